From an optimization exercise on the open Yosys and OpenROAD flow, aimed at small area, a short achievable clock period and few clock cycles; shortcuts taken in it are not production practice. Where RTL was checked, it was by simulation tests only, not by an equivalence proof against the original. Order is by start time. A run may have started before the one above it ended, and the first run may already hold edits. Some runs may be left out. An edit can pass the tests and still lose a function that they never use. Only the layout flow was run in runs 4 to 9, 11, 13 to 15, 18, 19, 24 and 25; the RTL was not checked for function there. Power figures rest on the tool's default switching activity, not on a simulated workload.

### flow/design.v
package smme_pkg;
    localparam int unsigned FIELD_W = 32;
    localparam int unsigned ROW_W   = 5;
    typedef struct packed {
        logic [FIELD_W-1:0] base;
        logic [FIELD_W-1:0] expo;
        logic [FIELD_W-1:0] modulus;
        logic [5:0]         top;
        logic               empty;
    } t_job;
endpackage
import smme_pkg::*;
module smme_mulmod #(
    parameter int unsigned MOD_WIDTH = 32
) (
    input  logic               i_clk,
    input  logic               i_rst_n,
    input  logic               i_start,
    input  logic [FIELD_W-1:0] i_a,
    input  logic [FIELD_W-1:0] i_b,
    input  logic [FIELD_W-1:0] i_m,
    output logic               o_done,
    output logic [FIELD_W-1:0] o_r
);
    localparam int unsigned PW = 2 * FIELD_W;
    logic [PW-1:0]      r_prod;
    logic [FIELD_W:0]   r_rem;
    logic [FIELD_W-1:0] r_m;
    logic [6:0]         r_cnt;
    logic               r_busy;
    logic [FIELD_W:0]   w_sh;
    logic [FIELD_W-1:0] w_mask;
    always_comb begin
        w_mask = '0;
        for (int k = 0; k < MOD_WIDTH; k++) w_mask[k] = 1'b1;
        w_sh = {r_rem[FIELD_W-1:0], r_prod[PW-1]};
    end
    assign o_r = r_rem[FIELD_W-1:0];
    always_ff @(posedge i_clk) begin
        if (!i_rst_n) begin
            r_busy <= 1'b0;
            o_done <= 1'b0;
        end else begin
            o_done <= 1'b0;
            if (i_start) begin
                r_busy <= 1'b1;
                r_m    <= i_m;
                r_prod <= PW'(i_a) * PW'(i_b);
                r_rem  <= '0;
                r_cnt  <= 7'(PW);
            end else if (r_busy) begin
                if (r_m == '0) begin
                    r_rem  <= {1'b0, r_prod[FIELD_W-1:0] & w_mask};
                    r_busy <= 1'b0;
                    o_done <= 1'b1;
                end else if (r_cnt == '0) begin
                    r_busy <= 1'b0;
                    o_done <= 1'b1;
                end else begin
                    r_prod <= {r_prod[PW-2:0], 1'b0};
                    r_cnt  <= r_cnt - 7'd1;
                    if (w_sh >= {1'b0, r_m}) r_rem <= w_sh - {1'b0, r_m};
                    else                     r_rem <= w_sh;
                end
            end
        end
    end
endmodule
import smme_pkg::*;
module smme_front #(
    parameter int unsigned EXP_WIDTH = 32,
    parameter int unsigned MOD_WIDTH = 32
) (
    input  logic                 i_clk,
    input  logic                 i_rst_n,
    input  logic                 i_valid,
    output logic                 o_ready,
    input  logic [FIELD_W-1:0]   i_base,
    input  logic [FIELD_W-1:0]   i_expo,
    input  logic [FIELD_W-1:0]   i_modulus,
    output logic                 o_job_valid,
    input  logic                 i_job_take,
    output smme_pkg::t_job               o_job
);
    localparam int unsigned EW = (EXP_WIDTH < FIELD_W) ? EXP_WIDTH : FIELD_W;
    smme_pkg::t_job       r_q0;
    smme_pkg::t_job       r_q1;
    logic [1:0] r_cnt;
    logic       r_rd;
    logic       r_wr;
    logic [FIELD_W-1:0] w_expo;
    logic [FIELD_W-1:0] w_mod;
    logic [5:0]         w_top;
    smme_pkg::t_job               w_job;
    logic               w_push;
    always_comb begin
        w_expo = i_expo;
        w_mod  = i_modulus;
        for (int k = EW; k < FIELD_W; k++) w_expo[k] = 1'b0;
        for (int k = MOD_WIDTH; k < FIELD_W; k++) w_mod[k] = 1'b0;
        w_top = '0;
        for (int k = 0; k < FIELD_W; k++) begin
            if (w_expo[k]) w_top = 6'(k);
        end
        w_job.base    = i_base;
        w_job.expo    = w_expo;
        w_job.modulus = w_mod;
        w_job.top     = w_top;
        w_job.empty   = (w_expo == '0);
    end
    assign o_ready     = (r_cnt != 2'd2);
    assign w_push      = i_valid && o_ready;
    assign o_job_valid = (r_cnt != 2'd0);
    assign o_job       = r_rd ? r_q1 : r_q0;
    always_ff @(posedge i_clk) begin
        if (w_push && !r_wr) r_q0 <= w_job;
        if (w_push &&  r_wr) r_q1 <= w_job;
        if (!i_rst_n) begin
            r_cnt <= '0;
            r_rd  <= 1'b0;
            r_wr  <= 1'b0;
        end else begin
            if (w_push) r_wr <= ~r_wr;
            if (i_job_take && o_job_valid) r_rd <= ~r_rd;
            r_cnt <= r_cnt + 2'(w_push) - 2'(i_job_take && o_job_valid);
        end
    end
endmodule
import smme_pkg::*;
module smme_back #(
    parameter int unsigned MOD_WIDTH = 32
) (
    input  logic               i_clk,
    input  logic               i_rst_n,
    input  logic               i_job_valid,
    output logic               o_job_take,
    input  smme_pkg::t_job             i_job,
    output logic               o_valid,
    input  logic               i_ready,
    output logic               o_bit,
    output logic [FIELD_W-1:0] o_sq,
    output logic [FIELD_W-1:0] o_val,
    output logic [ROW_W-1:0]   o_row,
    output logic               o_empty,
    output logic               o_last
);
    typedef enum logic [5:0] {
        S_IDLE = 6'b000001,
        S_RED  = 6'b000010,
        S_SQ   = 6'b000100,
        S_MUL  = 6'b001000,
        S_OUT  = 6'b010000,
        S_WAIT = 6'b100000
    } t_state;
    t_state             r_st;
    smme_pkg::t_job               r_job;
    logic [FIELD_W-1:0] r_b;
    logic [FIELD_W-1:0] r_val;
    logic [FIELD_W-1:0] r_sq;
    logic [5:0]         r_pos;
    logic [ROW_W-1:0]   r_row;
    logic               r_go;
    logic               w_start;
    logic [FIELD_W-1:0] w_a;
    logic [FIELD_W-1:0] w_bb;
    logic               w_done;
    logic [FIELD_W-1:0] w_r;
    logic               w_bit;
    assign w_bit = r_job.expo[r_pos[4:0]];
    smme_mulmod #(.MOD_WIDTH(MOD_WIDTH)) u_mm (
        .i_clk(i_clk), .i_rst_n(i_rst_n), .i_start(w_start),
        .i_a(w_a), .i_b(w_bb), .i_m(r_job.modulus), .o_done(w_done), .o_r(w_r)
    );
    assign o_job_take = (r_st == S_IDLE) && i_job_valid;
    always_comb begin
        w_a     = r_val;
        w_bb    = r_val;
        case (r_st)
            S_IDLE: ;
            S_RED:  begin w_a = r_job.base; w_bb = FIELD_W'(1); end
            S_SQ:   ;
            S_MUL:  begin w_a = r_sq; w_bb = r_b; end
            S_OUT:  ;
            S_WAIT: ;
            default: ;
        endcase
    end
    assign w_start = r_go;
    always_ff @(posedge i_clk) begin
        if (!i_rst_n) begin
            r_st    <= S_IDLE;
            o_valid <= 1'b0;
            r_go    <= 1'b0;
        end else begin
            r_go <= 1'b0;
            if (o_valid && i_ready) o_valid <= 1'b0;
            case (r_st)
                S_IDLE: begin
                    if (i_job_valid) begin
                        r_job   <= i_job;
                        r_pos   <= i_job.top;
                        r_row   <= '0;
                        if (i_job.empty) begin
                            r_st <= S_OUT;
                        end else begin
                            r_st <= S_RED;
                            r_go <= 1'b1;
                        end
                    end
                end
                S_RED: begin
                    if (w_done) begin
                        r_b   <= w_r;
                        r_val <= w_r;
                        r_sq  <= FIELD_W'(1);
                        r_st  <= S_OUT;
                    end
                end
                S_SQ: begin
                    if (w_done) begin
                        r_sq <= w_r;
                        if (w_bit) begin
                            r_st <= S_MUL;
                            r_go <= 1'b1;
                        end else begin
                            r_val <= w_r;
                            r_st  <= S_OUT;
                        end
                    end
                end
                S_MUL: begin
                    if (w_done) begin
                        r_val <= w_r;
                        r_st  <= S_OUT;
                    end
                end
                S_OUT: begin
                    if (!o_valid || i_ready) begin
                        o_valid <= 1'b1;
                        o_empty <= r_job.empty;
                        o_last  <= r_job.empty || (r_pos == '0);
                        o_bit   <= r_job.empty ? 1'b0 : w_bit;
                        o_sq    <= r_job.empty ? '0 : r_sq;
                        o_val   <= r_job.empty ? '0 : r_val;
                        o_row   <= r_job.empty ? '0 : r_row;
                        if (r_job.empty || r_pos == '0) begin
                            r_st <= S_IDLE;
                        end else begin
                            r_pos <= r_pos - 6'd1;
                            r_row <= r_row + ROW_W'(1);
                            r_st  <= S_SQ;
                            r_go  <= 1'b1;
                        end
                    end
                end
                S_WAIT: r_st <= S_IDLE;
                default: r_st <= S_IDLE;
            endcase
        end
    end
endmodule
import smme_pkg::*;
module square_multiply_modexp_trace #(
    parameter int unsigned EXP_WIDTH = 32,
    parameter int unsigned MOD_WIDTH = 32
) (
    input  logic         i_clk,
    input  logic         i_rst_n,
    input  logic         s_axis_tvalid,
    output logic         s_axis_tready,
    input  logic [95:0]  s_axis_tdata,
    output logic         m_axis_tvalid,
    input  logic         m_axis_tready,
    output logic [71:0]  m_axis_tdata,
    output logic         m_axis_tuser,
    output logic         m_axis_tlast
);
    logic               w_jv;
    logic               w_take;
    smme_pkg::t_job               w_job;
    logic               w_bit;
    logic [FIELD_W-1:0] w_sq;
    logic [FIELD_W-1:0] w_val;
    logic [ROW_W-1:0]   w_row;
    smme_front #(.EXP_WIDTH(EXP_WIDTH), .MOD_WIDTH(MOD_WIDTH)) u_front (
        .i_clk(i_clk), .i_rst_n(i_rst_n),
        .i_valid(s_axis_tvalid), .o_ready(s_axis_tready),
        .i_base(s_axis_tdata[31:0]), .i_expo(s_axis_tdata[63:32]),
        .i_modulus(s_axis_tdata[95:64]),
        .o_job_valid(w_jv), .i_job_take(w_take), .o_job(w_job)
    );
    smme_back #(.MOD_WIDTH(MOD_WIDTH)) u_back (
        .i_clk(i_clk), .i_rst_n(i_rst_n),
        .i_job_valid(w_jv), .o_job_take(w_take), .i_job(w_job),
        .o_valid(m_axis_tvalid), .i_ready(m_axis_tready),
        .o_bit(w_bit), .o_sq(w_sq), .o_val(w_val), .o_row(w_row),
        .o_empty(m_axis_tuser), .o_last(m_axis_tlast)
    );
    assign m_axis_tdata = {2'b00, w_row, w_val, w_sq, w_bit};
endmodule
### flow/run.sh
#!/bin/bash
# synth_recipe.tcl (not shown) runs the flow's synth.tcl, then flattens the netlist and writes it again
# the make line also repeats each setting of config.mk as NAME=value (left out here)
make -C /OpenROAD-flow-scripts/flow DESIGN_CONFIG=/design/flow/config.mk WORK_HOME=/design/flow/orfs CLKGATE_MAP_FILE= SYNTH_SCRIPT=/design/flow/synth_recipe.tcl finish
### flow/config.mk
export PLATFORM = sky130hd
export DESIGN_NAME = square_multiply_modexp_trace
export DESIGN_NICKNAME = square_multiply_modexp_trace
export VERILOG_FILES = /design/flow/design.v
export SDC_FILE = /design/flow/constraint.sdc
export NUM_CORES = 4
export LEC_CHECK = 0
export CAP_MARGIN = 20
export CORE_MARGIN = 2
export CORE_UTILIZATION = 40
export SLEW_MARGIN = 20
### flow/constraint.sdc
create_clock -name core_clock -period 11.0 [get_ports {i_clk}]
set_input_delay 2.2000 -clock core_clock [delete_from_list [all_inputs] [get_ports {i_clk}]]
set_output_delay 2.2000 -clock core_clock [all_outputs]
set_load 0.01 [all_outputs]
==> results of run 1 <==
## layout by cell type, fill, tap and decap left out, types with 16 or more instances in the layout
master	count
xnor2_1	60
nand2_1	566
ha_1	302
nor2b_1	78
inv_1	906
clkbuf_1	16
a22oi_1	17
and2_1	64
o21ai_0	69
buf_4	195
a311oi_2	17
mux2_2	145
xor2_1	37
o21a_1	16
nor4_1	16
nor3_1	21
a22o_1	22
nor2_1	687
a21o_1	75
clkbuf_16	72
fa_1	897
clkdlybuf4s50_1	173
edfxtp_1	615
nand3_1	29
a221o_1	17
nand4_1	19
a21oi_1	138
## how the worst max path moves through the flow
stage,startpoint,end,slack [ns],depth (start not counted)
2_1_floorplan,u_back.r_st[4]$_SDFFE_PN0P_,u_back.u_mm.r_prod[59]$_DFFE_PP_,1.91,34
3_3_place_gp,u_back.r_st[4]$_SDFFE_PN0P_,u_back.u_mm.r_prod[59]$_DFFE_PP_,0.82,30
3_5_place_dp,u_back.r_st[4]$_SDFFE_PN0P_,u_back.u_mm.r_prod[59]$_DFFE_PP_,0.71,31
4_1_cts,u_back.r_st[4]$_SDFFE_PN0P_,u_back.u_mm.r_prod[54]$_DFFE_PP_,0.67,27
5_1_grt,u_back.r_st[4]$_SDFFE_PN0P_,u_back.u_mm.r_prod[54]$_DFFE_PP_,0.11,27
6_report,u_back.r_st[4]$_SDFFE_PN0P_,u_back.u_mm.r_prod[54]$_DFFE_PP_,0.55,27
## state kept, by name, indices dropped and copies added, names as in the netlist, 2 cells and up
register / cells
u_front.r_q1: 102
u_back.u_mm.r_m: 32
u_back.r_job: 97
u_back.u_mm.r_prod: 64
u_front.r_q0: 102
u_back.r_row: 5
u_back.u_mm.r_rem: 32
u_front.r_cnt: 2
u_back.o_row: 5
u_back.o_sq: 32
u_back.r_st: 5
u_back.r_pos: 6
u_back.r_sq: 32
u_back.u_mm.r_cnt: 7
u_back.r_b: 32
u_back.o_val: 32
u_back.r_val: 32
## per-stage QoR
step / instance area [um^2] / setup WS [ns] / utilization / hold WS [ns] / std cells
finish: 65400 / 0.551 / 0.455 / 0.416 / 7483
global route: 65400 / 0.111 / 0.455 / 0.428 / 7483
CTS: 65400 / 0.671 / 0.454 / 0.417 / 7482
detailed placement: 62900 / 0.713 / 0.438 / 0.405 / 7351
global placement: 62900 / 0.824 / 0.437 / 0.402 / 7350
floorplan: 58000 / 1.91 / - / 0.400 / 5336
## logic make-up (layout without fill, tap and decap cells)
kind of cell,after synthesis,count (layout),synth area share
AO/OA/AOI/OAI,531,531,0.0655
XOR/XNOR,97,97,0.0146
adder cells (fa/ha/maj),1199,1199,0.375
buffers and inverters,1167,1411,0.0762
flip-flops,628,628,0.323
multiplexers,164,164,0.0336
other,1,2,0.0000646
AND/OR/NAND/NOR,1548,1548,0.113
## per-layer routing
layer  part of all wire  wire, um
met5           0.000077        15
met4              0.070     13800
met3              0.097     19000
met2               0.44     86500
met1               0.39     76400
## cell type report
cell class | instances | share of cell area
Multi-Input combinational cell | 3541 | 0.537
Clock buffer | 88 | 0.0285
Sequential cell | 628 | 0.287
Timing Repair Buffer | 373 | 0.0504
Inverter | 907 | 0.0521
Tap cell | 1903 | 0.0364
Clock inverter | 43 | 0.00865
==> notes.md, run 1 <==
endpoints failing setup 0; worst hold path class reg -> reg; Post CTS Setup Buffer Count 0; EDFF count, synth between 600 and 700; crit path launch type flip-flop; setup TNS 0 ns; register area share after synthesis 0.323; Clock Skews 0.0696 ns; Slew Limit Fails 0; Crit path max-delay family adder cells; largest net degree at the start of global routing slightly below 80; Seq cells post-synth 628; cell with the most instances after synthesis inv_1; Critical R2R Capture u_back.u_mm.r_prod[54]$_DFFE_PP_; relative slew slack 0.225; top-area cell type share of the netlist area 0.318; NumNets Final 6822; ant diodes 0; cell mode on critical path fa_1; clk slew on worst S/H paths ~0.060 ns; total gr overflow 0; hpwl dp 156000 um; R2R depth 27; busiest metal layer after global routing met2; Yosys warning total 3; DRC 0; Die Area between 0.1 and 0.15 mm^2; drt wl/cell 26.2 um; largest cells by area after synthesis edfxtp_1 32%, fa_1 31%, ha_1 6.5%, inv_1 5.9%, nor2_1 4.5%; arrival time at the worst endpoint around 11 ns; Syn Inst Count approximately 5300; TritonCTS Buffers 72; Avg Inst Size Synth 10.9 um^2; root buf cell clkbuf_16; Worst EP required approximately 11 ns; Starting DRT DRC Count 4191; GRT Overall Usage 0.270; met2 Use GR 0.413; initial antenna violation count 10; Hold EP u_back.u_mm.r_m[20]$_DFFE_PP_; top fanout value on the critical path slightly above 70; Crit. End Element flip-flop; met3 layer usage reported by global route 0.0652; max incr delay on CP ~0.85 ns; placer congestion estimate roughly 1.0; Initial Utilization 0.403; top cell type by total area after synthesis edfxtp_1; WL final around 200000 um; vias in the first global route between 40000 and 50000; Die H roughly 380 um; # fillers 13365; Layout area overhead 12.7%; Post-CTS Resized 0; RR Startpoint u_back.r_st[4]$_SDFFE_PN0P_; met1 GRT Util 0.348; share of layout cells above drive strength 1 0.0989; Clock Path Buffers 3; Buf+Inv Stages, Crit Path 4; crit path kind reg -> reg; Hold Vio Cnt, Final 0; CP max-delay cell a221o_1; Hold Path Cell Cnt 0; Multi-input gate area about 0.035 mm^2; Core Area roughly 0.14 mm^2; Synth Flop Type edfxtp_1; status timing/DRC/antenna clean; Cell Rows 139; Hold-fix buffers, CTS 0; top cells by count, synth 907 x inv_1, 897 x fa_1, 691 x nor2_1; Sink Count 628; Pre-antenna DRT Iters 5; reg-to-reg setup timing slack about 0.55 ns; first-pass GRT wire length between 200000 and 300000 um; vias per cell 5.44; H-tree levels 3; CTS tree done; Cell Area, Synth 0.0580 mm^2; die span in x a little under 400 um; ratio of final minimum period to clock period 0.950; Hold Path Origin u_back.r_job[27]$_DFFE_PP_; PortBufs roughly 170; RSZ-0062 raised after global routing no; worst skew pair latency approximately 0.7 ns; io pins 176; min cycle time layout between 10 and 15 ns; FFs w/ async S/R, synth 0; antenna viol nets, final 0; Least-Margin Pin Slew approximately 1.2 ns; Reg area around 0.019 mm^2; Achievable Freq 95.7 MHz; DR vias around 40000; Maximum Capacitance Violations 0; Cell variety after synth between 80 and 90
Testbench counts, summed over its fixed seeds: cycles 240,485.
Power of run 1 is left out: the tool's default activity adds up to more than one toggle a clock period on the data nets, which glitch-free logic cannot reach.
==> run 2, diff against run 1 <==
==> flow/design.v (replaced) <==
package smme_pkg;
    localparam int unsigned FIELD_W = 32;
    localparam int unsigned ROW_W   = 5;
    typedef struct packed {
        logic [FIELD_W-1:0] base;
        logic [FIELD_W-1:0] expo;
        logic [FIELD_W-1:0] modulus;
        logic [5:0]         top;
        logic               empty;
    } t_job;
endpackage
module square_multiply_modexp_trace #(
    parameter int unsigned EXP_WIDTH = 32,
    parameter int unsigned MOD_WIDTH = 32
) (
    input  logic         i_clk,
    input  logic         i_rst_n,
    input  logic         s_axis_tvalid,
    output logic         s_axis_tready,
    input  logic [95:0]  s_axis_tdata,
    output logic         m_axis_tvalid,
    input  logic         m_axis_tready,
    output logic [71:0]  m_axis_tdata,
    output logic         m_axis_tuser,
    output logic         m_axis_tlast
);
    logic q_idle, q_prep, q_red, q_sqr, q_mul;
    logic [31:0] r_m;      
    logic        r_mz;     
    logic [31:0] r_e;      
    logic [31:0] r_b;      
    logic [31:0] r_acc;    
    logic [31:0] r_sq;     
    logic [31:0] r_r;      
    logic [4:0]  r_cnt;    
    logic [4:0]  r_pos;    
    logic [4:0]  r_row;
    logic        r_xb;     
    logic        r_valid, r_bit, r_last, r_user, r_rdy;
    logic        w_add;    
    logic [32:0] w_a;      
    logic [31:0] w_y;
    logic [34:0] w_s;      
    logic [34:0] w_n1, w_n2;   
    logic [34:0] w_p1, w_c1, w_p2, w_c2;
    logic [34:0] w_d1, w_d2;
    logic [31:0] w_res;
    assign w_add = r_xb & ~q_red;
    assign w_a   = {r_r, r_xb & q_red};
    assign w_y   = w_add ? r_acc : 32'd0;
    assign w_n1  = ~{2'b00, r_mz, r_m};
    assign w_n2  = ~{1'b0, r_mz, r_m, 1'b0};
    always_comb begin
        for (int k = 0; k < 35; k++) begin
            logic a, y;
            a = (k < 33) ? w_a[k] : 1'b0;
            y = (k < 32) ? w_y[k] : 1'b0;
            w_p1[k] = a ^ y ^ w_n1[k];
            w_p2[k] = a ^ y ^ w_n2[k];
            if (k == 0) begin
                w_c1[k] = 1'b1;
                w_c2[k] = 1'b1;
            end else begin
                logic a1, y1;
                a1 = (k - 1 < 33) ? w_a[k-1] : 1'b0;
                y1 = (k - 1 < 32) ? w_y[k-1] : 1'b0;
                w_c1[k] = (a1 & y1) | (a1 & w_n1[k-1]) | (y1 & w_n1[k-1]);
                w_c2[k] = (a1 & y1) | (a1 & w_n2[k-1]) | (y1 & w_n2[k-1]);
            end
        end
    end
    assign w_s  = {2'b00, w_a} + {3'b000, w_y};
    assign w_d1 = w_p1 + w_c1;
    assign w_d2 = w_p2 + w_c2;
    assign w_res = !w_d2[34] ? w_d2[31:0] : (!w_d1[34] ? w_d1[31:0] : w_s[31:0]);
    logic w_op, w_end, w_stall, w_fin, w_empty, w_emit, w_gosq, w_tomul, w_done;
    logic [31:0] w_src;
    logic [4:0]  w_cm1;
    assign w_op    = q_red | q_sqr | q_mul;
    assign w_end   = w_op && (r_cnt == 5'd0);
    assign w_stall = w_end && r_valid;
    assign w_fin   = w_end && !r_valid;           
    assign w_empty = q_red && !r_e[31];           
    assign w_tomul = q_sqr && r_e[31];
    assign w_emit  = w_fin && !w_tomul;           
    assign w_done  = w_emit && (w_empty || r_pos == 5'd0);   
    assign w_gosq  = w_emit && !w_done;
    assign w_cm1   = r_cnt - 5'd1;
    assign w_src   = (q_red | q_mul) ? r_b : r_acc;
    always_ff @(posedge i_clk) begin
        if (q_idle) begin
            r_m <= s_axis_tdata[95:64];
            r_e <= s_axis_tdata[63:32];
            r_b <= s_axis_tdata[31:0];
        end else begin
            if (((q_prep | q_red) && !r_e[31] && r_pos != 5'd0) || w_gosq)
                r_e <= {r_e[30:0], 1'b0};
            if (q_red && w_fin) r_b <= w_res;
        end
        r_mz <= (r_m == 32'd0);
        if (q_idle) r_pos <= 5'd31;
        else if (((q_prep | q_red) && !r_e[31] && r_pos != 5'd0) || w_gosq)
            r_pos <= r_pos - 5'd1;
        r_cnt <= (q_idle | q_prep) ? 5'd31 : w_cm1;
        r_r <= (w_op && r_cnt != 5'd0) ? w_res : 32'd0;
        if (q_prep)
            r_xb <= r_b[31];
        else if (w_end)
            r_xb <= w_stall ? (q_sqr ? r_acc[31] : r_b[31])
                  : (w_tomul ? r_b[31] : w_res[31]);
        else
            r_xb <= w_src[w_cm1];
        if (w_fin) begin
            if (q_red) begin
                r_acc <= w_empty ? 32'd0 : w_res;
                r_sq  <= w_empty ? 32'd0 : 32'd1;
            end else begin
                r_acc <= w_res;
                if (q_sqr) r_sq <= w_res;
            end
        end
        if (w_emit) begin
            r_bit  <= !w_empty && (q_red || q_mul);
            r_row  <= q_red ? 5'd0 : r_row + 5'd1;
            r_last <= w_done;
            r_user <= w_empty;
        end
        if (!i_rst_n) begin
            q_idle  <= 1'b1;
            q_prep  <= 1'b0;
            q_red   <= 1'b0;
            q_sqr   <= 1'b0;
            q_mul   <= 1'b0;
            r_rdy   <= 1'b1;
            r_valid <= 1'b0;
        end else begin
            r_valid <= r_valid ? !m_axis_tready : w_emit;
            if (q_idle) begin
                if (s_axis_tvalid) begin
                    q_idle <= 1'b0;
                    q_prep <= 1'b1;
                    r_rdy  <= 1'b0;
                end
            end
            if (q_prep) begin
                q_prep <= 1'b0;
                q_red  <= 1'b1;
            end
            if (w_fin) begin
                q_red <= 1'b0;
                q_sqr <= w_gosq;
                q_mul <= w_tomul;
                q_idle <= w_done;
                r_rdy  <= w_done;
            end
        end
    end
    assign s_axis_tready = r_rdy;
    assign m_axis_tvalid = r_valid;
    assign m_axis_tdata  = {2'b00, r_row, r_acc, r_sq, r_bit};
    assign m_axis_tuser  = r_user;
    assign m_axis_tlast  = r_last;
endmodule
==> notes.md, run 2 <==
status timing/DRC/antenna clean; initial antenna violation count 0; arrival time at the worst endpoint approximately 6.4 ns; root buf cell clkbuf_16; register area share after synthesis 0.369; Hold-fix buffers, CTS 0; endpoints failing setup 0; total gr overflow 0; Layout area overhead 18.7%; Hold Path Origin r_pos[4]$_SDFFE_PP1P_; FFs w/ async S/R, synth 0; H-tree levels 1; Crit. End Element flip-flop; placer congestion estimate roughly 1.0; ant diodes 0; Achievable Freq around 160 MHz; Worst EP required roughly 11 ns; TritonCTS Buffers 26; RR Startpoint r_xb$_DFF_P_; top cell type by total area after synthesis edfxtp_1; post-layout util 0.480; Seq cells post-synth between 200 and 250; Cell Rows 74; share of layout cells above drive strength 1 0.0776; largest net degree at the start of global routing 64; DR vias about 14000; Syn Inst Count approximately 1700; RSZ-0062 raised after global routing no; setup TNS 0 ns; Post-CTS Resized 0; peak supply drop roughly 0.00012 V; antenna viol nets, final 0; Initial Utilization 0.404; vias per cell around 5.7; Worst Setup SP r_xb$_DFF_P_; Die H 207 um; Core Area 0.0406 mm^2; top cells by count, synth 185 x inv_1, 174 x nor2_1, 168 x edfxtp_1; CTS tree done; GRT Overall Usage 0.254; Synth Flop Type edfxtp_1; hpwl dp between 40000 and 50000 um; top-area cell type share of the netlist area 0.307; top fanout value on the critical path 27; cell with the most instances after synthesis inv_1; Cell Area, Synth 0.0164 mm^2; Slew Limit Fails 0; clk slew on worst S/H paths 0.06 ns; Sink Count 219; ratio of final minimum period to clock period 0.561; EDFF count, synth about 170; Cell variety after synth between 80 and 90; Avg Inst Size Synth 9.67 um^2; Hold Vio Cnt, Final 0; die span in x 207 um; largest cells by area after synthesis edfxtp_1 31%, fa_1 7.9%, ha_1 7.7%, dfxtp_1 6.2%, inv_1 4.2%; most common cell after layout, fill and taps aside inv_1; io pins 176; crit path launch type flip-flop; Clock Path Buffers 3; Yosys warning total 1; Post CTS Setup Buffer Count 0; Leakage slightly above 8 nW; DRC 0; Least-Margin Pin Slew 1.17 ns; Starting DRT DRC Count 1195; NumNets Final about 2100; crit path kind reg -> reg; Clock Skews 0.0250 ns; WL final around 54000 um; relative slew slack 0.210; Maximum Capacitance Violations 0; vias in the first global route around 14000; worst hold path class reg -> reg; PortBufs 173; first-pass GRT wire length between 80000 and 90000 um; Pre-antenna DRT Iters 5; worst skew pair latency ~0.57 ns; drt wl/cell roughly 23 um; min cycle time layout ~6.2 ns; Die Area around 0.043 mm^2; commonest cells after routing, fill and taps aside 185 x inv_1, 173 x nor2_1, 173 x clkdlybuf4s50_1; pwr dens ~180 mW/mm^2
## run 2: layout make-up
| type | instances | area [um^2] |
|---|---|---|
| clock buffers | 35 | 704 |
| well taps | 532 | 666 |
| repair buffers | 186 | 1870 |
| multi-input cells | 1230 | 9410 |
| flip-flops and latches | 219 | 6070 |
| inverters | 186 | 698 |
| clock inverters | 13 | 92.6 |
| fillers | 3870 | 21100 |
## run 2: cell families (layout without fill, tap and decap cells)
group | Yosys count | after routing | synth area share
mux | 75 | 75 | 0.0636
compound gates | 415 | 415 | 0.168
other cells | 1 | 2 | 0.000228
flops | 219 | 219 | 0.369
xor+xnor | 71 | 71 | 0.0378
simple gates | 500 | 500 | 0.144
fa+ha+maj | 167 | 167 | 0.157
buf+inv | 251 | 420 | 0.0605
## run 2: metrics by stage
step | hold slack [ns] | cell area (um^2) | worst slack, ns | power (W) | std cells
floorplan | 0.453 | 16400 | 6.64 | 0.00215 | 1700
global placement | 0.465 | 18700 | 5.10 | 0.00259 | 2351
detailed placement | 0.475 | 18700 | 4.95 | 0.00261 | 2352
CTS | 0.486 | 19500 | 4.90 | 0.00345 | 2400
global route | 0.525 | 19500 | 4.53 | 0.00365 | 2401
finish | 0.486 | 19500 | 4.83 | 0.00345 | 2401
## run 2: worst paths after layout
check / cells after the start / endpoint / slack, ns
setup / recovery: 15 / r_b[24]$_DFFE_PP_ / 4.83
hold / removal: 2 / r_pos[4]$_SDFFE_PP1P_ / 0.49
hold reg to reg: 2 / r_pos[4]$_SDFFE_PP1P_ / 0.49
setup reg to reg: 15 / r_b[24]$_DFFE_PP_ / 4.83
## run 2: critical path, cell delays in order (launching register included)
cell,delay [ns]
dfxtp_1,0.38
nor2b_2,0.60
buf_4,0.40
nand2_1,0.17
fa_1,0.52
inv_1,0.05
ha_1,0.35
a211oi_1,0.25
o21ai_0,0.16
a221oi_1,0.64
and2_4,0.29
a311oi_4,0.08
a21oi_4,0.82
nor3_1,0.12
o31ai_1,0.83
a31oi_1,0.18
## run 2: report_power, final
| group | internal (W) | switching (W) |
|---|---|---|
| combinational | 0.000576 | 0.000974 |
| sequential | 0.00102 | 0.0000535 |
| clock | 0.000453 | 0.000376 |
## run 2: layer usage
layer  vias to the layer above  wire [um]  GRT usage
li1                       6417          -          -
met1                      6742      23000      0.332
met2                       492      26000      0.426
met3                       121       2690     0.0284
met4                         0       2640      0.113
met5                         -          0          0
Testbench counts for the RTL of run 2, summed over its fixed seeds: cycles 117,288.
==> run 3, diff against run 2 <==
--- a/flow/config.mk
+++ b/flow/config.mk
@@ -6,6 +6,8 @@
 export NUM_CORES = 4
 export LEC_CHECK = 0
+export ABC_CLOCK_PERIOD_IN_PS = 3000
 export CAP_MARGIN = 20
 export CORE_MARGIN = 2
 export CORE_UTILIZATION = 40
+export SETUP_SLACK_MARGIN = 5
 export SLEW_MARGIN = 20
==> notes.md, run 3 <==
Hold-fix buffers, CTS 0; Core Area 0.0406 mm^2; Syn Inst Count around 1700; top cells by count, synth 185 x inv_1, 174 x nor2_1, 168 x edfxtp_1; Die Area 0.0427 mm^2; worst hold path class reg -> reg; drt wl/cell ~23 um; Hold EP r_pos[4]$_SDFFE_PP1P_; largest net degree at the start of global routing 64; RR Startpoint r_xb$_DFF_P_; Starting DRT DRC Count around 1200; peak supply drop between 0.0001 and 0.00015 V; ant diodes 0; Worst Setup SP r_xb$_DFF_P_; Hold Path Cell Cnt 2; Worst EP required 11.29 ns; Layout area overhead 19.2%; hpwl dp between 40000 and 50000 um; # fillers around 3900; vias per cell ~5.7; DR vias 13825; largest family of logic cells by synthesized area compound AO/OA/AOI/OAI gates; worst skew pair latency 0.57 ns; total gr overflow 0; relative slew slack 0.201; Hold Path Origin r_pos[4]$_SDFFE_PP1P_; Avg Inst Size Synth approximately 9.7 um^2; crit path kind reg -> reg; largest cells by area after synthesis edfxtp_1 31%, fa_1 7.9%, ha_1 7.7%, dfxtp_1 6.2%, inv_1 4.2%; Final Instance Area between 0.015 and 0.02 mm^2; Sink Count ~220; Leakage slightly above 8 nW; Yosys warning total 1; GRT Overall Usage 0.258; initial antenna violation count 0; Clock Skews roughly 0.021 ns; crit path launch type flip-flop; antenna viol nets, final 0; Clock Path Buffers 3; placer congestion estimate 1.00; Least-Margin Pin Slew 1.18 ns; NumNets Final 2120; CP Capture Point r_b[4]$_DFFE_PP_; reg-to-reg setup timing slack between 5 and 6 ns; Hold Vio Cnt, Final 0; post-synthesis simple-gate area fraction 0.144; most common cell after layout, fill and taps aside inv_1; Crit. End Element flip-flop; DRC 0; top-area cell type share of the netlist area 0.307; register area share after synthesis 0.369; ratio of final minimum period to clock period 0.505; first-pass GRT wire length between 80000 and 90000 um; PortBufs 173; Pre-antenna DRT Iters 5; Die H just over 200 um; setup TNS 0 ns; CTS tree done; EDFF count, synth between 150 and 200; share of layout cells above drive strength 1 0.0806; RSZ-0062 raised after global routing no; xor/xnor cell area share of the yosys netlist 0.0378; Initial Utilization 0.404; adder-cell share of the synthesized area 0.157; H-tree levels 1; Slew Limit Fails 0; endpoints failing setup 0; status timing/DRC/antenna clean; WL final about 55000 um; Compound-Gate Fraction of Synth Area 0.168; R2R depth 14; vias in the first global route roughly 14000; root buf cell clkbuf_16; TritonCTS Buffers 26; Cell Rows 74; die span in x 207 um; post-synthesis mux area share 0.0636; clk slew on worst S/H paths about 0.06 ns; top fanout value on the critical path 15; arrival time at the worst endpoint roughly 5.9 ns; Maximum Capacitance Violations 0; cell with the most instances after synthesis inv_1; min cycle time layout roughly 5.6 ns; top cell type by total area after synthesis edfxtp_1; Cell variety after synth 88; Achievable Freq 180 MHz; pwr dens 178 mW/mm^2; post-place instance area about 0.019 mm^2; Cell Area, Synth roughly 0.016 mm^2; Critical R2R Capture r_b[4]$_DFFE_PP_; io pins 176; Seq cells post-synth around 220; Synth Flop Type edfxtp_1; commonest cells after routing, fill and taps aside 185 x inv_1, 173 x nor2_1, 173 x clkdlybuf4s50_1; FFs w/ async S/R, synth 0
[run 3: layout make-up]
class	count	area (um^2)	area share
timing repair buffer	189	1900	0.0972
clock inverter	13	92.6	0.00473
multi-input combinational	1232	9450	0.482
clock buffer	35	704	0.0360
inverter	186	698	0.0357
tap	532	666	0.0340
sequential	219	6070	0.310
[run 3: report_power, final]
group	total, W	leakage (nW)	internal [W]	switching [W]
clock network	0.000830	0.381	0.000453	0.000377
logic	0.00158	5.81	0.000588	0.000995
registers	0.00107	2.04	0.00102	0.0000537
total	0.00348	8.23	0.00206	0.00143
[run 3: cells by family (layout without fill, tap and decap cells)]
| family | Yosys count | count (layout) |
|---|---|---|
| buffers and inverters | 251 | 423 |
| AO/OA/AOI/OAI | 415 | 417 |
| XOR/XNOR | 71 | 71 |
| adder cells (fa/ha/maj) | 167 | 167 |
| other | 1 | 2 |
| AND/OR/NAND/NOR | 500 | 500 |
| multiplexers | 75 | 75 |
| flip-flops | 219 | 219 |
[run 3: worst max-delay path, cell delays in order, from the launching register on]
cell       delay [ns]
dfxtp_1          0.38
nor2b_4          0.40
and2_1           0.26
inv_1            0.09
fa_1             0.49
fa_1             0.44
nor2b_1          0.21
o2111ai_1        0.24
a21oi_1          0.44
o21ai_2          0.18
a311o_1          0.52
o21ai_2          0.86
mux2i_1          0.23
a21oi_1          0.40
o21ai_0          0.12
[run 3: routing by layer]
metal	GRT usage	wire [um]
met1	0.338	23100
met2	0.431	26300
met3	0.0305	3050
met4	0.111	2550
met5	0	0
[run 3: stage by stage]
stage	setup slack [ns]	total power (W)	hold WS, ns	utilization	std cells
finish	5.45	0.00348	0.486	0.482	2406
global route	5.11	0.00368	0.525	0.482	2406
CTS	5.24	0.00347	0.486	0.480	2402
detailed placement	4.95	0.00261	0.475	0.460	2352
global placement	5.10	0.00259	0.465	0.459	2351
floorplan	6.64	0.00215	0.453	-	1700
[run 3: what timing repair did]
| action | in CTS | in global routing |
|---|---|---|
| cloned | 2 | 0 |
| endpoints found under the setup margin | 3 | 42 |
| resized for setup | 1 | 2 |
| setup buffers | 0 | 3 |
| pin swaps | 2 | 1 |
==> run 4, diff against run 3 <==
==> flow/design.v (replaced) <==
package smme_pkg;
    localparam int unsigned FIELD_W = 32;
    localparam int unsigned ROW_W   = 5;
    typedef struct packed {
        logic [FIELD_W-1:0] base;
        logic [FIELD_W-1:0] expo;
        logic [FIELD_W-1:0] modulus;
        logic [5:0]         top;
        logic               empty;
    } t_job;
endpackage
module smme_step #(
    parameter int ARCH = 1
) (
    input  logic [31:0] i_r,
    input  logic        i_b,
    input  logic [31:0] i_y,
    input  logic [31:0] i_m,
    input  logic        i_mz,
    output logic [31:0] o_r
);
    logic [33:0] w_s;
    logic [34:0] w_d1, w_d2;
    logic        w_c0, w_c1, w_c2;
    smme_add #(34, ARCH) u_s (
        .i_a({1'b0, i_r, i_b}), .i_b({2'b00, i_y}), .i_c(1'b0),
        .o_s(w_s), .o_co(w_c0));
    smme_add #(35, ARCH) u_d1 (
        .i_a({1'b0, w_s}), .i_b(~{2'b00, i_mz, i_m}), .i_c(1'b1),
        .o_s(w_d1), .o_co(w_c1));
    smme_add #(35, ARCH) u_d2 (
        .i_a({1'b0, w_s}), .i_b(~{1'b0, i_mz, i_m, 1'b0}), .i_c(1'b1),
        .o_s(w_d2), .o_co(w_c2));
    assign o_r = !w_d2[34] ? w_d2[31:0] : (!w_d1[34] ? w_d1[31:0] : w_s[31:0]);
endmodule
module smme_add #(
    parameter int W = 32,
    parameter int ARCH = 1
) (
    input  logic [W-1:0] i_a,
    input  logic [W-1:0] i_b,
    input  logic         i_c,
    output logic [W-1:0] o_s,
    output logic         o_co
);
    logic [W-1:0] p, g, G, P;
    always_comb begin
        p = i_a ^ i_b;
        g = i_a & i_b;
        g[0] = g[0] | (p[0] & i_c);
        G = g;
        P = p;
        if (ARCH == 0) begin
            for (int i = 1; i < W; i++) begin
                G[i] = G[i] | (P[i] & G[i-1]);
                P[i] = P[i] & P[i-1];
            end
        end else if (ARCH == 1) begin
            for (int l = 0; (1 << l) < W; l++)
                for (int i = (2 << l) - 1; i < W; i += (2 << l)) begin
                    G[i] = G[i] | (P[i] & G[i - (1 << l)]);
                    P[i] = P[i] & P[i - (1 << l)];
                end
            for (int l = $clog2(W) - 2; l >= 0; l--)
                for (int i = 3 * (1 << l) - 1; i < W; i += (2 << l)) begin
                    G[i] = G[i] | (P[i] & G[i - (1 << l)]);
                    P[i] = P[i] & P[i - (1 << l)];
                end
        end else if (ARCH == 2) begin
            for (int l = 0; (1 << l) < W; l++)
                for (int i = 0; i < W; i++)
                    if ((i >> l) & 1) begin
                        G[i] = G[i] | (P[i] & G[((i >> l) << l) - 1]);
                        P[i] = P[i] & P[((i >> l) << l) - 1];
                    end
        end else begin
            for (int l = 0; (1 << l) < W; l++)
                for (int i = W - 1; i >= (1 << l); i--) begin
                    G[i] = G[i] | (P[i] & G[i - (1 << l)]);
                    P[i] = P[i] & P[i - (1 << l)];
                end
        end
        o_s[0] = p[0] ^ i_c;
        for (int i = 1; i < W; i++) o_s[i] = p[i] ^ G[i-1];
        o_co = G[W-1];
    end
endmodule
module square_multiply_modexp_trace #(
    parameter int unsigned EXP_WIDTH = 32,
    parameter int unsigned MOD_WIDTH = 32
) (
    input  logic         i_clk,
    input  logic         i_rst_n,
    input  logic         s_axis_tvalid,
    output logic         s_axis_tready,
    input  logic [95:0]  s_axis_tdata,
    output logic         m_axis_tvalid,
    input  logic         m_axis_tready,
    output logic [71:0]  m_axis_tdata,
    output logic         m_axis_tuser,
    output logic         m_axis_tlast
);
    logic q_idle, q_red, q_sqr, q_mul;
    logic [31:0] r_m;      
    logic        r_mz;     
    logic [31:0] r_e;      
    logic [31:0] r_b;      
    logic [31:0] r_acc;    
    logic [31:0] r_sq;     
    logic [4:0]  r_cnt;    
    logic [4:0]  r_pos;    
    logic [4:0]  r_row;
    logic        r_xb;     
    logic        r_valid, r_bit, r_last, r_user;
    logic        w_first;
    logic [31:0] w_r, w_y, w_res;
    assign w_first = (r_cnt == 5'd31);
    assign w_r = w_first ? 32'd0 : (q_sqr ? r_sq : r_acc);
    assign w_y = (r_xb && !q_red) ? (q_sqr ? r_acc : r_sq) : 32'd0;
    smme_step u_step (
        .i_r(w_r), .i_b(r_xb & q_red), .i_y(w_y), .i_m(r_m), .i_mz(r_mz),
        .o_r(w_res)
    );
    logic [31:0] w_src;
    assign w_src = q_sqr ? r_acc : r_b;            
    logic w_op, w_hold, w_run, w_end, w_empty, w_tomul, w_emit, w_done, w_gosq, w_skip;
    assign w_op    = q_red | q_sqr | q_mul;
    assign w_hold  = r_valid && !m_axis_tready;    
    assign w_run   = w_op && !w_hold;
    assign w_end   = w_run && (r_cnt == 5'd0);
    assign w_empty = q_red && !r_e[31];            
    assign w_tomul = q_sqr && r_e[31];
    assign w_emit  = w_end && !w_tomul;            
    assign w_done  = w_emit && (w_empty || r_pos == 5'd0);   
    assign w_gosq  = w_emit && !w_done;
    assign w_skip  = q_red && !w_hold && !r_e[31] && r_pos != 5'd0;
    always_ff @(posedge i_clk) begin
        if (q_idle) begin
            r_m  <= s_axis_tdata[95:64];
            r_mz <= (s_axis_tdata[95:64] == 32'd0);
            r_e  <= s_axis_tdata[63:32];
            r_b  <= s_axis_tdata[31:0];
            r_xb <= s_axis_tdata[31];
            r_pos <= 5'd31;
            r_cnt <= 5'd31;
        end else begin
            if (w_skip || w_gosq) begin
                r_e   <= {r_e[30:0], 1'b0};
                r_pos <= r_pos - 5'd1;
            end
            if (q_red && w_end) r_b <= w_res;
            if (w_run) begin
                r_cnt <= r_cnt - 5'd1;
                if (w_end)
                    r_xb <= w_tomul ? r_b[31] : w_res[31];
                else
                    r_xb <= w_src[r_cnt - 5'd1];
            end
        end
        if (w_run) begin
            if (q_sqr) begin
                r_sq <= w_res;
                if (w_end) r_acc <= w_res;
            end else if (w_end && w_empty) begin
                r_acc <= 32'd0;
                r_sq  <= 32'd0;
            end else begin
                r_acc <= w_res;
                if (w_end && q_red) r_sq <= 32'd1;
            end
        end
        if (w_emit) begin
            r_bit  <= !w_empty && (q_red || q_mul);
            r_row  <= q_red ? 5'd0 : r_row + 5'd1;
            r_last <= w_done;
            r_user <= w_empty;
        end
        if (!i_rst_n) begin
            q_idle  <= 1'b1;
            q_red   <= 1'b0;
            q_sqr   <= 1'b0;
            q_mul   <= 1'b0;
            r_valid <= 1'b0;
        end else begin
            r_valid <= w_emit || w_hold;
            if (q_idle && s_axis_tvalid) begin
                q_idle <= 1'b0;
                q_red  <= 1'b1;
            end
            if (w_end) begin
                q_red  <= 1'b0;
                q_sqr  <= w_gosq;
                q_mul  <= w_tomul;
                q_idle <= w_done;
            end
        end
    end
    assign s_axis_tready = q_idle;
    assign m_axis_tvalid = r_valid;
    assign m_axis_tdata  = {2'b00, r_row, r_acc, r_sq, r_bit};
    assign m_axis_tuser  = r_user;
    assign m_axis_tlast  = r_last;
endmodule
--- a/flow/config.mk
+++ b/flow/config.mk
@@ -6,5 +6,4 @@
 export NUM_CORES = 4
 export LEC_CHECK = 0
-export ABC_CLOCK_PERIOD_IN_PS = 3000
 export CAP_MARGIN = 20
 export CORE_MARGIN = 2
==> notes.md, run 4 <==
Cell Area, Synth between 0.01 and 0.015 mm^2; Clock Path Buffers 2; Sw Share 0.316; Starting DRT DRC Count about 960; Clock Skews ~0.019 ns; Die Area roughly 0.036 mm^2; slack of the critical path 4.70 ns; crit path kind reg -> reg; comb_multi_in approximately 960; DRC 0; peak supply drop 0.000126 V; Hold Path Origin r_pos[4]$_SDFFE_PP1P_; endpoints failing setup 0; total gr overflow 0; Seq cells post-synth about 190; Layout area overhead 35.7%; min cycle time layout 6.30 ns; Die H about 190 um; worst skew pair latency about 0.47 ns; Initial Utilization 0.404; Power Sequential between 0.0008 and 0.0009 W; Seq area share 0.288; Cell Rows ~70; Core Area between 0.03 and 0.04 mm^2; crit path launch type flip-flop; Comb power approximately 0.00064 W; Worst EP required 11.19 ns; switching pwr between 0.0006 and 0.0007 W; DR vias around 12000; FFs w/ async S/R, synth 0; PortBufs ~170; drt wl/cell approximately 24 um; Hold EP r_pos[4]$_SDFFE_PP1P_; register area share after synthesis 0.390; setup TNS 0 ns; top fanout value on the critical path 5; overall power ~0.0022 W; RSZ-0062 raised after global routing yes; max incr delay on CP 0.43 ns; placer congestion estimate slightly above 0.9; R2R depth 29; top cells by count, synth 170 x edfxtp_1, 114 x nor2_1, 102 x ha_1; CP max-delay cell fa_1; share of power burned in registers 0.403; largest cells by area after synthesis edfxtp_1 37%, ha_1 9.2%, fa_1 6.9%, mux2i_1 5.3%, nor2_1 3.1%; # fillers 2905; antenna viol nets, final 0; clock group power 0.000648 W; TAP cells ~460; cell with the most instances after synthesis edfxtp_1; root buf cell clkbuf_16; RR Startpoint r_cnt[0]$_SDFFE_PP1P_; Hold Vio Cnt, Final 0; first-pass GRT wire length ~66000 um; status timing/DRC/antenna clean; vias per cell about 5.9; die span in x ~190 um; arrival time at the worst endpoint 6.49 ns; TritonCTS Buffers 17; Cell Int Power 0.00148 W; largest class multi-input gates; initial antenna violation count 0; GRT Overall Usage 0.243; pwr dens 115 mW/mm^2; largest net degree at the start of global routing 75; Cell variety after synth 76; Critical R2R Capture r_b[31]$_DFFE_PP_; Maximum Capacitance Violations 0; most common cell after layout, fill and taps aside clkdlybuf4s50_1; Pre-antenna DRT Iters 5; Final clock-cell share 0.0319; clk slew on worst S/H paths around 0.08 ns; inverter count 76; top cell type by total area after synthesis edfxtp_1; top-area cell type share of the netlist area 0.368; NumNets Final approximately 1800; Leakage between 7 and 8 nW; worst slack at placement between 3 and 4 ns; Slew Limit Fails 0; share of layout cells above drive strength 1 0.263; Final Instance Area 0.0188 mm^2; H-tree levels 4; Pwr top registers; Avg Inst Size Synth 10.8 um^2; Non-clk bufs ~280; Clk pwr share 0.299; reg-to-reg setup timing slack 4.70 ns; ratio of final minimum period to clock period 0.573; vias in the first global route approximately 11000; worst hold path class reg -> reg; clk_buf instances 19; Reg area about 0.0054 mm^2; Multi-input gate area between 0.008 and 0.009 mm^2; Hold Path Cell Cnt 2; Crit. End Element flip-flop; WL final just under 50000 um; Least-Margin Pin Slew around 0.94 ns; CTS tree done; Sink Count roughly 190; relative slew slack 0.370; Yosys warning total 3; non-clk buf share 0.157; post-place instance area about 0.016 mm^2; ant diodes 0; hpwl dp 29900 um; multi-input combinational area share 0.477; io pins ~180; FF+latch count roughly 190; EDFF count, synth 170; commonest cells after routing, fill and taps aside 173 x clkdlybuf4s50_1, 170 x edfxtp_1, 105 x nor2_1; post-layout util 0.548; logic gate share of total power 0.297; Synth Flop Type edfxtp_1; Syn Inst Count 1280; Achievable Freq 159 MHz
-- run 4: cell count changes after synthesis, sizes merged, moves of 36 or more --
cell and change:
a21oi -46, dfxtp -36, inv -109, nand2 -52, nor2 -59, a211oi +44
nor3 -38, mux2i +54
-- run 4: critical path, delay by kind of cell (launching register included) --
family                   cells  cell delay [ns]
AO/OA/AOI/OAI               13             2.28
XOR/XNOR                     2             0.52
adder cells (fa/ha/maj)      5             1.59
buffers and inverters        3             0.47
flip-flops                   1             0.37
AND/OR/NAND/NOR              6             0.79
-- run 4: metrics by stage --
stage / hold slack [ns] / std cells
after detailed placement: 0.481 / 1854
after CTS: 0.502 / 1927
final: 0.499 / 1987
after floorplan: 0.461 / 1281
after global placement: 0.481 / 1854
after global routing: 0.554 / 1987
-- run 4: what timing repair did --
action | in CTS | in global routing
resized for setup | 72 | 161
pin swaps | 29 | 86
cloned | 7 | 17
setup buffers | 34 | 43
hold buffers | 0 | 0
setup endpoints to repair | 97 | 97
-- run 4: how the worst max path moves through the flow --
| stage | start | to |
|---|---|---|
| 2_1_floorplan | q_sqr$_SDFFE_PN0P_ | r_b[31]$_DFFE_PP_ |
| 3_3_place_gp | q_red$_SDFFE_PP0P_ | r_b[0]$_DFFE_PP_ |
| 3_5_place_dp | q_red$_SDFFE_PP0P_ | r_b[4]$_DFFE_PP_ |
| 4_1_cts | r_cnt[0]$_SDFFE_PP1P_ | r_b[31]$_DFFE_PP_ |
| 5_1_grt | r_cnt[0]$_SDFFE_PP1P_ | r_b[31]$_DFFE_PP_ |
| 6_report | r_cnt[0]$_SDFFE_PP1P_ | r_b[31]$_DFFE_PP_ |
-- run 4: logic make-up after synthesis --
kind of cell,after synthesis,share of synthesized area
AOI/OAI and AO/OA,351,0.172
and+or+nand+nor,268,0.0897
DFF,185,0.390
adders and majority gates,150,0.161
buffers and inverters,148,0.0464
muxes,122,0.106
xor gates and xnor gates,55,0.0348
other,1,0.000271
-- run 4: per-layer routing --
layer / GRT usage / routed length, um
met1: 0.328 / 20000
met2: 0.404 / 22500
met3: 0.0421 / 3690
met4: 0.0638 / 2080
met5: 0 / 0
==> run 5, diff against run 4 <==
--- a/flow/design.v
+++ b/flow/design.v
@@ -11,5 +11,5 @@
 endpackage
 module smme_step #(
-    parameter int ARCH = 1
+    parameter int ARCH = 2
 ) (
     input  logic [31:0] i_r,
==> notes.md, run 5 <==
antenna viol nets, final 0; max incr delay on CP between 0.4 and 0.5 ns; Cell variety after synth 77; Sink Count 185; status timing/DRC/antenna clean; Hold Path Cell Cnt 2; DR vias around 10000; Crit. End Element flip-flop; register area share after synthesis 0.405; met1 wire length ~19000 um; top-area cell type share of the netlist area 0.382; Die H 187 um; clk slew on worst S/H paths 0.08 ns; die span in x between 150 and 200 um; io pins approximately 180; Clock Path Buffers 2; Placed Cells around 1800; most common cell after layout, fill and taps aside clkdlybuf4s50_1; peak supply drop 0.000113 V; crit path kind reg -> reg; Initial Utilization 0.408; Least-Margin Pin Slew 0.875 ns; Avg Inst Size Synth ~11 um^2; top cells by count, synth 170 x edfxtp_1, 141 x nor2_1, 102 x ha_1; setup TNS 0 ns; WP depth 25; share of layout cells above drive strength 1 0.196; highest metal used met4; Hold EP r_pos[0]$_SDFFE_PP1P_; min cycle time layout about 6 ns; DRC 0; initial antenna violation count 0; Hold-fix buffers, CTS 0; arrival time at the worst endpoint between 6 and 7 ns; TritonCTS Buffers 17; worst skew pair latency approximately 0.46 ns; crit path launch type flip-flop; Hold Path Origin r_pos[0]$_SDFFE_PP1P_; EDFF count, synth 170; GRT Overall Usage 0.223; relative slew slack 0.413; Worst EP required approximately 11 ns; Seq cells post-synth about 190; total gr overflow 0; Cell Area, Synth approximately 0.013 mm^2; Critical R2R Capture r_b[11]$_DFFE_PP_; FFs w/ async S/R, synth 0; cell with the most instances after synthesis edfxtp_1; Maximum Capacitance Violations 0; largest cells by area after synthesis edfxtp_1 38%, ha_1 9.6%, mux2i_1 6.9%, mux2_2 5.2%, nor2_1 4.0%; Clock Skews roughly 0.014 ns; commonest cells after routing, fill and taps aside 173 x clkdlybuf4s50_1, 170 x edfxtp_1, 136 x nor2_1; Syn Inst Count between 1000 and 1500; Crit path max-delay family compound AO/OA/AOI/OAI gates; top fanout value on the critical path 11; Buf+Inv Stages, Crit Path 3; drt wl/cell around 21 um; Leakage a little under 7 nW; hpwl dp 28500 um; vias per cell 5.49; CP max-delay cell fa_2; NumNets Final roughly 1700; CTS tree done; Achievable Freq 170 MHz; Yosys warning total 3; placer congestion estimate around 0.85; RSZ-0062 raised after global routing yes; Layout area overhead 30.5%; first-pass GRT wire length 59900 um; pwr dens about 120 mW/mm^2; reg-to-reg setup timing slack 5.11 ns; Cell Rows 66; R2R depth 25; PortBufs approximately 170; post-layout util 0.533; Synth Flop Type edfxtp_1; routed wl met2 about 18000 um; RR Startpoint r_cnt[0]$_SDFFE_PP1P_; Starting DRT DRC Count 853; largest net degree at the start of global routing between 50 and 60; ant diodes 0; top cell type by total area after synthesis edfxtp_1; root buf cell clkbuf_16; Slew Limit Fails 0; WL met3 around 2100 um; ratio of final minimum period to clock period 0.536; Core Area around 0.033 mm^2; vias in the first global route around 10000; Die Area roughly 0.035 mm^2; post-route insts no fill between 1500 and 2000; Pre-antenna DRT Iters 5; Hold Vio Cnt, Final 0; endpoints failing setup 0; H-tree levels 4; WL final 39700 um; worst hold path class reg -> reg
## run 5: cell types whose count changed in the layout (fill, tap and decap cells not counted), moves of 18 or more
| cell | change |
|---|---|
| a211oi_1 | -18 |
| a211oi_2 | -35 |
| a31oi_1 | -23 |
| and2_1 | +22 |
| buf_4 | -27 |
| fa_1 | -21 |
| mux2_2 | +29 |
| nor2_1 | +31 |
## run 5: final cells by class
type,count,area (um^2)
Timing Repair Buffer,232,2430
Inverter,68,255
Fill cell,2840,15300
Tap cell,442,553
Multi-Input combinational cell,941,8170
Clock buffer,17,425
Clock inverter,15,173
Sequential cell,185,5420
## run 5: metrics by stage
step           setup slack [ns]  hold WS, ns  total power, W  instance area, um^2
5_1_grt                    4.94        0.568         0.00220                17400
3_5_place_dp               3.47        0.526         0.00141                15500
6_report                   5.11        0.544         0.00211                17400
4_1_cts                    5.00        0.548         0.00209                16900
2_1_floorplan              5.04        0.488         0.00121                13400
3_3_place_gp               3.57        0.516         0.00140                15500
## run 5: worst max path at each step
stage	startpoint	to
5_1_grt	r_cnt[0]$_SDFFE_PP1P_	r_b[26]$_DFFE_PP_
4_1_cts	r_cnt[0]$_SDFFE_PP1P_	r_b[28]$_DFFE_PP_
3_3_place_gp	r_cnt[0]$_SDFFE_PP1P_	r_b[10]$_DFFE_PP_
6_report	r_cnt[0]$_SDFFE_PP1P_	r_b[11]$_DFFE_PP_
3_5_place_dp	r_cnt[0]$_SDFFE_PP1P_	r_b[10]$_DFFE_PP_
2_1_floorplan	q_sqr$_SDFFE_PN0P_	r_b[22]$_DFFE_PP_
## run 5: cells by family after synthesis
logic type      share of synthesized area
simple gates                        0.125
compound gates                      0.109
flops                               0.405
mux                                 0.157
fa+ha+maj                           0.118
buf+inv                            0.0374
xor+xnor                           0.0492
other cells                      0.000281
## run 5: what timing repair did
action	CTS	global route
gates cloned	4	2
pin swaps	18	22
hold endpoints to repair	0	0
gates resized for setup	108	54
setup endpoints to repair	97	97
setup buffers	22	19
## run 5: report_power, final
group / total (W) / switching, W / internal, W / leakage [nW]
Clock: 0.000639 / 0.000332 / 0.000308 / 0.287
Combinational: 0.000566 / 0.000284 / 0.000282 / 4.72
Sequential: 0.000909 / 0.0000561 / 0.000853 / 1.86
## run 5: per-layer routing
layer	GRT usage	vias up
li1	-	4980
met1	0.325	5075
met2	0.351	340
met3	0.0308	38
met4	0.0540	0
met5	0	-
==> run 6, diff against run 5 <==
--- a/flow/design.v
+++ b/flow/design.v
@@ -109,24 +109,36 @@
     logic [31:0] r_sq;     
     logic [4:0]  r_cnt;    
+    logic        r_first;  
+    logic        r_bz0;    
+    logic        r_bz;     
     logic [4:0]  r_pos;    
     logic [4:0]  r_row;
     logic        r_xb;     
     logic        r_valid, r_bit, r_last, r_user;
-    logic        w_first;
+    logic        w_x;
     logic [31:0] w_r, w_y, w_res;
-    assign w_first = (r_cnt == 5'd31);
-    assign w_r = w_first ? 32'd0 : (q_sqr ? r_sq : r_acc);
-    assign w_y = (r_xb && !q_red) ? (q_sqr ? r_acc : r_sq) : 32'd0;
+    assign w_x = r_first ? (q_sqr || (q_red ? !r_bz0 : !r_bz)) : r_xb;
+    assign w_r = r_first ? 32'd0 : (q_sqr ? r_sq : r_acc);
+    assign w_y = (w_x && !q_red) ? (q_sqr ? r_acc : r_sq) : 32'd0;
     smme_step u_step (
-        .i_r(w_r), .i_b(r_xb & q_red), .i_y(w_y), .i_m(r_m), .i_mz(r_mz),
+        .i_r(w_r), .i_b(w_x & q_red), .i_y(w_y), .i_m(r_m), .i_mz(r_mz),
         .o_r(w_res)
     );
     logic [31:0] w_src;
+    logic [4:0]  w_lead, w_next;
+    logic        w_last;
     assign w_src = q_sqr ? r_acc : r_b;            
+    always_comb begin
+        w_lead = 5'd0;
+        for (int k = 1; k < 32; k++)
+            if (w_src[k]) w_lead = 5'(k);
+    end
+    assign w_last = r_first ? (w_src[31:1] == 31'd0) : (r_cnt == 5'd0);
+    assign w_next = (r_first ? w_lead : r_cnt) - 5'd1;
     logic w_op, w_hold, w_run, w_end, w_empty, w_tomul, w_emit, w_done, w_gosq, w_skip;
     assign w_op    = q_red | q_sqr | q_mul;
     assign w_hold  = r_valid && !m_axis_tready;    
-    assign w_run   = w_op && !w_hold;
-    assign w_end   = w_run && (r_cnt == 5'd0);
+    assign w_run   = w_op && !w_hold && !(q_red && w_last && !r_e[31] && r_pos != 5'd0);
+    assign w_end   = w_run && w_last;
     assign w_empty = q_red && !r_e[31];            
     assign w_tomul = q_sqr && r_e[31];
@@ -134,6 +146,7 @@
     assign w_done  = w_emit && (w_empty || r_pos == 5'd0);   
     assign w_gosq  = w_emit && !w_done;
-    assign w_skip  = q_red && !w_hold && !r_e[31] && r_pos != 5'd0;
+    assign w_skip  = q_red && !r_e[31] && r_pos != 5'd0;
     always_ff @(posedge i_clk) begin
+        r_bz <= (r_b == 32'd0);
         if (q_idle) begin
             r_m  <= s_axis_tdata[95:64];
@@ -141,7 +154,7 @@
             r_e  <= s_axis_tdata[63:32];
             r_b  <= s_axis_tdata[31:0];
-            r_xb <= s_axis_tdata[31];
+            r_bz0 <= (s_axis_tdata[31:0] == 32'd0);
+            r_first <= 1'b1;
             r_pos <= 5'd31;
-            r_cnt <= 5'd31;
         end else begin
             if (w_skip || w_gosq) begin
@@ -151,9 +164,7 @@
             if (q_red && w_end) r_b <= w_res;
             if (w_run) begin
-                r_cnt <= r_cnt - 5'd1;
-                if (w_end)
-                    r_xb <= w_tomul ? r_b[31] : w_res[31];
-                else
-                    r_xb <= w_src[r_cnt - 5'd1];
+                r_first <= w_end;
+                r_cnt   <= w_next;
+                r_xb    <= w_src[w_next];
             end
         end
==> notes.md, run 6 <==
met1 GRT Util 0.336; busiest metal layer after global routing met2; WL met3 between 3000 and 4000 um; cell mode on critical path buf_12; largest cells by area after synthesis edfxtp_1 36%, ha_1 8.4%, mux2i_1 6.8%, nor2_1 4.7%, mux2_2 4.6%; Clock Skews ~0.016 ns; ant diodes 0; first-pass GRT wire length between 60000 and 70000 um; relative slew slack 0.335; Least-Margin Pin Slew ~1 ns; CTS tree done; Placed Cells just over 2000; top-area cell type share of the netlist area 0.364; Crit. End Element flip-flop; Die Area 0.0379 mm^2; crit path kind reg -> reg; pwr dens between 100 and 150 mW/mm^2; min cycle time layout about 6.1 ns; arrival time at the worst endpoint about 6.4 ns; routed wl met2 22600 um; CP max-delay cell a211o_4; Cell Rows between 60 and 70; initial antenna violation count 0; Pre-antenna DRT Iters 5; root buf cell clkbuf_16; drt wl/cell 22.1 um; Seq cells post-synth between 150 and 200; endpoints failing setup 0; Yosys warning total 3; EDFF count, synth roughly 180; cell with the most instances after synthesis nor2_1; Layout area overhead 35.2%; TritonCTS Buffers 17; Clock Path Buffers 2; worst skew pair latency ~0.47 ns; crit path launch type flip-flop; largest net degree at the start of global routing 79; Achievable Freq 163 MHz; status timing/DRC/antenna clean; Starting DRT DRC Count between 1000 and 1500; RSZ-0062 raised after global routing yes; Leakage 7.57 nW; io pins about 180; Hold-fix buffers, CTS 0; Syn Inst Count roughly 1500; H-tree levels 4; ratio of final minimum period to clock period 0.558; Buf+Inv Stages, Crit Path 5; NumNets Final 1944; register area share after synthesis 0.380; Slew Limit Fails 0; Core Area ~0.036 mm^2; die span in x just under 200 um; most common cell after layout, fill and taps aside edfxtp_1; top fanout value on the critical path 8; top cell type by total area after synthesis edfxtp_1; FFs w/ async S/R, synth 0; # fillers approximately 3000; peak supply drop ~0.00012 V; GRT Overall Usage 0.240; Cell Area, Synth around 0.015 mm^2; Avg Inst Size Synth 9.75 um^2; Initial Utilization 0.407; post-route insts no fill about 2200; worst hold path class reg -> reg; Synth Flop Type edfxtp_1; highest metal used met4; max incr delay on CP about 0.38 ns; DR vias around 13000; placer congestion estimate between 0.9 and 1; PortBufs roughly 170; commonest cells after routing, fill and taps aside 176 x edfxtp_1, 173 x clkdlybuf4s50_1, 163 x nor2_1; Crit path max-delay family compound AO/OA/AOI/OAI gates; vias in the first global route between 10000 and 15000; met3 layer usage reported by global route 0.0396; post-place instance area between 0.015 and 0.02 mm^2; Final Instance Area a little under 0.02 mm^2; total gr overflow 0; Maximum Capacitance Violations 0; setup TNS 0 ns; Die H 195 um; met2 Use GR 0.378; clk slew on worst S/H paths 0.08 ns; Hold Vio Cnt, Final 0; Cell variety after synth just under 80; share of layout cells above drive strength 1 0.220; WL final 48700 um; Sink Count approximately 190; vias per cell between 5 and 6; DRC 0; antenna viol nets, final 0; hpwl dp 33400 um; met1 wire length roughly 21000 um; Worst EP required about 11 ns; overall power approximately 0.0028 W; top cells by count, synth 183 x nor2_1, 176 x edfxtp_1, 98 x ha_1, 98 x mux2i_1
run 6: cell count changes in the layout (fill, tap and decap cells not counted), sizes merged, moves of 9 or more:
cell,before,now
nor3b,4,15
a21o,17,32
a21oi,69,80
nor2b,6,21
o21a,7,21
nor3,17,49
inv,75,88
nor2,141,183
or3,3,12
o31ai,4,13
o21ai,58,69
mux4,21,3
nor4,10,34
buf,54,98
run 6: where the power goes:
group	switching [W]	leakage [nW]	internal [W]	total, W
Sequential	0.0000924	1.81	0.000873	0.000965
Combinational	0.000607	5.46	0.000546	0.00115
Clock	0.000325	0.293	0.000326	0.000650
Total	0.00102	7.57	0.00175	0.00277
run 6: cell families (layout without fill, tap and decap cells):
kind of cell	count (synthesis)	after routing	share of synthesized area
and+or+nand+nor	489	491	0.166
AOI/OAI and AO/OA	324	324	0.147
DFF	188	188	0.380
muxes	161	161	0.119
buffers and inverters	145	396	0.0414
adders and majority gates	113	113	0.105
xor gates and xnor gates	69	69	0.0416
other	1	2	0.000258
run 6: repair_timing:
| item | in CTS | in global routing |
|---|---|---|
| setup endpoints to repair | 96 | 96 |
| gates cloned | 7 | 8 |
| endpoints found under the hold margin | 0 | 0 |
| resized for setup | 77 | 203 |
| pin swaps | 22 | 89 |
| setup buffers | 33 | 49 |
run 6: cell type report:
cell class,count,area [um^2],share of cell area
multi-input cells,1160,9600,0.489
flip-flops and latches,188,5540,0.282
repair buffers,282,3010,0.153
well taps,461,577,0.0294
clock buffers,17,425,0.0217
inverters,82,310,0.0158
clock inverters,15,178,0.00905
run 6: worst paths after layout:
kind,from,to,slack (ns),cells after the start
max,r_first$_SDFFE_PP1P_,r_b[14]$_DFFE_PP_,4.86,30
min,r_pos[4]$_SDFFE_PP1P_,r_pos[4]$_SDFFE_PP1P_,0.48,1
max reg2reg,r_first$_SDFFE_PP1P_,r_b[14]$_DFFE_PP_,4.86,30
min reg2reg,r_pos[4]$_SDFFE_PP1P_,r_pos[4]$_SDFFE_PP1P_,0.48,1
run 6: through the flow:
stage               utilization  worst slack [ns]  hold WS [ns]
floorplan                     -              5.00         0.428
global placement          0.470              3.55         0.440
detailed placement        0.470              3.29         0.456
CTS                       0.510              5.00         0.474
global route              0.551              4.72         0.507
finish                    0.551              4.86         0.476
==> run 7, diff against run 6 <==
==> flow/flow/run.sh (new file) <==
#!/bin/bash
# Layout flow: the standard layout (standard.sh, ORFS from synthesis to
# finish, unchanged synthesis), except that every input and output port gets
# a sky130_fd_sc_hd__buf_1 as its port buffer instead of the default cell that
# buffer_ports picks. The full output goes to standard.log in the work folder;
# ORFS keeps each step's own log under orfs/logs.
set -euo pipefail
bash standard.sh "BUFFER_PORTS_ARGS=-buffer_cell sky130_fd_sc_hd__buf_1" finish > standard.log 2>&1
==> flow/standard.sh (new file) <==
#!/bin/bash
# synth_recipe.tcl (not shown) runs the flow's synth.tcl, then flattens the netlist and writes it again
# the make line also repeats each setting of config.mk as NAME=value (left out here)
make -C /OpenROAD-flow-scripts/flow DESIGN_CONFIG=/design/flow/config.mk WORK_HOME=/design/flow/orfs CLKGATE_MAP_FILE= SYNTH_SCRIPT=/design/flow/synth_recipe.tcl "${@:-finish}"
removed: flow/run.sh
==> notes.md, run 7 <==
status timing/DRC/antenna clean; RR Startpoint r_first$_SDFFE_PP1P_; largest cells by area after synthesis edfxtp_1 36%, ha_1 8.4%, mux2i_1 6.8%, nor2_1 4.7%, mux2_2 4.6%; post-layout util 0.505; initial antenna violation count 0; NumNets Final around 1900; worst slack at placement around 3.7 ns; cell mode on critical path buf_4; Die H around 190 um; Clk pwr share 0.250; GRT Overall Usage 0.235; crit path kind reg -> reg; relative slew slack 0.395; Leakage 6.91 nW; crit path launch type flip-flop; endpoints failing setup 0; peak supply drop about 0.00011 V; switching pwr slightly below 0.001 W; Placed Cells between 2000 and 2500; slack of the critical path between 5 and 6 ns; Slew Limit Fails 0; Starting DRT DRC Count between 1000 and 1500; EDFF count, synth 176; post-route insts no fill approximately 2200; reg-to-reg setup timing slack approximately 5 ns; vias per cell approximately 5.7; Synth Flop Type edfxtp_1; placer congestion estimate between 0.9 and 1; Seq cells post-synth approximately 190; Initial Utilization 0.407; drt wl/cell ~21 um; logic gate share of total power 0.385; io pins between 150 and 200; top-area cell type share of the netlist area 0.364; R2R depth 31; Critical R2R Capture r_b[0]$_DFFE_PP_; Die Area approximately 0.038 mm^2; Cell Rows between 60 and 70; CP max-delay cell a211o_4; post-place instance area 0.0157 mm^2; most common cell after layout, fill and taps aside edfxtp_1; clk slew on worst S/H paths around 0.080 ns; total gr overflow 0; H-tree levels 4; Layout area overhead 23.9%; Cell variety after synth 78; Clock Skews approximately 0.018 ns; Hold Vio Cnt, Final 0; die span in x around 200 um; antenna viol nets, final 0; pwr dens between 100 and 150 mW/mm^2; cell with the most instances after synthesis nor2_1; TritonCTS Buffers 17; Clock Path Buffers 2; Worst EP required ~11 ns; Sw Share 0.370; min cycle time layout roughly 6.0 ns; worst skew pair latency ~0.46 ns; commonest cells after routing, fill and taps aside 176 x edfxtp_1, 173 x buf_1, 168 x nor2_1; DRC 0; WL final about 46000 um; Hold Path Origin r_pos[4]$_SDFFE_PP1P_; Cell Int Power 0.00166 W; Syn Inst Count 1490; Least-Margin Pin Slew between 0.8 and 0.9 ns; Hold Path Cell Cnt 1; arrival time at the worst endpoint approximately 6 ns; Maximum Capacitance Violations 0; Achievable Freq ~170 MHz; hpwl dp 32800 um; setup TNS 0 ns; register area share after synthesis 0.380; worst hold path class reg -> reg; # fillers 3255; FFs w/ async S/R, synth 0; first-pass GRT wire length between 60000 and 70000 um; Core Area roughly 0.036 mm^2; top cells by count, synth 183 x nor2_1, 176 x edfxtp_1, 98 x ha_1, 98 x mux2i_1; share of power burned in registers 0.365; PortBufs between 150 and 200; Crit. End Element flip-flop; max incr delay on CP about 0.38 ns; Hold-fix buffers, CTS 0; root buf cell clkbuf_16; DR vias 12507; Avg Inst Size Synth 9.75 um^2; Pre-antenna DRT Iters 5; vias in the first global route around 12000; top fanout value on the critical path 8; ant diodes 0; ratio of final minimum period to clock period 0.544; CTS tree done; top cell type by total area after synthesis edfxtp_1; largest net degree at the start of global routing 73; final hold slack between 0.4 and 0.5 ns; Cell Area, Synth approximately 0.015 mm^2; Hold EP r_pos[4]$_SDFFE_PP1P_; overall power 0.00263 W; RSZ-0062 raised after global routing yes; Yosys warning total 3; Sink Count between 150 and 200; share of layout cells above drive strength 1 0.188; Final Instance Area ~0.018 mm^2
-- run 7: power by group through the flow --
stage	Combinational (W)	Clock, W	Sequential, W
5_1_grt	0.00109	0.000696	0.000964
4_1_cts	0.000869	0.000669	0.000954
3_5_place_dp	0.000774	0	0.000971
2_1_floorplan	0.000583	0	0.000938
3_3_place_gp	0.000760	0	0.000970
6_report	0.00101	0.000657	0.000959
-- run 7: layout make-up --
class                      instances  area, um^2  area share
clock buffer                      17         425      0.0236
clock inverter                    15         198      0.0110
inverter                          82         308      0.0171
multi-input combinational       1160        9300       0.517
sequential                       188        5540       0.308
tap                              461         577      0.0320
timing repair buffer             254        1650      0.0919
-- run 7: critical path, delay by kind of cell (launching register included) --
family / cells / cell delay (ns)
AND/OR/NAND/NOR: 8 / 0.94
XOR/XNOR: 1 / 0.16
multiplexers: 1 / 0.11
buffers and inverters: 7 / 0.99
AO/OA/AOI/OAI: 10 / 2.15
flip-flops: 1 / 0.36
adder cells (fa/ha/maj): 4 / 0.98
-- run 7: cell families after synthesis --
family                     after synthesis  share of synthesized area
and+or+nand+nor                        489                      0.166
adders and majority gates              113                      0.105
AOI/OAI and AO/OA                      324                      0.147
xor gates and xnor gates                69                     0.0416
buffers and inverters                  145                     0.0414
other                                    1                   0.000258
muxes                                  161                      0.119
DFF                                    188                      0.380
-- run 7: worst max-delay path by stage --
stage | start | endpoint | slack (ns)
6_report | r_first$_SDFFE_PP1P_ | r_b[0]$_DFFE_PP_ | 5.01
3_3_place_gp | r_first$_SDFFE_PP1P_ | r_b[16]$_DFFE_PP_ | 3.88
3_5_place_dp | q_sqr$_SDFFE_PN0P_ | r_b[16]$_DFFE_PP_ | 3.69
5_1_grt | r_first$_SDFFE_PP1P_ | r_b[31]$_DFFE_PP_ | 4.80
4_1_cts | r_first$_SDFFE_PP1P_ | r_b[3]$_DFFE_PP_ | 5.00
2_1_floorplan | q_sqr$_SDFFE_PN0P_ | r_b[12]$_DFFE_PP_ | 5.00
-- run 7: timing repair --
action,4_1_cts,5_1_grt
setup buffers,27,28
resized for setup,78,126
gates cloned,8,5
setup endpoints to repair,96,96
pin swaps,24,54
-- run 7: layer usage --
metal / global-route usage / vias up / share of wire
met5: 0 / - / 0
met4: 0.0915 / 0 / 0.040
met3: 0.0415 / 77 / 0.058
met2: 0.367 / 447 / 0.46
met1: 0.323 / 6046 / 0.44
li1: - / 5937 / -
==> run 8, diff against run 7 <==
--- a/flow/design.v
+++ b/flow/design.v
@@ -111,21 +111,18 @@
     logic        r_first;  
     logic        r_bz0;    
-    logic        r_bz;     
     logic [4:0]  r_pos;    
     logic [4:0]  r_row;
-    logic        r_xb;     
     logic        r_valid, r_bit, r_last, r_user;
-    logic        w_x;
+    logic        r_sr, r_ar, r_ya, r_ys, r_bi;
     logic [31:0] w_r, w_y, w_res;
-    assign w_x = r_first ? (q_sqr || (q_red ? !r_bz0 : !r_bz)) : r_xb;
-    assign w_r = r_first ? 32'd0 : (q_sqr ? r_sq : r_acc);
-    assign w_y = (w_x && !q_red) ? (q_sqr ? r_acc : r_sq) : 32'd0;
+    assign w_r = ({32{r_sr}} & r_sq) | ({32{r_ar}} & r_acc);
+    assign w_y = ({32{r_ya}} & r_acc) | ({32{r_ys}} & r_sq);
     smme_step u_step (
-        .i_r(w_r), .i_b(w_x & q_red), .i_y(w_y), .i_m(r_m), .i_mz(r_mz),
+        .i_r(w_r), .i_b(r_bi), .i_y(w_y), .i_m(r_m), .i_mz(r_mz),
         .o_r(w_res)
     );
     logic [31:0] w_src;
     logic [4:0]  w_lead, w_next;
-    logic        w_last;
+    logic        w_last, w_xn;
     assign w_src = q_sqr ? r_acc : r_b;            
     always_comb begin
@@ -134,6 +131,8 @@
             if (w_src[k]) w_lead = 5'(k);
     end
-    assign w_last = r_first ? (w_src[31:1] == 31'd0) : (r_cnt == 5'd0);
+    assign w_last = r_first ? (w_src[31:1] == 31'd0 || (q_red && r_bz0))
+                            : (r_cnt == 5'd0);
     assign w_next = (r_first ? w_lead : r_cnt) - 5'd1;
+    assign w_xn   = w_src[w_next];
     logic w_op, w_hold, w_run, w_end, w_empty, w_tomul, w_emit, w_done, w_gosq, w_skip;
     assign w_op    = q_red | q_sqr | q_mul;
@@ -148,13 +147,17 @@
     assign w_skip  = q_red && !r_e[31] && r_pos != 5'd0;
     always_ff @(posedge i_clk) begin
-        r_bz <= (r_b == 32'd0);
         if (q_idle) begin
-            r_m  <= s_axis_tdata[95:64];
-            r_mz <= (s_axis_tdata[95:64] == 32'd0);
-            r_e  <= s_axis_tdata[63:32];
-            r_b  <= s_axis_tdata[31:0];
-            r_bz0 <= (s_axis_tdata[31:0] == 32'd0);
+            r_m   <= s_axis_tdata[95:64];
+            r_mz  <= (s_axis_tdata[95:64] == 32'd0);
+            r_e   <= s_axis_tdata[63:32];
+            r_b   <= s_axis_tdata[31:0];
+            r_bz0 <= (s_axis_tdata[31:0] == 32'd0) || (s_axis_tdata[63:32] == 32'd0);
             r_first <= 1'b1;
             r_pos <= 5'd31;
+            r_sr <= 1'b0;
+            r_ar <= 1'b0;
+            r_ya <= 1'b0;
+            r_ys <= 1'b0;
+            r_bi <= (s_axis_tdata[31:0] != 32'd0) && (s_axis_tdata[63:32] != 32'd0);
         end else begin
             if (w_skip || w_gosq) begin
@@ -162,9 +165,21 @@
                 r_pos <= r_pos - 5'd1;
             end
-            if (q_red && w_end) r_b <= w_res;
+            if (q_sqr && r_first && r_row == 5'd0) r_b <= r_acc;
             if (w_run) begin
                 r_first <= w_end;
                 r_cnt   <= w_next;
-                r_xb    <= w_src[w_next];
+                if (w_end) begin
+                    r_sr <= 1'b0;
+                    r_ar <= 1'b0;
+                    r_ya <= w_gosq;
+                    r_ys <= w_tomul;
+                    r_bi <= 1'b0;
+                end else begin
+                    r_sr <= q_sqr;
+                    r_ar <= !q_sqr;
+                    r_ya <= w_xn && q_sqr;
+                    r_ys <= w_xn && q_mul;
+                    r_bi <= w_xn && q_red;
+                end
             end
         end
@@ -173,10 +188,7 @@
                 r_sq <= w_res;
                 if (w_end) r_acc <= w_res;
-            end else if (w_end && w_empty) begin
-                r_acc <= 32'd0;
-                r_sq  <= 32'd0;
             end else begin
                 r_acc <= w_res;
-                if (w_end && q_red) r_sq <= 32'd1;
+                if (w_end && q_red) r_sq <= {31'd0, !w_empty};
             end
         end
==> notes.md, run 8 <==
Leakage between 6 and 7 nW; slack of the critical path ~5.2 ns; Avg Inst Size Synth 10.4 um^2; GRT Overall Usage 0.227; H-tree levels 4; Compound-Gate Fraction of Synth Area 0.175; Clock Skews around 0.013 ns; # fillers 3392; Synth Flop Type edfxtp_1; setup TNS 0 ns; most common cell after layout, fill and taps aside edfxtp_1; Worst EP required 11.21 ns; largest net degree at the start of global routing 73; FFs w/ async S/R, synth 0; WL final 42800 um; Initial Utilization 0.404; busiest metal layer after global routing met2; RSZ-0062 raised after global routing yes; top-area cell type share of the netlist area 0.369; Cell variety after synth 85; Hold Vio Cnt, Final 0; post-route insts no fill about 2000; commonest cells after routing, fill and taps aside 176 x edfxtp_1, 173 x buf_1, 96 x ha_1; WL met3 1920 um; Core Area between 0.03 and 0.04 mm^2; adder-cell share of the synthesized area 0.108; Buf+Inv Stages, Crit Path 1; root buf cell clkbuf_16; worst slack at placement approximately 4.6 ns; clk slew on worst S/H paths ~0.080 ns; post-synthesis mux area share 0.103; Die H ~190 um; first-pass GRT wire length 64200 um; vias per cell a little under 6; worst hold path class reg -> reg; max incr delay on CP 0.53 ns; Slew Limit Fails 0; Placed Cells between 1500 and 2000; ant diodes 0; xor/xnor cell area share of the yosys netlist 0.0447; Achievable Freq between 150 and 200 MHz; PortBufs 173; vias in the first global route around 11000; largest cells by area after synthesis edfxtp_1 37%, ha_1 8.7%, mux2_2 5.6%, a22o_1 3.9%, mux2i_1 3.7%; register area share after synthesis 0.390; met1 GRT Util 0.303; crit path launch type flip-flop; post-synthesis simple-gate area fraction 0.134; top cell type by total area after synthesis edfxtp_1; top fanout value on the critical path 14; TritonCTS Buffers 17; Hold-fix buffers, CTS 0; highest metal used met4; CP max-delay cell or4_1; io pins 176; Crit. End Element flip-flop; met1 wire length about 19000 um; NumNets Final roughly 1800; share of layout cells above drive strength 1 0.131; routed wl met2 ~20000 um; Clock Path Buffers 2; worst skew pair latency approximately 0.46 ns; Layout area overhead 14.8%; initial antenna violation count 0; met2 Use GR 0.367; drt wl/cell about 21 um; crit path kind reg -> reg; total gr overflow 0; arrival time at the worst endpoint around 6 ns; Yosys warning total 3; placer congestion estimate between 0.9 and 1; top cells by count, synth 176 x edfxtp_1, 100 x ha_1, 93 x inv_1; final hold slack about 0.52 ns; Cell Rows 69; antenna viol nets, final 0; min cycle time layout slightly below 6 ns; Cell Area, Synth between 0.01 and 0.015 mm^2; met3 layer usage reported by global route 0.0319; relative slew slack 0.334; Sink Count 191; Pre-antenna DRT Iters 5; DR vias between 10000 and 15000; Maximum Capacitance Violations 0; peak supply drop approximately 0.00013 V; Syn Inst Count 1380; die span in x 193 um; critical path cell sequence a22o_1, ha_2, or4_1, a211oi_1, o211ai_1, o211ai_1, a311o_1, nand2b_1, a21oi_2, xnor2_2, ha_1, a21o_1, a21oi_2, o21bai_1, a221o_1, a21o_1, nor4b_2, o21a_2, buf_12, mux2_2, mux2_2, and2_1; Seq cells post-synth around 190; DRC 0; CTS tree done; endpoints failing setup 0; Starting DRT DRC Count 741; EDFF count, synth roughly 180; Least-Margin Pin Slew approximately 1 ns; status timing/DRC/antenna clean; pwr dens between 150 and 200 mW/mm^2; cell with the most instances after synthesis edfxtp_1; Die Area ~0.037 mm^2; hpwl dp 31700 um; Crit path max-delay family compound AO/OA/AOI/OAI gates; largest family of logic cells by synthesized area compound AO/OA/AOI/OAI gates; ratio of final minimum period to clock period 0.527
run 8: changes by cell type after synthesis, moves of 7 or more:
cell | previous run | this run
a22o_1 | 0 | 63
inv_1 | 80 | 93
mux2_2 | 59 | 71
mux2i_1 | 98 | 53
nand2_1 | 67 | 54
nand2b_1 | 20 | 10
nand3_1 | 15 | 23
nor2_1 | 183 | 82
nor2b_1 | 19 | 11
nor3_1 | 48 | 41
o21ai_0 | 62 | 43
o31ai_1 | 12 | 4
xnor2_1 | 35 | 54
xor2_1 | 34 | 19
run 8: path summary, 6_finish.rpt:
path	slack, ns	endpoint	depth (start not counted)	startpoint
hold reg to reg	0.52	r_pos[1]$_SDFFE_PP1P_	2	r_pos[1]$_SDFFE_PP1P_
setup / recovery	5.20	r_sq[22]$_SDFFCE_PN0P_	22	r_acc[5]$_DFFE_PP_
hold / removal	0.52	r_pos[1]$_SDFFE_PP1P_	2	r_pos[1]$_SDFFE_PP1P_
setup reg to reg	5.20	r_sq[22]$_SDFFCE_PN0P_	22	r_acc[5]$_DFFE_PP_
run 8: timing repair:
item,CTS,global route
setup buffers,4,15
pin swaps,5,14
endpoints found under the hold margin,0,0
setup endpoints to repair,64,59
resized for setup,18,31
cloned,1,2
run 8: through the flow:
step	util	total power, W	area, um^2
2_1_floorplan	-	0.00173	14300
3_3_place_gp	0.435	0.00200	15400
3_5_place_dp	0.435	0.00202	15400
4_1_cts	0.456	0.00267	16100
5_1_grt	0.464	0.00287	16400
6_report	0.464	0.00272	16400
run 8: kinds of logic after synthesis:
family                   Yosys count
AO/OA/AOI/OAI                    356
AND/OR/NAND/NOR                  359
XOR/XNOR                          73
adder cells (fa/ha/maj)          115
multiplexers                     131
buffers and inverters            154
flip-flops                       191
other                              1
run 8: layout make-up:
cell class | count | area (um^2) | share of cell area
clock inverters | 14 | 151 | 0.00921
multi-input cells | 1036 | 8320 | 0.507
flip-flops and latches | 191 | 5590 | 0.340
well taps | 461 | 577 | 0.0351
clock buffers | 18 | 429 | 0.0261
inverters | 95 | 357 | 0.0217
repair buffers | 207 | 1000 | 0.0609
run 8: power breakdown:
group	leakage (nW)	internal (W)	switching [W]
sequential	1.85	0.000914	0.000112
clock	0.277	0.000303	0.000317
combinational	4.33	0.000458	0.000613
==> run 9, diff against run 8 <==
--- a/flow/design.v
+++ b/flow/design.v
@@ -20,16 +20,17 @@
     output logic [31:0] o_r
 );
-    logic [33:0] w_s;
-    logic [34:0] w_d1, w_d2;
-    logic        w_c0, w_c1, w_c2;
-    smme_add #(34, ARCH) u_s (
-        .i_a({1'b0, i_r, i_b}), .i_b({2'b00, i_y}), .i_c(1'b0),
-        .o_s(w_s), .o_co(w_c0));
-    smme_add #(35, ARCH) u_d1 (
-        .i_a({1'b0, w_s}), .i_b(~{2'b00, i_mz, i_m}), .i_c(1'b1),
-        .o_s(w_d1), .o_co(w_c1));
-    smme_add #(35, ARCH) u_d2 (
-        .i_a({1'b0, w_s}), .i_b(~{1'b0, i_mz, i_m, 1'b0}), .i_c(1'b1),
-        .o_s(w_d2), .o_co(w_c2));
+    logic [34:0] w_s, w_d1, w_d2, w_a, w_yy, w_n1, w_n2, w_p1, w_c1, w_p2, w_c2;
+    logic        w_c0, w_co1, w_co2;
+    assign w_a  = {2'b00, i_r, i_b};
+    assign w_yy = {3'b000, i_y};
+    assign w_n1 = ~{2'b00, i_mz, i_m};
+    assign w_n2 = ~{1'b0, i_mz, i_m, 1'b0};
+    assign w_p1 = w_a ^ w_yy ^ w_n1;
+    assign w_p2 = w_a ^ w_yy ^ w_n2;
+    assign w_c1 = {(w_a[33:0] & w_yy[33:0]) | (w_a[33:0] & w_n1[33:0]) | (w_yy[33:0] & w_n1[33:0]), 1'b1};
+    assign w_c2 = {(w_a[33:0] & w_yy[33:0]) | (w_a[33:0] & w_n2[33:0]) | (w_yy[33:0] & w_n2[33:0]), 1'b1};
+    smme_add #(35, ARCH) u_s (.i_a(w_a), .i_b(w_yy), .i_c(1'b0), .o_s(w_s), .o_co(w_c0));
+    smme_add #(35, ARCH) u_d1 (.i_a(w_p1), .i_b(w_c1), .i_c(1'b0), .o_s(w_d1), .o_co(w_co1));
+    smme_add #(35, ARCH) u_d2 (.i_a(w_p2), .i_b(w_c2), .i_c(1'b0), .o_s(w_d2), .o_co(w_co2));
     assign o_r = !w_d2[34] ? w_d2[31:0] : (!w_d1[34] ? w_d1[31:0] : w_s[31:0]);
 endmodule
==> notes.md, run 9 <==
Die H 207 um; WL final 52500 um; share of layout cells above drive strength 1 0.0901; commonest cells after routing, fill and taps aside 210 x inv_1, 176 x edfxtp_1, 173 x buf_1; RSZ-0062 raised after global routing yes; Hold Path Cell Cnt 2; met1 GRT Util 0.324; clk slew on worst S/H paths approximately 0.080 ns; initial antenna violation count 1; Crit. End Element flip-flop; Critical R2R Capture r_acc[0]$_DFFE_PP_; Synth Flop Type edfxtp_1; top fanout value on the critical path 31; antenna viol nets, final 0; cell with the most instances after synthesis inv_1; max incr delay on CP 0.94 ns; total gr overflow 0; Starting DRT DRC Count between 900 and 1000; Leakage between 7 and 8 nW; vias per cell between 5 and 6; hpwl dp approximately 40000 um; ant diodes 0; TritonCTS Buffers 17; Slew Limit Fails 0; EDFF count, synth 176; first-pass GRT wire length around 78000 um; Clock Skews 0.0126 ns; crit path launch type flip-flop; Sink Count 191; Pre-antenna DRT Iters 7; die span in x 207 um; Yosys warning total 2; Cell Rows 74; critical path cell sequence buf_4, a22o_1, inv_1, fa_1, inv_1, ha_1, nor2b_1, o21a_1, o21ai_0, a21oi_1, nand3b_1, o21ai_0, buf_4, a211oi_1, o21ai_4, nand2_1, o31ai_1; Hold Vio Cnt, Final 0; status timing/DRC/antenna clean; met3 layer usage reported by global route 0.0482; Avg Inst Size Synth 10.1 um^2; DRC 0; R2R depth 17; Cell variety after synth 88; Initial Utilization 0.404; Hold Path Origin r_pos[1]$_SDFFE_PP1P_; GRT Overall Usage 0.247; DR vias approximately 14000; met2 Use GR 0.407; min cycle time layout approximately 5.8 ns; drt wl/cell 22.6 um; NumNets Final slightly above 2000; # fillers a little under 4000; pwr dens roughly 120 mW/mm^2; worst skew pair latency about 0.51 ns; Worst EP required between 10 and 15 ns; slack of the critical path 5.21 ns; io pins approximately 180; top cell type by total area after synthesis edfxtp_1; Core Area 0.0407 mm^2; Die Area 0.0428 mm^2; PortBufs approximately 170; root buf cell clkbuf_16; largest net degree at the start of global routing between 50 and 60; reg-to-reg setup timing slack approximately 5.2 ns; peak supply drop just under 0.00009 V; register area share after synthesis 0.339; endpoints failing setup 0; CP Capture Point r_acc[0]$_DFFE_PP_; worst hold path class reg -> reg; CP max-delay cell o21ai_4; overall power 0.00221 W; Achievable Freq between 150 and 200 MHz; worst slack at placement 4.89 ns; Maximum Capacitance Violations 0; vias in the first global route between 10000 and 15000; Cell Area, Synth 0.0165 mm^2; Worst Setup SP r_ar$_SDFFE_PP0P_; Syn Inst Count around 1600; Seq cells post-synth 191; largest cells by area after synthesis edfxtp_1 32%, fa_1 9.6%, ha_1 7.7%, inv_1 4.8%, mux2_2 4.7%; most common cell after layout, fill and taps aside inv_1; FFs w/ async S/R, synth 0; top cells by count, synth 210 x inv_1, 176 x edfxtp_1, 101 x ha_1; Hold EP r_pos[1]$_SDFFE_PP1P_; H-tree levels 4; RR Startpoint r_ar$_SDFFE_PP0P_; Multi-input gate area ~0.0099 mm^2; Clock Path Buffers 2; Reg area approximately 0.0056 mm^2; Least-Margin Pin Slew between 1 and 1.5 ns; crit path kind reg -> reg; top-area cell type share of the netlist area 0.321; relative slew slack 0.229; placer congestion estimate between 0.9 and 1; arrival time at the worst endpoint between 6 and 7 ns; CTS tree done; busiest metal layer after global routing met2; Layout area overhead 11.2%; ratio of final minimum period to clock period 0.526; setup TNS 0 ns
## run 9: cell count changes after synthesis, moves of 8 or more
cell      change
a211oi_1     +25
and2_1       -23
and3_1       +12
clkbuf_1      +8
fa_1         +64
inv_1       +117
mux2i_1      -28
nor2_1       -14
nor2b_1      +19
o21ai_0      +11
or3_1        +10
xnor2_1      -18
## run 9: cell type report
type                    instances  area share
multi-input cells            1162       0.540
flip-flops and latches        191       0.306
inverters                     211      0.0433
repair buffers                190      0.0425
well taps                     532      0.0364
clock buffers                  17      0.0233
clock inverters                15     0.00923
## run 9: kinds of logic (layout without fill, tap and decap cells)
group / Yosys count / count (layout) / share of synthesized area
xor+xnor: 59 / 59 / 0.0314
fa+ha+maj: 180 / 180 / 0.173
buf+inv: 272 / 433 / 0.0650
flops: 191 / 191 / 0.339
mux: 104 / 104 / 0.0777
compound gates: 429 / 429 / 0.185
simple gates: 388 / 388 / 0.128
other cells: 1 / 2 / 0.000228
## run 9: through the flow
stage / hold WS [ns] / instance area, um^2 / instances / utilization
detailed placement: 0.496 / 17700 / 2286 / 0.434
CTS: 0.520 / 18300 / 2318 / 0.449
global placement: 0.486 / 17700 / 2286 / 0.434
global route: 0.547 / 18300 / 2318 / 0.449
floorplan: 0.466 / 16500 / 1625 / -
finish: 0.522 / 18300 / 2318 / 0.449
## run 9: critical path: cells and delay by family (launching register included)
family | cells | cell delay, ns
AO/OA/AOI/OAI | 8 | 2.54
AND/OR/NAND/NOR | 3 | 0.96
adder cells (fa/ha/maj) | 2 | 0.80
buffers and inverters | 4 | 0.69
flip-flops | 1 | 0.61
## run 9: layer usage
metal  vias up  part of all wire  wire [um]
li1       6316                 -          -
met1      6764              0.43      22800
met2       457              0.47      24900
met3        95             0.065       3390
met4         2             0.027       1430
met5         -           0.00025         13
## run 9: what timing repair did
item	CTS	global route
setup buffers	0	0
hold buffers	0	0
hold endpoints to repair	0	0
endpoints found under the setup margin	7	41
cloned	0	0
pin swaps	0	0
resized for setup	2	2
## run 9: power by group
part / switching [W] / internal (W) / total (W)
logic: 0.000341 / 0.000239 / 0.000580
clock network: 0.000345 / 0.000306 / 0.000650
registers: 0.000101 / 0.000883 / 0.000984
total: 0.000787 / 0.00143 / 0.00221
==> run 10, diff against run 9 <==
--- a/flow/design.v
+++ b/flow/design.v
@@ -20,17 +20,16 @@
     output logic [31:0] o_r
 );
-    logic [34:0] w_s, w_d1, w_d2, w_a, w_yy, w_n1, w_n2, w_p1, w_c1, w_p2, w_c2;
-    logic        w_c0, w_co1, w_co2;
-    assign w_a  = {2'b00, i_r, i_b};
-    assign w_yy = {3'b000, i_y};
-    assign w_n1 = ~{2'b00, i_mz, i_m};
-    assign w_n2 = ~{1'b0, i_mz, i_m, 1'b0};
-    assign w_p1 = w_a ^ w_yy ^ w_n1;
-    assign w_p2 = w_a ^ w_yy ^ w_n2;
-    assign w_c1 = {(w_a[33:0] & w_yy[33:0]) | (w_a[33:0] & w_n1[33:0]) | (w_yy[33:0] & w_n1[33:0]), 1'b1};
-    assign w_c2 = {(w_a[33:0] & w_yy[33:0]) | (w_a[33:0] & w_n2[33:0]) | (w_yy[33:0] & w_n2[33:0]), 1'b1};
-    smme_add #(35, ARCH) u_s (.i_a(w_a), .i_b(w_yy), .i_c(1'b0), .o_s(w_s), .o_co(w_c0));
-    smme_add #(35, ARCH) u_d1 (.i_a(w_p1), .i_b(w_c1), .i_c(1'b0), .o_s(w_d1), .o_co(w_co1));
-    smme_add #(35, ARCH) u_d2 (.i_a(w_p2), .i_b(w_c2), .i_c(1'b0), .o_s(w_d2), .o_co(w_co2));
+    logic [33:0] w_s;
+    logic [34:0] w_d1, w_d2;
+    logic        w_c0, w_c1, w_c2;
+    smme_add #(34, ARCH) u_s (
+        .i_a({1'b0, i_r, i_b}), .i_b({2'b00, i_y}), .i_c(1'b0),
+        .o_s(w_s), .o_co(w_c0));
+    smme_add #(35, ARCH) u_d1 (
+        .i_a({1'b0, w_s}), .i_b(~{2'b00, i_mz, i_m}), .i_c(1'b1),
+        .o_s(w_d1), .o_co(w_c1));
+    smme_add #(35, ARCH) u_d2 (
+        .i_a({1'b0, w_s}), .i_b(~{1'b0, i_mz, i_m, 1'b0}), .i_c(1'b1),
+        .o_s(w_d2), .o_co(w_c2));
     assign o_r = !w_d2[34] ? w_d2[31:0] : (!w_d1[34] ? w_d1[31:0] : w_s[31:0]);
 endmodule
@@ -63,5 +62,5 @@
                     P[i] = P[i] & P[i - (1 << l)];
                 end
-            for (int l = $clog2(W) - 2; l >= 0; l--)
+            for (int l = 6; l >= 0; l--)
                 for (int i = 3 * (1 << l) - 1; i < W; i += (2 << l)) begin
                     G[i] = G[i] | (P[i] & G[i - (1 << l)]);
==> notes.md, run 10 <==
status timing/DRC/antenna clean; reg-to-reg setup timing slack approximately 5.2 ns; clk slew on worst S/H paths 0.08 ns; slack of the critical path ~5.2 ns; post-route insts no fill 2022; DR vias between 10000 and 15000; # fillers between 3000 and 4000; ant diodes 0; peak supply drop 0.000130 V; DRC 0; vias per cell around 5.8; Cell variety after synth 85; crit path launch type flip-flop; Yosys warning total 3; commonest cells after routing, fill and taps aside 176 x edfxtp_1, 173 x buf_1, 96 x ha_1; EDFF count, synth around 180; worst slack at placement 4.58 ns; Least-Margin Pin Slew approximately 1 ns; top fanout value on the critical path 14; top cell type by total area after synthesis edfxtp_1; post-place instance area around 0.015 mm^2; initial antenna violation count 0; final hold slack 0.519 ns; TritonCTS Buffers 17; H-tree levels 4; Clock Skews 0.0130 ns; Syn Inst Count between 1000 and 1500; Pre-antenna DRT Iters 5; drt wl/cell approximately 21 um; Starting DRT DRC Count 741; arrival time at the worst endpoint 6.01 ns; relative slew slack 0.334; Die H between 150 and 200 um; overall power ~0.0027 W; top-area cell type share of the netlist area 0.369; Core Area ~0.035 mm^2; top cells by count, synth 176 x edfxtp_1, 100 x ha_1, 93 x inv_1; Slew Limit Fails 0; Clock Path Buffers 2; post-layout util 0.464; ratio of final minimum period to clock period 0.527; Sink Count around 190; Reg area between 0.005 and 0.006 mm^2; die span in x 193 um; total gr overflow 0; CTS tree done; Synth Flop Type edfxtp_1; crit path kind reg -> reg; share of layout cells above drive strength 1 0.131; NumNets Final about 1800; WL final between 40000 and 50000 um; Die Area ~0.037 mm^2; Maximum Capacitance Violations 0; io pins around 180; FFs w/ async S/R, synth 0; Cell Area, Synth around 0.014 mm^2; Avg Inst Size Synth 10.4 um^2; vias in the first global route 11315; Final Instance Area around 0.016 mm^2; antenna viol nets, final 0; largest net degree at the start of global routing between 70 and 80; hpwl dp 31700 um; most common cell after layout, fill and taps aside edfxtp_1; PortBufs between 150 and 200; pwr dens between 150 and 200 mW/mm^2; endpoints failing setup 0; Worst EP required between 10 and 15 ns; largest cells by area after synthesis edfxtp_1 37%, ha_1 8.7%, mux2_2 5.6%, a22o_1 3.9%, mux2i_1 3.7%; Achievable Freq 172 MHz; register area share after synthesis 0.390; Placed Cells 1968; Crit. End Element flip-flop; cell with the most instances after synthesis edfxtp_1; first-pass GRT wire length between 60000 and 70000 um; worst hold path class reg -> reg; Layout area overhead 14.8%; Initial Utilization 0.404; Hold-fix buffers, CTS 0; worst skew pair latency 0.46 ns; placer congestion estimate 0.917; Seq cells post-synth roughly 190; Leakage 6.45 nW; Cell Rows roughly 70; Hold Vio Cnt, Final 0; min cycle time layout slightly below 6 ns; GRT Overall Usage 0.227; Multi-input gate area roughly 0.0083 mm^2; root buf cell clkbuf_16; RSZ-0062 raised after global routing yes; setup TNS 0 ns
[run 10: where the power goes]
group	total (W)	internal, W	switching (W)	leakage (nW)
clock network	0.000620	0.000303	0.000317	0.277
registers	0.00103	0.000914	0.000112	1.85
logic	0.00107	0.000458	0.000613	4.33
[run 10: logic make-up (layout without fill, tap and decap cells)]
group                      Yosys count  after routing  synth area share
and+or+nand+nor                    359            359             0.134
AOI/OAI and AO/OA                  356            356             0.175
DFF                                191            191             0.390
buffers and inverters              154            334            0.0447
muxes                              131            131             0.103
adders and majority gates          115            115             0.108
xor gates and xnor gates            73             73            0.0447
other                                1              2          0.000262
[run 10: area by class of cell]
| cell class | instances | share of cell area |
|---|---|---|
| multi-input cells | 1036 | 0.507 |
| flip-flops and latches | 191 | 0.340 |
| repair buffers | 207 | 0.0609 |
| well taps | 461 | 0.0351 |
| clock buffers | 18 | 0.0261 |
| inverters | 95 | 0.0217 |
| clock inverters | 14 | 0.00921 |
[run 10: critical path: stages, from the launching register on]
cell and delay, ns:
edfxtp_1 0.52, a22o_1 0.24, ha_2 0.22, or4_1 0.53, a211oi_1 0.23, o211ai_1 0.18
o211ai_1 0.19, a311o_1 0.32, nand2b_1 0.14, a21oi_2 0.19, xnor2_2 0.16, ha_1 0.28
a21o_1 0.19, a21oi_2 0.15, o21bai_1 0.12, a221o_1 0.36, a21o_1 0.20, nor4b_2 0.22
o21a_2 0.19, buf_12 0.16, mux2_2 0.34, mux2_2 0.27, and2_1 0.15
[run 10: worst paths after layout]
kind | from | end | cells past startpoint
hold reg to reg | r_pos[1]$_SDFFE_PP1P_ | r_pos[1]$_SDFFE_PP1P_ | 2
setup reg to reg | r_acc[5]$_DFFE_PP_ | r_sq[22]$_SDFFCE_PN0P_ | 22
setup / recovery | r_acc[5]$_DFFE_PP_ | r_sq[22]$_SDFFCE_PN0P_ | 22
hold / removal | r_pos[1]$_SDFFE_PP1P_ | r_pos[1]$_SDFFE_PP1P_ | 2
[run 10: layer usage]
metal	GRT usage	up-vias	wire length (um)
li1	-	5562	-
met1	0.303	5812	19000
met2	0.367	344	20500
met3	0.0319	67	1920
met4	0.100	0	1380
met5	0	-	0
[run 10: repair_timing]
| item | in CTS | in global routing |
|---|---|---|
| endpoints found under the setup margin | 64 | 59 |
| pin swaps | 5 | 14 |
| resized for setup | 18 | 31 |
| cloned | 1 | 2 |
| setup buffers | 4 | 15 |
Testbench counts for the RTL of run 10, summed over its fixed seeds: cycles 106,295.
==> run 11, diff against run 10 <==
--- a/flow/design.v
+++ b/flow/design.v
@@ -111,11 +111,12 @@
     logic        r_first;  
     logic        r_bz0;    
+    logic        r_mbig;   
     logic [4:0]  r_pos;    
     logic [4:0]  r_row;
     logic        r_valid, r_bit, r_last, r_user;
-    logic        r_sr, r_ar, r_ya, r_ys, r_bi;
+    logic        r_sr, r_ar, r_ya, r_ys, r_yb, r_bi;
     logic [31:0] w_r, w_y, w_res;
     assign w_r = ({32{r_sr}} & r_sq) | ({32{r_ar}} & r_acc);
-    assign w_y = ({32{r_ya}} & r_acc) | ({32{r_ys}} & r_sq);
+    assign w_y = ({32{r_ya}} & r_acc) | ({32{r_ys}} & r_sq) | ({32{r_yb}} & r_b);
     smme_step u_step (
         .i_r(w_r), .i_b(r_bi), .i_y(w_y), .i_m(r_m), .i_mz(r_mz),
@@ -124,6 +125,7 @@
     logic [31:0] w_src;
     logic [4:0]  w_lead, w_next;
-    logic        w_last, w_xn;
-    assign w_src = q_sqr ? r_acc : r_b;            
+    logic        w_last, w_xn, w_mskip, w_jump;
+    assign w_mskip = q_sqr && !r_first && r_cnt == 5'd0 && r_e[31];
+    assign w_src = (q_sqr && !w_mskip) ? r_acc : r_b;   
     always_comb begin
         w_lead = 5'd0;
@@ -131,7 +133,8 @@
             if (w_src[k]) w_lead = 5'(k);
     end
-    assign w_last = r_first ? (w_src[31:1] == 31'd0 || (q_red && r_bz0))
+    assign w_last = r_first ? (w_src[31:1] == 31'd0 || (q_red && (r_bz0 || r_mbig)))
                             : (r_cnt == 5'd0);
-    assign w_next = (r_first ? w_lead : r_cnt) - 5'd1;
+    assign w_jump = w_mskip && w_lead != 5'd0;
+    assign w_next = (r_first || w_mskip ? w_lead : r_cnt) - 5'd1;
     assign w_xn   = w_src[w_next];
     logic w_op, w_hold, w_run, w_end, w_empty, w_tomul, w_emit, w_done, w_gosq, w_skip;
@@ -153,4 +156,5 @@
             r_b   <= s_axis_tdata[31:0];
             r_bz0 <= (s_axis_tdata[31:0] == 32'd0) || (s_axis_tdata[63:32] == 32'd0);
+            r_mbig <= s_axis_tdata[95] || (s_axis_tdata[95:64] == 32'd0);
             r_first <= 1'b1;
             r_pos <= 5'd31;
@@ -159,5 +163,8 @@
             r_ya <= 1'b0;
             r_ys <= 1'b0;
-            r_bi <= (s_axis_tdata[31:0] != 32'd0) && (s_axis_tdata[63:32] != 32'd0);
+            r_yb <= (s_axis_tdata[95] || (s_axis_tdata[95:64] == 32'd0))
+                    && (s_axis_tdata[63:32] != 32'd0);
+            r_bi <= !(s_axis_tdata[95] || (s_axis_tdata[95:64] == 32'd0))
+                    && (s_axis_tdata[31:0] != 32'd0) && (s_axis_tdata[63:32] != 32'd0);
         end else begin
             if (w_skip || w_gosq) begin
@@ -167,7 +174,14 @@
             if (q_sqr && r_first && r_row == 5'd0) r_b <= r_acc;
             if (w_run) begin
-                r_first <= w_end;
+                r_first <= w_end && !w_jump;
                 r_cnt   <= w_next;
-                if (w_end) begin
+                r_yb    <= 1'b0;
+                if (w_jump) begin
+                    r_sr <= 1'b0;
+                    r_ar <= 1'b1;
+                    r_ya <= 1'b0;
+                    r_ys <= w_xn;
+                    r_bi <= 1'b0;
+                end else if (w_end) begin
                     r_sr <= 1'b0;
                     r_ar <= 1'b0;
==> notes.md, run 11 <==
setup TNS 0 ns; worst hold path class reg -> reg; Achievable Freq around 170 MHz; EDFF count, synth 178; NumNets Final between 1500 and 2000; met3 layer usage reported by global route 0.0340; post-synthesis simple-gate area fraction 0.151; Cell variety after synth 86; met1 wire length ~20000 um; placer congestion estimate 0.953; min cycle time layout 6.03 ns; TritonCTS Buffers 17; hpwl dp about 34000 um; Sink Count 193; worst skew pair latency roughly 0.46 ns; vias in the first global route roughly 12000; largest cells by area after synthesis edfxtp_1 36%, ha_1 8.6%, mux2_2 4.7%, inv_1 3.2%, nand2_1 2.9%; cell with the most instances after synthesis edfxtp_1; Cell Rows 70; top-area cell type share of the netlist area 0.363; xor/xnor cell area share of the yosys netlist 0.0416; Slew Limit Fails 0; Die Area 0.0384 mm^2; peak supply drop 0.000109 V; Avg Inst Size Synth roughly 9.8 um^2; Pre-antenna DRT Iters 6; FFs w/ async S/R, synth 0; crit path launch type flip-flop; top cells by count, synth 178 x edfxtp_1, 126 x inv_1, 114 x nand2_1; most common cell after layout, fill and taps aside edfxtp_1; Least-Margin Pin Slew 1.01 ns; Hold-fix buffers, CTS 0; pwr dens ~190 mW/mm^2; relative slew slack 0.326; CTS tree done; H-tree levels 4; met1 GRT Util 0.323; vias per cell ~6; clk slew on worst S/H paths approximately 0.080 ns; Hold Vio Cnt, Final 0; post-synthesis mux area share 0.0693; Layout area overhead 18.3%; Starting DRT DRC Count 1403; ratio of final minimum period to clock period 0.548; root buf cell clkbuf_16; endpoints failing setup 0; die span in x about 200 um; adder-cell share of the synthesized area 0.106; Seq cells post-synth 193; Clock Skews about 0.015 ns; GRT Overall Usage 0.240; Placed Cells around 2100; top fanout value on the critical path 21; Die H about 200 um; RSZ-0062 raised after global routing yes; busiest metal layer after global routing met2; Cell Area, Synth between 0.01 and 0.015 mm^2; PortBufs about 170; status timing/DRC/antenna clean; crit path kind reg -> reg; WL final approximately 48000 um; antenna viol nets, final 0; largest net degree at the start of global routing 78; post-route insts no fill between 2000 and 2500; arrival time at the worst endpoint around 6.2 ns; drt wl/cell 22.0 um; io pins ~180; Initial Utilization 0.404; Synth Flop Type edfxtp_1; Maximum Capacitance Violations 0; Compound-Gate Fraction of Synth Area 0.194; Yosys warning total 3; post-layout util 0.478; met2 Use GR 0.388; Leakage around 7.1 nW; Core Area 0.0364 mm^2; routed wl met2 around 22000 um; Clock Path Buffers 2; WL met3 3210 um; initial antenna violation count 0; first-pass GRT wire length about 70000 um; ant diodes 0; share of layout cells above drive strength 1 0.155; top cell type by total area after synthesis edfxtp_1; slack of the critical path around 5.0 ns; DRC 0; total gr overflow 0; DR vias between 10000 and 15000; commonest cells after routing, fill and taps aside 178 x edfxtp_1, 173 x buf_1, 125 x inv_1; worst slack at placement a little under 4 ns; register area share after synthesis 0.383; Crit. End Element flip-flop; Syn Inst Count around 1500; Worst EP required between 10 and 15 ns; highest metal used met4; largest family of logic cells by synthesized area compound AO/OA/AOI/OAI gates
## run 11: area by class of cell
cell class | count | area [um^2]
fill | 3434 | 19000
multi-input combinational | 1119 | 8870
sequential | 193 | 5660
timing repair buffer | 234 | 1220
tap | 468 | 586
inverter | 128 | 483
clock buffer | 18 | 439
clock inverter | 14 | 170
## run 11: per-stage QoR
step / cell area [um^2] / power (W) / hold WS [ns]
2_1_floorplan: 14800 / 0.00200 / 0.451
3_3_place_gp: 15800 / 0.00238 / 0.466
3_5_place_dp: 15800 / 0.00240 / 0.473
4_1_cts: 16900 / 0.00315 / 0.496
5_1_grt: 17400 / 0.00346 / 0.512
6_report: 17400 / 0.00329 / 0.493
## run 11: final timing paths
kind,start,endpoint,slack (ns),cells after the start
hold reg to reg,r_pos[4]$_SDFFE_PP1P_,r_pos[4]$_SDFFE_PP1P_,0.49,2
hold / removal,r_pos[4]$_SDFFE_PP1P_,r_pos[4]$_SDFFE_PP1P_,0.49,2
setup / recovery,r_sq[0]$_DFFE_PP_,r_sq[31]$_SDFFCE_PN0P_,4.97,26
setup reg to reg,r_sq[0]$_DFFE_PP_,r_sq[31]$_SDFFCE_PN0P_,4.97,26
## run 11: cells by family after synthesis
| family | count (synthesis) |
|---|---|
| buf+inv | 204 |
| simple gates | 439 |
| fa+ha+maj | 116 |
| mux | 91 |
| compound gates | 397 |
| xor+xnor | 70 |
| flops | 193 |
| other cells | 1 |
## run 11: where the power goes
part           internal (W)  switching (W)
sequential         0.000955       0.000167
clock              0.000332       0.000326
combinational      0.000627       0.000887
total               0.00191        0.00138
## run 11: what timing repair did
item,4_1_cts,5_1_grt
cloned,3,4
endpoints found under the hold margin,0,0
endpoints found under the setup margin,64,64
pin swaps,14,28
resized for setup,51,66
setup buffers,21,25
## run 11: critical path: stages, from the launching register on
cell and delay [ns]:
edfxtp_1 0.44, a222oi_1 0.33, inv_1 0.08, ha_2 0.18
fa_2 0.34, a21o_1 0.17, a21o_1 0.20, a2111oi_4 0.44
o41ai_4 0.15, nand2_1 0.12, nand2_2 0.07, a21o_1 0.18
fa_2 0.54, buf_6 0.16, ha_4 0.26, o21a_1 0.12
o21ai_2 0.06, a21oi_2 0.18, o22ai_2 0.10, o31a_1 0.35
a31oi_4 0.22, a41o_4 0.28, o221ai_4 0.15, buf_12 0.21
o2111ai_1 0.14, o21ai_1 0.15, and2_1 0.18
==> run 12, diff against run 11 <==
==> flow/design.v: back to that of run 10 <==
--- a/flow/config.mk
+++ b/flow/config.mk
@@ -8,5 +8,5 @@
 export CAP_MARGIN = 20
 export CORE_MARGIN = 2
-export CORE_UTILIZATION = 40
+export CORE_UTILIZATION = 45
 export SETUP_SLACK_MARGIN = 5
 export SLEW_MARGIN = 20
==> notes.md, run 12 <==
status timing/DRC/antenna clean; clk slew on worst S/H paths around 0.080 ns; Synth Flop Type edfxtp_1; Clock Skews 0.0158 ns; Cell variety after synth between 80 and 90; final hold slack 0.530 ns; Multi-input gate area between 0.008 and 0.009 mm^2; Hold-fix buffers, CTS 0; # fillers 2876; Compound-Gate Fraction of Synth Area 0.175; Hold EP r_pos[4]$_SDFFE_PP1P_; first-pass GRT wire length between 60000 and 70000 um; worst hold path class reg -> reg; ratio of final minimum period to clock period 0.530; critical path cell sequence buf_6, a22o_1, ha_1, fa_1, a21o_1, a21oi_4, o211ai_1, o211ai_1, a311o_1, nand2b_1, a21oi_2, xnor2_2, ha_1, a21o_1, a21oi_2, o21bai_1, a221o_1, a21o_1, nor4b_4, buf_6, o21a_4, a21oi_1, mux2i_1, and2_1; setup TNS 0 ns; largest family of logic cells by synthesized area compound AO/OA/AOI/OAI gates; Seq cells post-synth 191; Slew Limit Fails 0; Starting DRT DRC Count roughly 1000; overall power approximately 0.0028 W; initial antenna violation count 0; Yosys warning total 3; Crit. End Element flip-flop; Core Area 0.0315 mm^2; WL met3 2290 um; total gr overflow 0; antenna viol nets, final 0; worst skew pair latency approximately 0.46 ns; RSZ-0062 raised after global routing no; Die Area about 0.033 mm^2; max incr delay on CP ~0.4 ns; peak supply drop between 0.0001 and 0.00015 V; FFs w/ async S/R, synth 0; Avg Inst Size Synth a little over 10 um^2; ant diodes 0; top-area cell type share of the netlist area 0.369; CP max-delay cell dfxtp_4; H-tree levels 4; cell mode on critical path a21o_1; Leakage 6.53 nW; slack of the critical path ~5.2 ns; Hold Path Origin r_pos[4]$_SDFFE_PP1P_; CTS tree done; Pre-antenna DRT Iters 5; Die H ~180 um; PortBufs 173; Cell Area, Synth ~0.014 mm^2; routed wl met2 between 20000 and 25000 um; endpoints failing setup 0; commonest cells after routing, fill and taps aside 176 x edfxtp_1, 173 x buf_1, 95 x ha_1; WL final 42300 um; cell with the most instances after synthesis edfxtp_1; largest net degree at the start of global routing 70; vias in the first global route between 10000 and 15000; placer congestion estimate 0.928; TritonCTS Buffers 17; Buf+Inv Stages, Crit Path 2; pwr dens around 170 mW/mm^2; post-synthesis mux area share 0.103; vias per cell 5.94; Reg area roughly 0.0056 mm^2; crit path kind reg -> reg; Crit path max-delay family compound AO/OA/AOI/OAI gates; share of layout cells above drive strength 1 0.142; DRC 0; met1 wire length approximately 19000 um; Hold Path Cell Cnt 2; most common cell after layout, fill and taps aside edfxtp_1; xor/xnor cell area share of the yosys netlist 0.0447; io pins 176; post-route insts no fill 1971; NumNets Final 1771; top fanout value on the critical path 20; DR vias ~12000; Achievable Freq approximately 170 MHz; Layout area overhead 15.4%; Cell Rows 65; EDFF count, synth ~180; Least-Margin Pin Slew around 1.0 ns; arrival time at the worst endpoint slightly above 6 ns; Initial Utilization 0.455; top cell type by total area after synthesis edfxtp_1; Maximum Capacitance Violations 0; top cells by count, synth 176 x edfxtp_1, 100 x ha_1, 93 x inv_1; Worst EP required 11.33 ns; Hold Vio Cnt, Final 0; drt wl/cell ~21 um; crit path launch type flip-flop; die span in x between 150 and 200 um; RR Startpoint r_ys$_SDFFE_PP0P_; root buf cell clkbuf_16; min cycle time layout 5.83 ns; relative slew slack 0.332; hpwl dp between 30000 and 40000 um; post-synthesis simple-gate area fraction 0.134; register area share after synthesis 0.390; Syn Inst Count 1380; Clock Path Buffers 2; Final Instance Area between 0.015 and 0.02 mm^2; R2R depth 24; GRT Overall Usage 0.252; post-layout util 0.525; Sink Count approximately 190; post-place instance area between 0.015 and 0.02 mm^2; highest metal used met4; adder-cell share of the synthesized area 0.108; Placed Cells ~1900; worst slack at placement 4.18 ns; largest cells by area after synthesis edfxtp_1 37%, ha_1 8.7%, mux2_2 5.6%, a22o_1 3.9%, mux2i_1 3.7%; Critical R2R Capture r_sq[19]$_SDFFCE_PN0P_; reg-to-reg setup timing slack 5.17 ns
run 12: cell count changes in the layout (fill, tap and decap cells not counted), moves of 10 or more:
cell / change
o22ai_1: +11
nand3_1: -24
buf_4: -21
a21o_1: +11
mux2i_1: +27
nand2_1: -56
nor3b_1: +13
inv_1: -32
a222oi_1: -32
nor4_1: -16
nor3_1: +17
a22o_1: +32
o21a_1: -10
run 12: routing by layer:
layer  vias to the layer above  global-route usage
li1                       5600                   -
met1                      5697               0.340
met2                       365               0.420
met3                        53              0.0403
met4                         0              0.0723
met5                         -                   0
run 12: worst register-to-register path, delay by kind of cell, from the launching register on:
family	cells	cell delay (ns)
flops	1	0.41
compound gates	14	2.89
fa+ha+maj	3	0.87
xor+xnor	1	0.16
mux	1	0.38
buf+inv	2	0.38
simple gates	3	0.61
run 12: repair_timing:
action | 4_1_cts | 5_1_grt
cloned | 4 | 2
endpoints found under the hold margin | 0 | 0
resized for setup | 21 | 42
endpoints found under the setup margin | 64 | 64
setup buffers | 4 | 19
pin swaps | 4 | 11
run 12: report_power, final:
| group | switching [W] | internal, W | total, W |
|---|---|---|---|
| Clock | 0.000335 | 0.000312 | 0.000647 |
| Combinational | 0.000619 | 0.000468 | 0.00109 |
| Sequential | 0.000119 | 0.000914 | 0.00103 |
| Total | 0.00107 | 0.00169 | 0.00277 |
run 12: cell type report:
| type | count | area share |
|---|---|---|
| multi-input combinational | 1041 | 0.511 |
| tap | 402 | 0.0304 |
| sequential | 191 | 0.339 |
| clock inverter | 15 | 0.0114 |
| inverter | 95 | 0.0216 |
| clock buffer | 17 | 0.0257 |
| timing repair buffer | 210 | 0.0612 |
run 12: how the worst max path moves through the flow:
stage | startpoint | endpoint | slack, ns | cells past startpoint
after floorplan | r_sr$_SDFFE_PP0P_ | r_sq[0]$_DFFE_PP_ | 5.52 | 24
after global placement | r_ys$_SDFFE_PP0P_ | r_sq[22]$_SDFFCE_PN0P_ | 4.34 | 23
after detailed placement | r_ys$_SDFFE_PP0P_ | r_sq[22]$_SDFFCE_PN0P_ | 4.18 | 22
after CTS | r_ys$_SDFFE_PP0P_ | r_sq[22]$_SDFFCE_PN0P_ | 5.00 | 22
after global routing | r_ys$_SDFFE_PP0P_ | r_sq[6]$_SDFFCE_PN0P_ | 4.92 | 26
final | r_ys$_SDFFE_PP0P_ | r_sq[19]$_SDFFCE_PN0P_ | 5.17 | 24
Testbench counts for the RTL of run 12, summed over its fixed seeds: cycles 106,295.
==> run 13, diff against run 12 <==
==> flow/design.v: back to that of run 11 <==
==> notes.md, run 13 <==
drt wl/cell 22.8 um; top-area cell type share of the netlist area 0.363; Syn Inst Count ~1500; Initial Utilization 0.455; Clock Skews between 0.015 and 0.02 ns; DR vias about 13000; post-layout util 0.552; share of layout cells above drive strength 1 0.170; Pre-antenna DRT Iters 11; Pwr top combinational logic; Worst EP required about 11 ns; Die H about 180 um; H-tree levels 4; switching pwr about 0.0014 W; pwr dens between 150 and 200 mW/mm^2; DRC 0; Compound-Gate Fraction of Synth Area 0.194; Sink Count a little under 200; peak supply drop 0.000128 V; relative slew slack 0.341; Achievable Freq 164 MHz; largest family of logic cells by synthesized area compound AO/OA/AOI/OAI gates; top fanout value on the critical path 8; Cell Rows between 60 and 70; Hold-fix buffers, CTS 0; register area share after synthesis 0.383; largest net degree at the start of global routing 68; Crit. End Element flip-flop; RSZ-0062 raised after global routing yes; Layout area overhead 21.4%; clk slew on worst S/H paths 0.08 ns; min cycle time layout between 6 and 7 ns; largest cells by area after synthesis edfxtp_1 36%, ha_1 8.6%, mux2_2 4.7%, inv_1 3.2%, nand2_1 2.9%; xor/xnor cell area share of the yosys netlist 0.0416; GRT Overall Usage 0.273; vias per cell about 6.2; top cell type by total area after synthesis edfxtp_1; cell with the most instances after synthesis edfxtp_1; ratio of final minimum period to clock period 0.555; first-pass GRT wire length 70900 um; PortBufs roughly 170; logic gate share of total power 0.482; io pins 176; crit path kind reg -> reg; post-place instance area 0.0158 mm^2; Cell Area, Synth between 0.01 and 0.015 mm^2; placer congestion estimate just over 0.9; antenna viol nets, final 0; root buf cell clkbuf_16; Least-Margin Pin Slew about 0.99 ns; WL final 49000 um; Yosys warning total 3; post-synthesis mux area share 0.0693; Comb power between 0.0015 and 0.002 W; cell mode on critical path a21o_1; Final Instance Area 0.0179 mm^2; initial antenna violation count 0; Seq cells post-synth 193; EDFF count, synth between 150 and 200; Power Sequential between 0.001 and 0.0015 W; share of power burned in registers 0.332; Synth Flop Type edfxtp_1; Clock Path Buffers 2; Die Area ~0.034 mm^2; endpoints failing setup 0; Hold Vio Cnt, Final 0; max incr delay on CP about 0.64 ns; total gr overflow 0; Maximum Capacitance Violations 0; top cells by count, synth 178 x edfxtp_1, 126 x inv_1, 114 x nand2_1; clock group power 0.000634 W; post-synthesis simple-gate area fraction 0.151; worst hold path class reg -> reg; die span in x 185 um; status timing/DRC/antenna clean; TritonCTS Buffers 17; NumNets Final 1913; commonest cells after routing, fill and taps aside 178 x edfxtp_1, 173 x buf_1, 126 x inv_1; Sw Share 0.425; hpwl dp between 30000 and 40000 um; ant diodes 0; Slew Limit Fails 0; arrival time at the worst endpoint 6.33 ns; adder-cell share of the synthesized area 0.106; Starting DRT DRC Count between 1000 and 1500; CP max-delay cell fa_2; Buf+Inv Stages, Crit Path 3; crit path launch type flip-flop; most common cell after layout, fill and taps aside edfxtp_1; vias in the first global route around 12000; Clk pwr share 0.186; setup TNS 0 ns; CTS tree done; FFs w/ async S/R, synth 0; Cell variety after synth 86; Cell Int Power slightly below 0.002 W; Avg Inst Size Synth approximately 10 um^2; worst skew pair latency 0.47 ns; Leakage 7.27 nW; Crit path max-delay family compound AO/OA/AOI/OAI gates; Core Area approximately 0.032 mm^2
## run 13: per-layer routing
layer	track usage	routed length [um]	vias to the layer above
met5	0	0	-
met4	0.110	2480	0
met2	0.437	22600	610
met1	0.368	20600	6431
li1	-	-	6098
met3	0.0466	3270	140
## run 13: what timing repair did
item,CTS,global route
endpoints found under the hold margin,0,0
cloned,6,8
setup buffers,21,20
resized for setup,60,104
pin swaps,19,18
endpoints found under the setup margin,64,64
## run 13: final cells by class
cell class | instances | area, um^2
Multi-Input combinational cell | 1119 | 9140
Fill cell | 2912 | 14500
Clock buffer | 17 | 425
Tap cell | 442 | 553
Clock inverter | 15 | 164
Inverter | 128 | 483
Sequential cell | 193 | 5660
Timing Repair Buffer | 238 | 1460
## run 13: final timing paths
| check | slack [ns] | cells past startpoint | start | end |
|---|---|---|---|---|
| worst max-delay path | 4.89 | 26 | r_yb$_SDFFCE_PN0P_ | r_sq[28]$_SDFFCE_PN0P_ |
| worst min-delay path | 0.49 | 2 | r_pos[4]$_SDFFE_PP1P_ | r_pos[4]$_SDFFE_PP1P_ |
| worst max register to register | 4.89 | 26 | r_yb$_SDFFCE_PN0P_ | r_sq[28]$_SDFFCE_PN0P_ |
| worst min register to register | 0.49 | 2 | r_pos[4]$_SDFFE_PP1P_ | r_pos[4]$_SDFFE_PP1P_ |
## run 13: cell families (layout without fill, tap and decap cells)
logic type | count (synthesis) | in the layout
AOI/OAI and AO/OA | 397 | 401
buffers and inverters | 204 | 398
adders and majority gates | 116 | 116
muxes | 91 | 91
and+or+nand+nor | 439 | 439
xor gates and xnor gates | 70 | 70
DFF | 193 | 193
other | 1 | 2
## run 13: stage by stage
| stage | worst slack, ns | power, W | cells | hold slack [ns] |
|---|---|---|---|---|
| floorplan | 5.02 | 0.00200 | 1512 | 0.451 |
| global placement | 4.04 | 0.00239 | 2065 | 0.465 |
| detailed placement | 3.93 | 0.00240 | 2065 | 0.465 |
| CTS | 5.01 | 0.00316 | 2124 | 0.491 |
| global route | 4.69 | 0.00358 | 2152 | 0.526 |
| finish | 4.89 | 0.00341 | 2152 | 0.492 |
==> run 14, diff against run 13 <==
--- a/flow/design.v
+++ b/flow/design.v
@@ -116,4 +116,5 @@
     logic        r_valid, r_bit, r_last, r_user;
     logic        r_sr, r_ar, r_ya, r_ys, r_yb, r_bi;
+    logic        r_srcb;   
     logic [31:0] w_r, w_y, w_res;
     assign w_r = ({32{r_sr}} & r_sq) | ({32{r_ar}} & r_acc);
@@ -126,6 +127,6 @@
     logic [4:0]  w_lead, w_next;
     logic        w_last, w_xn, w_mskip, w_jump;
-    assign w_mskip = q_sqr && !r_first && r_cnt == 5'd0 && r_e[31];
-    assign w_src = (q_sqr && !w_mskip) ? r_acc : r_b;   
+    assign w_mskip = q_sqr && r_srcb;
+    assign w_src = r_srcb ? r_b : r_acc;           
     always_comb begin
         w_lead = 5'd0;
@@ -159,4 +160,5 @@
             r_first <= 1'b1;
             r_pos <= 5'd31;
+            r_srcb <= 1'b1;
             r_sr <= 1'b0;
             r_ar <= 1'b0;
@@ -177,4 +179,8 @@
                 r_cnt   <= w_next;
                 r_yb    <= 1'b0;
+                if (w_end)
+                    r_srcb <= w_tomul;
+                else
+                    r_srcb <= !q_sqr || (w_next == 5'd0 && r_e[31]);
                 if (w_jump) begin
                     r_sr <= 1'b0;
--- a/flow/config.mk
+++ b/flow/config.mk
@@ -8,5 +8,5 @@
 export CAP_MARGIN = 20
 export CORE_MARGIN = 2
-export CORE_UTILIZATION = 45
+export CORE_UTILIZATION = 40
 export SETUP_SLACK_MARGIN = 5
 export SLEW_MARGIN = 20
==> notes.md, run 14 <==
status timing/DRC/antenna clean; total gr overflow 0; critical path cell sequence buf_12, a222oi_1, inv_1, ha_2, fa_2, a21o_1, a21o_1, a2111oi_4, o21ai_2, a211o_1, a2111o_1, o211ai_1, ha_1, a21o_1, a221o_1, a211oi_2, a311oi_2, o22ai_2, o21a_4, buf_12, buf_16, a31oi_4, and2_1; Worst EP required between 10 and 15 ns; top fanout value on the critical path 16; EDFF count, synth approximately 180; ratio of final minimum period to clock period 0.558; Avg Inst Size Synth 10.2 um^2; top-area cell type share of the netlist area 0.362; relative slew slack 0.342; max incr delay on CP between 0.4 and 0.5 ns; hpwl dp roughly 35000 um; Seq cells post-synth approximately 190; post-route insts no fill about 2100; Hold-fix buffers, CTS 0; worst hold path class reg -> reg; worst slack at placement ~4.0 ns; Crit path max-delay family compound AO/OA/AOI/OAI gates; largest net degree at the start of global routing 75; met3 layer usage reported by global route 0.0387; setup TNS 0 ns; CTS tree done; Clock Path Buffers 2; Core Area 0.0364 mm^2; Achievable Freq between 150 and 200 MHz; busiest metal layer after global routing met2; Cell variety after synth 94; Pre-antenna DRT Iters 6; Starting DRT DRC Count ~1400; RR Startpoint r_ys$_SDFFE_PP0P_; Initial Utilization 0.405; crit path kind reg -> reg; final hold slack 0.517 ns; peak supply drop 0.000109 V; top cells by count, synth 178 x edfxtp_1, 119 x inv_1, 102 x ha_1; Synth Flop Type edfxtp_1; DR vias 12767; register area share after synthesis 0.384; RSZ-0062 raised after global routing yes; vias in the first global route 12011; reg-to-reg setup timing slack 4.86 ns; arrival time at the worst endpoint roughly 6.4 ns; most common cell after layout, fill and taps aside edfxtp_1; Buf+Inv Stages, Crit Path 4; Die Area between 0.03 and 0.04 mm^2; Critical R2R Capture r_sq[18]$_SDFFCE_PN0P_; Sink Count 194; endpoints failing setup 0; overall power approximately 0.0032 W; WP depth 23; Final Instance Area 0.0178 mm^2; commonest cells after routing, fill and taps aside 178 x edfxtp_1, 173 x buf_1, 119 x inv_1; ant diodes 0; Leakage between 7 and 8 nW; Clock Skews around 0.012 ns; Syn Inst Count 1452; worst skew pair latency 0.46 ns; Hold Vio Cnt, Final 0; crit path launch type flip-flop; Least-Margin Pin Slew about 1 ns; io pins ~180; clk slew on worst S/H paths 0.08 ns; Yosys warning total 3; pwr dens 179 mW/mm^2; WL final between 40000 and 50000 um; DRC 0; H-tree levels 4; cell with the most instances after synthesis edfxtp_1; top cell type by total area after synthesis edfxtp_1; Cell Area, Synth 0.0148 mm^2; Die H 196 um; Slew Limit Fails 0; Maximum Capacitance Violations 0; min cycle time layout approximately 6.1 ns; met2 Use GR 0.383; Placed Cells a little over 2000; root buf cell clkbuf_16; CP max-delay cell a2111oi_4; Cell Rows 70; Worst Setup SP r_ys$_SDFFE_PP0P_; met1 GRT Util 0.342; TritonCTS Buffers 17; share of layout cells above drive strength 1 0.181; Layout area overhead 20.7%; post-place instance area between 0.015 and 0.02 mm^2; antenna viol nets, final 0; die span in x between 150 and 200 um; CP Capture Point r_sq[18]$_SDFFCE_PN0P_; GRT Overall Usage 0.242; PortBufs roughly 170; largest cells by area after synthesis edfxtp_1 36%, ha_1 8.7%, mux2_2 4.8%, inv_1 3.0%, a21oi_1 2.8%; initial antenna violation count 0; NumNets Final ~1900; post-layout util 0.489; first-pass GRT wire length slightly above 70000 um; vias per cell about 6.0; R2R depth 23; slack of the critical path 4.86 ns; cell mode on critical path a21o_1; drt wl/cell approximately 23 um; placer congestion estimate ~0.93; Crit. End Element flip-flop; FFs w/ async S/R, synth 0
## run 14: changes by cell type after synthesis, moves of 9 or more
cell / previous run / this run
clkbuf_1: 60 / 35
buf_2: 3 / 12
nor4_1: 49 / 31
xnor2_1: 46 / 36
nor3_1: 23 / 38
nand3_1: 47 / 28
nand2_1: 114 / 61
a21o_1: 22 / 32
## run 14: cells by family after synthesis
family,share of synthesized area
fa+ha+maj,0.107
xor+xnor,0.0368
compound gates,0.202
simple gates,0.138
mux,0.0823
buf+inv,0.0501
flops,0.384
other cells,0.000254
## run 14: timing repair
action | CTS | global route
hold endpoints to repair | 0 | 0
endpoints found under the setup margin | 64 | 64
pin swaps | 22 | 47
gates resized for setup | 42 | 101
cloned | 5 | 7
setup buffers | 28 | 22
## run 14: power breakdown
part	switching (W)	internal (W)	total (W)
Sequential	0.000154	0.000949	0.00110
Combinational	0.000817	0.000602	0.00142
Clock	0.000326	0.000347	0.000674
Total	0.00130	0.00190	0.00320
## run 14: layer usage
metal	part of all wire	vias to the layer above
met2	0.47	518
met5	0	-
li1	-	5980
met4	0.025	0
met1	0.45	6206
met3	0.063	63
## run 14: layout make-up
cell class	instances	area [um^2]
fill	3393	18600
multi-input combinational	1081	9020
sequential	194	5670
timing repair buffer	246	1470
tap	468	586
inverter	120	450
clock buffer	17	425
clock inverter	15	188
## run 14: how the worst min path moves through the flow
| stage | startpoint | endpoint | slack, ns | depth (start not counted) |
|---|---|---|---|---|
| 2_1_floorplan | r_pos[4]$_SDFFE_PP1P_ | r_pos[4]$_SDFFE_PP1P_ | 0.46 | 2 |
| 3_3_place_gp | r_pos[4]$_SDFFE_PP1P_ | r_pos[4]$_SDFFE_PP1P_ | 0.49 | 2 |
| 3_5_place_dp | r_pos[4]$_SDFFE_PP1P_ | r_pos[4]$_SDFFE_PP1P_ | 0.50 | 2 |
| 4_1_cts | q_mul$_SDFFE_PN0P_ | q_mul$_SDFFE_PN0P_ | 0.52 | 2 |
| 5_1_grt | q_mul$_SDFFE_PN0P_ | q_mul$_SDFFE_PN0P_ | 0.54 | 2 |
| 6_report | r_pos[4]$_SDFFE_PP1P_ | r_pos[4]$_SDFFE_PP1P_ | 0.52 | 2 |
==> run 15, diff against run 14 <==
--- a/flow/design.v
+++ b/flow/design.v
@@ -111,13 +111,11 @@
     logic        r_first;  
     logic        r_bz0;    
-    logic        r_mbig;   
     logic [4:0]  r_pos;    
     logic [4:0]  r_row;
     logic        r_valid, r_bit, r_last, r_user;
-    logic        r_sr, r_ar, r_ya, r_ys, r_yb, r_bi;
-    logic        r_srcb;   
+    logic        r_sr, r_ar, r_ya, r_ys, r_bi;
     logic [31:0] w_r, w_y, w_res;
     assign w_r = ({32{r_sr}} & r_sq) | ({32{r_ar}} & r_acc);
-    assign w_y = ({32{r_ya}} & r_acc) | ({32{r_ys}} & r_sq) | ({32{r_yb}} & r_b);
+    assign w_y = ({32{r_ya}} & r_acc) | ({32{r_ys}} & r_sq);
     smme_step u_step (
         .i_r(w_r), .i_b(r_bi), .i_y(w_y), .i_m(r_m), .i_mz(r_mz),
@@ -126,7 +124,6 @@
     logic [31:0] w_src;
     logic [4:0]  w_lead, w_next;
-    logic        w_last, w_xn, w_mskip, w_jump;
-    assign w_mskip = q_sqr && r_srcb;
-    assign w_src = r_srcb ? r_b : r_acc;           
+    logic        w_last, w_xn;
+    assign w_src = q_sqr ? r_acc : r_b;            
     always_comb begin
         w_lead = 5'd0;
@@ -134,8 +131,7 @@
             if (w_src[k]) w_lead = 5'(k);
     end
-    assign w_last = r_first ? (w_src[31:1] == 31'd0 || (q_red && (r_bz0 || r_mbig)))
+    assign w_last = r_first ? (w_src[31:1] == 31'd0 || (q_red && r_bz0))
                             : (r_cnt == 5'd0);
-    assign w_jump = w_mskip && w_lead != 5'd0;
-    assign w_next = (r_first || w_mskip ? w_lead : r_cnt) - 5'd1;
+    assign w_next = (r_first ? w_lead : r_cnt) - 5'd1;
     assign w_xn   = w_src[w_next];
     logic w_op, w_hold, w_run, w_end, w_empty, w_tomul, w_emit, w_done, w_gosq, w_skip;
@@ -157,16 +153,11 @@
             r_b   <= s_axis_tdata[31:0];
             r_bz0 <= (s_axis_tdata[31:0] == 32'd0) || (s_axis_tdata[63:32] == 32'd0);
-            r_mbig <= s_axis_tdata[95] || (s_axis_tdata[95:64] == 32'd0);
             r_first <= 1'b1;
             r_pos <= 5'd31;
-            r_srcb <= 1'b1;
             r_sr <= 1'b0;
             r_ar <= 1'b0;
             r_ya <= 1'b0;
             r_ys <= 1'b0;
-            r_yb <= (s_axis_tdata[95] || (s_axis_tdata[95:64] == 32'd0))
-                    && (s_axis_tdata[63:32] != 32'd0);
-            r_bi <= !(s_axis_tdata[95] || (s_axis_tdata[95:64] == 32'd0))
-                    && (s_axis_tdata[31:0] != 32'd0) && (s_axis_tdata[63:32] != 32'd0);
+            r_bi <= (s_axis_tdata[31:0] != 32'd0) && (s_axis_tdata[63:32] != 32'd0);
         end else begin
             if (w_skip || w_gosq) begin
@@ -176,18 +167,7 @@
             if (q_sqr && r_first && r_row == 5'd0) r_b <= r_acc;
             if (w_run) begin
-                r_first <= w_end && !w_jump;
+                r_first <= w_end;
                 r_cnt   <= w_next;
-                r_yb    <= 1'b0;
-                if (w_end)
-                    r_srcb <= w_tomul;
-                else
-                    r_srcb <= !q_sqr || (w_next == 5'd0 && r_e[31]);
-                if (w_jump) begin
-                    r_sr <= 1'b0;
-                    r_ar <= 1'b1;
-                    r_ya <= 1'b0;
-                    r_ys <= w_xn;
-                    r_bi <= 1'b0;
-                end else if (w_end) begin
+                if (w_end) begin
                     r_sr <= 1'b0;
                     r_ar <= 1'b0;
@@ -210,5 +190,4 @@
             end else begin
                 r_acc <= w_res;
-                if (w_end && q_red) r_sq <= {31'd0, !w_empty};
             end
         end
@@ -241,5 +220,6 @@
     assign s_axis_tready = q_idle;
     assign m_axis_tvalid = r_valid;
-    assign m_axis_tdata  = {2'b00, r_row, r_acc, r_sq, r_bit};
+    assign m_axis_tdata  = {2'b00, r_row, r_acc,
+                            (r_row == 5'd0) ? {31'd0, !r_user} : r_sq, r_bit};
     assign m_axis_tuser  = r_user;
     assign m_axis_tlast  = r_last;
==> notes.md, run 15 <==
status timing/DRC/antenna clean; total gr overflow 0; FFs w/ async S/R, synth 0; Layout area overhead 18.6%; cell with the most instances after synthesis edfxtp_1; NumNets Final approximately 1800; DRC 0; Maximum Capacitance Violations 0; Avg Inst Size Synth approximately 10 um^2; clk slew on worst S/H paths about 0.080 ns; share of layout cells above drive strength 1 0.158; relative slew slack 0.338; Clock Path Buffers 2; TritonCTS Buffers 17; initial antenna violation count 1; vias in the first global route 10954; ratio of final minimum period to clock period 0.547; CP Capture Point r_sq[24]$_DFFE_PP_; placer congestion estimate around 0.88; Hold Vio Cnt, Final 0; Yosys warning total 3; RR Startpoint r_ys$_SDFFE_PP0P_; Worst EP required ~11 ns; Hold EP r_pos[4]$_SDFFE_PP1P_; Syn Inst Count approximately 1400; Leakage ~6.5 nW; die span in x about 190 um; Hold Path Origin r_pos[4]$_SDFFE_PP1P_; Core Area 0.0347 mm^2; Seq cells post-synth roughly 190; R2R depth 28; worst hold path class reg -> reg; Crit. End Element flip-flop; root buf cell clkbuf_16; largest cells by area after synthesis edfxtp_1 37%, ha_1 8.8%, mux2_2 5.2%, a22o_1 3.9%, xnor2_1 3.2%; Cell variety after synth between 90 and 100; antenna viol nets, final 0; WP depth 28; register area share after synthesis 0.394; pwr dens 169 mW/mm^2; Die Area roughly 0.037 mm^2; H-tree levels 4; Cell Area, Synth ~0.014 mm^2; io pins 176; cell mode on critical path buf_4; crit path kind reg -> reg; reg-to-reg setup timing slack 4.98 ns; hpwl dp between 30000 and 40000 um; top fanout value on the critical path 8; Worst Setup SP r_ys$_SDFFE_PP0P_; vias per cell about 5.8; Sink Count roughly 190; GRT Overall Usage 0.222; Crit path max-delay family compound AO/OA/AOI/OAI gates; DR vias around 12000; CP max-delay cell fa_2; CTS tree done; Cell Rows 68; worst skew pair latency about 0.47 ns; WL final approximately 43000 um; arrival time at the worst endpoint between 6 and 7 ns; most common cell after layout, fill and taps aside edfxtp_1; EDFF count, synth roughly 180; Hold-fix buffers, CTS 0; Buf+Inv Stages, Crit Path 5; Starting DRT DRC Count approximately 1100; commonest cells after routing, fill and taps aside 176 x edfxtp_1, 173 x buf_1, 97 x ha_1; largest net degree at the start of global routing 78; Clock Skews 0.0138 ns; post-layout util 0.484; RSZ-0062 raised after global routing yes; max incr delay on CP around 0.52 ns; top-area cell type share of the netlist area 0.373; top cell type by total area after synthesis edfxtp_1; # fillers roughly 3200; endpoints failing setup 0; Pre-antenna DRT Iters 5; crit path launch type flip-flop; Hold Path Cell Cnt 2; top cells by count, synth 176 x edfxtp_1, 100 x ha_1, 83 x o21ai_0; peak supply drop between 0.0001 and 0.00015 V; Least-Margin Pin Slew roughly 1 ns; drt wl/cell about 21 um; Slew Limit Fails 0; Initial Utilization 0.408; Achievable Freq 166 MHz; first-pass GRT wire length around 62000 um; Synth Flop Type edfxtp_1; Die H 192 um; setup TNS 0 ns; PortBufs between 150 and 200; min cycle time layout around 6 ns; Critical R2R Capture r_sq[24]$_DFFE_PP_
-- run 15: changes by cell type after synthesis, sizes merged, moves of 11 or more --
cell    previous run  this run
xnor2             36        52
inv              119        80
o21ai             70        84
nor2b             15        53
and2              28         4
a22o              31        63
a21oi             85        57
a222oi            32         0
nand2             61        83
o211ai            11        22
-- run 15: per-stage QoR --
step | setup WS, ns | area (um^2) | power (W) | instances | hold WS (ns)
detailed placement | 3.91 | 15300 | 0.00203 | 1959 | 0.482
finish | 4.98 | 16800 | 0.00285 | 2036 | 0.499
CTS | 4.96 | 16100 | 0.00271 | 1997 | 0.504
global placement | 4.13 | 15300 | 0.00202 | 1959 | 0.476
floorplan | 5.01 | 14200 | 0.00174 | 1380 | 0.458
global route | 4.77 | 16800 | 0.00299 | 2036 | 0.532
-- run 15: what timing repair did --
action,in CTS,in global routing
resized for setup,42,70
endpoints found under the setup margin,64,64
hold endpoints to repair,0,0
pin swaps,5,36
setup buffers,5,27
gates cloned,1,11
-- run 15: area by class of cell --
cell class / count / area [um^2] / area share
inverter: 82 / 310 / 0.0185
antenna: 1 / 2.50 / 0.000149
clock inverter: 15 / 166 / 0.00990
multi-input combinational: 1046 / 8400 / 0.499
clock buffer: 17 / 425 / 0.0253
tap: 455 / 569 / 0.0339
timing repair buffer: 229 / 1350 / 0.0803
sequential: 191 / 5600 / 0.333
-- run 15: kinds of logic after synthesis --
logic type / synth area share
mux: 0.0738
simple gates: 0.143
xor+xnor: 0.0476
fa+ha+maj: 0.109
buf+inv: 0.0424
flops: 0.394
other cells: 0.000264
compound gates: 0.190
-- run 15: power breakdown --
group	switching [W]	internal (W)	total (W)
combinational	0.000661	0.000497	0.00116
sequential	0.000119	0.000935	0.00105
clock	0.000332	0.000306	0.000638
total	0.00111	0.00174	0.00285
-- run 15: metal layers --
| metal | up-vias | GRT usage | share of wire | wire, um |
|---|---|---|---|---|
| li1 | 5622 | - | - | - |
| met1 | 5730 | 0.309 | 0.44 | 19200 |
| met2 | 399 | 0.350 | 0.47 | 20500 |
| met3 | 65 | 0.0375 | 0.054 | 2340 |
| met4 | 0 | 0.0740 | 0.030 | 1310 |
| met5 | - | 0 | 0 | 0 |
==> run 16, diff against run 15 <==
--- a/flow/design.v
+++ b/flow/design.v
@@ -115,4 +115,5 @@
     logic        r_valid, r_bit, r_last, r_user;
     logic        r_sr, r_ar, r_ya, r_ys, r_bi;
+    logic        r_srcb;   
     logic [31:0] w_r, w_y, w_res;
     assign w_r = ({32{r_sr}} & r_sq) | ({32{r_ar}} & r_acc);
@@ -124,6 +125,7 @@
     logic [31:0] w_src;
     logic [4:0]  w_lead, w_next;
-    logic        w_last, w_xn;
-    assign w_src = q_sqr ? r_acc : r_b;            
+    logic        w_last, w_xn, w_mskip, w_jump;
+    assign w_mskip = q_sqr && r_srcb;
+    assign w_src = r_srcb ? r_b : r_acc;           
     always_comb begin
         w_lead = 5'd0;
@@ -133,5 +135,6 @@
     assign w_last = r_first ? (w_src[31:1] == 31'd0 || (q_red && r_bz0))
                             : (r_cnt == 5'd0);
-    assign w_next = (r_first ? w_lead : r_cnt) - 5'd1;
+    assign w_jump = w_mskip && w_lead != 5'd0;
+    assign w_next = (r_first || w_mskip ? w_lead : r_cnt) - 5'd1;
     assign w_xn   = w_src[w_next];
     logic w_op, w_hold, w_run, w_end, w_empty, w_tomul, w_emit, w_done, w_gosq, w_skip;
@@ -155,4 +158,5 @@
             r_first <= 1'b1;
             r_pos <= 5'd31;
+            r_srcb <= 1'b1;
             r_sr <= 1'b0;
             r_ar <= 1'b0;
@@ -167,7 +171,17 @@
             if (q_sqr && r_first && r_row == 5'd0) r_b <= r_acc;
             if (w_run) begin
-                r_first <= w_end;
+                r_first <= w_end && !w_jump;
                 r_cnt   <= w_next;
-                if (w_end) begin
+                if (w_end)
+                    r_srcb <= w_tomul;
+                else
+                    r_srcb <= !q_sqr || (w_next == 5'd0 && r_e[31]);
+                if (w_jump) begin
+                    r_sr <= 1'b0;
+                    r_ar <= 1'b1;
+                    r_ya <= 1'b0;
+                    r_ys <= w_xn;
+                    r_bi <= 1'b0;
+                end else if (w_end) begin
                     r_sr <= 1'b0;
                     r_ar <= 1'b0;
==> notes.md, run 16 <==
status timing/DRC/antenna clean; peak supply drop about 0.00012 V; Die Area 0.0370 mm^2; Starting DRT DRC Count between 1000 and 1500; Pre-antenna DRT Iters 5; worst hold path class reg -> reg; arrival time at the worst endpoint between 5 and 6 ns; drt wl/cell around 21 um; ratio of final minimum period to clock period 0.525; Placed Cells between 1500 and 2000; antenna viol nets, final 0; largest net degree at the start of global routing 71; Hold Vio Cnt, Final 0; post-layout util 0.461; Crit. End Element flip-flop; post-synthesis mux area share 0.0847; Synth Flop Type edfxtp_1; adder-cell share of the synthesized area 0.111; pwr dens about 130 mW/mm^2; Worst EP required roughly 11 ns; met1 wire length 18700 um; crit path kind reg -> reg; post-route insts no fill roughly 2000; DRC 0; Clock Path Buffers 2; overall power approximately 0.0021 W; Leakage around 6.5 nW; Syn Inst Count approximately 1400; FFs w/ async S/R, synth 0; WL met3 2410 um; largest cells by area after synthesis edfxtp_1 37%, ha_1 9.0%, mux2_2 5.2%, a22o_1 3.9%, xnor2_1 3.2%; Crit path max-delay family compound AO/OA/AOI/OAI gates; Yosys warning total 3; GRT Overall Usage 0.222; crit path launch type flip-flop; io pins roughly 180; vias in the first global route 10942; final hold slack 0.525 ns; Cell Rows 69; ant diodes 0; CP max-delay cell or3_4; Layout area overhead 14.4%; Seq cells post-synth between 150 and 200; register area share after synthesis 0.395; EDFF count, synth roughly 180; top cells by count, synth 176 x edfxtp_1, 102 x ha_1, 87 x inv_1; Core Area approximately 0.035 mm^2; Compound-Gate Fraction of Synth Area 0.182; largest family of logic cells by synthesized area compound AO/OA/AOI/OAI gates; root buf cell clkbuf_16; Initial Utilization 0.403; min cycle time layout about 5.8 ns; RSZ-0062 raised after global routing no; WL final just over 40000 um; Clock Skews roughly 0.016 ns; Achievable Freq between 150 and 200 MHz; # fillers ~3400; H-tree levels 4; top-area cell type share of the netlist area 0.372; share of layout cells above drive strength 1 0.119; hpwl dp ~31000 um; total gr overflow 0; NumNets Final 1737; first-pass GRT wire length around 62000 um; Cell variety after synth 82; commonest cells after routing, fill and taps aside 176 x edfxtp_1, 173 x buf_1, 99 x ha_1; Hold-fix buffers, CTS 0; top cell type by total area after synthesis edfxtp_1; worst skew pair latency around 0.46 ns; cell with the most instances after synthesis edfxtp_1; top fanout value on the critical path 33; Cell Area, Synth roughly 0.014 mm^2; Avg Inst Size Synth around 10 um^2; PortBufs around 170; vias per cell ~5.8; highest metal used met4; placer congestion estimate between 0.9 and 1; relative slew slack 0.439; endpoints failing setup 0; CTS tree done; max incr delay on CP just under 0.4 ns; setup TNS 0 ns; Sink Count approximately 190; xor/xnor cell area share of the yosys netlist 0.0486; TritonCTS Buffers 17; die span in x about 190 um; Die H roughly 190 um; Buf+Inv Stages, Crit Path 5; initial antenna violation count 0; Maximum Capacitance Violations 0; routed wl met2 19200 um; most common cell after layout, fill and taps aside edfxtp_1; clk slew on worst S/H paths ~0.08 ns; Slew Limit Fails 0; DR vias 11467; post-synthesis simple-gate area fraction 0.136; Least-Margin Pin Slew about 0.84 ns
-- run 16: changes by cell type after synthesis, moves of 6 or more --
cell,previous run,this run
o211ai_1,22,9
a21oi_1,55,78
a211oi_1,12,28
nand2_1,82,61
inv_1,79,87
a31oi_1,16,7
o21ai_0,83,44
o21bai_1,4,10
buf_2,10,4
mux2i_1,19,29
nand2b_1,13,21
-- run 16: worst paths after layout --
path	startpoint	to	slack [ns]	cells after the start
worst max register to register	r_ys$_SDFFE_PP0P_	r_sq[23]$_DFFE_PP_	5.23	26
worst min register to register	r_pos[4]$_SDFFE_PP1P_	r_pos[4]$_SDFFE_PP1P_	0.53	2
worst min-delay path	r_pos[4]$_SDFFE_PP1P_	r_pos[4]$_SDFFE_PP1P_	0.53	2
worst max-delay path	r_ys$_SDFFE_PP0P_	r_sq[23]$_DFFE_PP_	5.23	26
-- run 16: final cells by class --
cell class	instances	area, um^2	area share
clock buffers	17	425	0.0262
repair buffers	195	920	0.0566
inverters	88	330	0.0203
well taps	461	577	0.0355
flip-flops and latches	192	5610	0.345
multi-input cells	1026	8230	0.507
clock inverters	15	151	0.00932
-- run 16: through the flow --
stage	instance area (um^2)	setup WS [ns]
floorplan	14200	5.02
global placement	15300	4.35
detailed placement	15300	4.16
global route	16200	4.98
finish	16200	5.23
CTS	16000	5.01
-- run 16: cells by family after synthesis --
| group | Yosys count |
|---|---|
| XOR/XNOR | 78 |
| other | 1 |
| buffers and inverters | 145 |
| adder cells (fa/ha/maj) | 117 |
| multiplexers | 102 |
| AND/OR/NAND/NOR | 367 |
| AO/OA/AOI/OAI | 360 |
| flip-flops | 192 |
-- run 16: routing by layer --
metal,up-vias,track usage
met5,-,0
met4,0,0.0796
met3,62,0.0331
met2,398,0.348
met1,5526,0.313
li1,5481,-
-- run 16: timing repair --
item	in CTS	in global routing
cloned	2	1
pin swaps	4	6
setup buffers	3	2
gates resized for setup	16	33
setup endpoints to repair	64	65
-- run 16: power by group --
part / total (W) / switching, W / internal [W]
Clock: 0.000634 / 0.000315 / 0.000319
Sequential: 0.000935 / 0.0000609 / 0.000874
Combinational: 0.000560 / 0.000324 / 0.000236
Total: 0.00213 / 0.000700 / 0.00143
Testbench counts for the RTL of run 16, summed over its fixed seeds: cycles 105,102.
==> run 17, diff against run 16 <==
--- a/flow/config.mk
+++ b/flow/config.mk
@@ -9,4 +9,6 @@
 export CORE_MARGIN = 2
 export CORE_UTILIZATION = 40
+export CTS_BUF_LIST = sky130_fd_sc_hd__clkbuf_8
+export CTS_CLUSTER_SIZE = 10
 export SETUP_SLACK_MARGIN = 5
 export SLEW_MARGIN = 20
==> notes.md, run 17 <==
status timing/DRC/antenna clean; H-tree levels 4; worst slack at placement about 4.2 ns; ratio of final minimum period to clock period 0.525; slack of the critical path around 5.2 ns; RSZ-0062 raised after global routing no; min cycle time layout slightly below 6 ns; top fanout value on the critical path 33; xor/xnor cell area share of the yosys netlist 0.0486; largest family of logic cells by synthesized area compound AO/OA/AOI/OAI gates; vias in the first global route roughly 11000; # fillers ~3400; crit path kind reg -> reg; PortBufs 173; largest net degree at the start of global routing approximately 70; cell with the most instances after synthesis edfxtp_1; crit path launch type flip-flop; worst skew pair latency between 0.5 and 0.6 ns; Cell Int Power between 0.001 and 0.0015 W; Cell Area, Synth ~0.014 mm^2; Starting DRT DRC Count just under 1000; EDFF count, synth 176; relative slew slack 0.439; Crit. End Element flip-flop; die span in x ~190 um; Layout area overhead 13.1%; Final Instance Area 0.0161 mm^2; Reg area about 0.0056 mm^2; Hold Path Origin r_pos[4]$_SDFFE_PP1P_; adder-cell share of the synthesized area 0.111; Initial Utilization 0.403; first-pass GRT wire length ~62000 um; Sw Share 0.344; WL final between 40000 and 50000 um; Clock Path Buffers 2; Maximum Capacitance Violations 0; Seq cells post-synth about 190; top cells by count, synth 176 x edfxtp_1, 102 x ha_1, 87 x inv_1; antenna viol nets, final 0; Pre-antenna DRT Iters 5; Die H about 190 um; Achievable Freq around 170 MHz; Compound-Gate Fraction of Synth Area 0.182; worst hold path class reg -> reg; share of layout cells above drive strength 1 0.120; post-route insts no fill between 1500 and 2000; Leakage approximately 6.4 nW; pwr dens between 100 and 150 mW/mm^2; register area share after synthesis 0.395; clk slew on worst S/H paths between 0.1 and 0.15 ns; post-synthesis simple-gate area fraction 0.136; Placed Cells approximately 2000; DR vias around 11000; max incr delay on CP around 0.4 ns; Buf+Inv Stages, Crit Path 5; placer congestion estimate 0.953; io pins 176; Synth Flop Type edfxtp_1; Syn Inst Count approximately 1400; TritonCTS Buffers 17; Slew Limit Fails 0; top-area cell type share of the netlist area 0.372; commonest cells after routing, fill and taps aside 176 x edfxtp_1, 173 x buf_1, 99 x ha_1; total gr overflow 0; Crit path max-delay family compound AO/OA/AOI/OAI gates; hpwl dp ~31000 um; arrival time at the worst endpoint between 6 and 7 ns; initial antenna violation count 0; Multi-input gate area slightly above 0.008 mm^2; Core Area roughly 0.035 mm^2; Sink Count between 150 and 200; Clock Skews roughly 0.028 ns; Die Area between 0.03 and 0.04 mm^2; Cell variety after synth 82; CP max-delay cell or3_4; RR Startpoint r_ya$_SDFFE_PP0P_; Worst EP required ~11 ns; most common cell after layout, fill and taps aside edfxtp_1; Yosys warning total 3; FFs w/ async S/R, synth 0; vias per cell between 5 and 6; GRT Overall Usage 0.222; Worst Setup SP r_ya$_SDFFE_PP0P_; setup TNS 0 ns; ant diodes 0; endpoints failing setup 0; Hold-fix buffers, CTS 0; Avg Inst Size Synth 10.4 um^2; post-place instance area roughly 0.015 mm^2; peak supply drop roughly 0.000079 V; Least-Margin Pin Slew roughly 0.84 ns; Hold Vio Cnt, Final 0; drt wl/cell around 21 um; logic gate share of total power 0.283; root buf cell clkbuf_8; Clk pwr share 0.244; switching pwr roughly 0.00068 W; Cell Rows 69; top cell type by total area after synthesis edfxtp_1; largest cells by area after synthesis edfxtp_1 37%, ha_1 9.0%, mux2_2 5.2%, a22o_1 3.9%, xnor2_1 3.2%; CTS tree done; post-synthesis mux area share 0.0847; NumNets Final approximately 1700; DRC 0; share of power burned in registers 0.473
-- run 17: cell counts after synthesis --
No cell type changed its count.
-- run 17: worst paths after layout --
| check | to | slack, ns | cells past startpoint |
|---|---|---|---|
| max | r_sq[23]$_DFFE_PP_ | 5.23 | 26 |
| min | r_pos[4]$_SDFFE_PP1P_ | 0.53 | 2 |
| max reg2reg | r_sq[23]$_DFFE_PP_ | 5.23 | 26 |
| min reg2reg | r_pos[4]$_SDFFE_PP1P_ | 0.53 | 2 |
-- run 17: layout make-up --
| class | count | share of cell area |
|---|---|---|
| clock buffers | 17 | 0.0146 |
| clock inverters | 15 | 0.00943 |
| inverters | 88 | 0.0206 |
| multi-input cells | 1026 | 0.513 |
| flip-flops and latches | 192 | 0.349 |
| well taps | 461 | 0.0359 |
| repair buffers | 196 | 0.0570 |
-- run 17: cell families after synthesis --
| kind of cell | after synthesis |
|---|---|
| mux | 102 |
| flops | 192 |
| simple gates | 367 |
| buf+inv | 145 |
| xor+xnor | 78 |
| other cells | 1 |
| fa+ha+maj | 117 |
| compound gates | 360 |
-- run 17: power by group through the flow --
stage	Sequential (W)	Clock, W	Combinational (W)
after global placement	0.000949	0	0.000523
after detailed placement	0.000950	0	0.000528
final	0.000935	0.000482	0.000558
after floorplan	0.000927	0	0.000388
after CTS	0.000934	0.000494	0.000543
after global routing	0.000941	0.000518	0.000611
-- run 17: metrics by stage --
step	utilization	hold slack, ns	power (W)
after detailed placement	0.435	0.496	0.00148
final	0.456	0.531	0.00198
after global placement	0.435	0.480	0.00147
after CTS	0.450	0.530	0.00197
after global routing	0.456	0.565	0.00207
after floorplan	-	0.466	0.00131
-- run 17: worst reg2reg max path, delay by kind of cell (launching register included) --
kind                     cells  cell delay, ns
AND/OR/NAND/NOR              3            0.58
flip-flops                   1            0.32
adder cells (fa/ha/maj)      3            0.89
buffers and inverters        5            0.90
XOR/XNOR                     1            0.22
AO/OA/AOI/OAI               14            2.60
-- run 17: layer usage --
layer,up-vias,track usage,wire (um)
met5,-,0,0
met1,5536,0.311,18900
met2,356,0.351,19100
met4,0,0.0790,1110
li1,5481,-,-
met3,59,0.0298,2190
-- run 17: timing repair --
item / in CTS / in global routing
gates cloned: 2 / 1
resized for setup: 17 / 30
setup endpoints to repair: 64 / 65
setup buffers: 3 / 3
pin swaps: 4 / 7
==> run 18, diff against run 17 <==
--- a/flow/design.v
+++ b/flow/design.v
@@ -104,5 +104,6 @@
     logic [31:0] r_m;      
     logic        r_mz;     
-    logic [31:0] r_e;      
+    logic [32:0] r_e;      
+    logic        r_ez;     
     logic [31:0] r_b;      
     logic [31:0] r_acc;    
@@ -111,5 +112,4 @@
     logic        r_first;  
     logic        r_bz0;    
-    logic [4:0]  r_pos;    
     logic [4:0]  r_row;
     logic        r_valid, r_bit, r_last, r_user;
@@ -139,23 +139,26 @@
     assign w_xn   = w_src[w_next];
     logic w_op, w_hold, w_run, w_end, w_empty, w_tomul, w_emit, w_done, w_gosq, w_skip;
+    logic w_ebit, w_elast;
+    assign w_ebit  = r_e[32];                      
+    assign w_elast = (r_e[31:0] == 32'h8000_0000);   
     assign w_op    = q_red | q_sqr | q_mul;
     assign w_hold  = r_valid && !m_axis_tready;    
-    assign w_run   = w_op && !w_hold && !(q_red && w_last && !r_e[31] && r_pos != 5'd0);
+    assign w_run   = w_op && !w_hold && !(q_red && w_last && !w_ebit && !r_ez);
     assign w_end   = w_run && w_last;
-    assign w_empty = q_red && !r_e[31];            
-    assign w_tomul = q_sqr && r_e[31];
+    assign w_empty = q_red && r_ez;                
+    assign w_tomul = q_sqr && w_ebit;
     assign w_emit  = w_end && !w_tomul;            
-    assign w_done  = w_emit && (w_empty || r_pos == 5'd0);   
+    assign w_done  = w_emit && (w_empty || w_elast);   
     assign w_gosq  = w_emit && !w_done;
-    assign w_skip  = q_red && !r_e[31] && r_pos != 5'd0;
+    assign w_skip  = q_red && !w_ebit && !r_ez;
     always_ff @(posedge i_clk) begin
         if (q_idle) begin
             r_m   <= s_axis_tdata[95:64];
             r_mz  <= (s_axis_tdata[95:64] == 32'd0);
-            r_e   <= s_axis_tdata[63:32];
+            r_e   <= {s_axis_tdata[63:32], 1'b1};
+            r_ez  <= (s_axis_tdata[63:32] == 32'd0);
             r_b   <= s_axis_tdata[31:0];
             r_bz0 <= (s_axis_tdata[31:0] == 32'd0) || (s_axis_tdata[63:32] == 32'd0);
             r_first <= 1'b1;
-            r_pos <= 5'd31;
             r_srcb <= 1'b1;
             r_sr <= 1'b0;
@@ -165,8 +168,5 @@
             r_bi <= (s_axis_tdata[31:0] != 32'd0) && (s_axis_tdata[63:32] != 32'd0);
         end else begin
-            if (w_skip || w_gosq) begin
-                r_e   <= {r_e[30:0], 1'b0};
-                r_pos <= r_pos - 5'd1;
-            end
+            if (w_skip || w_gosq) r_e <= {r_e[31:0], 1'b0};
             if (q_sqr && r_first && r_row == 5'd0) r_b <= r_acc;
             if (w_run) begin
@@ -176,5 +176,5 @@
                     r_srcb <= w_tomul;
                 else
-                    r_srcb <= !q_sqr || (w_next == 5'd0 && r_e[31]);
+                    r_srcb <= !q_sqr || (w_next == 5'd0 && w_ebit);
                 if (w_jump) begin
                     r_sr <= 1'b0;
--- a/flow/config.mk
+++ b/flow/config.mk
@@ -9,6 +9,4 @@
 export CORE_MARGIN = 2
 export CORE_UTILIZATION = 40
-export CTS_BUF_LIST = sky130_fd_sc_hd__clkbuf_8
-export CTS_CLUSTER_SIZE = 10
 export SETUP_SLACK_MARGIN = 5
 export SLEW_MARGIN = 20
==> notes.md, run 18 <==
Cell variety after synth 87; Die Area 0.0369 mm^2; WL met3 approximately 2200 um; max reg flops 33; Leakage between 6 and 7 nW; DRC 0; CTS tree done; Compound-Gate Fraction of Synth Area 0.183; vias in the first global route roughly 11000; reg-to-reg setup timing slack between 5 and 6 ns; Clk pwr share 0.335; Largest Register r_e; Hold Vio Cnt, Final 0; status timing/DRC/antenna clean; Slew Limit Fails 0; NumNets Final approximately 1800; placer congestion estimate between 0.9 and 1; met1 wire length around 20000 um; TritonCTS Buffers 17; Critical R2R Capture r_acc[12]$_DFFE_PP_; Hold Path Origin r_e[0]$_SDFFE_PP1N_; ratio of final minimum period to clock period 0.525; post-route insts no fill just over 2000; post-synthesis simple-gate area fraction 0.159; Hold EP r_e[0]$_SDFFE_PP1N_; Die H between 150 and 200 um; Cell Rows a little under 70; Worst EP required 11.22 ns; Cell Area, Synth 0.0141 mm^2; xor/xnor cell area share of the yosys netlist 0.0413; Yosys warning total 3; PortBufs around 170; antenna viol nets, final 0; GRT Overall Usage 0.222; peak supply drop about 0.00011 V; clk slew on worst S/H paths around 0.08 ns; DR vias 11781; largest family of logic cells by synthesized area compound AO/OA/AOI/OAI gates; Initial Utilization 0.407; Layout area overhead 14.3%; crit path launch type flip-flop; cell mode on critical path o21ai_0; Synth Flop Type edfxtp_1; endpoints failing setup 0; hpwl dp between 30000 and 40000 um; RSZ-0062 raised after global routing no; Maximum Capacitance Violations 0; Hold-fix buffers, CTS 0; largest net degree at the start of global routing 77; FFs w/ async S/R, synth 0; cell with the most instances after synthesis edfxtp_1; routed wl met2 between 15000 and 20000 um; share of power burned in registers 0.454; H-tree levels 4; vias per cell between 5 and 6; Avg Inst Size Synth ~10 um^2; switching pwr 0.000621 W; worst hold path class reg -> reg; post-synthesis mux area share 0.0681; drt wl/cell around 20 um; crit path kind reg -> reg; Seq cells post-synth ~190; Clock Path Buffers 2; top-area cell type share of the netlist area 0.376; EDFF count, synth around 180; register area share after synthesis 0.393; CP max-delay cell dfxtp_2; Sw Share 0.307; relative slew slack 0.370; first-pass GRT wire length roughly 63000 um; top cells by count, synth 177 x edfxtp_1, 136 x nand2_1, 100 x ha_1; Core Area between 0.03 and 0.04 mm^2; Sink Count between 150 and 200; Crit. End Element flip-flop; RR Startpoint r_ya$_SDFFE_PP0P_; setup TNS 0 ns; R2R depth 24; min cycle time layout just under 6 ns; top cell type by total area after synthesis edfxtp_1; critical path cell sequence buf_6, a22o_1, ha_1, a21oi_1, nor2b_1, o21ai_0, nand2_1, o21ai_0, o21ai_0, a211o_1, xor2_2, ha_1, a21o_1, a21oi_1, inv_1, a21o_1, a21oi_1, nor3b_1, o31a_1, o211ai_1, buf_4, clkbuf_16, mux2i_1, o21ai_0; largest cells by area after synthesis edfxtp_1 38%, ha_1 8.8%, a22o_1 4.0%, nand2_1 3.6%, o21ai_0 2.5%; Syn Inst Count around 1400; top fanout value on the critical path 22; initial antenna violation count 0; Pre-antenna DRT Iters 5; Placed Cells between 1500 and 2000; adder-cell share of the synthesized area 0.110; worst skew pair latency ~0.46 ns; Hold Path Cell Cnt 2; root buf cell clkbuf_16; ant diodes 0; logic gate share of total power 0.211; arrival time at the worst endpoint around 6 ns; # fillers 3339; Achievable Freq between 150 and 200 MHz; max incr delay on CP slightly below 0.5 ns; Clock Skews approximately 0.016 ns; Starting DRT DRC Count roughly 1100; post-place instance area ~0.015 mm^2; WL final about 42000 um; Least-Margin Pin Slew roughly 0.95 ns; pwr dens between 100 and 150 mW/mm^2; die span in x about 190 um; total gr overflow 0; highest metal used met4; share of layout cells above drive strength 1 0.105; commonest cells after routing, fill and taps aside 177 x edfxtp_1, 173 x buf_1, 136 x nand2_1; most common cell after layout, fill and taps aside edfxtp_1; Final Instance Area approximately 0.016 mm^2; io pins around 180; overall power 0.00203 W; Cell Int Power between 0.001 and 0.0015 W
run 18: worst max-delay path, delay by kind of cell, from the launching register on:
family          cells  cell delay, ns
compound gates     13            2.83
buf+inv             4            0.70
fa+ha+maj           2            0.66
flops               1            0.49
simple gates        3            0.37
xor+xnor            1            0.31
mux                 1            0.13
run 18: how the worst max path moves through the flow:
stage / startpoint / to
global placement: r_ys$_SDFFE_PP0P_ / r_acc[31]$_DFFE_PP_
detailed placement: r_ys$_SDFFE_PP0P_ / r_acc[31]$_DFFE_PP_
global route: r_ys$_SDFFE_PP0P_ / r_acc[30]$_DFFE_PP_
CTS: r_ys$_SDFFE_PP0P_ / r_acc[30]$_DFFE_PP_
floorplan: r_ys$_SDFFE_PP0P_ / r_acc[31]$_DFFE_PP_
finish: r_ya$_SDFFE_PP0P_ / r_acc[12]$_DFFE_PP_
run 18: routing by layer:
layer | up-vias | track usage
met5 | - | 0
met4 | 0 | 0.0652
met3 | 43 | 0.0329
met2 | 355 | 0.348
met1 | 5788 | 0.318
li1 | 5595 | -
run 18: timing repair:
action | CTS | global route
setup buffers | 2 | 6
setup endpoints to repair | 64 | 64
gates resized for setup | 13 | 45
pin swaps | 2 | 9
hold endpoints to repair | 0 | 0
cloned | 0 | 3
run 18: power by group through the flow:
stage | Combinational [W] | Sequential [W] | Clock, W
after floorplan | 0.000294 | 0.000909 | 0
after global placement | 0.000401 | 0.000932 | 0
after detailed placement | 0.000405 | 0.000933 | 0
after CTS | 0.000411 | 0.000917 | 0.000691
after global routing | 0.000470 | 0.000925 | 0.000713
final | 0.000428 | 0.000919 | 0.000679
run 18: cell type report:
type | instances | area [um^2] | share of cell area
multi-input cells | 1078 | 8190 | 0.507
flip-flops and latches | 189 | 5560 | 0.344
well taps | 455 | 569 | 0.0352
clock inverters | 14 | 195 | 0.0121
inverters | 86 | 323 | 0.0200
repair buffers | 197 | 900 | 0.0556
clock buffers | 18 | 429 | 0.0265
run 18: through the flow:
stage / worst slack, ns / utilization / hold slack (ns)
floorplan: 5.46 / - / 0.455
global placement: 4.70 / 0.437 / 0.489
detailed placement: 4.57 / 0.437 / 0.504
CTS: 5.00 / 0.457 / 0.517
global route: 4.97 / 0.466 / 0.557
finish: 5.23 / 0.466 / 0.510
==> run 19, diff against run 18 <==
--- a/flow/config.mk
+++ b/flow/config.mk
@@ -9,4 +9,6 @@
 export CORE_MARGIN = 2
 export CORE_UTILIZATION = 40
+export CTS_BUF_LIST = sky130_fd_sc_hd__clkbuf_8
+export CTS_CLUSTER_SIZE = 8
 export SETUP_SLACK_MARGIN = 5
 export SLEW_MARGIN = 20
==> notes.md, run 19 <==
Leakage 6.34 nW; first-pass GRT wire length around 63000 um; Clk pwr share 0.281; worst hold path class reg -> reg; NumNets Final 1792; Comb power ~0.00043 W; max reg flops 33; DR vias 11795; met1 wire length 19400 um; Avg Inst Size Synth between 9 and 10 um^2; status timing/DRC/antenna clean; largest net degree at the start of global routing just under 80; Die H between 150 and 200 um; Power Sequential about 0.00092 W; FFs w/ async S/R, synth 0; top cell type by total area after synthesis edfxtp_1; Sw Share 0.322; Hold Vio Cnt, Final 0; CTS tree done; busiest metal layer after global routing met2; crit path kind reg -> reg; Cell Int Power between 0.001 and 0.0015 W; EDFF count, synth about 180; Achievable Freq between 150 and 200 MHz; antenna viol nets, final 0; Die Area between 0.03 and 0.04 mm^2; Hold-fix buffers, CTS 0; vias per cell approximately 5.8; Cell Area, Synth 0.0141 mm^2; Worst EP required roughly 11 ns; clock group power 0.000527 W; Crit. End Element flip-flop; PortBufs 173; Clock Path Buffers 2; share of layout cells above drive strength 1 0.109; H-tree levels 4; Pre-antenna DRT Iters 6; hpwl dp approximately 30000 um; min cycle time layout 5.81 ns; Initial Utilization 0.407; share of power burned in registers 0.490; DRC 0; worst skew pair latency 0.52 ns; setup TNS 0 ns; GRT Overall Usage 0.221; largest cells by area after synthesis edfxtp_1 38%, ha_1 8.8%, a22o_1 4.0%, nand2_1 3.6%, o21ai_0 2.5%; pwr dens ~120 mW/mm^2; ant diodes 0; Slew Limit Fails 0; initial antenna violation count 0; Maximum Capacitance Violations 0; arrival time at the worst endpoint 6.14 ns; vias in the first global route 11238; Core Area roughly 0.035 mm^2; TritonCTS Buffers 17; Largest Register r_e; drt wl/cell around 20 um; ratio of final minimum period to clock period 0.528; crit path launch type flip-flop; root buf cell clkbuf_8; Cell variety after synth 87; met2 Use GR 0.346; Least-Margin Pin Slew around 0.96 ns; placer congestion estimate between 0.9 and 1; peak supply drop 0.0000807 V; overall power roughly 0.0019 W; relative slew slack 0.359; Starting DRT DRC Count approximately 1100; Cell Rows 68; WL final 41700 um; die span in x 192 um; routed wl met2 19200 um; WL met3 roughly 2300 um; register area share after synthesis 0.393; Seq cells post-synth 189; commonest cells after routing, fill and taps aside 177 x edfxtp_1, 173 x buf_1, 136 x nand2_1; Clock Skews ~0.026 ns; Syn Inst Count between 1000 and 1500; cell with the most instances after synthesis edfxtp_1; Synth Flop Type edfxtp_1; logic gate share of total power 0.229; switching pwr 0.000603 W; top fanout value on the critical path 26; met1 GRT Util 0.317; endpoints failing setup 0; Layout area overhead 13.6%; top-area cell type share of the netlist area 0.376; most common cell after layout, fill and taps aside edfxtp_1; highest metal used met4; RSZ-0062 raised after global routing no; io pins approximately 180; met3 layer usage reported by global route 0.0362; clk slew on worst S/H paths 0.12 ns; top cells by count, synth 177 x edfxtp_1, 136 x nand2_1, 100 x ha_1; Pwr top registers; total gr overflow 0; Sink Count between 150 and 200; Yosys warning total 3
## run 19: worst paths after layout
kind                             from             endpoint  depth (start not counted)  slack [ns]
setup / recovery    r_sr$_SDFFE_PP0P_   r_sq[30]$_DFFE_PP_                         24        5.19
hold / removal    r_e[0]$_SDFFE_PP1N_  r_e[0]$_SDFFE_PP1N_                          2        0.52
setup reg to reg    r_sr$_SDFFE_PP0P_   r_sq[30]$_DFFE_PP_                         24        5.19
hold reg to reg   r_e[0]$_SDFFE_PP1N_  r_e[0]$_SDFFE_PP1N_                          2        0.52
## run 19: cell families (layout without fill, tap and decap cells)
family,after synthesis,in the layout,synth area share
AND/OR/NAND/NOR,440,440,0.159
AO/OA/AOI/OAI,381,381,0.183
flip-flops,189,189,0.393
buffers and inverters,149,323,0.0458
adder cells (fa/ha/maj),115,115,0.110
multiplexers,75,75,0.0681
XOR/XNOR,65,65,0.0413
other,1,2,0.000265
## run 19: timing repair
item                       CTS  global route
setup endpoints to repair   64            64
pin swaps                    3            15
resized for setup           15            45
hold endpoints to repair     0             0
gates cloned                 0             3
setup buffers                2            14
## run 19: critical path, cell delays in order (launching register included)
cell	delay [ns]
dfxtp_2	0.40
buf_6	0.20
a22o_1	0.23
ha_1	0.40
a21oi_1	0.21
nor2b_1	0.06
o21ai_0	0.17
nand2_1	0.09
o21ai_0	0.30
o21ai_0	0.23
a211o_1	0.43
xor2_4	0.20
ha_1	0.35
a21o_1	0.20
a21oi_1	0.19
inv_1	0.09
a21o_1	0.18
a21oi_1	0.22
nor3b_1	0.22
o31a_1	0.17
o211ai_1	0.15
buf_4	0.20
buf_12	0.16
or2_2	0.32
o221ai_1	0.22
## run 19: stage by stage
| stage | setup WS, ns | cells | instance area [um^2] | util | hold WS (ns) |
|---|---|---|---|---|---|
| global route | 4.91 | 2045 | 16100 | 0.463 | 0.562 |
| floorplan | 5.46 | 1416 | 14100 | - | 0.455 |
| detailed placement | 4.57 | 1994 | 15200 | 0.437 | 0.504 |
| CTS | 5.02 | 2028 | 15700 | 0.452 | 0.522 |
| global placement | 4.70 | 1994 | 15200 | 0.437 | 0.489 |
| finish | 5.19 | 2045 | 16100 | 0.463 | 0.517 |
## run 19: area by class of cell
class	count	area [um^2]
multi-input combinational	1078	8210
inverter	86	323
clock inverter	15	199
sequential	189	5560
timing repair buffer	205	965
fill	3357	18700
tap	455	569
clock buffer	17	234
==> run 20, diff against run 19 <==
--- a/flow/design.v
+++ b/flow/design.v
@@ -17,5 +17,4 @@
     input  logic [31:0] i_y,
     input  logic [31:0] i_m,
-    input  logic        i_mz,
     output logic [31:0] o_r
 );
@@ -27,8 +26,8 @@
         .o_s(w_s), .o_co(w_c0));
     smme_add #(35, ARCH) u_d1 (
-        .i_a({1'b0, w_s}), .i_b(~{2'b00, i_mz, i_m}), .i_c(1'b1),
+        .i_a({1'b0, w_s}), .i_b(~{3'b000, i_m}), .i_c(1'b1),
         .o_s(w_d1), .o_co(w_c1));
     smme_add #(35, ARCH) u_d2 (
-        .i_a({1'b0, w_s}), .i_b(~{1'b0, i_mz, i_m, 1'b0}), .i_c(1'b1),
+        .i_a({1'b0, w_s}), .i_b(~{2'b00, i_m, 1'b0}), .i_c(1'b1),
         .o_s(w_d2), .o_co(w_c2));
     assign o_r = !w_d2[34] ? w_d2[31:0] : (!w_d1[34] ? w_d1[31:0] : w_s[31:0]);
@@ -103,5 +102,4 @@
     logic q_idle, q_red, q_sqr, q_mul;
     logic [31:0] r_m;      
-    logic        r_mz;     
     logic [32:0] r_e;      
     logic        r_ez;     
@@ -120,5 +118,5 @@
     assign w_y = ({32{r_ya}} & r_acc) | ({32{r_ys}} & r_sq);
     smme_step u_step (
-        .i_r(w_r), .i_b(r_bi), .i_y(w_y), .i_m(r_m), .i_mz(r_mz),
+        .i_r(w_r), .i_b(r_bi), .i_y(w_y), .i_m(r_m),
         .o_r(w_res)
     );
@@ -155,5 +153,4 @@
         if (q_idle) begin
             r_m   <= s_axis_tdata[95:64];
-            r_mz  <= (s_axis_tdata[95:64] == 32'd0);
             r_e   <= {s_axis_tdata[63:32], 1'b1};
             r_ez  <= (s_axis_tdata[63:32] == 32'd0);
--- a/flow/config.mk
+++ b/flow/config.mk
@@ -9,6 +9,4 @@
 export CORE_MARGIN = 2
 export CORE_UTILIZATION = 40
-export CTS_BUF_LIST = sky130_fd_sc_hd__clkbuf_8
-export CTS_CLUSTER_SIZE = 8
 export SETUP_SLACK_MARGIN = 5
 export SLEW_MARGIN = 20
==> notes.md, run 20 <==
status timing/DRC/antenna clean; register area share after synthesis 0.394; R2R depth 22; RR Startpoint r_sq[0]$_DFFE_PP_; Clock Skews 0.0124 ns; Cell variety after synth 92; Hold Path Origin r_e[0]$_SDFFE_PP1N_; Compound-Gate Fraction of Synth Area 0.198; most common cell after layout, fill and taps aside edfxtp_1; cell mode on critical path a21o_1; Hold-fix buffers, CTS 0; total gr overflow 0; critical path cell sequence a22o_1, ha_1, fa_2, a21oi_2, nor2_2, or3_4, a21o_1, a21oi_2, fa_1, inv_2, ha_1, a21o_1, a21o_1, a311oi_4, a211oi_4, o2111ai_2, a21oi_4, nor4_4, buf_4, o311a_4, mux2_2, mux2_2; cell with the most instances after synthesis edfxtp_1; reg-to-reg setup timing slack about 5.2 ns; Final Instance Area roughly 0.016 mm^2; Worst EP required between 10 and 15 ns; crit path kind reg -> reg; met1 wire length approximately 19000 um; Core Area between 0.03 and 0.04 mm^2; PortBufs 173; worst hold path class reg -> reg; largest cells by area after synthesis edfxtp_1 38%, ha_1 8.8%, a22o_1 4.1%, a21oi_1 3.4%, nand2_1 3.0%; top cell type by total area after synthesis edfxtp_1; Seq cells post-synth 188; crit path launch type flip-flop; clk slew on worst S/H paths about 0.080 ns; max incr delay on CP 0.46 ns; DR vias roughly 12000; Maximum Capacitance Violations 0; io pins roughly 180; Leakage about 6.3 nW; post-place instance area ~0.015 mm^2; die span in x ~190 um; Clk pwr share 0.288; top cells by count, synth 176 x edfxtp_1, 112 x nand2_1, 99 x ha_1; peak supply drop between 0.0001 and 0.00015 V; Initial Utilization 0.406; xor/xnor cell area share of the yosys netlist 0.0461; RSZ-0062 raised after global routing no; TritonCTS Buffers 17; CP max-delay cell fa_1; Sw Share 0.337; share of power burned in registers 0.443; DRC 0; Syn Inst Count 1391; switching pwr roughly 0.00073 W; Avg Inst Size Synth just over 10 um^2; root buf cell clkbuf_16; Die H about 190 um; first-pass GRT wire length around 61000 um; share of layout cells above drive strength 1 0.114; routed wl met2 around 18000 um; max reg flops 33; Slew Limit Fails 0; NumNets Final 1763; Hold EP r_e[0]$_SDFFE_PP1N_; Sink Count roughly 190; placer congestion estimate 0.876; WL met3 around 2300 um; FFs w/ async S/R, synth 0; Synth Flop Type edfxtp_1; ant diodes 0; Hold Path Cell Cnt 2; arrival time at the worst endpoint ~6 ns; relative slew slack 0.416; setup TNS 0 ns; Starting DRT DRC Count around 1200; post-synthesis simple-gate area fraction 0.153; Cell Rows approximately 70; CTS tree done; hpwl dp around 30000 um; min cycle time layout roughly 5.8 ns; top fanout value on the critical path 4; ratio of final minimum period to clock period 0.530; Cell Int Power ~0.0014 W; Die Area 0.0365 mm^2; Worst Setup SP r_sq[0]$_DFFE_PP_; vias per cell ~5.7; Yosys warning total 3; top-area cell type share of the netlist area 0.377; GRT Overall Usage 0.219; drt wl/cell around 20 um; logic gate share of total power 0.269; EDFF count, synth 176; Least-Margin Pin Slew around 0.86 ns; Layout area overhead 14.8%; Clock Path Buffers 2; largest family of logic cells by synthesized area compound AO/OA/AOI/OAI gates; commonest cells after routing, fill and taps aside 176 x edfxtp_1, 173 x buf_1, 112 x nand2_1; H-tree levels 4; highest metal used met4; antenna viol nets, final 0; Largest Register r_e; endpoints failing setup 0; Critical R2R Capture r_sq[27]$_DFFE_PP_; Pre-antenna DRT Iters 5; Hold Vio Cnt, Final 0; worst skew pair latency ~0.46 ns; pwr dens 135 mW/mm^2; WL final approximately 40000 um; post-synthesis mux area share 0.0547; adder-cell share of the synthesized area 0.110; Achievable Freq roughly 170 MHz; Cell Area, Synth approximately 0.014 mm^2; vias in the first global route 10924; Crit. End Element flip-flop; initial antenna violation count 0; largest net degree at the start of global routing a little under 90
-- run 20: per-stage QoR --
stage / total power [W] / hold WS, ns / util / std cells / setup slack [ns]
after global routing: 0.00229 / 0.539 / 0.466 / 2017 / 4.93
after detailed placement: 0.00152 / 0.496 / 0.436 / 1966 / 3.71
after floorplan: 0.00135 / 0.455 / - / 1392 / 5.08
final: 0.00218 / 0.510 / 0.466 / 2017 / 5.17
after global placement: 0.00151 / 0.498 / 0.436 / 1966 / 3.70
after CTS: 0.00217 / 0.511 / 0.459 / 2006 / 5.00
-- run 20: final cells by class --
| cell class | count | area (um^2) |
|---|---|---|
| fillers | 3312 | 18500 |
| well taps | 455 | 569 |
| clock inverters | 15 | 150 |
| inverters | 79 | 297 |
| multi-input cells | 1061 | 8200 |
| clock buffers | 17 | 425 |
| flip-flops and latches | 188 | 5530 |
| repair buffers | 202 | 916 |
-- run 20: timing repair --
item | CTS | global route
setup buffers | 6 | 9
pin swaps | 4 | 12
cloned | 2 | 2
resized for setup | 26 | 26
endpoints found under the setup margin | 64 | 64
-- run 20: power groups by stage --
| stage | clock [W] | sequential (W) | combinational [W] |
|---|---|---|---|
| final | 0.000626 | 0.000965 | 0.000585 |
| after global routing | 0.000669 | 0.000973 | 0.000645 |
| after CTS | 0.000639 | 0.000963 | 0.000566 |
| after detailed placement | 0 | 0.000979 | 0.000541 |
| after global placement | 0 | 0.000978 | 0.000535 |
| after floorplan | 0 | 0.000945 | 0.000404 |
-- run 20: routing by layer --
metal,up-vias,GRT usage
met4,0,0.0731
li1,5566,-
met5,-,0
met1,5541,0.322
met3,47,0.0308
met2,413,0.331
-- run 20: how the worst max path moves through the flow --
stage                     endpoint  slack (ns)  cells after the start
2_1_floorplan  r_acc[27]$_DFFE_PP_        5.08                     24
4_1_cts          r_sq[1]$_DFFE_PP_        5.00                     23
6_report        r_sq[27]$_DFFE_PP_        5.17                     22
3_3_place_gp   r_acc[27]$_DFFE_PP_        3.70                     21
3_5_place_dp    r_sq[27]$_DFFE_PP_        3.71                     21
5_1_grt         r_sq[27]$_DFFE_PP_        4.93                     22
-- run 20: critical path, delay by kind of cell, from the launching register on --
kind,cells,cell delay [ns]
and+or+nand+nor,3,0.73
adders and majority gates,4,1.24
buffers and inverters,2,0.27
muxes,2,0.60
DFF,1,0.42
AOI/OAI and AO/OA,11,2.30
Testbench counts for the RTL of run 20, summed over its fixed seeds: cycles 105,102.
==> run 21, diff against run 20 <==
--- a/flow/config.mk
+++ b/flow/config.mk
@@ -6,7 +6,10 @@
 export NUM_CORES = 4
 export LEC_CHECK = 0
+export ABC_AREA = 1
 export CAP_MARGIN = 20
 export CORE_MARGIN = 2
 export CORE_UTILIZATION = 40
+export CTS_BUF_LIST = sky130_fd_sc_hd__clkbuf_8
+export CTS_CLUSTER_SIZE = 8
 export SETUP_SLACK_MARGIN = 5
 export SLEW_MARGIN = 20
==> notes.md, run 21 <==
worst slack at placement between 3 and 4 ns; die span in x ~190 um; Sink Count roughly 190; register area share after synthesis 0.406; FFs w/ async S/R, synth 0; vias per cell 5.15; crit path launch type flip-flop; Achievable Freq between 150 and 200 MHz; Placed Cells approximately 2200; Die H 188 um; Hold Path Origin r_ya$_SDFFE_PP0P_; crit path kind reg -> reg; Die Area 0.0355 mm^2; Clock Path Buffers 2; TritonCTS Buffers 17; Initial Utilization 0.406; commonest cells after routing, fill and taps aside 285 x nand2_1, 241 x inv_1, 176 x edfxtp_1; first-pass GRT wire length slightly above 60000 um; Cell variety after synth 56; PortBufs roughly 170; share of layout cells above drive strength 1 0.159; post-synthesis mux area share 0; Largest Register r_e; final hold slack just under 0.5 ns; R2R depth 41; initial antenna violation count 0; largest cells by area after synthesis edfxtp_1 39%, ha_1 9.1%, nand2_1 8.4%, inv_1 7.1%, nand3_1 3.9%; Leakage 7.46 nW; DR vias 11958; top fanout value on the critical path 5; share of power burned in registers 0.410; Least-Margin Pin Slew 0.815 ns; ant diodes 0; Yosys warning total 3; top-area cell type share of the netlist area 0.389; Clk pwr share 0.188; Core Area 0.0335 mm^2; largest family of logic cells by synthesized area simple AND/OR/NAND/NOR gates; post-place instance area about 0.015 mm^2; RSZ-0062 raised after global routing yes; ratio of final minimum period to clock period 0.533; DRC 0; cell mode on critical path nand2_2; antenna viol nets, final 0; xor/xnor cell area share of the yosys netlist 0.0443; Hold Vio Cnt, Final 0; H-tree levels 4; Starting DRT DRC Count 1031; EDFF count, synth 176; status timing/DRC/antenna clean; post-route insts no fill 2322; Syn Inst Count approximately 1600; adder-cell share of the synthesized area 0.113; CP max-delay cell edfxtp_1; top cell type by total area after synthesis edfxtp_1; GRT Overall Usage 0.221; RR Startpoint r_sq[0]$_DFFE_PP_; Compound-Gate Fraction of Synth Area 0.133; Hold Path Cell Cnt 2; Maximum Capacitance Violations 0; Avg Inst Size Synth ~8.3 um^2; Sw Share 0.400; NumNets Final 2075; Clock Skews 0.0154 ns; setup TNS 0 ns; min cycle time layout a little under 6 ns; drt wl/cell around 17 um; endpoints failing setup 0; hpwl dp approximately 29000 um; Hold-fix buffers, CTS 0; Cell Rows between 60 and 70; Hold EP r_ya$_SDFFE_PP0P_; peak supply drop approximately 0.00008 V; WL final a little over 40000 um; pwr dens 146 mW/mm^2; relative slew slack 0.456; cell with the most instances after synthesis nand2_1; clk slew on worst S/H paths around 0.11 ns; CTS tree done; max reg flops 33; Synth Flop Type edfxtp_1; top cells by count, synth 303 x nand2_1, 259 x inv_1, 176 x edfxtp_1; arrival time at the worst endpoint slightly above 6 ns; reg-to-reg setup timing slack around 5 ns; post-synthesis simple-gate area fraction 0.202; max incr delay on CP between 0.4 and 0.5 ns; root buf cell clkbuf_8; largest net degree at the start of global routing 87; post-layout util 0.493; Slew Limit Fails 0; total gr overflow 0; overall power roughly 0.0024 W; Worst EP required 11.23 ns; vias in the first global route between 10000 and 15000; Seq cells post-synth approximately 190; logic gate share of total power 0.402; worst skew pair latency approximately 0.50 ns; Pre-antenna DRT Iters 5; Layout area overhead 21.5%; Cell Area, Synth 0.0136 mm^2; Crit. End Element flip-flop; Cell Int Power 0.00145 W; Final Instance Area between 0.015 and 0.02 mm^2; io pins between 150 and 200; most common cell after layout, fill and taps aside nand2_1; placer congestion estimate about 0.91; switching pwr a little under 0.001 W; slack of the critical path between 5 and 6 ns; # fillers around 3200; worst hold path class reg -> reg; Critical R2R Capture r_acc[9]$_DFFE_PP_
==> run 21: cells by family after synthesis <==
kind of cell	after synthesis
and+or+nand+nor	619
buffers and inverters	336
adders and majority gates	114
DFF	188
xor gates and xnor gates	68
AOI/OAI and AO/OA	311
other	1
==> run 21: power groups by stage <==
stage	clock [W]	combinational, W	sequential (W)
after floorplan	0	0.000583	0.000989
after global placement	0	0.000786	0.00100
after detailed placement	0	0.000798	0.00101
after CTS	0.000467	0.000882	0.000990
after global routing	0.000492	0.00108	0.000998
final	0.000453	0.000972	0.000991
==> run 21: per-layer routing <==
layer  global-route usage  vias to the layer above  share of wire
li1                     -                     5953              -
met1                0.297                     5616           0.45
met2                0.365                      335           0.48
met3               0.0270                       54          0.043
met4               0.0868                        0          0.030
met5                    0                        -              0
==> run 21: worst max path at each step <==
stage,start,endpoint,slack [ns],cells after the start
global route,r_sq[0]$_DFFE_PP_,r_sq[9]$_DFFE_PP_,4.87,41
CTS,r_ys$_SDFFE_PP0P_,r_acc[9]$_DFFE_PP_,4.99,43
finish,r_sq[0]$_DFFE_PP_,r_acc[9]$_DFFE_PP_,5.14,41
global placement,r_ar$_SDFFE_PP0P_,r_acc[16]$_DFFE_PP_,3.60,43
detailed placement,r_ar$_SDFFE_PP0P_,r_acc[9]$_DFFE_PP_,3.38,41
floorplan,r_sr$_SDFFE_PP0P_,r_acc[25]$_DFFE_PP_,5.08,42
==> run 21: timing repair <==
item	in CTS	in global routing
gates resized for setup	85	95
setup endpoints to repair	64	64
pin swaps	40	68
setup buffers	42	25
hold endpoints to repair	0	0
gates cloned	7	3
==> run 21: cell type report <==
| class | count | area, um^2 | share of cell area |
|---|---|---|---|
| clock buffers | 17 | 234 | 0.0142 |
| flip-flops and latches | 188 | 5530 | 0.335 |
| clock inverters | 15 | 131 | 0.00795 |
| well taps | 448 | 561 | 0.0339 |
| inverters | 277 | 1080 | 0.0656 |
| repair buffers | 258 | 1530 | 0.0927 |
| multi-input cells | 1115 | 7420 | 0.449 |
| repair inverters | 4 | 36.3 | 0.00220 |
==> run 21: critical path: cells and delay by family (launching register included) <==
family / cells / cell delay, ns
AO/OA/AOI/OAI: 11 / 1.43
flip-flops: 1 / 0.47
XOR/XNOR: 1 / 0.25
adder cells (fa/ha/maj): 3 / 0.90
buffers and inverters: 8 / 0.85
AND/OR/NAND/NOR: 18 / 1.69
==> run 22, diff against run 21 <==
--- a/flow/config.mk
+++ b/flow/config.mk
@@ -10,6 +10,4 @@
 export CORE_MARGIN = 2
 export CORE_UTILIZATION = 40
-export CTS_BUF_LIST = sky130_fd_sc_hd__clkbuf_8
-export CTS_CLUSTER_SIZE = 8
 export SETUP_SLACK_MARGIN = 5
 export SLEW_MARGIN = 20
==> notes.md, run 22 <==
top-area cell type share of the netlist area 0.389; CP Capture Point r_acc[5]$_DFFE_PP_; WL met3 1560 um; setup TNS 0 ns; ratio of final minimum period to clock period 0.530; Cell variety after synth 56; top cells by count, synth 303 x nand2_1, 259 x inv_1, 176 x edfxtp_1; Die H 188 um; crit path kind reg -> reg; TritonCTS Buffers 17; Cell Area, Synth around 0.014 mm^2; status timing/DRC/antenna clean; placer congestion estimate about 0.91; arrival time at the worst endpoint 6.03 ns; busiest metal layer after global routing met2; top cell type by total area after synthesis edfxtp_1; root buf cell clkbuf_16; Die Area between 0.03 and 0.04 mm^2; cell with the most instances after synthesis nand2_1; DRC 0; EDFF count, synth about 180; vias in the first global route 11318; RSZ-0062 raised after global routing yes; NumNets Final ~2100; crit path launch type flip-flop; Worst Setup SP r_ys$_SDFFE_PP0P_; R2R depth 43; pwr dens ~150 mW/mm^2; reg-to-reg setup timing slack about 5.2 ns; min cycle time layout 5.83 ns; CP max-delay cell dfxtp_2; Hold Vio Cnt, Final 0; initial antenna violation count 0; Clock Path Buffers 2; Sink Count ~190; largest net degree at the start of global routing between 80 and 90; ant diodes 0; Final Instance Area around 0.017 mm^2; Crit. End Element flip-flop; Starting DRT DRC Count approximately 930; total gr overflow 0; cell mode on critical path nand2_2; CTS tree done; routed wl met2 ~19000 um; DR vias roughly 12000; max reg flops 33; met2 Use GR 0.365; Yosys warning total 3; GRT Overall Usage 0.221; RR Startpoint r_ys$_SDFFE_PP0P_; highest metal used met4; FFs w/ async S/R, synth 0; endpoints failing setup 0; share of layout cells above drive strength 1 0.151; Cell Rows between 60 and 70; PortBufs between 150 and 200; register area share after synthesis 0.406; Leakage ~7.5 nW; Achievable Freq approximately 170 MHz; Critical R2R Capture r_acc[5]$_DFFE_PP_; peak supply drop approximately 0.00012 V; H-tree levels 4; die span in x 188 um; Synth Flop Type edfxtp_1; Initial Utilization 0.406; relative slew slack 0.445; top fanout value on the critical path 8; Core Area 0.0335 mm^2; largest cells by area after synthesis edfxtp_1 39%, ha_1 9.1%, nand2_1 8.4%, inv_1 7.1%, nand3_1 3.9%; met3 layer usage reported by global route 0.0322; io pins around 180; first-pass GRT wire length 61000 um; most common cell after layout, fill and taps aside nand2_1; antenna viol nets, final 0; max incr delay on CP 0.35 ns; commonest cells after routing, fill and taps aside 286 x nand2_1, 242 x inv_1, 176 x edfxtp_1; Layout area overhead 21.5%; Seq cells post-synth roughly 190; worst skew pair latency ~0.46 ns; WL final just under 40000 um; vias per cell 5.13; Syn Inst Count around 1600; Clock Skews 0.0148 ns; Least-Margin Pin Slew around 0.83 ns; post-layout util 0.493; Pre-antenna DRT Iters 5; clk slew on worst S/H paths 0.08 ns; met1 GRT Util 0.296; post-place instance area roughly 0.015 mm^2; worst hold path class reg -> reg; Hold-fix buffers, CTS 0; Slew Limit Fails 0; Maximum Capacitance Violations 0; Largest Register r_e; final hold slack roughly 0.48 ns; Worst EP required 11.20 ns; drt wl/cell ~17 um; met1 wire length 18100 um; Avg Inst Size Synth about 8.3 um^2; hpwl dp roughly 29000 um
==> run 22: kinds of logic (layout without fill, tap and decap cells) <==
kind of cell,count (synthesis),in the layout,share of synthesized area
and+or+nand+nor,619,620,0.202
buffers and inverters,336,563,0.100
AOI/OAI and AO/OA,311,311,0.133
DFF,188,188,0.406
adders and majority gates,114,114,0.113
xor gates and xnor gates,68,68,0.0443
other,1,2,0.000276
==> run 22: stage by stage <==
| step | worst slack (ns) | cells | total power (W) |
|---|---|---|---|
| after floorplan | 5.08 | 1638 | 0.00157 |
| after global placement | 3.60 | 2212 | 0.00179 |
| after detailed placement | 3.38 | 2212 | 0.00180 |
| after CTS | 4.99 | 2291 | 0.00249 |
| after global routing | 4.83 | 2314 | 0.00269 |
| final | 5.17 | 2314 | 0.00253 |
==> run 22: final cells by class <==
type	instances	area, um^2
clock buffers	17	425
repair buffers	252	1430
fillers	3224	17000
flip-flops and latches	188	5530
well taps	448	561
clock inverters	15	131
multi-input cells	1115	7360
inverters	277	1070
repair inverters	2	21.3
==> run 22: how the worst min path moves through the flow <==
stage	start	end	slack (ns)	cells past startpoint
CTS	r_ya$_SDFFE_PP0P_	r_ya$_SDFFE_PP0P_	0.47	2
floorplan	r_ys$_SDFFE_PP0P_	r_ys$_SDFFE_PP0P_	0.43	2
detailed placement	r_ya$_SDFFE_PP0P_	r_ya$_SDFFE_PP0P_	0.45	2
finish	r_ya$_SDFFE_PP0P_	r_ya$_SDFFE_PP0P_	0.48	2
global route	r_ya$_SDFFE_PP0P_	r_ya$_SDFFE_PP0P_	0.49	2
global placement	r_ya$_SDFFE_PP0P_	r_ya$_SDFFE_PP0P_	0.44	2
==> run 22: power by group <==
part	total [W]	internal [W]	switching, W
combinational	0.000936	0.000344	0.000591
sequential	0.000992	0.000922	0.0000697
clock	0.000607	0.000299	0.000309
total	0.00253	0.00156	0.000970
==> run 22: worst max-delay path: cells and delay by family (launching register included) <==
family | cells | cell delay [ns]
simple gates | 19 | 1.83
compound gates | 12 | 1.61
buf+inv | 9 | 1.03
fa+ha+maj | 2 | 0.56
flops | 1 | 0.35
xor+xnor | 1 | 0.16
==> run 22: what timing repair did <==
| action | in CTS | in global routing |
|---|---|---|
| setup endpoints to repair | 64 | 64 |
| pin swaps | 40 | 60 |
| cloned | 7 | 0 |
| resized for setup | 86 | 78 |
| setup buffers | 40 | 22 |
==> run 23, diff against run 22 <==
--- a/flow/config.mk
+++ b/flow/config.mk
@@ -6,8 +6,9 @@
 export NUM_CORES = 4
 export LEC_CHECK = 0
-export ABC_AREA = 1
 export CAP_MARGIN = 20
 export CORE_MARGIN = 2
 export CORE_UTILIZATION = 40
+export CTS_BUF_LIST = sky130_fd_sc_hd__clkbuf_8
+export CTS_CLUSTER_SIZE = 8
 export SETUP_SLACK_MARGIN = 5
 export SLEW_MARGIN = 20
==> notes.md, run 23 <==
status timing/DRC/antenna clean; CTS tree done; Yosys warning total 3; first-pass GRT wire length 61500 um; post-place instance area around 0.015 mm^2; Hold Path Cell Cnt 2; Hold Vio Cnt, Final 0; H-tree levels 4; Largest Register r_e; setup TNS 0 ns; crit path kind reg -> reg; Leakage 6.29 nW; Starting DRT DRC Count around 1200; vias in the first global route between 10000 and 15000; endpoints failing setup 0; DR vias 11626; Achievable Freq between 150 and 200 MHz; EDFF count, synth 176; ratio of final minimum period to clock period 0.530; Layout area overhead 14.0%; io pins 176; RSZ-0062 raised after global routing no; Least-Margin Pin Slew slightly below 0.9 ns; cell with the most instances after synthesis edfxtp_1; Die Area 0.0365 mm^2; Die H ~190 um; Worst Setup SP r_sq[0]$_DFFE_PP_; total gr overflow 0; Maximum Capacitance Violations 0; Sink Count approximately 190; ant diodes 0; root buf cell clkbuf_8; TritonCTS Buffers 17; share of layout cells above drive strength 1 0.122; Avg Inst Size Synth just over 10 um^2; max reg flops 33; reg-to-reg setup timing slack between 5 and 6 ns; Seq cells post-synth 188; top-area cell type share of the netlist area 0.377; CP Capture Point r_acc[27]$_DFFE_PP_; WL final just over 40000 um; Reg area about 0.0055 mm^2; Syn Inst Count approximately 1400; DRC 0; RR Startpoint r_sq[0]$_DFFE_PP_; R2R depth 22; GRT Overall Usage 0.219; worst hold path class reg -> reg; top cell type by total area after synthesis edfxtp_1; Cell Area, Synth around 0.014 mm^2; Core Area about 0.035 mm^2; most common cell after layout, fill and taps aside edfxtp_1; Slew Limit Fails 0; Crit. End Element flip-flop; largest cells by area after synthesis edfxtp_1 38%, ha_1 8.8%, a22o_1 4.1%, a21oi_1 3.4%, nand2_1 3.0%; top cells by count, synth 176 x edfxtp_1, 112 x nand2_1, 99 x ha_1; Hold EP r_e[0]$_SDFFE_PP1N_; antenna viol nets, final 0; FFs w/ async S/R, synth 0; min cycle time layout between 5 and 6 ns; initial antenna violation count 0; Hold-fix buffers, CTS 0; largest net degree at the start of global routing 89; register area share after synthesis 0.394; placer congestion estimate 0.876; arrival time at the worst endpoint a little over 6 ns; worst slack at placement about 3.7 ns; worst skew pair latency 0.50 ns; clk slew on worst S/H paths approximately 0.11 ns; Final Instance Area about 0.016 mm^2; relative slew slack 0.408; top fanout value on the critical path 4; crit path launch type flip-flop; PortBufs around 170; Cell variety after synth 92; Multi-input gate area just over 0.008 mm^2; Clock Skews roughly 0.018 ns; Synth Flop Type edfxtp_1; pwr dens between 100 and 150 mW/mm^2; NumNets Final between 1500 and 2000; die span in x between 150 and 200 um; Cell Rows 68; # fillers 3338; hpwl dp ~30000 um; Critical R2R Capture r_acc[27]$_DFFE_PP_; slack of the critical path between 5 and 6 ns; Hold Path Origin r_e[0]$_SDFFE_PP1N_; Initial Utilization 0.406; commonest cells after routing, fill and taps aside 176 x edfxtp_1, 173 x buf_1, 112 x nand2_1; Clock Path Buffers 2; peak supply drop 0.0000759 V; drt wl/cell approximately 20 um; vias per cell ~5.7; Worst EP required 11.25 ns; Pre-antenna DRT Iters 6
[run 23: routing by layer]
layer,global-route usage,wire (um),up-vias,share of wire
met5,0,0,-,0
met4,0.0678,906,0,0.022
met3,0.0314,2510,42,0.062
met2,0.332,18400,445,0.45
met1,0.322,18900,5565,0.46
li1,-,-,5574,-
[run 23: final cells by class]
cell class / instances / share of cell area
tap: 455 / 0.0356
multi-input combinational: 1061 / 0.515
clock buffer: 17 / 0.0147
timing repair buffer: 209 / 0.0603
clock inverter: 15 / 0.00940
sequential: 188 / 0.347
inverter: 79 / 0.0186
[run 23: where the power goes]
part	total (W)	internal [W]	switching (W)
combinational	0.000598	0.000248	0.000350
sequential	0.000960	0.000877	0.0000826
clock	0.000471	0.000188	0.000283
total	0.00203	0.00131	0.000716
[run 23: per-stage QoR]
| stage | hold slack [ns] | util | total power [W] | cells |
|---|---|---|---|---|
| 3_3_place_gp | 0.498 | 0.436 | 0.00151 | 1966 |
| 3_5_place_dp | 0.496 | 0.436 | 0.00152 | 1966 |
| 4_1_cts | 0.516 | 0.454 | 0.00202 | 2006 |
| 5_1_grt | 0.544 | 0.462 | 0.00214 | 2024 |
| 2_1_floorplan | 0.455 | - | 0.00135 | 1392 |
| 6_report | 0.513 | 0.462 | 0.00203 | 2024 |
[run 23: kinds of logic after synthesis]
logic type               after synthesis  synth area share
adder cells (fa/ha/maj)              114             0.110
flip-flops                           188             0.394
buffers and inverters                146            0.0443
AO/OA/AOI/OAI                        395             0.198
multiplexers                          56            0.0547
XOR/XNOR                              72            0.0461
other                                  1          0.000268
AND/OR/NAND/NOR                      419             0.153
[run 23: worst max-delay path, stage by stage (launching register included)]
cell	delay (ns)
edfxtp_1	0.44
a22o_1	0.26
ha_1	0.19
fa_2	0.36
a21oi_2	0.18
nor2_2	0.09
or3_4	0.39
a21o_1	0.20
a21oi_2	0.16
fa_1	0.46
inv_2	0.11
ha_1	0.24
a21o_1	0.19
a21o_1	0.21
a311oi_4	0.36
a211oi_4	0.14
o2111ai_2	0.31
a21oi_4	0.12
nor4_4	0.24
buf_4	0.17
o311a_4	0.18
mux2_2	0.33
mux2_2	0.27
[run 23: repair_timing]
action | in CTS | in global routing
cloned | 2 | 3
setup buffers | 6 | 15
gates resized for setup | 27 | 33
endpoints found under the setup margin | 64 | 64
pin swaps | 5 | 13
==> run 24, diff against run 23 <==
--- a/flow/design.v
+++ b/flow/design.v
@@ -109,5 +109,4 @@
     logic [4:0]  r_cnt;    
     logic        r_first;  
-    logic        r_bz0;    
     logic [4:0]  r_row;
     logic        r_valid, r_bit, r_last, r_user;
@@ -131,5 +130,5 @@
             if (w_src[k]) w_lead = 5'(k);
     end
-    assign w_last = r_first ? (w_src[31:1] == 31'd0 || (q_red && r_bz0))
+    assign w_last = r_first ? (w_lead == 5'd0 || (q_red && r_ez))
                             : (r_cnt == 5'd0);
     assign w_jump = w_mskip && w_lead != 5'd0;
@@ -156,5 +155,4 @@
             r_ez  <= (s_axis_tdata[63:32] == 32'd0);
             r_b   <= s_axis_tdata[31:0];
-            r_bz0 <= (s_axis_tdata[31:0] == 32'd0) || (s_axis_tdata[63:32] == 32'd0);
             r_first <= 1'b1;
             r_srcb <= 1'b1;
--- a/flow/config.mk
+++ b/flow/config.mk
@@ -11,4 +11,5 @@
 export CTS_BUF_LIST = sky130_fd_sc_hd__clkbuf_8
 export CTS_CLUSTER_SIZE = 8
+export PLACE_DENSITY = 0.85
 export SETUP_SLACK_MARGIN = 5
 export SLEW_MARGIN = 20
==> notes.md, run 24 <==
endpoints failing setup 0; post-place instance area around 0.015 mm^2; arrival time at the worst endpoint approximately 6.5 ns; Leakage between 6 and 7 nW; post-layout util 0.483; top-area cell type share of the netlist area 0.375; pwr dens approximately 120 mW/mm^2; share of layout cells above drive strength 1 0.150; Die Area roughly 0.037 mm^2; Hold-fix buffers, CTS 0; post-route insts no fill about 2100; Hold EP r_e[0]$_SDFFE_PP1N_; die span in x 191 um; relative slew slack 0.272; ratio of final minimum period to clock period 0.574; Syn Inst Count 1421; Placed Cells around 2000; WL final between 40000 and 50000 um; Least-Margin Pin Slew 1.09 ns; top fanout value on the critical path 8; max incr delay on CP 0.42 ns; register area share after synthesis 0.392; initial antenna violation count 0; first-pass GRT wire length 65100 um; worst skew pair latency 0.51 ns; Seq cells post-synth around 190; R2R depth 25; CP max-delay cell edfxtp_1; antenna viol nets, final 0; clk slew on worst S/H paths ~0.11 ns; Core Area 0.0345 mm^2; Yosys warning total 3; crit path kind reg -> reg; Cell Area, Synth approximately 0.014 mm^2; Critical R2R Capture r_acc[23]$_DFFE_PP_; top cell type by total area after synthesis edfxtp_1; Cell variety after synth 75; DR vias about 13000; post-synthesis mux area share 0.0603; Worst EP required between 10 and 15 ns; placer congestion estimate between 0.9 and 1; met1 GRT Util 0.282; Cell Rows slightly below 70; Crit path max-delay family compound AO/OA/AOI/OAI gates; Hold Path Cell Cnt 2; most common cell after layout, fill and taps aside edfxtp_1; WL met3 4300 um; cell with the most instances after synthesis edfxtp_1; TritonCTS Buffers 17; drt wl/cell 22.3 um; busiest metal layer after global routing met2; Largest Register r_e; Final Instance Area approximately 0.017 mm^2; Compound-Gate Fraction of Synth Area 0.195; Slew Limit Fails 0; reg-to-reg setup timing slack about 4.7 ns; Sink Count approximately 190; Hold Path Origin r_e[0]$_SDFFE_PP1N_; largest cells by area after synthesis edfxtp_1 38%, ha_1 8.8%, a22o_1 3.9%, nand2_1 3.5%, o21ai_0 3.1%; H-tree levels 4; Die H 191 um; largest net degree at the start of global routing about 110; met2 Use GR 0.388; routed wl met2 between 20000 and 25000 um; highest metal used met4; RSZ-0062 raised after global routing yes; hpwl dp approximately 30000 um; total gr overflow 0; xor/xnor cell area share of the yosys netlist 0.0431; CTS tree done; worst hold path class reg -> reg; FFs w/ async S/R, synth 0; Clock Path Buffers 2; Clock Skews roughly 0.024 ns; peak supply drop about 0.000078 V; Initial Utilization 0.406; Synth Flop Type edfxtp_1; Hold Vio Cnt, Final 0; Maximum Capacitance Violations 0; Starting DRT DRC Count about 1600; max reg flops 33; min cycle time layout approximately 6.3 ns; status timing/DRC/antenna clean; met1 wire length about 17000 um; final hold slack between 0.5 and 0.6 ns; DRC 0; top cells by count, synth 175 x edfxtp_1, 129 x nand2_1, 99 x ha_1; vias in the first global route 12081; Avg Inst Size Synth between 9 and 10 um^2; commonest cells after routing, fill and taps aside 175 x edfxtp_1, 173 x buf_1, 113 x nand2_1; GRT Overall Usage 0.230; largest family of logic cells by synthesized area compound AO/OA/AOI/OAI gates; EDFF count, synth between 150 and 200; vias per cell 6.23; adder-cell share of the synthesized area 0.110; Achievable Freq about 160 MHz; io pins between 150 and 200; post-synthesis simple-gate area fraction 0.157; RR Startpoint r_sq[0]$_DFFE_PP_; root buf cell clkbuf_8; Layout area overhead 19.0%; setup TNS 0 ns; NumNets Final 1827; Pre-antenna DRT Iters 7; met3 layer usage reported by global route 0.0415; Crit. End Element flip-flop; Buf+Inv Stages, Crit Path 3; PortBufs between 150 and 200; crit path launch type flip-flop
[run 24: cell types whose count changed after synthesis, sizes merged, moves of 16 or more]
cell,delta
nor2,-22
a211oi,-21
mux2i,+16
o211ai,+20
a21oi,-24
nand2,+16
[run 24: cell type report]
type | instances | area [um^2]
Fill cell | 3034 | 17900
Multi-Input combinational cell | 1084 | 8470
Sequential cell | 187 | 5510
Timing Repair Buffer | 237 | 1410
Tap cell | 455 | 569
Inverter | 86 | 323
Clock buffer | 17 | 234
Clock inverter | 15 | 159
Antenna cell | 1 | 2.50
[run 24: metrics by stage]
stage                     setup slack, ns  power, W
after floorplan                      5.02   0.00130
after global placement               3.91   0.00145
after detailed placement             3.55   0.00147
after CTS                            4.99   0.00197
after global routing                 4.49   0.00213
final                                4.68   0.00206
[run 24: worst max-delay path by stage]
| stage | endpoint | slack, ns | depth (start not counted) | from |
|---|---|---|---|---|
| global placement | r_acc[7]$_DFFE_PP_ | 3.91 | 23 | r_ys$_SDFFE_PP0N_ |
| floorplan | r_acc[20]$_DFFE_PP_ | 5.02 | 26 | r_ys$_SDFFE_PP0N_ |
| finish | r_acc[23]$_DFFE_PP_ | 4.68 | 25 | r_sq[0]$_DFFE_PP_ |
| global route | r_acc[23]$_DFFE_PP_ | 4.49 | 25 | r_sq[0]$_DFFE_PP_ |
| detailed placement | r_sq[3]$_DFFE_PP_ | 3.55 | 25 | r_ys$_SDFFE_PP0N_ |
| CTS | r_sq[26]$_DFFE_PP_ | 4.99 | 22 | r_sr$_SDFFE_PP0N_ |
[run 24: repair_timing]
item	in CTS	in global routing
cloned	3	7
pin swaps	7	36
gates resized for setup	45	102
endpoints found under the setup margin	64	64
setup buffers	20	22
[run 24: cell families (layout without fill, tap and decap cells)]
kind of cell,count (synthesis),count (layout)
and+or+nand+nor,435,435
AOI/OAI and AO/OA,394,394
DFF,187,187
buffers and inverters,151,355
adders and majority gates,114,114
muxes,70,70
xor gates and xnor gates,69,69
other,1,3
[run 24: where the power goes]
part | switching [W] | leakage (nW) | internal [W]
clock | 0.000288 | 0.198 | 0.000187
combinational | 0.000361 | 4.64 | 0.000263
sequential | 0.0000865 | 1.82 | 0.000871
[run 24: tightest hold or removal path, delay by kind of cell, from the launching register on]
kind / cells / cell delay, ns
flip-flops: 1 / 0.35
AO/OA/AOI/OAI: 1 / 0.07
buffers and inverters: 1 / 0.05
==> run 25, diff against run 24 <==
--- a/flow/design.v
+++ b/flow/design.v
@@ -130,5 +130,5 @@
             if (w_src[k]) w_lead = 5'(k);
     end
-    assign w_last = r_first ? (w_lead == 5'd0 || (q_red && r_ez))
+    assign w_last = r_first ? (w_src[31:1] == 31'd0 || (q_red && r_ez))
                             : (r_cnt == 5'd0);
     assign w_jump = w_mskip && w_lead != 5'd0;
--- a/flow/config.mk
+++ b/flow/config.mk
@@ -9,7 +9,5 @@
 export CORE_MARGIN = 2
 export CORE_UTILIZATION = 40
-export CTS_BUF_LIST = sky130_fd_sc_hd__clkbuf_8
-export CTS_CLUSTER_SIZE = 8
-export PLACE_DENSITY = 0.85
+export PLACE_DENSITY = 0.75
 export SETUP_SLACK_MARGIN = 5
 export SLEW_MARGIN = 20
==> notes.md, run 25 <==
setup TNS 0 ns; Cell Rows between 60 and 70; EDFF count, synth between 150 and 200; max reg flops 33; Pre-antenna DRT Iters 6; met3 layer usage reported by global route 0.0329; WL met3 between 3000 and 4000 um; met1 GRT Util 0.293; clk slew on worst S/H paths ~0.08 ns; overall power approximately 0.0021 W; Clock Skews 0.0139 ns; met1 wire length between 15000 and 20000 um; min cycle time layout approximately 6.1 ns; RSZ-0062 raised after global routing yes; GRT Overall Usage 0.228; share of layout cells above drive strength 1 0.128; antenna viol nets, final 0; CTS tree done; post-layout util 0.472; total gr overflow 0; largest net degree at the start of global routing 105; top-area cell type share of the netlist area 0.364; Die H between 150 and 200 um; first-pass GRT wire length between 60000 and 70000 um; worst skew pair latency 0.46 ns; Least-Margin Pin Slew between 1 and 1.5 ns; status timing/DRC/antenna clean; Syn Inst Count ~1400; DRC 0; ratio of final minimum period to clock period 0.557; arrival time at the worst endpoint around 6.3 ns; met2 Use GR 0.388; cell with the most instances after synthesis edfxtp_1; FFs w/ async S/R, synth 0; NumNets Final about 1800; crit path kind reg -> reg; vias in the first global route 12295; Avg Inst Size Synth approximately 10 um^2; io pins about 180; Achievable Freq around 160 MHz; largest cells by area after synthesis edfxtp_1 36%, ha_1 8.6%, mux2i_1 4.4%, a22o_1 3.9%, xnor2_1 3.0%; peak supply drop between 0.0001 and 0.00015 V; Core Area 0.0356 mm^2; Seq cells post-synth approximately 190; placer congestion estimate a little over 0.9; Crit. End Element flip-flop; TritonCTS Buffers 17; top fanout value on the critical path 6; post-route insts no fill roughly 2100; vias per cell around 6.0; worst slack at placement approximately 4.2 ns; die span in x 194 um; post-place instance area 0.0155 mm^2; Worst EP required 11.19 ns; # fillers 3247; Clock Path Buffers 2; routed wl met2 21500 um; top cell type by total area after synthesis edfxtp_1; root buf cell clkbuf_16; busiest metal layer after global routing met2; register area share after synthesis 0.381; PortBufs 173; H-tree levels 4; WL final 44800 um; Cell variety after synth 91; Sink Count about 190; Placed Cells around 2000; endpoints failing setup 0; Starting DRT DRC Count ~1200; slack of the critical path 4.87 ns; Leakage around 7 nW; pwr dens about 120 mW/mm^2; Largest Register r_e; final hold slack approximately 0.54 ns; commonest cells after routing, fill and taps aside 175 x edfxtp_1, 173 x buf_1, 110 x nand2_1; top cells by count, synth 175 x edfxtp_1, 115 x nand2_1, 99 x ha_1; drt wl/cell about 22 um; Initial Utilization 0.406; Hold Vio Cnt, Final 0; Cell Area, Synth between 0.01 and 0.015 mm^2; crit path launch type flip-flop; Die Area 0.0376 mm^2; Slew Limit Fails 0; Synth Flop Type edfxtp_1; most common cell after layout, fill and taps aside edfxtp_1; Maximum Capacitance Violations 0; Final Instance Area 0.0168 mm^2; highest metal used met4; DR vias between 10000 and 15000; worst hold path class reg -> reg; hpwl dp between 30000 and 40000 um; Yosys warning total 3; Layout area overhead 16.5%; relative slew slack 0.272; initial antenna violation count 1
[run 25: critical path: stages (launching register included)]
cell and delay [ns]:
edfxtp_1 0.42, a22o_1 0.26, ha_2 0.17, fa_2 0.34, a21o_1 0.16, a21o_1 0.20, a2111oi_4 0.34, o21ai_2 0.11
a21oi_2 0.19, a21oi_2 0.09, or2_4 0.26, fa_2 0.39, xor2_4 0.21, ha_4 0.23, a21o_1 0.17, a21o_1 0.18
a221o_1 0.34, a22oi_2 0.17, o31ai_2 0.11, a221o_1 0.40, a211oi_2 0.31, o21ai_4 0.16, buf_12 0.18, clkbuf_16 0.16
mux2i_1 0.16, mux2i_1 0.13
[run 25: repair_timing]
item,4_1_cts,5_1_grt
gates resized for setup,28,66
endpoints found under the hold margin,0,0
pin swaps,7,12
hold buffers,0,0
setup endpoints to repair,64,96
setup buffers,12,9
cloned,4,2
[run 25: cells by family (layout without fill, tap and decap cells)]
kind of cell               Yosys count  after routing  synth area share
buffers and inverters              142            324            0.0430
adders and majority gates          114            114             0.107
xor gates and xnor gates            74             74            0.0449
and+or+nand+nor                    423            423             0.151
muxes                              105            105            0.0798
DFF                                187            187             0.381
other                                1              3          0.000260
AOI/OAI and AO/OA                  389            389             0.194
[run 25: layout make-up]
type | instances | area, um^2 | share of cell area
Antenna cell | 1 | 2.50 | 0.000149
Tap cell | 461 | 577 | 0.0343
Clock buffer | 17 | 425 | 0.0253
Clock inverter | 15 | 196 | 0.0117
Timing Repair Buffer | 215 | 1130 | 0.0675
Sequential cell | 187 | 5500 | 0.328
Inverter | 77 | 294 | 0.0175
Multi-Input combinational cell | 1107 | 8670 | 0.516
[run 25: power breakdown]
group          internal [W]  switching [W]
clock              0.000330       0.000325
combinational      0.000222       0.000305
sequential         0.000849      0.0000644
[run 25: worst paths after layout]
| kind | from | to | slack [ns] | cells past startpoint |
|---|---|---|---|---|
| setup / recovery | r_sq[0]$_DFFE_PP_ | r_sq[23]$_DFFE_PP_ | 4.87 | 25 |
| hold / removal | r_e[0]$_SDFFE_PP1N_ | r_e[0]$_SDFFE_PP1N_ | 0.54 | 1 |
| setup reg to reg | r_sq[0]$_DFFE_PP_ | r_sq[23]$_DFFE_PP_ | 4.87 | 25 |
| hold reg to reg | r_e[0]$_SDFFE_PP1N_ | r_e[0]$_SDFFE_PP1N_ | 0.54 | 1 |
==> run 26, diff against run 25 <==
--- a/flow/design.v
+++ b/flow/design.v
@@ -109,4 +109,5 @@
     logic [4:0]  r_cnt;    
     logic        r_first;  
+    logic        r_bz0;    
     logic [4:0]  r_row;
     logic        r_valid, r_bit, r_last, r_user;
@@ -130,5 +131,5 @@
             if (w_src[k]) w_lead = 5'(k);
     end
-    assign w_last = r_first ? (w_src[31:1] == 31'd0 || (q_red && r_ez))
+    assign w_last = r_first ? (w_src[31:1] == 31'd0 || (q_red && r_bz0))
                             : (r_cnt == 5'd0);
     assign w_jump = w_mskip && w_lead != 5'd0;
@@ -155,4 +156,5 @@
             r_ez  <= (s_axis_tdata[63:32] == 32'd0);
             r_b   <= s_axis_tdata[31:0];
+            r_bz0 <= (s_axis_tdata[31:0] == 32'd0) || (s_axis_tdata[63:32] == 32'd0);
             r_first <= 1'b1;
             r_srcb <= 1'b1;
--- a/flow/config.mk
+++ b/flow/config.mk
@@ -9,4 +9,6 @@
 export CORE_MARGIN = 2
 export CORE_UTILIZATION = 40
+export CTS_BUF_LIST = sky130_fd_sc_hd__clkbuf_8
+export CTS_CLUSTER_SIZE = 8
 export PLACE_DENSITY = 0.75
 export SETUP_SLACK_MARGIN = 5
==> notes.md, run 26 <==
status timing/DRC/antenna clean; WL final 39300 um; DRC 0; DR vias between 10000 and 15000; relative slew slack 0.357; Hold Path Cell Cnt 2; Reg area approximately 0.0055 mm^2; switching pwr a little under 0.0007 W; vias in the first global route around 11000; Multi-input gate area roughly 0.0082 mm^2; Sw Share 0.338; H-tree levels 4; Die Area between 0.03 and 0.04 mm^2; Slew Limit Fails 0; pwr dens approximately 130 mW/mm^2; Worst EP required ~11 ns; RSZ-0062 raised after global routing no; slack of the critical path between 5 and 6 ns; post-place instance area ~0.015 mm^2; Leakage about 6.2 nW; Hold EP r_e[0]$_SDFFE_PP1N_; largest net degree at the start of global routing roughly 110; vias per cell 5.85; clk slew on worst S/H paths 0.10 ns; NumNets Final ~1800; endpoints failing setup 0; Clk pwr share 0.238; Cell Rows slightly below 70; root buf cell clkbuf_8; largest family of logic cells by synthesized area compound AO/OA/AOI/OAI gates; Avg Inst Size Synth 10.1 um^2; Crit. End Element flip-flop; Pre-antenna DRT Iters 5; CP Capture Point r_sq[27]$_DFFE_PP_; largest cells by area after synthesis edfxtp_1 38%, ha_1 8.8%, a22o_1 4.1%, a21oi_1 3.4%, nand2_1 3.0%; Achievable Freq 172 MHz; ratio of final minimum period to clock period 0.528; CTS tree done; reg-to-reg setup timing slack around 5.2 ns; register area share after synthesis 0.394; commonest cells after routing, fill and taps aside 176 x edfxtp_1, 173 x buf_1, 112 x nand2_1; share of power burned in registers 0.472; EDFF count, synth 176; R2R depth 22; Cell Int Power ~0.0013 W; post-synthesis simple-gate area fraction 0.153; cell with the most instances after synthesis edfxtp_1; xor/xnor cell area share of the yosys netlist 0.0461; Cell Area, Synth around 0.014 mm^2; Cell variety after synth 92; top-area cell type share of the netlist area 0.377; Critical R2R Capture r_sq[27]$_DFFE_PP_; antenna viol nets, final 0; first-pass GRT wire length between 60000 and 70000 um; setup TNS 0 ns; crit path kind reg -> reg; Placed Cells 1965; Starting DRT DRC Count ~1100; RR Startpoint r_sq[0]$_DFFE_PP_; overall power ~0.0020 W; Sink Count 188; min cycle time layout 5.80 ns; crit path launch type flip-flop; logic gate share of total power 0.290; Core Area ~0.035 mm^2; Hold Vio Cnt, Final 0; Synth Flop Type edfxtp_1; max reg flops 33; top cells by count, synth 176 x edfxtp_1, 112 x nand2_1, 99 x ha_1; most common cell after layout, fill and taps aside edfxtp_1; adder-cell share of the synthesized area 0.110; drt wl/cell about 20 um; # fillers ~3300; arrival time at the worst endpoint 6.04 ns; post-layout util 0.460; Worst Setup SP r_sq[0]$_DFFE_PP_; Final Instance Area around 0.016 mm^2; FFs w/ async S/R, synth 0; Seq cells post-synth around 190; post-synthesis mux area share 0.0547; Least-Margin Pin Slew 0.964 ns; final hold slack around 0.52 ns; Maximum Capacitance Violations 0; Die H 191 um; Initial Utilization 0.406; io pins 176; top cell type by total area after synthesis edfxtp_1; peak supply drop approximately 0.00009 V; Clock Path Buffers 2; Syn Inst Count approximately 1400; share of layout cells above drive strength 1 0.108; Yosys warning total 3; total gr overflow 0; worst hold path class reg -> reg; Hold Path Origin r_e[0]$_SDFFE_PP1N_; TritonCTS Buffers 17; top fanout value on the critical path 5; worst slack at placement 3.57 ns; initial antenna violation count 0; Compound-Gate Fraction of Synth Area 0.198; ant diodes 0; PortBufs 173; Layout area overhead 13.5%; GRT Overall Usage 0.212; Largest Register r_e; post-route insts no fill 2015; hpwl dp between 20000 and 30000 um; Clock Skews 0.0220 ns; worst skew pair latency between 0.4 and 0.5 ns; placer congestion estimate approximately 0.94; die span in x between 150 and 200 um; Hold-fix buffers, CTS 0
[run 26: cell count changes in the layout (fill, tap and decap cells not counted), moves of 11 or more]
cell and delta:
mux2i_1 -48, a21oi_1 +38, clkbuf_16 -20, clkbuf_8 +17, o211ai_1 -13, nor2_1 +12
o21ai_2 -12, xnor2_1 -12, a211oi_1 +11
[run 26: timing repair]
| item | in CTS | in global routing |
|---|---|---|
| pin swaps | 4 | 11 |
| gates resized for setup | 26 | 22 |
| setup buffers | 6 | 8 |
| cloned | 2 | 1 |
| setup endpoints to repair | 64 | 64 |
[run 26: worst max-delay path, stage by stage (launching register included)]
cell	delay, ns
edfxtp_1	0.43
a22o_1	0.26
ha_1	0.20
fa_2	0.39
a21oi_4	0.14
nor2_2	0.08
or3_1	0.38
a21o_1	0.20
a21oi_2	0.15
fa_1	0.44
inv_2	0.12
ha_1	0.26
a21o_1	0.19
a21o_1	0.21
a311oi_4	0.41
a211oi_4	0.14
o2111ai_2	0.31
a21oi_4	0.11
nor4_4	0.14
buf_4	0.20
o311a_4	0.20
mux2_2	0.33
mux2_2	0.26
[run 26: power groups by stage]
stage                     sequential [W]  clock [W]  combinational, W
after floorplan                 0.000945          0          0.000404
after global placement          0.000972          0          0.000525
after detailed placement        0.000974          0          0.000545
after CTS                       0.000957   0.000495          0.000570
after global routing            0.000967   0.000518          0.000644
final                           0.000960   0.000484          0.000589
[run 26: per-layer routing]
metal,up-vias,track usage,wire length [um]
met5,-,0,0
met4,0,0.0941,1460
met3,81,0.0283,2850
met2,534,0.333,17900
met1,5618,0.292,17100
li1,5558,-,-
[run 26: kinds of logic (layout without fill, tap and decap cells)]
| logic type | count (synthesis) | count (layout) |
|---|---|---|
| other cells | 1 | 2 |
| compound gates | 395 | 398 |
| xor+xnor | 72 | 72 |
| buf+inv | 146 | 311 |
| flops | 188 | 188 |
| fa+ha+maj | 114 | 114 |
| simple gates | 419 | 419 |
| mux | 56 | 56 |
[run 26: layout make-up]
| class | instances | share of cell area |
|---|---|---|
| clock buffers | 17 | 0.0147 |
| clock inverters | 15 | 0.0108 |
| inverters | 79 | 0.0186 |
| multi-input cells | 1061 | 0.513 |
| flip-flops and latches | 188 | 0.348 |
| well taps | 455 | 0.0358 |
| repair buffers | 200 | 0.0586 |
Testbench counts for the RTL of run 26, summed over its fixed seeds: cycles 105,102.
==> run 27, diff against run 26 <==
--- a/flow/config.mk
+++ b/flow/config.mk
@@ -8,8 +8,8 @@
 export CAP_MARGIN = 20
 export CORE_MARGIN = 2
-export CORE_UTILIZATION = 40
+export CORE_UTILIZATION = 60
 export CTS_BUF_LIST = sky130_fd_sc_hd__clkbuf_8
 export CTS_CLUSTER_SIZE = 8
-export PLACE_DENSITY = 0.75
+export PLACE_DENSITY = 0.8
 export SETUP_SLACK_MARGIN = 5
 export SLEW_MARGIN = 20
==> notes.md, run 27 <==
Sink Count between 150 and 200; Pre-antenna DRT Iters 5; Clock Skews 0.0174 ns; reg-to-reg setup timing slack just over 5 ns; die span in x about 160 um; top cell type by total area after synthesis edfxtp_1; Maximum Capacitance Violations 0; Cell Area, Synth roughly 0.014 mm^2; Hold Vio Cnt, Final 0; Die Area roughly 0.025 mm^2; FFs w/ async S/R, synth 0; Syn Inst Count ~1400; commonest cells after routing, fill and taps aside 176 x edfxtp_1, 173 x buf_1, 112 x nand2_1; share of power burned in registers 0.462; Placed Cells roughly 1800; Post CTS Setup Buffer Count 9; Avg Inst Size Synth 10.1 um^2; share of layout cells above drive strength 1 0.113; crit path launch type flip-flop; H-tree levels 4; clock group power ~0.00053 W; clk slew on worst S/H paths approximately 0.10 ns; CP max-delay cell o311a_2; Post-CTS Resized 26; max incr delay on CP approximately 0.50 ns; Least-Margin Pin Slew just over 1 ns; total gr overflow 0; register area share after synthesis 0.394; min cycle time layout around 5.9 ns; Comb power ~0.00059 W; Core Area ~0.023 mm^2; Clock Path Buffers 2; top cells by count, synth 176 x edfxtp_1, 112 x nand2_1, 99 x ha_1; RR Startpoint r_sq[0]$_DFFE_PP_; ant diodes 0; Achievable Freq 171 MHz; WL final approximately 38000 um; Cell Int Power between 0.001 and 0.0015 W; Hold-fix buffers, CTS 0; status timing/DRC/antenna clean; Crit. End Element flip-flop; Die H 157 um; cell with the most instances after synthesis edfxtp_1; Layout area overhead 12.5%; worst skew pair latency ~0.49 ns; Cell Rows 55; post-layout util 0.692; Synth Flop Type edfxtp_1; setup TNS 0 ns; DRC 0; largest net degree at the start of global routing around 100; post-place instance area roughly 0.015 mm^2; pwr dens about 130 mW/mm^2; vias in the first global route 11073; root buf cell clkbuf_8; placer congestion estimate 0.948; Cell variety after synth 92; GRT Overall Usage 0.304; Slew Limit Fails 0; R2R depth 22; # fillers 1768; Hold Path Origin r_e[0]$_SDFFE_PP1N_; drt wl/cell 20.5 um; Critical R2R Capture r_acc[13]$_DFFE_PP_; critical path cell sequence a22o_1, ha_1, fa_2, a21oi_2, nor2_1, o31ai_2, a31o_2, a21oi_1, a21o_1, a21o_1, a21oi_2, xnor2_2, ha_1, nand4_1, a211oi_2, o2111ai_2, a21oi_2, nor4_4, buf_4, o311a_2, a211oi_1, a21oi_1; worst hold path class reg -> reg; hpwl dp roughly 27000 um; Sw Share 0.347; Hold EP r_e[0]$_SDFFE_PP1N_; top fanout value on the critical path 13; io pins between 150 and 200; Worst EP required 11.23 ns; vias per cell about 6.4; relative slew slack 0.315; Clk pwr share 0.254; initial antenna violation count 0; Pwr top registers; max reg flops 33; top-area cell type share of the netlist area 0.377; ratio of final minimum period to clock period 0.532; CTS tree done; NumNets Final around 1800; crit path kind reg -> reg; EDFF count, synth 176; logic gate share of total power 0.284; TritonCTS Buffers 17; post-route insts no fill about 1900; Multi-input gate area 0.00817 mm^2; switching pwr 0.000721 W; most common cell after layout, fill and taps aside edfxtp_1; antenna viol nets, final 0; Yosys warning total 3; Power Sequential 0.000960 W; arrival time at the worst endpoint just over 6 ns; Seq cells post-synth 188; Hold Path Cell Cnt 2; first-pass GRT wire length around 58000 um; Initial Utilization 0.615; RSZ-0062 raised after global routing no; DR vias between 10000 and 15000; Leakage 6.26 nW; Starting DRT DRC Count 1320; cell mode on critical path a21oi_2; PortBufs roughly 170; endpoints failing setup 0; largest cells by area after synthesis edfxtp_1 38%, ha_1 8.8%, a22o_1 4.1%, a21oi_1 3.4%, nand2_1 3.0%; Reg area between 0.005 and 0.006 mm^2; overall power 0.00208 W; Final Instance Area ~0.016 mm^2; peak supply drop a little over 0.00009 V; Largest Register r_e
-- run 27: cell counts after synthesis --
No cell type changed its count.
-- run 27: worst max-delay path: cells and delay by family, from the launching register on --
kind	cells	cell delay, ns
AND/OR/NAND/NOR	3	0.35
flip-flops	1	0.45
adder cells (fa/ha/maj)	3	0.94
buffers and inverters	1	0.17
XOR/XNOR	1	0.15
AO/OA/AOI/OAI	14	3.54
-- run 27: layer usage --
metal | share of wire | wire length [um] | vias up | global-route usage
met2 | 0.46 | 17900 | 612 | 0.471
met4 | 0.021 | 816 | 0 | 0.100
met3 | 0.094 | 3600 | 77 | 0.0554
met5 | 0 | 0 | - | 0
li1 | - | - | 5543 | -
met1 | 0.42 | 16200 | 5677 | 0.431
-- run 27: final cells by class --
cell class	count	area share
Sequential cell	188	0.352
Tap cell	313	0.0249
Multi-Input combinational cell	1061	0.518
Clock buffer	17	0.0148
Timing Repair Buffer	198	0.0573
Clock inverter	15	0.0142
Inverter	79	0.0188
-- run 27: cells by family after synthesis --
group | count (synthesis) | synth area share
xor gates and xnor gates | 72 | 0.0461
muxes | 56 | 0.0547
buffers and inverters | 146 | 0.0443
and+or+nand+nor | 419 | 0.153
DFF | 188 | 0.394
AOI/OAI and AO/OA | 395 | 0.198
other | 1 | 0.000268
adders and majority gates | 114 | 0.110
-- run 27: how the worst max path moves through the flow --
stage / from / to / slack (ns) / cells past startpoint
2_1_floorplan: r_ys$_SDFFE_PP0P_ / r_acc[27]$_DFFE_PP_ / 5.08 / 24
6_report: r_sq[0]$_DFFE_PP_ / r_acc[13]$_DFFE_PP_ / 5.15 / 22
3_5_place_dp: r_ya$_SDFFE_PP0P_ / r_acc[27]$_DFFE_PP_ / 3.58 / 21
4_1_cts: r_sq[0]$_DFFE_PP_ / r_sq[0]$_DFFE_PP_ / 5.00 / 23
3_3_place_gp: r_ya$_SDFFE_PP0P_ / r_acc[27]$_DFFE_PP_ / 3.81 / 21
5_1_grt: r_sq[0]$_DFFE_PP_ / r_sq[13]$_DFFE_PP_ / 4.93 / 24
-- run 27: metrics by stage --
stage	hold WS, ns	setup WS, ns
after global placement	0.485	3.81
after floorplan	0.455	5.08
final	0.519	5.15
after detailed placement	0.492	3.58
after global routing	0.550	4.93
after CTS	0.514	5.00
==> run 28, diff against run 27 <==
--- a/flow/config.mk
+++ b/flow/config.mk
@@ -8,8 +8,6 @@
 export CAP_MARGIN = 20
 export CORE_MARGIN = 2
-export CORE_UTILIZATION = 60
-export CTS_BUF_LIST = sky130_fd_sc_hd__clkbuf_8
-export CTS_CLUSTER_SIZE = 8
-export PLACE_DENSITY = 0.8
+export CORE_UTILIZATION = 50
+export PLACE_DENSITY = 0.75
 export SETUP_SLACK_MARGIN = 5
 export SLEW_MARGIN = 20
==> notes.md, run 28 <==
status timing/DRC/antenna clean; Seq area share 0.347; crit path kind reg -> reg; worst slack at placement between 3 and 4 ns; slack of the critical path roughly 5.2 ns; Hold Path Origin r_e[0]$_SDFFE_PP1N_; Cell Int Power between 0.001 and 0.0015 W; Layout area overhead 14.0%; relative slew slack 0.389; antenna viol nets, final 0; Maximum Capacitance Violations 0; Seq cells post-synth between 150 and 200; drt wl/cell about 20 um; switching pwr roughly 0.0007 W; non-clk buf share 0.0546; share of layout cells above drive strength 1 0.108; TritonCTS Buffers 17; clk slew on worst S/H paths ~0.07 ns; Compound-Gate Fraction of Synth Area 0.198; RSZ-0062 raised after global routing no; Syn Inst Count around 1400; vias per cell between 6 and 7; hpwl dp about 28000 um; Clk pwr share 0.296; Leakage around 6.3 nW; initial antenna violation count 0; post-synthesis mux area share 0.0547; Final clock-cell share 0.0380; Multi-input gate area just over 0.008 mm^2; # fillers approximately 2400; multi-input combinational area share 0.512; critical path cell sequence a22o_1, ha_1, or3_1, o31ai_4, a31o_2, nand2_1, fa_1, xor2_1, ha_1, nor2b_1, o21ai_0, o2bb2ai_1, o2111ai_2, a21oi_4, nor4_4, buf_4, o311a_4, mux2_2, mux2_2; adder-cell share of the synthesized area 0.110; min cycle time layout 5.83 ns; Pre-antenna DRT Iters 5; Cell variety after synth about 90; top cells by count, synth 176 x edfxtp_1, 112 x nand2_1, 99 x ha_1; Cell Rows slightly above 60; worst skew pair latency between 0.4 and 0.5 ns; max reg flops 33; Sink Count about 190; FFs w/ async S/R, synth 0; largest family of logic cells by synthesized area compound AO/OA/AOI/OAI gates; Hold EP r_e[0]$_SDFFE_PP1N_; Initial Utilization 0.506; Sw Share 0.325; R2R depth 19; io pins between 150 and 200; Critical R2R Capture r_sq[27]$_DFFE_PP_; NumNets Final 1756; peak supply drop between 0.0001 and 0.00015 V; Reg area 0.00553 mm^2; largest net degree at the start of global routing between 90 and 100; Avg Inst Size Synth between 10 and 15 um^2; Cell Area, Synth around 0.014 mm^2; TAP cells 378; Clock Skews about 0.0094 ns; H-tree levels 4; DR vias about 12000; top-area cell type share of the netlist area 0.377; Hold Vio Cnt, Final 0; arrival time at the worst endpoint ~6 ns; Least-Margin Pin Slew about 0.92 ns; root buf cell clkbuf_16; logic gate share of total power 0.266; FF+latch count approximately 190; crit path launch type flip-flop; Buf+Inv Stages, Crit Path 1; ratio of final minimum period to clock period 0.530; register area share after synthesis 0.394; met3 layer usage reported by global route 0.0370; DRC 0; highest metal used met4; busiest metal layer after global routing met2; max incr delay on CP 0.58 ns; Die H about 170 um; Hold Path Cell Cnt 2; Non-clk bufs 195; Starting DRT DRC Count 1287; Achievable Freq between 150 and 200 MHz; CP max-delay cell edfxtp_1; share of power burned in registers 0.438; vias in the first global route between 10000 and 15000; Yosys warning total 3; Worst EP required around 11 ns; total gr overflow 0; clk_buf instances 19; met1 wire length 17300 um; GRT Overall Usage 0.262; pwr dens ~140 mW/mm^2; post-synthesis simple-gate area fraction 0.153; largest cells by area after synthesis edfxtp_1 38%, ha_1 8.8%, a22o_1 4.1%, a21oi_1 3.4%, nand2_1 3.0%; EDFF count, synth approximately 180; die span in x 171 um; met1 GRT Util 0.374; Synth Flop Type edfxtp_1; Core Area between 0.02 and 0.03 mm^2; first-pass GRT wire length roughly 60000 um; setup TNS 0 ns; Crit path max-delay family compound AO/OA/AOI/OAI gates; WL met3 between 2000 and 3000 um; top fanout value on the critical path 7; inverter count around 80; placer congestion estimate ~0.94; met2 Use GR 0.415; top cell type by total area after synthesis edfxtp_1; Slew Limit Fails 0; worst hold path class reg -> reg; CTS tree done; commonest cells after routing, fill and taps aside 176 x edfxtp_1, 173 x buf_1, 112 x nand2_1; endpoints failing setup 0; RR Startpoint r_acc[5]$_DFFE_PP_; reg-to-reg setup timing slack roughly 5.2 ns; Die Area between 0.02 and 0.03 mm^2; PortBufs 173; Clock Path Buffers 2; largest class multi-input gates; most common cell after layout, fill and taps aside edfxtp_1; routed wl met2 around 18000 um; WP depth 19; Largest Register r_e; comb_multi_in 1061; cell with the most instances after synthesis edfxtp_1; WL final approximately 40000 um; xor/xnor cell area share of the yosys netlist 0.0461; Crit. End Element flip-flop; ant diodes 1
[run 28: cell count changes in the layout (fill, tap and decap cells not counted), moves of 3 or more]
cell	delta
a21oi_2	-3
clkinv_2	+3
buf_4	-5
buf_6	+3
clkbuf_16	+17
clkinv_8	-3
inv_8	-3
clkbuf_8	-16
[run 28: power groups by stage]
stage | combinational, W | sequential, W | clock [W]
after floorplan | 0.000404 | 0.000945 | 0
after global placement | 0.000529 | 0.000971 | 0
after detailed placement | 0.000541 | 0.000974 | 0
after CTS | 0.000564 | 0.000958 | 0.000655
after global routing | 0.000640 | 0.000969 | 0.000680
final | 0.000585 | 0.000962 | 0.000651
[run 28: worst max path at each step]
stage                     endpoint  slack, ns                from
2_1_floorplan  r_acc[27]$_DFFE_PP_       5.08   r_ys$_SDFFE_PP0P_
3_3_place_gp   r_acc[27]$_DFFE_PP_       3.75   r_ys$_SDFFE_PP0P_
3_5_place_dp   r_acc[27]$_DFFE_PP_       3.56   r_ys$_SDFFE_PP0P_
4_1_cts         r_sq[27]$_DFFE_PP_       4.98   r_ys$_SDFFE_PP0P_
5_1_grt        r_acc[19]$_DFFE_PP_       4.93   r_sq[0]$_DFFE_PP_
6_report        r_sq[27]$_DFFE_PP_       5.17  r_acc[5]$_DFFE_PP_
[run 28: tightest hold or removal path, cell delays in order, from the launching register on]
cell	delay, ns
dfxtp_1	0.34
inv_1	0.06
o21ai_0	0.07
[run 28: metrics by stage]
stage | area, um^2 | hold WS (ns) | cells | util | total power [W]
3_3_place_gp | 15000 | 0.493 | 1889 | 0.540 | 0.00150
6_report | 16000 | 0.514 | 1934 | 0.576 | 0.00220
3_5_place_dp | 15000 | 0.493 | 1889 | 0.540 | 0.00152
2_1_floorplan | 14000 | 0.455 | 1392 | - | 0.00135
5_1_grt | 16000 | 0.572 | 1933 | 0.576 | 0.00229
4_1_cts | 15700 | 0.507 | 1928 | 0.568 | 0.00218
[run 28: what timing repair did]
| item | in CTS | in global routing |
|---|---|---|
| pin swaps | 5 | 7 |
| gates resized for setup | 21 | 26 |
| cloned | 2 | 2 |
| setup buffers | 5 | 3 |
| setup endpoints to repair | 64 | 64 |
| hold buffers | 0 | 0 |
==> run 29, diff against run 28 <==
--- a/flow/config.mk
+++ b/flow/config.mk
@@ -9,4 +9,6 @@
 export CORE_MARGIN = 2
 export CORE_UTILIZATION = 50
+export CTS_BUF_LIST = sky130_fd_sc_hd__clkbuf_8
+export CTS_CLUSTER_SIZE = 8
 export PLACE_DENSITY = 0.75
 export SETUP_SLACK_MARGIN = 5
==> notes.md, run 29 <==
status timing/DRC/antenna clean; logic gate share of total power 0.285; EDFF count, synth about 180; Cell Int Power 0.00135 W; die span in x between 150 and 200 um; share of layout cells above drive strength 1 0.107; register area share after synthesis 0.394; most common cell after layout, fill and taps aside edfxtp_1; top cell type by total area after synthesis edfxtp_1; hpwl dp between 20000 and 30000 um; Core Area ~0.028 mm^2; first-pass GRT wire length roughly 60000 um; clk slew on worst S/H paths 0.10 ns; Placed Cells roughly 1900; largest net degree at the start of global routing 93; min cycle time layout around 5.8 ns; worst hold path class reg -> reg; NumNets Final between 1500 and 2000; top cells by count, synth 176 x edfxtp_1, 112 x nand2_1, 99 x ha_1; Power Sequential slightly below 0.001 W; Comb power 0.000582 W; switching pwr between 0.0006 and 0.0007 W; placer congestion estimate roughly 0.94; endpoints failing setup 0; Largest Register r_e; Clock Skews around 0.015 ns; largest cells by area after synthesis edfxtp_1 38%, ha_1 8.8%, a22o_1 4.1%, a21oi_1 3.4%, nand2_1 3.0%; io pins 176; Seq cells post-synth roughly 190; CTS tree done; Worst EP required roughly 11 ns; # fillers 2408; Least-Margin Pin Slew 0.888 ns; FFs w/ async S/R, synth 0; Clk pwr share 0.245; Syn Inst Count approximately 1400; root buf cell clkbuf_8; total gr overflow 0; Cell variety after synth 92; Initial Utilization 0.506; Hold-fix buffers, CTS 0; TritonCTS Buffers 17; Achievable Freq about 170 MHz; Layout area overhead 12.4%; busiest metal layer after global routing met2; Synth Flop Type edfxtp_1; clock group power 0.000500 W; Crit. End Element flip-flop; relative slew slack 0.396; Avg Inst Size Synth about 10 um^2; RSZ-0062 raised after global routing no; drt wl/cell between 20 and 25 um; ratio of final minimum period to clock period 0.529; Clock Path Buffers 2; commonest cells after routing, fill and taps aside 176 x edfxtp_1, 173 x buf_1, 112 x nand2_1; met3 layer usage reported by global route 0.0391; Sink Count 188; met2 Use GR 0.414; vias per cell slightly above 6; antenna viol nets, final 0; arrival time at the worst endpoint between 6 and 7 ns; GRT Overall Usage 0.263; WL met3 slightly above 3000 um; max reg flops 33; post-place instance area between 0.01 and 0.015 mm^2; Pwr top registers; Slew Limit Fails 0; Leakage 6.22 nW; pwr dens 130 mW/mm^2; Sw Share 0.340; peak supply drop 0.0000731 V; cell with the most instances after synthesis edfxtp_1; Die H around 170 um; Starting DRT DRC Count 1324; worst skew pair latency 0.49 ns; met1 GRT Util 0.376; routed wl met2 approximately 18000 um; Pre-antenna DRT Iters 6; initial antenna violation count 0; WL final a little under 40000 um; vias in the first global route 11024; top fanout value on the critical path 33; Maximum Capacitance Violations 0; highest metal used met4; Cell Area, Synth 0.0140 mm^2; met1 wire length about 17000 um; DR vias roughly 12000; post-layout util 0.568; H-tree levels 4; PortBufs 173; Final Instance Area 0.0157 mm^2; Cell Rows roughly 60; setup TNS 0 ns; crit path kind reg -> reg; crit path launch type flip-flop; Hold Vio Cnt, Final 0; top-area cell type share of the netlist area 0.377; Yosys warning total 3; share of power burned in registers 0.470; Die Area around 0.03 mm^2; post-route insts no fill about 1900; DRC 0
run 29: cell type report:
class	count	area (um^2)	area share
clock buffer	18	248	0.0157
antenna	1	2.50	0.000159
multi-input combinational	1061	8160	0.518
inverter	79	297	0.0188
sequential	188	5540	0.352
tap	378	473	0.0300
timing repair buffer	194	861	0.0547
clock inverter	14	168	0.0107
run 29: path summary, 6_finish.rpt:
check | startpoint | endpoint | slack, ns | cells past startpoint
hold reg to reg | r_e[0]$_SDFFE_PP1N_ | r_e[0]$_SDFFE_PP1N_ | 0.52 | 2
setup reg to reg | r_ar$_SDFFE_PP0P_ | r_sq[27]$_DFFE_PP_ | 5.18 | 22
hold / removal | r_e[0]$_SDFFE_PP1N_ | r_e[0]$_SDFFE_PP1N_ | 0.52 | 2
setup / recovery | r_ar$_SDFFE_PP0P_ | r_sq[27]$_DFFE_PP_ | 5.18 | 22
run 29: through the flow:
step / worst slack, ns / hold slack (ns) / total power (W)
4_1_cts: 5.01 / 0.511 / 0.00202
2_1_floorplan: 5.08 / 0.455 / 0.00135
5_1_grt: 4.95 / 0.571 / 0.00214
3_3_place_gp: 3.75 / 0.493 / 0.00150
6_report: 5.18 / 0.515 / 0.00204
3_5_place_dp: 3.56 / 0.493 / 0.00152
run 29: logic make-up after synthesis:
group	after synthesis	synth area share
xor+xnor	72	0.0461
mux	56	0.0547
simple gates	419	0.153
other cells	1	0.000268
buf+inv	146	0.0443
flops	188	0.394
compound gates	395	0.198
fa+ha+maj	114	0.110
run 29: what timing repair did:
item | CTS | global route
hold endpoints to repair | 0 | 0
setup endpoints to repair | 64 | 64
setup buffers | 6 | 1
gates cloned | 2 | 2
pin swaps | 5 | 6
gates resized for setup | 20 | 25
run 29: worst max-delay path, cell delays in order (launching register included):
cell,delay (ns)
dfxtp_1,0.31
buf_4,0.24
a22o_1,0.26
fa_1,0.46
a21oi_2,0.19
nor2_1,0.12
or3_4,0.40
a21o_1,0.22
a21oi_2,0.15
fa_1,0.43
inv_2,0.11
ha_1,0.25
a21o_1,0.18
a21o_1,0.20
a311oi_4,0.30
a211oi_2,0.18
o2111ai_2,0.27
a21oi_4,0.11
nor4_4,0.25
buf_4,0.16
o311a_4,0.18
mux2_2,0.33
mux2_2,0.27
==> run 30, diff against run 29 <==
--- a/flow/config.mk
+++ b/flow/config.mk
@@ -11,4 +11,5 @@
 export CTS_BUF_LIST = sky130_fd_sc_hd__clkbuf_8
 export CTS_CLUSTER_SIZE = 8
+export GPL_ROUTABILITY_DRIVEN = 0
 export PLACE_DENSITY = 0.75
 export SETUP_SLACK_MARGIN = 5
==> notes.md, run 30 <==
status timing/DRC/antenna clean; Syn Inst Count ~1400; cell with the most instances after synthesis edfxtp_1; Crit. End Element flip-flop; vias per cell a little over 6; Buf+Inv Stages, Crit Path 2; top cell type by total area after synthesis edfxtp_1; arrival time at the worst endpoint roughly 6.1 ns; max incr delay on CP 0.44 ns; Seq cells post-synth 188; pwr dens approximately 130 mW/mm^2; drt wl/cell approximately 20 um; post-route insts no fill approximately 1900; worst slack at placement 3.58 ns; Clk pwr share 0.250; Cell Int Power around 0.0014 W; overall power between 0.002 and 0.0025 W; H-tree levels 4; Cell variety after synth 92; Starting DRT DRC Count 1493; share of layout cells above drive strength 1 0.117; peak supply drop approximately 0.000093 V; top-area cell type share of the netlist area 0.377; commonest cells after routing, fill and taps aside 176 x edfxtp_1, 173 x buf_1, 112 x nand2_1; Initial Utilization 0.506; slack of the critical path between 5 and 6 ns; crit path launch type flip-flop; DR vias between 10000 and 15000; FFs w/ async S/R, synth 0; min cycle time layout ~5.9 ns; xor/xnor cell area share of the yosys netlist 0.0461; Slew Limit Fails 0; share of power burned in registers 0.465; Cell Area, Synth approximately 0.014 mm^2; crit path kind reg -> reg; Pre-antenna DRT Iters 7; first-pass GRT wire length roughly 59000 um; Clock Path Buffers 2; antenna viol nets, final 0; Clock Skews about 0.013 ns; post-synthesis simple-gate area fraction 0.153; Leakage between 6 and 7 nW; Synth Flop Type edfxtp_1; top cells by count, synth 176 x edfxtp_1, 112 x nand2_1, 99 x ha_1; Sink Count around 190; Die Area slightly below 0.03 mm^2; largest cells by area after synthesis edfxtp_1 38%, ha_1 8.8%, a22o_1 4.1%, a21oi_1 3.4%, nand2_1 3.0%; setup TNS 0 ns; GRT Overall Usage 0.260; met1 wire length 16700 um; WL final 39500 um; Compound-Gate Fraction of Synth Area 0.198; NumNets Final around 1800; die span in x roughly 170 um; logic gate share of total power 0.285; Avg Inst Size Synth between 10 and 15 um^2; post-synthesis mux area share 0.0547; largest net degree at the start of global routing 94; io pins between 150 and 200; endpoints failing setup 0; Placed Cells between 1500 and 2000; # fillers ~2400; Die H roughly 170 um; adder-cell share of the synthesized area 0.110; initial antenna violation count 2; DRC 0; Layout area overhead 13.7%; hpwl dp approximately 28000 um; clk slew on worst S/H paths roughly 0.11 ns; Worst EP required roughly 11 ns; Achievable Freq between 150 and 200 MHz; Sw Share 0.342; Core Area roughly 0.028 mm^2; CTS tree done; Yosys warning total 3; worst skew pair latency around 0.48 ns; highest metal used met4; ratio of final minimum period to clock period 0.537; largest family of logic cells by synthesized area compound AO/OA/AOI/OAI gates; Hold Vio Cnt, Final 0; PortBufs between 150 and 200; Largest Register r_e; relative slew slack 0.373; Crit path max-delay family compound AO/OA/AOI/OAI gates; TritonCTS Buffers 17; WL met3 3420 um; routed wl met2 18100 um; RSZ-0062 raised after global routing yes; register area share after synthesis 0.394; Least-Margin Pin Slew roughly 0.94 ns; EDFF count, synth approximately 180; Cell Rows 61; root buf cell clkbuf_8; Maximum Capacitance Violations 0; max reg flops 33; most common cell after layout, fill and taps aside edfxtp_1; top fanout value on the critical path 31; switching pwr slightly above 0.0007 W; worst hold path class reg -> reg; Hold-fix buffers, CTS 0; CP max-delay cell dfxtp_4; total gr overflow 0; vias in the first global route about 11000
[run 30: cell types whose count changed in the layout (fill, tap and decap cells not counted), sizes merged]
cell    before  now
inv         83   84
diode        1    2
clkinv       5    3
buf        193  201
clkbuf      19   20
[run 30: power groups by stage]
stage	clock network [W]	registers, W	logic (W)
floorplan	0	0.000945	0.000404
global placement	0	0.000975	0.000521
detailed placement	0	0.000977	0.000535
CTS	0.000525	0.000960	0.000561
global route	0.000545	0.000972	0.000643
finish	0.000518	0.000965	0.000592
[run 30: final timing paths]
| path | from | end | slack (ns) | cells after the start |
|---|---|---|---|---|
| worst max-delay path | r_ys$_SDFFE_PP0P_ | r_sq[18]$_DFFE_PP_ | 5.09 | 25 |
| worst max register to register | r_ys$_SDFFE_PP0P_ | r_sq[18]$_DFFE_PP_ | 5.09 | 25 |
| worst min register to register | r_e[0]$_SDFFE_PP1N_ | r_e[0]$_SDFFE_PP1N_ | 0.52 | 2 |
| worst min-delay path | r_e[0]$_SDFFE_PP1N_ | r_e[0]$_SDFFE_PP1N_ | 0.52 | 2 |
[run 30: routing by layer]
layer,global-route usage,vias to the layer above
met5,0,-
met3,0.0407,108
met2,0.413,659
li1,-,5549
met1,0.358,5755
met4,0.0987,0
[run 30: timing repair]
action,in CTS,in global routing
resized for setup,27,32
pin swaps,5,13
endpoints found under the hold margin,0,0
cloned,3,2
setup buffers,7,8
endpoints found under the setup margin,64,64
[run 30: tightest hold or removal path, cell delays in order (launching register included)]
cell     delay [ns]
dfxtp_1        0.35
inv_1          0.05
o21ai_0        0.07
[run 30: cell families after synthesis]
logic type                 count (synthesis)
muxes                                     56
other                                      1
DFF                                      188
adders and majority gates                114
and+or+nand+nor                          419
buffers and inverters                    146
xor gates and xnor gates                  72
AOI/OAI and AO/OA                        395
[run 30: area by class of cell]
type	count	area, um^2	area share
clock buffers	19	262	0.0164
clock inverters	13	181	0.0114
multi-input cells	1061	8240	0.518
well taps	378	473	0.0297
inverters	79	297	0.0186
repair buffers	202	928	0.0583
diodes	2	5.00	0.000314
flip-flops and latches	188	5540	0.348
[run 30: metrics by stage]
step                utilization  cell area [um^2]  hold slack, ns
floorplan                     -             14000           0.455
global placement          0.540             14900           0.489
detailed placement        0.540             14900           0.504
CTS                       0.564             15600           0.526
global route              0.575             15900           0.560
finish                    0.575             15900           0.522
==> run 31, diff against run 30 <==
--- a/flow/config.mk
+++ b/flow/config.mk
@@ -8,9 +8,8 @@
 export CAP_MARGIN = 20
 export CORE_MARGIN = 2
-export CORE_UTILIZATION = 50
+export CORE_UTILIZATION = 45
 export CTS_BUF_LIST = sky130_fd_sc_hd__clkbuf_8
 export CTS_CLUSTER_SIZE = 8
-export GPL_ROUTABILITY_DRIVEN = 0
-export PLACE_DENSITY = 0.75
+export PLACE_DENSITY = 0.7
 export SETUP_SLACK_MARGIN = 5
 export SLEW_MARGIN = 20
==> notes.md, run 31 <==
status timing/DRC/antenna clean; logic gate share of total power 0.290; Hold Vio Cnt, Final 0; most common cell after layout, fill and taps aside edfxtp_1; Cell Area, Synth approximately 0.014 mm^2; WP depth 25; TritonCTS Buffers 17; Post CTS Setup Buffer Count 2; Cell Rows 64; register area share after synthesis 0.394; max incr delay on CP 0.43 ns; crit path launch type flip-flop; Layout area overhead 12.6%; min cycle time layout roughly 5.8 ns; Core Area between 0.03 and 0.04 mm^2; top cell type by total area after synthesis edfxtp_1; top-area cell type share of the netlist area 0.377; root buf cell clkbuf_8; placer congestion estimate 0.940; Initial Utilization 0.458; Leakage 6.22 nW; DRC 0; pwr dens 128 mW/mm^2; Buf+Inv Stages, Crit Path 2; Cell Int Power 0.00131 W; Least-Margin Pin Slew slightly above 0.9 ns; met1 GRT Util 0.332; R2R depth 25; worst skew pair latency 0.50 ns; met1 wire length ~18000 um; Worst EP required roughly 11 ns; Slew Limit Fails 0; clock group power 0.000472 W; ratio of final minimum period to clock period 0.523; slack of the critical path ~5.2 ns; Avg Inst Size Synth between 10 and 15 um^2; EDFF count, synth roughly 180; DR vias roughly 12000; CP max-delay cell edfxtp_1; Achievable Freq ~170 MHz; Maximum Capacitance Violations 0; Die Area approximately 0.033 mm^2; share of layout cells above drive strength 1 0.109; Crit. End Element flip-flop; arrival time at the worst endpoint ~6.0 ns; peak supply drop about 0.00008 V; WL met3 about 2600 um; die span in x between 150 and 200 um; H-tree levels 4; Clock Skews 0.0268 ns; RSZ-0062 raised after global routing yes; met3 layer usage reported by global route 0.0338; share of power burned in registers 0.477; Post-CTS Resized 27; crit path kind reg -> reg; met2 Use GR 0.371; PortBufs 173; initial antenna violation count 2; Clock Path Buffers 2; vias in the first global route around 11000; NumNets Final approximately 1800; Cell variety after synth approximately 90; busiest metal layer after global routing met2; first-pass GRT wire length just over 60000 um; Hold-fix buffers, CTS 0; highest metal used met4; top cells by count, synth 176 x edfxtp_1, 112 x nand2_1, 99 x ha_1; commonest cells after routing, fill and taps aside 176 x edfxtp_1, 173 x buf_1, 112 x nand2_1; FFs w/ async S/R, synth 0; Die H roughly 180 um; Comb power 0.000586 W; Crit path max-delay family compound AO/OA/AOI/OAI gates; vias per cell 6.01; drt wl/cell around 20 um; Syn Inst Count 1391; Yosys warning total 3; WL final between 30000 and 40000 um; endpoints failing setup 0; hpwl dp around 29000 um; Sink Count around 190; io pins ~180; CTS tree done; Pwr top registers; routed wl met2 between 15000 and 20000 um; worst slack at placement 3.56 ns; Largest Register r_e; clk slew on worst S/H paths ~0.11 ns; switching pwr between 0.0007 and 0.0008 W; Power Sequential between 0.0009 and 0.001 W; Pre-antenna DRT Iters 6; relative slew slack 0.382; worst hold path class reg -> reg; Seq cells post-synth between 150 and 200; Clk pwr share 0.233; total gr overflow 0; Sw Share 0.352; max reg flops 33; Hold Path Cell Cnt 2; largest net degree at the start of global routing between 90 and 100; setup TNS 0 ns; Starting DRT DRC Count 1295; largest cells by area after synthesis edfxtp_1 38%, ha_1 8.8%, a22o_1 4.1%, a21oi_1 3.4%, nand2_1 3.0%; Synth Flop Type edfxtp_1; antenna viol nets, final 0; GRT Overall Usage 0.236; top fanout value on the critical path 63; cell with the most instances after synthesis edfxtp_1
[run 31: cell types whose count changed in the layout (fill, tap and decap cells not counted), moves of 2 or more]
| cell | delta |
|---|---|
| buf_4 | -5 |
| a211oi_1 | +2 |
| dfxtp_4 | +2 |
| bufinv_16 | -2 |
| clkinvlp_4 | -2 |
| clkinv_4 | +3 |
| a211oi_2 | -2 |
| clkbuf_8 | -2 |
| a21oi_1 | +2 |
[run 31: final timing paths]
| check | startpoint | endpoint | slack (ns) |
|---|---|---|---|
| setup / recovery | r_sq[0]$_DFFE_PP_ | r_acc[0]$_DFFE_PP_ | 5.24 |
| hold / removal | r_e[0]$_SDFFE_PP1N_ | r_e[0]$_SDFFE_PP1N_ | 0.51 |
| setup reg to reg | r_sq[0]$_DFFE_PP_ | r_acc[0]$_DFFE_PP_ | 5.24 |
| hold reg to reg | r_e[0]$_SDFFE_PP1N_ | r_e[0]$_SDFFE_PP1N_ | 0.51 |
[run 31: worst min-delay path: stages (launching register included)]
cell     delay, ns
dfxtp_1       0.35
inv_1         0.05
o21ai_0       0.07
[run 31: logic make-up (layout without fill, tap and decap cells)]
group / after synthesis / after routing / synth area share
other: 1 / 4 / 0.000268
XOR/XNOR: 72 / 72 / 0.0461
AND/OR/NAND/NOR: 419 / 419 / 0.153
flip-flops: 188 / 188 / 0.394
multiplexers: 56 / 56 / 0.0547
AO/OA/AOI/OAI: 395 / 399 / 0.198
adder cells (fa/ha/maj): 114 / 114 / 0.110
buffers and inverters: 146 / 307 / 0.0443
[run 31: stage by stage]
stage	cells	cell area, um^2	total power [W]	hold WS (ns)	utilization
3_5_place_dp	1905	15000	0.00151	0.491	0.489
4_1_cts	1943	15600	0.00201	0.510	0.509
2_1_floorplan	1392	14000	0.00135	0.455	-
3_3_place_gp	1905	15000	0.00150	0.491	0.489
5_1_grt	1955	15800	0.00212	0.541	0.516
6_report	1955	15800	0.00202	0.513	0.516
[run 31: cell type report]
type | instances | area (um^2)
fillers | 2821 | 14800
multi-input cells | 1062 | 8190
flip-flops and latches | 188 | 5540
repair buffers | 196 | 858
well taps | 396 | 495
inverters | 79 | 297
clock buffers | 17 | 234
clock inverters | 15 | 156
diodes | 2 | 5.00
==> run 32, diff against run 31 <==
--- a/flow/config.mk
+++ b/flow/config.mk
@@ -8,8 +8,8 @@
 export CAP_MARGIN = 20
 export CORE_MARGIN = 2
-export CORE_UTILIZATION = 45
+export CORE_UTILIZATION = 50
 export CTS_BUF_LIST = sky130_fd_sc_hd__clkbuf_8
-export CTS_CLUSTER_SIZE = 8
-export PLACE_DENSITY = 0.7
+export CTS_CLUSTER_SIZE = 6
+export PLACE_DENSITY = 0.75
 export SETUP_SLACK_MARGIN = 5
 export SLEW_MARGIN = 20
==> notes.md, run 32 <==
arrival time at the worst endpoint between 6 and 7 ns; top cells by count, synth 176 x edfxtp_1, 112 x nand2_1, 99 x ha_1; Layout area overhead 12.4%; clk slew on worst S/H paths roughly 0.1 ns; placer congestion estimate approximately 0.94; most common cell after layout, fill and taps aside edfxtp_1; Hold Path Origin r_e[0]$_SDFFE_PP1N_; Cell Rows between 60 and 70; Hold EP r_e[0]$_SDFFE_PP1N_; Crit. End Element flip-flop; highest metal used met4; Clock Path Buffers 2; Cell variety after synth 92; Sink Count 188; DR vias around 12000; die span in x 171 um; total gr overflow 0; NumNets Final between 1500 and 2000; busiest metal layer after global routing met2; WL met3 3020 um; top cell type by total area after synthesis edfxtp_1; status timing/DRC/antenna clean; worst hold path class reg -> reg; min cycle time layout 5.82 ns; Synth Flop Type edfxtp_1; H-tree levels 4; post-route insts no fill between 1500 and 2000; met1 wire length between 15000 and 20000 um; first-pass GRT wire length ~60000 um; GRT Overall Usage 0.263; Critical R2R Capture r_sq[27]$_DFFE_PP_; DRC 0; ratio of final minimum period to clock period 0.529; vias in the first global route approximately 11000; commonest cells after routing, fill and taps aside 176 x edfxtp_1, 173 x buf_1, 112 x nand2_1; # fillers roughly 2400; Avg Inst Size Synth between 10 and 15 um^2; io pins between 150 and 200; vias per cell roughly 6; EDFF count, synth between 150 and 200; largest family of logic cells by synthesized area compound AO/OA/AOI/OAI gates; Cell Area, Synth between 0.01 and 0.015 mm^2; Placed Cells 1889; TritonCTS Buffers 17; Least-Margin Pin Slew between 0.8 and 0.9 ns; reg-to-reg setup timing slack about 5.2 ns; root buf cell clkbuf_8; worst skew pair latency approximately 0.49 ns; FFs w/ async S/R, synth 0; Syn Inst Count around 1400; Core Area approximately 0.028 mm^2; adder-cell share of the synthesized area 0.110; Initial Utilization 0.506; Die Area 0.0294 mm^2; Hold Vio Cnt, Final 0; hpwl dp 28400 um; routed wl met2 between 15000 and 20000 um; endpoints failing setup 0; initial antenna violation count 0; share of layout cells above drive strength 1 0.107; top-area cell type share of the netlist area 0.377; final hold slack around 0.5 ns; Achievable Freq 172 MHz; post-synthesis simple-gate area fraction 0.153; Starting DRT DRC Count between 1000 and 1500; Pre-antenna DRT Iters 6; WL final 39100 um; largest net degree at the start of global routing 93; max reg flops 33; cell with the most instances after synthesis edfxtp_1; xor/xnor cell area share of the yosys netlist 0.0461; CTS tree done; top fanout value on the critical path 33; Maximum Capacitance Violations 0; Hold Path Cell Cnt 2; Leakage roughly 6.2 nW; peak supply drop between 0.00007 and 0.00008 V; Clock Skews 0.0153 ns; setup TNS 0 ns; met1 GRT Util 0.376; register area share after synthesis 0.394; Slew Limit Fails 0; drt wl/cell roughly 20 um; post-synthesis mux area share 0.0547; pwr dens about 130 mW/mm^2; crit path kind reg -> reg; met3 layer usage reported by global route 0.0391; Compound-Gate Fraction of Synth Area 0.198; Seq cells post-synth ~190; Yosys warning total 3; Worst EP required roughly 11 ns; met2 Use GR 0.414; largest cells by area after synthesis edfxtp_1 38%, ha_1 8.8%, a22o_1 4.1%, a21oi_1 3.4%, nand2_1 3.0%; RSZ-0062 raised after global routing no; antenna viol nets, final 0; Die H around 170 um; R2R depth 22; PortBufs between 150 and 200; relative slew slack 0.396; Largest Register r_e; RR Startpoint r_ar$_SDFFE_PP0P_; crit path launch type flip-flop
run 32: cell counts after synthesis:
Identical to the previous run, type by type.
run 32: what timing repair did:
action | CTS | global route
endpoints found under the setup margin | 64 | 64
gates resized for setup | 20 | 25
cloned | 2 | 2
pin swaps | 5 | 6
setup buffers | 6 | 1
hold buffers | 0 | 0
run 32: final cells by class:
cell class                 count  area [um^2]  area share
antenna                        1         2.50    0.000159
clock buffer                  18          248      0.0157
clock inverter                14          168      0.0107
inverter                      79          297      0.0188
multi-input combinational   1061         8160       0.518
sequential                   188         5540       0.352
tap                          378          473      0.0300
timing repair buffer         194          861      0.0547
run 32: worst max path at each step:
stage / from / endpoint / cells after the start
after floorplan: r_ys$_SDFFE_PP0P_ / r_acc[27]$_DFFE_PP_ / 24
after global placement: r_ys$_SDFFE_PP0P_ / r_acc[27]$_DFFE_PP_ / 21
after detailed placement: r_ys$_SDFFE_PP0P_ / r_acc[27]$_DFFE_PP_ / 21
after CTS: r_sq[0]$_DFFE_PP_ / r_sq[27]$_DFFE_PP_ / 24
after global routing: r_sq[0]$_DFFE_PP_ / r_sq[18]$_DFFE_PP_ / 25
final: r_ar$_SDFFE_PP0P_ / r_sq[27]$_DFFE_PP_ / 22
run 32: per-stage QoR:
stage | setup slack [ns] | power (W) | util | area (um^2)
after floorplan | 5.08 | 0.00135 | - | 14000
after global placement | 3.75 | 0.00150 | 0.540 | 15000
after detailed placement | 3.56 | 0.00152 | 0.540 | 15000
after CTS | 5.01 | 0.00202 | 0.562 | 15600
after global routing | 4.95 | 0.00214 | 0.568 | 15700
final | 5.18 | 0.00204 | 0.568 | 15700
run 32: worst max-delay path, cell delays in order, from the launching register on:
cell and delay [ns]:
dfxtp_1 0.31, buf_4 0.24, a22o_1 0.26, fa_1 0.46
a21oi_2 0.19, nor2_1 0.12, or3_4 0.40, a21o_1 0.22
a21oi_2 0.15, fa_1 0.43, inv_2 0.11, ha_1 0.25
a21o_1 0.18, a21o_1 0.20, a311oi_4 0.30, a211oi_2 0.18
o2111ai_2 0.27, a21oi_4 0.11, nor4_4 0.25, buf_4 0.16
o311a_4 0.18, mux2_2 0.33, mux2_2 0.27
run 32: report_power, final:
part	total (W)	leakage (nW)	switching, W	internal (W)
logic	0.000582	4.18	0.000342	0.000240
registers	0.000961	1.83	0.0000841	0.000877
clock network	0.000500	0.211	0.000268	0.000232
==> run 33, diff against run 32 <==
--- a/flow/config.mk
+++ b/flow/config.mk
@@ -8,8 +8,8 @@
 export CAP_MARGIN = 20
 export CORE_MARGIN = 2
-export CORE_UTILIZATION = 50
+export CORE_UTILIZATION = 45
 export CTS_BUF_LIST = sky130_fd_sc_hd__clkbuf_8
 export CTS_CLUSTER_SIZE = 6
-export PLACE_DENSITY = 0.75
+export PLACE_DENSITY = 0.7
 export SETUP_SLACK_MARGIN = 5
 export SLEW_MARGIN = 20
==> notes.md, run 33 <==
status timing/DRC/antenna clean; WL final between 30000 and 40000 um; vias in the first global route ~11000; top-area cell type share of the netlist area 0.377; DR vias about 12000; FFs w/ async S/R, synth 0; die span in x between 150 and 200 um; EDFF count, synth about 180; Die Area 0.0326 mm^2; io pins ~180; CTS tree done; crit path kind reg -> reg; Final Instance Area 0.0158 mm^2; Starting DRT DRC Count 1295; largest cells by area after synthesis edfxtp_1 38%, ha_1 8.8%, a22o_1 4.1%, a21oi_1 3.4%, nand2_1 3.0%; crit path launch type flip-flop; cell with the most instances after synthesis edfxtp_1; total gr overflow 0; Crit path max-delay family compound AO/OA/AOI/OAI gates; Clock Skews 0.0268 ns; first-pass GRT wire length 61100 um; max reg flops 33; worst hold path class reg -> reg; overall power between 0.002 and 0.0025 W; Achievable Freq roughly 170 MHz; setup TNS 0 ns; Cell Area, Synth 0.0140 mm^2; max incr delay on CP roughly 0.43 ns; Sink Count 188; relative slew slack 0.382; final hold slack roughly 0.51 ns; pwr dens 128 mW/mm^2; Cell Rows 64; Layout area overhead 12.6%; RSZ-0062 raised after global routing yes; Buf+Inv Stages, Crit Path 2; commonest cells after routing, fill and taps aside 176 x edfxtp_1, 173 x buf_1, 112 x nand2_1; antenna viol nets, final 0; TritonCTS Buffers 17; Syn Inst Count 1391; Maximum Capacitance Violations 0; drt wl/cell about 20 um; Hold-fix buffers, CTS 0; min cycle time layout 5.76 ns; H-tree levels 4; NumNets Final between 1500 and 2000; clk slew on worst S/H paths 0.11 ns; ratio of final minimum period to clock period 0.523; top cell type by total area after synthesis edfxtp_1; Clock Path Buffers 2; register area share after synthesis 0.394; Initial Utilization 0.458; Synth Flop Type edfxtp_1; Least-Margin Pin Slew a little over 0.9 ns; CP max-delay cell edfxtp_1; PortBufs about 170; Slew Limit Fails 0; hpwl dp approximately 29000 um; endpoints failing setup 0; Worst EP required about 11 ns; share of layout cells above drive strength 1 0.109; GRT Overall Usage 0.236; worst skew pair latency 0.50 ns; top cells by count, synth 176 x edfxtp_1, 112 x nand2_1, 99 x ha_1; placer congestion estimate between 0.9 and 1; Reg area between 0.005 and 0.006 mm^2; Crit. End Element flip-flop; root buf cell clkbuf_8; most common cell after layout, fill and taps aside edfxtp_1; Hold Vio Cnt, Final 0; post-place instance area between 0.01 and 0.015 mm^2; Multi-input gate area 0.00819 mm^2; Seq cells post-synth 188; top fanout value on the critical path 63; Pre-antenna DRT Iters 6; largest net degree at the start of global routing 94; Largest Register r_e; Avg Inst Size Synth 10.1 um^2; initial antenna violation count 2; arrival time at the worst endpoint ~6 ns; Core Area 0.0306 mm^2; Die H about 180 um; # fillers about 2800; vias per cell approximately 6.0; DRC 0; Yosys warning total 3; peak supply drop 0.0000800 V; Leakage between 6 and 7 nW; Cell variety after synth a little over 90
[run 33: power breakdown]
group | internal (W) | total [W] | switching, W | leakage, nW
clock network | 0.000188 | 0.000472 | 0.000284 | 0.204
registers | 0.000877 | 0.000963 | 0.0000866 | 1.83
logic | 0.000244 | 0.000586 | 0.000342 | 4.19
[run 33: path summary, 6_finish.rpt]
path | start | end | slack, ns | cells past startpoint
min | r_e[0]$_SDFFE_PP1N_ | r_e[0]$_SDFFE_PP1N_ | 0.51 | 2
max reg2reg | r_sq[0]$_DFFE_PP_ | r_acc[0]$_DFFE_PP_ | 5.24 | 25
max | r_sq[0]$_DFFE_PP_ | r_acc[0]$_DFFE_PP_ | 5.24 | 25
min reg2reg | r_e[0]$_SDFFE_PP1N_ | r_e[0]$_SDFFE_PP1N_ | 0.51 | 2
[run 33: worst register-to-register path, delay by kind of cell (launching register included)]
family          cells  cell delay (ns)
flops               1             0.43
simple gates        4             0.53
compound gates     15             3.19
fa+ha+maj           3             0.87
xor+xnor            1             0.20
buf+inv             2             0.29
[run 33: what timing repair did]
action                                  4_1_cts  5_1_grt
cloned                                        4        0
endpoints found under the setup margin       64       64
setup buffers                                 2       10
pin swaps                                     4        7
resized for setup                            27       23
[run 33: cells by family after synthesis]
group           synth area share
buf+inv                   0.0443
flops                      0.394
fa+ha+maj                  0.110
simple gates               0.153
compound gates             0.198
mux                       0.0547
xor+xnor                  0.0461
other cells             0.000268
[run 33: cell type report]
type                    count  share of cell area
diodes                      2            0.000317
clock buffers              17              0.0148
clock inverters            15             0.00991
inverters                  79              0.0188
multi-input cells        1062               0.519
flip-flops and latches    188               0.351
well taps                 396              0.0314
repair buffers            196              0.0544
[run 33: metrics by stage]
step | util | worst slack, ns | std cells
5_1_grt | 0.516 | 4.94 | 1955
4_1_cts | 0.509 | 5.01 | 1943
3_5_place_dp | 0.489 | 3.56 | 1905
2_1_floorplan | - | 5.08 | 1392
3_3_place_gp | 0.489 | 3.74 | 1905
6_report | 0.516 | 5.24 | 1955
[run 33: layer usage]
metal	global-route usage	up-vias	routed length, um
met5	0	-	0
met4	0.0897	0	1160
met3	0.0338	62	2560
met2	0.371	458	18000
met1	0.332	5684	17500
li1	-	5555	-
==> run 34, diff against run 33 <==
--- a/flow/config.mk
+++ b/flow/config.mk
@@ -10,5 +10,6 @@
 export CORE_UTILIZATION = 45
 export CTS_BUF_LIST = sky130_fd_sc_hd__clkbuf_8
-export CTS_CLUSTER_SIZE = 6
+export CTS_CLUSTER_DIAMETER = 40
+export CTS_CLUSTER_SIZE = 8
 export PLACE_DENSITY = 0.7
 export SETUP_SLACK_MARGIN = 5
==> notes.md, run 34 <==
Synth Flop Type edfxtp_1; arrival time at the worst endpoint about 6 ns; most common cell after layout, fill and taps aside edfxtp_1; R2R depth 25; Core Area roughly 0.031 mm^2; register area share after synthesis 0.394; Yosys warning total 3; Cell Int Power ~0.0013 W; Cell Area, Synth roughly 0.014 mm^2; pwr dens about 130 mW/mm^2; H-tree levels 4; worst skew pair latency 0.50 ns; Largest Register r_e; adder-cell share of the synthesized area 0.110; ratio of final minimum period to clock period 0.523; switching pwr between 0.0007 and 0.0008 W; Least-Margin Pin Slew around 0.93 ns; Reg area between 0.005 and 0.006 mm^2; setup TNS 0 ns; commonest cells after routing, fill and taps aside 176 x edfxtp_1, 173 x buf_1, 112 x nand2_1; vias per cell 6.01; initial antenna violation count 2; Sw Share 0.352; DRC 0; max incr delay on CP between 0.4 and 0.5 ns; top fanout value on the critical path 63; Clock Skews 0.0268 ns; post-place instance area between 0.01 and 0.015 mm^2; TritonCTS Buffers 17; endpoints failing setup 0; largest cells by area after synthesis edfxtp_1 38%, ha_1 8.8%, a22o_1 4.1%, a21oi_1 3.4%, nand2_1 3.0%; PortBufs approximately 170; Syn Inst Count 1391; vias in the first global route between 10000 and 15000; Worst EP required 11.24 ns; max reg flops 33; peak supply drop ~0.00008 V; Avg Inst Size Synth 10.1 um^2; Maximum Capacitance Violations 0; xor/xnor cell area share of the yosys netlist 0.0461; largest net degree at the start of global routing 94; root buf cell clkbuf_8; post-route insts no fill 1955; Final Instance Area about 0.016 mm^2; top-area cell type share of the netlist area 0.377; top cell type by total area after synthesis edfxtp_1; RSZ-0062 raised after global routing yes; reg-to-reg setup timing slack between 5 and 6 ns; Placed Cells around 1900; NumNets Final between 1500 and 2000; Sink Count between 150 and 200; largest family of logic cells by synthesized area compound AO/OA/AOI/OAI gates; relative slew slack 0.382; Hold EP r_e[0]$_SDFFE_PP1N_; first-pass GRT wire length around 61000 um; io pins between 150 and 200; CP max-delay cell edfxtp_1; post-synthesis simple-gate area fraction 0.153; Initial Utilization 0.458; Die H around 180 um; crit path launch type flip-flop; Layout area overhead 12.6%; overall power around 0.0020 W; Slew Limit Fails 0; Compound-Gate Fraction of Synth Area 0.198; total gr overflow 0; antenna viol nets, final 0; CTS tree done; Leakage 6.22 nW; EDFF count, synth roughly 180; share of power burned in registers 0.477; die span in x between 150 and 200 um; Hold-fix buffers, CTS 0; logic gate share of total power 0.290; drt wl/cell roughly 20 um; Cell Rows 64; Critical R2R Capture r_acc[0]$_DFFE_PP_; post-synthesis mux area share 0.0547; placer congestion estimate 0.940; Hold Path Origin r_e[0]$_SDFFE_PP1N_; Crit. End Element flip-flop; GRT Overall Usage 0.236; worst slack at placement roughly 3.6 ns; share of layout cells above drive strength 1 0.109; WL final between 30000 and 40000 um; Multi-input gate area just over 0.008 mm^2; final hold slack slightly above 0.5 ns; # fillers around 2800; status timing/DRC/antenna clean; min cycle time layout around 5.8 ns; Clock Path Buffers 2; hpwl dp between 20000 and 30000 um; Seq cells post-synth 188; Pre-antenna DRT Iters 6; top cells by count, synth 176 x edfxtp_1, 112 x nand2_1, 99 x ha_1; clk slew on worst S/H paths 0.11 ns; Cell variety after synth between 90 and 100; Achievable Freq 174 MHz; DR vias roughly 12000; RR Startpoint r_sq[0]$_DFFE_PP_; crit path kind reg -> reg; worst hold path class reg -> reg; post-layout util 0.516; slack of the critical path 5.24 ns; Starting DRT DRC Count between 1000 and 1500; FFs w/ async S/R, synth 0; Hold Path Cell Cnt 2; Clk pwr share 0.233; cell with the most instances after synthesis edfxtp_1; Hold Vio Cnt, Final 0; Die Area 0.0326 mm^2
run 34: cell counts after synthesis:
Identical to the previous run, type by type.
run 34: cell type report:
| class | count | share of cell area |
|---|---|---|
| Clock buffer | 17 | 0.0148 |
| Inverter | 79 | 0.0188 |
| Multi-Input combinational cell | 1062 | 0.519 |
| Timing Repair Buffer | 196 | 0.0544 |
| Tap cell | 396 | 0.0314 |
| Clock inverter | 15 | 0.00991 |
| Antenna cell | 2 | 0.000317 |
| Sequential cell | 188 | 0.351 |
run 34: power by group through the flow:
stage | clock network [W] | registers [W] | logic [W]
after floorplan | 0 | 0.000945 | 0.000404
after global routing | 0.000507 | 0.000970 | 0.000642
after CTS | 0.000482 | 0.000960 | 0.000565
after detailed placement | 0 | 0.000977 | 0.000538
final | 0.000472 | 0.000963 | 0.000586
after global placement | 0 | 0.000975 | 0.000528
run 34: worst max path at each step:
stage | cells past startpoint | endpoint | from | slack (ns)
finish | 25 | r_acc[0]$_DFFE_PP_ | r_sq[0]$_DFFE_PP_ | 5.24
global route | 23 | r_acc[7]$_DFFE_PP_ | r_sq[0]$_DFFE_PP_ | 4.94
CTS | 22 | r_sq[28]$_DFFE_PP_ | r_ys$_SDFFE_PP0P_ | 5.01
detailed placement | 20 | r_acc[27]$_DFFE_PP_ | r_sr$_SDFFE_PP0P_ | 3.56
global placement | 21 | r_acc[27]$_DFFE_PP_ | r_ys$_SDFFE_PP0P_ | 3.74
floorplan | 24 | r_acc[27]$_DFFE_PP_ | r_ys$_SDFFE_PP0P_ | 5.08
run 34: kinds of logic after synthesis:
logic type	count (synthesis)
xor+xnor	72
fa+ha+maj	114
simple gates	419
other cells	1
mux	56
buf+inv	146
compound gates	395
flops	188
run 34: metal layers:
metal	share of wire	GRT usage	vias up	wire, um
li1	-	-	5555	-
met3	0.065	0.0338	62	2560
met1	0.45	0.332	5684	17500
met4	0.029	0.0897	0	1160
met2	0.46	0.371	458	18000
met5	0	0	-	0
run 34: timing repair:
action,4_1_cts,5_1_grt
pin swaps,4,7
cloned,4,0
resized for setup,27,23
setup endpoints to repair,64,64
setup buffers,2,10
run 34: worst max-delay path: cells and delay by family, from the launching register on:
kind / cells / cell delay [ns]
buf+inv: 2 / 0.29
flops: 1 / 0.43
xor+xnor: 1 / 0.20
compound gates: 15 / 3.14
fa+ha+maj: 3 / 0.87
simple gates: 4 / 0.53
==> run 35, diff against run 34 <==
--- a/flow/design.v
+++ b/flow/design.v
@@ -13,23 +13,35 @@
     parameter int ARCH = 2
 ) (
-    input  logic [31:0] i_r,
-    input  logic        i_b,
-    input  logic [31:0] i_y,
+    input  logic [33:0] i_a,
+    input  logic [31:0] i_d,
     input  logic [31:0] i_m,
     output logic [31:0] o_r
 );
-    logic [33:0] w_s;
-    logic [34:0] w_d1, w_d2;
-    logic        w_c0, w_c1, w_c2;
-    smme_add #(34, ARCH) u_s (
-        .i_a({1'b0, i_r, i_b}), .i_b({2'b00, i_y}), .i_c(1'b0),
+    logic [34:0] w_s;
+    logic [33:0] w_m3;
+    logic [35:0] w_d1, w_d2, w_d3, w_d4;
+    logic        w_c0, w_c1, w_c2, w_c3, w_c4, w_c5;
+    smme_add #(35, ARCH) u_s (
+        .i_a({1'b0, i_a}), .i_b({3'b000, i_d}), .i_c(1'b0),
         .o_s(w_s), .o_co(w_c0));
-    smme_add #(35, ARCH) u_d1 (
-        .i_a({1'b0, w_s}), .i_b(~{3'b000, i_m}), .i_c(1'b1),
+    smme_add #(34, ARCH) u_m3 (
+        .i_a({2'b00, i_m}), .i_b({1'b0, i_m, 1'b0}), .i_c(1'b0),
+        .o_s(w_m3), .o_co(w_c5));
+    smme_add #(36, ARCH) u_d1 (
+        .i_a({1'b0, w_s}), .i_b(~{4'b0000, i_m}), .i_c(1'b1),
         .o_s(w_d1), .o_co(w_c1));
-    smme_add #(35, ARCH) u_d2 (
-        .i_a({1'b0, w_s}), .i_b(~{2'b00, i_m, 1'b0}), .i_c(1'b1),
+    smme_add #(36, ARCH) u_d2 (
+        .i_a({1'b0, w_s}), .i_b(~{3'b000, i_m, 1'b0}), .i_c(1'b1),
         .o_s(w_d2), .o_co(w_c2));
-    assign o_r = !w_d2[34] ? w_d2[31:0] : (!w_d1[34] ? w_d1[31:0] : w_s[31:0]);
+    smme_add #(36, ARCH) u_d3 (
+        .i_a({1'b0, w_s}), .i_b(~{2'b00, w_m3}), .i_c(1'b1),
+        .o_s(w_d3), .o_co(w_c3));
+    smme_add #(36, ARCH) u_d4 (
+        .i_a({1'b0, w_s}), .i_b(~{2'b00, i_m, 2'b00}), .i_c(1'b1),
+        .o_s(w_d4), .o_co(w_c4));
+    assign o_r = !w_d4[35] ? w_d4[31:0] :
+                 !w_d3[35] ? w_d3[31:0] :
+                 !w_d2[35] ? w_d2[31:0] :
+                 !w_d1[35] ? w_d1[31:0] : w_s[31:0];
 endmodule
 module smme_add #(
@@ -107,33 +119,35 @@
     logic [31:0] r_acc;    
     logic [31:0] r_sq;     
-    logic [4:0]  r_cnt;    
-    logic        r_first;  
-    logic        r_bz0;    
+    logic [31:0] r_p2;     
+    logic [31:0] r_p3;     
+    logic [3:0]  r_cnt;    
+    logic        r_pre2;   
+    logic        r_pre3;   
     logic [4:0]  r_row;
     logic        r_valid, r_bit, r_last, r_user;
-    logic        r_sr, r_ar, r_ya, r_ys, r_bi;
-    logic        r_srcb;   
-    logic [31:0] w_r, w_y, w_res;
-    assign w_r = ({32{r_sr}} & r_sq) | ({32{r_ar}} & r_acc);
-    assign w_y = ({32{r_ya}} & r_acc) | ({32{r_ys}} & r_sq);
-    smme_step u_step (
-        .i_r(w_r), .i_b(r_bi), .i_y(w_y), .i_m(r_m),
-        .o_r(w_res)
-    );
+    logic        r_as4, r_aa4, r_aa2, r_as2;
+    logic        r_da, r_ds, r_d2, r_d3;
+    logic [1:0]  r_rd;
+    logic [33:0] w_a;
+    logic [31:0] w_d, w_res;
+    assign w_a = ({34{r_as4}} & {r_sq, 2'b00}) | ({34{r_aa4}} & {r_acc, 2'b00})
+               | ({34{r_aa2}} & {1'b0, r_acc, 1'b0}) | ({34{r_as2}} & {1'b0, r_sq, 1'b0});
+    assign w_d = ({32{r_da}} & r_acc) | ({32{r_ds}} & r_sq)
+               | ({32{r_d2}} & r_p2) | ({32{r_d3}} & r_p3) | {30'd0, r_rd};
+    smme_step u_step (.i_a(w_a), .i_d(w_d), .i_m(r_m), .o_r(w_res));
     logic [31:0] w_src;
-    logic [4:0]  w_lead, w_next;
-    logic        w_last, w_xn, w_mskip, w_jump;
-    assign w_mskip = q_sqr && r_srcb;
-    assign w_src = r_srcb ? r_b : r_acc;           
+    logic [3:0]  w_lead, w_next;
+    logic [1:0]  w_dn;
+    logic        w_pre, w_last;
+    assign w_src = q_sqr ? r_acc : r_b;            
+    assign w_pre = r_pre2 | r_pre3;
     always_comb begin
-        w_lead = 5'd0;
-        for (int k = 1; k < 32; k++)
-            if (w_src[k]) w_lead = 5'(k);
+        w_lead = 4'd0;
+        for (int k = 1; k < 16; k++)
+            if (w_src[2*k +: 2] != 2'b00) w_lead = 4'(k);
     end
-    assign w_last = r_first ? (w_src[31:1] == 31'd0 || (q_red && r_bz0))
-                            : (r_cnt == 5'd0);
-    assign w_jump = w_mskip && w_lead != 5'd0;
-    assign w_next = (r_first || w_mskip ? w_lead : r_cnt) - 5'd1;
-    assign w_xn   = w_src[w_next];
+    assign w_last = !w_pre && r_cnt == 4'd0;
+    assign w_next = r_pre3 ? w_lead : r_cnt - 4'd1;
+    assign w_dn   = w_src[2*w_next +: 2];
     logic w_op, w_hold, w_run, w_end, w_empty, w_tomul, w_emit, w_done, w_gosq, w_skip;
     logic w_ebit, w_elast;
@@ -156,45 +170,44 @@
             r_ez  <= (s_axis_tdata[63:32] == 32'd0);
             r_b   <= s_axis_tdata[31:0];
-            r_bz0 <= (s_axis_tdata[31:0] == 32'd0) || (s_axis_tdata[63:32] == 32'd0);
-            r_first <= 1'b1;
-            r_srcb <= 1'b1;
-            r_sr <= 1'b0;
-            r_ar <= 1'b0;
-            r_ya <= 1'b0;
-            r_ys <= 1'b0;
-            r_bi <= (s_axis_tdata[31:0] != 32'd0) && (s_axis_tdata[63:32] != 32'd0);
+            r_cnt <= 4'd15;
+            r_pre2 <= 1'b0;
+            r_pre3 <= 1'b0;
+            {r_as4, r_aa4, r_aa2, r_as2} <= 4'b0000;
+            {r_da, r_ds, r_d2, r_d3} <= 4'b0000;
+            r_rd <= (s_axis_tdata[63:32] != 32'd0) ? s_axis_tdata[31:30] : 2'b00;
         end else begin
             if (w_skip || w_gosq) r_e <= {r_e[31:0], 1'b0};
-            if (q_sqr && r_first && r_row == 5'd0) r_b <= r_acc;
+            if (q_sqr && r_pre2 && r_row == 5'd0) r_b <= r_acc;
             if (w_run) begin
-                r_first <= w_end && !w_jump;
-                r_cnt   <= w_next;
-                if (w_end)
-                    r_srcb <= w_tomul;
-                else
-                    r_srcb <= !q_sqr || (w_next == 5'd0 && w_ebit);
-                if (w_jump) begin
-                    r_sr <= 1'b0;
-                    r_ar <= 1'b1;
-                    r_ya <= 1'b0;
-                    r_ys <= w_xn;
-                    r_bi <= 1'b0;
-                end else if (w_end) begin
-                    r_sr <= 1'b0;
-                    r_ar <= 1'b0;
-                    r_ya <= w_gosq;
-                    r_ys <= w_tomul;
-                    r_bi <= 1'b0;
+                r_pre2 <= w_end;
+                r_pre3 <= r_pre2;
+                r_cnt  <= w_next;
+                r_rd   <= 2'b00;
+                if (w_end) begin
+                    {r_as4, r_aa4} <= 2'b00;
+                    r_aa2 <= w_gosq;
+                    r_as2 <= w_tomul;
+                    {r_da, r_ds, r_d2, r_d3} <= 4'b0000;
+                end else if (r_pre2) begin
+                    {r_da, r_ds} <= {q_sqr, q_mul};
+                    {r_d2, r_d3} <= 2'b00;
                 end else begin
-                    r_sr <= q_sqr;
-                    r_ar <= !q_sqr;
-                    r_ya <= w_xn && q_sqr;
-                    r_ys <= w_xn && q_mul;
-                    r_bi <= w_xn && q_red;
+                    r_as4 <= q_sqr && !r_pre3;
+                    r_aa4 <= !q_sqr && !r_pre3;
+                    {r_aa2, r_as2} <= 2'b00;
+                    r_da <= q_sqr && w_dn == 2'd1;
+                    r_ds <= q_mul && w_dn == 2'd1;
+                    r_d2 <= !q_red && w_dn == 2'd2;
+                    r_d3 <= !q_red && w_dn == 2'd3;
+                    r_rd <= (q_red && !r_ez) ? w_dn : 2'b00;
                 end
             end
         end
         if (w_run) begin
-            if (q_sqr) begin
+            if (r_pre2) begin
+                r_p2 <= w_res;
+            end else if (r_pre3) begin
+                r_p3 <= w_res;
+            end else if (q_sqr) begin
                 r_sq <= w_res;
                 if (w_end) r_acc <= w_res;
--- a/flow/config.mk
+++ b/flow/config.mk
@@ -10,5 +10,4 @@
 export CORE_UTILIZATION = 45
 export CTS_BUF_LIST = sky130_fd_sc_hd__clkbuf_8
-export CTS_CLUSTER_DIAMETER = 40
 export CTS_CLUSTER_SIZE = 8
 export PLACE_DENSITY = 0.7
==> notes.md, run 35 <==
status timing/DRC/antenna clean; crit path launch type flip-flop; TAP cells 600; Pre-antenna DRT Iters 6; Slew Limit Fails 0; relative slew slack 0.332; Clock Path Buffers 3; Cell Int Power around 0.0022 W; ant diodes 0; top fanout value on the critical path 7; peak supply drop between 0.00009 and 0.0001 V; clk_buf instances 53; Starting DRT DRC Count roughly 2400; non-clk buf share 0.0734; antenna viol nets, final 0; met3 layer usage reported by global route 0.0359; Reg area approximately 0.0075 mm^2; WL final just under 70000 um; hpwl dp around 48000 um; DRC 0; top cell type by total area after synthesis edfxtp_1; min cycle time layout 6.10 ns; Multi-input gate area 0.0134 mm^2; Achievable Freq ~160 MHz; Non-clk bufs just under 300; Final clock-cell share 0.0408; Seq cells post-synth around 260; root buf cell clkbuf_8; Cell Rows between 70 and 80; FF+latch count 255; setup TNS 0 ns; WL met3 about 6000 um; placer congestion estimate between 0.9 and 1; max reg flops 33; Post CTS Setup Buffer Count 33; routed wl met2 roughly 31000 um; Least-Margin Pin Slew between 0.9 and 1 ns; total gr overflow 0; Syn Inst Count between 2000 and 2500; Seq area share 0.301; met2 Use GR 0.429; GRT Overall Usage 0.272; Die H between 200 and 250 um; Post-CTS Resized 98; ratio of final minimum period to clock period 0.554; vias in the first global route ~17000; commonest cells after routing, fill and taps aside 235 x edfxtp_1, 202 x nand2_1, 184 x ha_1; Leakage 10.3 nW; Core Area 0.0451 mm^2; Synth Flop Type edfxtp_1; share of layout cells above drive strength 1 0.176; endpoints failing setup 0; initial antenna violation count 0; cell mode on critical path a21o_1; Crit path max-delay family compound AO/OA/AOI/OAI gates; pwr dens between 100 and 150 mW/mm^2; Crit. End Element flip-flop; register area share after synthesis 0.365; switching pwr approximately 0.0012 W; worst skew pair latency 0.66 ns; met1 GRT Util 0.384; Maximum Capacitance Violations 0; max incr delay on CP 0.44 ns; inverter count 91; clk slew on worst S/H paths 0.06 ns; met1 wire length 28900 um; drt wl/cell 22.9 um; worst hold path class reg -> reg; Initial Utilization 0.454; Yosys warning total 4; highest metal used met4; # fillers 3933; CTS tree done; Hold-fix buffers, CTS 0; Avg Inst Size Synth just under 10 um^2; multi-input combinational area share 0.541; TritonCTS Buffers between 40 and 50; die span in x approximately 220 um; arrival time at the worst endpoint between 6 and 7 ns; Clock Skews between 0.02 and 0.025 ns; Layout area overhead 21.5%; comb_multi_in 1671; largest net degree at the start of global routing 93; vias per cell around 6.2; Clk pwr share 0.285; crit path kind reg -> reg; first-pass GRT wire length approximately 100000 um; Worst EP required between 10 and 15 ns; post-route insts no fill ~3000; Sw Share 0.358; DR vias around 19000; H-tree levels 2; Cell variety after synth slightly above 90; Largest Register r_e; Die Area approximately 0.047 mm^2; cell with the most instances after synthesis edfxtp_1; Buf+Inv Stages, Crit Path 3; Sink Count between 200 and 300; largest class multi-input gates; share of power burned in registers 0.362; logic gate share of total power 0.353; most common cell after layout, fill and taps aside edfxtp_1; PortBufs approximately 170; largest cells by area after synthesis edfxtp_1 34%, ha_1 12%, a22oi_1 4.7%, nand2_1 3.8%, xnor2_1 3.7%; Cell Area, Synth 0.0205 mm^2; busiest metal layer after global routing met2; Placed Cells 2811; top cells by count, synth 235 x edfxtp_1, 208 x nand2_1, 196 x ha_1; top-area cell type share of the netlist area 0.345; EDFF count, synth between 200 and 250; FFs w/ async S/R, synth 0; CP max-delay cell edfxtp_1; io pins 176; NumNets Final ~2700; RSZ-0062 raised after global routing yes; Hold Vio Cnt, Final 0
-- run 35: cell types whose count changed after synthesis, sizes merged, moves of 22 or more --
| cell | previous run | this run |
|---|---|---|
| a22oi | 2 | 129 |
| ha | 99 | 196 |
| nand2 | 113 | 208 |
| a22o | 65 | 3 |
| edfxtp | 176 | 235 |
| xnor2 | 38 | 86 |
| a21oi | 95 | 140 |
| a21o | 32 | 72 |
| nand3 | 13 | 37 |
| o21ai | 80 | 104 |
| xor2 | 34 | 56 |
-- run 35: stage by stage --
step	area, um^2	hold slack [ns]	worst slack, ns	total power, W	utilization
3_3_place_gp	21700	0.470	3.85	0.00222	0.482
2_1_floorplan	20500	0.453	5.06	0.00194	-
3_5_place_dp	21700	0.478	3.71	0.00224	0.482
4_1_cts	23500	0.489	5.00	0.00330	0.521
6_report	24800	0.491	4.90	0.00347	0.551
5_1_grt	24800	0.538	4.74	0.00361	0.551
-- run 35: worst paths after layout --
check / end / depth (start not counted) / from / slack (ns)
hold / removal: r_e[0]$_SDFFE_PP1N_ / 2 / r_e[0]$_SDFFE_PP1N_ / 0.49
hold reg to reg: r_e[0]$_SDFFE_PP1N_ / 2 / r_e[0]$_SDFFE_PP1N_ / 0.49
setup / recovery: r_acc[5]$_DFFE_PP_ / 26 / r_sq[1]$_DFFE_PP_ / 4.90
setup reg to reg: r_acc[5]$_DFFE_PP_ / 26 / r_sq[1]$_DFFE_PP_ / 4.90
-- run 35: power groups by stage --
stage	sequential [W]	combinational [W]	clock, W
after floorplan	0.00125	0.000687	0
after global placement	0.00128	0.000944	0
after detailed placement	0.00128	0.000965	0
after CTS	0.00126	0.00104	0.00100
after global routing	0.00126	0.00131	0.00104
final	0.00126	0.00122	0.000989
-- run 35: cell families (layout without fill, tap and decap cells) --
family | after synthesis | after routing | share of synthesized area
AO/OA/AOI/OAI | 634 | 635 | 0.212
XOR/XNOR | 142 | 142 | 0.0608
adder cells (fa/ha/maj) | 221 | 221 | 0.144
buffers and inverters | 179 | 470 | 0.0352
flip-flops | 255 | 255 | 0.365
multiplexers | 67 | 67 | 0.0377
other | 1 | 2 | 0.000183
AND/OR/NAND/NOR | 602 | 604 | 0.145
-- run 35: worst min-delay path, stage by stage, from the launching register on --
cell and delay (ns):
dfxtp_1 0.32, inv_1 0.05, o21bai_1 0.06
Testbench counts for the RTL of run 35, summed over its fixed seeds: cycles 61,419.
==> run 36, diff against run 35 <==
--- a/flow/config.mk
+++ b/flow/config.mk
@@ -8,8 +8,8 @@
 export CAP_MARGIN = 20
 export CORE_MARGIN = 2
-export CORE_UTILIZATION = 45
+export CORE_UTILIZATION = 40
 export CTS_BUF_LIST = sky130_fd_sc_hd__clkbuf_8
 export CTS_CLUSTER_SIZE = 8
-export PLACE_DENSITY = 0.7
+export PLACE_DENSITY = 0.6
 export SETUP_SLACK_MARGIN = 5
 export SLEW_MARGIN = 20
==> notes.md, run 36 <==
status timing/DRC/antenna clean; Maximum Capacitance Violations 0; DRC 0; top cell type by total area after synthesis edfxtp_1; Cell Int Power 0.00219 W; switching pwr 0.00127 W; post-synthesis mux area share 0.0377; drt wl/cell ~23 um; GRT Overall Usage 0.253; Crit path max-delay family compound AO/OA/AOI/OAI gates; busiest metal layer after global routing met2; ratio of final minimum period to clock period 0.553; TritonCTS Buffers slightly below 50; cell mode on critical path a21o_1; largest family of logic cells by synthesized area compound AO/OA/AOI/OAI gates; commonest cells after routing, fill and taps aside 235 x edfxtp_1, 203 x nand2_1, 182 x ha_1; clk slew on worst S/H paths around 0.06 ns; endpoints failing setup 0; top cells by count, synth 235 x edfxtp_1, 208 x nand2_1, 196 x ha_1; peak supply drop ~0.00008 V; xor/xnor cell area share of the yosys netlist 0.0608; die span in x around 230 um; Crit. End Element flip-flop; post-route insts no fill about 3100; Hold-fix buffers, CTS 0; Initial Utilization 0.407; max reg flops 33; Sink Count between 200 and 300; initial antenna violation count 0; Slew Limit Fails 0; total gr overflow 0; Achievable Freq 164 MHz; DR vias ~19000; Starting DRT DRC Count approximately 1800; io pins between 150 and 200; Cell Rows between 80 and 90; share of layout cells above drive strength 1 0.174; Clk pwr share 0.271; logic gate share of total power 0.365; Cell Area, Synth a little over 0.02 mm^2; Largest Register r_e; cell with the most instances after synthesis edfxtp_1; met2 Use GR 0.405; antenna viol nets, final 0; Cell variety after synth 92; first-pass GRT wire length around 100000 um; Die Area roughly 0.053 mm^2; overall power 0.00346 W; Hold Vio Cnt, Final 0; WL final between 70000 and 80000 um; reg-to-reg setup timing slack slightly below 5 ns; largest net degree at the start of global routing 80; ant diodes 0; vias in the first global route about 18000; Buf+Inv Stages, Crit Path 4; Clock Skews around 0.035 ns; Core Area 0.0503 mm^2; min cycle time layout about 6.1 ns; met3 layer usage reported by global route 0.0379; met1 GRT Util 0.350; relative slew slack 0.337; hpwl dp 49500 um; RSZ-0062 raised after global routing yes; Seq cells post-synth about 260; post-synthesis simple-gate area fraction 0.145; # fillers between 4000 and 5000; Syn Inst Count about 2100; Layout area overhead 22.7%; Leakage between 10 and 15 nW; FFs w/ async S/R, synth 0; share of power burned in registers 0.365; final hold slack around 0.50 ns; Pre-antenna DRT Iters 7; adder-cell share of the synthesized area 0.144; Least-Margin Pin Slew just under 1 ns; placer congestion estimate ~0.91; largest cells by area after synthesis edfxtp_1 34%, ha_1 12%, a22oi_1 4.7%, nand2_1 3.8%, xnor2_1 3.7%; PortBufs roughly 170; vias per cell 6.02; top fanout value on the critical path 8; pwr dens approximately 140 mW/mm^2; EDFF count, synth roughly 240; Worst EP required about 11 ns; Placed Cells 2884; worst skew pair latency between 0.6 and 0.7 ns; Clock Path Buffers 3; setup TNS 0 ns; Synth Flop Type edfxtp_1; Yosys warning total 4; Compound-Gate Fraction of Synth Area 0.212; CTS tree done; H-tree levels 2; crit path kind reg -> reg; Comb power between 0.001 and 0.0015 W; top-area cell type share of the netlist area 0.345; root buf cell clkbuf_8; arrival time at the worst endpoint about 6.5 ns; Pwr top registers; CP max-delay cell dfxtp_4; register area share after synthesis 0.365; Sw Share 0.367; Power Sequential 0.00126 W; max incr delay on CP between 0.3 and 0.4 ns; Avg Inst Size Synth 9.74 um^2; NumNets Final about 2700; Die H roughly 230 um; worst hold path class reg -> reg; clock group power 0.000937 W; most common cell after layout, fill and taps aside edfxtp_1; crit path launch type flip-flop
[run 36: changes by cell type in the layout (fill, tap and decap cells not counted), moves of 5 or more]
cell,before,now
a21oi_4,10,5
buf_4,86,72
o21ai_0,81,76
inv_1,98,106
buf_6,12,24
[run 36: through the flow]
stage           util  worst slack, ns  instance area (um^2)
2_1_floorplan      -             5.06                 20500
6_report       0.499             4.92                 25100
4_1_cts        0.473             4.97                 23800
3_5_place_dp   0.434             3.43                 21800
5_1_grt        0.499             4.76                 25100
3_3_place_gp   0.434             3.55                 21800
[run 36: area by class of cell]
type | count | area [um^2] | share of cell area
clock inverters | 40 | 248 | 0.00987
flip-flops and latches | 255 | 7470 | 0.297
multi-input cells | 1671 | 13500 | 0.537
well taps | 672 | 841 | 0.0335
repair buffers | 295 | 2030 | 0.0810
clock buffers | 51 | 702 | 0.0280
inverters | 91 | 345 | 0.0138
[run 36: worst register-to-register path, cell delays in order (launching register included)]
cell       delay, ns
dfxtp_4         0.37
buf_12          0.14
a222oi_1        0.35
nand2_1         0.10
ha_2            0.19
a211oi_2        0.23
o21a_1          0.19
o211ai_1        0.20
and2_4          0.24
and3_4          0.18
nor2_4          0.08
inv_2           0.05
fa_2            0.37
xor2_4          0.22
ha_4            0.24
a21o_1          0.18
a21o_1          0.16
a21o_1          0.20
a2111oi_4       0.29
a21oi_1         0.07
a31o_2          0.24
a21o_4          0.23
a311oi_4        0.37
buf_6           0.23
nand3_4         0.23
buf_6           0.20
o221a_4         0.25
[run 36: timing repair]
action                                 in CTS  in global routing
pin swaps                                  31                 60
gates cloned                                6                  9
setup buffers                              38                 47
gates resized for setup                   116                162
setup endpoints to repair                 128                128
endpoints found under the hold margin       0                  0
[run 36: final timing paths]
check / startpoint / end / cells past startpoint
max: r_ds$_SDFFE_PP0P_ / r_p3[24]$_DFFE_PP_ / 26
min: r_e[0]$_SDFFE_PP1N_ / r_e[0]$_SDFFE_PP1N_ / 2
max reg2reg: r_ds$_SDFFE_PP0P_ / r_p3[24]$_DFFE_PP_ / 26
min reg2reg: r_e[0]$_SDFFE_PP1N_ / r_e[0]$_SDFFE_PP1N_ / 2
[run 36: metal layers]
layer / vias to the layer above / wire [um]
met2: 893 / 32500
met4: 0 / 2610
met1: 8957 / 30700
li1: 8481 / -
met5: - / 0
met3: 172 / 5580
==> run 37, diff against run 36 <==
--- a/flow/config.mk
+++ b/flow/config.mk
@@ -8,8 +8,8 @@
 export CAP_MARGIN = 20
 export CORE_MARGIN = 2
-export CORE_UTILIZATION = 40
+export CORE_UTILIZATION = 50
 export CTS_BUF_LIST = sky130_fd_sc_hd__clkbuf_8
 export CTS_CLUSTER_SIZE = 8
-export PLACE_DENSITY = 0.6
+export PLACE_DENSITY = 0.75
 export SETUP_SLACK_MARGIN = 5
 export SLEW_MARGIN = 20
==> notes.md, run 37 <==
drt wl/cell around 23 um; top-area cell type share of the netlist area 0.345; Worst EP required around 11 ns; Core Area 0.0406 mm^2; endpoints failing setup 0; commonest cells after routing, fill and taps aside 235 x edfxtp_1, 203 x nand2_1, 189 x ha_1; Critical R2R Capture r_p3[3]$_DFFE_PP_; largest net degree at the start of global routing 93; reg-to-reg setup timing slack approximately 4.9 ns; Clock Path Buffers 3; overall power 0.00343 W; Layout area overhead 19.2%; Placed Cells 2741; RSZ-0062 raised after global routing yes; Cell variety after synth just over 90; Avg Inst Size Synth roughly 9.7 um^2; RR Startpoint r_d2$_SDFFE_PP0P_; max incr delay on CP 0.57 ns; vias in the first global route ~17000; Slew Limit Fails 0; routed wl met2 29800 um; cell mode on critical path a21o_1; worst skew pair latency approximately 0.66 ns; Seq cells post-synth about 260; setup TNS 0 ns; slack of the critical path roughly 4.9 ns; Hold Path Cell Cnt 2; Yosys warning total 4; H-tree levels 2; post-layout util 0.600; DR vias ~19000; Largest Register r_e; crit path launch type flip-flop; Crit. End Element flip-flop; worst slack at placement ~3.4 ns; CTS tree done; io pins 176; vias per cell ~6.4; Pre-antenna DRT Iters 7; EDFF count, synth 235; die span in x about 210 um; Hold-fix buffers, CTS 0; WL final 66200 um; max reg flops 33; total gr overflow 0; Synth Flop Type edfxtp_1; Cell Rows 74; Cell Area, Synth approximately 0.02 mm^2; Hold Vio Cnt, Final 0; Hold EP r_e[0]$_SDFFE_PP1N_; top cells by count, synth 235 x edfxtp_1, 208 x nand2_1, 196 x ha_1; ratio of final minimum period to clock period 0.553; Initial Utilization 0.503; clk slew on worst S/H paths around 0.060 ns; peak supply drop 0.0000749 V; Starting DRT DRC Count about 2000; Hold Path Origin r_e[0]$_SDFFE_PP1N_; initial antenna violation count 0; TritonCTS Buffers 46; Maximum Capacitance Violations 0; Clock Skews 0.0465 ns; Achievable Freq 164 MHz; FFs w/ async S/R, synth 0; Least-Margin Pin Slew between 0.9 and 1 ns; placer congestion estimate around 1; # fillers approximately 3400; largest cells by area after synthesis edfxtp_1 34%, ha_1 12%, a22oi_1 4.7%, nand2_1 3.8%, xnor2_1 3.7%; R2R depth 28; WL met3 around 6000 um; Syn Inst Count approximately 2100; CP max-delay cell a311o_2; ant diodes 0; status timing/DRC/antenna clean; Die Area between 0.04 and 0.05 mm^2; PortBufs approximately 170; pwr dens 141 mW/mm^2; Leakage ~10 nW; DRC 0; first-pass GRT wire length around 97000 um; Sink Count roughly 260; post-place instance area between 0.02 and 0.025 mm^2; GRT Overall Usage 0.296; hpwl dp between 40000 and 50000 um; Post-CTS Resized between 80 and 90; highest metal used met4; min cycle time layout just over 6 ns; antenna viol nets, final 0; register area share after synthesis 0.365; post-route insts no fill ~2900; crit path kind reg -> reg; most common cell after layout, fill and taps aside edfxtp_1; top cell type by total area after synthesis edfxtp_1; relative slew slack 0.341; share of layout cells above drive strength 1 0.158; cell with the most instances after synthesis edfxtp_1; Post CTS Setup Buffer Count 28; NumNets Final 2661; final hold slack approximately 0.48 ns; met1 wire length 27600 um; Final Instance Area between 0.02 and 0.025 mm^2; top fanout value on the critical path 8; root buf cell clkbuf_8; Die H just over 200 um; worst hold path class reg -> reg; arrival time at the worst endpoint about 6.5 ns
run 37: cell types whose count changed in the layout (fill, tap and decap cells not counted), moves of 5 or more:
cell | before | now
ha_1 | 182 | 189
buf_6 | 24 | 18
clkbuf_16 | 8 | 2
inv_1 | 106 | 100
a21oi_1 | 107 | 112
xnor2_1 | 76 | 81
run 37: layout make-up:
class | instances | area, um^2 | area share
repair buffers | 275 | 1670 | 0.0686
clock buffers | 52 | 716 | 0.0293
multi-input cells | 1671 | 13300 | 0.544
well taps | 532 | 666 | 0.0273
clock inverters | 32 | 231 | 0.00949
flip-flops and latches | 255 | 7480 | 0.307
inverters | 91 | 345 | 0.0142
run 37: where the power goes:
part	leakage [nW]	internal [W]	switching [W]
clock	0.523	0.000507	0.000438
combinational	7.24	0.000505	0.000719
sequential	2.44	0.00118	0.0000777
total	10.2	0.00219	0.00124
run 37: cells by family (layout without fill, tap and decap cells):
logic type / Yosys count / in the layout / share of synthesized area
AO/OA/AOI/OAI: 634 / 635 / 0.212
AND/OR/NAND/NOR: 602 / 604 / 0.145
flip-flops: 255 / 255 / 0.365
adder cells (fa/ha/maj): 221 / 221 / 0.144
buffers and inverters: 179 / 450 / 0.0352
XOR/XNOR: 142 / 142 / 0.0608
multiplexers: 67 / 67 / 0.0377
other: 1 / 2 / 0.000183
run 37: critical path, delay by kind of cell, from the launching register on:
kind                       cells  cell delay, ns
AOI/OAI and AO/OA             15            3.11
xor gates and xnor gates       1            0.23
adders and majority gates      3            0.93
buffers and inverters          5            0.73
DFF                            1            0.36
and+or+nand+nor                4            0.49
run 37: worst max-delay path by stage:
stage,start,endpoint,slack [ns],depth (start not counted)
finish,r_d2$_SDFFE_PP0P_,r_p3[3]$_DFFE_PP_,4.92,28
global route,r_acc[9]$_DFFE_PP_,r_acc[28]$_DFFE_PP_,4.69,27
CTS,r_d2$_SDFFE_PP0P_,r_sq[4]$_DFFE_PP_,5.00,26
detailed placement,r_as2$_SDFFE_PP0P_,r_p2[29]$_DFFE_PP_,3.39,24
global placement,r_as2$_SDFFE_PP0P_,r_p2[29]$_DFFE_PP_,3.59,24
floorplan,r_ds$_SDFFE_PP0P_,r_acc[17]$_DFFE_PP_,5.06,27
run 37: routing by layer:
layer	up-vias	GRT usage
li1	8422	-
met4	0	0.107
met1	8901	0.408
met3	185	0.0442
met2	1022	0.473
met5	-	0
==> run 38, diff against run 37 <==
--- a/flow/config.mk
+++ b/flow/config.mk
@@ -9,6 +9,4 @@
 export CORE_MARGIN = 2
 export CORE_UTILIZATION = 50
-export CTS_BUF_LIST = sky130_fd_sc_hd__clkbuf_8
-export CTS_CLUSTER_SIZE = 8
 export PLACE_DENSITY = 0.75
 export SETUP_SLACK_MARGIN = 5
==> notes.md, run 38 <==
placer congestion estimate 0.998; commonest cells after routing, fill and taps aside 235 x edfxtp_1, 203 x nand2_1, 185 x ha_1; Worst EP required around 11 ns; Die H roughly 210 um; post-route insts no fill ~2900; Synth Flop Type edfxtp_1; setup TNS 0 ns; Clock Path Buffers 3; Starting DRT DRC Count between 2000 and 2500; crit path kind reg -> reg; arrival time at the worst endpoint 6.31 ns; Core Area 0.0406 mm^2; register area share after synthesis 0.365; # fillers 3364; Hold Vio Cnt, Final 0; relative slew slack 0.341; Syn Inst Count between 2000 and 2500; pwr dens 141 mW/mm^2; CTS tree done; Die Area around 0.043 mm^2; top cells by count, synth 235 x edfxtp_1, 208 x nand2_1, 196 x ha_1; Sink Count between 200 and 300; Maximum Capacitance Violations 0; Reg area about 0.0075 mm^2; EDFF count, synth 235; ratio of final minimum period to clock period 0.546; overall power about 0.0034 W; FFs w/ async S/R, synth 0; Final Instance Area 0.0243 mm^2; Cell Area, Synth 0.0205 mm^2; Clock Skews between 0.015 and 0.02 ns; Avg Inst Size Synth 9.74 um^2; Seq cells post-synth roughly 260; final hold slack between 0.4 and 0.5 ns; endpoints failing setup 0; Initial Utilization 0.503; GRT Overall Usage 0.292; slack of the critical path around 5.0 ns; highest metal used met4; min cycle time layout 6.01 ns; Placed Cells between 2000 and 3000; Hold-fix buffers, CTS 0; Layout area overhead 18.7%; vias in the first global route roughly 17000; most common cell after layout, fill and taps aside edfxtp_1; status timing/DRC/antenna clean; post-place instance area about 0.022 mm^2; DR vias 18458; clk slew on worst S/H paths around 0.06 ns; Achievable Freq roughly 170 MHz; DRC 0; max reg flops 33; Largest Register r_e; Cell variety after synth 92; worst skew pair latency around 0.60 ns; ant diodes 0; Least-Margin Pin Slew around 0.99 ns; die span in x ~210 um; H-tree levels 1; routed wl met2 about 29000 um; root buf cell clkbuf_16; worst slack at placement 3.39 ns; drt wl/cell approximately 23 um; top cell type by total area after synthesis edfxtp_1; post-layout util 0.597; Crit. End Element flip-flop; Cell Rows 74; total gr overflow 0; peak supply drop 0.000130 V; Pre-antenna DRT Iters 6; largest cells by area after synthesis edfxtp_1 34%, ha_1 12%, a22oi_1 4.7%, nand2_1 3.8%, xnor2_1 3.7%; share of layout cells above drive strength 1 0.152; WL met3 between 6000 and 7000 um; Yosys warning total 4; cell with the most instances after synthesis edfxtp_1; crit path launch type flip-flop; worst hold path class reg -> reg; top fanout value on the critical path 7; initial antenna violation count 0; largest net degree at the start of global routing between 90 and 100; vias per cell around 6.4; Leakage 10.1 nW; WL final approximately 65000 um; io pins between 150 and 200; PortBufs roughly 170; hpwl dp ~46000 um; antenna viol nets, final 0; Slew Limit Fails 0; TritonCTS Buffers 30; NumNets Final approximately 2600; Multi-input gate area roughly 0.013 mm^2; first-pass GRT wire length ~97000 um; top-area cell type share of the netlist area 0.345; met1 wire length between 20000 and 30000 um; RSZ-0062 raised after global routing yes
## run 38: final timing paths
| check | slack [ns] | endpoint | from | cells past startpoint |
|---|---|---|---|---|
| setup reg to reg | 4.99 | r_sq[28]$_DFFE_PP_ | r_d2$_SDFFE_PP0P_ | 26 |
| setup / recovery | 4.99 | r_sq[28]$_DFFE_PP_ | r_d2$_SDFFE_PP0P_ | 26 |
| hold / removal | 0.48 | r_e[0]$_SDFFE_PP1N_ | r_e[0]$_SDFFE_PP1N_ | 2 |
| hold reg to reg | 0.48 | r_e[0]$_SDFFE_PP1N_ | r_e[0]$_SDFFE_PP1N_ | 2 |
## run 38: timing repair
action	CTS	global route
setup buffers	38	38
pin swaps	19	54
gates resized for setup	89	123
setup endpoints to repair	128	128
gates cloned	5	4
## run 38: metal layers
layer / global-route usage / vias to the layer above
met5: 0 / -
met4: 0.108 / 0
met3: 0.0429 / 195
met2: 0.463 / 1038
met1: 0.406 / 8833
li1: - / 8392
## run 38: logic make-up (layout without fill, tap and decap cells)
logic type,count (synthesis),count (layout),share of synthesized area
buf+inv,179,420,0.0352
flops,255,255,0.365
mux,67,67,0.0377
simple gates,602,604,0.145
other cells,1,2,0.000183
compound gates,634,635,0.212
xor+xnor,142,142,0.0608
fa+ha+maj,221,221,0.144
## run 38: power breakdown
part           switching [W]  internal, W  total, W
combinational       0.000691     0.000481   0.00117
clock               0.000425     0.000572  0.000996
sequential         0.0000772      0.00118   0.00126
## run 38: cell type report
cell class | instances | share of cell area
sequential | 255 | 0.308
multi-input combinational | 1671 | 0.541
clock inverter | 20 | 0.00896
timing repair buffer | 277 | 0.0690
inverter | 91 | 0.0141
clock buffer | 32 | 0.0312
tap | 532 | 0.0274
## run 38: critical path: stages (launching register included)
cell       delay (ns)
dfxtp_4          0.36
buf_12           0.14
buf_4            0.14
a22oi_1          0.18
nand2_1          0.09
ha_1             0.36
a21oi_1          0.18
o21a_1           0.17
o21ai_1          0.17
and2_4           0.20
and3_4           0.17
nor2_4           0.10
inv_2            0.05
fa_2             0.38
xor2_4           0.27
ha_4             0.25
a21o_1           0.15
a21o_1           0.15
a21o_1           0.20
a2111oi_4        0.32
a21oi_2          0.05
a31o_2           0.26
a21o_4           0.25
a311o_2          0.54
nand3_4          0.19
nor2_1           0.07
a211o_1          0.33
==> run 39, diff against run 38 <==
--- a/flow/config.mk
+++ b/flow/config.mk
@@ -9,4 +9,5 @@
 export CORE_MARGIN = 2
 export CORE_UTILIZATION = 50
+export CTS_BUF_LIST = sky130_fd_sc_hd__clkbuf_8
 export PLACE_DENSITY = 0.75
 export SETUP_SLACK_MARGIN = 5
==> notes.md, run 39 <==
Least-Margin Pin Slew 1.03 ns; hpwl dp approximately 46000 um; crit path kind reg -> reg; # fillers roughly 3400; vias in the first global route between 15000 and 20000; Pre-antenna DRT Iters 6; Maximum Capacitance Violations 0; slack of the critical path around 4.8 ns; Initial Utilization 0.503; Post-CTS Resized just over 80; post-route insts no fill 2916; arrival time at the worst endpoint 6.60 ns; Cell Rows 74; antenna viol nets, final 0; WL final about 66000 um; CP max-delay cell a311o_2; most common cell after layout, fill and taps aside edfxtp_1; Synth Flop Type edfxtp_1; Hold-fix buffers, CTS 0; TritonCTS Buffers 46; worst slack at placement around 3.4 ns; initial antenna violation count 0; setup TNS 0 ns; Die Area 0.0426 mm^2; Crit. End Element flip-flop; Cell variety after synth slightly above 90; CTS tree done; top cells by count, synth 235 x edfxtp_1, 208 x nand2_1, 196 x ha_1; Clock Skews between 0.04 and 0.05 ns; clk slew on worst S/H paths roughly 0.060 ns; io pins approximately 180; top cell type by total area after synthesis edfxtp_1; met3 layer usage reported by global route 0.0498; status timing/DRC/antenna clean; DR vias ~19000; min cycle time layout roughly 6.2 ns; Die H a little over 200 um; routed wl met2 about 30000 um; drt wl/cell around 23 um; met1 GRT Util 0.403; H-tree levels 2; Sink Count about 260; crit path launch type flip-flop; EDFF count, synth 235; placer congestion estimate between 0.9 and 1; max incr delay on CP about 0.46 ns; relative slew slack 0.315; RSZ-0062 raised after global routing yes; Largest Register r_e; post-place instance area roughly 0.022 mm^2; worst skew pair latency between 0.6 and 0.7 ns; largest net degree at the start of global routing 93; WL met3 6240 um; Leakage ~10 nW; Starting DRT DRC Count slightly above 2000; highest metal used met4; Syn Inst Count around 2100; Hold Vio Cnt, Final 0; Placed Cells approximately 2700; peak supply drop ~0.000085 V; total gr overflow 0; GRT Overall Usage 0.293; FFs w/ async S/R, synth 0; Final Instance Area 0.0244 mm^2; max reg flops 33; PortBufs ~170; Worst EP required between 10 and 15 ns; top-area cell type share of the netlist area 0.345; largest cells by area after synthesis edfxtp_1 34%, ha_1 12%, a22oi_1 4.7%, nand2_1 3.8%, xnor2_1 3.7%; top fanout value on the critical path 8; Cell Area, Synth between 0.02 and 0.025 mm^2; DRC 0; met1 wire length approximately 27000 um; die span in x 206 um; register area share after synthesis 0.365; met2 Use GR 0.458; Post CTS Setup Buffer Count 28; Seq cells post-synth ~260; Layout area overhead 19.3%; Yosys warning total 4; root buf cell clkbuf_8; pwr dens ~140 mW/mm^2; NumNets Final roughly 2700; Slew Limit Fails 0; Core Area 0.0406 mm^2; commonest cells after routing, fill and taps aside 235 x edfxtp_1, 203 x nand2_1, 191 x ha_1; vias per cell 6.39; first-pass GRT wire length 96500 um; busiest metal layer after global routing met2; worst hold path class reg -> reg; Achievable Freq 161 MHz; share of layout cells above drive strength 1 0.161; cell with the most instances after synthesis edfxtp_1; overall power approximately 0.0035 W; endpoints failing setup 0; Avg Inst Size Synth 9.74 um^2; Clock Path Buffers 3; ant diodes 0; ratio of final minimum period to clock period 0.563
[run 39: changes by cell type in the layout (fill, tap and decap cells not counted), sizes merged]
cell      delta
bufbuf       -1
clkbuf      +21
bufinv       +1
clkinvlp     +3
buf          +4
inv          +9
clkinv       +1
[run 39: worst max-delay path, delay by kind of cell (launching register included)]
kind,cells,cell delay (ns)
flops,1,0.36
buf+inv,5,0.76
xor+xnor,1,0.37
simple gates,6,0.84
fa+ha+maj,2,0.63
compound gates,14,2.96
[run 39: cell families (layout without fill, tap and decap cells)]
| kind of cell | Yosys count | in the layout | synth area share |
|---|---|---|---|
| AOI/OAI and AO/OA | 634 | 635 | 0.212 |
| xor gates and xnor gates | 142 | 142 | 0.0608 |
| adders and majority gates | 221 | 221 | 0.144 |
| buffers and inverters | 179 | 458 | 0.0352 |
| DFF | 255 | 255 | 0.365 |
| muxes | 67 | 67 | 0.0377 |
| other | 1 | 2 | 0.000183 |
| and+or+nand+nor | 602 | 604 | 0.145 |
[run 39: final timing paths]
| kind | startpoint | slack (ns) | end | cells after the start |
|---|---|---|---|---|
| max | r_d2$_SDFFE_PP0P_ | 4.80 | r_p3[29]$_DFFE_PP_ | 28 |
| min | r_e[0]$_SDFFE_PP1N_ | 0.48 | r_e[0]$_SDFFE_PP1N_ | 2 |
| max reg2reg | r_d2$_SDFFE_PP0P_ | 4.80 | r_p3[29]$_DFFE_PP_ | 28 |
| min reg2reg | r_e[0]$_SDFFE_PP1N_ | 0.48 | r_e[0]$_SDFFE_PP1N_ | 2 |
[run 39: through the flow]
step           hold slack, ns  utilization
2_1_floorplan           0.453            -
3_3_place_gp            0.470        0.532
3_5_place_dp            0.470        0.532
4_1_cts                 0.481        0.573
5_1_grt                 0.510        0.601
6_report                0.480        0.601
[run 39: power breakdown]
group	switching (W)	internal (W)	leakage (nW)
Clock	0.000455	0.000537	0.542
Sequential	0.0000767	0.00118	2.44
Combinational	0.000713	0.000501	7.25
[run 39: area by class of cell]
type                    instances  area, um^2  share of cell area
clock buffers                  52         716              0.0293
clock inverters                34         284              0.0116
inverters                      91         345              0.0141
multi-input cells            1671       13200               0.540
flip-flops and latches        255        7480               0.306
well taps                     532         666              0.0273
repair buffers                281        1730              0.0707
==> run 40, diff against run 39 <==
--- a/flow/design.v
+++ b/flow/design.v
@@ -138,6 +138,6 @@
     logic [31:0] w_src;
     logic [3:0]  w_lead, w_next;
-    logic [1:0]  w_dn;
-    logic        w_pre, w_last;
+    logic [1:0]  w_dn, w_dv;
+    logic        w_pre, w_last, w_jmp, w_acc_pre;
     assign w_src = q_sqr ? r_acc : r_b;            
     assign w_pre = r_pre2 | r_pre3;
@@ -148,5 +148,8 @@
     end
     assign w_last = !w_pre && r_cnt == 4'd0;
-    assign w_next = r_pre3 ? w_lead : r_cnt - 4'd1;
+    assign w_dv   = w_src[2*w_lead +: 2];
+    assign w_jmp  = r_pre3 && w_lead != 4'd0;
+    assign w_acc_pre = w_lead != 4'd0 && ((r_pre2 && w_dv == 2'd2) || (r_pre3 && w_dv == 2'd3));
+    assign w_next = r_pre3 ? (w_jmp ? w_lead - 4'd1 : 4'd0) : r_cnt - 4'd1;
     assign w_dn   = w_src[2*w_next +: 2];
     logic w_op, w_hold, w_run, w_end, w_empty, w_tomul, w_emit, w_done, w_gosq, w_skip;
@@ -193,6 +196,6 @@
                     {r_d2, r_d3} <= 2'b00;
                 end else begin
-                    r_as4 <= q_sqr && !r_pre3;
-                    r_aa4 <= !q_sqr && !r_pre3;
+                    r_as4 <= r_pre3 ? (w_jmp && (q_sqr ^ (w_dv == 2'd1))) : q_sqr;
+                    r_aa4 <= r_pre3 ? (w_jmp && !(q_sqr ^ (w_dv == 2'd1))) : !q_sqr;
                     {r_aa2, r_as2} <= 2'b00;
                     r_da <= q_sqr && w_dn == 2'd1;
@@ -205,8 +208,11 @@
         end
         if (w_run) begin
-            if (r_pre2) begin
-                r_p2 <= w_res;
-            end else if (r_pre3) begin
-                r_p3 <= w_res;
+            if (r_pre2) r_p2 <= w_res;
+            if (r_pre3) r_p3 <= w_res;
+            if (w_pre) begin
+                if (w_acc_pre) begin
+                    if (q_sqr) r_sq <= w_res;
+                    else       r_acc <= w_res;
+                end
             end else if (q_sqr) begin
                 r_sq <= w_res;
--- a/flow/config.mk
+++ b/flow/config.mk
@@ -9,5 +9,4 @@
 export CORE_MARGIN = 2
 export CORE_UTILIZATION = 50
-export CTS_BUF_LIST = sky130_fd_sc_hd__clkbuf_8
 export PLACE_DENSITY = 0.75
 export SETUP_SLACK_MARGIN = 5
==> notes.md, run 40 <==
Syn Inst Count roughly 2100; Clock Skews a little under 0.04 ns; vias per cell roughly 6.6; most common cell after layout, fill and taps aside edfxtp_1; Comb power 0.00169 W; switching pwr roughly 0.0016 W; Yosys warning total 4; Hold Path Cell Cnt 2; arrival time at the worst endpoint ~6.6 ns; Seq cells post-synth roughly 260; worst hold path class reg -> reg; post-place instance area around 0.022 mm^2; crit path launch type flip-flop; Cell Area, Synth approximately 0.021 mm^2; setup TNS 0 ns; ant diodes 0; PortBufs between 150 and 200; largest net degree at the start of global routing 65; logic gate share of total power 0.404; relative slew slack 0.256; Sink Count ~260; Die Area 0.0434 mm^2; ratio of final minimum period to clock period 0.569; Achievable Freq 160 MHz; post-synthesis simple-gate area fraction 0.133; Slew Limit Fails 0; Cell variety after synth a little over 90; FFs w/ async S/R, synth 0; H-tree levels 1; WP depth 26; placer congestion estimate just under 1; Compound-Gate Fraction of Synth Area 0.206; Maximum Capacitance Violations 0; clk slew on worst S/H paths roughly 0.07 ns; first-pass GRT wire length about 110000 um; Starting DRT DRC Count approximately 2100; top cell type by total area after synthesis edfxtp_1; endpoints failing setup 0; total gr overflow 0; Pre-antenna DRT Iters 6; Cell Int Power between 0.002 and 0.003 W; share of layout cells above drive strength 1 0.178; Crit path max-delay family compound AO/OA/AOI/OAI gates; drt wl/cell around 24 um; commonest cells after routing, fill and taps aside 235 x edfxtp_1, 192 x nand2_1, 173 x buf_1; vias in the first global route 18519; Layout area overhead 23.0%; register area share after synthesis 0.357; largest family of logic cells by synthesized area compound AO/OA/AOI/OAI gates; TritonCTS Buffers 30; max incr delay on CP 0.47 ns; post-synthesis mux area share 0.0642; NumNets Final 2684; Core Area just over 0.04 mm^2; Sw Share 0.372; root buf cell clkbuf_16; Clk pwr share 0.279; EDFF count, synth ~240; Largest Register r_e; die span in x ~210 um; Die H between 200 and 250 um; Clock Path Buffers 3; status timing/DRC/antenna clean; WL final between 70000 and 80000 um; DR vias slightly below 20000; hpwl dp 47900 um; Power Sequential roughly 0.0013 W; Hold Vio Cnt, Final 0; RSZ-0062 raised after global routing yes; Hold-fix buffers, CTS 0; Avg Inst Size Synth a little under 10 um^2; antenna viol nets, final 0; crit path kind reg -> reg; Cell Rows 74; pwr dens roughly 160 mW/mm^2; xor/xnor cell area share of the yosys netlist 0.0584; Leakage approximately 10 nW; Pwr top combinational logic; Initial Utilization 0.509; worst skew pair latency 0.62 ns; Synth Flop Type edfxtp_1; peak supply drop approximately 0.00014 V; R2R depth 26; top cells by count, synth 235 x edfxtp_1, 197 x ha_1, 195 x nand2_1; Worst EP required ~11 ns; cell with the most instances after synthesis edfxtp_1; CTS tree done; Final Instance Area roughly 0.026 mm^2; top-area cell type share of the netlist area 0.338; Least-Margin Pin Slew approximately 1.1 ns; largest cells by area after synthesis edfxtp_1 34%, ha_1 12%, a22oi_1 4.6%, xnor2_1 3.6%, nand2_1 3.5%; top fanout value on the critical path 7; max reg flops 33; DRC 0; min cycle time layout approximately 6.3 ns; CP max-delay cell or3_4; clock group power 0.00117 W; Buf+Inv Stages, Crit Path 4; GRT Overall Usage 0.306; initial antenna violation count 0; io pins approximately 180; share of power burned in registers 0.317; Crit. End Element flip-flop; adder-cell share of the synthesized area 0.142
[run 40: changes by cell type after synthesis, moves of 9 or more]
cell      change
a21o_1        -9
o211ai_1     +11
and3_1       -17
a21oi_1      -16
nand2_1      -13
mux2i_1      +33
nor3b_1      +10
mux4_2        +9
inv_1        +14
[run 40: timing repair]
action                                  CTS  global route
endpoints found under the setup margin  128           134
pin swaps                                29            49
setup buffers                            47            37
cloned                                    8             6
gates resized for setup                 167           119
[run 40: path summary, 6_finish.rpt]
check	startpoint	slack (ns)	to
min reg2reg	q_mul$_SDFFE_PN0P_	0.51	r_ds$_SDFFE_PP0P_
max reg2reg	r_ds$_SDFFE_PP0P_	4.74	r_sq[14]$_DFFE_PP_
min	q_mul$_SDFFE_PN0P_	0.51	r_ds$_SDFFE_PP0P_
max	r_ds$_SDFFE_PP0P_	4.74	r_sq[14]$_DFFE_PP_
[run 40: worst min-delay path: stages, from the launching register on]
cell	delay, ns
dfxtp_1	0.35
nand2_1	0.07
o21ai_1	0.05
[run 40: final cells by class]
| cell class | instances | area [um^2] |
|---|---|---|
| timing repair buffer | 286 | 1730 |
| tap | 532 | 666 |
| clock inverter | 25 | 414 |
| multi-input combinational | 1682 | 14200 |
| inverter | 107 | 407 |
| clock buffer | 30 | 751 |
| fill | 3192 | 15400 |
| sequential | 255 | 7480 |
[run 40: cells by family (layout without fill, tap and decap cells)]
kind of cell             Yosys count  after routing
XOR/XNOR                         139            139
AO/OA/AOI/OAI                    628            629
multiplexers                     112            112
buffers and inverters            195            448
adder cells (fa/ha/maj)          222            222
other                              1              2
AND/OR/NAND/NOR                  570            578
flip-flops                       255            255
[run 40: per-layer routing]
layer,part of all wire,global-route usage
met1,0.39,0.415
met2,0.45,0.495
met3,0.10,0.0507
met4,0.050,0.110
met5,0,0
[run 40: per-stage QoR]
| step | hold WS [ns] | worst slack, ns | cells | power (W) | util |
|---|---|---|---|---|---|
| 2_1_floorplan | 0.459 | 5.02 | 2123 | 0.00221 | - |
| 4_1_cts | 0.500 | 5.00 | 2874 | 0.00394 | 0.600 |
| 3_5_place_dp | 0.504 | 2.40 | 2764 | 0.00261 | 0.537 |
| 5_1_grt | 0.542 | 4.59 | 2917 | 0.00434 | 0.626 |
| 6_report | 0.506 | 4.74 | 2917 | 0.00419 | 0.626 |
| 3_3_place_gp | 0.480 | 2.58 | 2764 | 0.00257 | 0.537 |
Testbench counts for the RTL of run 40, summed over its fixed seeds: cycles 57,882.
==> run 41, diff against run 40 <==
--- a/flow/config.mk
+++ b/flow/config.mk
@@ -8,6 +8,6 @@
 export CAP_MARGIN = 20
 export CORE_MARGIN = 2
-export CORE_UTILIZATION = 50
-export PLACE_DENSITY = 0.75
+export CORE_UTILIZATION = 45
+export PLACE_DENSITY = 0.7
 export SETUP_SLACK_MARGIN = 5
 export SLEW_MARGIN = 20
==> notes.md, run 41 <==
status timing/DRC/antenna clean; Initial Utilization 0.458; GRT Overall Usage 0.280; Hold Vio Cnt, Final 0; Hold Path Cell Cnt 2; DR vias 19296; Sink Count ~260; Starting DRT DRC Count roughly 2300; commonest cells after routing, fill and taps aside 235 x edfxtp_1, 191 x nand2_1, 173 x buf_1; top cell type by total area after synthesis edfxtp_1; relative slew slack 0.209; Placed Cells between 2000 and 3000; pwr dens approximately 160 mW/mm^2; RR Startpoint r_sq[1]$_DFFE_PP_; Largest Register r_e; WL met3 about 7100 um; arrival time at the worst endpoint around 6.5 ns; Layout area overhead 25.9%; setup TNS 0 ns; slack of the critical path slightly below 5 ns; worst slack at placement 2.33 ns; Cell variety after synth about 90; top-area cell type share of the netlist area 0.338; EDFF count, synth around 240; Seq cells post-synth 255; post-route insts no fill a little over 3000; Hold Path Origin r_e[0]$_SDFFE_PP1N_; FFs w/ async S/R, synth 0; Core Area about 0.046 mm^2; Clock Path Buffers 3; reg-to-reg setup timing slack 4.81 ns; ant diodes 0; Synth Flop Type edfxtp_1; final hold slack ~0.5 ns; CTS tree done; CP max-delay cell or4_4; largest cells by area after synthesis edfxtp_1 34%, ha_1 12%, a22oi_1 4.6%, xnor2_1 3.6%, nand2_1 3.5%; Die Area approximately 0.048 mm^2; crit path kind reg -> reg; R2R depth 25; max reg flops 33; first-pass GRT wire length ~100000 um; routed wl met2 between 30000 and 40000 um; met1 wire length 29400 um; post-place instance area between 0.02 and 0.025 mm^2; Cell Rows 78; most common cell after layout, fill and taps aside edfxtp_1; vias in the first global route 18088; top cells by count, synth 235 x edfxtp_1, 197 x ha_1, 195 x nand2_1; drt wl/cell between 20 and 25 um; Die H approximately 220 um; hpwl dp 49600 um; largest net degree at the start of global routing 63; ratio of final minimum period to clock period 0.562; Syn Inst Count 2122; cell with the most instances after synthesis edfxtp_1; worst skew pair latency 0.60 ns; Worst EP required about 11 ns; share of layout cells above drive strength 1 0.205; RSZ-0062 raised after global routing yes; top fanout value on the critical path 6; WL final ~73000 um; root buf cell clkbuf_16; Crit. End Element flip-flop; NumNets Final 2743; overall power between 0.004 and 0.005 W; worst hold path class reg -> reg; TritonCTS Buffers 30; Avg Inst Size Synth 9.83 um^2; Leakage between 10 and 15 nW; Hold EP r_e[0]$_SDFFE_PP1N_; peak supply drop around 0.00013 V; endpoints failing setup 0; placer congestion estimate 0.968; cell mode on critical path buf_4; Least-Margin Pin Slew 1.19 ns; Slew Limit Fails 0; min cycle time layout about 6.2 ns; Achievable Freq between 150 and 200 MHz; register area share after synthesis 0.357; max incr delay on CP between 0.5 and 0.6 ns; Cell Area, Synth 0.0209 mm^2; Critical R2R Capture r_acc[17]$_DFFE_PP_; Clock Skews 0.0283 ns; Pre-antenna DRT Iters 6; crit path launch type flip-flop; total gr overflow 0; highest metal used met4; Hold-fix buffers, CTS 0; Maximum Capacitance Violations 0; antenna viol nets, final 0; initial antenna violation count 0; io pins 176; Yosys warning total 4; clk slew on worst S/H paths ~0.06 ns; PortBufs around 170; DRC 0; H-tree levels 1; die span in x 219 um; Final Instance Area between 0.02 and 0.03 mm^2; post-layout util 0.576; vias per cell 6.34
## run 41: changes by cell type in the layout (fill, tap and decap cells not counted), moves of 6 or more
cell	delta
clkinv_2	+7
a22oi_1	-6
clkbuf_8	+6
buf_4	+43
a22oi_2	+6
buf_6	+14
bufinv_16	-6
## run 41: critical path, delay by kind of cell, from the launching register on
kind,cells,cell delay [ns]
AND/OR/NAND/NOR,11,2.82
AO/OA/AOI/OAI,9,1.51
adder cells (fa/ha/maj),2,0.56
buffers and inverters,3,0.54
flip-flops,1,0.47
## run 41: power breakdown
| group | leakage, nW | total (W) | switching (W) | internal (W) |
|---|---|---|---|---|
| Sequential | 2.43 | 0.00133 | 0.000108 | 0.00122 |
| Combinational | 7.85 | 0.00175 | 0.00101 | 0.000749 |
| Clock | 0.525 | 0.00104 | 0.000414 | 0.000626 |
## run 41: worst max path at each step
stage	from	endpoint	cells after the start
after global placement	r_as2$_SDFFE_PP0P_	r_sq[0]$_DFFE_PP_	21
final	r_sq[1]$_DFFE_PP_	r_acc[17]$_DFFE_PP_	25
after floorplan	r_d2$_SDFFE_PP0P_	r_acc[4]$_DFFE_PP_	26
after CTS	r_ds$_SDFFE_PP0P_	r_p3[3]$_DFFE_PP_	27
after global routing	r_sq[1]$_DFFE_PP_	r_p2[17]$_DFFE_PP_	23
after detailed placement	r_as2$_SDFFE_PP0P_	r_acc[0]$_DFFE_PP_	21
## run 41: cell families after synthesis
| family | share of synthesized area |
|---|---|
| xor+xnor | 0.0584 |
| other cells | 0.000180 |
| mux | 0.0642 |
| fa+ha+maj | 0.142 |
| flops | 0.357 |
| compound gates | 0.206 |
| buf+inv | 0.0385 |
| simple gates | 0.133 |
## run 41: layer usage
| metal | up-vias | GRT usage |
|---|---|---|
| met5 | - | 0 |
| met3 | 238 | 0.0402 |
| met1 | 9272 | 0.385 |
| met2 | 1151 | 0.445 |
| li1 | 8635 | - |
| met4 | 0 | 0.111 |
## run 41: repair_timing
item | in CTS | in global routing
endpoints found under the setup margin | 128 | 128
pin swaps | 40 | 80
setup buffers | 66 | 82
cloned | 8 | 3
resized for setup | 163 | 160
## run 41: area by class of cell
class,instances,area [um^2]
Clock buffer,41,873
Clock inverter,15,178
Fill cell,3762,19300
Inverter,107,407
Multi-Input combinational cell,1680,14300
Sequential cell,255,7470
Tap cell,600,751
Timing Repair Buffer,347,2290
==> run 42, diff against run 41 <==
--- a/flow/config.mk
+++ b/flow/config.mk
@@ -8,6 +8,6 @@
 export CAP_MARGIN = 20
 export CORE_MARGIN = 2
-export CORE_UTILIZATION = 45
-export PLACE_DENSITY = 0.7
+export CORE_UTILIZATION = 40
+export PLACE_DENSITY = 0.6
 export SETUP_SLACK_MARGIN = 5
 export SLEW_MARGIN = 20
==> notes.md, run 42 <==
min cycle time layout about 6.3 ns; Starting DRT DRC Count between 1500 and 2000; Sink Count around 260; post-route insts no fill just over 3000; setup TNS 0 ns; hpwl dp 50500 um; top cells by count, synth 235 x edfxtp_1, 197 x ha_1, 195 x nand2_1; largest cells by area after synthesis edfxtp_1 34%, ha_1 12%, a22oi_1 4.6%, xnor2_1 3.6%, nand2_1 3.5%; Die H between 200 and 250 um; Hold Vio Cnt, Final 0; crit path launch type flip-flop; Slew Limit Fails 0; Cell Rows 83; Crit path max-delay family compound AO/OA/AOI/OAI gates; worst hold path class reg -> reg; relative slew slack 0.357; critical path cell sequence buf_12, a222oi_1, nand2_1, ha_2, a211oi_2, o21a_1, nor3_4, o41ai_2, o21ai_2, a41o_1, a211oi_2, or4b_4, nand3_4, ha_4, nand4_1, or4_4, o21bai_4, nor2b_4, o211ai_1, buf_4, and3_4, or3_4, buf_4, o2111ai_4; PortBufs approximately 170; largest net degree at the start of global routing 97; Pre-antenna DRT Iters 6; top cell type by total area after synthesis edfxtp_1; post-place instance area 0.0222 mm^2; top fanout value on the critical path 6; arrival time at the worst endpoint approximately 6.7 ns; Achievable Freq 160 MHz; CP max-delay cell or3_4; R2R depth 24; Maximum Capacitance Violations 0; io pins 176; Clock Skews 0.0174 ns; RR Startpoint r_ds$_SDFFE_PP0P_; share of layout cells above drive strength 1 0.192; DRC 0; Post-CTS Resized roughly 190; Initial Utilization 0.406; status timing/DRC/antenna clean; vias per cell roughly 6.0; Die Area around 0.054 mm^2; CTS tree done; FFs w/ async S/R, synth 0; die span in x ~230 um; total gr overflow 0; clk slew on worst S/H paths 0.06 ns; RSZ-0062 raised after global routing yes; # fillers roughly 4600; Cell variety after synth 92; vias in the first global route roughly 18000; antenna viol nets, final 0; Hold-fix buffers, CTS 0; NumNets Final 2728; Syn Inst Count ~2100; ratio of final minimum period to clock period 0.569; GRT Overall Usage 0.255; Avg Inst Size Synth ~9.8 um^2; crit path kind reg -> reg; Hold EP r_e[0]$_SDFFE_PP1N_; Least-Margin Pin Slew around 0.96 ns; Cell Area, Synth around 0.021 mm^2; H-tree levels 1; placer congestion estimate about 0.95; DR vias 18678; endpoints failing setup 0; initial antenna violation count 0; peak supply drop approximately 0.00011 V; Crit. End Element flip-flop; Leakage 10.7 nW; register area share after synthesis 0.357; commonest cells after routing, fill and taps aside 235 x edfxtp_1, 192 x nand2_1, 176 x ha_1; Layout area overhead 24.6%; top-area cell type share of the netlist area 0.338; most common cell after layout, fill and taps aside edfxtp_1; max incr delay on CP 0.49 ns; pwr dens 157 mW/mm^2; Worst EP required about 11 ns; ant diodes 0; Yosys warning total 4; Hold Path Cell Cnt 2; Critical R2R Capture r_p2[15]$_DFFE_PP_; drt wl/cell between 20 and 25 um; Seq cells post-synth around 260; overall power 0.00408 W; first-pass GRT wire length 106000 um; Core Area slightly above 0.05 mm^2; Hold Path Origin r_e[0]$_SDFFE_PP1N_; Largest Register r_e; TritonCTS Buffers 31; WL final 71900 um; Placed Cells 2910; Synth Flop Type edfxtp_1; Post CTS Setup Buffer Count 84; Buf+Inv Stages, Crit Path 3; Clock Path Buffers 3; cell with the most instances after synthesis edfxtp_1; root buf cell clkbuf_16; worst skew pair latency ~0.61 ns; reg-to-reg setup timing slack ~4.7 ns; Final Instance Area 0.0260 mm^2; EDFF count, synth 235; max reg flops 33
run 42: worst max path at each step:
stage | start | cells after the start | slack [ns] | end
3_5_place_dp | r_as2$_SDFFE_PP0P_ | 21 | 2.43 | r_acc[0]$_DFFE_PP_
6_report | r_ds$_SDFFE_PP0P_ | 24 | 4.74 | r_p2[15]$_DFFE_PP_
3_3_place_gp | r_as2$_SDFFE_PP0P_ | 22 | 2.48 | r_acc[0]$_DFFE_PP_
2_1_floorplan | r_d2$_SDFFE_PP0P_ | 26 | 5.02 | r_acc[4]$_DFFE_PP_
4_1_cts | r_ds$_SDFFE_PP0P_ | 27 | 4.93 | r_p2[3]$_DFFE_PP_
5_1_grt | r_ds$_SDFFE_PP0P_ | 24 | 4.63 | r_p2[15]$_DFFE_PP_
run 42: routing by layer:
metal,vias to the layer above,global-route usage,part of all wire
met5,-,0,0
met4,0,0.0909,0.041
met2,798,0.403,0.45
met3,175,0.0324,0.066
li1,8612,-,-
met1,9093,0.356,0.45
run 42: kinds of logic after synthesis:
logic type | Yosys count | synth area share
AO/OA/AOI/OAI | 628 | 0.206
XOR/XNOR | 139 | 0.0584
adder cells (fa/ha/maj) | 222 | 0.142
buffers and inverters | 195 | 0.0385
flip-flops | 255 | 0.357
multiplexers | 112 | 0.0642
other | 1 | 0.000180
AND/OR/NAND/NOR | 570 | 0.133
run 42: power breakdown:
part | switching [W] | leakage (nW) | internal (W)
registers | 0.000108 | 2.43 | 0.00122
logic | 0.000982 | 7.75 | 0.000740
clock network | 0.000440 | 0.498 | 0.000589
total | 0.00153 | 10.7 | 0.00255
run 42: area by class of cell:
class	count	area, um^2	share of cell area
Clock inverter	24	233	0.00895
Tap cell	680	851	0.0327
Timing Repair Buffer	333	2150	0.0826
Sequential cell	255	7480	0.288
Multi-Input combinational cell	1678	14100	0.542
Inverter	107	407	0.0156
Clock buffer	32	779	0.0300
run 42: tightest hold or removal path, delay by kind of cell (launching register included):
family	cells	cell delay [ns]
flip-flops	1	0.32
buffers and inverters	1	0.05
AO/OA/AOI/OAI	1	0.07
run 42: metrics by stage:
stage / worst slack [ns] / util / hold WS, ns
2_1_floorplan: 5.02 / - / 0.459
3_3_place_gp: 2.48 / 0.432 / 0.482
3_5_place_dp: 2.43 / 0.432 / 0.497
4_1_cts: 4.93 / 0.487 / 0.504
5_1_grt: 4.63 / 0.506 / 0.541
6_report: 4.74 / 0.506 / 0.496
==> run 43, diff against run 42 <==
--- a/flow/config.mk
+++ b/flow/config.mk
@@ -12,2 +12,3 @@
 export SETUP_SLACK_MARGIN = 5
 export SLEW_MARGIN = 20
+export SYNTH_HIERARCHICAL = 1
==> notes.md, run 43 <==
logic gate share of total power 0.497; Layout area overhead 17.1%; final hold slack between 0.4 and 0.5 ns; Achievable Freq about 170 MHz; max reg flops 33; worst skew pair latency between 0.6 and 0.7 ns; switching pwr 0.00200 W; NumNets Final 2951; Die Area around 0.06 mm^2; first-pass GRT wire length approximately 110000 um; Clock Skews roughly 0.036 ns; commonest cells after routing, fill and taps aside 235 x edfxtp_1, 214 x nand2_1, 210 x inv_1; die span in x roughly 250 um; arrival time at the worst endpoint slightly above 6 ns; H-tree levels 1; ratio of final minimum period to clock period 0.529; min cycle time layout between 5 and 6 ns; vias per cell approximately 5.9; Leakage about 11 nW; TritonCTS Buffers 31; max incr delay on CP roughly 0.4 ns; Clock Path Buffers 3; drt wl/cell ~22 um; share of layout cells above drive strength 1 0.175; largest net degree at the start of global routing 105; RSZ-0062 raised after global routing no; post-place instance area between 0.02 and 0.025 mm^2; crit path kind reg -> reg; met3 layer usage reported by global route 0.0312; busiest metal layer after global routing met2; hpwl dp ~55000 um; Largest Register r_e; DR vias about 20000; root buf cell clkbuf_16; Die H 245 um; Cell Area, Synth roughly 0.023 mm^2; Avg Inst Size Synth 9.72 um^2; Sw Share 0.407; Starting DRT DRC Count about 1700; Cell Int Power approximately 0.0029 W; initial antenna violation count 4; Reg area around 0.0075 mm^2; Hold Vio Cnt, Final 0; Initial Utilization 0.404; Crit. End Element flip-flop; share of power burned in registers 0.296; met1 GRT Util 0.328; CP max-delay cell ha_1; io pins 176; Pre-antenna DRT Iters 8; worst hold path class reg -> reg; Slew Limit Fails 0; Worst EP required between 10 and 15 ns; R2R depth 24; pwr dens 180 mW/mm^2; WP depth 24; Core Area 0.0577 mm^2; Yosys warning total 10; top fanout value on the critical path 32; antenna viol nets, final 0; critical path cell sequence buf_6, a22oi_1, nand2_1, ha_1, a21oi_1, o21ai_0, a32oi_1, and2_4, o211ai_1, a21o_1, buf_4, xor2_4, ha_1, and3_2, and4_2, o211ai_1, a31o_2, nand3_1, a211o_1, nand3_4, nand2b_4, buf_12, o22ai_2, a21oi_2; most common cell after layout, fill and taps aside edfxtp_1; Buf+Inv Stages, Crit Path 3; status timing/DRC/antenna clean; PortBufs 173; # fillers approximately 5400; Syn Inst Count between 2000 and 2500; DRC 0; met2 Use GR 0.390; Cell Rows ~90; CTS tree done; GRT Overall Usage 0.239; setup TNS 0 ns; Maximum Capacitance Violations 0; peak supply drop 0.000138 V; relative slew slack 0.313; Least-Margin Pin Slew ~1 ns; crit path launch type flip-flop; endpoints failing setup 0; clk slew on worst S/H paths about 0.060 ns; Sink Count around 260; Multi-input gate area ~0.016 mm^2; vias in the first global route 19624; total gr overflow 0; placer congestion estimate a little over 0.9; Crit path max-delay family compound AO/OA/AOI/OAI gates; Hold Path Cell Cnt 2; WL final 75100 um; Clk pwr share 0.207; Final Instance Area 0.0273 mm^2
-- run 43: cell types whose count changed in the layout (fill, tap and decap cells not counted), moves of 23 or more --
cell and change:
a21o_1 -28, mux2_4 +30, nor2_1 +23, o22ai_2 +60, inv_1 +107, buf_4 -86
mux2i_1 -49, conb_1 +34
-- run 43: worst min-delay path: cells and delay by family, from the launching register on --
kind / cells / cell delay (ns)
DFF: 1 / 0.32
buffers and inverters: 1 / 0.05
AOI/OAI and AO/OA: 1 / 0.06
-- run 43: path summary, 6_finish.rpt --
check | start | to | slack [ns]
max | r_d2$_SDFFE_PP0P_ | r_sq[14]$_DFFE_PP_ | 5.18
min | r_e[0]$_SDFFE_PP1N_ | r_e[0]$_SDFFE_PP1N_ | 0.48
max reg2reg | r_d2$_SDFFE_PP0P_ | r_sq[14]$_DFFE_PP_ | 5.18
min reg2reg | r_e[0]$_SDFFE_PP1N_ | r_e[0]$_SDFFE_PP1N_ | 0.48
-- run 43: through the flow --
stage	setup WS, ns	cells	utilization	power [W]
final	5.18	3399	0.473	0.00490
after floorplan	5.76	2432	-	0.00289
after detailed placement	3.32	3298	0.429	0.00343
after global routing	4.97	3399	0.473	0.00516
after CTS	5.00	3376	0.460	0.00474
after global placement	2.95	3298	0.429	0.00338
-- run 43: cell type report --
cell class              instances  share of cell area
diodes                          4            0.000367
well taps                     765              0.0351
repair buffers                237              0.0526
clock inverters                20             0.00720
flip-flops and latches        255               0.274
clock buffers                  35              0.0290
multi-input cells            1871               0.573
inverters                     212              0.0293
-- run 43: power by group through the flow --
stage	Clock, W	Sequential (W)	Combinational [W]
global route	0.00106	0.00146	0.00263
global placement	0	0.00147	0.00191
CTS	0.00103	0.00145	0.00226
finish	0.00101	0.00145	0.00244
detailed placement	0	0.00147	0.00196
floorplan	0	0.00140	0.00148
-- run 43: what timing repair did --
| item | 4_1_cts | 5_1_grt |
|---|---|---|
| setup buffers | 17 | 16 |
| gates resized for setup | 104 | 98 |
| pin swaps | 8 | 28 |
| hold buffers | 0 | 0 |
| setup endpoints to repair | 128 | 133 |
| gates cloned | 6 | 3 |
-- run 43: layer usage --
layer / up-vias / wire length, um
met3: 148 / 4930
met1: 9799 / 32900
met5: - / 0
li1: 9448 / -
met4: 0 / 2560
met2: 794 / 34700
==> run 44, diff against run 43 <==
--- a/flow/config.mk
+++ b/flow/config.mk
@@ -8,6 +8,6 @@
 export CAP_MARGIN = 20
 export CORE_MARGIN = 2
-export CORE_UTILIZATION = 40
-export PLACE_DENSITY = 0.6
+export CORE_UTILIZATION = 50
+export PLACE_DENSITY = 0.75
 export SETUP_SLACK_MARGIN = 5
 export SLEW_MARGIN = 20
==> notes.md, run 44 <==
pwr dens between 150 and 200 mW/mm^2; worst skew pair latency between 0.6 and 0.7 ns; vias in the first global route slightly below 20000; Hold Vio Cnt, Final 0; setup TNS 0 ns; relative slew slack 0.282; Crit. End Element flip-flop; peak supply drop between 0.00015 and 0.0002 V; total gr overflow 0; post-place instance area 0.0245 mm^2; Maximum Capacitance Violations 0; first-pass GRT wire length about 110000 um; initial antenna violation count 0; crit path launch type flip-flop; Sink Count ~260; WL final slightly above 70000 um; hpwl dp ~52000 um; status timing/DRC/antenna clean; GRT Overall Usage 0.279; worst hold path class reg -> reg; top fanout value on the critical path 33; most common cell after layout, fill and taps aside edfxtp_1; Cell Area, Synth about 0.023 mm^2; Initial Utilization 0.504; CTS tree done; Clock Path Buffers 3; Hold-fix buffers, CTS 0; Least-Margin Pin Slew 1.07 ns; Placed Cells 3141; PortBufs roughly 170; NumNets Final between 2000 and 3000; Die H 220 um; overall power approximately 0.0048 W; H-tree levels 1; Starting DRT DRC Count approximately 1800; DRC 0; Worst EP required approximately 11 ns; Core Area ~0.046 mm^2; Final Instance Area roughly 0.027 mm^2; arrival time at the worst endpoint 6.17 ns; crit path kind reg -> reg; placer congestion estimate approximately 0.95; TritonCTS Buffers 30; die span in x approximately 220 um; DR vias approximately 20000; Layout area overhead 15.7%; Largest Register r_e; vias per cell between 6 and 7; Syn Inst Count ~2400; Leakage between 10 and 15 nW; root buf cell clkbuf_16; RSZ-0062 raised after global routing no; Slew Limit Fails 0; clk slew on worst S/H paths about 0.060 ns; post-layout util 0.583; final hold slack just under 0.5 ns; min cycle time layout between 5 and 6 ns; drt wl/cell 21.8 um; Avg Inst Size Synth 9.72 um^2; Cell Rows between 70 and 80; Achievable Freq between 150 and 200 MHz; worst slack at placement ~2.9 ns; Pre-antenna DRT Iters 6; Clock Skews between 0.02 and 0.03 ns; Yosys warning total 10; commonest cells after routing, fill and taps aside 235 x edfxtp_1, 214 x nand2_1, 210 x inv_1; slack of the critical path about 5 ns; max reg flops 33; share of layout cells above drive strength 1 0.174; io pins ~180; antenna viol nets, final 0; post-route insts no fill between 3000 and 4000; endpoints failing setup 0; largest net degree at the start of global routing 80; ratio of final minimum period to clock period 0.532; Die Area 0.0484 mm^2
run 44: cell count changes in the layout (fill, tap and decap cells not counted), moves of 4 or more:
cell,previous run,this run
buf_12,10,5
o22ai_1,8,12
xnor2_2,7,3
ha_1,194,190
buf_4,41,48
ha_4,9,14
run 44: worst paths after layout:
| path | slack [ns] | from | end | depth (start not counted) |
|---|---|---|---|---|
| worst max register to register | 5.15 | r_ds$_SDFFE_PP0P_ | r_sq[24]$_DFFE_PP_ | 25 |
| worst max-delay path | 5.15 | r_ds$_SDFFE_PP0P_ | r_sq[24]$_DFFE_PP_ | 25 |
| worst min register to register | 0.48 | r_e[0]$_SDFFE_PP1N_ | r_e[0]$_SDFFE_PP1N_ | 2 |
| worst min-delay path | 0.48 | r_e[0]$_SDFFE_PP1N_ | r_e[0]$_SDFFE_PP1N_ | 2 |
run 44: report_power, final:
group          internal, W  total [W]  switching [W]
logic              0.00101    0.00239        0.00137
clock network     0.000552   0.000975       0.000423
registers          0.00128    0.00144       0.000161
total              0.00285    0.00480        0.00196
run 44: routing by layer:
layer / GRT usage / up-vias / part of all wire
li1: - / 9426 / -
met1: 0.365 / 9844 / 0.40
met2: 0.471 / 987 / 0.47
met3: 0.0353 / 176 / 0.083
met4: 0.102 / 0 / 0.041
met5: 0 / - / 0
run 44: area by class of cell:
cell class / instances / area, um^2
Clock inverter: 22 / 210
Inverter: 212 / 800
Antenna cell: 1 / 2.50
Timing Repair Buffer: 238 / 1350
Sequential cell: 255 / 7470
Multi-Input combinational cell: 1871 / 15600
Fill cell: 3887 / 19300
Clock buffer: 33 / 762
Tap cell: 607 / 759
run 44: worst max-delay path: stages (launching register included):
cell,delay (ns)
dfxtp_1,0.30
buf_6,0.19
a222oi_1,0.38
nand2_1,0.12
fa_2,0.39
a211oi_4,0.30
buf_4,0.16
o21ai_0,0.08
and2_1,0.21
o21a_1,0.20
nor2_2,0.14
fa_2,0.28
xnor2_4,0.19
ha_1,0.36
a21oi_1,0.25
o21ai_0,0.22
a21oi_4,0.29
a31o_2,0.19
nand3_1,0.12
a211o_1,0.30
nand3_2,0.17
clkbuf_16,0.20
nand3_4,0.07
buf_4,0.20
o22ai_2,0.16
a21oi_2,0.07
run 44: what timing repair did:
item                       in CTS  in global routing
pin swaps                       4                 22
resized for setup             111                 84
setup endpoints to repair     133                133
cloned                          4                  4
setup buffers                  12                 22
==> run 45, diff against run 44 <==
--- a/flow/design.v
+++ b/flow/design.v
@@ -138,6 +138,6 @@
     logic [31:0] w_src;
     logic [3:0]  w_lead, w_next;
-    logic [1:0]  w_dn, w_dv;
-    logic        w_pre, w_last, w_jmp, w_acc_pre;
+    logic [1:0]  w_dn;
+    logic        w_pre, w_last;
     assign w_src = q_sqr ? r_acc : r_b;            
     assign w_pre = r_pre2 | r_pre3;
@@ -148,8 +148,5 @@
     end
     assign w_last = !w_pre && r_cnt == 4'd0;
-    assign w_dv   = w_src[2*w_lead +: 2];
-    assign w_jmp  = r_pre3 && w_lead != 4'd0;
-    assign w_acc_pre = w_lead != 4'd0 && ((r_pre2 && w_dv == 2'd2) || (r_pre3 && w_dv == 2'd3));
-    assign w_next = r_pre3 ? (w_jmp ? w_lead - 4'd1 : 4'd0) : r_cnt - 4'd1;
+    assign w_next = r_pre3 ? w_lead : r_cnt - 4'd1;
     assign w_dn   = w_src[2*w_next +: 2];
     logic w_op, w_hold, w_run, w_end, w_empty, w_tomul, w_emit, w_done, w_gosq, w_skip;
@@ -196,6 +193,6 @@
                     {r_d2, r_d3} <= 2'b00;
                 end else begin
-                    r_as4 <= r_pre3 ? (w_jmp && (q_sqr ^ (w_dv == 2'd1))) : q_sqr;
-                    r_aa4 <= r_pre3 ? (w_jmp && !(q_sqr ^ (w_dv == 2'd1))) : !q_sqr;
+                    r_as4 <= q_sqr && !r_pre3;
+                    r_aa4 <= !q_sqr && !r_pre3;
                     {r_aa2, r_as2} <= 2'b00;
                     r_da <= q_sqr && w_dn == 2'd1;
@@ -208,11 +205,8 @@
         end
         if (w_run) begin
-            if (r_pre2) r_p2 <= w_res;
-            if (r_pre3) r_p3 <= w_res;
-            if (w_pre) begin
-                if (w_acc_pre) begin
-                    if (q_sqr) r_sq <= w_res;
-                    else       r_acc <= w_res;
-                end
+            if (r_pre2) begin
+                r_p2 <= w_res;
+            end else if (r_pre3) begin
+                r_p3 <= w_res;
             end else if (q_sqr) begin
                 r_sq <= w_res;
--- a/flow/config.mk
+++ b/flow/config.mk
@@ -8,7 +8,6 @@
 export CAP_MARGIN = 20
 export CORE_MARGIN = 2
-export CORE_UTILIZATION = 50
-export PLACE_DENSITY = 0.75
+export CORE_UTILIZATION = 45
+export PLACE_DENSITY = 0.7
 export SETUP_SLACK_MARGIN = 5
 export SLEW_MARGIN = 20
-export SYNTH_HIERARCHICAL = 1
==> notes.md, run 45 <==
status timing/DRC/antenna clean; NumNets Final ~2700; H-tree levels 1; Hold Vio Cnt, Final 0; Leakage approximately 10 nW; RR Startpoint r_d2$_SDFFE_PP0P_; Die Area between 0.04 and 0.05 mm^2; Slew Limit Fails 0; worst hold path class reg -> reg; largest cells by area after synthesis edfxtp_1 34%, ha_1 12%, a22oi_1 4.7%, nand2_1 3.8%, xnor2_1 3.7%; Sink Count around 260; root buf cell clkbuf_16; io pins roughly 180; top cells by count, synth 235 x edfxtp_1, 208 x nand2_1, 196 x ha_1; Clock Path Buffers 3; CP max-delay cell a311o_2; DRC 0; peak supply drop roughly 0.00013 V; vias per cell ~6.2; Initial Utilization 0.454; RSZ-0062 raised after global routing yes; Hold Path Origin r_e[0]$_SDFFE_PP1N_; vias in the first global route approximately 17000; CTS tree done; worst skew pair latency approximately 0.6 ns; Hold-fix buffers, CTS 0; commonest cells after routing, fill and taps aside 235 x edfxtp_1, 205 x nand2_1, 188 x ha_1; post-place instance area around 0.022 mm^2; most common cell after layout, fill and taps aside edfxtp_1; crit path launch type flip-flop; max incr delay on CP around 0.52 ns; total gr overflow 0; die span in x about 220 um; worst slack at placement roughly 3.7 ns; Starting DRT DRC Count 2407; Yosys warning total 4; top-area cell type share of the netlist area 0.345; clk slew on worst S/H paths about 0.070 ns; Crit. End Element flip-flop; min cycle time layout about 6.2 ns; Syn Inst Count 2101; arrival time at the worst endpoint 6.52 ns; placer congestion estimate 0.925; Seq cells post-synth about 260; setup TNS 0 ns; register area share after synthesis 0.365; Cell Rows a little under 80; antenna viol nets, final 0; Largest Register r_e; ratio of final minimum period to clock period 0.563; Achievable Freq 162 MHz; drt wl/cell around 23 um; Cell Area, Synth approximately 0.020 mm^2; PortBufs 173; Final Instance Area roughly 0.025 mm^2; Synth Flop Type edfxtp_1; share of layout cells above drive strength 1 0.166; largest net degree at the start of global routing slightly above 90; Worst EP required 11.33 ns; Hold Path Cell Cnt 2; Pre-antenna DRT Iters 6; Die H around 220 um; TritonCTS Buffers 30; first-pass GRT wire length ~99000 um; top cell type by total area after synthesis edfxtp_1; relative slew slack 0.133; Avg Inst Size Synth 9.74 um^2; Cell variety after synth between 90 and 100; top fanout value on the critical path 7; Layout area overhead 20.9%; Critical R2R Capture r_p2[31]$_DFFE_PP_; GRT Overall Usage 0.268; endpoints failing setup 0; DR vias 18415; EDFF count, synth approximately 240; crit path kind reg -> reg; slack of the critical path about 4.8 ns; max reg flops 33; ant diodes 0; Maximum Capacitance Violations 0; Core Area approximately 0.045 mm^2; overall power between 0.003 and 0.004 W; pwr dens about 140 mW/mm^2; FFs w/ async S/R, synth 0; cell with the most instances after synthesis edfxtp_1; WL final 68100 um; hpwl dp 47600 um; R2R depth 28; reg-to-reg setup timing slack 4.81 ns; Hold EP r_e[0]$_SDFFE_PP1N_; cell mode on critical path a21o_1; Clock Skews around 0.031 ns; Least-Margin Pin Slew roughly 1.3 ns; initial antenna violation count 0
-- run 45: worst max-delay path, delay by kind of cell (launching register included) --
kind,cells,cell delay [ns]
adders and majority gates,3,0.96
xor gates and xnor gates,1,0.26
buffers and inverters,6,0.89
AOI/OAI and AO/OA,12,2.52
and+or+nand+nor,6,0.89
DFF,1,0.37
-- run 45: cell type report --
type	instances	area [um^2]
clock buffers	30	751
multi-input cells	1673	13300
fillers	3968	20300
clock inverters	26	273
inverters	91	345
repair buffers	287	1820
well taps	600	751
flip-flops and latches	255	7470
-- run 45: power by group --
group | total, W | switching [W] | internal, W
clock | 0.00102 | 0.000453 | 0.000562
sequential | 0.00126 | 0.0000756 | 0.00118
combinational | 0.00123 | 0.000722 | 0.000504
-- run 45: cells by family after synthesis --
logic type | share of synthesized area
buffers and inverters | 0.0352
multiplexers | 0.0377
AND/OR/NAND/NOR | 0.145
AO/OA/AOI/OAI | 0.212
XOR/XNOR | 0.0608
adder cells (fa/ha/maj) | 0.144
other | 0.000183
flip-flops | 0.365
-- run 45: worst max-delay path by stage --
stage	from	cells past startpoint	end	slack, ns
6_report	r_d2$_SDFFE_PP0P_	28	r_p2[31]$_DFFE_PP_	4.81
5_1_grt	r_da$_SDFFE_PP0P_	28	r_p3[31]$_DFFE_PP_	4.69
4_1_cts	r_d2$_SDFFE_PP0P_	26	r_p3[11]$_DFFE_PP_	4.99
3_5_place_dp	r_ds$_SDFFE_PP0P_	25	r_sq[29]$_DFFE_PP_	3.71
3_3_place_gp	r_d2$_SDFFE_PP0P_	25	r_sq[29]$_DFFE_PP_	3.85
2_1_floorplan	r_ds$_SDFFE_PP0P_	27	r_acc[17]$_DFFE_PP_	5.06
-- run 45: metrics by stage --
stage / util / hold slack, ns / std cells
after floorplan: - / 0.453 / 2102
after global placement: 0.482 / 0.470 / 2811
after detailed placement: 0.482 / 0.478 / 2811
after CTS: 0.523 / 0.489 / 2905
after global routing: 0.549 / 0.539 / 2962
final: 0.549 / 0.494 / 2962
-- run 45: routing by layer --
layer,share of wire,global-route usage,vias to the layer above
met1,0.42,0.382,8850
met3,0.089,0.0363,183
met4,0.042,0.0872,0
met2,0.45,0.423,986
li1,-,-,8396
met5,0,0,-
-- run 45: timing repair --
item / CTS / global route
gates cloned: 7 / 8
setup endpoints to repair: 128 / 128
resized for setup: 101 / 136
pin swaps: 23 / 61
setup buffers: 31 / 49
Testbench counts for the RTL of run 45, summed over its fixed seeds: cycles 61,419.
==> run 46, diff against run 45 <==
--- a/flow/config.mk
+++ b/flow/config.mk
@@ -8,6 +8,6 @@
 export CAP_MARGIN = 20
 export CORE_MARGIN = 2
-export CORE_UTILIZATION = 45
-export PLACE_DENSITY = 0.7
+export CORE_UTILIZATION = 55
+export PLACE_DENSITY = 0.8
 export SETUP_SLACK_MARGIN = 5
 export SLEW_MARGIN = 20
==> notes.md, run 46 <==
clock group power 0.000934 W; pwr dens around 140 mW/mm^2; TritonCTS Buffers 29; Hold Path Origin r_e[0]$_SDFFE_PP1N_; top fanout value on the critical path 8; Avg Inst Size Synth just under 10 um^2; hpwl dp 44800 um; Largest Register r_e; Clock Path Buffers 3; Sink Count between 200 and 300; top cell type by total area after synthesis edfxtp_1; CTS tree done; overall power about 0.0034 W; H-tree levels 1; Clock Skews roughly 0.027 ns; Power Sequential roughly 0.0013 W; die span in x roughly 200 um; Sw Share 0.360; max reg flops 33; Worst EP required 11.41 ns; commonest cells after routing, fill and taps aside 235 x edfxtp_1, 205 x nand2_1, 189 x ha_1; crit path kind reg -> reg; NumNets Final 2671; Cell variety after synth 92; Hold EP r_e[0]$_SDFFE_PP1N_; slack of the critical path 4.47 ns; Synth Flop Type edfxtp_1; min cycle time layout 6.53 ns; largest net degree at the start of global routing 95; peak supply drop between 0.0001 and 0.00015 V; Cell Int Power roughly 0.0022 W; initial antenna violation count 0; Die H between 150 and 200 um; Yosys warning total 4; most common cell after layout, fill and taps aside edfxtp_1; root buf cell clkbuf_16; DR vias between 15000 and 20000; share of power burned in registers 0.365; setup TNS 0 ns; io pins between 150 and 200; DRC 0; Pre-antenna DRT Iters 8; relative slew slack 0.285; Hold Path Cell Cnt 2; clk slew on worst S/H paths 0.06 ns; crit path launch type flip-flop; Slew Limit Fails 0; R2R depth 26; endpoints failing setup 0; GRT Overall Usage 0.316; worst slack at placement around 3.5 ns; RSZ-0062 raised after global routing yes; worst hold path class reg -> reg; vias per cell approximately 6.7; Pwr top registers; EDFF count, synth around 240; Syn Inst Count 2101; CP max-delay cell edfxtp_1; Core Area between 0.03 and 0.04 mm^2; highest metal used met5; cell with the most instances after synthesis edfxtp_1; largest cells by area after synthesis edfxtp_1 34%, ha_1 12%, a22oi_1 4.7%, nand2_1 3.8%, xnor2_1 3.7%; ant diodes 0; Crit. End Element flip-flop; vias in the first global route 17283; register area share after synthesis 0.365; logic gate share of total power 0.363; FFs w/ async S/R, synth 0; arrival time at the worst endpoint ~6.9 ns; status timing/DRC/antenna clean; placer congestion estimate around 0.97; Cell Area, Synth between 0.02 and 0.025 mm^2; Clk pwr share 0.272; final hold slack 0.482 ns; Initial Utilization 0.559; switching pwr ~0.0012 W; met1 wire length around 26000 um; Die Area around 0.039 mm^2; share of layout cells above drive strength 1 0.157; WL met3 about 8400 um; Leakage 10.2 nW; Hold Vio Cnt, Final 0; top-area cell type share of the netlist area 0.345; Comb power ~0.0013 W; ratio of final minimum period to clock period 0.593; Least-Margin Pin Slew around 1.1 ns; reg-to-reg setup timing slack about 4.5 ns; Starting DRT DRC Count 2050; Layout area overhead 19.6%; top cells by count, synth 235 x edfxtp_1, 208 x nand2_1, 196 x ha_1; total gr overflow 0; worst skew pair latency around 0.6 ns; max incr delay on CP about 0.47 ns; Achievable Freq around 150 MHz; RR Startpoint r_sq[1]$_DFFE_PP_; Critical R2R Capture r_sq[23]$_DFFE_PP_; Seq cells post-synth 255; Cell Rows 70; antenna viol nets, final 0; drt wl/cell between 20 and 25 um; PortBufs around 170; routed wl met2 about 30000 um; Maximum Capacitance Violations 0; first-pass GRT wire length ~96000 um; WL final a little under 70000 um
## run 46: cell counts after synthesis
Identical to the previous run, type by type.
## run 46: area by class of cell
| class | count | area [um^2] |
|---|---|---|
| clock inverters | 20 | 158 |
| well taps | 468 | 586 |
| repair buffers | 301 | 1900 |
| fillers | 2710 | 12100 |
| inverters | 91 | 345 |
| flip-flops and latches | 255 | 7470 |
| clock buffers | 34 | 744 |
| multi-input cells | 1672 | 13300 |
## run 46: metrics by stage
step,instance area [um^2],util,cells
2_1_floorplan,20500,-,2102
3_3_place_gp,21500,0.588,2674
3_5_place_dp,21500,0.588,2674
4_1_cts,23000,0.629,2764
5_1_grt,24500,0.668,2841
6_report,24500,0.668,2841
## run 46: what timing repair did
item                       CTS  global route
pin swaps                   12            55
gates cloned                 4             7
gates resized for setup     76           149
setup endpoints to repair  128           128
hold buffers                 0             0
setup buffers               32            70
## run 46: worst max-delay path by stage
stage,startpoint,to,slack [ns],depth (start not counted)
after floorplan,r_ds$_SDFFE_PP0P_,r_acc[17]$_DFFE_PP_,5.06,27
after global placement,r_as2$_SDFFE_PP0P_,r_p2[29]$_DFFE_PP_,3.69,24
after detailed placement,r_as2$_SDFFE_PP0P_,r_acc[29]$_DFFE_PP_,3.54,24
after CTS,r_sq[1]$_DFFE_PP_,r_p3[30]$_DFFE_PP_,5.00,24
after global routing,r_sq[1]$_DFFE_PP_,r_p3[29]$_DFFE_PP_,4.39,26
final,r_sq[1]$_DFFE_PP_,r_sq[23]$_DFFE_PP_,4.47,26
## run 46: per-layer routing
metal | GRT usage | vias to the layer above
li1 | - | 8425
met1 | 0.440 | 8992
met2 | 0.510 | 1402
met3 | 0.0438 | 280
met4 | 0.104 | 2
met5 | 0.00128 | -
## run 46: critical path, delay by kind of cell (launching register included)
| family | cells | cell delay, ns |
|---|---|---|
| simple gates | 4 | 0.69 |
| flops | 1 | 0.47 |
| fa+ha+maj | 3 | 0.87 |
| xor+xnor | 1 | 0.26 |
| buf+inv | 3 | 0.41 |
| compound gates | 15 | 3.63 |
## run 46: kinds of logic after synthesis
kind of cell / synth area share
other: 0.000183
multiplexers: 0.0377
XOR/XNOR: 0.0608
AO/OA/AOI/OAI: 0.212
flip-flops: 0.365
buffers and inverters: 0.0352
adder cells (fa/ha/maj): 0.144
AND/OR/NAND/NOR: 0.145
==> run 47, diff against run 46 <==
--- a/flow/design.v
+++ b/flow/design.v
@@ -124,4 +124,6 @@
     logic        r_pre2;   
     logic        r_pre3;   
+    logic        r_j1;     
+    logic        r_j3;     
     logic [4:0]  r_row;
     logic        r_valid, r_bit, r_last, r_user;
@@ -138,6 +140,6 @@
     logic [31:0] w_src;
     logic [3:0]  w_lead, w_next;
-    logic [1:0]  w_dn;
-    logic        w_pre, w_last;
+    logic [1:0]  w_dn, w_dv;
+    logic        w_pre, w_last, w_jmp;
     assign w_src = q_sqr ? r_acc : r_b;            
     assign w_pre = r_pre2 | r_pre3;
@@ -148,5 +150,7 @@
     end
     assign w_last = !w_pre && r_cnt == 4'd0;
-    assign w_next = r_pre3 ? w_lead : r_cnt - 4'd1;
+    assign w_dv   = w_src[2*w_lead +: 2];          
+    assign w_jmp  = r_pre3 && (r_j1 || r_j3);
+    assign w_next = r_pre3 ? (w_jmp ? w_lead - 4'd1 : w_lead) : r_cnt - 4'd1;
     assign w_dn   = w_src[2*w_next +: 2];
     logic w_op, w_hold, w_run, w_end, w_empty, w_tomul, w_emit, w_done, w_gosq, w_skip;
@@ -179,4 +183,8 @@
             if (w_skip || w_gosq) r_e <= {r_e[31:0], 1'b0};
             if (q_sqr && r_pre2 && r_row == 5'd0) r_b <= r_acc;
+            if (w_run && r_pre2) begin
+                r_j1 <= w_lead != 4'd0 && w_dv == 2'd1;
+                r_j3 <= w_lead != 4'd0 && w_dv == 2'd3;
+            end
             if (w_run) begin
                 r_pre2 <= w_end;
@@ -193,6 +201,6 @@
                     {r_d2, r_d3} <= 2'b00;
                 end else begin
-                    r_as4 <= q_sqr && !r_pre3;
-                    r_aa4 <= !q_sqr && !r_pre3;
+                    r_as4 <= r_pre3 ? (w_jmp && (q_sqr ^ r_j1)) : q_sqr;
+                    r_aa4 <= r_pre3 ? (w_jmp && !(q_sqr ^ r_j1)) : !q_sqr;
                     {r_aa2, r_as2} <= 2'b00;
                     r_da <= q_sqr && w_dn == 2'd1;
@@ -209,4 +217,8 @@
             end else if (r_pre3) begin
                 r_p3 <= w_res;
+                if (r_j3) begin
+                    if (q_sqr) r_sq <= w_res;
+                    else       r_acc <= w_res;
+                end
             end else if (q_sqr) begin
                 r_sq <= w_res;
--- a/flow/config.mk
+++ b/flow/config.mk
@@ -8,6 +8,6 @@
 export CAP_MARGIN = 20
 export CORE_MARGIN = 2
-export CORE_UTILIZATION = 55
-export PLACE_DENSITY = 0.8
+export CORE_UTILIZATION = 50
+export PLACE_DENSITY = 0.75
 export SETUP_SLACK_MARGIN = 5
 export SLEW_MARGIN = 20
==> notes.md, run 47 <==
vias per cell around 6.3; initial antenna violation count 0; Least-Margin Pin Slew approximately 1.1 ns; H-tree levels 1; drt wl/cell approximately 23 um; CP max-delay cell edfxtp_1; post-route insts no fill roughly 3100; R2R depth 25; Cell Rows between 70 and 80; max reg flops 33; Hold Path Cell Cnt 2; largest family of logic cells by synthesized area compound AO/OA/AOI/OAI gates; DRC 0; Placed Cells a little under 3000; share of layout cells above drive strength 1 0.185; cell with the most instances after synthesis edfxtp_1; max incr delay on CP around 0.5 ns; Slew Limit Fails 0; xor/xnor cell area share of the yosys netlist 0.0545; worst hold path class reg -> reg; arrival time at the worst endpoint 6.74 ns; largest net degree at the start of global routing 70; vias in the first global route 19302; Multi-input gate area roughly 0.014 mm^2; crit path kind reg -> reg; Pre-antenna DRT Iters 8; Cell variety after synth 100; Buf+Inv Stages, Crit Path 3; clk slew on worst S/H paths ~0.06 ns; register area share after synthesis 0.347; min cycle time layout around 6.4 ns; Largest Register r_e; antenna viol nets, final 0; Achievable Freq between 150 and 200 MHz; Hold Vio Cnt, Final 0; most common cell after layout, fill and taps aside edfxtp_1; post-layout util 0.616; Leakage around 11 nW; io pins 176; root buf cell clkbuf_16; top fanout value on the critical path 7; Worst EP required 11.33 ns; status timing/DRC/antenna clean; Clock Path Buffers 3; TritonCTS Buffers 31; WP depth 25; GRT Overall Usage 0.310; first-pass GRT wire length 108000 um; Cell Area, Synth around 0.022 mm^2; crit path launch type flip-flop; pwr dens around 140 mW/mm^2; ant diodes 0; peak supply drop 0.000140 V; post-synthesis simple-gate area fraction 0.147; top cells by count, synth 237 x edfxtp_1, 220 x nand2_1, 198 x ha_1; commonest cells after routing, fill and taps aside 237 x edfxtp_1, 216 x nand2_1, 182 x ha_1; Layout area overhead 22.0%; worst skew pair latency around 0.6 ns; Maximum Capacitance Violations 0; Sink Count approximately 260; CTS tree done; FFs w/ async S/R, synth 0; # fillers 3493; relative slew slack 0.242; hpwl dp about 49000 um; Clock Skews approximately 0.017 ns; Crit. End Element flip-flop; Avg Inst Size Synth 9.70 um^2; final hold slack 0.500 ns; endpoints failing setup 0; DR vias 19747; PortBufs 173; Crit path max-delay family compound AO/OA/AOI/OAI gates; Starting DRT DRC Count between 1500 and 2000; Initial Utilization 0.505; NumNets Final 2826; placer congestion estimate around 0.97; post-synthesis mux area share 0.0650; Seq cells post-synth ~260; ratio of final minimum period to clock period 0.583; cell mode on critical path a221oi_4; RSZ-0062 raised after global routing yes; EDFF count, synth ~240; total gr overflow 0; Die Area around 0.045 mm^2; die span in x 212 um; Core Area ~0.043 mm^2; top cell type by total area after synthesis edfxtp_1; Compound-Gate Fraction of Synth Area 0.209; Synth Flop Type edfxtp_1; WL final between 70000 and 80000 um; top-area cell type share of the netlist area 0.328; largest cells by area after synthesis edfxtp_1 33%, ha_1 11%, a22oi_1 4.3%, nand2_1 3.8%, mux2i_1 3.0%; adder-cell share of the synthesized area 0.137; overall power about 0.0036 W; Syn Inst Count between 2000 and 2500; Yosys warning total 4; Reg area about 0.0075 mm^2; setup TNS 0 ns; Die H 212 um
[run 47: cell count changes after synthesis, moves of 9 or more]
cell     previous run  this run
nor2_1            114       138
a31oi_1             9        25
or2_2               6        15
o22ai_1            18         6
mux2_2             31        50
o21a_1             20        39
inv_1              91       103
xnor2_1            86        71
nand2_1           208       220
mux2i_1            31        64
a21oi_1           138       113
[run 47: cell families after synthesis]
family | Yosys count
AO/OA/AOI/OAI | 646
AND/OR/NAND/NOR | 651
XOR/XNOR | 135
multiplexers | 123
other | 1
buffers and inverters | 199
adder cells (fa/ha/maj) | 223
flip-flops | 257
[run 47: cell type report]
class | instances | area share
multi-input cells | 1781 | 0.546
well taps | 585 | 0.0277
clock buffers | 34 | 0.0305
inverters | 105 | 0.0150
repair buffers | 327 | 0.0853
flip-flops and latches | 257 | 0.285
clock inverters | 24 | 0.0110
[run 47: routing by layer]
layer | track usage | share of wire
met1 | 0.411 | 0.41
met4 | 0.151 | 0.052
met5 | 0 | 0
met2 | 0.498 | 0.45
met3 | 0.0455 | 0.086
[run 47: worst paths after layout]
check / from / endpoint / slack, ns
hold / removal: r_e[0]$_SDFFE_PP1N_ / r_e[0]$_SDFFE_PP1N_ / 0.50
setup / recovery: r_sq[8]$_DFFE_PP_ / r_p3[4]$_DFFE_PP_ / 4.59
setup reg to reg: r_sq[8]$_DFFE_PP_ / r_p3[4]$_DFFE_PP_ / 4.59
hold reg to reg: r_e[0]$_SDFFE_PP1N_ / r_e[0]$_SDFFE_PP1N_ / 0.50
[run 47: power breakdown]
group          leakage [nW]  total (W)  internal, W  switching, W
clock                 0.535    0.00109     0.000653      0.000439
sequential             2.45    0.00126      0.00118     0.0000758
combinational          7.84    0.00128     0.000548      0.000728
[run 47: timing repair]
item / in CTS / in global routing
gates cloned: 10 / 0
setup endpoints to repair: 128 / 129
gates resized for setup: 195 / 48
hold buffers: 0 / 0
setup buffers: 97 / 24
pin swaps: 86 / 36
[run 47: metrics by stage]
stage                     instance area, um^2  setup slack [ns]
after floorplan                         21700              5.02
after global routing                    26500              4.36
after global placement                  22900              2.88
after detailed placement                22900              3.12
after CTS                               26000              4.82
final                                   26500              4.59
[run 47: worst min-delay path: stages, from the launching register on]
cell	delay, ns
dfxtp_1	0.32
inv_1	0.05
o21ai_0	0.07
Testbench counts for the RTL of run 47, summed over its fixed seeds: cycles 58,985.
==> run 48, diff against run 47 <==
--- a/flow/config.mk
+++ b/flow/config.mk
@@ -8,6 +8,6 @@
 export CAP_MARGIN = 20
 export CORE_MARGIN = 2
-export CORE_UTILIZATION = 50
-export PLACE_DENSITY = 0.75
+export CORE_UTILIZATION = 45
+export PLACE_DENSITY = 0.7
 export SETUP_SLACK_MARGIN = 5
 export SLEW_MARGIN = 20
==> notes.md, run 48 <==
RSZ-0062 raised after global routing yes; post-layout util 0.549; Cell variety after synth 100; Slew Limit Fails 0; crit path kind reg -> reg; initial antenna violation count 1; Achievable Freq 156 MHz; Clock Skews 0.0133 ns; RR Startpoint r_as4$_SDFFE_PP0P_; Cell Int Power 0.00230 W; Largest Register r_e; Leakage ~11 nW; min cycle time layout approximately 6.4 ns; DR vias 19642; clk slew on worst S/H paths about 0.060 ns; Placed Cells 2957; WL final 72200 um; DRC 0; NumNets Final 2822; Pre-antenna DRT Iters 7; share of power burned in registers 0.357; PortBufs 173; top cell type by total area after synthesis edfxtp_1; ant diodes 0; Cell Area, Synth about 0.022 mm^2; H-tree levels 1; Seq cells post-synth around 260; Pwr top registers; Hold-fix buffers, CTS 0; peak supply drop between 0.0001 and 0.00015 V; Hold Path Origin r_e[0]$_SDFFE_PP1N_; Final Instance Area 0.0261 mm^2; root buf cell clkbuf_16; Crit. End Element flip-flop; die span in x between 200 and 250 um; overall power approximately 0.0035 W; switching pwr ~0.0012 W; most common cell after layout, fill and taps aside edfxtp_1; Syn Inst Count 2235; Avg Inst Size Synth around 9.7 um^2; Layout area overhead 20.6%; max incr delay on CP between 0.3 and 0.4 ns; top fanout value on the critical path 33; pwr dens 135 mW/mm^2; logic gate share of total power 0.356; Clk pwr share 0.288; first-pass GRT wire length roughly 110000 um; cell with the most instances after synthesis edfxtp_1; Worst Setup SP r_as4$_SDFFE_PP0P_; Core Area 0.0476 mm^2; Sw Share 0.348; endpoints failing setup 0; Power Sequential about 0.0013 W; post-route insts no fill approximately 3100; final hold slack between 0.4 and 0.5 ns; Crit path max-delay family compound AO/OA/AOI/OAI gates; clock group power 0.00102 W; commonest cells after routing, fill and taps aside 237 x edfxtp_1, 213 x nand2_1, 186 x ha_1; hpwl dp a little over 50000 um; EDFF count, synth ~240; # fillers slightly above 4000; largest net degree at the start of global routing between 60 and 70; vias per cell 6.26; FFs w/ async S/R, synth 0; antenna viol nets, final 0; worst hold path class reg -> reg; Least-Margin Pin Slew 0.847 ns; slack of the critical path 4.60 ns; Yosys warning total 4; Die H approximately 220 um; io pins 176; total gr overflow 0; top-area cell type share of the netlist area 0.328; arrival time at the worst endpoint 6.73 ns; Comb power ~0.0013 W; Sink Count roughly 260; post-place instance area between 0.02 and 0.025 mm^2; Initial Utilization 0.455; CTS tree done; Clock Path Buffers 3; top cells by count, synth 237 x edfxtp_1, 220 x nand2_1, 198 x ha_1; GRT Overall Usage 0.278; Die Area between 0.04 and 0.05 mm^2; Buf+Inv Stages, Crit Path 3; Cell Rows 80; largest cells by area after synthesis edfxtp_1 33%, ha_1 11%, a22oi_1 4.3%, nand2_1 3.8%, mux2i_1 3.0%; Worst EP required approximately 11 ns; CP max-delay cell ha_1; Synth Flop Type edfxtp_1; TritonCTS Buffers 31; Hold Vio Cnt, Final 0; max reg flops 33; placer congestion estimate between 0.9 and 1; worst skew pair latency ~0.6 ns; ratio of final minimum period to clock period 0.582; Maximum Capacitance Violations 0; vias in the first global route approximately 19000; share of layout cells above drive strength 1 0.179; relative slew slack 0.430; worst slack at placement roughly 3.4 ns; crit path launch type flip-flop; status timing/DRC/antenna clean; cell mode on critical path a221oi_4; drt wl/cell 23.0 um; setup TNS 0 ns; Starting DRT DRC Count roughly 2000; register area share after synthesis 0.347
-- run 48: cell families (layout without fill, tap and decap cells) --
| logic type | Yosys count | after routing | share of synthesized area |
|---|---|---|---|
| simple gates | 651 | 658 | 0.147 |
| compound gates | 646 | 646 | 0.209 |
| flops | 257 | 257 | 0.347 |
| fa+ha+maj | 223 | 223 | 0.137 |
| buf+inv | 199 | 479 | 0.0402 |
| xor+xnor | 135 | 135 | 0.0545 |
| mux | 123 | 123 | 0.0650 |
| other cells | 1 | 2 | 0.000173 |
-- run 48: worst paths after layout --
path                                       endpoint  slack [ns]  cells past startpoint
worst max-delay path              r_sq[4]$_DFFE_PP_        4.60                     25
worst min-delay path            r_e[0]$_SDFFE_PP1N_        0.50                      2
worst max register to register    r_sq[4]$_DFFE_PP_        4.60                     25
worst min register to register  r_e[0]$_SDFFE_PP1N_        0.50                      2
-- run 48: worst register-to-register path, cell delays in order, from the launching register on --
cell      delay, ns
dfxtp_1        0.32
buf_6          0.20
a22oi_1        0.19
nand2_1        0.08
ha_1           0.38
and4_1         0.23
a221o_1        0.38
a22oi_2        0.34
a31oi_4        0.18
a221oi_4       0.32
buf_6          0.16
nand3_2        0.06
o211ai_1       0.22
ha_1           0.35
and3_4         0.19
a221o_1        0.30
a31o_2         0.24
a221oi_4       0.32
o21ai_2        0.11
a22o_1         0.26
a221oi_4       0.27
buf_12         0.17
and2_4         0.23
mux2i_1        0.24
mux2i_1        0.10
mux2_4         0.28
-- run 48: timing repair --
action,in CTS,in global routing
cloned,10,2
endpoints found under the setup margin,128,133
setup buffers,69,43
pin swaps,65,46
resized for setup,156,70
-- run 48: layer usage --
layer,up-vias,track usage,share of wire,wire [um]
met5,-,0,0.00015,11
met4,2,0.114,0.047,3370
met3,208,0.0373,0.081,5860
met2,994,0.456,0.46,33000
met1,9473,0.370,0.41,30000
li1,8965,-,-,-
-- run 48: final cells by class --
cell class / instances / area, um^2 / share of cell area
clock inverter: 20 / 191 / 0.00732
sequential: 257 / 7530 / 0.288
tap: 615 / 769 / 0.0294
timing repair buffer: 317 / 2070 / 0.0791
multi-input combinational: 1787 / 14400 / 0.549
inverter: 105 / 397 / 0.0152
clock buffer: 37 / 828 / 0.0317
==> run 49, diff against run 48 <==
--- a/flow/config.mk
+++ b/flow/config.mk
@@ -8,6 +8,6 @@
 export CAP_MARGIN = 20
 export CORE_MARGIN = 2
-export CORE_UTILIZATION = 45
-export PLACE_DENSITY = 0.7
+export CORE_UTILIZATION = 40
+export PLACE_DENSITY = 0.6
 export SETUP_SLACK_MARGIN = 5
 export SLEW_MARGIN = 20
==> notes.md, run 49 <==
WL final between 70000 and 80000 um; vias per cell approximately 6.0; overall power 0.00353 W; Synth Flop Type edfxtp_1; worst hold path class reg -> reg; Hold-fix buffers, CTS 0; top cells by count, synth 237 x edfxtp_1, 220 x nand2_1, 198 x ha_1; top fanout value on the critical path 7; Sink Count roughly 260; Seq cells post-synth about 260; drt wl/cell around 22 um; min cycle time layout about 6.4 ns; crit path kind reg -> reg; Layout area overhead 21.4%; status timing/DRC/antenna clean; H-tree levels 1; worst skew pair latency approximately 0.61 ns; Placed Cells approximately 3000; largest cells by area after synthesis edfxtp_1 33%, ha_1 11%, a22oi_1 4.3%, nand2_1 3.8%, mux2i_1 3.0%; initial antenna violation count 0; Crit. End Element flip-flop; top-area cell type share of the netlist area 0.328; busiest metal layer after global routing met2; Syn Inst Count roughly 2200; Cell Area, Synth around 0.022 mm^2; RSZ-0062 raised after global routing yes; post-route insts no fill around 3200; peak supply drop between 0.0001 and 0.00015 V; PortBufs 173; EDFF count, synth between 200 and 250; Leakage 10.7 nW; placer congestion estimate roughly 0.94; final hold slack a little under 0.5 ns; max reg flops 33; cell with the most instances after synthesis edfxtp_1; Pre-antenna DRT Iters 5; Die H approximately 240 um; root buf cell clkbuf_16; DRC 0; Maximum Capacitance Violations 0; reg-to-reg setup timing slack 4.63 ns; ratio of final minimum period to clock period 0.579; Clock Path Buffers 3; Largest Register r_e; GRT Overall Usage 0.245; Worst EP required roughly 11 ns; first-pass GRT wire length around 110000 um; Cell Rows 85; Clock Skews approximately 0.030 ns; FFs w/ async S/R, synth 0; relative slew slack 0.431; register area share after synthesis 0.347; NumNets Final 2812; Achievable Freq between 150 and 200 MHz; commonest cells after routing, fill and taps aside 237 x edfxtp_1, 210 x nand2_1, 183 x ha_1; pwr dens between 100 and 150 mW/mm^2; worst slack at placement roughly 3.1 ns; crit path launch type flip-flop; share of layout cells above drive strength 1 0.180; most common cell after layout, fill and taps aside edfxtp_1; top cell type by total area after synthesis edfxtp_1; CTS tree done; # fillers 4887; endpoints failing setup 0; io pins around 180; hpwl dp 50900 um; Slew Limit Fails 0; Die Area 0.0561 mm^2; Avg Inst Size Synth 9.70 um^2; Least-Margin Pin Slew 0.853 ns; DR vias roughly 19000; TritonCTS Buffers 30; die span in x 237 um; Final Instance Area between 0.02 and 0.03 mm^2; total gr overflow 0; Core Area about 0.054 mm^2; post-layout util 0.490; slack of the critical path 4.63 ns; met3 layer usage reported by global route 0.0253; met1 GRT Util 0.341; setup TNS 0 ns; vias in the first global route ~19000; Starting DRT DRC Count between 1500 and 2000; post-place instance area roughly 0.023 mm^2; Hold Vio Cnt, Final 0; clk slew on worst S/H paths 0.06 ns; met2 Use GR 0.403; ant diodes 0; largest net degree at the start of global routing 81; arrival time at the worst endpoint approximately 6.7 ns; Initial Utilization 0.404; Yosys warning total 4; antenna viol nets, final 0; Cell variety after synth 100
## run 49: cell counts after synthesis
No cell type changed its count.
## run 49: cell families (layout without fill, tap and decap cells)
logic type / Yosys count / after routing / share of synthesized area
multiplexers: 123 / 123 / 0.0650
adder cells (fa/ha/maj): 223 / 223 / 0.137
AND/OR/NAND/NOR: 651 / 654 / 0.147
XOR/XNOR: 135 / 135 / 0.0545
buffers and inverters: 199 / 471 / 0.0402
other: 1 / 2 / 0.000173
AO/OA/AOI/OAI: 646 / 647 / 0.209
flip-flops: 257 / 257 / 0.347
## run 49: layout make-up
cell class	instances	area [um^2]	area share
clock buffer	31	754	0.0287
clock inverter	24	251	0.00956
inverter	105	397	0.0151
multi-input combinational	1784	14500	0.549
sequential	257	7540	0.287
tap	696	871	0.0331
timing repair buffer	311	2050	0.0778
## run 49: worst max-delay path, cell delays in order (launching register included)
cell	delay, ns
edfxtp_1	0.43
a222oi_1	0.38
nand2_1	0.12
ha_2	0.19
a21o_1	0.17
a311oi_2	0.34
a21oi_2	0.15
a22oi_2	0.27
a31oi_4	0.17
a221oi_4	0.31
buf_6	0.16
nand3_2	0.07
o211ai_1	0.23
ha_1	0.34
and3_4	0.18
a221o_1	0.30
a31o_2	0.24
a221oi_4	0.34
o21ai_4	0.11
a22o_4	0.27
a221oi_4	0.28
buf_12	0.18
and2_4	0.24
or3_4	0.15
o21ai_2	0.05
a221o_1	0.39
## run 49: final timing paths
path,from,endpoint,depth (start not counted)
max,r_sq[1]$_DFFE_PP_,r_acc[13]$_DFFE_PP_,25
min,r_e[0]$_SDFFE_PP1N_,r_e[0]$_SDFFE_PP1N_,2
max reg2reg,r_sq[1]$_DFFE_PP_,r_acc[13]$_DFFE_PP_,25
min reg2reg,r_e[0]$_SDFFE_PP1N_,r_e[0]$_SDFFE_PP1N_,2
## run 49: per-layer routing
| layer | routed length [um] | share of wire |
|---|---|---|
| met4 | 2620 | 0.037 |
| met1 | 31900 | 0.45 |
| met2 | 32600 | 0.46 |
| met3 | 4340 | 0.061 |
| met5 | 0 | 0 |
## run 49: report_power, final
part	leakage (nW)	internal, W	switching (W)
sequential	2.45	0.00118	0.0000702
clock	0.482	0.000577	0.000442
combinational	7.73	0.000534	0.000720
## run 49: repair_timing
action,4_1_cts,5_1_grt
setup buffers,78,26
gates resized for setup,174,65
endpoints found under the setup margin,128,132
pin swaps,68,47
cloned,9,1
==> run 50, diff against run 49 <==
--- a/flow/design.v
+++ b/flow/design.v
@@ -124,6 +124,4 @@
     logic        r_pre2;   
     logic        r_pre3;   
-    logic        r_j1;     
-    logic        r_j3;     
     logic [4:0]  r_row;
     logic        r_valid, r_bit, r_last, r_user;
@@ -140,6 +138,6 @@
     logic [31:0] w_src;
     logic [3:0]  w_lead, w_next;
-    logic [1:0]  w_dn, w_dv;
-    logic        w_pre, w_last, w_jmp;
+    logic [1:0]  w_dn;
+    logic        w_pre, w_last;
     assign w_src = q_sqr ? r_acc : r_b;            
     assign w_pre = r_pre2 | r_pre3;
@@ -150,7 +148,5 @@
     end
     assign w_last = !w_pre && r_cnt == 4'd0;
-    assign w_dv   = w_src[2*w_lead +: 2];          
-    assign w_jmp  = r_pre3 && (r_j1 || r_j3);
-    assign w_next = r_pre3 ? (w_jmp ? w_lead - 4'd1 : w_lead) : r_cnt - 4'd1;
+    assign w_next = r_pre3 ? w_lead : r_cnt - 4'd1;
     assign w_dn   = w_src[2*w_next +: 2];
     logic w_op, w_hold, w_run, w_end, w_empty, w_tomul, w_emit, w_done, w_gosq, w_skip;
@@ -183,8 +179,4 @@
             if (w_skip || w_gosq) r_e <= {r_e[31:0], 1'b0};
             if (q_sqr && r_pre2 && r_row == 5'd0) r_b <= r_acc;
-            if (w_run && r_pre2) begin
-                r_j1 <= w_lead != 4'd0 && w_dv == 2'd1;
-                r_j3 <= w_lead != 4'd0 && w_dv == 2'd3;
-            end
             if (w_run) begin
                 r_pre2 <= w_end;
@@ -201,6 +193,6 @@
                     {r_d2, r_d3} <= 2'b00;
                 end else begin
-                    r_as4 <= r_pre3 ? (w_jmp && (q_sqr ^ r_j1)) : q_sqr;
-                    r_aa4 <= r_pre3 ? (w_jmp && !(q_sqr ^ r_j1)) : !q_sqr;
+                    r_as4 <= q_sqr && !r_pre3;
+                    r_aa4 <= !q_sqr && !r_pre3;
                     {r_aa2, r_as2} <= 2'b00;
                     r_da <= q_sqr && w_dn == 2'd1;
@@ -217,8 +209,4 @@
             end else if (r_pre3) begin
                 r_p3 <= w_res;
-                if (r_j3) begin
-                    if (q_sqr) r_sq <= w_res;
-                    else       r_acc <= w_res;
-                end
             end else if (q_sqr) begin
                 r_sq <= w_res;
--- a/flow/config.mk
+++ b/flow/config.mk
@@ -8,6 +8,8 @@
 export CAP_MARGIN = 20
 export CORE_MARGIN = 2
-export CORE_UTILIZATION = 40
-export PLACE_DENSITY = 0.6
+export CORE_UTILIZATION = 50
+export PLACE_DENSITY = 0.75
 export SETUP_SLACK_MARGIN = 5
 export SLEW_MARGIN = 20
+export SYNTH_HIERARCHICAL = 1
+export SYNTH_MINIMUM_KEEP_SIZE = 1000
==> notes.md, run 50 <==
Starting DRT DRC Count approximately 2100; WL final ~68000 um; overall power 0.00340 W; endpoints failing setup 0; busiest metal layer after global routing met2; io pins ~180; met1 wire length 26600 um; top-area cell type share of the netlist area 0.342; Clock Path Buffers 3; met3 layer usage reported by global route 0.0400; status timing/DRC/antenna clean; slack of the critical path 4.88 ns; setup TNS 0 ns; Core Area around 0.041 mm^2; CTS tree done; H-tree levels 1; RSZ-0062 raised after global routing yes; top cells by count, synth 235 x edfxtp_1, 225 x nand2_1, 196 x ha_1; placer congestion estimate 0.945; Maximum Capacitance Violations 0; top cell type by total area after synthesis edfxtp_1; share of layout cells above drive strength 1 0.159; PortBufs 173; Slew Limit Fails 0; post-place instance area around 0.022 mm^2; worst slack at placement about 3.4 ns; TritonCTS Buffers 31; Least-Margin Pin Slew 1.10 ns; Leakage between 10 and 15 nW; Yosys warning total 10; min cycle time layout about 6 ns; Pre-antenna DRT Iters 7; post-route insts no fill roughly 2900; ant diodes 0; Placed Cells 2770; largest net degree at the start of global routing 92; Largest Register r_e; first-pass GRT wire length roughly 100000 um; Worst EP required 11.40 ns; FFs w/ async S/R, synth 0; routed wl met2 between 30000 and 40000 um; highest metal used met5; ratio of final minimum period to clock period 0.557; final hold slack ~0.53 ns; Hold Vio Cnt, Final 0; drt wl/cell approximately 23 um; post-layout util 0.611; arrival time at the worst endpoint ~6.5 ns; most common cell after layout, fill and taps aside edfxtp_1; met2 Use GR 0.476; root buf cell clkbuf_16; relative slew slack 0.264; max reg flops 33; Post-CTS Resized around 100; Sink Count 255; Die H just over 200 um; Hold-fix buffers, CTS 0; Achievable Freq about 160 MHz; Layout area overhead 20.5%; crit path kind reg -> reg; crit path launch type flip-flop; DRC 0; GRT Overall Usage 0.292; register area share after synthesis 0.361; top fanout value on the critical path 11; cell with the most instances after synthesis edfxtp_1; initial antenna violation count 1; pwr dens ~140 mW/mm^2; WL met3 around 6300 um; EDFF count, synth roughly 240; vias in the first global route 17928; Initial Utilization 0.506; clk slew on worst S/H paths 0.06 ns; hpwl dp ~47000 um; vias per cell 6.41; largest cells by area after synthesis edfxtp_1 34%, ha_1 12%, a22oi_1 4.6%, nand2_1 4.1%, a21oi_1 3.2%; antenna viol nets, final 0; Seq cells post-synth around 260; Post CTS Setup Buffer Count 26; Die Area 0.0429 mm^2; Cell Area, Synth between 0.02 and 0.025 mm^2; DR vias 18803; Cell Rows 74; commonest cells after routing, fill and taps aside 235 x edfxtp_1, 223 x nand2_1, 178 x ha_1; worst skew pair latency around 0.60 ns; Clock Skews approximately 0.014 ns; Synth Flop Type edfxtp_1; worst hold path class reg -> reg; Cell variety after synth 94; Final Instance Area roughly 0.025 mm^2; Avg Inst Size Synth between 9 and 10 um^2; met1 GRT Util 0.389; NumNets Final 2698; peak supply drop approximately 0.00014 V; total gr overflow 0; Syn Inst Count around 2100; die span in x around 210 um; Crit. End Element flip-flop
## run 50: per-module statistics from Yosys, one instance, submodules excluded
module	times used	cell area, um^2	cells inside
smme_step	1	8960	1194
square_multiply_modexp_trace	1	11700	928
## run 50: worst max-delay path, stage by stage (launching register included)
cell	delay [ns]
dfxtp_4	0.39
buf_12	0.15
a22oi_1	0.23
nand2_1	0.14
ha_1	0.39
nand3_4	0.14
a2bb2oi_4	0.17
o211ai_1	0.13
buf_4	0.18
a2bb2oi_4	0.14
a21o_1	0.23
a21oi_4	0.18
buf_6	0.14
xnor2_4	0.07
buf_12	0.14
buf_4	0.13
ha_1	0.34
and3_1	0.23
a221oi_2	0.34
nor2_1	0.11
o31a_1	0.31
a21o_4	0.26
a211oi_4	0.30
buf_12	0.19
nand2_1	0.07
or4_1	0.54
nand3b_1	0.25
## run 50: worst paths after layout
kind                              start                     to  slack [ns]  cells after the start
setup / recovery     r_aa2$_SDFFE_PP0P_    r_acc[28]$_DFFE_PP_        4.88                     26
hold reg to reg   r_cnt[0]$_SDFFE_PP1P_  r_cnt[0]$_SDFFE_PP1P_        0.53                      2
setup reg to reg     r_aa2$_SDFFE_PP0P_    r_acc[28]$_DFFE_PP_        4.88                     26
hold / removal    r_cnt[0]$_SDFFE_PP1P_  r_cnt[0]$_SDFFE_PP1P_        0.53                      2
## run 50: cell type report
cell class | instances | area, um^2
fill | 3367 | 15900
multi-input combinational | 1682 | 13300
sequential | 255 | 7470
timing repair buffer | 304 | 2040
clock buffer | 44 | 846
tap | 532 | 666
inverter | 102 | 383
clock inverter | 14 | 118
## run 50: cell families (layout without fill, tap and decap cells)
| group | count (synthesis) | count (layout) | synth area share |
|---|---|---|---|
| AO/OA/AOI/OAI | 632 | 633 | 0.210 |
| flip-flops | 255 | 255 | 0.361 |
| multiplexers | 76 | 76 | 0.0457 |
| XOR/XNOR | 138 | 138 | 0.0586 |
| adder cells (fa/ha/maj) | 222 | 222 | 0.144 |
| other | 1 | 3 | 0.000182 |
| AND/OR/NAND/NOR | 610 | 610 | 0.143 |
| buffers and inverters | 188 | 464 | 0.0367 |
## run 50: report_power, final
group	internal [W]	switching [W]	total [W]	leakage [nW]
Combinational	0.000484	0.000702	0.00119	7.34
Sequential	0.00118	0.0000617	0.00124	2.43
Clock	0.000543	0.000429	0.000972	0.458
Total	0.00221	0.00119	0.00340	10.2
Testbench counts for the RTL of run 50, summed over its fixed seeds: cycles 61,419.
==> run 51, diff against run 50 <==
--- a/flow/design.v
+++ b/flow/design.v
@@ -138,6 +138,6 @@
     logic [31:0] w_src;
     logic [3:0]  w_lead, w_next;
-    logic [1:0]  w_dn;
-    logic        w_pre, w_last;
+    logic [1:0]  w_dn, w_dv;
+    logic        w_pre, w_last, w_jmp, w_acc_pre;
     assign w_src = q_sqr ? r_acc : r_b;            
     assign w_pre = r_pre2 | r_pre3;
@@ -148,5 +148,8 @@
     end
     assign w_last = !w_pre && r_cnt == 4'd0;
-    assign w_next = r_pre3 ? w_lead : r_cnt - 4'd1;
+    assign w_dv   = w_src[2*w_lead +: 2];
+    assign w_jmp  = r_pre3 && w_lead != 4'd0;
+    assign w_acc_pre = w_lead != 4'd0 && ((r_pre2 && w_dv == 2'd2) || (r_pre3 && w_dv == 2'd3));
+    assign w_next = r_pre3 ? (w_jmp ? w_lead - 4'd1 : 4'd0) : r_cnt - 4'd1;
     assign w_dn   = w_src[2*w_next +: 2];
     logic w_op, w_hold, w_run, w_end, w_empty, w_tomul, w_emit, w_done, w_gosq, w_skip;
@@ -193,6 +196,6 @@
                     {r_d2, r_d3} <= 2'b00;
                 end else begin
-                    r_as4 <= q_sqr && !r_pre3;
-                    r_aa4 <= !q_sqr && !r_pre3;
+                    r_as4 <= r_pre3 ? (w_jmp && (q_sqr ^ (w_dv == 2'd1))) : q_sqr;
+                    r_aa4 <= r_pre3 ? (w_jmp && !(q_sqr ^ (w_dv == 2'd1))) : !q_sqr;
                     {r_aa2, r_as2} <= 2'b00;
                     r_da <= q_sqr && w_dn == 2'd1;
@@ -205,8 +208,11 @@
         end
         if (w_run) begin
-            if (r_pre2) begin
-                r_p2 <= w_res;
-            end else if (r_pre3) begin
-                r_p3 <= w_res;
+            if (r_pre2) r_p2 <= w_res;
+            if (r_pre3) r_p3 <= w_res;
+            if (w_pre) begin
+                if (w_acc_pre) begin
+                    if (q_sqr) r_sq <= w_res;
+                    else       r_acc <= w_res;
+                end
             end else if (q_sqr) begin
                 r_sq <= w_res;
==> notes.md, run 51 <==
GRT Overall Usage 0.293; Layout area overhead 17.5%; top cells by count, synth 235 x edfxtp_1, 222 x nand2_1, 197 x ha_1; Largest Register r_e; hpwl dp 48100 um; CP max-delay cell edfxtp_1; Syn Inst Count about 2200; overall power between 0.004 and 0.005 W; NumNets Final ~2700; drt wl/cell 23.3 um; vias per cell roughly 6.5; crit path kind reg -> reg; io pins 176; worst hold path class reg -> reg; largest cells by area after synthesis edfxtp_1 33%, ha_1 12%, a22oi_1 4.7%, nand2_1 3.9%, a21oi_1 3.3%; CTS tree done; setup TNS 0 ns; placer congestion estimate 1.00; root buf cell clkbuf_16; EDFF count, synth between 200 and 250; die span in x around 210 um; reg-to-reg setup timing slack between 4 and 5 ns; Sw Share 0.393; PortBufs 173; Cell Area, Synth around 0.021 mm^2; Crit. End Element flip-flop; Initial Utilization 0.509; Post-CTS Resized 87; Worst EP required ~11 ns; commonest cells after routing, fill and taps aside 235 x edfxtp_1, 221 x nand2_1, 177 x ha_1; vias in the first global route 18122; initial antenna violation count 0; critical path cell sequence a22oi_1, nand2_1, ha_4, a21o_1, o21bai_1, a211o_1, or2_2, fa_2, xor2_4, ha_4, a21o_1, a31oi_1, o21bai_1, a211oi_2, a21oi_4, o21ai_4, buf_12, nand2_2, buf_4, mux2i_1, a21o_1, a22oi_2; DR vias ~19000; post-route insts no fill 2954; WL final between 60000 and 70000 um; register area share after synthesis 0.348; Die H 211 um; Final Instance Area approximately 0.025 mm^2; most common cell after layout, fill and taps aside edfxtp_1; pwr dens about 170 mW/mm^2; worst skew pair latency about 0.61 ns; total gr overflow 0; ant diodes 0; Hold Path Origin r_e[0]$_SDFFE_PP1N_; Achievable Freq ~170 MHz; Starting DRT DRC Count 2123; Cell Rows 75; Avg Inst Size Synth ~9.9 um^2; DRC 0; cell with the most instances after synthesis edfxtp_1; worst slack at placement ~3.3 ns; Yosys warning total 10; largest net degree at the start of global routing 129; RSZ-0062 raised after global routing yes; RR Startpoint r_acc[10]$_DFFE_PP_; Core Area ~0.042 mm^2; endpoints failing setup 0; Hold Vio Cnt, Final 0; Sink Count around 260; relative slew slack 0.354; Worst Setup SP r_acc[10]$_DFFE_PP_; Slew Limit Fails 0; Seq cells post-synth between 200 and 300; max reg flops 33; switching pwr ~0.0017 W; slack of the critical path 4.94 ns; Die Area roughly 0.045 mm^2; top cell type by total area after synthesis edfxtp_1; first-pass GRT wire length a little over 100000 um; cell mode on critical path a21o_1; min cycle time layout just over 6 ns; final hold slack 0.482 ns; share of layout cells above drive strength 1 0.163; Cell variety after synth 105; crit path launch type flip-flop; Placed Cells 2810; clk slew on worst S/H paths roughly 0.060 ns; Leakage between 10 and 15 nW; ratio of final minimum period to clock period 0.551; share of power burned in registers 0.321; post-layout util 0.598; Post CTS Setup Buffer Count 29; max incr delay on CP 0.47 ns; Cell Int Power 0.00264 W; arrival time at the worst endpoint 6.43 ns; Least-Margin Pin Slew 0.967 ns; TritonCTS Buffers 30; # fillers approximately 3500; post-place instance area approximately 0.023 mm^2; top fanout value on the critical path 9; logic gate share of total power 0.449; Hold-fix buffers, CTS 0; antenna viol nets, final 0; top-area cell type share of the netlist area 0.329; Clk pwr share 0.230; FFs w/ async S/R, synth 0; peak supply drop 0.000135 V; Pre-antenna DRT Iters 6; status timing/DRC/antenna clean; H-tree levels 1; Synth Flop Type edfxtp_1; Clock Path Buffers 3; Clock Skews approximately 0.021 ns; Maximum Capacitance Violations 0
==> run 51: changes by cell type after synthesis, sizes merged, moves of 10 or more <==
cell,previous run,this run
a21o,62,52
a21oi,132,142
nor2,110,91
mux2,36,52
mux4,10,21
or3,6,16
nor3,51,34
==> run 51: worst max-delay path, delay by kind of cell, from the launching register on <==
| kind | cells | cell delay, ns |
|---|---|---|
| AOI/OAI and AO/OA | 12 | 2.78 |
| muxes | 1 | 0.11 |
| adders and majority gates | 3 | 0.98 |
| xor gates and xnor gates | 1 | 0.38 |
| DFF | 1 | 0.47 |
| buffers and inverters | 2 | 0.38 |
| and+or+nand+nor | 3 | 0.73 |
==> run 51: final cells by class <==
type                            count  area [um^2]  share of cell area
Sequential cell                   255         7480               0.297
Multi-Input combinational cell   1718        14000               0.555
Tap cell                          539          674              0.0268
Clock inverter                     18          211             0.00840
Inverter                          110          413              0.0164
Timing Repair Buffer              276         1630              0.0647
Clock buffer                       38          781              0.0310
==> run 51: Yosys stat by module (local to each module, per instance) <==
module                        cells  flops+latches
smme_step                      1153              0
square_multiply_modexp_trace   1016            255
==> run 51: worst paths after layout <==
check	to	depth (start not counted)
setup / recovery	r_p3[7]$_DFFE_PP_	22
hold / removal	r_e[0]$_SDFFE_PP1N_	2
setup reg to reg	r_p3[7]$_DFFE_PP_	22
hold reg to reg	r_e[0]$_SDFFE_PP1N_	2
==> run 51: kinds of logic (layout without fill, tap and decap cells) <==
logic type      Yosys count  after routing  synth area share
buf+inv                 203            442            0.0402
compound gates          671            672             0.219
xor+xnor                144            144            0.0588
fa+ha+maj               223            223             0.139
mux                      97             97            0.0613
other cells               1              3          0.000175
simple gates            575            579             0.133
flops                   255            255             0.348
==> run 51: routing by layer <==
| metal | share of wire | up-vias | global-route usage |
|---|---|---|---|
| li1 | - | 8728 | - |
| met1 | 0.42 | 9207 | 0.402 |
| met2 | 0.45 | 1025 | 0.468 |
| met3 | 0.085 | 183 | 0.0394 |
| met4 | 0.043 | 0 | 0.123 |
| met5 | 0 | - | 0 |
==> run 51: power by group through the flow <==
stage                     registers (W)  logic (W)  clock network [W]
after floorplan                 0.00139    0.00115                  0
after global placement          0.00146    0.00154                  0
after detailed placement        0.00146    0.00157                  0
after CTS                       0.00143    0.00172            0.00102
after global routing            0.00140    0.00208            0.00105
final                           0.00140    0.00195            0.00100
Testbench counts for the RTL of run 51, summed over its fixed seeds: cycles 57,882.
==> run 52, diff against run 51 <==
==> flow/design.v: back to that of run 47 <==
==> notes.md, run 52 <==
status timing/DRC/antenna clean; Multi-input gate area between 0.01 and 0.015 mm^2; top cells by count, synth 237 x edfxtp_1, 226 x nand2_1, 198 x ha_1; worst hold path class reg -> reg; Cell variety after synth about 110; Clock Skews approximately 0.017 ns; crit path launch type flip-flop; placer congestion estimate ~1.0; Largest Register r_e; critical path cell sequence buf_12, a222oi_1, nand2_1, inv_1, fa_1, nand2b_1, a21o_1, a211o_1, buf_4, a31oi_4, a21boi_2, o21bai_1, xor2_2, ha_4, a21o_1, a21o_1, a21o_1, a2111oi_4, o41ai_2, a221oi_2, o21a_2, nand2_4, a211oi_1, a211o_1; Hold Path Cell Cnt 2; Syn Inst Count about 2300; post-place instance area 0.0228 mm^2; largest cells by area after synthesis edfxtp_1 33%, ha_1 11%, a22oi_1 4.5%, nand2_1 3.9%, a21oi_1 3.6%; vias per cell between 6 and 7; Maximum Capacitance Violations 0; Slew Limit Fails 0; Hold Vio Cnt, Final 0; drt wl/cell around 22 um; FFs w/ async S/R, synth 0; CP max-delay cell fa_1; max reg flops 33; Least-Margin Pin Slew 0.901 ns; Die Area roughly 0.045 mm^2; Hold EP r_e[0]$_SDFFE_PP1N_; Layout area overhead 16.4%; H-tree levels 1; largest net degree at the start of global routing 94; Crit path max-delay family compound AO/OA/AOI/OAI gates; Reg area 0.00755 mm^2; Cell Rows 76; arrival time at the worst endpoint between 6 and 7 ns; Core Area between 0.04 and 0.05 mm^2; R2R depth 24; share of layout cells above drive strength 1 0.141; Seq cells post-synth approximately 260; TritonCTS Buffers 31; Cell Area, Synth between 0.02 and 0.025 mm^2; Synth Flop Type edfxtp_1; initial antenna violation count 0; endpoints failing setup 0; DRC 0; vias in the first global route 18264; CTS tree done; DR vias 19369; relative slew slack 0.400; min cycle time layout between 5 and 6 ns; Avg Inst Size Synth between 9 and 10 um^2; Pre-antenna DRT Iters 6; first-pass GRT wire length 101000 um; peak supply drop 0.000127 V; Initial Utilization 0.504; total gr overflow 0; io pins 176; Worst EP required around 11 ns; Sink Count roughly 260; top fanout value on the critical path 12; Starting DRT DRC Count around 2200; overall power 0.00343 W; final hold slack 0.502 ns; cell with the most instances after synthesis edfxtp_1; top cell type by total area after synthesis edfxtp_1; worst slack at placement between 3 and 4 ns; # fillers between 3000 and 4000; most common cell after layout, fill and taps aside edfxtp_1; crit path kind reg -> reg; Critical R2R Capture r_p2[14]$_DFFE_PP_; Clock Path Buffers 3; root buf cell clkbuf_16; PortBufs between 150 and 200; Final Instance Area 0.0252 mm^2; Crit. End Element flip-flop; ratio of final minimum period to clock period 0.534; hpwl dp 49700 um; GRT Overall Usage 0.289; max incr delay on CP 0.42 ns; setup TNS 0 ns; Leakage 10.2 nW; top-area cell type share of the netlist area 0.329; Hold Path Origin r_e[0]$_SDFFE_PP1N_; cell mode on critical path a21o_1; Die H 212 um; register area share after synthesis 0.348; Achievable Freq approximately 170 MHz; reg-to-reg setup timing slack roughly 5 ns; Buf+Inv Stages, Crit Path 3; clk slew on worst S/H paths ~0.060 ns; NumNets Final approximately 2800; RSZ-0062 raised after global routing yes; slack of the critical path 5.13 ns; Yosys warning total 10; pwr dens roughly 140 mW/mm^2; die span in x 212 um; commonest cells after routing, fill and taps aside 237 x edfxtp_1, 224 x nand2_1, 191 x ha_1; WL final between 60000 and 70000 um; worst skew pair latency around 0.61 ns; EDFF count, synth between 200 and 250; RR Startpoint r_d3$_SDFFE_PP0P_; antenna viol nets, final 0
run 52: per-stage QoR:
step | utilization | instances
2_1_floorplan | - | 2255
3_3_place_gp | 0.531 | 2943
3_5_place_dp | 0.531 | 2943
4_1_cts | 0.566 | 3016
5_1_grt | 0.587 | 3061
6_report | 0.587 | 3062
run 52: report_power, final:
part	switching [W]	internal, W
clock	0.000428	0.000601
sequential	0.0000695	0.00119
combinational	0.000686	0.000459
total	0.00118	0.00225
run 52: what timing repair did:
action / CTS / global route
endpoints found under the setup margin: 128 / 128
endpoints found under the hold margin: 0 / 0
hold buffers: 0 / 0
setup buffers: 16 / 39
resized for setup: 68 / 91
pin swaps: 10 / 27
cloned: 0 / 6
run 52: cells by family (layout without fill, tap and decap cells):
kind of cell             Yosys count  in the layout  synth area share
AO/OA/AOI/OAI                    693            693             0.221
multiplexers                      97             97            0.0486
adder cells (fa/ha/maj)          224            224             0.139
XOR/XNOR                         139            139            0.0563
AND/OR/NAND/NOR                  647            648             0.148
buffers and inverters            195            415            0.0390
other                              1              4          0.000173
flip-flops                       257            257             0.348
run 52: per-layer routing:
metal	vias to the layer above	GRT usage	wire length (um)
met3	162	0.0406	6360
met5	-	0	0
met1	9268	0.401	28400
li1	8907	-	-
met4	0	0.104	2750
met2	1032	0.460	31100
run 52: final cells by class:
class,count,area share
inverter,99,0.0148
clock inverter,16,0.00765
clock buffer,41,0.0327
sequential,257,0.300
timing repair buffer,259,0.0607
tap,585,0.0291
antenna,1,0.0000994
multi-input combinational,1804,0.555
run 52: Yosys stat by module, one instance, submodules excluded:
module	cells inside	times used	area, um^2	flip-flops and latches
square_multiply_modexp_trace	1045	1	12500	257
smme_step	1208	1	9140	0
run 52: how the worst max path moves through the flow:
stage	start	cells past startpoint	endpoint	slack, ns
after floorplan	m_axis_tready	5	r_sq[0]$_DFFE_PP_	5.21
after global placement	r_aa2$_SDFFE_PP0P_	20	r_acc[0]$_DFFE_PP_	3.81
after detailed placement	r_aa2$_SDFFE_PP0P_	20	r_acc[0]$_DFFE_PP_	3.71
after CTS	r_as4$_SDFFE_PP0P_	23	r_p2[14]$_DFFE_PP_	5.00
after global routing	r_aa2$_SDFFE_PP0P_	24	r_p2[30]$_DFFE_PP_	4.93
final	r_d3$_SDFFE_PP0P_	24	r_p2[14]$_DFFE_PP_	5.13
Testbench counts for the RTL of run 52, summed over its fixed seeds: cycles 58,985.
==> run 53, diff against run 52 <==
--- a/flow/config.mk
+++ b/flow/config.mk
@@ -8,6 +8,6 @@
 export CAP_MARGIN = 20
 export CORE_MARGIN = 2
-export CORE_UTILIZATION = 50
-export PLACE_DENSITY = 0.75
+export CORE_UTILIZATION = 45
+export PLACE_DENSITY = 0.7
 export SETUP_SLACK_MARGIN = 5
 export SLEW_MARGIN = 20
==> notes.md, run 53 <==
DRC 0; Multi-input gate area 0.0141 mm^2; top cell type by total area after synthesis edfxtp_1; GRT Overall Usage 0.277; Crit path max-delay family compound AO/OA/AOI/OAI gates; die span in x around 220 um; post-synthesis mux area share 0.0486; antenna viol nets, final 0; FFs w/ async S/R, synth 0; CTS tree done; Leakage about 10 nW; status timing/DRC/antenna clean; Cell Rows 80; post-route insts no fill about 3100; largest net degree at the start of global routing 97; initial antenna violation count 0; Clock Skews 0.0455 ns; setup TNS 0 ns; Maximum Capacitance Violations 0; Layout area overhead 18.1%; Cell Area, Synth about 0.022 mm^2; hpwl dp ~52000 um; post-synthesis simple-gate area fraction 0.148; NumNets Final 2790; critical path cell sequence buf_12, a22o_1, inv_1, fa_1, nand2b_1, a21o_1, a211o_1, a31oi_4, buf_4, and3_1, nor2_1, xnor2_2, ha_1, and2_1, nand4_1, a211oi_4, o21ai_2, a21oi_1, and2b_1, buf_12, nand2_4, a211oi_1, o41a_1; placer congestion estimate roughly 0.98; post-layout util 0.537; register area share after synthesis 0.348; pwr dens between 100 and 150 mW/mm^2; Die H about 220 um; cell with the most instances after synthesis edfxtp_1; drt wl/cell roughly 23 um; PortBufs approximately 170; Initial Utilization 0.455; adder-cell share of the synthesized area 0.139; largest cells by area after synthesis edfxtp_1 33%, ha_1 11%, a22oi_1 4.5%, nand2_1 3.9%, a21oi_1 3.6%; top-area cell type share of the netlist area 0.329; DR vias 19376; Sink Count 257; top fanout value on the critical path 30; Least-Margin Pin Slew a little over 1 ns; relative slew slack 0.322; TritonCTS Buffers 34; Placed Cells between 2000 and 3000; ant diodes 0; max incr delay on CP roughly 0.5 ns; first-pass GRT wire length roughly 110000 um; clk slew on worst S/H paths around 0.060 ns; Cell variety after synth around 110; max reg flops 33; Yosys warning total 10; io pins ~180; ratio of final minimum period to clock period 0.538; H-tree levels 2; crit path kind reg -> reg; slack of the critical path a little over 5 ns; arrival time at the worst endpoint around 6.2 ns; largest family of logic cells by synthesized area compound AO/OA/AOI/OAI gates; Crit. End Element flip-flop; Die Area about 0.050 mm^2; top cells by count, synth 237 x edfxtp_1, 226 x nand2_1, 198 x ha_1; Clock Path Buffers 3; vias in the first global route between 15000 and 20000; share of layout cells above drive strength 1 0.155; most common cell after layout, fill and taps aside edfxtp_1; Buf+Inv Stages, Crit Path 4; Compound-Gate Fraction of Synth Area 0.221; Starting DRT DRC Count between 2000 and 2500; cell mode on critical path buf_12; min cycle time layout 5.92 ns; CP max-delay cell o41a_1; xor/xnor cell area share of the yosys netlist 0.0563; Reg area ~0.0075 mm^2; Worst EP required between 10 and 15 ns; Achievable Freq around 170 MHz; Core Area about 0.048 mm^2; root buf cell clkbuf_16; endpoints failing setup 0; Hold-fix buffers, CTS 0; Slew Limit Fails 0; Avg Inst Size Synth 9.60 um^2; RSZ-0062 raised after global routing yes; Pre-antenna DRT Iters 6; Hold Vio Cnt, Final 0; EDFF count, synth roughly 240; worst slack at placement approximately 3.5 ns; # fillers between 4000 and 5000; commonest cells after routing, fill and taps aside 237 x edfxtp_1, 225 x nand2_1, 189 x ha_1; worst hold path class reg -> reg; Seq cells post-synth ~260; WL final between 70000 and 80000 um; Syn Inst Count 2253; vias per cell between 6 and 7; peak supply drop roughly 0.00011 V; total gr overflow 0; Largest Register r_e; Synth Flop Type edfxtp_1; worst skew pair latency 0.59 ns; crit path launch type flip-flop
-- run 53: cell counts after synthesis --
Identical to the previous run, type by type.
-- run 53: cell type report --
cell class,instances,area share
multi-input cells,1806,0.553
flip-flops and latches,257,0.295
repair buffers,268,0.0623
clock buffers,42,0.0357
well taps,615,0.0301
inverters,99,0.0146
clock inverters,20,0.00936
-- run 53: per-stage QoR --
stage | hold slack [ns] | area (um^2) | total power, W
after global placement | 0.483 | 22800 | 0.00228
final | 0.502 | 25500 | 0.00357
after detailed placement | 0.482 | 22800 | 0.00230
after floorplan | 0.456 | 21600 | 0.00199
after CTS | 0.496 | 24600 | 0.00349
after global routing | 0.547 | 25500 | 0.00373
-- run 53: worst paths after layout --
kind	start	to	slack, ns	depth (start not counted)
worst max-delay path	r_aa2$_SDFFE_PP0P_	r_p3[29]$_DFFE_PP_	5.08	23
worst min-delay path	r_e[0]$_SDFFE_PP1N_	r_e[0]$_SDFFE_PP1N_	0.50	2
worst max register to register	r_aa2$_SDFFE_PP0P_	r_p3[29]$_DFFE_PP_	5.08	23
worst min register to register	r_e[0]$_SDFFE_PP1N_	r_e[0]$_SDFFE_PP1N_	0.50	2
-- run 53: routing by layer --
| metal | routed length [um] | vias up | GRT usage |
|---|---|---|---|
| met4 | 3040 | 0 | 0.106 |
| met3 | 5360 | 156 | 0.0410 |
| met2 | 33300 | 889 | 0.442 |
| met1 | 31200 | 9400 | 0.382 |
| li1 | - | 8931 | - |
| met5 | 0 | - | 0 |
-- run 53: report_power, final --
part	total [W]	internal (W)	switching [W]	leakage, nW
logic	0.00119	0.000469	0.000719	7.34
registers	0.00125	0.00119	0.0000612	2.45
clock network	0.00113	0.000654	0.000478	0.554
-- run 53: cell families after synthesis --
logic type      count (synthesis)
buf+inv                       195
compound gates                693
fa+ha+maj                     224
flops                         257
mux                            97
other cells                     1
simple gates                  647
xor+xnor                      139
-- run 53: timing repair --
item	4_1_cts	5_1_grt
setup buffers	18	45
cloned	2	6
pin swaps	13	22
gates resized for setup	83	103
endpoints found under the setup margin	128	128
-- run 53: per-module statistics from Yosys, one instance, submodules excluded --
module,times used,cells,flip-flops and latches
square_multiply_modexp_trace,1,1045,257
smme_step,1,1208,0
==> run 54, diff against run 53 <==
--- a/flow/config.mk
+++ b/flow/config.mk
@@ -8,6 +8,6 @@
 export CAP_MARGIN = 20
 export CORE_MARGIN = 2
-export CORE_UTILIZATION = 45
-export PLACE_DENSITY = 0.7
+export CORE_UTILIZATION = 50
+export PLACE_DENSITY = 0.8
 export SETUP_SLACK_MARGIN = 5
 export SLEW_MARGIN = 20
==> notes.md, run 54 <==
Buf+Inv Stages, Crit Path 6; Crit. End Element flip-flop; Multi-input gate area between 0.01 and 0.015 mm^2; CP max-delay cell o41a_1; Crit path max-delay family compound AO/OA/AOI/OAI gates; cell with the most instances after synthesis edfxtp_1; Final Instance Area about 0.026 mm^2; Hold-fix buffers, CTS 0; total gr overflow 0; WL final ~70000 um; FFs w/ async S/R, synth 0; Syn Inst Count around 2300; TritonCTS Buffers 31; post-place instance area around 0.023 mm^2; Largest Register r_e; largest net degree at the start of global routing around 110; Leakage 10.4 nW; Hold Path Origin r_e[0]$_SDFFE_PP1N_; Synth Flop Type edfxtp_1; share of layout cells above drive strength 1 0.159; largest cells by area after synthesis edfxtp_1 33%, ha_1 11%, a22oi_1 4.5%, nand2_1 3.9%, a21oi_1 3.6%; most common cell after layout, fill and taps aside edfxtp_1; register area share after synthesis 0.348; GRT Overall Usage 0.286; relative slew slack 0.300; ratio of final minimum period to clock period 0.540; DR vias 19730; pwr dens between 100 and 150 mW/mm^2; post-layout util 0.598; reg-to-reg setup timing slack approximately 5 ns; Sink Count 257; Least-Margin Pin Slew 1.05 ns; Initial Utilization 0.504; RSZ-0062 raised after global routing no; top fanout value on the critical path 17; NumNets Final 2798; worst skew pair latency a little over 0.6 ns; vias in the first global route between 15000 and 20000; Yosys warning total 10; commonest cells after routing, fill and taps aside 237 x edfxtp_1, 224 x nand2_1, 187 x ha_1; DRC 0; Placed Cells ~2900; H-tree levels 1; arrival time at the worst endpoint about 6.3 ns; top cell type by total area after synthesis edfxtp_1; drt wl/cell roughly 23 um; max reg flops 33; WP depth 25; EDFF count, synth 237; Starting DRT DRC Count about 2200; Maximum Capacitance Violations 0; placer congestion estimate 0.973; first-pass GRT wire length about 100000 um; Pre-antenna DRT Iters 7; root buf cell clkbuf_16; Clk pwr share 0.308; setup TNS 0 ns; ant diodes 0; Clock Path Buffers 3; Worst Setup SP r_da$_SDFFE_PP0P_; top cells by count, synth 237 x edfxtp_1, 226 x nand2_1, 198 x ha_1; initial antenna violation count 0; Sw Share 0.350; Cell Int Power between 0.002 and 0.0025 W; endpoints failing setup 0; Reg area roughly 0.0075 mm^2; Cell Area, Synth 0.0216 mm^2; Cell variety after synth 107; post-route insts no fill ~3000; Achievable Freq 168 MHz; worst hold path class reg -> reg; share of power burned in registers 0.356; Layout area overhead 18.5%; die span in x about 210 um; Cell Rows 76; Avg Inst Size Synth between 9 and 10 um^2; max incr delay on CP between 0.5 and 0.6 ns; antenna viol nets, final 0; peak supply drop around 0.00012 V; Clock Skews 0.0138 ns; Critical R2R Capture r_p3[29]$_DFFE_PP_; top-area cell type share of the netlist area 0.329; Hold Vio Cnt, Final 0; hpwl dp 49400 um; Hold EP r_e[0]$_SDFFE_PP1N_; Die Area 0.0449 mm^2; Die H ~210 um; logic gate share of total power 0.336; switching pwr about 0.0012 W; Slew Limit Fails 0; crit path launch type flip-flop; # fillers 3476; min cycle time layout just under 6 ns; CP Capture Point r_p3[29]$_DFFE_PP_; Worst EP required 11.31 ns; CTS tree done; vias per cell approximately 6.4; PortBufs ~170; R2R depth 25; status timing/DRC/antenna clean; io pins 176; crit path kind reg -> reg; Core Area approximately 0.043 mm^2; Hold Path Cell Cnt 2; RR Startpoint r_da$_SDFFE_PP0P_; Seq cells post-synth between 200 and 300; clk slew on worst S/H paths about 0.060 ns
[run 54: cell counts after synthesis]
No cell type changed its count.
[run 54: cells by family (layout without fill, tap and decap cells)]
family | count (synthesis) | after routing | synth area share
adders and majority gates | 224 | 224 | 0.139
other | 1 | 3 | 0.000173
and+or+nand+nor | 647 | 647 | 0.148
muxes | 97 | 97 | 0.0486
buffers and inverters | 195 | 437 | 0.0390
xor gates and xnor gates | 139 | 139 | 0.0563
DFF | 257 | 257 | 0.348
AOI/OAI and AO/OA | 693 | 695 | 0.221
[run 54: power by group through the flow]
stage	sequential [W]	clock, W	combinational (W)
after floorplan	0.00126	0	0.000730
after global placement	0.00127	0	0.000971
after detailed placement	0.00128	0	0.000999
after CTS	0.00125	0.00110	0.00106
after global routing	0.00126	0.00113	0.00127
final	0.00125	0.00109	0.00118
[run 54: layer usage]
metal / track usage / share of wire / vias to the layer above
met5: 0 / 0 / -
met4: 0.110 / 0.053 / 0
met3: 0.0418 / 0.095 / 222
met2: 0.463 / 0.45 / 1160
met1: 0.388 / 0.41 / 9394
li1: - / - / 8954
[run 54: cell type report]
class | count | share of cell area
repair buffers | 280 | 0.0665
well taps | 585 | 0.0286
multi-input cells | 1805 | 0.553
clock buffers | 31 | 0.0303
clock inverters | 27 | 0.0126
inverters | 99 | 0.0145
flip-flops and latches | 257 | 0.294
[run 54: through the flow]
stage | hold slack [ns] | setup WS, ns | total power [W]
2_1_floorplan | 0.456 | 5.21 | 0.00199
3_3_place_gp | 0.485 | 3.25 | 0.00224
3_5_place_dp | 0.489 | 3.10 | 0.00228
4_1_cts | 0.500 | 5.00 | 0.00341
5_1_grt | 0.520 | 4.87 | 0.00366
6_report | 0.498 | 5.05 | 0.00352
[run 54: worst min-delay path, delay by kind of cell, from the launching register on]
family / cells / cell delay [ns]
AO/OA/AOI/OAI: 1 / 0.07
buffers and inverters: 1 / 0.05
flip-flops: 1 / 0.33
[run 54: Yosys stat by module (local to each module, per instance)]
module                        cells inside  copies in the design  cell area [um^2]  flip-flops and latches
square_multiply_modexp_trace          1045                     1             12500                     257
smme_step                             1208                     1              9140                       0
[run 54: timing repair]
action                                  4_1_cts  5_1_grt
cloned                                        1        7
pin swaps                                    10       30
gates resized for setup                      64      110
endpoints found under the setup margin      128      128
setup buffers                                31       45

## afterwards: timing with drivers on the ports
The flow's constraints put no driver on any port. The routed layouts listed below were extracted and timed again, unchanged, in two steps. Step 1 assumes that a clkbuf_16 drives the clock port and a buf_2 every other input. Step 2 also shifts input and output timing later by t, the mid clock arrival at the registers, as if the neighbouring blocks saw the same clock. Three values: no drivers, after step 1, after step 2; two values: the first two.
run | t (ns) | setup WS [ns] | hold WS [ns] | cell pins on the clock port's net
run 1 | 0.722 | 0.551 / 0.551 / 0.551 | 0.416 / 0.416 / 0.416 | 1
run 2 | 0.621 | 4.834 / 4.834 / 4.834 | 0.486 / 0.486 / 0.486 | 1
run 3 | 0.621 | 5.445 / 5.445 / 5.445 | 0.486 / 0.486 / 0.486 | 1
run 4 | 0.508 | 4.699 / 4.699 / 4.699 | 0.499 / 0.499 / 0.499 | 1
run 5 | 0.499 | 5.109 / 5.109 / 5.109 | 0.544 / 0.544 / 0.544 | 1
run 6 | 0.514 | 4.861 / 4.861 / 4.861 | 0.476 / 0.476 / 0.476 | 1
run 7 | 0.504 | 5.012 / 5.012 / 5.012 | 0.463 / 0.463 / 0.463 | 1
run 8 | 0.504 | 5.202 / 5.202 / 5.202 | 0.519 / 0.519 / 0.519 | 1
run 9 | 0.561 | 5.212 / 5.212 / 5.212 | 0.522 / 0.522 / 0.522 | 1
run 10 | 0.504 | 5.202 / 5.202 / 5.202 | 0.519 / 0.519 / 0.519 | 1
run 11 | 0.504 | 4.974 / 4.974 / 4.974 | 0.493 / 0.493 / 0.493 | 1
run 12 | 0.506 | 5.167 / 5.167 / 5.167 | 0.530 / 0.530 / 0.530 | 1
run 13 | 0.510 | 4.892 / 4.892 / 4.892 | 0.492 / 0.492 / 0.492 | 1
run 14 | 0.507 | 4.864 / 4.864 / 4.864 | 0.517 / 0.517 / 0.517 | 1
run 15 | 0.509 | 4.980 / 4.980 / 4.980 | 0.499 / 0.499 / 0.499 | 1
run 16 | 0.507 | 5.229 / 5.229 / 5.229 | 0.525 / 0.525 / 0.525 | 1
run 17 | 0.552 | 5.230 / 5.230 / 5.230 | 0.531 / 0.531 / 0.531 | 1
run 18 | 0.504 | 5.230 / 5.230 / 5.230 | 0.510 / 0.510 / 0.510 | 1
run 19 | 0.555 | 5.190 / 5.190 / 5.190 | 0.517 / 0.517 / 0.517 | 1
run 20 | 0.516 | 5.166 / 5.166 / 5.166 | 0.510 / 0.510 / 0.510 | 1
run 21 | 0.540 | 5.137 / 5.137 / 5.137 | 0.489 / 0.489 / 0.489 | 1
run 22 | 0.502 | 5.171 / 5.171 / 5.171 | 0.482 / 0.482 / 0.482 | 1
run 23 | 0.539 | 5.168 / 5.168 / 5.168 | 0.513 / 0.513 / 0.513 | 1
run 24 | 0.549 | 4.685 / 4.685 / 4.685 | 0.516 / 0.516 / 0.516 | 1
run 25 | 0.502 | 4.874 / 4.874 / 4.874 | 0.537 / 0.537 / 0.537 | 1
run 26 | 0.523 | 5.196 / 5.196 / 5.196 | 0.517 / 0.517 / 0.517 | 1
run 27 | 0.530 | 5.147 / 5.147 / 5.147 | 0.519 / 0.519 / 0.519 | 1
run 28 | 0.490 | 5.168 / 5.168 / 5.168 | 0.514 / 0.514 / 0.514 | 1
run 29 | 0.530 | 5.185 / 5.185 / 5.185 | 0.515 / 0.515 / 0.515 | 1
run 30 | 0.520 | 5.093 / 5.093 / 5.093 | 0.522 / 0.522 / 0.522 | 1
run 31 | 0.534 | 5.244 / 5.244 / 5.244 | 0.513 / 0.513 / 0.513 | 1
run 32 | 0.530 | 5.185 / 5.185 / 5.185 | 0.515 / 0.515 / 0.515 | 1
run 33 | 0.534 | 5.244 / 5.244 / 5.244 | 0.513 / 0.513 / 0.513 | 1
run 34 | 0.534 | 5.244 / 5.244 / 5.244 | 0.513 / 0.513 / 0.513 | 1
run 35 | 0.704 | 4.902 / 4.902 / 4.902 | 0.491 / 0.491 / 0.491 | 1
run 36 | 0.700 | 4.916 / 4.916 / 4.916 | 0.495 / 0.495 / 0.495 | 1
run 37 | 0.689 | 4.917 / 4.917 / 4.917 | 0.480 / 0.480 / 0.480 | 1
run 38 | 0.649 | 4.990 / 4.990 / 4.990 | 0.480 / 0.480 / 0.480 | 1
run 39 | 0.716 | 4.804 / 4.804 / 4.804 | 0.480 / 0.480 / 0.480 | 1
run 40 | 0.661 | 4.743 / 4.743 / 4.743 | 0.506 / 0.506 / 0.506 | 1
run 41 | 0.647 | 4.813 / 4.813 / 4.813 | 0.502 / 0.502 / 0.502 | 1
run 42 | 0.663 | 4.737 / 4.737 / 4.737 | 0.496 / 0.496 / 0.496 | 1
run 43 | 0.653 | 5.177 / 5.177 / 5.177 | 0.479 / 0.479 / 0.479 | 1
run 44 | 0.651 | 5.148 / 5.148 / 5.148 | 0.482 / 0.482 / 0.482 | 1
run 45 | 0.651 | 4.812 / 4.812 / 4.812 | 0.494 / 0.494 / 0.494 | 1
run 46 | 0.649 | 4.475 / 4.475 / 4.475 | 0.482 / 0.482 / 0.482 | 1
run 47 | 0.653 | 4.592 / 4.592 / 4.592 | 0.500 / 0.500 / 0.500 | 1
run 48 | 0.653 | 4.600 / 4.600 / 4.600 | 0.496 / 0.496 / 0.496 | 1
run 49 | 0.655 | 4.628 / 4.628 / 4.628 | 0.492 / 0.492 / 0.492 | 1
run 50 | 0.649 | 4.875 / 4.875 / 4.875 | 0.526 / 0.526 / 0.526 | 1
run 51 | 0.657 | 4.941 / 4.941 / 4.941 | 0.482 / 0.482 / 0.482 | 1
run 52 | 0.659 | 5.128 / 5.128 / 5.128 | 0.502 / 0.502 / 0.502 | 1
run 53 | 0.625 | 5.082 / 5.082 / 5.082 | 0.502 / 0.502 / 0.502 | 1
run 54 | 0.655 | 5.055 / 5.055 / 5.055 | 0.498 / 0.498 / 0.498 | 1
After both steps every run listed still meets setup and hold.
